Background: an optimization exercise with open tools, aiming at small area. Do not read the settings as production practice. At most, simulation tests tie the RTL to the original design; equivalence was not proved. Order is by start time. A run may have started before the one above it ended, and the first run may already hold edits. Not every run is shown, and edits may drop behaviour that the tests do not exercise. For runs 1, 5 and 14 to 21, only the layout was checked, not whether the RTL still works. No activity file was given, so power comes from the tool's default toggle rates.

==> flow/run.sh <==
#!/bin/bash
# synth_recipe.tcl (not shown) runs the flow's synth.tcl, then flattens the netlist and writes it again
# the make line also repeats each setting of config.mk as NAME=value (left out here)
make -C /OpenROAD-flow-scripts/flow DESIGN_CONFIG=/design/flow/config.mk WORK_HOME=/design/flow/orfs CLKGATE_MAP_FILE= SYNTH_SCRIPT=/design/flow/synth_recipe.tcl finish
==> flow/config.mk <==
export PLATFORM = sky130hd
export DESIGN_NAME = wqe_fetch_top
export DESIGN_NICKNAME = wqe_fetch_top
export VERILOG_FILES = /design/flow/design.v
export SDC_FILE = /design/flow/constraint.sdc
export NUM_CORES = 4
export LEC_CHECK = 0
export CAP_MARGIN = 20
export CORE_AREA = 5 5 220 220
export CTS_BUF_LIST = sky130_fd_sc_hd__clkbuf_4 sky130_fd_sc_hd__clkbuf_8
export DIE_AREA = 0 0 225 225
export PLACE_DENSITY = 0.75
export SLEW_MARGIN = 20
==> flow/constraint.sdc <==
create_clock -name core_clock -period 8.0 [get_ports {clk}]
set_input_delay 1.6000 -clock core_clock [delete_from_list [all_inputs] [get_ports {clk}]]
set_output_delay 1.6000 -clock core_clock [all_outputs]
set_load 0.01 [all_outputs]
==> flow/design.v <==
`default_nettype none
package wqe_fetch_pkg;
    localparam int WQE_WIDTH  = 512;
    localparam int WQE_BYTES  = WQE_WIDTH / 8;
    localparam int ADDR_WIDTH = 32;
    localparam int QPID_LSB   = 328;
    localparam int QPID_WIDTH = 4;
    localparam int QPID_MSB   = QPID_LSB + QPID_WIDTH - 1;
    localparam int PAD_WIDTH  = WQE_WIDTH - QPID_MSB - 1;
    typedef logic [ADDR_WIDTH-1:0] addr_t;
    typedef union packed {
        logic [WQE_WIDTH-1:0] raw;
        struct packed {
            logic [PAD_WIDTH-1:0]  pad;
            logic [QPID_WIDTH-1:0] qpn;
            logic [QPID_LSB-1:0]   body;
        } f;
    } wqe_u;
endpackage
`default_nettype wire
`timescale 1ns/100ps
`default_nettype none
import wqe_fetch_pkg::*;
module wqe_fetch_top
#(
    parameter int MAX_QP   = 16,
    parameter int SQ_DEPTH = 4096
)(
    input  logic                  clk,
    input  logic                  rst_n,
    output logic                  o_fetch_ready,
    input  logic                  i_arbit_val,
    input  logic [QPID_WIDTH-1:0] i_qp_idx,
    input  logic [MAX_QP-1:0]     i_active,
    input  logic [MAX_QP-1:0]     i_wqe_cache_alfull,
    input  logic [ADDR_WIDTH-1:0] i_sq_base,
    output logic [ADDR_WIDTH-1:0] o_axi_araddr,
    output logic                  o_axi_arvalid,
    input  logic                  i_axi_arready,
    input  logic [WQE_WIDTH-1:0]  i_axi_rdata,
    input  logic                  i_axi_rvalid,
    output logic                  o_axi_rready,
    output logic                  o_wqe_cache_wr,
    output logic [WQE_WIDTH-1:0]  o_wqe,
    input  logic [MAX_QP-1:0]     i_wqe_cache_full
);
    localparam int PI_WIDTH = $clog2(SQ_DEPTH);
    localparam int WQE_LSB  = $clog2(WQE_BYTES);
    logic                  iss;      
    logic                  rdv;      
    logic                  busy;
    logic                  grant;
    logic                  push;
    logic                  req_ok;
    logic [QPID_WIDTH-1:0] qp_q;
    logic [QPID_LSB-1:0]   body_q;
    logic [PI_WIDTH-1:0]   pi [MAX_QP];
    logic [MAX_QP-1:0]     pi_ok;
    logic [PI_WIDTH-1:0]   pi_cur;
    assign grant  = o_fetch_ready & i_arbit_val;
    assign push   = o_wqe_cache_wr & ~i_wqe_cache_full[qp_q];
    assign req_ok = (|i_active) & ~(&i_wqe_cache_alfull);
    assign busy   = iss | o_axi_arvalid | o_axi_rready | rdv | o_wqe_cache_wr;
    always_ff @(posedge clk or negedge rst_n)
    begin
        if (!rst_n)
        begin
            o_fetch_ready  <= 1'b0;
            iss            <= 1'b0;
            o_axi_arvalid  <= 1'b0;
            o_axi_rready   <= 1'b0;
            rdv            <= 1'b0;
            o_wqe_cache_wr <= 1'b0;
        end
        else
        begin
            o_fetch_ready  <= req_ok & ((~busy & ~grant) | push);
            iss            <= grant;
            o_axi_arvalid  <= iss | (o_axi_arvalid & ~i_axi_arready);
            o_axi_rready   <= (o_axi_arvalid & i_axi_arready) | (o_axi_rready & ~i_axi_rvalid);
            rdv            <= o_axi_rready & i_axi_rvalid;
            o_wqe_cache_wr <= rdv | (o_wqe_cache_wr & i_wqe_cache_full[qp_q]);
        end
    end
    always_ff @(posedge clk)
    begin
        if (o_fetch_ready)
            qp_q <= i_qp_idx;
    end
    always_ff @(posedge clk)
    begin
        if (o_axi_rready)
            body_q <= i_axi_rdata[QPID_LSB-1:0];
    end
    assign pi_cur = pi_ok[qp_q] ? pi[qp_q] : '0;
    always_ff @(posedge clk or negedge rst_n)
    begin
        if (!rst_n)
            pi_ok <= '0;
        else if (rdv)
            pi_ok[qp_q] <= 1'b1;
    end
    always_ff @(posedge clk)
    begin
        if (rdv)
            pi[qp_q] <= pi_cur + 1'b1;
    end
    assign o_axi_araddr = i_sq_base + {{(ADDR_WIDTH-QPID_WIDTH-PI_WIDTH-WQE_LSB){1'b0}}, qp_q, pi_cur, {WQE_LSB{1'b0}}};
    assign o_wqe = {{PAD_WIDTH{1'b0}}, qp_q, body_q};
endmodule
`default_nettype wire
==> run notes, run 1 <==
Post-Syn Instances=between 1k and 1.5k; FF+latch count, synth=between 500 and 600; top post-synthesis cells by area=edfxtp_1, buf_4, mux4_2; number of flops mapped to enable cells by yosys=between 500 and 600; Yosys Warn Count=1; Initial Utilization=0.472; post-synth top area share=0.731; Run Error=[ERROR PPL-0024] Number of IO pins (1149) exceeds maximum number of available positions (810). Increase the die perimeter from 900.00um to 1562.64um.; syn avg cell area=roughly 19 um^2; sequential share of the synthesized area=0.761; synth unique cells=64; FP Rows=78; Synth async-reset ratio=0.0400; Top FF cell, synth=edfxtp_1; Die Wd=~230 um; Mapped Area=between 0.02 and 0.025 mm^2; last flow stage reached=I/O pin placement; most area-hungry cell type in the Yosys netlist=edfxtp_1; Vert. Die Dim=225 um; status=stopped before the end
Yosys cell counts (all sizes together), types with 3 or more instances:
library cell	n
o21bai	3
buf	197
nor4	6
nor3	10
nand4	7
a41o	3
a22oi	4
clkbuf	15
nand2	32
xor2	10
dfxtp	4
xnor2	28
nand2b	5
mux2	20
nor2	35
o211ai	3
maj3	3
nand3	12
and2	8
dfrtp	22
a21oi	17
inv	13
a21o	16
edfxtp	524
nor2b	5
and3	8
o21ai	12
ha	19
mux4	59
o21a	4
mux2i	9
logic make-up after synthesis:
logic type / synth area share
XOR/XNOR: 0.0155
AO/OA/AOI/OAI: 0.0295
adder cells (fa/ha/maj): 0.0125
buffers and inverters: 0.0743
flip-flops: 0.761
multiplexers: 0.0768
AND/OR/NAND/NOR: 0.0306
other: 0.000174
==> inputs of run 2 (changes only) <==
--- a/flow/design.v
+++ b/flow/design.v
@@ -56,2 +56,4 @@
     logic [QPID_LSB-1:0]   body_q;
+    logic                  rready_n;     
+    logic                  rready_nxt;
     logic [PI_WIDTH-1:0]   pi [MAX_QP];
@@ -62,2 +64,3 @@
     assign req_ok = (|i_active) & ~(&i_wqe_cache_alfull);
+    assign rready_nxt = (o_axi_arvalid & i_axi_arready) | (o_axi_rready & ~i_axi_rvalid);
     assign busy   = iss | o_axi_arvalid | o_axi_rready | rdv | o_wqe_cache_wr;
@@ -79,3 +82,3 @@
             o_axi_arvalid  <= iss | (o_axi_arvalid & ~i_axi_arready);
-            o_axi_rready   <= (o_axi_arvalid & i_axi_arready) | (o_axi_rready & ~i_axi_rvalid);
+            o_axi_rready   <= rready_nxt;
             rdv            <= o_axi_rready & i_axi_rvalid;
@@ -91,4 +94,5 @@
     begin
-        if (o_axi_rready)
-            body_q <= i_axi_rdata[QPID_LSB-1:0];
+        rready_n <= ~rready_nxt;
+        body_q   <= ({QPID_LSB{o_axi_rready}} & i_axi_rdata[QPID_LSB-1:0])
+                  | ({QPID_LSB{rready_n}}     & body_q);
     end
--- a/flow/config.mk
+++ b/flow/config.mk
@@ -8,6 +8,7 @@
 export CAP_MARGIN = 20
-export CORE_AREA = 5 5 220 220
-export CTS_BUF_LIST = sky130_fd_sc_hd__clkbuf_4 sky130_fd_sc_hd__clkbuf_8
-export DIE_AREA = 0 0 225 225
-export PLACE_DENSITY = 0.75
+export CORE_AREA = 10 10 410 410
+export CTS_BUF_LIST = sky130_fd_sc_hd__clkbuf_8 sky130_fd_sc_hd__clkbuf_16
+export CTS_CLUSTER_DIAMETER = 60
+export CTS_CLUSTER_SIZE = 20
+export DIE_AREA = 0 0 420 420
 export SLEW_MARGIN = 20
==> run notes, run 2 <==
crit-path max cell delay=0.77 ns; Worst Path Buf+Inv=2; most area-hungry cell type in the Yosys netlist=dfxtp_1; share of post-route cells with drive strength above 1=0.101; filler instances=16.9k; total negative slack=0 ns; Worst setup EP type=primary output; Post-synth top cells=dfxtp_1, a22o_1, edfxtp_1; WL final=115 mm; Worst setup SP type=flip-flop; H-tree Lvls=2; max reg flops=about 330; Final Hold Vio Count=0; Worst Skew=a little over 0.05 ns; Crit Path Category=reg -> out; setup violators final=0; FP Rows=146 (+87%); DRT iter0 DRCs=roughly 1.2k; global-route usage over all layers=0.122; Final period util=0.913; CTS max path bufs=3; WP data arrival=5.70 ns; pin count of the biggest net entering global routing=between 150 and 200; Layout Nets=~3.0k; grt total ovfl=0; number of remaining DRC errors=0; first-pass GRT wire length=roughly 150 mm; Hold Path Class=reg -> reg; Static Leakage=roughly 13 nW; Top FF cell, synth=dfxtp_1; io pins=between 1k and 1.5k; most frequent cells in the layout=clkdlybuf4s50_1, a22o_1, dfxtp_1, edfxtp_1, conb_1; die area=between 0.15 and 0.2 mm^2; CP dominant cell by count=mux4_2; Initial Utilization=0.137 (-0.335); Vias=between 15k and 20k; post_cts resized=0; post-synth top area share=0.307 (-0.424); Slew @ Worst Pin=~1.1 ns; clock latency on the worst-skew pair=between 0.6 and 0.7 ns; critical path fanouts, max=22; top-count cell post-synth=dfxtp_1; Worst-path clk slew=0.08 ns; layout overhead on the synthesized area=53.4%; Post-Syn Instances=1592 (+40%); Root Buffer=clkbuf_16; synth unique cells=74 (+16%); Max-Cap Viols=0; cell family with most CP delay=multiplexers; DRT antenna net count=0; Biggest register=body_q; clk sinks=approximately 550; PortBufs=~770; worst hold slack=around 0.46 ns; Max Slew Vio Count=0; RSZ-0062 raised after global routing=no; Yosys Warn Count=1 (unchanged); top post-synthesis cells by area=dfxtp_1, edfxtp_1, a22o_1; PwrDens=418 mW/mm^2; Max Fclk=137 MHz; commonest non-fill, non-tap cell in the layout=clkdlybuf4s50_1; Synth async-reset ratio=0.0399 (-0.0000726); initial antenna violation count=42; GPL Wtd Cong=a little under 0.9; Mapped Area=0.0217 mm^2 (+0.88%); status=no timing/DRC/antenna violations; core area=approximately 0.16 mm^2; number of flops mapped to enable cells by yosys=196 (-63%); Vert. Die Dim=420 um (+87%); vias per cell=~3.6; Post-CTS Hold Fix Bufs=0; Slew headroom=0.246; WP data required=6.40 ns; FF+latch count, synth=551 (+0.18%); routed length per instance=between 20 and 30 um; TritonCTS Buffers=just under 60; drt first pass iters=5; CP cell instances=buf_12, mux4_2, mux4_2, and2_1, ha_1, and3_1, nand2_1, nor4_2, a22o_1, o21ai_2, o311ai_1, clkdlybuf4s50_1; Die Wd=420 um (+87%); Slowest cell on crit path=dfxtp_2; Largest regs=body_q x328, pi x192, pi_ok x16; vias in the first global route=approximately 16k; crit path time final=~7.3 ns; sequential share of the synthesized area=0.604 (-0.157); Max VDD drop=0.000188 V; Setup Fix Bufs, Post-CTS=0; DP HPWL=slightly above 90 mm; CTS tree=built; syn avg cell area=13.6 um^2 (-28%)
==> run 2: cell types whose count changed after synthesis, sizes merged, moves of 7 or more <==
cell    before  now
a22o         0  329
dfxtp        4  333
edfxtp     524  196
clkbuf      15   83
nand2       32   48
mux2        20    7
buf        197  207
xnor2       28   20
nand2b       5   12
nor2b        5   12
o311ai       0    7
==> run 2: logic make-up after synthesis <==
group,Yosys count,share of synthesized area
flops,551,0.604
buf+inv,305,0.0876
simple gates,187,0.0450
xor+xnor,29,0.0117
fa+ha+maj,22,0.0124
other cells,1,0.000173
compound gates,422,0.167
mux,75,0.0722
==> run 2: path summary, 6_finish.rpt <==
check                                    to  slack [ns]  depth (start not counted)      start
max                        o_axi_araddr[23]        0.70                         12  flip-flop
min                                pi_ok[2]        0.46                          1   pi_ok[2]
max reg2reg                        pi[0][9]        3.66                         10  flip-flop
min reg2reg                        pi_ok[2]        0.46                          1   pi_ok[2]
max in group asynchronous      o_axi_rready        6.34                          2      rst_n
min in group asynchronous          pi_ok[4]        1.32                          2      rst_n
==> run 2: layout make-up <==
class | count | area [um^2] | share of cell area
sequential | 551 | 13100 | 0.394
timing repair buffer | 799 | 7980 | 0.240
multi-input combinational | 915 | 7440 | 0.223
tap | 2072 | 2590 | 0.0779
clock buffer | 60 | 1480 | 0.0444
clock inverter | 49 | 614 | 0.0185
inverter | 15 | 56.3 | 0.00169
antenna | 4 | 10.0 | 0.000301
==> run 2: worst register-to-register path, delay by kind of cell (launching register included) <==
kind / cells / cell delay, ns
compound gates: 1 / 0.18
xor+xnor: 1 / 0.85
buf+inv: 2 / 0.58
flops: 1 / 0.77
mux: 1 / 0.56
simple gates: 5 / 1.01
==> run 2: stage by stage <==
step	instance area (um^2)	setup WS, ns	util	cells	total power, mW
after CTS	33200	0.584	0.209	4461	14.1
after detailed placement	31100	1.37	0.196	4352	11.1
final	33300	0.699	0.210	4465	13.9
after floorplan	22400	2.29	-	1771	7.37
after global placement	31100	1.32	0.196	4352	11.1
after global routing	33300	0.319	0.210	4463	14.6
==> run 2: power breakdown <==
group          switching [mW]  leakage, nW  total [mW]  internal [mW]
Combinational            3.10         6.64        6.07           2.97
Sequential              0.841         4.87        4.92           4.08
Clock                    1.43         1.02        2.93           1.49
==> run 2: per-layer routing <==
metal  GRT usage  share of wire  up-vias
li1            -              -     7255
met1       0.139           0.37     7891
met2       0.210           0.50      789
met3      0.0506           0.10      167
met4      0.0300          0.027        6
met5           0        0.00019        -
==> inputs of run 3 (changes only) <==
==> flow/flow/run.sh (new file) <==
#!/bin/bash
# Standard ORFS layout with smaller port buffers and a lighter clock tree.
set -euo pipefail
here=$(cd "$(dirname "$0")" && pwd)
source "$here/knobs.sh"
bash standard.sh > standard.log 2>&1
==> flow/flow/knobs.sh (new file) <==
export BUFFER_PORTS_ARGS="-buffer_cell sky130_fd_sc_hd__buf_1"
==> flow/standard.sh (new file) <==
#!/bin/bash
# synth_recipe.tcl (not shown) runs the flow's synth.tcl, then flattens the netlist and writes it again
# the make line also repeats each setting of config.mk as NAME=value (left out here)
make -C /OpenROAD-flow-scripts/flow DESIGN_CONFIG=/design/flow/config.mk WORK_HOME=/design/flow/orfs CLKGATE_MAP_FILE= SYNTH_SCRIPT=/design/flow/synth_recipe.tcl "${@:-finish}"
--- a/flow/config.mk
+++ b/flow/config.mk
@@ -9,5 +9,2 @@
 export CORE_AREA = 10 10 410 410
-export CTS_BUF_LIST = sky130_fd_sc_hd__clkbuf_8 sky130_fd_sc_hd__clkbuf_16
-export CTS_CLUSTER_DIAMETER = 60
-export CTS_CLUSTER_SIZE = 20
 export DIE_AREA = 0 0 420 420
removed: flow/run.sh
==> run notes, run 3 <==
drt first pass iters=5 (unchanged); Logic pwr share=0.379 (-0.057); Vias=16.4k (+1.7%); Slew headroom=0.204 (-0.0428); M2 GR Usage=0.197 (-0.0126); Post-Syn Instances=1592 (unchanged); Max Fclk=144 MHz (+5.4%); status=no timing/DRC/antenna violations; pre-CTS setup slack=1.72 ns (+0.350 ns); die area=0.176 mm^2 (unchanged); FF+latch count, synth=551 (unchanged); RR Startpoint=qp_q[0]; Slowest cell on crit path=dfxtp_2; DRT iter0 DRCs=1175 (-0.085%); NetSw=5.05 mW (-6.1%); RSZ-0062 raised after global routing=no; initial antenna violation count=56 (+33%); number of remaining DRC errors=0 (unchanged); Final period util=0.866 (-0.0471); Synth async-reset ratio=0.0399 (unchanged); Max-Cap Viols=0 (unchanged); critical path fanouts, max=24 (+9.1%); share of post-route cells with drive strength above 1=0.0991 (-0.00221); r2r setup slk=3.54 ns (-0.12 ns); crit-path max cell delay=0.73 ns (-0.04 ns); syn avg cell area=13.6 um^2 (unchanged); vias in the first global route=16.4k (+1.6%); CP cell instances=buf_12, mux4_2, mux4_2, and2_1, ha_1, and3_1, nand2_1, nor4_2, a22o_1, o21ai_2, o311ai_1, buf_1; max reg flops=328 (unchanged); Static Leakage=10.5 nW (-16%); first-pass GRT wire length=145 mm (-2.2%); most area-hungry cell type in the Yosys netlist=dfxtp_1; commonest non-fill, non-tap cell in the layout=buf_1; CP dominant cell by count=mux4_2; Initial Utilization=0.137 (unchanged); PwrDens=439 mW/mm^2 (+4.8%); Max VDD drop=0.000214 V (+13%); Layout Nets=2974 (+0.47%); total negative slack=0 ns (unchanged); layout overhead on the synthesized area=31.9%; Flop pwr share=0.382 (+0.028); global-route usage over all layers=0.119 (-0.00264); Root Buffer=clkbuf_16; WP data required=6.40 ns (about the same); Largest regs=body_q x328, pi x192, pi_ok x16; most frequent cells in the layout=buf_1, a22o_1, dfxtp_1, edfxtp_1, conb_1; Yosys Warn Count=1 (unchanged); synth unique cells=74 (unchanged); Max Slew Vio Count=0 (unchanged); Final WS setup=1.08 ns (+0.377 ns); Final Instance Area=0.0286 mm^2 (-14%); Clock Power Share=0.239 (+0.029); Mapped Area=0.0217 mm^2 (unchanged); placed insts=4358 (+0.14%); Vert. Die Dim=420 um (unchanged); met3 Track Usage GR=0.0609 (+0.0103); post_cts resized=0 (unchanged); Layout Cells excl Fill=4502 (+0.83%); Worst setup SP type=flip-flop; worst setup path end=o_axi_araddr[29]; Biggest register=body_q; Setup Fix Bufs, Post-CTS=0 (unchanged); number of flops mapped to enable cells by yosys=196 (unchanged); Worst setup EP type=primary output; TritonCTS Buffers=66 (+14%); DP HPWL=92.5 mm (-0.91%); WL final=112 mm (-2.8%); Slew @ Worst Pin=1.19 ns (+0.0642 ns); CTS max path bufs=3 (unchanged); core area=0.159 mm^2 (unchanged); CTS tree=built; crit path time final=6.92 ns (-0.377 ns); GPL Wtd Cong=0.892 (+2.3%); Top FF cell, synth=dfxtp_1; top post-synthesis cells by area=dfxtp_1, edfxtp_1, a22o_1; Hold Path Class=reg -> reg; io pins=1149 (unchanged); DRT antenna net count=0 (unchanged); Post-CTS Hold Fix Bufs=0 (unchanged); WP data arrival=5.32 ns (-0.38 ns); reg2reg end=pi[15][10]; vias per cell=3.64 (+0.82%); Post-synth top cells=dfxtp_1, a22o_1, edfxtp_1; Final Hold Vio Count=0 (unchanged); clock latency on the worst-skew pair=0.67 ns (-0.02 ns); Worst-path clk slew=0.05 ns (-0.03 ns); post-synth top area share=0.307 (unchanged); total power=12.5 mW (-9.9%); clk sinks=551 (unchanged); GR peak layer=met2; sequential share of the synthesized area=0.604 (unchanged); Crit Path Category=reg -> out; Pint=7.50 mW (-12%); PortBufs=772 (unchanged); GR met1 Demand/Resource=0.126 (-0.0136); H-tree Lvls=3 (+1); pin count of the biggest net entering global routing=187 (+7.5%); grt total ovfl=0 (unchanged); top-count cell post-synth=dfxtp_1; routed length per instance=24.9 um (-3.6%); Sw Share=0.402 (+0.0162); Worst Skew=0.0604 ns (+0.00977 ns); Die Wd=420 um (unchanged); reg2reg path depth=10 (unchanged); setup violators final=0 (unchanged); Post-DP Area=0.0263 mm^2 (-15%); FP Rows=146 (unchanged)
==> run 3: metrics by stage <==
step           hold slack [ns]   util
5_1_grt                  0.471  0.180
4_1_cts                  0.458  0.180
6_report                 0.453  0.180
3_5_place_dp             0.443  0.166
2_1_floorplan            0.423      -
3_3_place_gp             0.432  0.166
==> run 3: power groups by stage <==
stage          sequential [mW]  clock (mW)  combinational (mW)
3_5_place_dp              4.81           0                4.78
6_report                  4.80        3.00                4.76
3_3_place_gp              4.80           0                4.75
4_1_cts                   4.79        3.09                4.80
2_1_floorplan             4.97           0                2.40
5_1_grt                   4.90        3.20                5.15
==> run 3: logic make-up after synthesis <==
group / Yosys count / synth area share
and+or+nand+nor: 187 / 0.0450
buffers and inverters: 305 / 0.0876
muxes: 75 / 0.0722
adders and majority gates: 22 / 0.0124
DFF: 551 / 0.604
other: 1 / 0.000173
xor gates and xnor gates: 29 / 0.0117
AOI/OAI and AO/OA: 422 / 0.167
==> run 3: layout make-up <==
type	instances	area, um^2
Clock buffer	86	1800
Inverter	15	56.3
Timing Repair Buffer	805	3200
Multi-Input combinational cell	915	7420
Antenna cell	28	70.1
Sequential cell	551	13100
Tap cell	2072	2590
Fill cell	17400	130000
Clock inverter	30	372
==> run 3: worst min path at each step <==
stage	start	endpoint	slack (ns)	cells past startpoint
floorplan	pi_ok[10]	pi_ok[10]	0.42	1
global placement	pi_ok[9]	pi_ok[9]	0.43	1
detailed placement	pi_ok[2]	pi_ok[2]	0.44	1
CTS	pi_ok[2]	pi_ok[2]	0.46	1
global route	pi_ok[10]	pi_ok[10]	0.47	1
finish	pi_ok[13]	pi_ok[13]	0.45	1
==> run 3: routing by layer <==
metal  wire length (um)  share of wire
met5                 13        0.00012
met1              39400           0.35
met3              12800           0.11
met2              56100           0.50
met4               3710          0.033
==> run 3: worst max-delay path, delay by kind of cell, from the launching register on <==
kind / cells / cell delay [ns]
multiplexers: 2 / 1.07
flip-flops: 1 / 0.73
AO/OA/AOI/OAI: 3 / 0.92
adder cells (fa/ha/maj): 1 / 0.37
buffers and inverters: 2 / 0.52
AND/OR/NAND/NOR: 4 / 1.02
==> inputs of run 4 (changes only) <==
==> flow/flow/knobs.sh (replaced) <==
export BUFFER_PORTS_ARGS="-buffer_cell sky130_fd_sc_hd__buf_1"
export CTS_ARGS="-sink_clustering_enable -repair_clock_nets -buf_list {sky130_fd_sc_hd__clkbuf_4 sky130_fd_sc_hd__clkbuf_8} -root_buf sky130_fd_sc_hd__clkbuf_16 -sink_clustering_size 16 -sink_clustering_max_diameter 50 -dont_use_dummy_load"
==> run notes, run 4 <==
met2 WL=55.2 mm (-1.6%); FF+latch count, synth=551 (unchanged); Layout Nets=2977 (+0.10%); commonest non-fill, non-tap cell in the layout=buf_1; Vias=16.2k (-1.2%); global-route usage over all layers=0.119 (-0.000518); die area=0.176 mm^2 (unchanged); RSZ-0062 raised after global routing=no; cell family with most CP delay=multiplexers; sequential cell area=0.0131 mm^2 (unchanged); Worst Skew=0.0776 ns (+0.0172 ns); crit-path max cell delay=0.75 ns (+0.02 ns); crit path time final=6.92 ns (-0.00427 ns); CTS tree=built; worst hold slack=0.449 ns (-0.00383 ns); Post-synth top cells=dfxtp_1, a22o_1, edfxtp_1; Multi-input gate area=0.00742 mm^2 (unchanged); WP data arrival=5.32 ns (about the same); Top FF cell, synth=dfxtp_1; initial antenna violation count=56 (unchanged); number of flops mapped to enable cells by yosys=196 (unchanged); Post-DP Area=0.0263 mm^2 (unchanged); Final period util=0.865 (about the same); first-pass GRT wire length=145 mm (-0.60%); Max-Cap Viols=0 (unchanged); total negative slack=0 ns (unchanged); total power=11.4 mW (-9.1%); max reg flops=328 (unchanged); drt first pass iters=5 (unchanged); Post-Syn Instances=1592 (unchanged); clk sinks=551 (unchanged); status=no timing/DRC/antenna violations; CTS max path bufs=3 (unchanged); filler instances=17.5k (+0.36%); grt total ovfl=0 (unchanged); Final WS setup=1.08 ns (+0.00427 ns); sequential share of the synthesized area=0.604 (unchanged); TritonCTS Buffers=69 (+4.5%); Static Leakage=10.0 nW (-4.8%); Worst-path clk slew=0.09 ns (+0.04 ns); placed insts=4358 (unchanged); FP Rows=146 (unchanged); post_cts resized=0 (unchanged); Crit Path Category=reg -> out; Setup Fix Bufs, Post-CTS=0 (unchanged); post-synth top area share=0.307 (unchanged); Final Hold Vio Count=0 (unchanged); Layout Cells excl Fill=4450 (-1.2%); layout overhead on the synthesized area=26.7%; Mapped Area=0.0217 mm^2 (unchanged); WP data required=6.40 ns (about the same); DRT antenna net count=0 (unchanged); Root Buffer=clkbuf_16; most frequent cells in the layout=buf_1, a22o_1, dfxtp_1, edfxtp_1, conb_1; met3 wire length=12.7 mm (-0.55%); DP HPWL=92.5 mm (unchanged); fin util=0.173 (-0.00712); Synth async-reset ratio=0.0399 (unchanged); syn avg cell area=13.6 um^2 (unchanged); vias in the first global route=16.3k (-0.84%); most area-hungry cell type in the Yosys netlist=dfxtp_1; Worst Path Buf+Inv=3 (+1); vias per cell=3.64 (about the same); GPL Wtd Cong=0.892 (unchanged); share of post-route cells with drive strength above 1=0.0879 (-0.0112); PwrDens=415 mW/mm^2 (-5.4%); pin count of the biggest net entering global routing=187 (unchanged); WL final=112 mm (-0.44%); io pins=1149 (unchanged); H-tree Lvls=3 (unchanged); Hold Path Class=reg -> reg; Worst setup SP type=flip-flop; number of remaining DRC errors=0 (unchanged); Initial Utilization=0.137 (unchanged); top post-synthesis cells by area=dfxtp_1, edfxtp_1, a22o_1; core area=0.159 mm^2 (unchanged); PortBufs=772 (unchanged); Worst setup EP type=primary output; Max VDD drop=0.000213 V (-0.32%); critical path fanouts, max=17 (-29%); synth unique cells=74 (unchanged); Max Slew Vio Count=0 (unchanged); setup violators final=0 (unchanged); Post-CTS Hold Fix Bufs=0 (unchanged); Yosys Warn Count=1 (unchanged); clock latency on the worst-skew pair=0.63 ns (-0.04 ns); Final Instance Area=0.0275 mm^2 (-4.0%); Vert. Die Dim=420 um (unchanged); Slowest cell on crit path=dfxtp_2; CP cell instances=buf_4, mux4_2, mux4_2, nand2_1, inv_1, ha_1, nand3_1, o21a_2, o2111ai_1, and4_4, mux2i_1, o2111ai_1, buf_1; Largest regs=body_q x328, pi x192, pi_ok x16; Biggest register=body_q; Slew headroom=0.187 (-0.0162); Max Fclk=144 MHz (about the same); pre-CTS setup slack=1.72 ns (unchanged); Die Wd=420 um (unchanged); top layer reached by signal wires=met5; wl on met1=39.1 mm (-0.89%); Slew @ Worst Pin=1.22 ns (+0.0244 ns); routed length per instance=25.1 um (+0.73%); top-count cell post-synth=dfxtp_1; DRT iter0 DRCs=1202 (+2.3%)
run 4: cell families after synthesis:
family,count (synthesis),synth area share
buf+inv,305,0.0876
compound gates,422,0.167
xor+xnor,29,0.0117
fa+ha+maj,22,0.0124
simple gates,187,0.0450
flops,551,0.604
mux,75,0.0722
other cells,1,0.000173
run 4: layout make-up:
cell class / count / area share
Sequential cell: 551 / 0.477
Multi-Input combinational cell: 915 / 0.270
Timing Repair Buffer: 805 / 0.116
Tap cell: 2072 / 0.0943
Clock buffer: 69 / 0.0382
Antenna cell: 23 / 0.00209
Inverter: 15 / 0.00205
run 4: path summary, 6_finish.rpt:
kind                            from                to  slack (ns)  cells after the start
max reg2reg                flip-flop        pi[15][10]        3.51                     11
max in group asynchronous      rst_n      o_axi_rready        6.45                      1
min                         pi_ok[2]          pi_ok[2]        0.45                      1
min reg2reg                 pi_ok[2]          pi_ok[2]        0.45                      1
min in group asynchronous      rst_n          pi_ok[0]        1.05                      1
max                        flip-flop  o_axi_araddr[22]        1.08                     13
run 4: worst reg2reg max path: stages, from the launching register on:
cell      delay, ns
dfxtp_2        0.75
buf_4          0.33
mux4_2         0.24
nor2b_1        0.16
a211oi_1       0.09
a211oi_2       0.59
ha_1           0.33
nand2_1        0.09
nor4_1         0.48
and3_1         0.32
nand3_1        0.14
xnor2_2        0.60
run 4: metal layers:
metal,up-vias,global-route usage
met5,-,0
met4,2,0.0560
met3,197,0.0593
met2,853,0.197
met1,7908,0.126
li1,7225,-
run 4: report_power, final:
group / switching, mW / total, mW / leakage [nW] / internal (mW)
sequential: 0.707 / 4.79 / 4.87 / 4.08
combinational: 3.04 / 4.75 / 4.61 / 1.70
clock: 1.01 / 1.87 / 0.542 / 0.865
==> inputs of run 5 (changes only) <==
--- a/flow/design.v
+++ b/flow/design.v
@@ -61,4 +61,5 @@
     logic [PI_WIDTH-1:0]   pi_cur;
+    logic [MAX_QP-1:0]     qsel;     
     assign grant  = o_fetch_ready & i_arbit_val;
-    assign push   = o_wqe_cache_wr & ~i_wqe_cache_full[qp_q];
+    assign push   = o_wqe_cache_wr & ~(|(qsel & i_wqe_cache_full));
     assign req_ok = (|i_active) & ~(&i_wqe_cache_alfull);
@@ -84,3 +85,3 @@
             rdv            <= o_axi_rready & i_axi_rvalid;
-            o_wqe_cache_wr <= rdv | (o_wqe_cache_wr & i_wqe_cache_full[qp_q]);
+            o_wqe_cache_wr <= rdv | (o_wqe_cache_wr & (|(qsel & i_wqe_cache_full)));
         end
@@ -98,3 +99,13 @@
     end
-    assign pi_cur = pi_ok[qp_q] ? pi[qp_q] : '0;
+    always_comb
+    begin
+        for (int q = 0; q < MAX_QP; q++)
+            qsel[q] = (qp_q == QPID_WIDTH'(q));
+    end
+    always_comb
+    begin
+        pi_cur = '0;
+        for (int q = 0; q < MAX_QP; q++)
+            pi_cur = pi_cur | ({PI_WIDTH{qsel[q] & pi_ok[q]}} & pi[q]);
+    end
     always_ff @(posedge clk or negedge rst_n)
@@ -103,4 +114,4 @@
             pi_ok <= '0;
-        else if (rdv)
-            pi_ok[qp_q] <= 1'b1;
+        else
+            pi_ok <= pi_ok | ({MAX_QP{rdv}} & qsel);
     end
@@ -108,4 +119,5 @@
     begin
-        if (rdv)
-            pi[qp_q] <= pi_cur + 1'b1;
+        for (int q = 0; q < MAX_QP; q++)
+            if (rdv & qsel[q])
+                pi[q] <= pi_cur + 1'b1;
     end
==> run notes, run 5 <==
status=no timing/DRC/antenna violations; Yosys Warn Count=2 (+1); Max Slew Vio Count=0 (unchanged); commonest non-fill, non-tap cell in the layout=buf_1; vias in the first global route=16.6k (+1.9%); crit path time final=7.54 ns (+0.621 ns); r2r setup slk=3.53 ns (+0.02 ns); Top FF cell, synth=dfxtp_1; Die Wd=420 um (unchanged); CTS tree=built; post-synth top area share=0.313 (+0.00537); core area=0.159 mm^2 (unchanged); sequential share of the synthesized area=0.618 (+0.0142); Crit Path Category=reg -> out; Mapped Area=0.0211 mm^2 (-2.9%); Worst Path Buf+Inv=5 (+2); FP Rows=146 (unchanged); drt first pass iters=8 (+3); setup violators final=0 (unchanged); WP data arrival=5.94 ns (+0.62 ns); PortBufs=772 (unchanged); Post-Syn Instances=1641 (+3.1%); Final Hold Vio Count=0 (unchanged); Hold Path Class=reg -> reg; pre-CTS setup slack=0.869 ns (-0.853 ns); vias per cell=3.79 (+4.1%); Vias=17.1k (+5.4%); pin count of the biggest net entering global routing=221 (+18%); routed length per instance=28.7 um (+14%); io pins=1149 (unchanged); grt total ovfl=0 (unchanged); Vert. Die Dim=420 um (unchanged); CP dominant cell by count=buf_4; number of flops mapped to enable cells by yosys=196 (unchanged); die area=0.176 mm^2 (unchanged); placed insts=4409 (+1.2%); Worst Skew=0.0923 ns (+0.0147 ns); most area-hungry cell type in the Yosys netlist=dfxtp_1; Final WS setup=0.459 ns (-0.621 ns); clock latency on the worst-skew pair=0.63 ns (about the same); most frequent cells in the layout=buf_1, a22o_1, dfxtp_1, edfxtp_1, conb_1; crit-path max cell delay=0.91 ns (+0.16 ns); max reg flops=328 (unchanged); DRT iter0 DRCs=1395 (+16%); critical path fanouts, max=12 (-5); Biggest register=body_q; Layout Nets=3039 (+2.1%); GPL Wtd Cong=0.955 (+7.1%); DRT antenna net count=0 (unchanged); Max VDD drop=0.000243 V (+14%); WP data required=6.40 ns (about the same); cell family with most CP delay=compound AO/OA/AOI/OAI gates; first-pass GRT wire length=162 mm (+12%); DP HPWL=106 mm (+15%); Slew @ Worst Pin=1.23 ns (+0.00831 ns); FF+latch count, synth=547 (-0.73%); total negative slack=0 ns (unchanged); H-tree Lvls=3 (unchanged); CP cell instances=buf_4, nor4_4, and2_1, a2111oi_1, nand4_2, ha_1, nand2_1, o21ai_0, a21o_1, o41ai_2, buf_4, o21ai_0, buf_4, nand4_1, xnor2_1, buf_4, buf_1; Layout Cells excl Fill=4505 (+1.2%); Slowest cell on crit path=edfxtp_1; Largest regs=body_q x328, pi x192, pi_ok x16; clk sinks=547 (-0.73%); Worst setup SP type=flip-flop; Initial Utilization=0.133 (-0.00396); top post-synthesis cells by area=dfxtp_1, edfxtp_1, a22o_1; PwrDens=416 mW/mm^2 (+0.14%); Static Leakage=10.3 nW (+3.0%); layout overhead on the synthesized area=28.3%; Max-Cap Viols=0 (unchanged); Slew headroom=0.182 (-0.00554); Max Fclk=133 MHz (-8.2%); RSZ-0062 raised after global routing=no; Post-synth top cells=a22o_1, dfxtp_1, edfxtp_1; number of remaining DRC errors=0 (unchanged); share of post-route cells with drive strength above 1=0.0744 (-0.0135); Worst setup EP type=primary output; Worst-path clk slew=0.04 ns (-0.05 ns); Final period util=0.943 (+0.0776); Root Buffer=clkbuf_16; Setup Fix Bufs, Post-CTS=0 (unchanged); Synth async-reset ratio=0.0402 (+0.000292); syn avg cell area=12.8 um^2 (-5.8%); synth unique cells=64 (-14%); initial antenna violation count=55 (-1.8%); CTS max path bufs=3 (unchanged); TritonCTS Buffers=80 (+16%); WL final=129 mm (+16%); global-route usage over all layers=0.137 (+0.0180)
[run 5: kinds of logic after synthesis]
logic type,share of synthesized area
buf+inv,0.0926
mux,0.00154
fa+ha+maj,0.0110
compound gates,0.176
flops,0.618
simple gates,0.0868
xor+xnor,0.0137
other cells,0.000178
[run 5: metal layers]
layer	up-vias	wire, um	global-route usage
met1	8390	47400	0.157
met5	-	24	0
li1	7414	-	-
met2	1049	58800	0.211
met4	4	2550	0.0329
met3	200	20400	0.0889
[run 5: metrics by stage]
step	instance area [um^2]	hold WS (ns)	util	power (mW)
finish	27000	0.464	0.170	11.2
global route	27000	0.474	0.170	11.9
CTS	26900	0.466	0.170	11.4
detailed placement	25700	0.446	0.162	9.21
global placement	25700	0.443	0.162	9.17
floorplan	21700	0.429	-	6.69
[run 5: repair_timing]
item,in CTS,in global routing
hold endpoints to repair,0,0
resized for setup,0,1
setup endpoints to repair,0,2
hold buffers,0,0
[run 5: path summary, 6_finish.rpt]
| check | from | end | cells past startpoint |
|---|---|---|---|
| max | qp_q[1] | o_axi_araddr[31] | 17 |
| min | body_q[324] | body_q[324] | 1 |
| max reg2reg | qp_q[1] | pi[1][9] | 9 |
| min reg2reg | body_q[324] | body_q[324] | 1 |
| max in group asynchronous | rst_n | o_axi_rready | 2 |
| min in group asynchronous | rst_n | pi_ok[2] | 2 |
[run 5: final cells by class]
type                    count  area, um^2
well taps                2072        2590
multi-input cells         964        6870
flip-flops and latches    547       13000
repair buffers            816        3270
clock buffers              80        1200
diodes                     15        37.5
inverters                  11        41.3
fillers                 17700      132000
[run 5: where the power goes]
part           switching [mW]  internal, mW
Sequential              0.647          4.00
Clock                    1.08         0.981
Combinational            3.18          1.35
Total                    4.91          6.33
[run 5: worst register-to-register path, cell delays in order (launching register included)]
cell and delay, ns:
edfxtp_1 0.91, nor2b_1 0.73, buf_4 0.35, and3_1 0.43, a2111oi_0 0.20, buf_4 0.18, nand4_2 0.17, nand4_2 0.19
nor4b_2 0.40, xor2_2 0.62
==> inputs of run 6 (changes only) <==
--- a/flow/design.v
+++ b/flow/design.v
@@ -56,4 +56,2 @@
     logic [QPID_LSB-1:0]   body_q;
-    logic                  rready_n;     
-    logic                  rready_nxt;
     logic [PI_WIDTH-1:0]   pi [MAX_QP];
@@ -65,3 +63,2 @@
     assign req_ok = (|i_active) & ~(&i_wqe_cache_alfull);
-    assign rready_nxt = (o_axi_arvalid & i_axi_arready) | (o_axi_rready & ~i_axi_rvalid);
     assign busy   = iss | o_axi_arvalid | o_axi_rready | rdv | o_wqe_cache_wr;
@@ -83,3 +80,3 @@
             o_axi_arvalid  <= iss | (o_axi_arvalid & ~i_axi_arready);
-            o_axi_rready   <= rready_nxt;
+            o_axi_rready   <= (o_axi_arvalid & i_axi_arready) | (o_axi_rready & ~i_axi_rvalid);
             rdv            <= o_axi_rready & i_axi_rvalid;
@@ -95,5 +92,4 @@
     begin
-        rready_n <= ~rready_nxt;
-        body_q   <= ({QPID_LSB{o_axi_rready}} & i_axi_rdata[QPID_LSB-1:0])
-                  | ({QPID_LSB{rready_n}}     & body_q);
+        body_q <= ({QPID_LSB{o_axi_rready}}          & i_axi_rdata[QPID_LSB-1:0])
+                | ({QPID_LSB{rdv | o_wqe_cache_wr}} & body_q);
     end
==> run notes, run 6 <==
status=no timing/DRC/antenna violations; Layout Nets=3042 (+0.099%); cell family with most CP delay=compound AO/OA/AOI/OAI gates; first-pass GRT wire length=162 mm (about the same); Worst Path Buf+Inv=4 (-1); total negative slack=0 ns (unchanged); DRT antenna net count=0 (unchanged); Worst setup SP type=flip-flop; CTS tree=built; post_cts resized=0 (unchanged); Hold Path Class=reg -> reg; RSZ-0062 raised after global routing=no; FF+latch count, synth=546 (-0.18%); Yosys Warn Count=2 (unchanged); Final Instance Area=0.0269 mm^2 (-0.37%); PwrDens=370 mW/mm^2 (-11%); Max VDD drop=0.000167 V (-31%); syn avg cell area=12.8 um^2 (-0.16%); TritonCTS Buffers=70 (-13%); Worst setup EP type=primary output; Cells on Worst Hold Path=1 (unchanged); RR Startpoint=qp_q[3]; initial antenna violation count=50 (-9.1%); Slowest cell on crit path=edfxtp_1; reg2reg end=pi[11][10]; number of flops mapped to enable cells by yosys=196 (unchanged); CTS max path bufs=3 (unchanged); synth unique cells=63 (-1.6%); number of remaining DRC errors=0 (unchanged); top post-synthesis cells by area=dfxtp_1, edfxtp_1, a22o_1; clock latency on the worst-skew pair=0.65 ns (+0.02 ns); GPL Wtd Cong=0.923 (-3.4%); Biggest register=body_q; Final Hold Vio Count=0 (unchanged); Max Fclk=134 MHz (+1.4%); critical path fanouts, max=22 (+10); vias per cell=3.75 (-1.1%); Vias=16.8k (-1.3%); Vert. Die Dim=420 um (unchanged); Root Buffer=clkbuf_16; Post-synth top cells=a22o_1, dfxtp_1, edfxtp_1; routed length per instance=28.4 um (-0.89%); Max-Cap Viols=0 (unchanged); Post-DP Area=0.0258 mm^2 (+0.35%); DP HPWL=106 mm (-0.22%); reg2reg path depth=10 (+1); WL final=128 mm (-1.1%); Die Wd=420 um (unchanged); core area=0.159 mm^2 (unchanged); crit-path max cell delay=0.87 ns (-0.04 ns); CP cell instances=buf_4, nor2b_1, buf_4, and3_1, a2111oi_0, nand4_1, fa_1, a21oi_1, o211ai_1, o311a_1, o311a_1, o21ai_1, buf_4, nor2_1, xor2_1, buf_1; layout overhead on the synthesized area=27.4%; io pins=1149 (unchanged); Initial Utilization=0.133 (+0.000434); Crit Path Category=reg -> out; Static Leakage=10.0 nW (-3.2%); die area=0.176 mm^2 (unchanged); Worst Skew=0.0747 ns (-0.0176 ns); DRT iter0 DRCs=1697 (+22%); grt total ovfl=0 (unchanged); pin count of the biggest net entering global routing=206 (-6.8%); Post-Syn Instances=1649 (+0.49%); max reg flops=328 (unchanged); Synth async-reset ratio=0.0403 (+0.0000737); drt first pass iters=8 (unchanged); FP Rows=146 (unchanged); crit path time final=7.44 ns (-0.102 ns); setup violators final=0 (unchanged); Setup Fix Bufs, Post-CTS=0 (unchanged); Post-CTS Hold Fix Bufs=0 (unchanged); Worst-path clk slew=0.08 ns (+0.04 ns); WP data arrival=5.84 ns (-0.10 ns); Top FF cell, synth=dfxtp_1; Mapped Area=0.0211 mm^2 (+0.33%); clk sinks=546 (-0.18%); Final period util=0.930 (-0.0128); CP dominant cell by count=buf_4; r2r setup slk=3.43 ns (-0.10 ns); WP depth=16 (-1); vias in the first global route=16.8k (+0.96%); fin util=0.170 (-0.000638); most area-hungry cell type in the Yosys netlist=dfxtp_1; Max Slew Vio Count=0 (unchanged); most frequent cells in the layout=buf_1, a22o_1, dfxtp_1, edfxtp_1, conb_1; commonest non-fill, non-tap cell in the layout=buf_1; Slew headroom=0.222 (+0.0404); crit path launch=qp_q[3]; Slew @ Worst Pin=1.17 ns (-0.0606 ns); H-tree Lvls=3 (unchanged); Largest regs=body_q x328, pi x192, pi_ok x16; share of post-route cells with drive strength above 1=0.0764 (+0.00197); worst setup path end=o_axi_araddr[26]; post-synth top area share=0.311 (-0.00196); WP data required=6.40 ns (about the same); PortBufs=772 (unchanged); sequential share of the synthesized area=0.615 (-0.00296); global-route usage over all layers=0.136 (-0.000491)
[run 6: how the worst min path moves through the flow]
stage | startpoint | to | slack [ns]
3_3_place_gp | iss | o_axi_arvalid | 0.44
4_1_cts | pi_ok[15] | pi_ok[15] | 0.46
2_1_floorplan | iss | o_axi_arvalid | 0.42
6_report | pi_ok[15] | pi_ok[15] | 0.46
5_1_grt | pi_ok[15] | pi_ok[15] | 0.47
3_5_place_dp | pi_ok[8] | pi_ok[8] | 0.44
[run 6: cell families (layout without fill, tap and decap cells)]
group,Yosys count,in the layout,share of synthesized area
other,1,184,0.000177
muxes,4,4,0.00249
AOI/OAI and AO/OA,439,439,0.181
DFF,546,546,0.615
buffers and inverters,313,906,0.0917
xor gates and xnor gates,29,29,0.0120
adders and majority gates,18,18,0.0110
and+or+nand+nor,299,299,0.0868
[run 6: worst register-to-register path: cells and delay by family (launching register included)]
family	cells	cell delay, ns
fa+ha+maj	1	0.23
simple gates	5	1.77
flops	1	0.87
xor+xnor	1	0.63
compound gates	1	0.06
buf+inv	2	0.65
[run 6: layout make-up]
| type | count | area, um^2 |
|---|---|---|
| Fill cell | 17700 | 132000 |
| Inverter | 15 | 56.3 |
| Clock buffer | 70 | 1060 |
| Timing Repair Buffer | 821 | 3280 |
| Multi-Input combinational cell | 969 | 6930 |
| Antenna cell | 4 | 10.0 |
| Tap cell | 2072 | 2590 |
| Sequential cell | 546 | 13000 |
[run 6: routing by layer]
| metal | vias up | track usage | routed length, um | part of all wire |
|---|---|---|---|---|
| li1 | 7408 | - | - | - |
| met1 | 8289 | 0.155 | 47300 | 0.37 |
| met2 | 981 | 0.226 | 61900 | 0.48 |
| met3 | 160 | 0.0722 | 16200 | 0.13 |
| met4 | 4 | 0.0280 | 2300 | 0.018 |
| met5 | - | 0 | 27 | 0.00021 |
[run 6: stage by stage]
stage,hold slack [ns],setup WS [ns],power (mW),instances
after floorplan,0.422,2.24,6.05,1828
after global placement,0.441,1.01,8.13,4419
after detailed placement,0.443,1.00,8.15,4419
after CTS,0.461,0.254,10.1,4489
after global routing,0.470,0.0251,10.5,4496
final,0.461,0.561,9.96,4497
[run 6: report_power, final]
group	internal [mW]	total, mW	switching, mW	leakage [nW]
clock network	0.876	1.90	1.02	0.550
registers	3.73	4.18	0.449	4.79
logic	1.08	3.89	2.80	4.67
==> inputs of run 7 (changes only) <==
==> flow/flow/knobs.sh (replaced) <==
export BUFFER_PORTS_ARGS="-buffer_cell sky130_fd_sc_hd__buf_1"
export CTS_ARGS="-sink_clustering_enable -repair_clock_nets -buf_list {sky130_fd_sc_hd__clkbuf_4 sky130_fd_sc_hd__clkbuf_8} -root_buf sky130_fd_sc_hd__clkbuf_16 -sink_clustering_size 16 -sink_clustering_max_diameter 50 -dont_use_dummy_load"
export PRE_IO_PLACEMENT_TCL="$here/pins.tcl"
==> flow/flow/pins.tcl (new file) <==
# Each body bit's input and output pins side by side, so each bit's register
# sits next to its pins and the registers stay in one corner.
set bottom {}
set left {}
for {set i 0} {$i < 328} {incr i} {
  if {$i < 200} {
    lappend bottom "i_axi_rdata\[$i\]" "o_wqe\[$i\]"
  } else {
    lappend left "i_axi_rdata\[$i\]" "o_wqe\[$i\]"
  }
}
set_io_pin_constraint -group -order -pin_names $bottom -region bottom:*
set_io_pin_constraint -group -order -pin_names $left -region left:*
==> run notes, run 7 <==
Worst Path Buf+Inv=3 (-1); drt first pass iters=5 (-3); clk sinks=546 (unchanged); H-tree Lvls=2 (-1); crit-path max cell delay=0.85 ns (-0.02 ns); critical path fanouts, max=18 (-18%); Post-Syn Instances=1649 (unchanged); CTS tree=built; commonest non-fill, non-tap cell in the layout=buf_1; Max Fclk=128 MHz (-4.6%); Initial Utilization=0.133 (unchanged); Setup Fix Bufs, Post-CTS=0 (unchanged); Max Slew Vio Count=0 (unchanged); placed insts=4421 (+0.045%); core area=0.159 mm^2 (unchanged); DRT antenna net count=0 (unchanged); Final period util=0.975 (+0.0452); vias per cell=3.45 (-7.9%); CP cell instances=buf_4, nor2b_1, and3_1, a2111oi_0, and4_4, inv_1, ha_1, fa_1, a21oi_1, o211ai_1, o311a_1, o311a_1, o21ai_1, nor3_1, xor2_1, buf_1; Die Wd=420 um (unchanged); worst hold slack=0.455 ns (-0.00562 ns); cell family with most CP delay=compound AO/OA/AOI/OAI gates; Worst setup SP type=flip-flop; initial antenna violation count=0 (-100%); Layout Nets=3026 (-0.53%); most frequent cells in the layout=buf_1, a22o_1, dfxtp_1, edfxtp_1, conb_1; Slew @ Worst Pin=1.05 ns (-0.114 ns); Largest regs=body_q x328, pi x192, pi_ok x16; GPL Wtd Cong=0.791 (-14%); PwrDens=328 mW/mm^2 (-11%); Max-Cap Viols=0 (unchanged); Root Buffer=clkbuf_16; CP dominant cell by count=o311a_1; DP HPWL=48.1 mm (-55%); grt total ovfl=0 (unchanged); Static Leakage=9.90 nW (-1.1%); setup violators final=0 (unchanged); Vias=15.5k (-8.2%); post-synth top area share=0.311 (unchanged); syn avg cell area=12.8 um^2 (unchanged); routed length per instance=14.8 um (-48%); max reg flops=328 (unchanged); Worst setup EP type=primary output; layout overhead on the synthesized area=26.4%; Slew headroom=0.298 (+0.0754); TritonCTS Buffers=56 (-20%); RSZ-0062 raised after global routing=no; pin count of the biggest net entering global routing=184 (-11%); sequential share of the synthesized area=0.615 (unchanged); total negative slack=0 ns (unchanged); Top FF cell, synth=dfxtp_1; Layout Cells excl Fill=4478 (-0.42%); clock latency on the worst-skew pair=0.63 ns (-0.02 ns); Mapped Area=0.0211 mm^2 (unchanged); number of flops mapped to enable cells by yosys=196 (unchanged); Slowest cell on crit path=edfxtp_1; Worst-path clk slew=0.05 ns (-0.03 ns); Max VDD drop=0.000213 V (+27%); Vert. Die Dim=420 um (unchanged); Synth async-reset ratio=0.0403 (unchanged); io pins=1149 (unchanged); Hold Path Class=reg -> reg; WP data arrival=6.20 ns (+0.36 ns); number of remaining DRC errors=0 (unchanged); sequential cell area=0.0130 mm^2 (unchanged); most area-hungry cell type in the Yosys netlist=dfxtp_1; FF+latch count, synth=546 (unchanged); Yosys Warn Count=2 (unchanged); post_cts resized=0 (unchanged); fin util=0.168 (-0.00143); PortBufs=772 (unchanged); WL final=66.4 mm (-48%); global-route usage over all layers=0.0694 (-0.0670); vias in the first global route=16.5k (-1.9%); filler instances=17.6k (-0.41%); DRT iter0 DRCs=950 (-44%); share of post-route cells with drive strength above 1=0.0690 (-0.00739); crit path time final=7.80 ns (+0.361 ns); die area=0.176 mm^2 (unchanged); top post-synthesis cells by area=dfxtp_1, edfxtp_1, a22o_1; Post-CTS Hold Fix Bufs=0 (unchanged); Final Hold Vio Count=0 (unchanged); Crit Path Category=reg -> out; status=no timing/DRC/antenna violations; Biggest register=body_q; Worst Skew=0.0753 ns (+0.000513 ns); WP data required=6.40 ns (about the same); first-pass GRT wire length=97.0 mm (-40%); synth unique cells=63 (unchanged); CTS max path bufs=3 (unchanged); Post-synth top cells=a22o_1, dfxtp_1, edfxtp_1; Multi-input gate area=0.00693 mm^2 (about the same); FP Rows=146 (unchanged)
-- run 7: changes by cell type in the layout (fill, tap and decap cells not counted), moves of 3 or more --
cell and change:
nor2_2 -3, buf_4 -5, clkbuf_8 -10, buf_12 +3, clkbuf_16 -4, diode_2 -3, nor2_1 +3
-- run 7: where the power goes --
part | switching (mW) | internal, mW
Clock | 0.908 | 0.678
Combinational | 1.95 | 1.09
Sequential | 0.422 | 3.73
-- run 7: final timing paths --
path,depth (start not counted),slack (ns),endpoint,from
min in group asynchronous,1,1.03,pi_ok[6],rst_n
worst min-delay path,1,0.46,pi_ok[1],pi_ok[1]
max in group asynchronous,1,6.34,o_axi_rready,rst_n
worst max-delay path,16,0.20,o_axi_araddr[28],qp_q[1]
worst max register to register,9,3.55,pi[2][11],qp_q[2]
worst min register to register,1,0.46,pi_ok[1],pi_ok[1]
-- run 7: kinds of logic (layout without fill, tap and decap cells) --
group                      after synthesis  in the layout  synth area share
AOI/OAI and AO/OA                      439            439             0.181
xor gates and xnor gates                29             29            0.0120
adders and majority gates               18             18            0.0110
buffers and inverters                  313            890            0.0917
DFF                                    546            546             0.615
muxes                                    4              4           0.00249
other                                    1            181          0.000177
and+or+nand+nor                        299            299            0.0868
-- run 7: layer usage --
metal | global-route usage | wire length [um] | vias to the layer above
li1 | - | - | 7356
met1 | 0.0792 | 25600 | 7325
met2 | 0.120 | 32900 | 665
met3 | 0.0233 | 5880 | 108
met4 | 0.0252 | 2060 | 0
met5 | 0 | 0 | -
-- run 7: worst register-to-register path: cells and delay by family, from the launching register on --
| kind | cells | cell delay, ns |
|---|---|---|
| compound gates | 1 | 0.18 |
| xor+xnor | 1 | 0.63 |
| buf+inv | 2 | 0.50 |
| flops | 1 | 0.95 |
| simple gates | 5 | 1.90 |
-- run 7: layout make-up --
class	instances	area share
clock buffer	56	0.0310
antenna	1	0.0000937
tap	2072	0.0970
sequential	546	0.487
multi-input combinational	969	0.259
timing repair buffer	819	0.124
inverter	15	0.00211
-- run 7: through the flow --
stage / setup slack [ns] / total power [mW] / area [um^2]
floorplan: 2.24 / 6.05 / 21800
global placement: 0.916 / 7.20 / 25800
detailed placement: 0.946 / 7.26 / 25900
CTS: 0.276 / 8.89 / 26700
global route: 0.0402 / 9.34 / 26700
finish: 0.199 / 8.77 / 26700
==> inputs of run 8 (changes only) <==
==> flow/flow/knobs.sh (replaced) <==
export BUFFER_PORTS_ARGS="-buffer_cell sky130_fd_sc_hd__buf_1"
export CTS_ARGS="-sink_clustering_enable -repair_clock_nets -buf_list {sky130_fd_sc_hd__clkbuf_4 sky130_fd_sc_hd__clkbuf_8} -root_buf sky130_fd_sc_hd__clkbuf_16 -sink_clustering_size 24 -sink_clustering_max_diameter 50 -dont_use_dummy_load"
export PRE_IO_PLACEMENT_TCL="$here/pins.tcl"
==> run notes, run 8 <==
Max Slew Vio Count=0 (unchanged); met3 Track Usage GR=0.0233 (unchanged); Worst setup SP type=flip-flop; PwrDens=328 mW/mm^2 (about the same); post_cts resized=0 (unchanged); GR met1 Demand/Resource=0.0791 (about the same); Max-Cap Viols=0 (unchanged); Final period util=0.970 (-0.00543); number of remaining DRC errors=0 (unchanged); DP HPWL=48.1 mm (unchanged); share of post-route cells with drive strength above 1=0.0690 (unchanged); Simple-Gate Fraction of Synth Area=0.0868 (unchanged); synth unique cells=63 (unchanged); largest family of logic cells by synthesized area=compound AO/OA/AOI/OAI gates; first-pass GRT wire length=97.0 mm (about the same); status=no timing/DRC/antenna violations; CTS tree=built; grt total ovfl=0 (unchanged); sequential share of the synthesized area=0.615 (unchanged); Multi-input gate area=0.00693 mm^2 (unchanged); core area=0.159 mm^2 (unchanged); Slew headroom=0.297 (-0.00101); post-synthesis compound-gate area fraction=0.181 (unchanged); Vias=15.5k (+0.36%); WL final=66.6 mm (+0.19%); GPL Wtd Cong=0.791 (unchanged); CTS max path bufs=3 (unchanged); DRT iter0 DRCs=990 (+4.2%); Slew @ Worst Pin=1.05 ns (+0.00151 ns); clock latency on the worst-skew pair=0.63 ns (about the same); max reg flops=328 (unchanged); top post-synthesis cells by area=dfxtp_1, edfxtp_1, a22o_1; WP data required=6.40 ns (about the same); Max VDD drop=0.000212 V (-0.50%); crit path time final=7.76 ns (-0.0434 ns); total negative slack=0 ns (unchanged); clk sinks=546 (unchanged); Static Leakage=9.90 nW (unchanged); Root Buffer=clkbuf_16; post-synthesis mux area share=0.00249 (unchanged); M2 GR Usage=0.120 (about the same); Hold Path Class=reg -> reg; layout overhead on the synthesized area=26.4% (unchanged); Worst-path clk slew=0.05 ns (about the same); initial antenna violation count=0 (unchanged); syn avg cell area=12.8 um^2 (unchanged); Post-Syn Instances=1649 (unchanged); routed length per instance=14.9 um (+0.19%); most area-hungry cell type in the Yosys netlist=dfxtp_1; reg2reg path depth=10 (+1); Yosys Warn Count=2 (unchanged); FF+latch count, synth=546 (unchanged); GR peak layer=met2; DRT antenna net count=0 (unchanged); Crit Path Category=reg -> out; Post-CTS Hold Fix Bufs=0 (unchanged); vias in the first global route=16.5k (+0.036%); XOR/XNOR Fraction of Synth Area=0.0120 (unchanged); critical path fanouts, max=18 (unchanged); setup violators final=0 (unchanged); commonest non-fill, non-tap cell in the layout=buf_1; Biggest register=body_q; Post-synth top cells=a22o_1, dfxtp_1, edfxtp_1; filler instances=17.6k (+0.023%); sequential cell area=0.0130 mm^2 (unchanged); Cells on Worst Hold Path=1 (unchanged); Max Fclk=129 MHz (+0.56%); vias per cell=3.46 (+0.36%); most frequent cells in the layout=buf_1, a22o_1, dfxtp_1, edfxtp_1, conb_1; Mapped Area=0.0211 mm^2 (unchanged); WP data arrival=6.16 ns (-0.04 ns); RSZ-0062 raised after global routing=no; Setup Fix Bufs, Post-CTS=0 (unchanged); Layout Nets=3026 (unchanged); Initial Utilization=0.133 (unchanged); Top FF cell, synth=dfxtp_1; Die Wd=420 um (unchanged); post-synthesis adder-cell area fraction=0.0110 (unchanged); PortBufs=772 (unchanged); H-tree Lvls=2 (unchanged); post-synth top area share=0.311 (unchanged); Vert. Die Dim=420 um (unchanged); Worst setup EP type=primary output; global-route usage over all layers=0.0694 (about the same); FP Rows=146 (unchanged); TritonCTS Buffers=56 (unchanged); pin count of the biggest net entering global routing=184 (unchanged); number of flops mapped to enable cells by yosys=196 (unchanged); Synth async-reset ratio=0.0403 (unchanged); drt first pass iters=5 (unchanged); Largest regs=body_q x328, pi x192, pi_ok x16; Worst Skew=0.0770 ns (+0.00172 ns); Final Hold Vio Count=0 (unchanged); total power=8.77 mW (about the same); die area=0.176 mm^2 (unchanged); io pins=1149 (unchanged)
## run 8: final timing paths
| path | startpoint | to | slack, ns |
|---|---|---|---|
| setup / recovery | qp_q[1] | o_axi_araddr[28] | 0.24 |
| hold / removal | pi_ok[1] | pi_ok[1] | 0.46 |
| setup reg to reg | qp_q[1] | pi[11][10] | 3.56 |
| hold reg to reg | pi_ok[1] | pi_ok[1] | 0.46 |
| max in group asynchronous | rst_n | o_axi_rready | 6.34 |
| min in group asynchronous | rst_n | pi_ok[6] | 1.03 |
## run 8: worst max-delay path, stage by stage (launching register included)
cell and delay [ns]:
edfxtp_1 0.86, and3b_1 0.45, and3_1 0.28, a2111oi_0 0.60
and4_4 0.50, inv_1 0.19, ha_1 0.26, fa_1 0.44
a21oi_1 0.22, o211ai_1 0.20, o311a_1 0.40, o311a_1 0.41
o21ai_1 0.33, nor3_1 0.11, xor2_1 0.14, buf_1 0.17
## run 8: routing by layer
metal,vias up,wire (um)
met4,0,2050
met1,7371,25700
met5,-,0
li1,7357,-
met3,109,5920
met2,673,32900
## run 8: cells by family after synthesis
family	after synthesis
other cells	1
simple gates	299
flops	546
mux	4
xor+xnor	29
buf+inv	313
compound gates	439
fa+ha+maj	18
## run 8: cell type report
type	count	share of cell area
Sequential cell	546	0.487
Multi-Input combinational cell	969	0.259
Timing Repair Buffer	819	0.124
Tap cell	2072	0.0970
Clock buffer	56	0.0310
Inverter	15	0.00211
Antenna cell	1	0.0000937
## run 8: where the power goes
part	switching, mW	leakage (nW)	internal (mW)
combinational	1.95	4.69	1.09
sequential	0.422	4.79	3.73
clock	0.911	0.428	0.678
## run 8: stage by stage
| stage | setup WS, ns | hold WS, ns | cell area [um^2] | std cells | utilization |
|---|---|---|---|---|---|
| 2_1_floorplan | 2.24 | 0.422 | 21800 | 1828 | - |
| 3_3_place_gp | 0.916 | 0.439 | 25800 | 4421 | 0.163 |
| 3_5_place_dp | 0.946 | 0.444 | 25900 | 4421 | 0.163 |
| 4_1_cts | 0.276 | 0.457 | 26700 | 4477 | 0.168 |
| 5_1_grt | 0.0402 | 0.473 | 26700 | 4477 | 0.168 |
| 6_report | 0.243 | 0.458 | 26700 | 4478 | 0.168 |
==> inputs of run 9 (changes only) <==
==> flow/flow/knobs.sh (replaced) <==
export BUFFER_PORTS_ARGS="-buffer_cell sky130_fd_sc_hd__buf_1"
export CTS_ARGS="-sink_clustering_enable -repair_clock_nets -buf_list {sky130_fd_sc_hd__clkbuf_4 sky130_fd_sc_hd__clkbuf_8} -root_buf sky130_fd_sc_hd__clkbuf_16 -sink_clustering_size 16 -sink_clustering_max_diameter 50 -dont_use_dummy_load"
export PRE_IO_PLACEMENT_TCL="$here/pins.tcl"
--- a/flow/config.mk
+++ b/flow/config.mk
@@ -7,2 +7,3 @@
 export LEC_CHECK = 0
+export ABC_AREA = 1
 export CAP_MARGIN = 20
==> run notes, run 9 <==
RSZ-0062 raised after global routing=no; synth unique cells=45 (-29%); grt total ovfl=0 (unchanged); Root Buffer=clkbuf_16; Max VDD drop=0.000198 V (-6.5%); Vert. Die Dim=420 um (unchanged); most frequent cells in the layout=nand2_1, buf_1, o21ai_0, dfxtp_1, edfxtp_1; Worst Skew=0.0864 ns (+0.00943 ns); io pins=1149 (unchanged); Final Hold Vio Count=0 (unchanged); DP HPWL=56.6 mm (+18%); share of post-route cells with drive strength above 1=0.0568 (-0.0122); Yosys Warn Count=2 (unchanged); layout overhead on the synthesized area=22.4%; Synth async-reset ratio=0.0403 (unchanged); Cells on Worst Hold Path=2 (+1); WP data arrival=5.25 ns (-0.91 ns); Mapped Area=0.0233 mm^2 (+10%); sequential share of the synthesized area=0.557 (-0.0576); Static Leakage=11.5 nW (+16%); PwrDens=302 mW/mm^2 (-8.0%); Setup Fix Bufs, Post-CTS=0 (unchanged); Post-CTS Hold Fix Bufs=0 (unchanged); vias in the first global route=19.2k (+17%); number of remaining DRC errors=0 (unchanged); Max Fclk=146 MHz (+13%); syn avg cell area=8.93 um^2 (-30%); top post-synthesis cells by area=dfxtp_1, edfxtp_1, nand2_1; setup violators final=0 (unchanged); Slew headroom=0.205 (-0.0915); Max Slew Vio Count=0 (unchanged); PortBufs=772 (unchanged); Slew @ Worst Pin=1.19 ns (+0.138 ns); Worst setup SP type=flip-flop; critical path fanouts, max=45 (+27); Post-synth top cells=nand2_1, o21ai_0, dfxtp_1; Hold Path Class=reg -> reg; post-synth top area share=0.281 (-0.0291); Crit Path Category=reg -> out; Biggest register=body_q; vias per cell=3.69 (+6.4%); post_cts resized=0 (unchanged); commonest non-fill, non-tap cell in the layout=nand2_1; CTS tree=built; CTS max path bufs=3 (unchanged); most area-hungry cell type in the Yosys netlist=dfxtp_1; Worst-path clk slew=0.07 ns (+0.02 ns); clock latency on the worst-skew pair=0.64 ns (about the same); Final period util=0.856 (-0.114); Max-Cap Viols=0 (unchanged); routed length per instance=14.5 um (-2.3%); Vias=19.9k (+28%); clk sinks=546 (unchanged); Initial Utilization=0.147 (+0.0138); filler instances=17.8k (+1.1%); total negative slack=0 ns (unchanged); pre-CTS setup slack=1.67 ns (+0.727 ns); worst hold slack=0.453 ns (-0.00424 ns); FP Rows=146 (unchanged); Layout Nets=3930 (+30%); WP data required=6.40 ns (about the same); GPL Wtd Cong=0.829 (+4.9%); TritonCTS Buffers=58 (+3.6%); drt first pass iters=5 (unchanged); fin util=0.180 (+0.0116); initial antenna violation count=1 (+1); core area=0.159 mm^2 (unchanged); Post-Syn Instances=2613 (+58%); FF+latch count, synth=546 (unchanged); H-tree Lvls=2 (unchanged); Worst setup EP type=primary output; reg2reg path depth=11 (+1); DRT iter0 DRCs=1360 (+37%); global-route usage over all layers=0.0813 (+0.0119); die area=0.176 mm^2 (unchanged); first-pass GRT wire length=113 mm (+17%); status=no timing/DRC/antenna violations; number of flops mapped to enable cells by yosys=196 (unchanged); Largest regs=body_q x328, pi x192, pi_ok x16; top-count cell post-synth=nand2_1; Die Wd=420 um (unchanged); max reg flops=328 (unchanged); WL final=78.2 mm (+18%); pin count of the biggest net entering global routing=231 (+26%); Top FF cell, synth=dfxtp_1; DRT antenna net count=0 (unchanged); Final WS setup=1.15 ns (+0.911 ns); crit path time final=6.85 ns (-0.911 ns)
-- run 9: changes by cell type in the layout (fill, tap and decap cells not counted), sizes merged, moves of 42 or more --
| cell | delta |
|---|---|
| nand3 | +104 |
| inv | +42 |
| o21ai | +332 |
| a22o | -328 |
| nand2 | +839 |
| nand4 | +66 |
| and3 | -99 |
| nor2 | +84 |
-- run 9: path summary, 6_finish.rpt --
| kind | from | end | slack, ns |
|---|---|---|---|
| min in group asynchronous | rst_n | pi_ok[1] | 1.13 |
| min | body_q[214] | body_q[214] | 0.45 |
| max reg2reg | qp_q[1] | pi[6][6] | 3.66 |
| max | qp_q[1] | o_axi_araddr[17] | 1.15 |
| min reg2reg | body_q[214] | body_q[214] | 0.45 |
| max in group asynchronous | rst_n | rdv | 6.12 |
-- run 9: kinds of logic (layout without fill, tap and decap cells) --
| family | Yosys count | after routing | synth area share |
|---|---|---|---|
| simple gates | 1244 | 1244 | 0.237 |
| flops | 546 | 546 | 0.557 |
| buf+inv | 398 | 915 | 0.102 |
| compound gates | 379 | 379 | 0.0830 |
| xor+xnor | 27 | 27 | 0.0101 |
| fa+ha+maj | 18 | 18 | 0.00998 |
| other cells | 1 | 184 | 0.000161 |
-- run 9: worst max-delay path: stages (launching register included) --
cell	delay, ns
edfxtp_1	0.79
nor2_8	0.82
nand2_2	0.15
nor2_1	0.29
nand2_1	0.16
nand4_1	0.11
nor2_1	0.06
nand2_2	0.13
ha_1	0.30
nand3_1	0.10
nand3_1	0.15
a21oi_1	0.33
inv_1	0.08
a21oi_1	0.23
o21ai_0	0.15
xor2_1	0.55
buf_1	0.22
-- run 9: layout make-up --
class	count	area, um^2	area share
sequential	546	13000	0.456
tap	2072	2590	0.0908
timing repair buffer	799	3140	0.110
multi-input combinational	1848	8710	0.305
inverter	58	238	0.00833
clock buffer	58	855	0.0299
antenna	4	10.0	0.000351
-- run 9: through the flow --
step,std cells,cell area [um^2],power [mW]
finish,5385,28600,8.62
global route,5381,28500,9.20
CTS,5381,28500,8.77
detailed placement,5323,27700,7.08
global placement,5323,27700,7.02
floorplan,2792,24000,5.81
-- run 9: layer usage --
| layer | vias to the layer above | routed length [um] | part of all wire | global-route usage |
|---|---|---|---|---|
| met5 | - | 13 | 0.00017 | 0 |
| met4 | 2 | 2590 | 0.033 | 0.0307 |
| met3 | 130 | 7790 | 0.10 | 0.0261 |
| met2 | 869 | 38200 | 0.49 | 0.141 |
| met1 | 9199 | 29600 | 0.38 | 0.0930 |
| li1 | 9653 | - | - | - |
-- run 9: power breakdown --
group | leakage (nW) | switching, mW | internal [mW]
Sequential | 4.77 | 0.507 | 3.61
Clock | 0.443 | 0.941 | 0.699
Combinational | 6.31 | 2.10 | 0.769
Total | 11.5 | 3.55 | 5.08
==> inputs of run 10 (changes only) <==
--- a/flow/flow/knobs.sh
+++ b/flow/flow/knobs.sh
@@ -3 +3,3 @@
 export PRE_IO_PLACEMENT_TCL="$here/pins.tcl"
+export SKIP_REPAIR_TIE_FANOUT=1
+export POST_FLOORPLAN_TCL="$here/ties.tcl"
--- a/flow/flow/pins.tcl
+++ b/flow/flow/pins.tcl
@@ -13 +13,5 @@
 set_io_pin_constraint -group -order -pin_names $left -region left:*
+# the constant-zero pad of the written WQE together on the top edge
+set pad {}
+for {set i 332} {$i < 512} {incr i} { lappend pad "o_wqe\[$i\]" }
+set_io_pin_constraint -group -order -pin_names $pad -region top:*
==> flow/flow/ties.tcl (new file) <==
# One tie cell per group of constant outputs instead of one per output.
set lo [get_lib_pins */sky130_fd_sc_hd__conb_1/LO]
repair_tie_fanout -max_fanout 12 $lo
--- a/flow/config.mk
+++ b/flow/config.mk
@@ -7,3 +7,2 @@
 export LEC_CHECK = 0
-export ABC_AREA = 1
 export CAP_MARGIN = 20
==> run notes, run 10 <==
Slew @ Worst Pin=1.05 ns (-0.145 ns); cell family with most CP delay=compound AO/OA/AOI/OAI gates; crit path time final=7.51 ns (+0.665 ns); most area-hungry cell type in the Yosys netlist=dfxtp_1; CTS max path bufs=3 (unchanged); Worst setup SP type=flip-flop; number of flops mapped to enable cells by yosys=196 (unchanged); crit-path max cell delay=0.75 ns (-0.07 ns); commonest non-fill, non-tap cell in the layout=buf_1; PwrDens=329 mW/mm^2 (+8.9%); Final Hold Vio Count=0 (unchanged); Post-CTS Hold Fix Bufs=0 (unchanged); crit path launch=qp_q[2]; sequential share of the synthesized area=0.615 (+0.0576); H-tree Lvls=2 (unchanged); Static Leakage=9.88 nW (-14%); Slowest cell on crit path=edfxtp_1; max reg flops=328 (unchanged); Worst Path Buf+Inv=3 (+1); first-pass GRT wire length=100 mm (-12%); routed length per instance=15.6 um (+7.1%); post-synth top area share=0.311 (+0.0291); TritonCTS Buffers=55 (-5.2%); Initial Utilization=0.133 (-0.0138); clock latency on the worst-skew pair=0.62 ns (-0.02 ns); synth unique cells=63 (+40%); DP HPWL=51.0 mm (-9.8%); core area=0.159 mm^2 (unchanged); Setup Fix Bufs, Post-CTS=0 (unchanged); vias per cell=3.48 (-5.5%); FP Rows=146 (unchanged); Max Slew Vio Count=0 (unchanged); initial antenna violation count=5 (+4); grt total ovfl=0 (unchanged); Crit Path Category=reg -> out; RR Startpoint=qp_q[1]; total negative slack=0 ns (unchanged); Final period util=0.939 (+0.0831); Layout Cells excl Fill=4483 (-17%); Vias=15.6k (-21%); most frequent cells in the layout=buf_1, a22o_1, dfxtp_1, edfxtp_1, conb_1; global-route usage over all layers=0.0727 (-0.00863); number of remaining DRC errors=0 (unchanged); worst setup path end=o_axi_araddr[26]; setup violators final=0 (unchanged); pin count of the biggest net entering global routing=176 (-24%); RSZ-0062 raised after global routing=no; Final WS setup=0.489 ns (-0.665 ns); Max-Cap Viols=0 (unchanged); layout overhead on the synthesized area=26.3%; share of post-route cells with drive strength above 1=0.0685 (+0.0117); reg2reg end=pi[6][10]; Hold Path Class=reg -> reg; Die Wd=420 um (unchanged); FF+latch count, synth=546 (unchanged); WP data required=6.40 ns (about the same); CP cell instances=buf_4, nor2b_2, and2_1, a2111oi_0, and4_4, inv_1, ha_1, fa_1, a21oi_1, o211ai_1, o311a_1, o311a_1, o21ai_1, nor2_1, xor2_1, buf_1; WP depth=16 (unchanged); CTS tree=built; sequential cell area=0.0130 mm^2 (about the same); Worst Skew=0.0805 ns (-0.00588 ns); Synth async-reset ratio=0.0403 (unchanged); post_cts resized=0 (unchanged); Mapped Area=0.0211 mm^2 (-9.4%); Vert. Die Dim=420 um (unchanged); Top FF cell, synth=dfxtp_1; Slew headroom=0.300 (+0.0951); filler instances=17.7k (-0.51%); Largest regs=body_q x328, pi x192, pi_ok x16; reg2reg path depth=10 (-1); critical path fanouts, max=18 (-60%); syn avg cell area=12.8 um^2 (+44%); WL final=69.8 mm (-11%); r2r setup slk=3.52 ns (-0.14 ns); DRT antenna net count=0 (unchanged); Max VDD drop=0.000180 V (-8.8%); Post-Syn Instances=1649 (-37%); PortBufs=772 (unchanged); top post-synthesis cells by area=dfxtp_1, edfxtp_1, a22o_1; placed insts=4422 (-17%); drt first pass iters=5 (unchanged); die area=0.176 mm^2 (unchanged); GPL Wtd Cong=0.812 (-2.1%); Yosys Warn Count=2 (unchanged); DRT iter0 DRCs=915 (-33%); Root Buffer=clkbuf_16; Post-synth top cells=a22o_1, dfxtp_1, edfxtp_1; io pins=1149 (unchanged); Multi-input gate area=0.00689 mm^2 (-21%); Max Fclk=133 MHz (-8.8%); Worst-path clk slew=0.06 ns (about the same); Layout Nets=3030 (-23%); Worst setup EP type=primary output; CP dominant cell by count=o311a_1; pre-CTS setup slack=0.941 ns (-0.732 ns); Biggest register=body_q; clk sinks=546 (unchanged); status=no timing/DRC/antenna violations; vias in the first global route=16.4k (-14%); WP data arrival=5.91 ns (+0.66 ns)
## run 10: cell types whose count changed after synthesis, moves of 12 or more
| cell | before | now |
|---|---|---|
| a2111oi_0 | 0 | 17 |
| a2111oi_2 | 0 | 12 |
| a22o_1 | 0 | 328 |
| and3_1 | 0 | 98 |
| and4_1 | 0 | 13 |
| clkbuf_1 | 119 | 93 |
| inv_1 | 43 | 15 |
| nand2_1 | 840 | 23 |
| nand2_2 | 15 | 0 |
| nand3_1 | 130 | 30 |
| nand4_1 | 90 | 19 |
| nor2_1 | 87 | 33 |
| nor2_4 | 17 | 0 |
| o21ai_0 | 344 | 12 |
## run 10: routing by layer
metal	up-vias	GRT usage	wire length, um
met5	-	0	0
met4	0	0.0262	2170
met3	107	0.0257	6500
met2	667	0.122	33900
met1	7499	0.0853	27200
li1	7350	-	-
## run 10: how the worst min path moves through the flow
stage                   from             to  slack [ns]  depth (start not counted)
global route        pi_ok[1]       pi_ok[1]        0.47                          1
detailed placement  pi_ok[2]       pi_ok[2]        0.45                          1
CTS                 pi_ok[2]       pi_ok[2]        0.46                          1
global placement         iss  o_axi_arvalid        0.43                          1
finish              pi_ok[9]       pi_ok[9]        0.46                          1
floorplan                iss  o_axi_arvalid        0.42                          1
## run 10: kinds of logic after synthesis
group                    count (synthesis)  synth area share
flip-flops                             546             0.615
XOR/XNOR                                29            0.0120
AO/OA/AOI/OAI                          439             0.181
other                                    1          0.000177
adder cells (fa/ha/maj)                 18            0.0110
AND/OR/NAND/NOR                        299            0.0868
buffers and inverters                  313            0.0917
multiplexers                             4           0.00249
## run 10: final cells by class
type	count	area share
antenna	2	0.000187
inverter	15	0.00211
timing repair buffer	824	0.125
clock buffer	55	0.0305
multi-input combinational	969	0.258
sequential	546	0.487
tap	2072	0.0971
## run 10: stage by stage
| step | cell area (um^2) | hold WS (ns) | util | power (mW) |
|---|---|---|---|---|
| after floorplan | 21100 | 0.422 | - | 6.05 |
| after global placement | 25800 | 0.431 | 0.163 | 7.23 |
| after detailed placement | 25800 | 0.446 | 0.163 | 7.28 |
| after CTS | 26600 | 0.461 | 0.168 | 8.91 |
| after global routing | 26700 | 0.471 | 0.168 | 9.34 |
| final | 26700 | 0.461 | 0.168 | 8.78 |
## run 10: power breakdown
part	internal [mW]	leakage, nW	switching (mW)	total, mW
clock	0.667	0.421	0.904	1.57
combinational	1.09	4.67	2.00	3.09
sequential	3.73	4.79	0.395	4.12
==> inputs of run 11 (changes only) <==
--- a/flow/flow/knobs.sh
+++ b/flow/flow/knobs.sh
@@ -4,2 +4 @@
 export SKIP_REPAIR_TIE_FANOUT=1
-export POST_FLOORPLAN_TCL="$here/ties.tcl"
removed: flow/flow/ties.tcl
==> run notes, run 11 <==
number of remaining DRC errors=0 (unchanged); Flop pwr share=0.465 (-0.004); Final period util=0.944 (+0.00513); Yosys Warn Count=2 (unchanged); crit path time final=7.55 ns (+0.0411 ns); reg2reg end=pi[7][6]; clk sinks=546 (unchanged); Worst Path Buf+Inv=2 (-1); DRT antenna net count=0 (unchanged); status=no timing/DRC/antenna violations; die area=0.176 mm^2 (unchanged); Vert. Die Dim=420 um (unchanged); Clock Power Share=0.183 (+0.004); Logic pwr share=0.351 (about the same); setup violators final=0 (unchanged); Hold Path Class=reg -> reg; WP data required=6.40 ns (about the same); r2r setup slk=3.29 ns (-0.23 ns); Static Leakage=9.31 nW (-5.7%); Post-Syn Instances=1649 (unchanged); Worst Skew=0.0898 ns (+0.00928 ns); Slew headroom=0.149 (-0.151); vias per cell=3.54 (+1.6%); share of post-route cells with drive strength above 1=0.0768 (+0.00829); Max VDD drop=0.000236 V (+31%); Largest regs=body_q x328, pi x192, pi_ok x16; grt total ovfl=0 (unchanged); Worst Hold Endpoint=o_axi_arvalid; Slew @ Worst Pin=1.27 ns (+0.221 ns); Post-synth top cells=a22o_1, dfxtp_1, edfxtp_1; Post-CTS Hold Fix Bufs=0 (unchanged); WP data arrival=5.95 ns (+0.04 ns); PwrDens=340 mW/mm^2 (+3.4%); Layout Nets=2848 (-6.0%); top post-synthesis cells by area=dfxtp_1, edfxtp_1, a22o_1; NetSw=3.35 mW (+1.4%); fin util=0.164 (-0.00411); Crit Path Category=reg -> out; cell family with most CP delay=compound AO/OA/AOI/OAI gates; reg2reg path depth=9 (-1); sequential share of the synthesized area=0.615 (unchanged); vias in the first global route=16.0k (-2.6%); syn avg cell area=12.8 um^2 (unchanged); global-route usage over all layers=0.0714 (-0.00125); layout overhead on the synthesized area=23.2%; most frequent cells in the layout=buf_1, a22o_1, dfxtp_1, edfxtp_1, and3_1; crit-path max cell delay=0.98 ns (+0.23 ns); Initial Utilization=0.133 (unchanged); commonest non-fill, non-tap cell in the layout=buf_1; DRT iter0 DRCs=845 (-7.7%); CTS max path bufs=3 (unchanged); Sw Share=0.378 (+0.00194); H-tree Lvls=2 (unchanged); Pint=5.51 mW (+0.59%); Worst setup EP type=primary output; RSZ-0062 raised after global routing=no; GPL Wtd Cong=0.808 (-0.46%); Max Fclk=132 MHz (-0.54%); routed length per instance=15.7 um (+1.2%); Max Slew Vio Count=0 (unchanged); post_cts resized=0 (unchanged); FP Rows=146 (unchanged); number of flops mapped to enable cells by yosys=196 (unchanged); Worst-path clk slew=0.04 ns (-0.02 ns); io pins=1149 (unchanged); Cells on Worst Hold Path=1 (unchanged); Worst setup SP type=flip-flop; total negative slack=0 ns (unchanged); initial antenna violation count=8 (+3); RR Startpoint=qp_q[1]; WL final=67.7 mm (-2.9%); first-pass GRT wire length=97.5 mm (-2.6%); Synth async-reset ratio=0.0403 (unchanged); post-synth top area share=0.311 (unchanged); TritonCTS Buffers=58 (+5.5%); Root Buffer=clkbuf_16; synth unique cells=63 (unchanged); worst hold slack=0.445 ns (-0.0161 ns); FF+latch count, synth=546 (unchanged); CP cell instances=and3b_1, and2_1, a2111oi_0, and4_4, inv_1, ha_1, fa_1, a21oi_1, o211ai_1, o311a_1, o311a_1, o21ai_1, nor2_1, xor2_1, buf_1; most area-hungry cell type in the Yosys netlist=dfxtp_1; critical path fanouts, max=21 (+3); total power=8.86 mW (+0.90%); PortBufs=772 (unchanged); clock latency on the worst-skew pair=0.63 ns (about the same); max reg flops=328 (unchanged); Final Hold Vio Count=0 (unchanged); Biggest register=body_q; CP dominant cell by count=o311a_1; Die Wd=420 um (unchanged); DP HPWL=49.2 mm (-3.5%); Mapped Area=0.0211 mm^2 (unchanged); core area=0.159 mm^2 (unchanged); drt first pass iters=5 (unchanged); Vias=15.2k (-2.5%); hold path start=iss; Top FF cell, synth=dfxtp_1; CTS tree=built; pin count of the biggest net entering global routing=181 (+2.8%); Slowest cell on crit path=edfxtp_1; Setup Fix Bufs, Post-CTS=0 (unchanged); Max-Cap Viols=0 (unchanged)
## run 11: cell types whose count changed in the layout (fill, tap and decap cells not counted), sizes merged
cell	before	now
conb	180	1
diode	2	3
clkbuf	56	59
buf	823	817
## run 11: layout make-up
class	instances	area [um^2]
fill	17600	133000
sequential	546	13000
multi-input combinational	790	6260
timing repair buffer	818	3270
tap	2072	2590
clock buffer	58	855
inverter	15	56.3
antenna	3	7.51
## run 11: cells by family after synthesis
| logic type | count (synthesis) | share of synthesized area |
|---|---|---|
| buffers and inverters | 313 | 0.0917 |
| AOI/OAI and AO/OA | 439 | 0.181 |
| adders and majority gates | 18 | 0.0110 |
| muxes | 4 | 0.00249 |
| other | 1 | 0.000177 |
| DFF | 546 | 0.615 |
| xor gates and xnor gates | 29 | 0.0120 |
| and+or+nand+nor | 299 | 0.0868 |
## run 11: layer usage
layer	track usage	up-vias	wire length, um
met1	0.0832	7254	26800
met4	0.0281	2	2340
met2	0.118	673	32100
met5	0	-	13
li1	-	7178	-
met3	0.0266	124	6510
## run 11: metrics by stage
stage | cell area, um^2 | worst slack (ns) | instances
2_1_floorplan | 21100 | 2.24 | 1649
3_3_place_gp | 25100 | 1.07 | 4241
3_5_place_dp | 25200 | 1.03 | 4241
4_1_cts | 26000 | 0.388 | 4299
5_1_grt | 26000 | 0.0961 | 4299
6_report | 26000 | 0.448 | 4302
## run 11: worst max-delay path by stage
stage | start | to | slack [ns] | cells past startpoint
CTS | qp_q[1] | o_axi_araddr[24] | 0.39 | 15
global placement | qp_q[1] | o_axi_araddr[26] | 1.07 | 15
finish | qp_q[1] | o_axi_araddr[30] | 0.45 | 15
detailed placement | qp_q[1] | o_axi_araddr[24] | 1.03 | 15
floorplan | qp_q[2] | o_axi_araddr[28] | 2.24 | 16
global route | qp_q[1] | o_axi_araddr[24] | 0.1 | 15
## run 11: power groups by stage
stage	combinational, mW	sequential, mW	clock [mW]
3_5_place_dp	3.17	4.15	0
3_3_place_gp	3.12	4.15	0
6_report	3.11	4.12	1.62
4_1_cts	3.17	4.12	1.71
5_1_grt	3.40	4.21	1.80
2_1_floorplan	1.64	4.41	0
==> inputs of run 12 (changes only) <==
--- a/flow/flow/knobs.sh
+++ b/flow/flow/knobs.sh
@@ -4 +4,2 @@
 export SKIP_REPAIR_TIE_FANOUT=1
+export POST_FLOORPLAN_TCL="$here/ties.tcl"
==> flow/flow/ties.tcl (new file) <==
# The constant-zero outputs share tie cells in groups of consecutive bits
# (their pins sit side by side) instead of one tie cell per output.
set group_size 20
set block [ord::get_db_block]
set master [[ord::get_db] findMaster sky130_fd_sc_hd__conb_1]
set ties {}
foreach inst [$block getInsts] {
  if {[[$inst getMaster] getName] == "sky130_fd_sc_hd__conb_1"} { lappend ties $inst }
}
puts "ties.tcl: [llength $ties] tie cell(s) before regrouping"
set n_new 0
foreach tie $ties {
  set lo_net [[$tie findITerm LO] getNet]
  if {$lo_net == "NULL"} { continue }
  # loads keyed by the output port they lead to (through the synthesis buffer)
  set loads {}
  foreach it [$lo_net getITerms] {
    if {[$it isOutputSignal]} { continue }
    set key ""
    foreach o [[$it getInst] getITerms] {
      if {[$o isOutputSignal] && [$o getNet] != "NULL"} {
        foreach bt [[$o getNet] getBTerms] { set key [$bt getName] }
      }
    }
    if {[regexp {\[(\d+)\]} $key -> idx]} { lappend loads [list $idx $it] }
  }
  set loads [lsort -integer -index 0 $loads]
  set k 0
  for {set i $group_size} {$i < [llength $loads]} {incr i $group_size} {
    set inst [odb::dbInst_create $block $master "tie_lo_grp_[incr n_new]"]
    set net [odb::dbNet_create $block "tie_lo_grp_net_$n_new"]
    [$inst findITerm LO] connect $net
    foreach l [lrange $loads $i [expr {$i + $group_size - 1}]] {
      set it [lindex $l 1]
      $it disconnect
      $it connect $net
    }
  }
}
puts "ties.tcl: added $n_new tie cell(s)"
==> run notes, run 12 <==
status=no timing/DRC/antenna violations; die area=0.176 mm^2 (unchanged); post_cts resized=0 (unchanged); Yosys Warn Count=2 (unchanged); Vert. Die Dim=420 um (unchanged); PortBufs=772 (unchanged); first-pass GRT wire length=97.1 mm (-0.37%); RSZ-0062 raised after global routing=no; RR Startpoint=qp_q[1]; reg2reg path depth=9 (unchanged); Worst-path clk slew=0.04 ns (about the same); CTS tree=built; Initial Utilization=0.133 (unchanged); crit-path max cell delay=0.99 ns (about the same); Worst Skew=0.0563 ns (-0.0335 ns); vias per cell=3.53 (-0.22%); most area-hungry cell type in the Yosys netlist=dfxtp_1; Crit Path Category=reg -> out; reg2reg end=pi[3][11]; hold path start=body_q[172]; Worst Path Buf+Inv=2 (unchanged); WL final=66.5 mm (-1.8%); DRT antenna net count=0 (unchanged); Post-Syn Instances=1649 (unchanged); Worst Hold Endpoint=body_q[172]; Biggest register=body_q; total negative slack=0 ns (unchanged); Final Hold Vio Count=0 (unchanged); WP data arrival=5.98 ns (+0.03 ns); PwrDens=337 mW/mm^2 (-0.87%); Slew headroom=0.267 (+0.118); Die Wd=420 um (unchanged); Max Fclk=132 MHz (-0.38%); Post-synth top cells=a22o_1, dfxtp_1, edfxtp_1; share of post-route cells with drive strength above 1=0.0750 (-0.00182); Static Leakage=9.35 nW (+0.35%); FP Rows=146 (unchanged); crit path time final=7.58 ns (+0.0288 ns); CP dominant cell by count=o311a_1; core area=0.159 mm^2 (unchanged); Final WS setup=0.419 ns (-0.0288 ns); global-route usage over all layers=0.0706 (-0.000870); number of remaining DRC errors=0 (unchanged); Mapped Area=0.0211 mm^2 (unchanged); Max-Cap Viols=0 (unchanged); layout overhead on the synthesized area=23.4%; DRT iter0 DRCs=951 (+13%); CTS max path bufs=3 (unchanged); critical path fanouts, max=21 (unchanged); WP data required=6.40 ns (about the same); clock latency on the worst-skew pair=0.61 ns (-0.02 ns); setup violators final=0 (unchanged); pre-CTS setup slack=0.962 ns (-0.0714 ns); filler instances=17.6k (-0.051%); initial antenna violation count=2 (-6); Max VDD drop=0.000492 V (+110%); top post-synthesis cells by area=dfxtp_1, edfxtp_1, a22o_1; grt total ovfl=0 (unchanged); Slowest cell on crit path=edfxtp_1; Slew @ Worst Pin=1.10 ns (-0.170 ns); Vias=15.2k (+0.085%); H-tree Lvls=2 (unchanged); Final period util=0.948 (+0.00360); total power=8.79 mW (-0.74%); post-synth top area share=0.311 (unchanged); cell family with most CP delay=compound AO/OA/AOI/OAI gates; synth unique cells=63 (unchanged); Worst setup EP type=primary output; FF+latch count, synth=546 (unchanged); commonest non-fill, non-tap cell in the layout=buf_1; Cells on Worst Hold Path=1 (unchanged); Synth async-reset ratio=0.0403 (unchanged); Layout Nets=2862 (+0.49%); sequential cell area=0.0130 mm^2 (unchanged); Worst setup SP type=flip-flop; pin count of the biggest net entering global routing=201 (+11%); Root Buffer=clkbuf_16; sequential share of the synthesized area=0.615 (unchanged); io pins=1149 (unchanged); number of flops mapped to enable cells by yosys=196 (unchanged); vias in the first global route=16.1k (+0.36%); drt first pass iters=7 (+2); Largest regs=body_q x328, pi x192, pi_ok x16; DP HPWL=47.7 mm (-3.0%); Multi-input gate area=0.00625 mm^2 (-0.16%); TritonCTS Buffers=54 (-6.9%); CP cell instances=and3b_1, and2_1, a2111oi_0, and4_4, inv_1, ha_1, fa_1, a21oi_1, o211ai_1, o311a_1, o311a_1, o21ai_1, nor2_1, xor2_1, buf_1; most frequent cells in the layout=buf_1, a22o_1, dfxtp_1, edfxtp_1, and3_1; routed length per instance=15.4 um (-2.1%); max reg flops=328 (unchanged); GPL Wtd Cong=0.793 (-1.8%); clk sinks=546 (unchanged); Max Slew Vio Count=0 (unchanged); Top FF cell, synth=dfxtp_1; syn avg cell area=12.8 um^2 (unchanged); Hold Path Class=reg -> reg; r2r setup slk=3.49 ns (+0.20 ns)
## run 12: changes by cell type in the layout (fill, tap and decap cells not counted), moves of 2 or more
cell	change
conb_1	+8
buf_4	+8
xnor2_2	-2
nor2_2	-4
clkbuf_8	-4
xnor2_1	+2
buf_12	+2
nor2_1	+4
## run 12: logic make-up after synthesis
kind of cell / synth area share
AOI/OAI and AO/OA: 0.181
xor gates and xnor gates: 0.0120
adders and majority gates: 0.0110
buffers and inverters: 0.0917
DFF: 0.615
muxes: 0.00249
other: 0.000177
and+or+nand+nor: 0.0868
## run 12: what timing repair did
item                       4_1_cts  5_1_grt
setup endpoints to repair        0        5
setup buffers                    0        4
hold buffers                     0        0
## run 12: power by group
| part | internal [mW] | switching [mW] | total (mW) |
|---|---|---|---|
| clock | 0.658 | 0.913 | 1.57 |
| sequential | 3.73 | 0.407 | 4.13 |
| combinational | 1.11 | 1.98 | 3.09 |
## run 12: worst max-delay path by stage
stage,from,endpoint,slack [ns],cells past startpoint
final,qp_q[1],o_axi_araddr[30],0.42,15
after global routing,qp_q[1],o_axi_araddr[30],0.04,15
after CTS,qp_q[1],o_axi_araddr[30],0.33,15
after detailed placement,qp_q[1],o_axi_araddr[30],0.96,15
after global placement,qp_q[1],o_axi_araddr[28],1.01,15
after floorplan,qp_q[2],o_axi_araddr[28],2.24,16
## run 12: metal layers
layer,GRT usage,routed length [um],vias up,share of wire
met1,0.0827,26300,7255,0.39
met4,0.0268,2210,0,0.033
met3,0.0284,6880,105,0.10
li1,-,-,7193,-
met2,0.115,31200,691,0.47
met5,0,0,-,0
## run 12: final cells by class
class                   count  area share
well taps                2072      0.0994
inverters                  15     0.00216
multi-input cells         798       0.240
flip-flops and latches    546       0.499
repair buffers            828       0.129
diodes                      2    0.000192
clock buffers              54      0.0307
## run 12: metrics by stage
step | hold WS (ns) | utilization | area (um^2) | instances
global route | 0.477 | 0.164 | 26100 | 4313
detailed placement | 0.445 | 0.159 | 25200 | 4255
floorplan | 0.422 | - | 21100 | 1649
CTS | 0.462 | 0.164 | 26000 | 4309
finish | 0.462 | 0.164 | 26100 | 4315
global placement | 0.442 | 0.159 | 25200 | 4254
==> inputs of run 13 (changes only) <==
==> flow/flow/knobs.sh (replaced) <==
export BUFFER_PORTS_ARGS="-buffer_cell sky130_fd_sc_hd__buf_1"
export CTS_ARGS="-sink_clustering_enable -repair_clock_nets -buf_list {sky130_fd_sc_hd__clkbuf_4 sky130_fd_sc_hd__clkbuf_8} -root_buf sky130_fd_sc_hd__clkbuf_16 -tree_buf sky130_fd_sc_hd__clkbuf_8 -sink_clustering_buffer sky130_fd_sc_hd__clkbuf_4 -sink_clustering_size 12 -sink_clustering_max_diameter 40 -dont_use_dummy_load"
export PRE_IO_PLACEMENT_TCL="$here/pins.tcl"
export SKIP_REPAIR_TIE_FANOUT=1
export POST_FLOORPLAN_TCL="$here/ties.tcl"
==> run notes, run 13 <==
status=no timing/DRC/antenna violations; worst setup path end=o_axi_araddr[30]; Biggest register=body_q; Worst setup EP type=primary output; core area=0.159 mm^2 (unchanged); Yosys Warn Count=2 (unchanged); XOR/XNOR Fraction of Synth Area=0.0120 (unchanged); io pins=1149 (unchanged); fin util=0.164 (-0.000339); r2r setup slk=3.47 ns (-0.02 ns); crit path launch=qp_q[1]; Final period util=0.950 (+0.00243); global-route usage over all layers=0.0719 (+0.00131); Max Fclk=132 MHz (-0.26%); DRT iter0 DRCs=1055 (+11%); Final Hold Vio Count=0 (unchanged); top post-synthesis cells by area=dfxtp_1, edfxtp_1, a22o_1; FF+latch count, synth=546 (unchanged); H-tree Lvls=3 (+1); Max-Cap Viols=0 (unchanged); grt total ovfl=0 (unchanged); Worst setup SP type=flip-flop; worst hold slack=0.466 ns (+0.00426 ns); Crit Path Category=reg -> out; setup violators final=0 (unchanged); most area-hungry cell type in the Yosys netlist=dfxtp_1; CP dominant cell by count=o311a_1; most frequent cells in the layout=buf_1, a22o_1, dfxtp_1, edfxtp_1, and3_1; reg2reg end=pi[9][11]; TritonCTS Buffers=78 (+44%); total negative slack=0 ns (unchanged); CP cell instances=and3b_1, and2_1, a2111oi_0, and4_4, inv_1, ha_1, fa_1, a21oi_1, o211ai_1, o311a_1, o311a_1, o21ai_1, nor2_1, xor2_1, buf_1; Simple-Gate Fraction of Synth Area=0.0868 (unchanged); Largest regs=body_q x328, pi x192, pi_ok x16; commonest non-fill, non-tap cell in the layout=buf_1; Max Slew Vio Count=0 (unchanged); WP depth=15 (unchanged); critical path fanouts, max=21 (unchanged); Synth async-reset ratio=0.0403 (unchanged); cell family with most CP delay=compound AO/OA/AOI/OAI gates; WP data required=6.40 ns (about the same); Post-synth top cells=a22o_1, dfxtp_1, edfxtp_1; Mapped Area=0.0211 mm^2 (unchanged); routed length per instance=15.4 um (about the same); RR Startpoint=qp_q[3]; Die Wd=420 um (unchanged); layout overhead on the synthesized area=23.1%; clock latency on the worst-skew pair=0.63 ns (+0.02 ns); die area=0.176 mm^2 (unchanged); CTS max path bufs=3 (unchanged); Initial Utilization=0.133 (unchanged); post_cts resized=0 (unchanged); CTS tree=built; Worst Skew=0.104 ns (+0.0481 ns); Static Leakage=9.36 nW (+0.15%); Vert. Die Dim=420 um (unchanged); synth unique cells=63 (unchanged); max reg flops=328 (unchanged); WL final=66.9 mm (+0.58%); Hold Path Class=reg -> reg; number of flops mapped to enable cells by yosys=196 (unchanged); vias in the first global route=16.2k (+0.98%); sequential share of the synthesized area=0.615 (unchanged); initial antenna violation count=2 (unchanged); DRT antenna net count=0 (unchanged); share of post-route cells with drive strength above 1=0.0848 (+0.00980); post-synthesis mux area share=0.00249 (unchanged); reg2reg path depth=9 (unchanged); WP data arrival=6.00 ns (+0.02 ns); Root Buffer=clkbuf_16; GPL Wtd Cong=0.793 (unchanged); post-synth top area share=0.311 (unchanged); pin count of the biggest net entering global routing=201 (unchanged); Layout Nets=2886 (+0.84%); PwrDens=336 mW/mm^2 (-0.28%); first-pass GRT wire length=97.7 mm (+0.65%); crit path time final=7.60 ns (+0.0194 ns); Top FF cell, synth=dfxtp_1; PortBufs=772 (unchanged); filler instances=17.6k (+0.062%); Max VDD drop=0.000493 V (+0.19%); number of remaining DRC errors=0 (unchanged); Vias=15.4k (+1.3%); drt first pass iters=5 (-2); crit-path max cell delay=1.00 ns (about the same); FP Rows=146 (unchanged); RSZ-0062 raised after global routing=no; Post-Syn Instances=1649 (unchanged); Slowest cell on crit path=edfxtp_1; DP HPWL=47.7 mm (unchanged); Slew headroom=0.270 (+0.00258); Worst-path clk slew=0.06 ns (+0.02 ns); clk sinks=546 (unchanged); Worst Path Buf+Inv=2 (unchanged); vias per cell=3.56 (+0.73%); post-synthesis compound-gate area fraction=0.181 (unchanged); Slew @ Worst Pin=1.09 ns (-0.00386 ns); post-synthesis adder-cell area fraction=0.0110 (unchanged); largest family of logic cells by synthesized area=compound AO/OA/AOI/OAI gates; syn avg cell area=12.8 um^2 (unchanged)
==> run 13: routing by layer <==
metal,part of all wire,vias to the layer above,global-route usage
li1,-,7267,-
met1,0.39,7314,0.0827
met2,0.46,728,0.115
met3,0.11,135,0.0332
met4,0.035,0,0.0294
met5,0,-,0
==> run 13: cell families after synthesis <==
logic type               Yosys count
AO/OA/AOI/OAI                    439
XOR/XNOR                          29
adder cells (fa/ha/maj)           18
buffers and inverters            313
flip-flops                       546
multiplexers                       4
other                              1
AND/OR/NAND/NOR                  299
==> run 13: power breakdown <==
| part | internal [mW] | switching, mW | leakage [nW] | total [mW] |
|---|---|---|---|---|
| sequential | 3.72 | 0.407 | 4.79 | 4.13 |
| combinational | 1.11 | 1.98 | 4.15 | 3.09 |
| clock | 0.601 | 0.929 | 0.428 | 1.53 |
| total | 5.43 | 3.32 | 9.36 | 8.75 |
==> run 13: repair_timing <==
item                                    4_1_cts  5_1_grt
endpoints found under the setup margin        0        5
hold buffers                                  0        0
setup buffers                                 0        4
==> run 13: worst min path at each step <==
stage               from       endpoint  slack [ns]  cells past startpoint
2_1_floorplan        iss  o_axi_arvalid        0.42                      1
3_3_place_gp   pi_ok[10]      pi_ok[10]        0.44                      1
3_5_place_dp    pi_ok[4]       pi_ok[4]        0.44                      1
4_1_cts         pi_ok[4]       pi_ok[4]        0.47                      1
5_1_grt         pi_ok[0]       pi_ok[0]        0.48                      1
6_report        pi_ok[5]       pi_ok[5]        0.47                      1
==> run 13: worst reg2reg max path, delay by kind of cell, from the launching register on <==
family,cells,cell delay (ns)
buf+inv,2,0.48
compound gates,1,0.21
xor+xnor,1,0.64
flops,1,0.79
simple gates,5,2.25
==> run 13: area by class of cell <==
cell class	instances	area [um^2]	area share
inverters	15	56.3	0.00216
diodes	3	7.51	0.000288
flip-flops and latches	546	13000	0.500
multi-input cells	798	6250	0.240
well taps	2072	2590	0.0996
clock buffers	78	743	0.0286
repair buffers	828	3370	0.129
==> run 13: through the flow <==
stage / instance area [um^2] / total power, mW / worst slack [ns] / std cells
after CTS: 26000 / 8.89 / 0.280 / 4333
after detailed placement: 25200 / 7.30 / 0.962 / 4255
after global routing: 26000 / 9.36 / 0.00605 / 4337
final: 26000 / 8.75 / 0.400 / 4340
after floorplan: 21100 / 6.05 / 2.24 / 1649
after global placement: 25200 / 7.24 / 1.01 / 4254
==> inputs of run 14 (changes only) <==
--- a/flow/design.v
+++ b/flow/design.v
@@ -119,3 +119,17 @@
     end
-    assign o_axi_araddr = i_sq_base + {{(ADDR_WIDTH-QPID_WIDTH-PI_WIDTH-WQE_LSB){1'b0}}, qp_q, pi_cur, {WQE_LSB{1'b0}}};
+    localparam int AW = ADDR_WIDTH - WQE_LSB;
+    logic [AW-1:0] add_a, add_b, add_s;
+    logic [AW:0]   add_c;
+    assign add_a = i_sq_base[ADDR_WIDTH-1:WQE_LSB];
+    assign add_b = {{(AW-QPID_WIDTH-PI_WIDTH){1'b0}}, qp_q, pi_cur};
+    always_comb
+    begin
+        add_c[0] = 1'b0;
+        for (int i = 0; i < AW; i++)
+        begin
+            add_s[i]   = add_a[i] ^ add_b[i] ^ add_c[i];
+            add_c[i+1] = (add_a[i] & add_b[i]) | (add_c[i] & (add_a[i] ^ add_b[i]));
+        end
+    end
+    assign o_axi_araddr = {add_s, i_sq_base[WQE_LSB-1:0]};
     assign o_wqe = {{PAD_WIDTH{1'b0}}, qp_q, body_q};
==> flow/flow/knobs.sh (replaced) <==
export BUFFER_PORTS_ARGS="-buffer_cell sky130_fd_sc_hd__buf_1"
export CTS_ARGS="-sink_clustering_enable -repair_clock_nets -buf_list {sky130_fd_sc_hd__clkbuf_4 sky130_fd_sc_hd__clkbuf_8} -root_buf sky130_fd_sc_hd__clkbuf_16 -sink_clustering_size 16 -sink_clustering_max_diameter 50 -dont_use_dummy_load"
export PRE_IO_PLACEMENT_TCL="$here/pins.tcl"
export SKIP_REPAIR_TIE_FANOUT=1
export POST_FLOORPLAN_TCL="$here/ties.tcl"
==> run notes, run 14 <==
Max Fclk=96.0 MHz (-27%); global-route usage over all layers=0.0735 (+0.00157); crit path time final=10.42 ns (+2.82 ns); NetSw=3.20 mW (-3.5%); Biggest register=body_q; Mapped Area=0.0204 mm^2 (-3.6%); pre-CTS setup slack=-2.08 ns (-3.04 ns); routed length per instance=16.2 um (+5.0%); vias in the first global route=15.6k (-4.0%); Slew headroom=0.100 (-0.170); Vias=14.5k (-6.2%); Root Buffer=clkbuf_16; Final Hold Vio Count=0 (unchanged); status=finished with violations; sequential share of the synthesized area=0.638 (+0.0230); syn avg cell area=13.3 um^2 (+3.7%); setup violators final=15 (+15); Worst-path clk slew=0.04 ns (-0.02 ns); Clock Power Share=0.179 (+0.004); Flop pwr share=0.470 (-0.002); share of post-route cells with drive strength above 1=0.122 (+0.0372); DP HPWL=51.7 mm (+8.2%); CTS max path bufs=3 (unchanged); post-synth top area share=0.322 (+0.0116); TritonCTS Buffers=55 (-29%); Yosys Warn Count=2 (unchanged); Post-Syn Instances=1533 (-7.0%); most area-hungry cell type in the Yosys netlist=dfxtp_1; Post-synth top cells=a22o_1, dfxtp_1, edfxtp_1; critical path fanouts, max=15 (-29%); CTS tree=built; FP Rows=146 (unchanged); top-count cell post-synth=a22o_1; clk sinks=546 (unchanged); grt total ovfl=0 (unchanged); Largest regs=body_q x328, pi x192, pi_ok x16; max reg flops=328 (unchanged); Slowest cell on crit path=fa_2; worst hold slack=0.443 ns (-0.0230 ns); WP data arrival=8.82 ns (+2.82 ns); crit-path max cell delay=0.48 ns (-0.52 ns); Max-Cap Viols=0 (unchanged); GPL Wtd Cong=0.805 (+1.5%); die area=0.176 mm^2 (unchanged); Worst setup SP type=flip-flop; layout overhead on the synthesized area=28.8%; Die Wd=420 um (unchanged); PwrDens=332 mW/mm^2 (-1.2%); first-pass GRT wire length=99.1 mm (+1.4%); Crit Path Category=reg -> out; CP dominant cell by count=fa_2; number of remaining DRC errors=0 (unchanged); top post-synthesis cells by area=dfxtp_1, edfxtp_1, a22o_1; Layout Nets=2818 (-2.4%); DRT antenna net count=0 (unchanged); Initial Utilization=0.128 (-0.00480); drt first pass iters=5 (unchanged); Static Leakage=9.08 nW (-3.0%); initial antenna violation count=11 (+9); core area=0.159 mm^2 (unchanged); Max Slew Vio Count=0 (unchanged); Top FF cell, synth=dfxtp_1; Sw Share=0.367 (-0.0120); layout check failures=setup timing; io pins=1149 (unchanged); WP data required=6.40 ns (about the same); commonest non-fill, non-tap cell in the layout=buf_1; filler instances=17.5k (-0.53%); Worst Skew=0.0858 ns (-0.0186 ns); vias per cell=3.40 (-4.5%); Post-DP Area=0.0251 mm^2 (-0.49%); Pint=5.52 mW (+1.6%); Synth async-reset ratio=0.0403 (unchanged); pin count of the biggest net entering global routing=205 (+2.0%); clock latency on the worst-skew pair=0.65 ns (+0.02 ns); WL final=69.0 mm (+3.1%); number of flops mapped to enable cells by yosys=196 (unchanged); FF+latch count, synth=546 (unchanged); Worst setup EP type=primary output; Final WS setup=-2.42 ns (-2.82 ns); Final Instance Area=0.0262 mm^2 (+0.82%); PortBufs=772 (unchanged); H-tree Lvls=2 (-1); Vert. Die Dim=420 um (unchanged); Final period util=1.30 (+0.353); Hold Path Class=reg -> reg; synth unique cells=63 (unchanged); Max VDD drop=0.000272 V (-45%); most frequent cells in the layout=buf_1, a22o_1, dfxtp_1, edfxtp_1, buf_4; Logic pwr share=0.350 (-0.003); reg2reg path depth=14 (+5); fin util=0.165 (+0.00134); DRT iter0 DRCs=862 (-18%); Cells on Worst Hold Path=1 (unchanged); RSZ-0062 raised after global routing=yes; Slew @ Worst Pin=1.34 ns (+0.245 ns)
[run 14: cell types whose count changed after synthesis, moves of 9 or more]
cell	previous run	this run
a2111oi_0	17	6
a2111oi_2	12	0
a21oi_1	19	10
a22oi_1	5	45
and3_1	98	31
and4_1	13	4
buf_2	11	2
fa_1	1	15
inv_1	15	34
xnor2_1	17	6
[run 14: final cells by class]
class	count	area, um^2	area share
flip-flops and latches	546	13000	0.496
multi-input cells	670	5800	0.221
repair buffers	884	3900	0.149
well taps	2072	2590	0.0988
clock buffers	55	813	0.0310
inverters	34	128	0.00486
diodes	2	5.00	0.000191
[run 14: routing by layer]
metal	vias up	track usage	wire (um)
met2	620	0.118	32100
met3	105	0.0244	5930
li1	6826	-	-
met5	-	0	13
met4	2	0.0262	2260
met1	6932	0.0911	28700
[run 14: critical path: cells and delay by family (launching register included)]
family | cells | cell delay, ns
AO/OA/AOI/OAI | 2 | 0.23
buffers and inverters | 6 | 0.77
AND/OR/NAND/NOR | 3 | 0.58
XOR/XNOR | 1 | 0.11
flip-flops | 1 | 0.44
adder cells (fa/ha/maj) | 24 | 6.12
[run 14: what timing repair did]
action,4_1_cts,5_1_grt
hold buffers,0,0
setup buffers,3,3
endpoints found under the setup margin,16,16
gates cloned,1,0
resized for setup,58,4
pin swaps,8,5
[run 14: cell families (layout without fill, tap and decap cells)]
| family | count (synthesis) | in the layout | share of synthesized area |
|---|---|---|---|
| other cells | 1 | 11 | 0.000184 |
| mux | 3 | 3 | 0.00215 |
| xor+xnor | 10 | 10 | 0.00430 |
| compound gates | 426 | 426 | 0.178 |
| fa+ha+maj | 26 | 26 | 0.0215 |
| flops | 546 | 546 | 0.638 |
| simple gates | 196 | 196 | 0.0587 |
| buf+inv | 325 | 973 | 0.0972 |
[run 14: worst paths after layout]
path	from	end	slack [ns]
worst max-delay path	qp_q[3]	o_axi_araddr[31]	-2.42
worst min-delay path	iss	o_axi_arvalid	0.44
worst max register to register	qp_q[3]	pi[8][10]	4.07
worst min register to register	iss	o_axi_arvalid	0.44
max in group asynchronous	rst_n	o_axi_rready	6.32
min in group asynchronous	rst_n	pi_ok[3]	1.02
[run 14: power groups by stage]
stage	Clock (mW)	Combinational, mW	Sequential, mW
4_1_cts	1.65	3.11	4.11
6_report	1.56	3.05	4.10
5_1_grt	1.74	3.35	4.20
3_5_place_dp	0	3.04	4.14
3_3_place_gp	0	3.00	4.13
2_1_floorplan	0	1.48	4.38
[run 14: metrics by stage]
| step | std cells | setup TNS, ns | total power [mW] |
|---|---|---|---|
| 3_5_place_dp | 4199 | -17.89 | 7.18 |
| 4_1_cts | 4258 | -25.80 | 8.87 |
| 3_3_place_gp | 4199 | -17.44 | 7.14 |
| 5_1_grt | 4261 | -28.36 | 9.28 |
| 2_1_floorplan | 1533 | -10.93 | 5.86 |
| 6_report | 4263 | -23.71 | 8.72 |
==> inputs of run 15 (changes only) <==
--- a/flow/design.v
+++ b/flow/design.v
@@ -120,4 +120,3 @@
     localparam int AW = ADDR_WIDTH - WQE_LSB;
-    logic [AW-1:0] add_a, add_b, add_s;
-    logic [AW:0]   add_c;
+    logic [AW-1:0] add_a, add_b, add_g, add_p, add_x;
     assign add_a = i_sq_base[ADDR_WIDTH-1:WQE_LSB];
@@ -126,10 +125,19 @@
     begin
-        add_c[0] = 1'b0;
-        for (int i = 0; i < AW; i++)
-        begin
-            add_s[i]   = add_a[i] ^ add_b[i] ^ add_c[i];
-            add_c[i+1] = (add_a[i] & add_b[i]) | (add_c[i] & (add_a[i] ^ add_b[i]));
-        end
+        add_g = add_a & add_b;
+        add_p = add_a ^ add_b;
+        add_x = add_p;
+        for (int d = 1; d < AW; d = d * 2)
+            for (int i = 2 * d - 1; i < AW; i = i + 2 * d)
+            begin
+                add_g[i] = add_g[i] | (add_p[i] & add_g[i-d]);
+                add_p[i] = add_p[i] & add_p[i-d];
+            end
+        for (int d = 16; d >= 1; d = d / 2)
+            for (int i = 3 * d - 1; i < AW; i = i + 2 * d)
+            begin
+                add_g[i] = add_g[i] | (add_p[i] & add_g[i-d]);
+                add_p[i] = add_p[i] & add_p[i-d];
+            end
     end
-    assign o_axi_araddr = {add_s, i_sq_base[WQE_LSB-1:0]};
+    assign o_axi_araddr = {add_x ^ {add_g[AW-2:0], 1'b0}, i_sq_base[WQE_LSB-1:0]};
     assign o_wqe = {{PAD_WIDTH{1'b0}}, qp_q, body_q};
==> run notes, run 15 <==
layout overhead on the synthesized area=23.5%; syn avg cell area=13.1 um^2 (-1.8%); commonest non-fill, non-tap cell in the layout=buf_1; initial antenna violation count=7 (-4); Post-Syn Instances=1610 (+5.0%); CTS tree=built; wl on met1=28.1 mm (-2.0%); DRT antenna net count=0 (unchanged); Final period util=0.933 (-0.370); critical path fanouts, max=11 (-4); die area=0.176 mm^2 (unchanged); FP Rows=146 (unchanged); WL final=69.3 mm (+0.53%); Layout Nets=2822 (+0.14%); Max Slew Vio Count=0 (unchanged); Worst setup EP type=primary output; met3 wire length=6.04 mm (+1.8%); Vias=15.2k (+4.6%); post-synth top area share=0.312 (-0.00973); top layer reached by signal wires=met4; Top FF cell, synth=dfxtp_1; Max VDD drop=0.000364 V (+34%); core area=0.159 mm^2 (unchanged); number of remaining DRC errors=0 (unchanged); Max-Cap Viols=0 (unchanged); Post-synth top cells=a22o_1, dfxtp_1, edfxtp_1; PwrDens=336 mW/mm^2 (+1.2%); most frequent cells in the layout=buf_1, a22o_1, dfxtp_1, edfxtp_1, and3_1; Slew @ Worst Pin=1.08 ns (-0.259 ns); Initial Utilization=0.132 (+0.00400); Worst Skew=0.124 ns (+0.0381 ns); RSZ-0062 raised after global routing=no; first-pass GRT wire length=99.8 mm (+0.77%); total power=8.72 mW (about the same); share of post-route cells with drive strength above 1=0.0712 (-0.0507); number of flops mapped to enable cells by yosys=196 (unchanged); post_cts resized=0 (-100%); clock latency on the worst-skew pair=0.61 ns (-0.04 ns); sequential share of the synthesized area=0.619 (-0.0193); Biggest register=body_q; setup violators final=0 (-15); status=no timing/DRC/antenna violations; global-route usage over all layers=0.0735 (+0.0000783); PortBufs=772 (unchanged); DP HPWL=50.3 mm (-2.7%); io pins=1149 (unchanged); Post-CTS Hold Fix Bufs=0 (unchanged); vias per cell=3.55 (+4.6%); WP data arrival=5.86 ns (-2.96 ns); Root Buffer=clkbuf_16; Worst setup SP type=flip-flop; Worst-path clk slew=0.07 ns (+0.03 ns); Mapped Area=0.0210 mm^2 (+3.1%); Post-DP Area=0.0250 mm^2 (-0.38%); fin util=0.163 (-0.00185); Crit Path Category=reg -> out; Final Instance Area=0.0259 mm^2 (-1.1%); synth unique cells=59 (-6.3%); H-tree Lvls=2 (unchanged); Vert. Die Dim=420 um (unchanged); max reg flops=328 (unchanged); met2 WL=33.5 mm (+4.5%); vias in the first global route=15.9k (+2.2%); Yosys Warn Count=2 (unchanged); Setup Fix Bufs, Post-CTS=0 (-3); Slew headroom=0.278 (+0.178); Static Leakage=9.15 nW (+0.77%); CTS max path bufs=3 (unchanged); grt total ovfl=0 (unchanged); sequential cell area=0.0130 mm^2 (unchanged); Hold Path Class=reg -> reg; pin count of the biggest net entering global routing=204 (-0.49%); routed length per instance=16.3 um (+0.51%); total negative slack=0 ns (+23.71 ns); Largest regs=body_q x328, pi x192, pi_ok x16; top post-synthesis cells by area=dfxtp_1, edfxtp_1, a22o_1; Synth async-reset ratio=0.0403 (unchanged); filler instances=17.6k (+0.43%); FF+latch count, synth=546 (unchanged); crit path time final=7.46 ns (-2.96 ns); most area-hungry cell type in the Yosys netlist=dfxtp_1; TritonCTS Buffers=55 (unchanged); GPL Wtd Cong=0.775 (-3.8%); Final Hold Vio Count=0 (unchanged); Max Fclk=134 MHz (+40%); clk sinks=546 (unchanged); Multi-input gate area=0.00615 mm^2 (+6.1%); drt first pass iters=6 (+1); Die Wd=420 um (unchanged); WP data required=6.40 ns (about the same); DRT iter0 DRCs=961 (+11%)
## run 15: cell types whose count changed after synthesis, moves of 10 or more
cell / delta
and4_1: +45
a22oi_1: -41
and3_1: +29
inv_1: -16
nand4_1: +16
xor2_1: +13
a2111oi_0: +12
ha_1: +10
## run 15: critical path, stage by stage (launching register included)
cell and delay, ns:
edfxtp_1 0.75, and3b_1 0.46, and3_1 0.28, a2111oi_0 0.68
nand4_1 0.42, ha_1 0.32, inv_1 0.07, fa_1 0.19
nor2b_1 0.05, o21ai_0 0.19, a21boi_0 0.11, o21ai_0 0.25
a21oi_1 0.12, buf_4 0.20, a31oi_1 0.27, o21bai_1 0.12
fa_1 0.38, xor2_1 0.18, buf_1 0.17
## run 15: metrics by stage
stage / setup slack, ns / hold WS, ns / cells
after floorplan: 2.60 / 0.422 / 1610
after global placement: 0.953 / 0.440 / 4201
after detailed placement: 0.951 / 0.446 / 4201
after CTS: 0.228 / 0.464 / 4256
after global routing: 0.0298 / 0.474 / 4262
final: 0.535 / 0.460 / 4264
## run 15: worst paths after layout
check	slack (ns)	from	endpoint	cells past startpoint
setup / recovery	0.54	qp_q[0]	o_axi_araddr[21]	18
hold reg to reg	0.46	pi_ok[6]	pi_ok[6]	1
min in group asynchronous	1.00	rst_n	pi_ok[5]	2
setup reg to reg	3.37	qp_q[0]	pi[6][6]	9
hold / removal	0.46	pi_ok[6]	pi_ok[6]	1
max in group asynchronous	6.59	rst_n	pi_ok[15]	2
## run 15: area by class of cell
class | count | area share
flip-flops and latches | 546 | 0.501
multi-input cells | 754 | 0.237
repair buffers | 817 | 0.128
well taps | 2072 | 0.0999
clock buffers | 55 | 0.0313
inverters | 18 | 0.00260
diodes | 2 | 0.000193
## run 15: per-layer routing
layer  track usage  vias to the layer above
met4        0.0227                        0
met2         0.122                      709
met5             0                        -
met1        0.0905                     7299
met3        0.0223                       87
li1              -                     7055
## run 15: cell families after synthesis
logic type | count (synthesis) | synth area share
AND/OR/NAND/NOR | 281 | 0.0878
other | 1 | 0.000178
flip-flops | 546 | 0.619
multiplexers | 2 | 0.000953
buffers and inverters | 318 | 0.0937
XOR/XNOR | 22 | 0.00917
AO/OA/AOI/OAI | 411 | 0.169
adder cells (fa/ha/maj) | 29 | 0.0201
## run 15: report_power, final
group | switching (mW) | internal (mW) | leakage, nW
Combinational | 1.92 | 1.04 | 3.94
Clock | 0.905 | 0.668 | 0.421
Sequential | 0.459 | 3.72 | 4.78
==> inputs of run 16 (changes only) <==
--- a/flow/design.v
+++ b/flow/design.v
@@ -119,25 +119,42 @@
     end
-    localparam int AW = ADDR_WIDTH - WQE_LSB;
-    logic [AW-1:0] add_a, add_b, add_g, add_p, add_x;
+    localparam int AW = ADDR_WIDTH - WQE_LSB;    
+    localparam int BW = QPID_WIDTH + PI_WIDTH;   
+    localparam int LW = BW / 2;                  
+    logic [AW-1:0] add_a;
+    logic [BW-1:0] add_b;
+    logic [BW-1:0] sum_lo;                       
+    logic [BW-1:LW] sum_hi1;                     
+    logic [AW-1:BW] top_inc;
+    logic          c_lo, c0, c1, c_bw, ci, ti;
     assign add_a = i_sq_base[ADDR_WIDTH-1:WQE_LSB];
-    assign add_b = {{(AW-QPID_WIDTH-PI_WIDTH){1'b0}}, qp_q, pi_cur};
+    assign add_b = {qp_q, pi_cur};
     always_comb
     begin
-        add_g = add_a & add_b;
-        add_p = add_a ^ add_b;
-        add_x = add_p;
-        for (int d = 1; d < AW; d = d * 2)
-            for (int i = 2 * d - 1; i < AW; i = i + 2 * d)
-            begin
-                add_g[i] = add_g[i] | (add_p[i] & add_g[i-d]);
-                add_p[i] = add_p[i] & add_p[i-d];
-            end
-        for (int d = 16; d >= 1; d = d / 2)
-            for (int i = 3 * d - 1; i < AW; i = i + 2 * d)
-            begin
-                add_g[i] = add_g[i] | (add_p[i] & add_g[i-d]);
-                add_p[i] = add_p[i] & add_p[i-d];
-            end
+        c_lo = 1'b0;
+        for (int i = 0; i < LW; i++)
+        begin
+            sum_lo[i] = add_a[i] ^ add_b[i] ^ c_lo;
+            c_lo      = (add_a[i] & add_b[i]) | (c_lo & (add_a[i] ^ add_b[i]));
+        end
+        c0 = 1'b0;
+        c1 = 1'b1;
+        for (int i = LW; i < BW; i++)
+        begin
+            sum_lo[i]  = add_a[i] ^ add_b[i] ^ c0;
+            c0         = (add_a[i] & add_b[i]) | (c0 & (add_a[i] ^ add_b[i]));
+            sum_hi1[i] = add_a[i] ^ add_b[i] ^ c1;
+            c1         = (add_a[i] & add_b[i]) | (c1 & (add_a[i] ^ add_b[i]));
+        end
+        c_bw = c_lo ? c1 : c0;
+        ti = 1'b1;
+        for (int i = BW; i < AW; i++)
+        begin
+            top_inc[i] = add_a[i] ^ ti;
+            ti         = add_a[i] & ti;
+        end
     end
-    assign o_axi_araddr = {add_x ^ {add_g[AW-2:0], 1'b0}, i_sq_base[WQE_LSB-1:0]};
+    assign o_axi_araddr = {c_bw ? top_inc : add_a[AW-1:BW],
+                           c_lo ? sum_hi1 : sum_lo[BW-1:LW],
+                           sum_lo[LW-1:0],
+                           i_sq_base[WQE_LSB-1:0]};
     assign o_wqe = {{PAD_WIDTH{1'b0}}, qp_q, body_q};
==> run notes, run 16 <==
io pins=1149 (unchanged); Crit Path Category=reg -> out; CP dominant cell by count=fa_2; Post-DP Area=0.0249 mm^2 (-0.33%); vias in the first global route=15.3k (-3.7%); Worst-path clk slew=0.06 ns (about the same); Yosys Warn Count=2 (unchanged); largest family of logic cells by synthesized area=compound AO/OA/AOI/OAI gates; Worst setup EP type=primary output; Worst Skew=0.0845 ns (-0.0394 ns); Post-Syn Instances=1520 (-5.6%); Slew @ Worst Pin=1.11 ns (+0.0312 ns); number of flops mapped to enable cells by yosys=196 (unchanged); DRT iter0 DRCs=990 (+3.0%); r2r setup slk=4.00 ns (+0.63 ns); routed length per instance=15.0 um (-7.5%); Die Wd=420 um (unchanged); reg2reg path depth=12 (+3); WP data arrival=7.79 ns (+1.93 ns); max reg flops=328 (unchanged); XOR/XNOR Fraction of Synth Area=0.00557 (-0.00360); setup violators final=15 (+15); Slowest cell on crit path=edfxtp_1; WL final=63.6 mm (-8.2%); TritonCTS Buffers=55 (unchanged); Initial Utilization=0.129 (-0.00365); share of post-route cells with drive strength above 1=0.120 (+0.0490); clock latency on the worst-skew pair=0.63 ns (+0.02 ns); most frequent cells in the layout=buf_1, a22o_1, dfxtp_1, edfxtp_1, buf_4; Largest regs=body_q x328, pi x192, pi_ok x16; FF+latch count, synth=546 (unchanged); Max Slew Vio Count=0 (unchanged); DP HPWL=45.2 mm (-10%); Root Buffer=clkbuf_16; Biggest register=body_q; layout check failures=setup timing; Max-Cap Viols=0 (unchanged); PortBufs=772 (unchanged); sequential share of the synthesized area=0.636 (+0.0175); top-count cell post-synth=a22o_1; Max VDD drop=0.000345 V (-5.3%); top post-synthesis cells by area=dfxtp_1, edfxtp_1, a22o_1; syn avg cell area=13.4 um^2 (+3.0%); fin util=0.164 (+0.000346); initial antenna violation count=4 (-3); vias per cell=3.39 (-4.5%); Post-synth top cells=a22o_1, dfxtp_1, edfxtp_1; die area=0.176 mm^2 (unchanged); post-synthesis compound-gate area fraction=0.183 (+0.0133); Final WS setup=-1.39 ns (-1.93 ns); CTS tree=built; CTS max path bufs=3 (unchanged); Max Fclk=106 MHz (-21%); Slew headroom=0.258 (-0.0208); Static Leakage=9.07 nW (-0.84%); Synth async-reset ratio=0.0403 (unchanged); Vert. Die Dim=420 um (unchanged); synth unique cells=63 (+6.8%); H-tree Lvls=2 (unchanged); global-route usage over all layers=0.0674 (-0.00617); commonest non-fill, non-tap cell in the layout=buf_1; Layout Nets=2783 (-1.4%); post-synthesis adder-cell area fraction=0.0211 (+0.000938); PwrDens=325 mW/mm^2 (-3.4%); grt total ovfl=0 (unchanged); post-synth top area share=0.321 (+0.00886); DRT antenna net count=0 (unchanged); status=finished with violations; Final period util=1.17 (+0.241); first-pass GRT wire length=92.7 mm (-7.2%); crit path time final=9.39 ns (+1.93 ns); post-synthesis mux area share=0.00594 (+0.00499); Cells on Worst Hold Path=1 (unchanged); layout overhead on the synthesized area=27.2%; GPL Wtd Cong=0.779 (+0.58%); Final Instance Area=0.0260 mm^2 (+0.21%); most area-hungry cell type in the Yosys netlist=dfxtp_1; Mapped Area=0.0204 mm^2 (-2.8%); drt first pass iters=5 (-1); clk sinks=546 (unchanged); Vias=14.4k (-5.3%); RSZ-0062 raised after global routing=yes; critical path fanouts, max=8 (-3); WP data required=6.40 ns (about the same); number of remaining DRC errors=0 (unchanged); FP Rows=146 (unchanged); Hold Path Class=reg -> reg; pin count of the biggest net entering global routing=195 (-4.4%); Simple-Gate Fraction of Synth Area=0.0520 (-0.0358); Worst setup SP type=flip-flop; crit-path max cell delay=0.41 ns (-0.34 ns); Final Hold Vio Count=0 (unchanged); core area=0.159 mm^2 (unchanged); Top FF cell, synth=dfxtp_1
run 16: routing by layer:
layer,global-route usage,vias to the layer above,part of all wire
met2,0.115,573,0.50
met5,0,-,0.00011
met4,0.0236,2,0.029
li1,-,6737,-
met1,0.0781,6941,0.39
met3,0.0228,100,0.085
run 16: path summary, 6_finish.rpt:
path,from,end
worst min register to register,pi_ok[15],pi_ok[15]
worst max-delay path,qp_q[0],o_axi_araddr[26]
worst max register to register,qp_q[1],pi[4][11]
worst min-delay path,pi_ok[15],pi_ok[15]
max in group asynchronous,rst_n,o_axi_rready
min in group asynchronous,rst_n,pi_ok[8]
run 16: cell type report:
type / count / area [um^2]
inverter: 34 / 128
multi-input combinational: 664 / 5740
sequential: 546 / 13000
tap: 2072 / 2590
antenna: 3 / 7.51
clock buffer: 55 / 813
fill: 17600 / 133000
timing repair buffer: 855 / 3710
run 16: cells by family (layout without fill, tap and decap cells):
logic type / after synthesis / count (layout)
flops: 546 / 546
compound gates: 436 / 436
buf+inv: 318 / 944
simple gates: 169 / 169
fa+ha+maj: 26 / 26
xor+xnor: 13 / 13
mux: 11 / 11
other cells: 1 / 12
run 16: power by group:
group	total [mW]	internal [mW]	leakage, nW	switching (mW)
clock network	1.58	0.668	0.421	0.913
logic	2.85	1.10	3.87	1.75
registers	4.01	3.67	4.78	0.342
total	8.44	5.43	9.07	3.01
run 16: worst max-delay path, delay by kind of cell, from the launching register on:
kind                       cells  cell delay (ns)
AOI/OAI and AO/OA              1             0.05
adders and majority gates     15             4.68
buffers and inverters          9             0.82
DFF                            1             0.41
muxes                          2             0.55
and+or+nand+nor                4             0.67
run 16: timing repair:
action                     in CTS  in global routing
hold buffers                    0                  0
setup buffers                   5                  1
pin swaps                       9                  7
setup endpoints to repair      15                 15
gates resized for setup        41                 12
run 16: metrics by stage:
stage	total power, mW	cells	TNS, ns	setup WS, ns	hold slack, ns
global route	8.98	4227	-21.76	-1.74	0.470
floorplan	5.74	1520	-5.30	-0.505	0.422
global placement	6.81	4164	-13.62	-1.18	0.443
detailed placement	6.87	4164	-14.14	-1.24	0.447
finish	8.44	4229	-16.79	-1.39	0.463
CTS	8.56	4224	-19.57	-1.58	0.457
==> inputs of run 17 (changes only) <==
--- a/flow/design.v
+++ b/flow/design.v
@@ -117,44 +117,38 @@
             if (rdv & qsel[q])
-                pi[q] <= pi_cur + 1'b1;
+                pi[q] <= pi_inc;
     end
-    localparam int AW = ADDR_WIDTH - WQE_LSB;    
-    localparam int BW = QPID_WIDTH + PI_WIDTH;   
-    localparam int LW = BW / 2;                  
-    logic [AW-1:0] add_a;
-    logic [BW-1:0] add_b;
-    logic [BW-1:0] sum_lo;                       
-    logic [BW-1:LW] sum_hi1;                     
-    logic [AW-1:BW] top_inc;
-    logic          c_lo, c0, c1, c_bw, ci, ti;
-    assign add_a = i_sq_base[ADDR_WIDTH-1:WQE_LSB];
-    assign add_b = {qp_q, pi_cur};
+    logic [PI_WIDTH-1:0] pi_inc;
     always_comb
     begin
-        c_lo = 1'b0;
-        for (int i = 0; i < LW; i++)
+        logic c;
+        c = 1'b1;
+        for (int i = 0; i < PI_WIDTH; i++)
         begin
-            sum_lo[i] = add_a[i] ^ add_b[i] ^ c_lo;
-            c_lo      = (add_a[i] & add_b[i]) | (c_lo & (add_a[i] ^ add_b[i]));
-        end
-        c0 = 1'b0;
-        c1 = 1'b1;
-        for (int i = LW; i < BW; i++)
-        begin
-            sum_lo[i]  = add_a[i] ^ add_b[i] ^ c0;
-            c0         = (add_a[i] & add_b[i]) | (c0 & (add_a[i] ^ add_b[i]));
-            sum_hi1[i] = add_a[i] ^ add_b[i] ^ c1;
-            c1         = (add_a[i] & add_b[i]) | (c1 & (add_a[i] ^ add_b[i]));
-        end
-        c_bw = c_lo ? c1 : c0;
-        ti = 1'b1;
-        for (int i = BW; i < AW; i++)
-        begin
-            top_inc[i] = add_a[i] ^ ti;
-            ti         = add_a[i] & ti;
+            pi_inc[i] = pi_cur[i] ^ c;
+            c         = pi_cur[i] & c;
         end
     end
-    assign o_axi_araddr = {c_bw ? top_inc : add_a[AW-1:BW],
-                           c_lo ? sum_hi1 : sum_lo[BW-1:LW],
-                           sum_lo[LW-1:0],
-                           i_sq_base[WQE_LSB-1:0]};
+    localparam int AW = ADDR_WIDTH - WQE_LSB;
+    logic [AW-1:0] add_a, add_b, add_g, add_p, add_x;
+    assign add_a = i_sq_base[ADDR_WIDTH-1:WQE_LSB];
+    assign add_b = {{(AW-QPID_WIDTH-PI_WIDTH){1'b0}}, qp_q, pi_cur};
+    always_comb
+    begin
+        add_g = add_a & add_b;
+        add_p = add_a ^ add_b;
+        add_x = add_p;
+        for (int d = 1; d < AW; d = d * 2)
+            for (int i = 2 * d - 1; i < AW; i = i + 2 * d)
+            begin
+                add_g[i] = add_g[i] | (add_p[i] & add_g[i-d]);
+                add_p[i] = add_p[i] & add_p[i-d];
+            end
+        for (int d = 16; d >= 1; d = d / 2)
+            for (int i = 3 * d - 1; i < AW; i = i + 2 * d)
+            begin
+                add_g[i] = add_g[i] | (add_p[i] & add_g[i-d]);
+                add_p[i] = add_p[i] & add_p[i-d];
+            end
+    end
+    assign o_axi_araddr = {add_x ^ {add_g[AW-2:0], 1'b0}, i_sq_base[WQE_LSB-1:0]};
     assign o_wqe = {{PAD_WIDTH{1'b0}}, qp_q, body_q};
==> run notes, run 17 <==
max reg flops=328 (unchanged); WP data required=6.40 ns (about the same); Final Instance Area=0.0252 mm^2 (-3.0%); grt total ovfl=0 (unchanged); vias in the first global route=15.2k (-0.76%); Biggest register=body_q; clk sinks=546 (unchanged); Hold Path Class=reg -> reg; Crit Path Category=reg -> out; Vert. Die Dim=420 um (unchanged); hold path start=pi_ok[12]; Post-CTS Hold Fix Bufs=0 (unchanged); Worst setup SP type=flip-flop; most area-hungry cell type in the Yosys netlist=dfxtp_1; status=no timing/DRC/antenna violations; layout overhead on the synthesized area=23.4%; reg2reg path depth=17 (+5); Final period util=0.871 (-0.303); r2r setup slk=2.00 ns (-2.00 ns); most frequent cells in the layout=buf_1, a22o_1, dfxtp_1, edfxtp_1, a22oi_1; Final WS setup=1.03 ns (+2.42 ns); DP HPWL=50.2 mm (+11%); Post-DP Area=0.0244 mm^2 (-2.0%); pin count of the biggest net entering global routing=169 (-13%); drt first pass iters=5 (unchanged); routed length per instance=16.4 um (+8.8%); top-count cell post-synth=a22o_1; FF+latch count, synth=546 (unchanged); Static Leakage=8.70 nW (-4.1%); commonest non-fill, non-tap cell in the layout=buf_1; RSZ-0062 raised after global routing=no; post-synth top area share=0.321 (about the same); H-tree Lvls=2 (unchanged); Layout Cells excl Fill=4164 (-1.5%); post_cts resized=0 (-100%); Vias=14.2k (-0.94%); Synth async-reset ratio=0.0403 (unchanged); GPL Wtd Cong=0.792 (+1.6%); WP data arrival=5.37 ns (-2.42 ns); io pins=1149 (unchanged); DRT iter0 DRCs=795 (-20%); number of remaining DRC errors=0 (unchanged); Yosys Warn Count=2 (unchanged); Slew @ Worst Pin=1.13 ns (+0.0184 ns); top post-synthesis cells by area=dfxtp_1, edfxtp_1, a22o_1; Worst Skew=0.0789 ns (-0.00565 ns); TritonCTS Buffers=53 (-3.6%); Layout Nets=2732 (-1.8%); initial antenna violation count=8 (+4); Post-synth top cells=a22o_1, dfxtp_1, edfxtp_1; PortBufs=772 (unchanged); Post-Syn Instances=1517 (-0.20%); critical path fanouts, max=13 (+5); core area=0.159 mm^2 (unchanged); pre-CTS setup slack=1.63 ns (+2.87 ns); die area=0.176 mm^2 (unchanged); DRT antenna net count=0 (unchanged); Max VDD drop=0.000225 V (-35%); Slew headroom=0.245 (-0.0123); syn avg cell area=13.5 um^2 (+0.21%); crit path launch=qp_q[1]; setup violators final=0 (-15); crit-path max cell delay=0.64 ns (+0.23 ns); crit path time final=6.97 ns (-2.42 ns); Initial Utilization=0.129 (about the same); global-route usage over all layers=0.0724 (+0.00508); Worst-path clk slew=0.06 ns (about the same); Max-Cap Viols=0 (unchanged); Root Buffer=clkbuf_16; Max Fclk=143 MHz (+35%); CP cell instances=buf_4, nor2b_1, and3_1, a22oi_1, and3_1, or4b_1, ha_1, inv_1, fa_1, nand2b_1, a211o_1, a21oi_1, o2111ai_1, nor3_1, ha_1, xor2_1, buf_1; clock latency on the worst-skew pair=0.62 ns (about the same); share of post-route cells with drive strength above 1=0.0636 (-0.0566); synth unique cells=59 (-6.3%); FP Rows=146 (unchanged); CTS max path bufs=3 (unchanged); PwrDens=327 mW/mm^2 (+0.88%); vias per cell=3.41 (+0.61%); first-pass GRT wire length=97.1 mm (+4.7%); Setup Fix Bufs, Post-CTS=0 (-5); Final Hold Vio Count=0 (unchanged); Die Wd=420 um (unchanged); RR Startpoint=qp_q[1]; Max Slew Vio Count=0 (unchanged); Mapped Area=0.0204 mm^2 (about the same); sequential share of the synthesized area=0.636 (about the same); number of flops mapped to enable cells by yosys=196 (unchanged); worst setup path end=o_axi_araddr[31]; Slowest cell on crit path=nor2b_1; WL final=68.2 mm (+7.1%); Top FF cell, synth=dfxtp_1; total negative slack=0 ns (+16.79 ns); placed insts=4110 (-1.3%); fin util=0.159 (-0.00488); Worst setup EP type=primary output; CTS tree=built; Largest regs=body_q x328, pi x192, pi_ok x16; reg2reg end=pi[13][11]
[run 17: cell count changes in the layout (fill, tap and decap cells not counted), sizes merged, moves of 8 or more]
cell	delta
and4	+13
nand3	-8
ha	+18
inv	-23
a21oi	+8
buf	-55
[run 17: logic make-up (layout without fill, tap and decap cells)]
group	after synthesis	after routing	synth area share
AOI/OAI and AO/OA	450	450	0.187
xor gates and xnor gates	13	13	0.00557
adders and majority gates	38	38	0.0262
buffers and inverters	296	862	0.0913
DFF	546	546	0.636
muxes	5	5	0.00324
other	1	10	0.000183
and+or+nand+nor	168	168	0.0502
[run 17: metrics by stage]
stage / total power, mW / hold slack, ns
finish: 8.26 / 0.463
global route: 8.76 / 0.480
CTS: 8.39 / 0.462
detailed placement: 6.80 / 0.439
global placement: 6.76 / 0.443
floorplan: 5.73 / 0.422
[run 17: layer usage]
layer / share of wire / vias to the layer above / track usage
li1: - / 6676 / -
met1: 0.37 / 6807 / 0.0790
met2: 0.51 / 619 / 0.128
met3: 0.088 / 114 / 0.0239
met4: 0.038 / 2 / 0.0297
met5: 0.00019 / - / 0
[run 17: final cells by class]
type                    instances  area (um^2)
well taps                    2072         2590
clock buffers                  53          786
fillers                     17700       134000
inverters                      11         41.3
repair buffers                798         3130
diodes                          1         2.50
multi-input cells             683         5670
flip-flops and latches        546        13000
[run 17: worst max-delay path, delay by kind of cell (launching register included)]
family                   cells  cell delay, ns
buffers and inverters        3            0.55
AO/OA/AOI/OAI                4            0.91
XOR/XNOR                     1            0.16
adder cells (fa/ha/maj)      3            0.78
flip-flops                   1            0.51
AND/OR/NAND/NOR              6            1.91
[run 17: how the worst min path moves through the flow]
stage	end	depth (start not counted)
finish	pi_ok[12]	1
global route	body_q[132]	1
CTS	pi_ok[12]	1
detailed placement	o_axi_arvalid	1
global placement	pi_ok[10]	1
floorplan	o_axi_arvalid	1
[run 17: power breakdown]
group          switching, mW  internal, mW  total (mW)
registers              0.367          3.68        4.04
logic                   1.72         0.949        2.67
clock network          0.897         0.647        1.54
total                   2.99          5.27        8.26
==> inputs of run 18 (changes only) <==
--- a/flow/design.v
+++ b/flow/design.v
@@ -58,2 +58,3 @@
     logic [MAX_QP-1:0]     pi_ok;
+    logic [PI_WIDTH-1:0]   pi_rd;
     logic [PI_WIDTH-1:0]   pi_cur;
@@ -102,5 +103,9 @@
     begin
-        pi_cur = '0;
+        pi_rd = '0;
         for (int q = 0; q < MAX_QP; q++)
-            pi_cur = pi_cur | ({PI_WIDTH{qsel[q] & pi_ok[q]}} & pi[q]);
+            pi_rd = pi_rd | ({PI_WIDTH{qsel[q] & pi_ok[q]}} & pi[q]);
+    end
+    always_ff @(posedge clk)
+    begin
+        pi_cur <= pi_rd;
     end
==> run notes, run 18 <==
Max-Cap Viols=0 (unchanged); share of post-route cells with drive strength above 1=0.0500 (-0.0136); Setup Fix Bufs, Post-CTS=0 (unchanged); Crit Path Category=in -> out; Hold Path Class=reg -> reg; pre-CTS setup slack=2.12 ns (+0.484 ns); Max VDD drop=0.000252 V (+12%); Slew headroom=0.270 (+0.0248); commonest non-fill, non-tap cell in the layout=buf_1; CTS max path bufs=3 (unchanged); Yosys Warn Count=2 (unchanged); clock latency on the worst-skew pair=0.61 ns (about the same); setup violators final=0 (unchanged); layout overhead on the synthesized area=22.8%; Worst setup SP type=input pin; Multi-input gate area=0.00551 mm^2 (-2.8%); max reg flops=328 (unchanged); Top FF cell, synth=dfxtp_1; Post-Syn Instances=1543 (+1.7%); PortBufs=772 (unchanged); Post-synth top cells=dfxtp_1, a22o_1, edfxtp_1; H-tree Lvls=2 (unchanged); synth unique cells=51 (-14%); Worst-path clk slew=0.04 ns (-0.02 ns); Largest regs=body_q x328, pi x192, pi_ok x16; DRT antenna net count=0 (unchanged); most frequent cells in the layout=buf_1, dfxtp_1, a22o_1, edfxtp_1, a22oi_1; Slew @ Worst Pin=1.09 ns (-0.0371 ns); number of remaining DRC errors=0 (unchanged); FF+latch count, synth=558 (+2.2%); WP data arrival=4.28 ns (-1.09 ns); post_cts resized=0 (unchanged); top-count cell post-synth=dfxtp_1; drt first pass iters=5 (unchanged); r2r setup slk=4.51 ns (+2.51 ns); post-synth top area share=0.331 (+0.0102); DP HPWL=44.1 mm (-12%); io pins=1149 (unchanged); Worst Skew=0.0597 ns (-0.0191 ns); clk sinks=558 (+2.2%); TritonCTS Buffers=55 (+3.8%); pin count of the biggest net entering global routing=187 (+11%); Worst setup EP type=primary output; Vias=14.0k (-1.5%); worst hold slack=0.454 ns (-0.00894 ns); sequential share of the synthesized area=0.645 (+0.00868); sequential cell area=0.0132 mm^2 (+1.8%); global-route usage over all layers=0.0660 (-0.00642); Layout Nets=2742 (+0.37%); Vert. Die Dim=420 um (unchanged); DRT iter0 DRCs=792 (-0.38%); Max Slew Vio Count=0 (unchanged); top post-synthesis cells by area=dfxtp_1, edfxtp_1, a22o_1; WP data required=6.40 ns (about the same); most area-hungry cell type in the Yosys netlist=dfxtp_1; GPL Wtd Cong=0.764 (-3.5%); FP Rows=146 (unchanged); Mapped Area=0.0205 mm^2 (+0.48%); Max Fclk=170 MHz (+19%); Final period util=0.735 (-0.136); PwrDens=323 mW/mm^2 (-1.5%); initial antenna violation count=3 (-5); crit path time final=5.88 ns (-1.09 ns); Final Hold Vio Count=0 (unchanged); Initial Utilization=0.129 (+0.000615); grt total ovfl=0 (unchanged); Synth async-reset ratio=0.0394 (-0.000867); fin util=0.159 (about the same); Static Leakage=8.74 nW (+0.42%); Biggest register=body_q; Final WS setup=2.12 ns (+1.09 ns); status=no timing/DRC/antenna violations; Root Buffer=clkbuf_16; filler instances=17.7k (+0.028%); syn avg cell area=13.3 um^2 (-1.2%); RSZ-0062 raised after global routing=no; vias in the first global route=14.8k (-2.7%); total negative slack=0 ns (unchanged); Die Wd=420 um (unchanged); CTS tree=built; die area=0.176 mm^2 (unchanged); Post-CTS Hold Fix Bufs=0 (unchanged); WL final=62.0 mm (-9.0%); first-pass GRT wire length=90.1 mm (-7.2%); routed length per instance=14.9 um (-9.2%); vias per cell=3.35 (-1.8%); core area=0.159 mm^2 (unchanged); critical path fanouts, max=2 (-11); number of flops mapped to enable cells by yosys=196 (unchanged)
-- run 18: cell count changes after synthesis, sizes merged, moves of 4 or more --
cell     delta
nor2        +5
a22o        -7
dfxtp      +12
and4       -19
a2111oi     -4
nand2      +23
nand3       +4
a22oi      +22
-- run 18: per-stage QoR --
| step | power (mW) | instances | instance area, um^2 |
|---|---|---|---|
| final | 8.14 | 4174 | 25200 |
| after detailed placement | 6.68 | 4118 | 24400 |
| after global routing | 8.67 | 4173 | 25200 |
| after global placement | 6.62 | 4118 | 24400 |
| after floorplan | 5.66 | 1543 | 20500 |
| after CTS | 8.30 | 4173 | 25200 |
-- run 18: final cells by class --
cell class | instances | share of cell area
flip-flops and latches | 558 | 0.525
repair buffers | 780 | 0.119
diodes | 1 | 0.0000992
multi-input cells | 695 | 0.218
well taps | 2072 | 0.103
inverters | 13 | 0.00193
clock buffers | 55 | 0.0322
-- run 18: per-layer routing --
layer / vias to the layer above / global-route usage / wire (um)
met3: 94 / 0.0269 / 6140
met5: - / 0 / 12
met2: 550 / 0.117 / 31600
met1: 6659 / 0.0706 / 22800
met4: 2 / 0.0213 / 1490
li1: 6694 / - / -
-- run 18: logic make-up (layout without fill, tap and decap cells) --
kind of cell    Yosys count  after routing  synth area share
xor+xnor                 13             13           0.00554
compound gates          460            460             0.187
flops                   558            558             0.645
simple gates            174            174            0.0450
other cells               1             10          0.000183
buf+inv                 298            848            0.0906
fa+ha+maj                38             38            0.0261
mux                       1              1          0.000548
-- run 18: worst paths after layout --
kind,cells past startpoint,to,from
max,12,o_axi_araddr[31],i_sq_base[6]
min,1,pi_ok[4],pi_ok[4]
max reg2reg,11,pi[11][11],pi_cur[0]
min reg2reg,1,pi_ok[4],pi_ok[4]
max in group asynchronous,2,pi_ok[4],rst_n
min in group asynchronous,2,pi_ok[0],rst_n
-- run 18: power by group --
part           internal (mW)  total [mW]  switching, mW
Clock                  0.668        1.58          0.913
Sequential              3.71        4.11          0.401
Combinational          0.882        2.45           1.57
-- run 18: critical path: stages --
cell and delay [ns]:
buf_1 0.10, ha_1 0.15, inv_1 0.05, fa_1 0.40
nor2b_1 0.16, o2111ai_1 0.16, a21oi_1 0.27, o21ai_1 0.13
a21oi_1 0.20, ha_1 0.22, xor2_2 0.60, buf_1 0.23
==> inputs of run 19 (changes only) <==
--- a/flow/design.v
+++ b/flow/design.v
@@ -135,25 +135,42 @@
     end
-    localparam int AW = ADDR_WIDTH - WQE_LSB;
-    logic [AW-1:0] add_a, add_b, add_g, add_p, add_x;
+    localparam int AW = ADDR_WIDTH - WQE_LSB;    
+    localparam int BW = QPID_WIDTH + PI_WIDTH;   
+    localparam int LW = BW / 2;                  
+    logic [AW-1:0] add_a;
+    logic [BW-1:0] add_b;
+    logic [BW-1:0] sum_lo;                       
+    logic [BW-1:LW] sum_hi1;                     
+    logic [AW-1:BW] top_inc;
+    logic          c_lo, c0, c1, c_bw, ci, ti;
     assign add_a = i_sq_base[ADDR_WIDTH-1:WQE_LSB];
-    assign add_b = {{(AW-QPID_WIDTH-PI_WIDTH){1'b0}}, qp_q, pi_cur};
+    assign add_b = {qp_q, pi_cur};
     always_comb
     begin
-        add_g = add_a & add_b;
-        add_p = add_a ^ add_b;
-        add_x = add_p;
-        for (int d = 1; d < AW; d = d * 2)
-            for (int i = 2 * d - 1; i < AW; i = i + 2 * d)
-            begin
-                add_g[i] = add_g[i] | (add_p[i] & add_g[i-d]);
-                add_p[i] = add_p[i] & add_p[i-d];
-            end
-        for (int d = 16; d >= 1; d = d / 2)
-            for (int i = 3 * d - 1; i < AW; i = i + 2 * d)
-            begin
-                add_g[i] = add_g[i] | (add_p[i] & add_g[i-d]);
-                add_p[i] = add_p[i] & add_p[i-d];
-            end
+        c_lo = 1'b0;
+        for (int i = 0; i < LW; i++)
+        begin
+            sum_lo[i] = add_a[i] ^ add_b[i] ^ c_lo;
+            c_lo      = (add_a[i] & add_b[i]) | (c_lo & (add_a[i] ^ add_b[i]));
+        end
+        c0 = 1'b0;
+        c1 = 1'b1;
+        for (int i = LW; i < BW; i++)
+        begin
+            sum_lo[i]  = add_a[i] ^ add_b[i] ^ c0;
+            c0         = (add_a[i] & add_b[i]) | (c0 & (add_a[i] ^ add_b[i]));
+            sum_hi1[i] = add_a[i] ^ add_b[i] ^ c1;
+            c1         = (add_a[i] & add_b[i]) | (c1 & (add_a[i] ^ add_b[i]));
+        end
+        c_bw = c_lo ? c1 : c0;
+        ti = 1'b1;
+        for (int i = BW; i < AW; i++)
+        begin
+            top_inc[i] = add_a[i] ^ ti;
+            ti         = add_a[i] & ti;
+        end
     end
-    assign o_axi_araddr = {add_x ^ {add_g[AW-2:0], 1'b0}, i_sq_base[WQE_LSB-1:0]};
+    assign o_axi_araddr = {c_bw ? top_inc : add_a[AW-1:BW],
+                           c_lo ? sum_hi1 : sum_lo[BW-1:LW],
+                           sum_lo[LW-1:0],
+                           i_sq_base[WQE_LSB-1:0]};
     assign o_wqe = {{PAD_WIDTH{1'b0}}, qp_q, body_q};
==> run notes, run 19 <==
PortBufs=772 (unchanged); Mapped Area=0.0204 mm^2 (-0.65%); most area-hungry cell type in the Yosys netlist=dfxtp_1; clock latency on the worst-skew pair=0.61 ns (about the same); Hold Path Class=reg -> reg; H-tree Lvls=2 (unchanged); die area=0.176 mm^2 (unchanged); sequential share of the synthesized area=0.649 (+0.00419); status=finished with violations; FP Rows=146 (unchanged); XOR/XNOR Fraction of Synth Area=0.00172 (-0.00383); DRT antenna net count=0 (unchanged); Max Slew Vio Count=0 (unchanged); WP data arrival=7.48 ns (+3.20 ns); core area=0.159 mm^2 (unchanged); post-synthesis mux area share=0.00589 (+0.00534); Post-Syn Instances=1491 (-3.4%); RSZ-0062 raised after global routing=yes; TritonCTS Buffers=52 (-5.5%); Max-Cap Viols=0 (unchanged); Static Leakage=8.76 nW (+0.26%); post-synthesis adder-cell area fraction=0.0266 (+0.000537); first-pass GRT wire length=101 mm (+12%); number of flops mapped to enable cells by yosys=196 (unchanged); post-synth top area share=0.334 (+0.00215); top post-synthesis cells by area=dfxtp_1, edfxtp_1, a22o_1; max reg flops=328 (unchanged); number of remaining DRC errors=0 (unchanged); clk sinks=558 (unchanged); WP data required=6.40 ns (about the same); commonest non-fill, non-tap cell in the layout=buf_1; setup violators final=12 (+12); initial antenna violation count=17 (+14); Setup Fix Bufs, Post-CTS=0 (unchanged); FF+latch count, synth=558 (unchanged); routed length per instance=17.5 um (+18%); crit path time final=9.08 ns (+3.20 ns); Post-synth top cells=dfxtp_1, a22o_1, edfxtp_1; Final WS setup=-1.08 ns (-3.20 ns); Die Wd=420 um (unchanged); DP HPWL=55.4 mm (+25%); grt total ovfl=0 (unchanged); PwrDens=338 mW/mm^2 (+4.7%); Max VDD drop=0.000408 V (+62%); Slew @ Worst Pin=1.03 ns (-0.0629 ns); syn avg cell area=13.7 um^2 (+2.8%); CTS max path bufs=3 (unchanged); top-count cell post-synth=dfxtp_1; pre-CTS setup slack=-1.16 ns (-3.27 ns); Layout Nets=2699 (-1.6%); Max Fclk=110 MHz (-35%); placed insts=4080 (-0.92%); CTS tree=built; layout overhead on the synthesized area=24.6%; Final Hold Vio Count=0 (unchanged); Largest regs=body_q x328, pi x192, pi_ok x16; Worst setup EP type=primary output; vias per cell=3.37 (+0.51%); Post-CTS Hold Fix Bufs=0 (unchanged); most frequent cells in the layout=buf_1, dfxtp_1, a22o_1, edfxtp_1, a22oi_1; GPL Wtd Cong=0.755 (-1.1%); Synth async-reset ratio=0.0394 (unchanged); Crit Path Category=in -> out; vias in the first global route=14.7k (-0.59%); io pins=1149 (unchanged); Worst setup SP type=input pin; DRT iter0 DRCs=931 (+18%); synth unique cells=50 (-2.0%); Top FF cell, synth=dfxtp_1; drt first pass iters=7 (+2); Slew headroom=0.313 (+0.0427); Final period util=1.14 (+0.400); Initial Utilization=0.129 (-0.000835); largest family of logic cells by synthesized area=compound AO/OA/AOI/OAI gates; Biggest register=body_q; Root Buffer=clkbuf_16; Vert. Die Dim=420 um (unchanged); global-route usage over all layers=0.0775 (+0.0115); Simple-Gate Fraction of Synth Area=0.0406 (-0.00443); WL final=72.5 mm (+17%); Vias=13.9k (-0.43%); critical path fanouts, max=8 (+6); Worst Skew=0.0837 ns (+0.0239 ns); pin count of the biggest net entering global routing=238 (+27%); Layout Cells excl Fill=4135 (-0.93%); layout check failures=setup timing; share of post-route cells with drive strength above 1=0.0820 (+0.0320); Worst-path clk slew=0.06 ns (+0.02 ns); total power=8.58 mW (+5.5%); Yosys Warn Count=2 (unchanged); post-synthesis compound-gate area fraction=0.182 (-0.00528)
-- run 19: logic make-up (layout without fill, tap and decap cells) --
group | Yosys count | in the layout
compound gates | 437 | 437
xor+xnor | 4 | 4
fa+ha+maj | 35 | 35
buf+inv | 300 | 862
flops | 558 | 558
mux | 11 | 11
other cells | 1 | 11
simple gates | 145 | 145
-- run 19: cell type report --
class / count / area [um^2]
fill: 17600 / 133000
sequential: 558 / 13200
multi-input combinational: 641 / 5380
timing repair buffer: 794 / 3360
tap: 2072 / 2590
clock buffer: 52 / 772
inverter: 16 / 60.1
antenna: 2 / 5.00
-- run 19: metrics by stage --
| stage | area (um^2) | util | hold slack, ns | setup TNS (ns) |
|---|---|---|---|---|
| after global placement | 24600 | 0.155 | 0.443 | -12.79 |
| after global routing | 25400 | 0.160 | 0.477 | -13.68 |
| after detailed placement | 24600 | 0.155 | 0.439 | -12.58 |
| after CTS | 25400 | 0.160 | 0.464 | -12.32 |
| after floorplan | 20500 | - | 0.422 | -4.67 |
| final | 25400 | 0.160 | 0.463 | -11.69 |
-- run 19: per-layer routing --
metal  vias up  global-route usage  wire (um)
li1       6504                   -          -
met1      6731              0.0905      28800
met2       605               0.134      35800
met3        91              0.0255       6020
met4         8              0.0224       1750
met5         -                   0         61
-- run 19: power breakdown --
| part | leakage, nW | switching, mW | internal (mW) |
|---|---|---|---|
| Clock | 0.400 | 0.915 | 0.637 |
| Combinational | 3.48 | 1.79 | 1.04 |
| Sequential | 4.88 | 0.401 | 3.80 |
| Total | 8.76 | 3.11 | 5.47 |
-- run 19: path summary, 6_finish.rpt --
check,end,cells past startpoint,slack (ns),startpoint
min in group asynchronous,pi_ok[2],1,1.02,rst_n
worst min register to register,pi_ok[5],1,0.46,pi_ok[5]
worst min-delay path,pi_ok[5],1,0.46,pi_ok[5]
worst max-delay path,o_axi_araddr[23],23,-1.08,i_sq_base[6]
max in group asynchronous,o_axi_rready,1,6.46,rst_n
worst max register to register,pi[10][11],11,4.80,pi_cur[0]
-- run 19: worst max-delay path, cell delays in order --
cell and delay [ns]:
buf_6 0.10, ha_4 0.15, fa_2 0.33, fa_2 0.35, fa_2 0.35, fa_2 0.35, fa_2 0.35, fa_2 0.34
inv_2 0.07, fa_2 0.23, mux2i_2 0.09, fa_2 0.34, fa_2 0.34, fa_2 0.36, fa_2 0.35, inv_2 0.06
fa_2 0.18, inv_2 0.04, fa_2 0.43, fa_2 0.41, buf_12 0.17, mux2_4 0.32, buf_12 0.13
-- run 19: timing repair --
| action | CTS | global route |
|---|---|---|
| endpoints found under the setup margin | 13 | 13 |
| resized for setup | 4 | 3 |
| pin swaps | 0 | 0 |
| hold endpoints to repair | 0 | 0 |
==> inputs of run 20 (changes only) <==
--- a/flow/design.v
+++ b/flow/design.v
@@ -135,42 +135,53 @@
     end
-    localparam int AW = ADDR_WIDTH - WQE_LSB;    
-    localparam int BW = QPID_WIDTH + PI_WIDTH;   
-    localparam int LW = BW / 2;                  
-    logic [AW-1:0] add_a;
-    logic [BW-1:0] add_b;
-    logic [BW-1:0] sum_lo;                       
-    logic [BW-1:LW] sum_hi1;                     
-    logic [AW-1:BW] top_inc;
-    logic          c_lo, c0, c1, c_bw, ci, ti;
+    localparam int AW = ADDR_WIDTH - WQE_LSB;
+    localparam int GK = 6;
+    localparam int NG = (AW + GK - 1) / GK;
+    logic [AW-1:0] add_a, add_b, add_p, add_s;
+    logic [NG-1:0] grp_g, grp_p;
+    logic [NG:0]   grp_c;
+    logic          rc;
     assign add_a = i_sq_base[ADDR_WIDTH-1:WQE_LSB];
-    assign add_b = {qp_q, pi_cur};
+    assign add_b = {{(AW-QPID_WIDTH-PI_WIDTH){1'b0}}, qp_q, pi_cur};
+    assign add_p = add_a ^ add_b;
     always_comb
     begin
-        c_lo = 1'b0;
-        for (int i = 0; i < LW; i++)
+        for (int g = 0; g < NG; g++)
         begin
-            sum_lo[i] = add_a[i] ^ add_b[i] ^ c_lo;
-            c_lo      = (add_a[i] & add_b[i]) | (c_lo & (add_a[i] ^ add_b[i]));
+            grp_g[g] = 1'b0;
+            grp_p[g] = 1'b1;
+            for (int i = g * GK; i < (g + 1) * GK && i < AW; i++)
+            begin
+                grp_g[g] = (add_a[i] & add_b[i]) | (add_p[i] & grp_g[g]);
+                grp_p[g] = grp_p[g] & add_p[i];
+            end
         end
-        c0 = 1'b0;
-        c1 = 1'b1;
-        for (int i = LW; i < BW; i++)
         begin
-            sum_lo[i]  = add_a[i] ^ add_b[i] ^ c0;
-            c0         = (add_a[i] & add_b[i]) | (c0 & (add_a[i] ^ add_b[i]));
-            sum_hi1[i] = add_a[i] ^ add_b[i] ^ c1;
-            c1         = (add_a[i] & add_b[i]) | (c1 & (add_a[i] ^ add_b[i]));
+            logic [NG-1:0] pg, pp;
+            pg = grp_g;
+            pp = grp_p;
+            for (int d = 1; d < NG; d = d * 2)
+                for (int i = 2 * d - 1; i < NG; i = i + 2 * d)
+                begin
+                    pg[i] = pg[i] | (pp[i] & pg[i-d]);
+                    pp[i] = pp[i] & pp[i-d];
+                end
+            for (int d = 8; d >= 1; d = d / 2)
+                for (int i = 3 * d - 1; i < NG; i = i + 2 * d)
+                begin
+                    pg[i] = pg[i] | (pp[i] & pg[i-d]);
+                    pp[i] = pp[i] & pp[i-d];
+                end
+            grp_c = {pg, 1'b0};
         end
-        c_bw = c_lo ? c1 : c0;
-        ti = 1'b1;
-        for (int i = BW; i < AW; i++)
+        for (int g = 0; g < NG; g++)
         begin
-            top_inc[i] = add_a[i] ^ ti;
-            ti         = add_a[i] & ti;
+            rc = grp_c[g];
+            for (int i = g * GK; i < (g + 1) * GK && i < AW; i++)
+            begin
+                add_s[i] = add_p[i] ^ rc;
+                rc = (add_a[i] & add_b[i]) | (add_p[i] & rc);
+            end
         end
     end
-    assign o_axi_araddr = {c_bw ? top_inc : add_a[AW-1:BW],
-                           c_lo ? sum_hi1 : sum_lo[BW-1:LW],
-                           sum_lo[LW-1:0],
-                           i_sq_base[WQE_LSB-1:0]};
+    assign o_axi_araddr = {add_s, i_sq_base[WQE_LSB-1:0]};
     assign o_wqe = {{PAD_WIDTH{1'b0}}, qp_q, body_q};
==> run notes, run 20 <==
filler instances=17.7k (+0.59%); clock latency on the worst-skew pair=0.61 ns (about the same); Top FF cell, synth=dfxtp_1; first-pass GRT wire length=98.4 mm (-2.7%); Vert. Die Dim=420 um (unchanged); top-count cell post-synth=a22o_1; Post-CTS Hold Fix Bufs=0 (unchanged); WP data arrival=6.12 ns (-1.36 ns); number of flops mapped to enable cells by yosys=196 (unchanged); Final period util=0.966 (-0.169); Static Leakage=8.56 nW (-2.3%); Max-Cap Viols=0 (unchanged); core area=0.159 mm^2 (unchanged); sequential share of the synthesized area=0.648 (-0.00127); vias in the first global route=15.1k (+2.2%); status=no timing/DRC/antenna violations; Worst Path Buf+Inv=4 (-2); Root Buffer=clkbuf_16; sequential cell area=0.0132 mm^2 (unchanged); Post-synth top cells=a22o_1, dfxtp_1, edfxtp_1; Post-Syn Instances=1491 (unchanged); worst hold slack=0.459 ns (-0.00337 ns); Largest regs=body_q x328, pi x192, pi_ok x16; Mapped Area=0.0204 mm^2 (+0.20%); Worst setup SP type=input pin; io pins=1149 (unchanged); critical path fanouts, max=2 (-6); Worst setup EP type=primary output; RR Startpoint=pi_cur[0]; total power=8.60 mW (+0.24%); setup violators final=0 (-12); pin count of the biggest net entering global routing=169 (-29%); Multi-input gate area=0.00538 mm^2 (unchanged); CP cell instances=buf_1, ha_1, fa_1, fa_2, fa_1, fa_2, inv_1, fa_1, nor2b_1, o21ai_1, a211oi_1, nor2_1, fa_1, inv_1, fa_1, fa_1, fa_1, ha_1, xor2_1, buf_4; Max Slew Vio Count=0 (unchanged); vias per cell=3.41 (+1.1%); Slew headroom=0.260 (-0.0532); global-route usage over all layers=0.0741 (-0.00345); FF+latch count, synth=558 (unchanged); CTS max path bufs=3 (unchanged); r2r setup slk=4.59 ns (-0.21 ns); Max Fclk=129 MHz (+18%); drt first pass iters=5 (-2); post_cts resized=0 (-4); CP dominant cell by count=fa_1; H-tree Lvls=2 (unchanged); DP HPWL=50.9 mm (-8.0%); Cells on Worst Hold Path=1 (unchanged); DRT iter0 DRCs=858 (-7.8%); most frequent cells in the layout=buf_1, a22o_1, dfxtp_1, edfxtp_1, a22oi_1; Yosys Warn Count=2 (unchanged); fin util=0.158 (-0.00187); max reg flops=328 (unchanged); most area-hungry cell type in the Yosys netlist=dfxtp_1; TritonCTS Buffers=53 (+1.9%); GPL Wtd Cong=0.777 (+2.9%); routed length per instance=16.8 um (-4.1%); Synth async-reset ratio=0.0394 (unchanged); Biggest register=body_q; WP data required=6.40 ns (about the same); grt total ovfl=0 (unchanged); top post-synthesis cells by area=dfxtp_1, edfxtp_1, a22o_1; cell family with most CP delay=adder cells; share of post-route cells with drive strength above 1=0.0594 (-0.0226); PortBufs=772 (unchanged); Crit Path Category=in -> out; syn avg cell area=13.7 um^2 (+0.20%); Initial Utilization=0.129 (+0.000252); crit-path max cell delay=0.42 ns (about the same); RSZ-0062 raised after global routing=no; synth unique cells=50 (unchanged); reg2reg end=pi[14][11]; PwrDens=343 mW/mm^2 (+1.4%); WL final=69.4 mm (-4.3%); Worst Hold Endpoint=pi_ok[14]; Final Hold Vio Count=0 (unchanged); total negative slack=0 ns (+11.69 ns); crit path time final=7.72 ns (-1.36 ns); die area=0.176 mm^2 (unchanged); Worst-path clk slew=0.04 ns (-0.02 ns); Worst Skew=0.0658 ns (-0.0179 ns); hold path start=pi_ok[14]; reg2reg path depth=11 (unchanged); post-synth top area share=0.333 (-0.000653); commonest non-fill, non-tap cell in the layout=buf_1; layout overhead on the synthesized area=22.9%; Die Wd=420 um (unchanged); Vias=14.1k (+0.92%); number of remaining DRC errors=0 (unchanged); crit path launch=i_sq_base[6]; clk sinks=558 (unchanged); Layout Nets=2699 (unchanged); DRT antenna net count=0 (unchanged); CTS tree=built; Hold Path Class=reg -> reg; Max VDD drop=0.000249 V (-39%); Slew @ Worst Pin=1.11 ns (+0.0786 ns); initial antenna violation count=4 (-13); Setup Fix Bufs, Post-CTS=0 (unchanged); Slowest cell on crit path=fa_1; FP Rows=146 (unchanged)
-- run 20: worst register-to-register path: stages (launching register included) --
cell	delay, ns
dfxtp_1	0.39
ha_1	0.25
ha_1	0.19
ha_1	0.20
ha_1	0.24
ha_1	0.20
ha_1	0.22
ha_1	0.20
ha_1	0.21
ha_1	0.19
ha_1	0.21
xor2_2	0.61
-- run 20: how the worst max path moves through the flow --
stage          cells past startpoint               end  slack [ns]
3_3_place_gp                      20  o_axi_araddr[23]       0.004
5_1_grt                           20  o_axi_araddr[23]       0.002
4_1_cts                           20  o_axi_araddr[23]        0.03
6_report                          20  o_axi_araddr[23]        0.28
2_1_floorplan                     18  o_axi_araddr[23]        0.73
3_5_place_dp                      20  o_axi_araddr[23]      -0.002
-- run 20: kinds of logic (layout without fill, tap and decap cells) --
kind of cell,Yosys count,count (layout),synth area share
other,1,12,0.000183
AO/OA/AOI/OAI,447,447,0.186
buffers and inverters,301,856,0.0931
flip-flops,558,558,0.648
AND/OR/NAND/NOR,136,136,0.0399
XOR/XNOR,5,5,0.00214
multiplexers,1,1,0.000490
adder cells (fa/ha/maj),42,42,0.0308
-- run 20: power breakdown --
part           switching, mW  internal, mW
logic                   1.82         0.978
clock network          0.919         0.647
registers              0.427          3.82
total                   3.16          5.44
-- run 20: layer usage --
| layer | GRT usage | part of all wire | wire length (um) | up-vias |
|---|---|---|---|---|
| li1 | - | - | - | 6528 |
| met1 | 0.0747 | 0.35 | 24000 | 6775 |
| met2 | 0.126 | 0.49 | 33900 | 613 |
| met3 | 0.0306 | 0.099 | 6850 | 145 |
| met4 | 0.0470 | 0.066 | 4580 | 6 |
| met5 | 0 | 0.00065 | 45 | - |
-- run 20: per-stage QoR --
stage	worst slack, ns	instances	instance area [um^2]
finish	0.275	4129	25100
global route	0.00190	4127	25100
CTS	0.0253	4126	25100
detailed placement	-0.00193	4073	24300
global placement	0.00417	4073	24300
floorplan	0.731	1491	20400
-- run 20: area by class of cell --
class                      instances  area share
sequential                       558       0.527
inverter                          17     0.00254
clock buffer                      53      0.0313
antenna                            3    0.000299
multi-input combinational        640       0.214
tap                             2072       0.103
timing repair buffer             786       0.121
==> inputs of run 21 (changes only) <==
--- a/flow/design.v
+++ b/flow/design.v
@@ -136,3 +136,3 @@
     localparam int AW = ADDR_WIDTH - WQE_LSB;
-    localparam int GK = 6;
+    localparam int GK = 8;
     localparam int NG = (AW + GK - 1) / GK;
==> run notes, run 21 <==
status=finished with violations; layout check failures=setup timing; Slew @ Worst Pin=1.26 ns (+0.149 ns); Initial Utilization=0.129 (about the same); Post-Syn Instances=1485 (-0.40%); Worst Path Buf+Inv=2 (-2); Hold Path Class=reg -> reg; routed length per instance=18.6 um (+11%); DRT antenna net count=0 (unchanged); Die Wd=420 um (unchanged); DRT iter0 DRCs=933 (+8.7%); post-synth top area share=0.333 (about the same); FF+latch count, synth=558 (unchanged); Post-CTS Hold Fix Bufs=0 (unchanged); Worst Skew=0.0898 ns (+0.0240 ns); Top FF cell, synth=dfxtp_1; Max Fclk=110 MHz (-15%); die area=0.176 mm^2 (unchanged); commonest non-fill, non-tap cell in the layout=buf_1; clk sinks=558 (unchanged); filler instances=17.6k (-0.59%); Final Hold Vio Count=0 (unchanged); synth unique cells=52 (+4.0%); Slew headroom=0.161 (-0.0986); Biggest register=body_q; DP HPWL=58.7 mm (+15%); CP cell instances=buf_6, ha_4, fa_2, fa_2, fa_2, fa_2, fa_2, fa_2, fa_2, fa_2, fa_2, fa_2, fa_2, fa_2, fa_2, fa_2, xor2_2, buf_12; clock latency on the worst-skew pair=0.62 ns (about the same); Multi-input gate area=0.00561 mm^2 (+4.3%); max reg flops=328 (unchanged); fin util=0.162 (+0.00351); WP data arrival=7.50 ns (+1.38 ns); share of post-route cells with drive strength above 1=0.0865 (+0.0271); GPL Wtd Cong=0.738 (-5.0%); number of remaining DRC errors=0 (unchanged); Max VDD drop=0.000198 V (-21%); CTS max path bufs=3 (unchanged); core area=0.159 mm^2 (unchanged); Root Buffer=clkbuf_16; Max-Cap Viols=0 (unchanged); PortBufs=772 (unchanged); Worst setup SP type=input pin; pre-CTS setup slack=-1.60 ns (-1.59 ns); pin count of the biggest net entering global routing=196 (+16%); most area-hungry cell type in the Yosys netlist=dfxtp_1; layout overhead on the synthesized area=25.5%; Post-synth top cells=a22o_1, dfxtp_1, edfxtp_1; crit path time final=9.10 ns (+1.37 ns); Mapped Area=0.0205 mm^2 (about the same); FP Rows=146 (unchanged); Synth async-reset ratio=0.0394 (unchanged); number of flops mapped to enable cells by yosys=196 (unchanged); WL final=77.0 mm (+11%); sequential cell area=0.0132 mm^2 (unchanged); H-tree Lvls=2 (unchanged); most frequent cells in the layout=buf_1, a22o_1, dfxtp_1, edfxtp_1, a22oi_1; first-pass GRT wire length=106 mm (+8.1%); global-route usage over all layers=0.0824 (+0.00836); WP data required=6.40 ns (about the same); Vias=14.2k (+0.79%); cell family with most CP delay=adder cells; Layout Nets=2701 (+0.074%); drt first pass iters=5 (unchanged); initial antenna violation count=23 (+19); CP dominant cell by count=fa_2; Final WS setup=-1.10 ns (-1.37 ns); r2r setup slk=4.35 ns (-0.24 ns); top post-synthesis cells by area=dfxtp_1, edfxtp_1, a22o_1; PwrDens=326 mW/mm^2 (-4.8%); Crit Path Category=in -> out; top-count cell post-synth=a22o_1; Largest regs=body_q x328, pi x192, pi_ok x16; Worst setup EP type=primary output; vias per cell=3.43 (+0.72%); syn avg cell area=13.8 um^2 (+0.47%); setup violators final=11 (+11); Max Slew Vio Count=0 (unchanged); placed insts=4072 (-0.025%); Final period util=1.14 (+0.171); Vert. Die Dim=420 um (unchanged); vias in the first global route=15.2k (+1.2%); Worst-path clk slew=0.06 ns (+0.02 ns); CTS tree=built; RSZ-0062 raised after global routing=yes; critical path fanouts, max=2 (unchanged); grt total ovfl=0 (unchanged); Slowest cell on crit path=fa_2; crit-path max cell delay=0.46 ns (+0.04 ns); sequential share of the synthesized area=0.647 (about the same); Yosys Warn Count=2 (unchanged); TritonCTS Buffers=55 (+3.8%); Static Leakage=8.68 nW (+1.4%); io pins=1149 (unchanged); Layout Cells excl Fill=4132 (+0.073%)
[run 21: cell types whose count changed in the layout (fill, tap and decap cells not counted), moves of 4 or more]
cell | previous run | this run
ha_1 | 28 | 18
fa_1 | 12 | 0
and3_1 | 11 | 4
nand4_1 | 16 | 12
nand2_1 | 23 | 27
inv_1 | 17 | 6
fa_2 | 2 | 14
ha_4 | 0 | 8
buf_4 | 13 | 22
buf_12 | 2 | 17
buf_1 | 770 | 755
[run 21: through the flow]
| stage | power, mW | hold WS, ns | instance area (um^2) | TNS [ns] |
|---|---|---|---|---|
| floorplan | 5.64 | 0.429 | 20500 | -0.698 |
| global placement | 6.86 | 0.437 | 24700 | -12.67 |
| detailed placement | 6.89 | 0.444 | 24700 | -12.31 |
| CTS | 8.53 | 0.463 | 25600 | -6.41 |
| global route | 8.88 | 0.470 | 25700 | -7.86 |
| finish | 8.37 | 0.459 | 25700 | -5.88 |
[run 21: layout make-up]
cell class,count,share of cell area
diodes,3,0.000292
inverters,6,0.000877
well taps,2072,0.101
repair buffers,798,0.132
flip-flops and latches,558,0.516
clock buffers,55,0.0317
multi-input cells,640,0.219
[run 21: final timing paths]
kind,cells past startpoint,startpoint,end
hold reg to reg,1,iss,o_axi_arvalid
max in group asynchronous,1,rst_n,o_axi_rready
setup / recovery,18,i_sq_base[6],o_axi_araddr[21]
hold / removal,1,iss,o_axi_arvalid
setup reg to reg,11,pi_cur[0],pi[12][11]
min in group asynchronous,1,rst_n,pi_ok[13]
[run 21: report_power, final]
part           internal (mW)  switching (mW)
Clock                  0.669           0.906
Sequential              3.70           0.371
Combinational           1.01            1.71
[run 21: cell families (layout without fill, tap and decap cells)]
logic type                 count (synthesis)  count (layout)  synth area share
DFF                                      558             558             0.647
and+or+nand+nor                          139             139            0.0417
other                                      1              12          0.000183
xor gates and xnor gates                   4               4           0.00171
buffers and inverters                    295             859            0.0932
AOI/OAI and AO/OA                        447             447             0.186
adders and majority gates                 41              41            0.0302
[run 21: repair_timing]
action,in CTS,in global routing
setup endpoints to repair,15,12
pin swaps,10,1
gates resized for setup,23,2
gates cloned,0,0
setup buffers,0,2
[run 21: layer usage]
layer / up-vias / global-route usage / share of wire
met5: - / 0 / 0.00069
li1: 6545 / - / -
met3: 119 / 0.0252 / 0.083
met4: 8 / 0.0238 / 0.025
met1: 6819 / 0.108 / 0.44
met2: 687 / 0.130 / 0.45
[run 21: worst reg2reg max path: stages (launching register included)]
cell and delay (ns):
dfxtp_1 0.38, ha_1 0.22, ha_1 0.24, ha_1 0.22, ha_1 0.19, ha_1 0.18, ha_1 0.20, ha_1 0.24
ha_1 0.21, ha_1 0.20, ha_1 0.21, xor2_1 0.76
==> inputs of run 22 (changes only) <==
--- a/flow/design.v
+++ b/flow/design.v
@@ -136,3 +136,3 @@
     localparam int AW = ADDR_WIDTH - WQE_LSB;
-    localparam int GK = 8;
+    localparam int GK = 4;
     localparam int NG = (AW + GK - 1) / GK;
==> run notes, run 22 <==
r2r setup slk=4.42 ns (+0.07 ns); share of post-route cells with drive strength above 1=0.0558 (-0.0307); Die Wd=420 um (unchanged); post-synthesis compound-gate area fraction=0.185 (-0.000593); worst hold slack=0.460 ns (+0.000301 ns); max reg flops=328 (unchanged); post-synth top area share=0.332 (-0.000407); Synth async-reset ratio=0.0394 (unchanged); sequential share of the synthesized area=0.647 (-0.000791); number of flops mapped to enable cells by yosys=196 (unchanged); H-tree Lvls=2 (unchanged); Worst setup SP type=input pin; syn avg cell area=13.6 um^2 (-0.94%); WP data required=6.40 ns (about the same); die area=0.176 mm^2 (unchanged); Hold Path Class=reg -> reg; clk sinks=558 (unchanged); synth unique cells=51 (-1.9%); clock latency on the worst-skew pair=0.58 ns (-0.04 ns); Largest regs=body_q x328, pi x192, pi_ok x16; DRT antenna net count=0 (unchanged); Post-synth top cells=dfxtp_1, a22o_1, edfxtp_1; top-count cell post-synth=dfxtp_1; first-pass GRT wire length=95.0 mm (-11%); layout overhead on the synthesized area=22.6%; WL final=66.8 mm (-13%); TritonCTS Buffers=52 (-5.5%); routed length per instance=16.2 um (-13%); DRT iter0 DRCs=744 (-20%); Layout Cells excl Fill=4133 (+0.024%); Yosys Warn Count=2 (unchanged); vias per cell=3.39 (-1.2%); Post-CTS Hold Fix Bufs=0 (unchanged); vias in the first global route=15.0k (-1.8%); Max VDD drop=0.000273 V (+38%); status=no timing/DRC/antenna violations; Max-Cap Viols=0 (unchanged); io pins=1149 (unchanged); Final WS setup=1.18 ns (+2.28 ns); setup violators final=0 (-11); Final period util=0.852 (-0.285); Initial Utilization=0.129 (+0.000158); Static Leakage=8.58 nW (-1.2%); crit path time final=6.82 ns (-2.28 ns); FP Rows=146 (unchanged); post-synthesis adder-cell area fraction=0.0301 (-0.000159); global-route usage over all layers=0.0710 (-0.0115); pre-CTS setup slack=1.10 ns (+2.69 ns); post-synthesis mux area share=0.00214 (+0.00214); Post-Syn Instances=1501 (+1.1%); critical path fanouts, max=2 (unchanged); Worst Skew=0.0949 ns (+0.00503 ns); Worst setup EP type=primary output; FF+latch count, synth=558 (unchanged); drt first pass iters=5 (unchanged); Vert. Die Dim=420 um (unchanged); PortBufs=772 (unchanged); Setup Fix Bufs, Post-CTS=0 (unchanged); placed insts=4081 (+0.22%); number of remaining DRC errors=0 (unchanged); Max Fclk=147 MHz (+33%); Layout Nets=2706 (+0.19%); Max Slew Vio Count=0 (unchanged); Final Hold Vio Count=0 (unchanged); most area-hungry cell type in the Yosys netlist=dfxtp_1; GPL Wtd Cong=0.766 (+3.7%); Simple-Gate Fraction of Synth Area=0.0402 (-0.00146); most frequent cells in the layout=buf_1, dfxtp_1, a22o_1, edfxtp_1, a22oi_1; total negative slack=0 ns (+5.88 ns); CTS max path bufs=3 (unchanged); post_cts resized=0 (-100%); diodes inserted=0 (-3); initial antenna violation count=11 (-52%); DP HPWL=49.0 mm (-16%); commonest non-fill, non-tap cell in the layout=buf_1; top post-synthesis cells by area=dfxtp_1, edfxtp_1, a22o_1; grt total ovfl=0 (unchanged); Slew headroom=0.289 (+0.128); filler instances=17.6k (+0.54%); RSZ-0062 raised after global routing=no; WP data arrival=5.22 ns (-2.28 ns); PwrDens=332 mW/mm^2 (+2.0%); XOR/XNOR Fraction of Synth Area=0.00299 (+0.00128); largest family of logic cells by synthesized area=compound AO/OA/AOI/OAI gates; total power=8.34 mW (-0.29%); Crit Path Category=in -> out; Biggest register=body_q; pin count of the biggest net entering global routing=199 (+1.5%); Worst-path clk slew=0.09 ns (+0.03 ns); Top FF cell, synth=dfxtp_1; Vias=14.0k (-1.2%); Mapped Area=0.0205 mm^2 (+0.12%); core area=0.159 mm^2 (unchanged); Slew @ Worst Pin=1.07 ns (-0.193 ns); CTS tree=built; Root Buffer=clkbuf_16
run 22: path summary, 6_finish.rpt:
path                               from               end  depth (start not counted)
min in group asynchronous         rst_n         pi_ok[12]                          2
max                        i_sq_base[6]  o_axi_araddr[21]                         16
min reg2reg                    pi[3][3]         pi_cur[3]                          2
max in group asynchronous         rst_n      o_axi_rready                          2
min                            pi[3][3]         pi_cur[3]                          2
max reg2reg                   pi_cur[0]         pi[0][11]                         11
run 22: cell families (layout without fill, tap and decap cells):
kind of cell / after synthesis / in the layout
adders and majority gates: 42 / 42
DFF: 558 / 558
buffers and inverters: 301 / 853
xor gates and xnor gates: 7 / 7
and+or+nand+nor: 137 / 137
muxes: 4 / 4
other: 1 / 9
AOI/OAI and AO/OA: 451 / 451
run 22: worst max-delay path, stage by stage:
cell      delay (ns)
buf_1           0.10
ha_1            0.21
fa_1            0.42
fa_1            0.38
inv_1           0.17
fa_1            0.24
nor2b_1         0.06
o21ai_0         0.16
a21oi_1         0.10
nor2_1          0.18
o21bai_1        0.11
fa_1            0.39
fa_1            0.39
fa_1            0.38
xor2_1          0.14
buf_1           0.18
run 22: layout make-up:
type | instances | area (um^2) | area share
Tap cell | 2072 | 2590 | 0.103
Clock buffer | 52 | 772 | 0.0307
Sequential cell | 558 | 13200 | 0.528
Timing Repair Buffer | 784 | 3010 | 0.120
Multi-Input combinational cell | 650 | 5420 | 0.216
Inverter | 17 | 63.8 | 0.00254
run 22: routing by layer:
metal  track usage  share of wire
met1        0.0746           0.36
met2         0.129           0.52
met3        0.0214          0.078
met4        0.0320          0.044
met5             0              0
run 22: power by group:
part	internal [mW]	switching (mW)
Sequential	3.78	0.382
Combinational	0.930	1.72
Clock	0.637	0.900
Total	5.35	3.00
run 22: metrics by stage:
step | utilization | cell area [um^2]
after floorplan | - | 20500
after global placement | 0.153 | 24300
after detailed placement | 0.153 | 24300
after CTS | 0.158 | 25100
after global routing | 0.158 | 25100
final | 0.158 | 25100
==> inputs of run 23 (changes only) <==
==> flow/flow/knobs.sh (replaced) <==
export BUFFER_PORTS_ARGS="-buffer_cell sky130_fd_sc_hd__buf_1"
export CTS_ARGS="-sink_clustering_enable -repair_clock_nets -buf_list {sky130_fd_sc_hd__clkbuf_8} -root_buf sky130_fd_sc_hd__clkbuf_16 -sink_clustering_size 20 -sink_clustering_max_diameter 60 -dont_use_dummy_load"
export PRE_IO_PLACEMENT_TCL="$here/pins.tcl"
export SKIP_REPAIR_TIE_FANOUT=1
export POST_FLOORPLAN_TCL="$here/ties.tcl"
==> run notes, run 23 <==
status=no timing/DRC/antenna violations; share of post-route cells with drive strength above 1=0.0512 (-0.00460); Max-Cap Viols=0 (unchanged); post_cts resized=0 (unchanged); Slew @ Worst Pin=1.09 ns (+0.0223 ns); core area=0.159 mm^2 (unchanged); Final WS setup=1.17 ns (-0.0102 ns); fin util=0.157 (-0.000914); Worst-path clk slew=0.12 ns (+0.03 ns); sequential cell area=0.0132 mm^2 (unchanged); CP cell instances=buf_1, ha_1, fa_1, fa_1, inv_1, fa_1, nor2b_1, o21ai_0, a21oi_1, nor2_1, o21bai_1, fa_1, fa_1, fa_1, xor2_1, buf_1; CTS max path bufs=3 (unchanged); Static Leakage=8.50 nW (-0.85%); FP Rows=146 (unchanged); Worst setup SP type=input pin; reg2reg end=pi[8][11]; Root Buffer=clkbuf_16; critical path fanouts, max=2 (unchanged); Vert. Die Dim=420 um (unchanged); Max Slew Vio Count=0 (unchanged); hold path start=pi[6][4]; H-tree Lvls=2 (unchanged); worst setup path end=o_axi_araddr[21]; Top FF cell, synth=dfxtp_1; WP depth=16 (unchanged); grt total ovfl=0 (unchanged); WL final=66.8 mm (-0.12%); Worst Skew=0.0851 ns (-0.00976 ns); Worst Path Buf+Inv=3 (unchanged); crit path time final=6.83 ns (+0.0102 ns); global-route usage over all layers=0.0709 (-0.0000767); DRT antenna net count=0 (unchanged); pre-CTS setup slack=1.10 ns (unchanged); pin count of the biggest net entering global routing=199 (unchanged); synth unique cells=51 (unchanged); Post-CTS Hold Fix Bufs=0 (unchanged); r2r setup slk=4.41 ns (about the same); cell family with most CP delay=adder cells; RR Startpoint=pi_cur[0]; vias in the first global route=14.8k (-1.0%); Layout Nets=2696 (-0.37%); number of remaining DRC errors=0 (unchanged); clk sinks=558 (unchanged); Crit Path Category=in -> out; vias per cell=3.36 (-0.78%); CTS tree=built; Max Fclk=146 MHz (-0.15%); crit path launch=i_sq_base[6]; PortBufs=772 (unchanged); clock latency on the worst-skew pair=0.57 ns (about the same); Max VDD drop=0.000325 V (+19%); crit-path max cell delay=0.41 ns (about the same); Final period util=0.853 (+0.00128); max reg flops=328 (unchanged); routed length per instance=16.2 um (+0.13%); io pins=1149 (unchanged); TritonCTS Buffers=41 (-21%); PwrDens=328 mW/mm^2 (-1.2%); Post-Syn Instances=1501 (unchanged); Setup Fix Bufs, Post-CTS=0 (unchanged); Biggest register=body_q; Hold Path Class=reg -> reg; WP data arrival=5.23 ns (about the same); die area=0.176 mm^2 (unchanged); layout overhead on the synthesized area=21.9%; total negative slack=0 ns (unchanged); Mapped Area=0.0205 mm^2 (unchanged); Yosys Warn Count=2 (unchanged); DP HPWL=49.0 mm (unchanged); Vias=13.9k (-1.0%); filler instances=17.7k (+0.096%); CP dominant cell by count=fa_1; FF+latch count, synth=558 (unchanged); diodes inserted=0 (unchanged); syn avg cell area=13.6 um^2 (unchanged); initial antenna violation count=11 (unchanged); setup violators final=0 (unchanged); sequential share of the synthesized area=0.647 (unchanged); post-synth top area share=0.332 (unchanged); Die Wd=420 um (unchanged); most frequent cells in the layout=buf_1, dfxtp_1, a22o_1, edfxtp_1, a22oi_1; Post-synth top cells=dfxtp_1, a22o_1, edfxtp_1; top-count cell post-synth=dfxtp_1; Slowest cell on crit path=fa_1; Largest regs=body_q x328, pi x192, pi_ok x16; top post-synthesis cells by area=dfxtp_1, edfxtp_1, a22o_1; commonest non-fill, non-tap cell in the layout=buf_1; Worst setup EP type=primary output; GPL Wtd Cong=0.766 (unchanged); Final Hold Vio Count=0 (unchanged); number of flops mapped to enable cells by yosys=196 (unchanged); WP data required=6.40 ns (about the same); most area-hungry cell type in the Yosys netlist=dfxtp_1; drt first pass iters=5 (unchanged); Multi-input gate area=0.00541 mm^2 (about the same); Initial Utilization=0.129 (unchanged); reg2reg path depth=11 (unchanged); first-pass GRT wire length=94.7 mm (-0.32%); DRT iter0 DRCs=757 (+1.7%); Slew headroom=0.274 (-0.0149); Synth async-reset ratio=0.0394 (unchanged); RSZ-0062 raised after global routing=no
-- run 23: cell families (layout without fill, tap and decap cells) --
family                     after synthesis  count (layout)  share of synthesized area
DFF                                    558             558                      0.647
AOI/OAI and AO/OA                      451             451                      0.185
buffers and inverters                  301             843                     0.0927
and+or+nand+nor                        137             137                     0.0402
adders and majority gates               42              42                     0.0301
xor gates and xnor gates                 7               7                    0.00299
muxes                                    4               4                    0.00214
other                                    1               9                   0.000183
-- run 23: worst min path at each step --
stage                     to  depth (start not counted)  slack (ns)
6_report           pi_cur[4]                          2        0.45
5_1_grt             pi_ok[3]                          1        0.48
4_1_cts            pi_cur[3]                          2        0.43
3_5_place_dp   o_axi_arvalid                          1        0.45
3_3_place_gp       pi_ok[11]                          1        0.44
2_1_floorplan  o_axi_arvalid                          1        0.42
-- run 23: routing by layer --
layer  GRT usage  wire (um)  vias to the layer above
met2       0.131      34900                      603
met4      0.0284       2570                        0
met3      0.0210       4890                      108
met5           0          0                        -
li1            -          -                     6528
met1      0.0749      24400                     6626
-- run 23: area by class of cell --
type                    count  share of cell area
well taps                2072               0.104
flip-flops and latches    558               0.531
repair buffers            785               0.121
multi-input cells         650               0.217
clock buffers              41              0.0249
inverters                  17             0.00256
-- run 23: worst min-delay path, delay by kind of cell, from the launching register on --
family             cells  cell delay, ns
AOI/OAI and AO/OA      1            0.07
DFF                    1            0.32
and+or+nand+nor        1            0.08
-- run 23: power breakdown --
group,total (mW),switching (mW),internal [mW]
sequential,4.16,0.380,3.78
combinational,2.65,1.72,0.930
clock,1.39,0.871,0.520
total,8.20,2.97,5.23
-- run 23: through the flow --
step | hold slack [ns] | cell area, um^2 | power [mW] | cells
2_1_floorplan | 0.422 | 20500 | 5.83 | 1501
3_3_place_gp | 0.443 | 24300 | 6.86 | 4081
3_5_place_dp | 0.446 | 24300 | 6.90 | 4081
4_1_cts | 0.431 | 24900 | 8.34 | 4122
5_1_grt | 0.481 | 25000 | 8.70 | 4123
6_report | 0.452 | 25000 | 8.20 | 4123
==> inputs of run 24 (changes only) <==
==> flow/flow/knobs.sh (replaced) <==
export BUFFER_PORTS_ARGS="-buffer_cell sky130_fd_sc_hd__buf_1"
export CTS_ARGS="-sink_clustering_enable -repair_clock_nets -buf_list {sky130_fd_sc_hd__clkbuf_16} -root_buf sky130_fd_sc_hd__clkbuf_16 -sink_clustering_buffer sky130_fd_sc_hd__clkbuf_16 -sink_clustering_size 30 -sink_clustering_max_diameter 60 -dont_use_dummy_load"
export PRE_IO_PLACEMENT_TCL="$here/pins.tcl"
export SKIP_REPAIR_TIE_FANOUT=1
export POST_FLOORPLAN_TCL="$here/ties.tcl"
==> run notes, run 24 <==
status=no timing/DRC/antenna violations; Setup Fix Bufs, Post-CTS=0 (unchanged); Max Fclk=147 MHz (about the same); Root Buffer=clkbuf_16; DRT iter0 DRCs=733 (-3.2%); Worst setup SP type=input pin; Post-synth top cells=dfxtp_1, a22o_1, edfxtp_1; post-synth top area share=0.332 (unchanged); top-count cell post-synth=dfxtp_1; Worst Skew=0.0975 ns (+0.0124 ns); grt total ovfl=0 (unchanged); pin count of the biggest net entering global routing=199 (unchanged); die area=0.176 mm^2 (unchanged); Final Instance Area=0.0253 mm^2 (+1.5%); io pins=1149 (unchanged); total negative slack=0 ns (unchanged); vias per cell=3.38 (+0.41%); crit path launch=i_sq_base[6]; post_cts resized=0 (unchanged); syn avg cell area=13.6 um^2 (unchanged); Vias=13.9k (+0.38%); WL final=66.8 mm (about the same); WP data arrival=5.22 ns (about the same); DRT antenna net count=0 (unchanged); Post-Syn Instances=1501 (unchanged); initial antenna violation count=11 (unchanged); Mapped Area=0.0205 mm^2 (unchanged); Biggest register=body_q; global-route usage over all layers=0.0709 (about the same); number of flops mapped to enable cells by yosys=196 (unchanged); Initial Utilization=0.129 (unchanged); Worst setup EP type=primary output; Yosys Warn Count=2 (unchanged); routed length per instance=16.2 um (about the same); setup violators final=0 (unchanged); CTS tree=built; Post-DP Area=0.0243 mm^2 (unchanged); PwrDens=340 mW/mm^2 (+3.5%); Synth async-reset ratio=0.0394 (unchanged); Die Wd=420 um (unchanged); PortBufs=772 (unchanged); Worst-path clk slew=0.09 ns (-0.03 ns); RR Startpoint=pi_cur[0]; placed insts=4081 (unchanged); FP Rows=146 (unchanged); Max VDD drop=0.000350 V (+7.7%); worst hold slack=0.457 ns (+0.00497 ns); share of post-route cells with drive strength above 1=0.0507 (-0.000463); layout overhead on the synthesized area=23.7%; clock latency on the worst-skew pair=0.60 ns (+0.03 ns); Final Hold Vio Count=0 (unchanged); most area-hungry cell type in the Yosys netlist=dfxtp_1; synth unique cells=51 (unchanged); H-tree Lvls=2 (unchanged); Max-Cap Viols=0 (unchanged); top post-synthesis cells by area=dfxtp_1, edfxtp_1, a22o_1; Top FF cell, synth=dfxtp_1; most frequent cells in the layout=buf_1, dfxtp_1, a22o_1, edfxtp_1, a22oi_1; commonest non-fill, non-tap cell in the layout=buf_1; hold path start=pi[0][4]; Slew @ Worst Pin=1.09 ns (-0.000902 ns); clk sinks=558 (unchanged); max reg flops=328 (unchanged); DP HPWL=49.0 mm (unchanged); first-pass GRT wire length=94.8 mm (about the same); Layout Cells excl Fill=4122 (-0.024%); Max Slew Vio Count=0 (unchanged); diodes inserted=0 (unchanged); crit path time final=6.82 ns (-0.00285 ns); fin util=0.160 (+0.00240); Static Leakage=8.68 nW (+2.0%); drt first pass iters=7 (+2); GPL Wtd Cong=0.766 (unchanged); RSZ-0062 raised after global routing=no; Layout Nets=2695 (-0.037%); Crit Path Category=in -> out; vias in the first global route=14.8k (-0.014%); Hold Path Class=reg -> reg; CTS max path bufs=3 (unchanged); Post-CTS Hold Fix Bufs=0 (unchanged); number of remaining DRC errors=0 (unchanged); FF+latch count, synth=558 (unchanged); Slew headroom=0.275 (+0.000602); sequential share of the synthesized area=0.647 (unchanged); Vert. Die Dim=420 um (unchanged); WP data required=6.40 ns (about the same); Final period util=0.853 (about the same); core area=0.159 mm^2 (unchanged); critical path fanouts, max=2 (unchanged); TritonCTS Buffers=40 (-2.4%); Largest regs=body_q x328, pi x192, pi_ok x16
[run 24: cell counts after synthesis]
Identical to the previous run, type by type.
[run 24: metrics by stage]
stage | setup WS, ns | power, mW
floorplan | 1.76 | 5.83
global placement | 1.06 | 6.86
detailed placement | 1.10 | 6.90
CTS | 1.11 | 8.76
global route | 0.937 | 9.12
finish | 1.18 | 8.62
[run 24: kinds of logic after synthesis]
logic type,Yosys count,synth area share
xor+xnor,7,0.00299
buf+inv,301,0.0927
other cells,1,0.000183
simple gates,137,0.0402
compound gates,451,0.185
flops,558,0.647
fa+ha+maj,42,0.0301
mux,4,0.00214
[run 24: worst max-delay path: stages]
cell and delay (ns):
buf_1 0.10, ha_1 0.21, fa_1 0.41, fa_1 0.38, inv_1 0.18, fa_1 0.25
nor2b_1 0.06, o21ai_0 0.16, a21oi_1 0.10, nor2_1 0.18, o21bai_1 0.11, fa_1 0.39
fa_1 0.39, fa_1 0.38, xor2_1 0.14, buf_1 0.18
[run 24: where the power goes]
group          leakage (nW)  internal, mW  switching, mW
Sequential             4.88          3.78          0.381
Clock                 0.493         0.882          0.925
Combinational          3.30         0.930           1.72
Total                  8.68          5.59           3.02
[run 24: cell type report]
| class | instances | area [um^2] |
|---|---|---|
| multi-input cells | 650 | 5410 |
| well taps | 2072 | 2590 |
| flip-flops and latches | 558 | 13200 |
| inverters | 17 | 63.8 |
| repair buffers | 785 | 3020 |
| clock buffers | 40 | 1000 |
| fillers | 17600 | 133000 |
[run 24: worst paths after layout]
check                                    to  depth (start not counted)  slack (ns)
setup / recovery           o_axi_araddr[21]                         16        1.18
hold / removal                    pi_cur[4]                          2        0.46
setup reg to reg                  pi[8][11]                         11        4.43
hold reg to reg                   pi_cur[4]                          2        0.46
max in group asynchronous      o_axi_rready                          2        6.55
min in group asynchronous          pi_ok[0]                          2        1.09
[run 24: routing by layer]
layer,part of all wire,global-route usage,wire length [um],vias up
met5,0,0,0,-
met4,0.039,0.0289,2630,0
met3,0.074,0.0207,4970,113
met2,0.52,0.131,34900,612
met1,0.36,0.0750,24300,6661
li1,-,-,-,6532
==> inputs of run 25 (changes only) <==
==> flow/flow/knobs.sh (replaced) <==
export BUFFER_PORTS_ARGS="-buffer_cell sky130_fd_sc_hd__buf_1"
export CTS_ARGS="-sink_clustering_enable -repair_clock_nets -buf_list {sky130_fd_sc_hd__clkbuf_16} -root_buf sky130_fd_sc_hd__clkbuf_16 -sink_clustering_buffer sky130_fd_sc_hd__clkbuf_16 -sink_clustering_size 24 -sink_clustering_max_diameter 50 -dont_use_dummy_load"
export PRE_IO_PLACEMENT_TCL="$here/pins.tcl"
export SKIP_REPAIR_TIE_FANOUT=1
export POST_FLOORPLAN_TCL="$here/ties.tcl"
==> run notes, run 25 <==
status=no timing/DRC/antenna violations; RR Startpoint=pi_cur[0]; Cells on Worst Hold Path=1 (-1); Slew @ Worst Pin=1.09 ns (+0.00537 ns); CTS max path bufs=3 (unchanged); clock latency on the worst-skew pair=0.62 ns (+0.02 ns); crit path time final=6.81 ns (-0.0152 ns); PortBufs=772 (unchanged); post-synth top area share=0.332 (unchanged); Max Slew Vio Count=0 (unchanged); WP data required=6.40 ns (about the same); number of flops mapped to enable cells by yosys=196 (unchanged); FP Rows=146 (unchanged); Final period util=0.851 (-0.00191); Max-Cap Viols=0 (unchanged); TritonCTS Buffers=50 (+25%); DP HPWL=49.0 mm (unchanged); io pins=1149 (unchanged); hold path start=pi_ok[3]; layout overhead on the synthesized area=25.0%; sequential share of the synthesized area=0.647 (unchanged); initial antenna violation count=11 (unchanged); CP dominant cell by count=fa_1; crit-path max cell delay=0.41 ns (about the same); post-synthesis mux area share=0.00214 (unchanged); most frequent cells in the layout=buf_1, dfxtp_1, a22o_1, edfxtp_1, a22oi_1; max reg flops=328 (unchanged); WP data arrival=5.21 ns (about the same); pin count of the biggest net entering global routing=199 (unchanged); Layout Nets=2705 (+0.37%); Worst setup EP type=primary output; DRT iter0 DRCs=769 (+4.9%); Largest regs=body_q x328, pi x192, pi_ok x16; Worst Hold Endpoint=pi_ok[3]; largest family of logic cells by synthesized area=compound AO/OA/AOI/OAI gates; reg2reg path depth=11 (unchanged); post-synthesis compound-gate area fraction=0.185 (unchanged); Worst-path clk slew=0.05 ns (-0.04 ns); Die Wd=420 um (unchanged); total power=8.86 mW (+2.8%); Worst setup SP type=input pin; PwrDens=346 mW/mm^2 (+1.8%); vias in the first global route=14.9k (+0.88%); FF+latch count, synth=558 (unchanged); post_cts resized=0 (unchanged); CP cell instances=buf_1, ha_1, fa_1, fa_1, inv_1, fa_1, nor2b_1, o21ai_0, a21oi_1, nor2_1, o21bai_1, fa_1, fa_1, fa_1, xor2_1, buf_1; Max VDD drop=0.000342 V (-2.4%); Initial Utilization=0.129 (unchanged); diodes inserted=0 (unchanged); r2r setup slk=4.43 ns (about the same); drt first pass iters=5 (-2); Root Buffer=clkbuf_16; total negative slack=0 ns (unchanged); reg2reg end=pi[9][11]; core area=0.159 mm^2 (unchanged); Top FF cell, synth=dfxtp_1; Max Fclk=147 MHz (+0.22%); clk sinks=558 (unchanged); Slew headroom=0.271 (-0.00358); Synth async-reset ratio=0.0394 (unchanged); Post-CTS Hold Fix Bufs=0 (unchanged); XOR/XNOR Fraction of Synth Area=0.00299 (unchanged); Vert. Die Dim=420 um (unchanged); Mapped Area=0.0205 mm^2 (unchanged); filler instances=17.6k (-0.15%); routed length per instance=16.2 um (-0.33%); Post-Syn Instances=1501 (unchanged); Static Leakage=8.80 nW (+1.4%); GPL Wtd Cong=0.766 (unchanged); Hold Path Class=reg -> reg; Yosys Warn Count=2 (unchanged); first-pass GRT wire length=94.9 mm (+0.12%); most area-hungry cell type in the Yosys netlist=dfxtp_1; Worst Skew=0.0887 ns (-0.00882 ns); commonest non-fill, non-tap cell in the layout=buf_1; syn avg cell area=13.6 um^2 (unchanged); Simple-Gate Fraction of Synth Area=0.0402 (unchanged); Setup Fix Bufs, Post-CTS=0 (unchanged); number of remaining DRC errors=0 (unchanged); Biggest register=body_q; H-tree Lvls=2 (unchanged); CTS tree=built; vias per cell=3.38 (about the same); RSZ-0062 raised after global routing=no; Crit Path Category=in -> out; DRT antenna net count=0 (unchanged); setup violators final=0 (unchanged); WL final=66.8 mm (about the same); share of post-route cells with drive strength above 1=0.0553 (+0.00461); post-synthesis adder-cell area fraction=0.0301 (unchanged); synth unique cells=51 (unchanged); die area=0.176 mm^2 (unchanged); Vias=14.0k (+0.28%); Slowest cell on crit path=fa_1; Final Hold Vio Count=0 (unchanged); top-count cell post-synth=dfxtp_1; top post-synthesis cells by area=dfxtp_1, edfxtp_1, a22o_1; global-route usage over all layers=0.0709 (about the same); critical path fanouts, max=2 (unchanged); grt total ovfl=0 (unchanged); Post-synth top cells=dfxtp_1, a22o_1, edfxtp_1; worst hold slack=0.461 ns (+0.00403 ns)
run 25: cell counts after synthesis:
No cell type changed its count.
run 25: layer usage:
layer,vias to the layer above,global-route usage,part of all wire
met5,-,0,0
met4,0,0.0321,0.044
met3,125,0.0211,0.078
met2,640,0.129,0.52
met1,6647,0.0745,0.36
li1,6545,-,-
run 25: worst max-delay path by stage:
stage,end,depth (start not counted),slack (ns),from
6_report,o_axi_araddr[21],16,1.19,i_sq_base[6]
5_1_grt,o_axi_araddr[21],16,0.94,i_sq_base[6]
4_1_cts,o_axi_araddr[21],16,1.11,i_sq_base[6]
3_5_place_dp,o_axi_araddr[21],16,1.10,i_sq_base[6]
3_3_place_gp,o_axi_araddr[21],16,1.06,i_sq_base[6]
2_1_floorplan,o_axi_araddr[21],14,1.76,i_sq_base[6]
run 25: power by group:
part	internal (mW)	switching (mW)	leakage, nW
sequential	3.78	0.382	4.88
combinational	0.930	1.71	3.30
clock	1.09	0.962	0.616
total	5.80	3.06	8.80
run 25: kinds of logic after synthesis:
group	Yosys count
other cells	1
flops	558
simple gates	137
mux	4
fa+ha+maj	42
xor+xnor	7
buf+inv	301
compound gates	451
run 25: area by class of cell:
| type | count | area (um^2) | area share |
|---|---|---|---|
| clock buffer | 50 | 1250 | 0.0489 |
| tap | 2072 | 2590 | 0.101 |
| inverter | 17 | 63.8 | 0.00249 |
| timing repair buffer | 785 | 3020 | 0.118 |
| multi-input combinational | 650 | 5410 | 0.212 |
| sequential | 558 | 13200 | 0.518 |
run 25: metrics by stage:
| step | util | instance area (um^2) | instances | setup slack, ns |
|---|---|---|---|---|
| 2_1_floorplan | - | 20500 | 1501 | 1.76 |
| 3_3_place_gp | 0.153 | 24300 | 4081 | 1.06 |
| 3_5_place_dp | 0.153 | 24300 | 4081 | 1.10 |
| 4_1_cts | 0.161 | 25600 | 4131 | 1.11 |
| 5_1_grt | 0.161 | 25600 | 4132 | 0.937 |
| 6_report | 0.161 | 25600 | 4132 | 1.19 |
run 25: worst max-delay path, delay by kind of cell:
family	cells	cell delay (ns)
adder cells (fa/ha/maj)	7	2.40
AO/OA/AOI/OAI	3	0.37
XOR/XNOR	1	0.14
AND/OR/NAND/NOR	2	0.24
buffers and inverters	3	0.46
==> inputs of run 26 (changes only) <==
==> flow/flow/knobs.sh (replaced) <==
export BUFFER_PORTS_ARGS="-buffer_cell sky130_fd_sc_hd__buf_1"
export CTS_ARGS="-sink_clustering_enable -repair_clock_nets -buf_list {sky130_fd_sc_hd__clkbuf_8} -root_buf sky130_fd_sc_hd__clkbuf_16 -sink_clustering_size 20 -sink_clustering_max_diameter 45 -dont_use_dummy_load"
export PRE_IO_PLACEMENT_TCL="$here/pins.tcl"
export SKIP_REPAIR_TIE_FANOUT=1
export POST_FLOORPLAN_TCL="$here/ties.tcl"
==> run notes, run 26 <==
status=no timing/DRC/antenna violations; WL final=66.9 mm (+0.19%); Worst Skew=0.0944 ns (+0.00568 ns); synth unique cells=51 (unchanged); sequential share of the synthesized area=0.647 (unchanged); Mapped Area=0.0205 mm^2 (unchanged); setup violators final=0 (unchanged); global-route usage over all layers=0.0710 (about the same); Hold Path Class=reg -> reg; Post-DP Area=0.0243 mm^2 (unchanged); clk sinks=558 (unchanged); Layout Nets=2714 (+0.33%); reg2reg path depth=11 (unchanged); Max Slew Vio Count=0 (unchanged); top-count cell post-synth=dfxtp_1; post-synth top area share=0.332 (unchanged); syn avg cell area=13.6 um^2 (unchanged); share of post-route cells with drive strength above 1=0.0594 (+0.00411); vias per cell=3.39 (+0.31%); Slew @ Worst Pin=1.08 ns (-0.0119 ns); PwrDens=335 mW/mm^2 (-3.3%); Cells on Worst Hold Path=3 (+2); Initial Utilization=0.129 (unchanged); number of remaining DRC errors=0 (unchanged); number of flops mapped to enable cells by yosys=196 (unchanged); most area-hungry cell type in the Yosys netlist=dfxtp_1; total negative slack=0 ns (unchanged); Post-synth top cells=dfxtp_1, a22o_1, edfxtp_1; DRT iter0 DRCs=784 (+2.0%); commonest non-fill, non-tap cell in the layout=buf_1; Vias=14.0k (+0.60%); H-tree Lvls=2 (unchanged); CTS max path bufs=3 (unchanged); Worst setup EP type=primary output; Max-Cap Viols=0 (unchanged); max reg flops=328 (unchanged); Worst setup SP type=input pin; initial antenna violation count=11 (unchanged); r2r setup slk=4.45 ns (+0.02 ns); Static Leakage=8.63 nW (-1.9%); most frequent cells in the layout=buf_1, dfxtp_1, a22o_1, edfxtp_1, a22oi_1; vias in the first global route=15.0k (+0.27%); FP Rows=146 (unchanged); drt first pass iters=5 (unchanged); Root Buffer=clkbuf_16; first-pass GRT wire length=95.1 mm (+0.18%); PortBufs=772 (unchanged); hold path start=pi[13][2]; Final Hold Vio Count=0 (unchanged); Final WS setup=1.18 ns (-0.00810 ns); Vert. Die Dim=420 um (unchanged); pin count of the biggest net entering global routing=199 (unchanged); core area=0.159 mm^2 (unchanged); Worst-path clk slew=0.10 ns (+0.05 ns); Crit Path Category=in -> out; grt total ovfl=0 (unchanged); Post-CTS Hold Fix Bufs=0 (unchanged); RR Startpoint=pi_cur[0]; Max VDD drop=0.000272 V (-20%); io pins=1149 (unchanged); Max Fclk=147 MHz (-0.12%); Final period util=0.852 (+0.00101); Yosys Warn Count=2 (unchanged); layout overhead on the synthesized area=23.1%; DRT antenna net count=0 (unchanged); Top FF cell, synth=dfxtp_1; reg2reg end=pi[0][11]; placed insts=4081 (unchanged); Final Instance Area=0.0252 mm^2 (-1.5%); Die Wd=420 um (unchanged); FF+latch count, synth=558 (unchanged); RSZ-0062 raised after global routing=no; Slew headroom=0.279 (+0.00793); WP data required=6.40 ns (about the same); die area=0.176 mm^2 (unchanged); Layout Cells excl Fill=4144 (+0.29%); routed length per instance=16.1 um (about the same); GPL Wtd Cong=0.766 (unchanged); post_cts resized=0 (unchanged); Synth async-reset ratio=0.0394 (unchanged); crit path time final=6.82 ns (+0.00810 ns); DP HPWL=49.0 mm (unchanged); WP data arrival=5.22 ns (about the same); Worst Hold Endpoint=pi_cur[2]; Setup Fix Bufs, Post-CTS=0 (unchanged); TritonCTS Buffers=59 (+18%); Biggest register=body_q; pre-CTS setup slack=1.10 ns (unchanged); Post-Syn Instances=1501 (unchanged); CTS tree=built; Largest regs=body_q x328, pi x192, pi_ok x16; clock latency on the worst-skew pair=0.60 ns (-0.02 ns); critical path fanouts, max=2 (unchanged); top post-synthesis cells by area=dfxtp_1, edfxtp_1, a22o_1
## run 26: cell families (layout without fill, tap and decap cells)
family | after synthesis | after routing | share of synthesized area
other | 1 | 12 | 0.000183
muxes | 4 | 4 | 0.00214
and+or+nand+nor | 137 | 137 | 0.0402
buffers and inverters | 301 | 861 | 0.0927
AOI/OAI and AO/OA | 451 | 451 | 0.185
xor gates and xnor gates | 7 | 7 | 0.00299
adders and majority gates | 42 | 42 | 0.0301
DFF | 558 | 558 | 0.647
## run 26: area by class of cell
type	count	area, um^2
multi-input cells	650	5410
inverters	17	63.8
clock buffers	59	868
flip-flops and latches	558	13200
fillers	17600	134000
well taps	2072	2590
repair buffers	785	3020
diodes	3	7.51
## run 26: worst max-delay path by stage
stage	start	to	slack, ns	cells past startpoint
2_1_floorplan	i_sq_base[6]	o_axi_araddr[21]	1.76	14
3_3_place_gp	i_sq_base[6]	o_axi_araddr[21]	1.06	16
3_5_place_dp	i_sq_base[6]	o_axi_araddr[21]	1.10	16
4_1_cts	i_sq_base[6]	o_axi_araddr[21]	1.11	16
5_1_grt	i_sq_base[6]	o_axi_araddr[21]	0.94	16
6_report	i_sq_base[6]	o_axi_araddr[21]	1.18	16
## run 26: where the power goes
group	switching, mW	total [mW]	internal (mW)
combinational	1.72	2.65	0.930
clock	0.917	1.63	0.710
sequential	0.382	4.16	3.78
## run 26: through the flow
stage               utilization  power, mW  hold slack [ns]
finish                    0.159       8.44            0.455
global route              0.159       8.94            0.475
CTS                       0.159       8.58            0.463
detailed placement        0.153       6.90            0.446
global placement          0.153       6.86            0.443
floorplan                     -       5.83            0.422
## run 26: layer usage
| layer | wire length, um | part of all wire | up-vias | global-route usage |
|---|---|---|---|---|
| met5 | 0 | 0 | - | 0 |
| met4 | 3080 | 0.046 | 0 | 0.0310 |
| met3 | 4890 | 0.073 | 144 | 0.0210 |
| met2 | 34500 | 0.52 | 609 | 0.130 |
| met1 | 24400 | 0.37 | 6722 | 0.0749 |
| li1 | - | - | 6566 | - |
## run 26: critical path: stages
cell and delay (ns):
buf_1 0.10, ha_1 0.21, fa_1 0.41, fa_1 0.38, inv_1 0.17, fa_1 0.24
nor2b_1 0.06, o21ai_0 0.16, a21oi_1 0.10, nor2_1 0.18, o21bai_1 0.11, fa_1 0.39
fa_1 0.39, fa_1 0.38, xor2_1 0.15, buf_1 0.18
==> inputs of run 27 (changes only) <==
==> flow/flow/knobs.sh (replaced) <==
export BUFFER_PORTS_ARGS="-buffer_cell sky130_fd_sc_hd__buf_1"
export CTS_ARGS="-sink_clustering_enable -repair_clock_nets -buf_list {sky130_fd_sc_hd__clkbuf_8} -root_buf sky130_fd_sc_hd__clkbuf_16 -tree_buf sky130_fd_sc_hd__clkbuf_16 -sink_clustering_size 18 -sink_clustering_max_diameter 60 -dont_use_dummy_load"
export PRE_IO_PLACEMENT_TCL="$here/pins.tcl"
export SKIP_REPAIR_TIE_FANOUT=1
export POST_FLOORPLAN_TCL="$here/ties.tcl"
==> run notes, run 27 <==
status=no timing/DRC/antenna violations; DRT antenna net count=0 (unchanged); vias per cell=3.36 (-0.90%); initial antenna violation count=11 (unchanged); total negative slack=0 ns (unchanged); NetSw=2.97 mW (-1.6%); Max-Cap Viols=0 (unchanged); first-pass GRT wire length=94.7 mm (-0.40%); share of post-route cells with drive strength above 1=0.0521 (-0.00733); io pins=1149 (unchanged); Max Fclk=146 MHz (-0.19%); Largest regs=body_q x328, pi x192, pi_ok x16; Pint=5.25 mW (-3.2%); Flop pwr share=0.506 (+0.013); Vias=13.9k (-1.4%); fin util=0.157 (-0.00143); cell family with most CP delay=adder cells; most area-hungry cell type in the Yosys netlist=dfxtp_1; Crit Path Category=in -> out; Static Leakage=8.52 nW (-1.3%); drt first pass iters=5 (unchanged); Logic pwr share=0.322 (+0.008); worst hold slack=0.459 ns (+0.00421 ns); Final WS setup=1.17 ns (-0.0130 ns); CTS tree=built; Worst setup EP type=primary output; Root Buffer=clkbuf_16; Max VDD drop=0.000330 V (+21%); Synth async-reset ratio=0.0394 (unchanged); top post-synthesis cells by area=dfxtp_1, edfxtp_1, a22o_1; WP data arrival=5.23 ns (about the same); crit path time final=6.83 ns (+0.0130 ns); Final period util=0.854 (+0.00162); TritonCTS Buffers=43 (-27%); grt total ovfl=0 (unchanged); Worst-path clk slew=0.10 ns (about the same); Slew @ Worst Pin=1.10 ns (+0.0182 ns); WL final=66.7 mm (-0.35%); Post-DP Area=0.0243 mm^2 (unchanged); PwrDens=329 mW/mm^2 (-1.7%); synth unique cells=51 (unchanged); most frequent cells in the layout=buf_1, dfxtp_1, a22o_1, edfxtp_1, a22oi_1; Yosys Warn Count=2 (unchanged); Hold Path Class=reg -> reg; Vert. Die Dim=420 um (unchanged); hold path start=pi[13][2]; crit-path max cell delay=0.41 ns (about the same); RR Startpoint=pi_cur[0]; layout overhead on the synthesized area=22.0%; Slew headroom=0.268 (-0.0113); Die Wd=420 um (unchanged); vias in the first global route=14.8k (-0.86%); die area=0.176 mm^2 (unchanged); setup violators final=0 (unchanged); routed length per instance=16.2 um (+0.11%); core area=0.159 mm^2 (unchanged); max reg flops=328 (unchanged); Clock Power Share=0.172 (-0.021); Worst setup SP type=input pin; Layout Cells excl Fill=4125 (-0.46%); pre-CTS setup slack=1.10 ns (unchanged); Biggest register=body_q; crit path launch=i_sq_base[6]; Final Instance Area=0.0250 mm^2 (-0.90%); post_cts resized=0 (unchanged); GPL Wtd Cong=0.766 (unchanged); CP dominant cell by count=fa_1; Mapped Area=0.0205 mm^2 (unchanged); sequential share of the synthesized area=0.647 (unchanged); DRT iter0 DRCs=779 (-0.64%); Worst Skew=0.0863 ns (-0.00807 ns); placed insts=4081 (unchanged); Post-Syn Instances=1501 (unchanged); post-synth top area share=0.332 (unchanged); CTS max path bufs=3 (unchanged); Worst Path Buf+Inv=3 (unchanged); RSZ-0062 raised after global routing=no; WP data required=6.40 ns (about the same); Post-CTS Hold Fix Bufs=0 (unchanged); Initial Utilization=0.129 (unchanged); syn avg cell area=13.6 um^2 (unchanged); total power=8.22 mW (-2.6%); Top FF cell, synth=dfxtp_1; H-tree Lvls=2 (unchanged); Setup Fix Bufs, Post-CTS=0 (unchanged); clock latency on the worst-skew pair=0.58 ns (-0.02 ns); critical path fanouts, max=2 (unchanged); number of remaining DRC errors=0 (unchanged); Final Hold Vio Count=0 (unchanged); clk sinks=558 (unchanged); pin count of the biggest net entering global routing=199 (unchanged); Max Slew Vio Count=0 (unchanged); Post-synth top cells=dfxtp_1, a22o_1, edfxtp_1; FP Rows=146 (unchanged); number of flops mapped to enable cells by yosys=196 (unchanged); CP cell instances=buf_1, ha_1, fa_1, fa_1, inv_1, fa_1, nor2b_1, o21ai_0, a21oi_1, nor2_1, o21bai_1, fa_1, fa_1, fa_1, xor2_1, buf_1; global-route usage over all layers=0.0708 (-0.000156); FF+latch count, synth=558 (unchanged); Sw Share=0.361 (+0.00382); Slowest cell on crit path=fa_1; DP HPWL=49.0 mm (unchanged); commonest non-fill, non-tap cell in the layout=buf_1; top-count cell post-synth=dfxtp_1; Layout Nets=2698 (-0.59%); PortBufs=772 (unchanged); diodes inserted=0 (-3)
run 27: layout make-up:
cell class	instances	area (um^2)
inverters	17	63.8
fillers	17700	134000
multi-input cells	650	5410
repair buffers	785	3020
well taps	2072	2590
flip-flops and latches	558	13200
clock buffers	43	648
run 27: worst paths after layout:
check | endpoint | slack [ns] | cells after the start
setup reg to reg | pi[8][11] | 4.40 | 11
hold reg to reg | pi_cur[2] | 0.46 | 3
hold / removal | pi_cur[2] | 0.46 | 3
setup / recovery | o_axi_araddr[21] | 1.17 | 16
max in group asynchronous | o_axi_rready | 6.53 | 2
min in group asynchronous | pi_ok[12] | 1.09 | 2
run 27: cell families (layout without fill, tap and decap cells):
group,Yosys count,after routing,share of synthesized area
compound gates,451,451,0.185
simple gates,137,137,0.0402
buf+inv,301,845,0.0927
flops,558,558,0.647
fa+ha+maj,42,42,0.0301
mux,4,4,0.00214
other cells,1,9,0.000183
xor+xnor,7,7,0.00299
run 27: worst reg2reg max path: cells and delay by family, from the launching register on:
family     cells  cell delay [ns]
fa+ha+maj     10             2.08
xor+xnor       1             0.79
flops          1             0.37
run 27: power by group through the flow:
| stage | sequential, mW | clock [mW] | combinational [mW] |
|---|---|---|---|
| floorplan | 4.44 | 0 | 1.39 |
| global placement | 4.19 | 0 | 2.66 |
| detailed placement | 4.20 | 0 | 2.70 |
| CTS | 4.16 | 1.50 | 2.70 |
| global route | 4.24 | 1.58 | 2.90 |
| finish | 4.16 | 1.41 | 2.65 |
run 27: metal layers:
metal	global-route usage	routed length [um]	part of all wire	vias to the layer above
li1	-	-	-	6537
met1	0.0749	24300	0.36	6583
met2	0.130	34700	0.52	615
met3	0.0209	4980	0.075	116
met4	0.0288	2650	0.040	0
met5	0	0	0	-
==> inputs of run 28 (changes only) <==
--- a/flow/config.mk
+++ b/flow/config.mk
@@ -10,2 +10,3 @@
 export DIE_AREA = 0 0 420 420
+export PLACE_DENSITY = 0.45
 export SLEW_MARGIN = 20
==> run notes, run 28 <==
drt first pass iters=5 (unchanged); Worst Hold Endpoint=body_q[70]; critical path fanouts, max=2 (unchanged); FP Rows=146 (unchanged); PortBufs=772 (unchanged); initial antenna violation count=3 (-8); RSZ-0062 raised after global routing=no; Worst Skew=0.103 ns (+0.0170 ns); wl on met1=25.9 mm (+6.5%); grt total ovfl=0 (unchanged); most frequent cells in the layout=buf_1, dfxtp_1, a22o_1, edfxtp_1, a22oi_1; crit path time final=7.00 ns (+0.171 ns); vias per cell=3.33 (-0.90%); layout overhead on the synthesized area=22.8%; DP HPWL=50.4 mm (+2.7%); setup violators final=0 (unchanged); Initial Utilization=0.129 (unchanged); Post-CTS Hold Fix Bufs=0 (unchanged); DRT antenna net count=0 (unchanged); post_cts resized=0 (unchanged); Sw Share=0.363 (+0.00135); total negative slack=0 ns (unchanged); WP data arrival=5.40 ns (+0.17 ns); hold path start=body_q[70]; CTS tree=built; Layout Nets=2716 (+0.67%); Hold Path Class=reg -> reg; PwrDens=333 mW/mm^2 (+1.3%); clock latency on the worst-skew pair=0.63 ns (+0.05 ns); TritonCTS Buffers=52 (+21%); Max Fclk=143 MHz (-2.4%); GPL Wtd Cong=0.778 (+1.6%); Static Leakage=8.64 nW (+1.4%); Crit Path Category=in -> out; r2r setup slk=4.40 ns (about the same); reg2reg path depth=11 (unchanged); H-tree Lvls=2 (unchanged); RR Startpoint=pi_cur[0]; number of flops mapped to enable cells by yosys=196 (unchanged); Post-Syn Instances=1501 (unchanged); Vias=13.8k (-0.45%); Final period util=0.875 (+0.0213); WL final=69.2 mm (+3.8%); Flop pwr share=0.495 (-0.011); Yosys Warn Count=2 (unchanged); Biggest register=body_q; status=no timing/DRC/antenna violations; top layer reached by signal wires=met4; met2 WL=36.0 mm (+3.5%); most area-hungry cell type in the Yosys netlist=dfxtp_1; pin count of the biggest net entering global routing=163 (-18%); clk sinks=558 (unchanged); pre-CTS setup slack=0.933 ns (-0.164 ns); die area=0.176 mm^2 (unchanged); Root Buffer=clkbuf_16; Pint=5.34 mW (+1.7%); Max VDD drop=0.000195 V (-41%); reg2reg end=pi[11][11]; Worst setup SP type=input pin; Worst setup EP type=primary output; Cells on Worst Hold Path=1 (-2); core area=0.159 mm^2 (unchanged); share of post-route cells with drive strength above 1=0.0560 (+0.00389); Top FF cell, synth=dfxtp_1; FF+latch count, synth=558 (unchanged); Vert. Die Dim=420 um (unchanged); sequential share of the synthesized area=0.647 (unchanged); synth unique cells=51 (unchanged); Clock Power Share=0.187 (+0.015); number of remaining DRC errors=0 (unchanged); Post-synth top cells=dfxtp_1, a22o_1, edfxtp_1; Die Wd=420 um (unchanged); Setup Fix Bufs, Post-CTS=0 (unchanged); Slew headroom=0.278 (+0.0101); syn avg cell area=13.6 um^2 (unchanged); io pins=1149 (unchanged); CTS max path bufs=3 (unchanged); Slew @ Worst Pin=1.08 ns (-0.0163 ns); DRT iter0 DRCs=661 (-15%); post-synth top area share=0.332 (unchanged); first-pass GRT wire length=98.4 mm (+3.9%); Max-Cap Viols=0 (unchanged); Final Hold Vio Count=0 (unchanged); top post-synthesis cells by area=dfxtp_1, edfxtp_1, a22o_1; Max Slew Vio Count=0 (unchanged); Synth async-reset ratio=0.0394 (unchanged); max reg flops=328 (unchanged); worst hold slack=0.459 ns (-0.000743 ns); top-count cell post-synth=dfxtp_1; global-route usage over all layers=0.0740 (+0.00318); Largest regs=body_q x328, pi x192, pi_ok x16; Final WS setup=1.00 ns (-0.171 ns); WP data required=6.40 ns (about the same); Mapped Area=0.0205 mm^2 (unchanged); commonest non-fill, non-tap cell in the layout=buf_1; NetSw=3.04 mW (+2.3%); Logic pwr share=0.318 (-0.004); Worst-path clk slew=0.03 ns (-0.07 ns); met3 wire length=5.12 mm (+2.7%); routed length per instance=16.7 um (+3.3%); vias in the first global route=14.9k (+0.65%)
-- run 28: power groups by stage --
stage	clock network [mW]	logic [mW]	registers (mW)
after floorplan	0	1.39	4.44
after global placement	0	2.74	4.19
after detailed placement	0	2.75	4.19
after CTS	1.67	2.75	4.15
after global routing	1.76	2.94	4.24
final	1.57	2.66	4.15
-- run 28: cell families (layout without fill, tap and decap cells) --
logic type      count (synthesis)  after routing  share of synthesized area
simple gates                  137            137                     0.0402
flops                         558            558                      0.647
buf+inv                       301            863                     0.0927
mux                             4              4                    0.00214
xor+xnor                        7              7                    0.00299
compound gates                451            451                      0.185
other cells                     1             10                   0.000183
fa+ha+maj                      42             42                     0.0301
-- run 28: final cells by class --
type | instances | area (um^2)
fill | 17700 | 134000
inverter | 17 | 63.8
antenna | 1 | 2.50
tap | 2072 | 2590
multi-input combinational | 650 | 5380
sequential | 558 | 13200
timing repair buffer | 794 | 3090
clock buffer | 52 | 772
-- run 28: critical path: stages --
cell and delay, ns:
buf_1 0.07, ha_1 0.20, fa_1 0.39, fa_1 0.38
inv_1 0.07, fa_1 0.39, nor2b_1 0.08, o21ai_0 0.16
a21oi_1 0.11, nor2_1 0.17, o21bai_1 0.23, fa_1 0.45
fa_1 0.39, fa_1 0.38, xor2_1 0.14, buf_1 0.18
-- run 28: layer usage --
layer	GRT usage	up-vias
met5	0	-
met4	0.0273	0
met3	0.0221	92
met2	0.136	525
met1	0.0792	6598
li1	-	6574
-- run 28: how the worst max path moves through the flow --
stage | start | endpoint | slack [ns] | cells past startpoint
final | i_sq_base[6] | o_axi_araddr[21] | 1.0 | 16
after global routing | i_sq_base[6] | o_axi_araddr[21] | 0.76 | 16
after floorplan | i_sq_base[6] | o_axi_araddr[21] | 1.76 | 14
after detailed placement | i_sq_base[6] | o_axi_araddr[21] | 0.93 | 16
after CTS | i_sq_base[6] | o_axi_araddr[21] | 0.89 | 16
after global placement | i_sq_base[6] | o_axi_araddr[21] | 0.82 | 16
-- run 28: per-stage QoR --
stage	util	power [mW]	std cells	instance area [um^2]
detailed placement	0.154	6.94	4091	24400
global route	0.158	8.94	4143	25100
floorplan	-	5.83	1501	20500
global placement	0.154	6.93	4091	24400
CTS	0.158	8.57	4143	25100
finish	0.158	8.38	4144	25200
==> inputs of run 29 (changes only) <==
--- a/flow/config.mk
+++ b/flow/config.mk
@@ -10,3 +10,3 @@
 export DIE_AREA = 0 0 420 420
-export PLACE_DENSITY = 0.45
+export PLACE_DENSITY = 0.8
 export SLEW_MARGIN = 20
==> run notes, run 29 <==
Worst setup SP type=input pin; commonest non-fill, non-tap cell in the layout=buf_1; most area-hungry cell type in the Yosys netlist=dfxtp_1; CTS max path bufs=3 (unchanged); Logic pwr share=0.315 (-0.003); CP dominant cell by count=fa_1; Max Slew Vio Count=0 (unchanged); post-synth top area share=0.332 (unchanged); first-pass GRT wire length=90.1 mm (-8.5%); syn avg cell area=13.6 um^2 (unchanged); top post-synthesis cells by area=dfxtp_1, edfxtp_1, a22o_1; Final period util=0.836 (-0.0391); Vert. Die Dim=420 um (unchanged); Clock Power Share=0.170 (-0.017); worst hold slack=0.443 ns (-0.0160 ns); DRT iter0 DRCs=892 (+35%); total power=8.12 mW (-3.1%); CTS tree=built; synth unique cells=51 (unchanged); PortBufs=772 (unchanged); setup violators final=0 (unchanged); DRT antenna net count=0 (unchanged); Final Hold Vio Count=0 (unchanged); Flop pwr share=0.515 (+0.020); DP HPWL=47.0 mm (-6.6%); clk sinks=558 (unchanged); Worst setup EP type=primary output; TritonCTS Buffers=41 (-21%); Setup Fix Bufs, Post-CTS=0 (unchanged); GPL Wtd Cong=0.791 (+1.6%); WP data required=6.40 ns (about the same); FF+latch count, synth=558 (unchanged); Slowest cell on crit path=fa_1; r2r setup slk=4.48 ns (+0.08 ns); max reg flops=328 (unchanged); share of post-route cells with drive strength above 1=0.0502 (-0.00582); global-route usage over all layers=0.0666 (-0.00746); WP data arrival=5.09 ns (-0.31 ns); hold path start=pi[9][4]; RSZ-0062 raised after global routing=no; Largest regs=body_q x328, pi x192, pi_ok x16; Root Buffer=clkbuf_16; WP depth=16 (unchanged); Yosys Warn Count=2 (unchanged); worst setup path end=o_axi_araddr[21]; WL final=63.2 mm (-8.7%); Vias=14.0k (+1.8%); crit path launch=i_sq_base[6]; crit path time final=6.69 ns (-0.313 ns); critical path fanouts, max=2 (unchanged); status=no timing/DRC/antenna violations; Hold Path Class=reg -> reg; Initial Utilization=0.129 (unchanged); total negative slack=0 ns (unchanged); Sw Share=0.357 (-0.00571); NetSw=2.90 mW (-4.6%); Slew @ Worst Pin=1.23 ns (+0.149 ns); vias per cell=3.40 (+2.2%); crit-path max cell delay=0.40 ns (-0.05 ns); Post-Syn Instances=1501 (unchanged); core area=0.159 mm^2 (unchanged); Worst Skew=0.0527 ns (-0.0506 ns); number of flops mapped to enable cells by yosys=196 (unchanged); initial antenna violation count=11 (+8); Worst-path clk slew=0.10 ns (+0.07 ns); Top FF cell, synth=dfxtp_1; Slew headroom=0.179 (-0.0987); Post-synth top cells=dfxtp_1, a22o_1, edfxtp_1; number of remaining DRC errors=0 (unchanged); Synth async-reset ratio=0.0394 (unchanged); Die Wd=420 um (unchanged); Crit Path Category=in -> out; Layout Nets=2697 (-0.70%); die area=0.176 mm^2 (unchanged); PwrDens=325 mW/mm^2 (-2.4%); Post-CTS Hold Fix Bufs=0 (unchanged); FP Rows=146 (unchanged); io pins=1149 (unchanged); Max-Cap Viols=0 (unchanged); reg2reg path depth=11 (unchanged); sequential share of the synthesized area=0.647 (unchanged); RR Startpoint=pi_cur[0]; cell family with most CP delay=adder cells; grt total ovfl=0 (unchanged); Mapped Area=0.0205 mm^2 (unchanged); Biggest register=body_q; post_cts resized=0 (unchanged); reg2reg end=pi[15][11]; Static Leakage=8.51 nW (-1.5%); pin count of the biggest net entering global routing=234 (+44%); Worst Path Buf+Inv=3 (unchanged); vias in the first global route=15.1k (+0.85%); routed length per instance=15.3 um (-8.3%); Max Fclk=150 MHz (+4.7%); top-count cell post-synth=dfxtp_1; H-tree Lvls=2 (unchanged); filler instances=17.4k (-1.7%); drt first pass iters=5 (unchanged); most frequent cells in the layout=buf_1, dfxtp_1, a22o_1, edfxtp_1, a22oi_1; layout overhead on the synthesized area=21.9%; Max VDD drop=0.000374 V (+92%); clock latency on the worst-skew pair=0.55 ns (-0.08 ns); CP cell instances=buf_1, ha_1, fa_1, fa_1, inv_1, fa_1, nor2b_1, o21ai_0, a21oi_1, nor2_1, o21bai_1, fa_1, fa_1, fa_1, xor2_1, buf_1; Pint=5.22 mW (-2.3%)
==> run 29: changes by cell type in the layout (fill, tap and decap cells not counted), sizes merged <==
| cell | change |
|---|---|
| buf | -7 |
| clkbuf | -12 |
| diode | +1 |
==> run 29: worst min-delay path: cells and delay by family (launching register included) <==
family | cells | cell delay (ns)
AO/OA/AOI/OAI | 1 | 0.07
flip-flops | 1 | 0.32
AND/OR/NAND/NOR | 1 | 0.08
==> run 29: worst min-delay path by stage <==
stage	endpoint	slack [ns]	depth (start not counted)
floorplan	o_axi_arvalid	0.42	1
global placement	pi_ok[0]	0.44	1
detailed placement	pi_ok[11]	0.45	1
CTS	pi_cur[4]	0.45	2
global route	pi_cur[4]	0.46	2
finish	pi_cur[4]	0.44	2
==> run 29: layout make-up <==
class	instances	area [um^2]	share of cell area
sequential	558	13200	0.531
multi-input combinational	650	5400	0.216
clock buffer	41	621	0.0249
antenna	2	5.00	0.000201
inverter	17	63.8	0.00256
timing repair buffer	786	3030	0.121
tap	2072	2590	0.104
==> run 29: routing by layer <==
layer  global-route usage  part of all wire
met1               0.0673              0.35
met2                0.114              0.49
met3               0.0245             0.089
met4               0.0455             0.066
met5              0.00219            0.0011
==> run 29: through the flow <==
| step | setup slack, ns | instance area [um^2] | utilization | cells |
|---|---|---|---|---|
| after floorplan | 1.76 | 20500 | - | 1501 |
| after global placement | 1.29 | 24300 | 0.153 | 4083 |
| after detailed placement | 1.32 | 24300 | 0.153 | 4083 |
| after CTS | 1.29 | 25000 | 0.157 | 4124 |
| after global routing | 1.14 | 25000 | 0.157 | 4126 |
| final | 1.31 | 25000 | 0.157 | 4126 |
==> run 29: power by group through the flow <==
stage               logic, mW  registers [mW]  clock network, mW
finish                   2.56            4.18               1.38
global route             2.79            4.26               1.54
CTS                      2.59            4.18               1.45
detailed placement       2.60            4.22                  0
global placement         2.52            4.20                  0
floorplan                1.39            4.44                  0
==> run 29: cells by family after synthesis <==
| kind of cell | synth area share |
|---|---|
| flops | 0.647 |
| compound gates | 0.185 |
| buf+inv | 0.0927 |
| simple gates | 0.0402 |
| fa+ha+maj | 0.0301 |
| xor+xnor | 0.00299 |
| mux | 0.00214 |
| other cells | 0.000183 |
==> inputs of run 30 (changes only) <==
--- a/flow/design.v
+++ b/flow/design.v
@@ -60,2 +60,3 @@
     logic [PI_WIDTH-1:0]   pi_cur;
+    logic                  ar_fire;
     logic [MAX_QP-1:0]     qsel;     
@@ -94,3 +95,4 @@
         body_q <= ({QPID_LSB{o_axi_rready}}          & i_axi_rdata[QPID_LSB-1:0])
-                | ({QPID_LSB{rdv | o_wqe_cache_wr}} & body_q);
+                | ({QPID_LSB{rdv | o_wqe_cache_wr}} & body_q)
+                | ({QPID_LSB{iss | o_axi_arvalid}}  & QPID_LSB'(pi_rd));
     end
@@ -107,6 +109,4 @@
     end
-    always_ff @(posedge clk)
-    begin
-        pi_cur <= pi_rd;
-    end
+    assign pi_cur  = body_q[PI_WIDTH-1:0];
+    assign ar_fire = o_axi_arvalid & i_axi_arready;
     always_ff @(posedge clk or negedge rst_n)
@@ -116,3 +116,3 @@
         else
-            pi_ok <= pi_ok | ({MAX_QP{rdv}} & qsel);
+            pi_ok <= pi_ok | ({MAX_QP{ar_fire}} & qsel);
     end
@@ -121,3 +121,3 @@
         for (int q = 0; q < MAX_QP; q++)
-            if (rdv & qsel[q])
+            if (ar_fire & qsel[q])
                 pi[q] <= pi_inc;
--- a/flow/config.mk
+++ b/flow/config.mk
@@ -10,3 +10,2 @@
 export DIE_AREA = 0 0 420 420
-export PLACE_DENSITY = 0.8
 export SLEW_MARGIN = 20
==> run notes, run 30 <==
Worst Skew=0.148 ns (+0.0949 ns); H-tree Lvls=2 (unchanged); top post-synthesis cells by area=dfxtp_1, edfxtp_1, a22o_1; Largest regs=body_q x328, pi x192, pi_ok x16; Root Buffer=clkbuf_16; share of post-route cells with drive strength above 1=0.0502 (about the same); Top FF cell, synth=dfxtp_1; first-pass GRT wire length=100 mm (+11%); WL final=72.4 mm (+15%); total power=8.47 mW (+4.3%); Post-CTS Hold Fix Bufs=0 (unchanged); Worst setup EP type=primary output; Post-Syn Instances=1489 (-0.80%); drt first pass iters=5 (unchanged); FP Rows=146 (unchanged); core area=0.159 mm^2 (unchanged); crit path time final=6.78 ns (+0.0937 ns); Worst Path Buf+Inv=4 (+1); die area=0.176 mm^2 (unchanged); worst hold slack=0.467 ns (+0.0239 ns); Mapped Area=0.0202 mm^2 (-1.4%); TritonCTS Buffers=42 (+2.4%); io pins=1149 (unchanged); Static Leakage=8.45 nW (-0.65%); FF+latch count, synth=546 (-2.2%); initial antenna violation count=13 (+2); most area-hungry cell type in the Yosys netlist=dfxtp_1; Slowest cell on crit path=fa_1; Slew @ Worst Pin=1.10 ns (-0.128 ns); RSZ-0062 raised after global routing=no; number of remaining DRC errors=0 (unchanged); CTS tree=built; vias per cell=3.45 (+1.5%); WP data arrival=5.18 ns (+0.09 ns); Biggest register=body_q; Slew headroom=0.262 (+0.0829); pin count of the biggest net entering global routing=200 (-15%); clock latency on the worst-skew pair=0.62 ns (+0.07 ns); post_cts resized=0 (unchanged); GPL Wtd Cong=0.787 (-0.51%); Max Slew Vio Count=0 (unchanged); CP cell instances=buf_1, ha_1, fa_1, fa_1, inv_1, fa_1, nand2b_1, a21oi_1, nor4_1, o21ai_1, buf_4, fa_1, fa_1, fa_1, xor2_1, buf_1; Max VDD drop=0.000285 V (-24%); r2r setup slk=3.98 ns (-0.50 ns); status=no timing/DRC/antenna violations; setup violators final=0 (unchanged); Initial Utilization=0.127 (-0.00174); Final Instance Area=0.0249 mm^2 (-0.19%); Setup Fix Bufs, Post-CTS=0 (unchanged); Max-Cap Viols=0 (unchanged); Synth async-reset ratio=0.0403 (+0.000867); Vert. Die Dim=420 um (unchanged); Die Wd=420 um (unchanged); post-synth top area share=0.325 (-0.00734); Layout Nets=2698 (+0.037%); Vias=14.3k (+1.6%); filler instances=17.6k (+0.97%); synth unique cells=50 (-2.0%); clk sinks=546 (-2.2%); number of flops mapped to enable cells by yosys=196 (unchanged); vias in the first global route=14.9k (-0.86%); PwrDens=340 mW/mm^2 (+4.5%); cell family with most CP delay=adder cells; Final Hold Vio Count=0 (unchanged); grt total ovfl=0 (unchanged); top-count cell post-synth=a22o_1; most frequent cells in the layout=buf_1, a22o_1, dfxtp_1, edfxtp_1, a22oi_1; layout overhead on the synthesized area=23.3%; commonest non-fill, non-tap cell in the layout=buf_1; Final period util=0.848 (+0.0117); Post-synth top cells=a22o_1, dfxtp_1, edfxtp_1; CTS max path bufs=3 (unchanged); Hold Path Class=reg -> reg; Yosys Warn Count=2 (unchanged); DRT iter0 DRCs=1034 (+16%); max reg flops=328 (unchanged); global-route usage over all layers=0.0765 (+0.00994); Worst setup SP type=input pin; DRT antenna net count=0 (unchanged); total negative slack=0 ns (unchanged); Post-DP Area=0.0243 mm^2 (-0.27%); critical path fanouts, max=3 (+1); syn avg cell area=13.6 um^2 (-0.56%); Max Fclk=147 MHz (-1.4%); routed length per instance=17.5 um (+14%); CP dominant cell by count=fa_1; WP data required=6.40 ns (about the same); sequential share of the synthesized area=0.644 (-0.00304); DP HPWL=54.5 mm (+16%); Crit Path Category=in -> out; Worst-path clk slew=0.11 ns (about the same); crit-path max cell delay=0.40 ns (about the same); PortBufs=772 (unchanged)
run 30: cell count changes after synthesis, sizes merged, moves of 8 or more:
cell,change
nor3,+19
a221oi,+18
o21ai,+8
nand2,-17
a22oi,-25
dfxtp,-12
run 30: path summary, 6_finish.rpt:
kind / startpoint / end / cells after the start
max in group asynchronous: rst_n / o_axi_rready / 1
min: pi_ok[5] / pi_ok[5] / 1
min in group asynchronous: rst_n / pi_ok[13] / 1
max: i_sq_base[6] / o_axi_araddr[21] / 16
max reg2reg: body_q[1] / pi[0][11] / 11
min reg2reg: pi_ok[5] / pi_ok[5] / 1
run 30: power breakdown:
part           switching [mW]  internal, mW  total (mW)
combinational            1.86         0.986        2.85
clock                   0.866         0.530        1.40
sequential              0.521          3.70        4.23
total                    3.25          5.22        8.47
run 30: logic make-up (layout without fill, tap and decap cells):
family,after synthesis,in the layout,synth area share
multiplexers,2,2,0.000991
other,1,14,0.000186
AND/OR/NAND/NOR,131,131,0.0381
AO/OA/AOI/OAI,460,460,0.192
adder cells (fa/ha/maj),42,42,0.0305
flip-flops,546,546,0.644
XOR/XNOR,7,7,0.00303
buffers and inverters,300,856,0.0914
run 30: routing by layer:
metal	track usage	vias up	wire length, um	part of all wire
li1	-	6578	-	-
met1	0.0923	6847	28700	0.40
met2	0.127	713	34700	0.48
met3	0.0246	114	6450	0.089
met4	0.0275	0	2530	0.035
met5	0	-	0	0
run 30: area by class of cell:
class | count | area (um^2) | area share
Antenna cell | 5 | 12.5 | 0.000502
Tap cell | 2072 | 2590 | 0.104
Timing Repair Buffer | 797 | 3110 | 0.125
Inverter | 17 | 63.8 | 0.00256
Multi-Input combinational cell | 651 | 5490 | 0.220
Sequential cell | 546 | 13000 | 0.522
Clock buffer | 42 | 634 | 0.0255
run 30: worst reg2reg max path: stages, from the launching register on:
cell     delay (ns)
dfxtp_1        0.61
ha_1           0.37
ha_1           0.18
ha_1           0.20
ha_1           0.21
ha_1           0.19
ha_1           0.18
ha_1           0.19
ha_1           0.19
ha_1           0.18
ha_1           0.19
xor2_1         0.85
run 30: metrics by stage:
| step | instances | utilization | worst slack [ns] |
|---|---|---|---|
| 6_report | 4130 | 0.157 | 1.22 |
| 5_1_grt | 4128 | 0.157 | 1.01 |
| 4_1_cts | 4125 | 0.157 | 1.20 |
| 3_5_place_dp | 4083 | 0.153 | 1.21 |
| 3_3_place_gp | 4083 | 0.153 | 1.20 |
| 2_1_floorplan | 1489 | - | 1.79 |
==> inputs of run 31 (changes only) <==
--- a/flow/config.mk
+++ b/flow/config.mk
@@ -10,2 +10,3 @@
 export DIE_AREA = 0 0 420 420
+export PLACE_DENSITY = 0.8
 export SLEW_MARGIN = 20
==> run notes, run 31 <==
Max Slew Vio Count=0 (unchanged); RR Startpoint=body_q[1]; sequential share of the synthesized area=0.644 (unchanged); Worst Skew=0.0684 ns (-0.0793 ns); crit-path max cell delay=0.40 ns (about the same); pin count of the biggest net entering global routing=201 (+0.50%); cell family with most CP delay=adder cells; CP dominant cell by count=fa_1; status=no timing/DRC/antenna violations; crit path launch=i_sq_base[6]; post-synthesis compound-gate area fraction=0.192 (unchanged); first-pass GRT wire length=95.6 mm (-4.3%); Worst Path Buf+Inv=4 (unchanged); WL final=68.4 mm (-5.5%); vias in the first global route=15.0k (+0.12%); Simple-Gate Fraction of Synth Area=0.0381 (unchanged); Post-Syn Instances=1489 (unchanged); GPL Wtd Cong=0.816 (+3.7%); Top FF cell, synth=dfxtp_1; vias per cell=3.50 (+1.4%); Yosys Warn Count=2 (unchanged); top post-synthesis cells by area=dfxtp_1, edfxtp_1, a22o_1; CTS max path bufs=3 (unchanged); grt total ovfl=0 (unchanged); CTS tree=built; FP Rows=146 (unchanged); Mapped Area=0.0202 mm^2 (unchanged); Max Fclk=149 MHz (+0.80%); H-tree Lvls=2 (unchanged); most frequent cells in the layout=buf_1, a22o_1, dfxtp_1, edfxtp_1, a22oi_1; DRT iter0 DRCs=1113 (+7.6%); FF+latch count, synth=546 (unchanged); io pins=1149 (unchanged); fin util=0.156 (-0.000481); clock latency on the worst-skew pair=0.60 ns (-0.02 ns); critical path fanouts, max=2 (-1); Post-synth top cells=a22o_1, dfxtp_1, edfxtp_1; number of flops mapped to enable cells by yosys=196 (unchanged); XOR/XNOR Fraction of Synth Area=0.00303 (unchanged); Final Hold Vio Count=0 (unchanged); clk sinks=546 (unchanged); max reg flops=328 (unchanged); Hold Path Class=reg -> reg; Layout Nets=2702 (+0.15%); routed length per instance=16.6 um (-5.5%); Max VDD drop=0.000327 V (+15%); crit path time final=6.73 ns (-0.0536 ns); core area=0.159 mm^2 (unchanged); setup violators final=0 (unchanged); Slowest cell on crit path=fa_1; Max-Cap Viols=0 (unchanged); CP cell instances=buf_1, ha_1, fa_1, fa_1, inv_1, fa_1, nand2b_1, a21oi_1, nor4_1, o21ai_1, buf_4, fa_1, fa_1, fa_1, xor2_1, buf_1; Vert. Die Dim=420 um (unchanged); PortBufs=772 (unchanged); Slew headroom=0.275 (+0.0130); Setup Fix Bufs, Post-CTS=0 (unchanged); WP data required=6.40 ns (about the same); Static Leakage=8.41 nW (-0.49%); RSZ-0062 raised after global routing=no; Initial Utilization=0.127 (unchanged); synth unique cells=50 (unchanged); layout overhead on the synthesized area=22.9%; post-synthesis adder-cell area fraction=0.0305 (unchanged); Biggest register=body_q; share of post-route cells with drive strength above 1=0.0481 (-0.00204); DRT antenna net count=0 (unchanged); DP HPWL=52.2 mm (-4.1%); total power=8.34 mW (-1.6%); total negative slack=0 ns (unchanged); PwrDens=336 mW/mm^2 (-1.3%); hold path start=pi_ok[9]; Final period util=0.841 (-0.00670); Post-CTS Hold Fix Bufs=0 (unchanged); most area-hungry cell type in the Yosys netlist=dfxtp_1; commonest non-fill, non-tap cell in the layout=buf_1; Worst setup SP type=input pin; post-synth top area share=0.325 (unchanged); WP data arrival=5.13 ns (-0.05 ns); Worst-path clk slew=0.06 ns (-0.05 ns); Die Wd=420 um (unchanged); syn avg cell area=13.6 um^2 (unchanged); die area=0.176 mm^2 (unchanged); top-count cell post-synth=a22o_1; largest family of logic cells by synthesized area=compound AO/OA/AOI/OAI gates; Synth async-reset ratio=0.0403 (unchanged); Slew @ Worst Pin=1.09 ns (-0.0165 ns); Largest regs=body_q x328, pi x192, pi_ok x16; Crit Path Category=in -> out; post-synthesis mux area share=0.000991 (unchanged); Vias=14.5k (+1.4%); initial antenna violation count=16 (+3); TritonCTS Buffers=39 (-7.1%); number of remaining DRC errors=0 (unchanged); Worst setup EP type=primary output; Root Buffer=clkbuf_16; drt first pass iters=5 (unchanged); post_cts resized=0 (unchanged); global-route usage over all layers=0.0719 (-0.00463)
## run 31: cell counts after synthesis
Identical to the previous run, type by type.
## run 31: kinds of logic (layout without fill, tap and decap cells)
group / after synthesis / count (layout)
adders and majority gates: 42 / 42
xor gates and xnor gates: 7 / 7
muxes: 2 / 2
DFF: 546 / 546
other: 1 / 11
buffers and inverters: 300 / 860
AOI/OAI and AO/OA: 460 / 460
and+or+nand+nor: 131 / 131
## run 31: path summary, 6_finish.rpt
path / endpoint / cells after the start / slack [ns]
max in group asynchronous: iss / 2 / 6.68
worst max register to register: pi[5][11] / 11 / 4.07
worst min register to register: pi_ok[9] / 1 / 0.47
min in group asynchronous: o_axi_rready / 2 / 1.03
worst min-delay path: pi_ok[9] / 1 / 0.47
worst max-delay path: o_axi_araddr[21] / 16 / 1.27
## run 31: where the power goes
group	internal [mW]	total (mW)	switching, mW
logic	0.981	2.74	1.76
clock network	0.498	1.35	0.848
registers	3.70	4.25	0.545
total	5.18	8.34	3.16
## run 31: cell type report
cell class / instances / area, um^2
clock buffers: 39 / 593
well taps: 2072 / 2590
flip-flops and latches: 546 / 13000
inverters: 17 / 63.8
fillers: 17500 / 134000
repair buffers: 804 / 3150
multi-input cells: 651 / 5420
diodes: 2 / 5.00
## run 31: metrics by stage
stage / setup WS (ns) / std cells / hold WS (ns) / instance area, um^2
final: 1.27 / 4131 / 0.472 / 24800
after global routing: 1.02 / 4129 / 0.486 / 24800
after CTS: 1.22 / 4129 / 0.470 / 24800
after detailed placement: 1.25 / 4090 / 0.446 / 24200
after global placement: 1.27 / 4090 / 0.443 / 24200
after floorplan: 1.79 / 1489 / 0.430 / 20200
## run 31: metal layers
layer | up-vias | wire (um) | track usage
met5 | - | 13 | 0
met4 | 2 | 2330 | 0.0254
met3 | 114 | 6600 | 0.0233
met2 | 800 | 33100 | 0.121
met1 | 6960 | 26400 | 0.0854
li1 | 6574 | - | -
==> inputs of run 32 (changes only) <==
--- a/flow/flow/knobs.sh
+++ b/flow/flow/knobs.sh
@@ -5 +5,2 @@
 export POST_FLOORPLAN_TCL="$here/ties.tcl"
+export PLACE_PINS_ARGS="-min_distance 1 -min_distance_in_tracks"
==> flow/flow/pins.tcl (replaced) <==
# Every pin the design uses in one corner: the queue base and address bits
# interleaved at the left of the bottom edge, then each body bit's input and
# output pins side by side, the other control pins low on the left edge.
set bottom {}
for {set i 0} {$i < 32} {incr i} { lappend bottom "i_sq_base\[$i\]" "o_axi_araddr\[$i\]" }
for {set i 0} {$i < 328} {incr i} { lappend bottom "i_axi_rdata\[$i\]" "o_wqe\[$i\]" }
set_io_pin_constraint -group -order -pin_names $bottom -region bottom:*
set left {rst_n o_fetch_ready i_arbit_val o_axi_arvalid i_axi_arready o_axi_rready i_axi_rvalid o_wqe_cache_wr}
for {set i 0} {$i < 4} {incr i} { lappend left "i_qp_idx\[$i\]" "o_wqe\[[expr {328 + $i}]\]" }
for {set i 0} {$i < 16} {incr i} { lappend left "i_wqe_cache_full\[$i\]" "i_active\[$i\]" "i_wqe_cache_alfull\[$i\]" }
set_io_pin_constraint -group -order -pin_names $left -region left:*
# the constant-zero pad of the written WQE together on the top edge
set pad {}
for {set i 332} {$i < 512} {incr i} { lappend pad "o_wqe\[$i\]" }
set_io_pin_constraint -group -order -pin_names $pad -region top:*
==> run notes, run 32 <==
Final period util=0.842 (+0.00119); Vias=16.0k (+11%); Slew headroom=0.230 (-0.0449); Final WS setup=1.26 ns (-0.00948 ns); Mapped Area=0.0202 mm^2 (unchanged); Hold Path Class=reg -> reg; Max-Cap Viols=0 (unchanged); share of post-route cells with drive strength above 1=0.0479 (-0.000253); post_cts resized=0 (unchanged); routed length per instance=18.0 um (+8.6%); max reg flops=328 (unchanged); FF+latch count, synth=546 (unchanged); number of remaining DRC errors=0 (unchanged); WP data required=6.40 ns (about the same); hold path start=body_q[45]; Vert. Die Dim=420 um (unchanged); Layout Nets=2692 (-0.37%); pin count of the biggest net entering global routing=224 (+11%); Pint=5.14 mW (-0.72%); Sw Share=0.384 (+0.00568); Max Slew Vio Count=0 (unchanged); PortBufs=772 (unchanged); DRT iter0 DRCs=2119 (+90%); total negative slack=0 ns (unchanged); global-route usage over all layers=0.0865 (+0.0146); drt first pass iters=6 (+1); Setup Fix Bufs, Post-CTS=0 (unchanged); post-synth top area share=0.325 (unchanged); vias per cell=3.85 (+10%); sequential share of the synthesized area=0.644 (unchanged); pre-CTS setup slack=1.30 ns (+0.0495 ns); setup violators final=0 (unchanged); Initial Utilization=0.127 (unchanged); critical path fanouts, max=3 (+1); H-tree Lvls=2 (unchanged); CTS tree=built; WP data arrival=5.14 ns (about the same); commonest non-fill, non-tap cell in the layout=buf_1; io pins=1149 (unchanged); TritonCTS Buffers=37 (-5.1%); crit path time final=6.74 ns (+0.00948 ns); Cells on Worst Hold Path=1 (unchanged); clock latency on the worst-skew pair=0.55 ns (-0.05 ns); reg2reg path depth=11 (unchanged); CTS max path bufs=3 (unchanged); vias in the first global route=16.2k (+8.2%); NetSw=3.21 mW (+1.7%); Worst setup SP type=input pin; top post-synthesis cells by area=dfxtp_1, edfxtp_1, a22o_1; r2r setup slk=4.71 ns (+0.64 ns); Final Hold Vio Count=0 (unchanged); number of flops mapped to enable cells by yosys=196 (unchanged); grt total ovfl=0 (unchanged); DP HPWL=48.9 mm (-6.4%); Crit Path Category=in -> out; syn avg cell area=13.6 um^2 (unchanged); Max VDD drop=0.000339 V (+3.9%); Post-synth top cells=a22o_1, dfxtp_1, edfxtp_1; initial antenna violation count=45 (+29); Worst setup EP type=primary output; Layout Cells excl Fill=4155 (+0.58%); Biggest register=body_q; die area=0.176 mm^2 (unchanged); first-pass GRT wire length=112 mm (+17%); layout overhead on the synthesized area=23.1%; DRT antenna net count=0 (unchanged); clk sinks=546 (unchanged); synth unique cells=50 (unchanged); placed insts=4082 (-0.20%); RR Startpoint=body_q[0]; Worst Skew=0.0751 ns (+0.00677 ns); Yosys Warn Count=2 (unchanged); Worst Hold Endpoint=body_q[45]; Clock Power Share=0.157 (-0.004); PwrDens=336 mW/mm^2 (about the same); Synth async-reset ratio=0.0403 (unchanged); Flop pwr share=0.498 (-0.012); Largest regs=body_q x328, pi x192, pi_ok x16; Slew @ Worst Pin=1.16 ns (+0.0686 ns); core area=0.159 mm^2 (unchanged); Root Buffer=clkbuf_16; Worst-path clk slew=0.07 ns (about the same); status=no timing/DRC/antenna violations; Post-CTS Hold Fix Bufs=0 (unchanged); most frequent cells in the layout=buf_1, a22o_1, dfxtp_1, edfxtp_1, a22oi_1; Top FF cell, synth=dfxtp_1; Static Leakage=8.36 nW (-0.66%); most area-hungry cell type in the Yosys netlist=dfxtp_1; FP Rows=146 (unchanged); reg2reg end=pi[3][11]; top-count cell post-synth=a22o_1; Post-Syn Instances=1489 (unchanged); Logic pwr share=0.345 (+0.016); Die Wd=420 um (unchanged); RSZ-0062 raised after global routing=no; GPL Wtd Cong=0.940 (+15%); Max Fclk=148 MHz (-0.14%); WL final=74.7 mm (+9.3%)
-- run 32: cell counts after synthesis --
No cell type changed its count.
-- run 32: routing by layer --
metal	routed length, um	GRT usage
met2	34500	0.124
met5	211	0.00957
met3	7090	0.0468
met4	9470	0.0863
met1	23500	0.0863
-- run 32: power groups by stage --
stage	Clock (mW)	Sequential (mW)	Combinational, mW
6_report	1.31	4.16	2.88
5_1_grt	1.43	4.23	3.04
4_1_cts	1.32	4.14	2.79
3_5_place_dp	0	4.19	2.77
3_3_place_gp	0	4.16	2.70
2_1_floorplan	0	4.41	1.43
-- run 32: kinds of logic (layout without fill, tap and decap cells) --
| kind of cell | after synthesis | in the layout | share of synthesized area |
|---|---|---|---|
| flip-flops | 546 | 546 | 0.644 |
| AO/OA/AOI/OAI | 460 | 460 | 0.192 |
| buffers and inverters | 300 | 850 | 0.0914 |
| AND/OR/NAND/NOR | 131 | 131 | 0.0381 |
| adder cells (fa/ha/maj) | 42 | 42 | 0.0305 |
| XOR/XNOR | 7 | 7 | 0.00303 |
| multiplexers | 2 | 2 | 0.000991 |
| other | 1 | 45 | 0.000186 |
-- run 32: through the flow --
step	utilization	hold WS [ns]	cell area [um^2]	power, mW
6_report	0.157	0.470	24900	8.35
3_5_place_dp	0.152	0.447	24200	6.97
3_3_place_gp	0.152	0.443	24200	6.86
4_1_cts	0.156	0.473	24800	8.25
5_1_grt	0.156	0.482	24800	8.70
2_1_floorplan	-	0.430	20200	5.83
-- run 32: cell type report --
| cell class | instances | area, um^2 |
|---|---|---|
| antenna | 36 | 90.1 |
| clock buffer | 37 | 566 |
| multi-input combinational | 651 | 5460 |
| fill | 17400 | 134000 |
| sequential | 546 | 13000 |
| timing repair buffer | 796 | 3090 |
| tap | 2072 | 2590 |
| inverter | 17 | 63.8 |
-- run 32: how the worst max path moves through the flow --
| stage | start | slack, ns | depth (start not counted) | end |
|---|---|---|---|---|
| after floorplan | i_sq_base[6] | 1.79 | 13 | o_axi_araddr[21] |
| after global placement | i_sq_base[6] | 1.34 | 17 | o_axi_araddr[29] |
| after detailed placement | i_sq_base[6] | 1.30 | 15 | o_axi_araddr[21] |
| after CTS | i_sq_base[6] | 1.29 | 17 | o_axi_araddr[29] |
| after global routing | i_sq_base[6] | 1.03 | 17 | o_axi_araddr[29] |
| final | i_sq_base[6] | 1.26 | 17 | o_axi_araddr[29] |
-- run 32: worst max-delay path: stages --
cell,delay (ns)
buf_1,0.08
ha_1,0.20
fa_1,0.38
fa_1,0.37
inv_1,0.08
fa_1,0.20
nand2b_1,0.12
a21oi_1,0.08
nor4_1,0.15
o21ai_0,0.20
a221oi_1,0.64
nor2_1,0.13
ha_1,0.22
ha_1,0.19
ha_1,0.19
xor2_1,0.15
buf_1,0.19
==> inputs of run 33 (changes only) <==
--- a/flow/flow/knobs.sh
+++ b/flow/flow/knobs.sh
@@ -5,2 +5 @@
 export POST_FLOORPLAN_TCL="$here/ties.tcl"
-export PLACE_PINS_ARGS="-min_distance 1 -min_distance_in_tracks"
==> flow/flow/pins.tcl (replaced) <==
# Each body bit's input and output pins side by side, so each bit's register
# sits next to its pins and the registers stay in one corner.
set bottom {}
set left {}
for {set i 0} {$i < 328} {incr i} {
  if {$i < 200} {
    lappend bottom "i_axi_rdata\[$i\]" "o_wqe\[$i\]"
  } else {
    lappend left "i_axi_rdata\[$i\]" "o_wqe\[$i\]"
  }
}
set_io_pin_constraint -group -order -pin_names $bottom -region bottom:*
set_io_pin_constraint -group -order -pin_names $left -region left:*
# the constant-zero pad of the written WQE together on the top edge
set pad {}
for {set i 332} {$i < 512} {incr i} { lappend pad "o_wqe\[$i\]" }
set_io_pin_constraint -group -order -pin_names $pad -region top:*
--- a/flow/config.mk
+++ b/flow/config.mk
@@ -10,2 +10,3 @@
 export DIE_AREA = 0 0 420 420
+export GPL_TIMING_DRIVEN = 0
 export PLACE_DENSITY = 0.8
==> run notes, run 33 <==
CTS max path bufs=3 (unchanged); PwrDens=324 mW/mm^2 (-3.5%); DRT antenna net count=0 (unchanged); critical path fanouts, max=2 (-1); Synth async-reset ratio=0.0403 (unchanged); Max Fclk=148 MHz (-0.16%); crit-path max cell delay=0.40 ns (-0.24 ns); Final Instance Area=0.0267 mm^2 (+7.3%); NetSw=3.33 mW (+3.9%); core area=0.159 mm^2 (unchanged); placed insts=4365 (+6.9%); r2r setup slk=4.34 ns (-0.37 ns); Post-Syn Instances=1489 (unchanged); Final Hold Vio Count=0 (unchanged); Layout Nets=2981 (+11%); clock latency on the worst-skew pair=0.59 ns (+0.04 ns); Largest regs=body_q x328, pi x192, pi_ok x16; TritonCTS Buffers=43 (+16%); syn avg cell area=13.6 um^2 (unchanged); first-pass GRT wire length=102 mm (-9.0%); total power=8.65 mW (+3.5%); Yosys Warn Count=2 (unchanged); RR Startpoint=body_q[0]; crit path launch=i_sq_base[6]; CP cell instances=buf_1, ha_1, fa_1, fa_1, inv_1, fa_1, nand2b_1, a21oi_1, nor4_1, o21ai_2, buf_6, fa_1, fa_1, fa_1, xor2_1, buf_1; GPL Wtd Cong=0.822 (-13%); Slew @ Worst Pin=1.16 ns (+0.00486 ns); grt total ovfl=0 (unchanged); FF+latch count, synth=546 (unchanged); clk sinks=546 (unchanged); number of remaining DRC errors=0 (unchanged); reg2reg path depth=11 (unchanged); FP Rows=146 (unchanged); CP dominant cell by count=fa_1; Vias=15.5k (-2.8%); Crit Path Category=in -> out; Worst-path clk slew=0.08 ns (about the same); Root Buffer=clkbuf_16; Clock Power Share=0.162 (+0.005); Top FF cell, synth=dfxtp_1; crit path time final=6.75 ns (+0.0108 ns); Biggest register=body_q; Max Slew Vio Count=0 (unchanged); Worst Path Buf+Inv=4 (+1); Worst setup EP type=primary output; post_cts resized=0 (unchanged); Slowest cell on crit path=fa_1; worst setup path end=o_axi_araddr[21]; total negative slack=0 ns (unchanged); most area-hungry cell type in the Yosys netlist=dfxtp_1; sequential share of the synthesized area=0.644 (unchanged); global-route usage over all layers=0.0771 (-0.00938); WP depth=16 (-1); RSZ-0062 raised after global routing=no; vias in the first global route=16.0k (-1.3%); layout overhead on the synthesized area=32.1%; drt first pass iters=5 (-1); Vert. Die Dim=420 um (unchanged); number of flops mapped to enable cells by yosys=196 (unchanged); WL final=75.2 mm (+0.62%); Initial Utilization=0.127 (unchanged); Mapped Area=0.0202 mm^2 (unchanged); pin count of the biggest net entering global routing=21 (-91%); Pint=5.32 mW (+3.3%); Logic pwr share=0.343 (-0.002); post-synth top area share=0.325 (unchanged); H-tree Lvls=2 (unchanged); cell family with most CP delay=adder cells; max reg flops=328 (unchanged); top post-synthesis cells by area=dfxtp_1, edfxtp_1, a22o_1; initial antenna violation count=18 (-60%); Static Leakage=9.58 nW (+15%); Sw Share=0.386 (+0.00132); fin util=0.168 (+0.0115); Post-CTS Hold Fix Bufs=0 (unchanged); Max VDD drop=0.000237 V (-30%); reg2reg end=pi[15][11]; status=no timing/DRC/antenna violations; most frequent cells in the layout=buf_1, a22o_1, dfxtp_1, buf_4, edfxtp_1; Slew headroom=0.227 (-0.00324); setup violators final=0 (unchanged); top-count cell post-synth=a22o_1; Die Wd=420 um (unchanged); Post-synth top cells=a22o_1, dfxtp_1, edfxtp_1; vias per cell=3.52 (-8.5%); Worst setup SP type=input pin; routed length per instance=17.0 um (-5.3%); PortBufs=778 (+0.78%); die area=0.176 mm^2 (unchanged); DRT iter0 DRCs=1258 (-41%); share of post-route cells with drive strength above 1=0.129 (+0.0814); Post-DP Area=0.0260 mm^2 (+7.5%); Worst Skew=0.0983 ns (+0.0231 ns); commonest non-fill, non-tap cell in the layout=buf_1; WP data arrival=5.15 ns (about the same); Setup Fix Bufs, Post-CTS=0 (unchanged); Flop pwr share=0.495 (-0.003); CTS tree=built; Layout Cells excl Fill=4415 (+6.3%); WP data required=6.40 ns (about the same); synth unique cells=50 (unchanged); Max-Cap Viols=0 (unchanged); Final period util=0.843 (+0.00135); Hold Path Class=reg -> reg; DP HPWL=61.1 mm (+25%); io pins=1149 (unchanged)
==> run 33: cell type report <==
class,instances,area [um^2]
inverters,17,63.8
flip-flops and latches,546,13000
multi-input cells,651,5480
repair buffers,796,3100
fillers,17400,132000
clock buffers,43,648
diodes,7,17.5
well taps,2072,2590
plain buffers,283,1780
==> run 33: kinds of logic after synthesis <==
group / Yosys count / synth area share
other: 1 / 0.000186
multiplexers: 2 / 0.000991
adder cells (fa/ha/maj): 42 / 0.0305
AO/OA/AOI/OAI: 460 / 0.192
XOR/XNOR: 7 / 0.00303
buffers and inverters: 300 / 0.0914
flip-flops: 546 / 0.644
AND/OR/NAND/NOR: 131 / 0.0381
==> run 33: per-stage QoR <==
stage	hold slack, ns	worst slack, ns
5_1_grt	0.490	1.02
4_1_cts	0.472	1.22
3_3_place_gp	0.443	0.357
2_1_floorplan	0.430	1.79
6_report	0.472	1.25
3_5_place_dp	0.448	1.23
==> run 33: power by group through the flow <==
stage	Sequential (mW)	Clock, mW	Combinational, mW
2_1_floorplan	4.41	0	1.43
3_5_place_dp	4.32	0	3.00
5_1_grt	4.35	1.56	3.22
6_report	4.28	1.40	2.97
4_1_cts	4.28	1.45	3.00
3_3_place_gp	4.30	0	2.88
==> run 33: worst min path at each step <==
stage	startpoint	end	slack, ns	depth (start not counted)
2_1_floorplan	pi_ok[0]	pi_ok[0]	0.43	1
3_3_place_gp	rdv	o_wqe_cache_wr	0.44	1
3_5_place_dp	pi_ok[0]	pi_ok[0]	0.45	1
4_1_cts	pi_ok[3]	pi_ok[3]	0.47	1
5_1_grt	body_q[161]	body_q[161]	0.49	1
6_report	body_q[281]	body_q[281]	0.47	1
==> run 33: per-layer routing <==
layer	GRT usage	vias up	part of all wire
met5	0	-	0.00029
met4	0.0382	4	0.048
met3	0.0253	151	0.090
met2	0.132	864	0.49
met1	0.0851	7368	0.37
li1	-	7146	-
==> inputs of run 34 (changes only) <==
--- a/flow/config.mk
+++ b/flow/config.mk
@@ -7,7 +7,6 @@
 export LEC_CHECK = 0
-export CAP_MARGIN = 20
+export CAP_MARGIN = 5
 export CORE_AREA = 10 10 410 410
 export DIE_AREA = 0 0 420 420
-export GPL_TIMING_DRIVEN = 0
 export PLACE_DENSITY = 0.8
-export SLEW_MARGIN = 20
+export SLEW_MARGIN = 5
==> run notes, run 34 <==
WP data required=6.40 ns (about the same); fin util=0.157 (-0.0116); Final WS setup=1.28 ns (+0.0246 ns); Worst Skew=0.0805 ns (-0.0178 ns); Post-DP Area=0.0242 mm^2 (-6.9%); syn avg cell area=13.6 um^2 (unchanged); Layout Nets=2703 (-9.3%); Logic pwr share=0.328 (-0.015); status=no timing/DRC/antenna violations; Simple-Gate Fraction of Synth Area=0.0381 (unchanged); Final period util=0.840 (-0.00307); Biggest register=body_q; WL final=68.4 mm (-9.1%); Slew headroom=0.200 (-0.0267); post-synthesis mux area share=0.000991 (unchanged); DRT antenna net count=0 (unchanged); CTS max path bufs=3 (unchanged); share of post-route cells with drive strength above 1=0.0476 (-0.0817); Setup Fix Bufs, Post-CTS=0 (unchanged); Pint=5.19 mW (-2.3%); largest family of logic cells by synthesized area=compound AO/OA/AOI/OAI gates; total power=8.34 mW (-3.6%); most frequent cells in the layout=buf_1, a22o_1, dfxtp_1, edfxtp_1, a22oi_1; Final Hold Vio Count=0 (unchanged); Vert. Die Dim=420 um (unchanged); Post-synth top cells=a22o_1, dfxtp_1, edfxtp_1; Max-Cap Viols=0 (unchanged); vias in the first global route=15.0k (-6.0%); Layout Cells excl Fill=4136 (-6.3%); critical path fanouts, max=2 (unchanged); total negative slack=0 ns (unchanged); Initial Utilization=0.127 (unchanged); most area-hungry cell type in the Yosys netlist=dfxtp_1; initial antenna violation count=19 (+1); sequential share of the synthesized area=0.644 (unchanged); FP Rows=146 (unchanged); pre-CTS setup slack=1.24 ns (+0.00537 ns); FF+latch count, synth=546 (unchanged); die area=0.176 mm^2 (unchanged); NetSw=3.15 mW (-5.6%); Worst-path clk slew=0.06 ns (-0.02 ns); WP data arrival=5.12 ns (-0.03 ns); Multi-input gate area=0.00541 mm^2 (-1.2%); layout overhead on the synthesized area=23.0%; max reg flops=328 (unchanged); Yosys Warn Count=2 (unchanged); Largest regs=body_q x328, pi x192, pi_ok x16; post_cts resized=0 (unchanged); clock latency on the worst-skew pair=0.57 ns (-0.02 ns); placed insts=4090 (-6.3%); clk sinks=546 (unchanged); top post-synthesis cells by area=dfxtp_1, edfxtp_1, a22o_1; grt total ovfl=0 (unchanged); pin count of the biggest net entering global routing=201 (+860%); routed length per instance=16.5 um (-3.0%); XOR/XNOR Fraction of Synth Area=0.00303 (unchanged); Root Buffer=clkbuf_16; crit path time final=6.72 ns (-0.0246 ns); global-route usage over all layers=0.0718 (-0.00525); top-count cell post-synth=a22o_1; RSZ-0062 raised after global routing=no; Max Fclk=149 MHz (+0.37%); Crit Path Category=in -> out; Static Leakage=8.42 nW (-12%); Slew @ Worst Pin=1.19 ns (+0.0310 ns); post-synthesis adder-cell area fraction=0.0305 (unchanged); drt first pass iters=5 (unchanged); Final Instance Area=0.0248 mm^2 (-6.9%); Post-Syn Instances=1489 (unchanged); Worst setup EP type=primary output; Max Slew Vio Count=0 (unchanged); Worst setup SP type=input pin; PortBufs=772 (-0.77%); core area=0.159 mm^2 (unchanged); Max VDD drop=0.000340 V (+44%); Mapped Area=0.0202 mm^2 (unchanged); DP HPWL=52.2 mm (-15%); io pins=1149 (unchanged); DRT iter0 DRCs=1074 (-15%); filler instances=17.5k (+1.0%); Top FF cell, synth=dfxtp_1; commonest non-fill, non-tap cell in the layout=buf_1; synth unique cells=50 (unchanged); GPL Wtd Cong=0.816 (-0.72%); PwrDens=336 mW/mm^2 (+3.6%); Post-CTS Hold Fix Bufs=0 (unchanged); Hold Path Class=reg -> reg; first-pass GRT wire length=95.5 mm (-6.2%); Synth async-reset ratio=0.0403 (unchanged); number of remaining DRC errors=0 (unchanged); Vias=14.5k (-6.5%); Clock Power Share=0.162 (about the same); number of flops mapped to enable cells by yosys=196 (unchanged); H-tree Lvls=2 (unchanged); Flop pwr share=0.509 (+0.014); vias per cell=3.51 (-0.14%); CTS tree=built; setup violators final=0 (unchanged); TritonCTS Buffers=40 (-7.0%); Die Wd=420 um (unchanged); post-synthesis compound-gate area fraction=0.192 (unchanged); post-synth top area share=0.325 (unchanged); Sw Share=0.377 (-0.00804); sequential cell area=0.0130 mm^2 (about the same); worst hold slack=0.466 ns (-0.00590 ns)
-- run 34: cell counts after synthesis --
Identical to the previous run, type by type.
-- run 34: power by group through the flow --
stage	clock network (mW)	logic, mW	registers, mW
after global placement	0	2.71	4.28
after detailed placement	0	2.80	4.29
final	1.35	2.74	4.25
after floorplan	0	1.43	4.41
after global routing	1.50	3.00	4.33
after CTS	1.42	2.80	4.26
-- run 34: kinds of logic (layout without fill, tap and decap cells) --
logic type	Yosys count	after routing
buffers and inverters	300	861
AOI/OAI and AO/OA	460	460
adders and majority gates	42	42
DFF	546	546
other	1	15
muxes	2	2
and+or+nand+nor	131	131
xor gates and xnor gates	7	7
-- run 34: worst paths after layout --
kind,start,endpoint,slack [ns],cells past startpoint
max in group asynchronous,rst_n,pi_ok[3],6.67,2
worst min register to register,body_q[107],body_q[107],0.47,1
worst min-delay path,body_q[107],body_q[107],0.47,1
worst max-delay path,i_sq_base[6],o_axi_araddr[21],1.28,16
min in group asynchronous,rst_n,pi_ok[8],1.02,2
worst max register to register,body_q[1],pi[12][11],4.10,11
-- run 34: per-layer routing --
metal / track usage / wire (um) / up-vias
met1: 0.0860 / 26800 / 7032
met3: 0.0230 / 6090 / 132
met5: 0 / 13 / -
li1: - / - / 6580
met2: 0.119 / 32900 / 785
met4: 0.0276 / 2510 / 2
-- run 34: worst max-delay path, cell delays in order --
cell and delay, ns:
buf_1 0.07, ha_1 0.20, fa_1 0.39, fa_1 0.38
inv_1 0.07, fa_1 0.20, nand2b_1 0.11, a21oi_1 0.08
nor4_1 0.17, o21ai_1 0.12, buf_4 0.19, fa_1 0.40
fa_1 0.39, fa_1 0.39, xor2_1 0.16, buf_1 0.17
-- run 34: cell type report --
class,instances,area share
tap,2072,0.104
sequential,546,0.523
multi-input combinational,651,0.218
antenna,6,0.000604
clock buffer,40,0.0244
inverter,17,0.00257
timing repair buffer,804,0.127
==> inputs of run 35 (changes only) <==
--- a/flow/config.mk
+++ b/flow/config.mk
@@ -7,3 +7,3 @@
 export LEC_CHECK = 0
-export CAP_MARGIN = 5
+export CAP_MARGIN = 0
 export CORE_AREA = 10 10 410 410
@@ -11,2 +11,2 @@
 export PLACE_DENSITY = 0.8
-export SLEW_MARGIN = 5
+export SLEW_MARGIN = 0
==> run notes, run 35 <==
Static Leakage=8.42 nW (about the same); io pins=1149 (unchanged); H-tree Lvls=2 (unchanged); Worst-path clk slew=0.06 ns (about the same); DRT iter0 DRCs=1008 (-6.1%); Max Fclk=149 MHz (-0.14%); top post-synthesis cells by area=dfxtp_1, edfxtp_1, a22o_1; WL final=68.4 mm (about the same); filler instances=17.5k (-0.0057%); first-pass GRT wire length=95.5 mm (unchanged); Final period util=0.842 (+0.00115); Logic pwr share=0.328 (about the same); Post-Syn Instances=1489 (unchanged); FF+latch count, synth=546 (unchanged); share of post-route cells with drive strength above 1=0.0471 (-0.000486); Final Hold Vio Count=0 (unchanged); Slew @ Worst Pin=1.46 ns (+0.268 ns); TritonCTS Buffers=40 (unchanged); Max VDD drop=0.000341 V (+0.25%); WP data required=6.40 ns (about the same); Worst Path Buf+Inv=4 (unchanged); Largest regs=body_q x328, pi x192, pi_ok x16; GPL Wtd Cong=0.816 (unchanged); Multi-input gate area=0.00541 mm^2 (about the same); syn avg cell area=13.6 um^2 (unchanged); Top FF cell, synth=dfxtp_1; cell family with most CP delay=adder cells; Mapped Area=0.0202 mm^2 (unchanged); Worst Skew=0.0877 ns (+0.00723 ns); Post-synth top cells=a22o_1, dfxtp_1, edfxtp_1; DRT antenna net count=0 (unchanged); total negative slack=0 ns (unchanged); pin count of the biggest net entering global routing=201 (unchanged); Vert. Die Dim=420 um (unchanged); Final WS setup=1.27 ns (-0.00917 ns); most area-hungry cell type in the Yosys netlist=dfxtp_1; Worst setup SP type=input pin; Synth async-reset ratio=0.0403 (unchanged); Setup Fix Bufs, Post-CTS=0 (unchanged); sequential cell area=0.0130 mm^2 (unchanged); crit-path max cell delay=0.40 ns (about the same); drt first pass iters=5 (unchanged); max reg flops=328 (unchanged); crit path time final=6.73 ns (+0.00917 ns); status=no timing/DRC/antenna violations; grt total ovfl=0 (unchanged); core area=0.159 mm^2 (unchanged); Worst setup EP type=primary output; Max Slew Vio Count=0 (unchanged); Hold Path Class=reg -> reg; Post-CTS Hold Fix Bufs=0 (unchanged); most frequent cells in the layout=buf_1, a22o_1, dfxtp_1, edfxtp_1, a22oi_1; initial antenna violation count=19 (unchanged); Sw Share=0.378 (+0.000567); sequential share of the synthesized area=0.644 (unchanged); fin util=0.156 (about the same); WP depth=16 (unchanged); routed length per instance=16.5 um (+0.12%); reg2reg path depth=11 (unchanged); Pint=5.19 mW (about the same); top-count cell post-synth=a22o_1; post_cts resized=0 (unchanged); setup violators final=0 (unchanged); Root Buffer=clkbuf_16; die area=0.176 mm^2 (unchanged); Crit Path Category=in -> out; Initial Utilization=0.127 (unchanged); Biggest register=body_q; layout overhead on the synthesized area=22.9% (about the same); vias per cell=3.52 (+0.15%); Layout Nets=2703 (unchanged); Vias=14.5k (+0.048%); global-route usage over all layers=0.0718 (unchanged); DP HPWL=52.2 mm (unchanged); RSZ-0062 raised after global routing=no; CP cell instances=buf_1, ha_1, fa_1, fa_1, inv_1, fa_1, nand2b_1, a21oi_1, nor4_1, o21ai_1, buf_4, fa_1, fa_1, fa_1, xor2_1, buf_1; CP dominant cell by count=fa_1; Slowest cell on crit path=fa_1; number of remaining DRC errors=0 (unchanged); critical path fanouts, max=2 (unchanged); commonest non-fill, non-tap cell in the layout=buf_1; PortBufs=772 (unchanged); number of flops mapped to enable cells by yosys=196 (unchanged); PwrDens=336 mW/mm^2 (+0.15%); WP data arrival=5.13 ns (about the same); Yosys Warn Count=2 (unchanged); CTS max path bufs=3 (unchanged); NetSw=3.16 mW (+0.24%); post-synth top area share=0.325 (unchanged); Die Wd=420 um (unchanged); pre-CTS setup slack=1.24 ns (unchanged); FP Rows=146 (unchanged); Cells on Worst Hold Path=1 (unchanged); synth unique cells=50 (unchanged); clk sinks=546 (unchanged); Slew headroom=0.0199 (-0.180); vias in the first global route=15.0k (unchanged); clock latency on the worst-skew pair=0.58 ns (about the same); Clock Power Share=0.163 (about the same); Max-Cap Viols=0 (unchanged); worst hold slack=0.466 ns (unchanged); CTS tree=built; Flop pwr share=0.509 (about the same)
==> run 35: cell count changes in the layout (fill, tap and decap cells not counted) <==
cell     change
nor3_2       -1
nor3_1       +1
diode_2      -4
==> run 35: path summary, 6_finish.rpt <==
kind | start | to | slack, ns
max | i_sq_base[6] | o_axi_araddr[21] | 1.27
min | body_q[107] | body_q[107] | 0.47
max reg2reg | body_q[1] | pi[15][11] | 4.07
min reg2reg | body_q[107] | body_q[107] | 0.47
max in group asynchronous | rst_n | pi_ok[11] | 6.67
min in group asynchronous | rst_n | pi_ok[8] | 1.01
==> run 35: final cells by class <==
| cell class | instances | share of cell area |
|---|---|---|
| sequential | 546 | 0.524 |
| multi-input combinational | 651 | 0.218 |
| timing repair buffer | 804 | 0.127 |
| tap | 2072 | 0.104 |
| clock buffer | 40 | 0.0244 |
| inverter | 17 | 0.00257 |
| antenna | 2 | 0.000202 |
==> run 35: power groups by stage <==
stage | clock network, mW | registers, mW | logic, mW
6_report | 1.36 | 4.25 | 2.74
5_1_grt | 1.50 | 4.33 | 3.00
4_1_cts | 1.42 | 4.26 | 2.80
3_5_place_dp | 0 | 4.29 | 2.80
3_3_place_gp | 0 | 4.28 | 2.71
2_1_floorplan | 0 | 4.41 | 1.43
==> run 35: kinds of logic (layout without fill, tap and decap cells) <==
family          after synthesis  count (layout)  synth area share
buf+inv                     300             861            0.0914
mux                           2               2          0.000991
compound gates              460             460             0.192
other cells                   1              11          0.000186
simple gates                131             131            0.0381
flops                       546             546             0.644
fa+ha+maj                    42              42            0.0305
xor+xnor                      7               7           0.00303
==> run 35: metal layers <==
layer / GRT usage / part of all wire
met1: 0.0860 / 0.39
met4: 0.0276 / 0.037
met3: 0.0230 / 0.090
met5: 0 / 0.00019
met2: 0.119 / 0.48
==> run 35: stage by stage <==
step,area [um^2],cells,power (mW)
floorplan,20200,1489,5.83
finish,24800,4132,8.35
detailed placement,24200,4090,7.09
CTS,24800,4130,8.48
global route,24800,4131,8.83
global placement,24200,4090,6.99
==> run 35: worst reg2reg max path: stages, from the launching register on <==
cell and delay, ns:
dfxtp_1 0.65, ha_1 0.38, ha_1 0.18, ha_1 0.18
ha_1 0.19, ha_1 0.20, ha_1 0.19, ha_1 0.18
ha_1 0.18, ha_1 0.18, ha_1 0.19, xor2_1 0.85
==> inputs of run 36 (changes only) <==
==> flow/flow/knobs.sh (replaced) <==
export BUFFER_PORTS_ARGS="-buffer_cell sky130_fd_sc_hd__buf_1"
export CTS_ARGS="-sink_clustering_enable -repair_clock_nets -buf_list {sky130_fd_sc_hd__clkbuf_8} -root_buf sky130_fd_sc_hd__clkbuf_16 -tree_buf sky130_fd_sc_hd__clkbuf_8 -sink_clustering_size 18 -sink_clustering_max_diameter 60 -dont_use_dummy_load"
export PRE_IO_PLACEMENT_TCL="$here/pins.tcl"
export SKIP_REPAIR_TIE_FANOUT=1
export POST_FLOORPLAN_TCL="$here/ties.tcl"
--- a/flow/config.mk
+++ b/flow/config.mk
@@ -7,3 +7,3 @@
 export LEC_CHECK = 0
-export CAP_MARGIN = 0
+export CAP_MARGIN = 20
 export CORE_AREA = 10 10 410 410
@@ -11,2 +11,2 @@
 export PLACE_DENSITY = 0.8
-export SLEW_MARGIN = 0
+export SLEW_MARGIN = 20
==> run notes, run 36 <==
status=no timing/DRC/antenna violations; initial antenna violation count=16 (-3); setup violators final=0 (unchanged); Slew @ Worst Pin=1.09 ns (-0.372 ns); post-synth top area share=0.325 (unchanged); Initial Utilization=0.127 (unchanged); Flop pwr share=0.510 (about the same); RR Startpoint=body_q[1]; critical path fanouts, max=2 (unchanged); layout overhead on the synthesized area=22.9% (about the same); WL final=68.4 mm (about the same); PortBufs=772 (unchanged); Slew headroom=0.275 (+0.255); most frequent cells in the layout=buf_1, a22o_1, dfxtp_1, edfxtp_1, a22oi_1; core area=0.159 mm^2 (unchanged); Worst setup SP type=input pin; worst setup path end=o_axi_araddr[21]; Post-CTS Hold Fix Bufs=0 (unchanged); most area-hungry cell type in the Yosys netlist=dfxtp_1; Yosys Warn Count=2 (unchanged); Post-DP Area=0.0242 mm^2 (about the same); PwrDens=336 mW/mm^2 (-0.12%); pin count of the biggest net entering global routing=201 (unchanged); global-route usage over all layers=0.0719 (about the same); grt total ovfl=0 (unchanged); Vert. Die Dim=420 um (unchanged); DRT antenna net count=0 (unchanged); crit path time final=6.73 ns (-0.00484 ns); die area=0.176 mm^2 (unchanged); RSZ-0062 raised after global routing=no; clock latency on the worst-skew pair=0.60 ns (+0.02 ns); top post-synthesis cells by area=dfxtp_1, edfxtp_1, a22o_1; CTS tree=built; number of remaining DRC errors=0 (unchanged); Logic pwr share=0.329 (about the same); GPL Wtd Cong=0.816 (unchanged); max reg flops=328 (unchanged); H-tree Lvls=2 (unchanged); Layout Nets=2702 (-0.037%); Biggest register=body_q; clk sinks=546 (unchanged); FP Rows=146 (unchanged); reg2reg end=pi[5][11]; FF+latch count, synth=546 (unchanged); CP dominant cell by count=fa_1; io pins=1149 (unchanged); vias in the first global route=15.0k (-0.35%); Final Hold Vio Count=0 (unchanged); NetSw=3.16 mW (about the same); vias per cell=3.50 (-0.58%); Post-synth top cells=a22o_1, dfxtp_1, edfxtp_1; Synth async-reset ratio=0.0403 (unchanged); Final period util=0.841 (about the same); post_cts resized=0 (unchanged); Max Fclk=149 MHz (about the same); number of flops mapped to enable cells by yosys=196 (unchanged); top-count cell post-synth=a22o_1; WP data required=6.40 ns (about the same); Worst Skew=0.0684 ns (-0.0193 ns); Mapped Area=0.0202 mm^2 (unchanged); Crit Path Category=in -> out; Die Wd=420 um (unchanged); Max Slew Vio Count=0 (unchanged); CP cell instances=buf_1, ha_1, fa_1, fa_1, inv_1, fa_1, nand2b_1, a21oi_1, nor4_1, o21ai_1, buf_4, fa_1, fa_1, fa_1, xor2_1, buf_1; DRT iter0 DRCs=1113 (+10%); Static Leakage=8.41 nW (about the same); reg2reg path depth=11 (unchanged); Max VDD drop=0.000327 V (-4.1%); Max-Cap Viols=0 (unchanged); synth unique cells=50 (unchanged); Setup Fix Bufs, Post-CTS=0 (unchanged); DP HPWL=52.2 mm (about the same); TritonCTS Buffers=39 (-2.5%); routed length per instance=16.6 um (about the same); crit-path max cell delay=0.40 ns (about the same); WP data arrival=5.13 ns (about the same); Clock Power Share=0.161 (-0.002); Largest regs=body_q x328, pi x192, pi_ok x16; r2r setup slk=4.07 ns (about the same); Post-Syn Instances=1489 (unchanged); Vias=14.5k (-0.61%); sequential share of the synthesized area=0.644 (unchanged); syn avg cell area=13.6 um^2 (unchanged); Worst setup EP type=primary output; Final Instance Area=0.0248 mm^2 (about the same); Top FF cell, synth=dfxtp_1; crit path launch=i_sq_base[6]; Slowest cell on crit path=fa_1; first-pass GRT wire length=95.6 mm (+0.11%); Pint=5.18 mW (-0.18%); Hold Path Class=reg -> reg; drt first pass iters=5 (unchanged); Sw Share=0.379 (+0.000473); Worst-path clk slew=0.06 ns (about the same); Root Buffer=clkbuf_16; share of post-route cells with drive strength above 1=0.0481 (+0.000995); commonest non-fill, non-tap cell in the layout=buf_1; CTS max path bufs=3 (unchanged); total negative slack=0 ns (unchanged)
[run 36: power by group through the flow]
stage	combinational, mW	clock, mW	sequential, mW
floorplan	1.43	0	4.41
global placement	2.71	0	4.28
detailed placement	2.80	0	4.29
CTS	2.79	1.41	4.26
global route	3.00	1.50	4.33
finish	2.74	1.35	4.25
[run 36: metrics by stage]
step | util | hold WS [ns] | std cells | setup WS, ns | power [mW]
after floorplan | - | 0.430 | 1489 | 1.79 | 5.83
after global placement | 0.153 | 0.443 | 4090 | 1.27 | 6.99
after detailed placement | 0.153 | 0.446 | 4090 | 1.25 | 7.09
after CTS | 0.156 | 0.470 | 4129 | 1.22 | 8.46
after global routing | 0.156 | 0.486 | 4129 | 1.02 | 8.83
final | 0.156 | 0.472 | 4131 | 1.27 | 8.34
[run 36: logic make-up (layout without fill, tap and decap cells)]
family          after synthesis  in the layout  synth area share
flops                       546            546             0.644
fa+ha+maj                    42             42            0.0305
compound gates              460            460             0.192
mux                           2              2          0.000991
other cells                   1             11          0.000186
buf+inv                     300            860            0.0914
xor+xnor                      7              7           0.00303
simple gates                131            131            0.0381
[run 36: per-layer routing]
metal	GRT usage	up-vias	wire length (um)
li1	-	6574	-
met1	0.0854	6960	26400
met2	0.121	800	33100
met3	0.0233	114	6600
met4	0.0254	2	2330
met5	0	-	13
[run 36: worst min-delay path by stage]
stage	startpoint	cells after the start	endpoint	slack (ns)
final	pi_ok[9]	1	pi_ok[9]	0.47
after global routing	pi_ok[0]	1	pi_ok[0]	0.49
after CTS	pi_ok[15]	1	pi_ok[15]	0.47
after detailed placement	pi_ok[9]	1	pi_ok[9]	0.45
after global placement	pi_ok[10]	1	pi_ok[10]	0.44
after floorplan	pi_ok[0]	1	pi_ok[0]	0.43
[run 36: cell type report]
cell class                 instances  area, um^2
tap                             2072        2590
sequential                       546       13000
timing repair buffer             804        3150
clock buffer                      39         593
multi-input combinational        651        5420
fill                           17500      134000
antenna                            2        5.00
inverter                          17        63.8
[run 36: worst max-delay path: cells and delay by family]
family | cells | cell delay [ns]
fa+ha+maj | 7 | 2.34
compound gates | 2 | 0.20
simple gates | 2 | 0.29
xor+xnor | 1 | 0.16
buf+inv | 4 | 0.52
==> inputs of run 37 (changes only) <==
==> flow/flow/knobs.sh (replaced) <==
export BUFFER_PORTS_ARGS="-buffer_cell sky130_fd_sc_hd__buf_1"
export CTS_ARGS="-sink_clustering_enable -repair_clock_nets -buf_list {sky130_fd_sc_hd__clkbuf_8} -root_buf sky130_fd_sc_hd__clkbuf_16 -tree_buf sky130_fd_sc_hd__clkbuf_16 -sink_clustering_size 20 -sink_clustering_max_diameter 55 -dont_use_dummy_load"
export PRE_IO_PLACEMENT_TCL="$here/pins.tcl"
export SKIP_REPAIR_TIE_FANOUT=1
export POST_FLOORPLAN_TCL="$here/ties.tcl"
==> run notes, run 37 <==
status=no timing/DRC/antenna violations; die area=0.176 mm^2 (unchanged); DRT antenna net count=0 (unchanged); DP HPWL=52.2 mm (unchanged); reg2reg end=pi[10][11]; Final Instance Area=0.0248 mm^2 (about the same); io pins=1149 (unchanged); core area=0.159 mm^2 (unchanged); most area-hungry cell type in the Yosys netlist=dfxtp_1; worst setup path end=o_axi_araddr[21]; routed length per instance=16.6 um (about the same); placed insts=4090 (unchanged); number of flops mapped to enable cells by yosys=196 (unchanged); crit path launch=i_sq_base[6]; Final period util=0.841 (about the same); clock latency on the worst-skew pair=0.58 ns (-0.02 ns); H-tree Lvls=2 (unchanged); sequential share of the synthesized area=0.644 (unchanged); Initial Utilization=0.127 (unchanged); Max-Cap Viols=0 (unchanged); Hold Path Class=reg -> reg; Layout Cells excl Fill=4131 (unchanged); Pint=5.19 mW (+0.21%); Vert. Die Dim=420 um (unchanged); Layout Nets=2703 (+0.037%); crit path time final=6.73 ns (-0.00186 ns); Post-CTS Hold Fix Bufs=0 (unchanged); RR Startpoint=body_q[1]; Post-synth top cells=a22o_1, dfxtp_1, edfxtp_1; max reg flops=328 (unchanged); first-pass GRT wire length=95.5 mm (-0.16%); global-route usage over all layers=0.0718 (about the same); Final Hold Vio Count=0 (unchanged); Slew headroom=0.253 (-0.0219); Setup Fix Bufs, Post-CTS=0 (unchanged); Max Fclk=149 MHz (about the same); filler instances=17.5k (-0.034%); FP Rows=146 (unchanged); post_cts resized=0 (unchanged); Vias=14.5k (+0.042%); grt total ovfl=0 (unchanged); NetSw=3.15 mW (-0.21%); Largest regs=body_q x328, pi x192, pi_ok x16; initial antenna violation count=16 (unchanged); Post-DP Area=0.0242 mm^2 (unchanged); Post-Syn Instances=1489 (unchanged); top-count cell post-synth=a22o_1; layout overhead on the synthesized area=23.0% (about the same); synth unique cells=50 (unchanged); Top FF cell, synth=dfxtp_1; pin count of the biggest net entering global routing=201 (unchanged); GPL Wtd Cong=0.816 (unchanged); number of remaining DRC errors=0 (unchanged); FF+latch count, synth=546 (unchanged); Worst setup SP type=input pin; total power=8.34 mW (about the same); Max VDD drop=0.000334 V (+2.3%); pre-CTS setup slack=1.25 ns (unchanged); clk sinks=546 (unchanged); Biggest register=body_q; WP data required=6.40 ns (about the same); WL final=68.4 mm (about the same); Logic pwr share=0.329 (about the same); share of post-route cells with drive strength above 1=0.0486 (+0.000463); commonest non-fill, non-tap cell in the layout=buf_1; Slew @ Worst Pin=1.12 ns (+0.0326 ns); total negative slack=0 ns (unchanged); Crit Path Category=in -> out; Final WS setup=1.27 ns (+0.00186 ns); PortBufs=772 (unchanged); reg2reg path depth=11 (unchanged); CTS tree=built; worst hold slack=0.469 ns (-0.00344 ns); Die Wd=420 um (unchanged); Sw Share=0.378 (-0.000980); syn avg cell area=13.6 um^2 (unchanged); Mapped Area=0.0202 mm^2 (unchanged); fin util=0.157 (about the same); vias per cell=3.50 (about the same); Static Leakage=8.42 nW (about the same); Worst Skew=0.0803 ns (+0.0119 ns); Worst setup EP type=primary output; critical path fanouts, max=2 (unchanged); CTS max path bufs=3 (unchanged); DRT iter0 DRCs=1091 (-2.0%); WP data arrival=5.13 ns (about the same); Max Slew Vio Count=0 (unchanged); top post-synthesis cells by area=dfxtp_1, edfxtp_1, a22o_1; TritonCTS Buffers=40 (+2.6%); Clock Power Share=0.162 (about the same); RSZ-0062 raised after global routing=no; post-synth top area share=0.325 (unchanged); Yosys Warn Count=2 (unchanged); r2r setup slk=3.94 ns (-0.13 ns); Flop pwr share=0.509 (about the same); vias in the first global route=15.0k (+0.20%); most frequent cells in the layout=buf_1, a22o_1, dfxtp_1, edfxtp_1, a22oi_1; setup violators final=0 (unchanged); drt first pass iters=5 (unchanged); Synth async-reset ratio=0.0403 (unchanged); Root Buffer=clkbuf_16; PwrDens=336 mW/mm^2 (about the same); Worst-path clk slew=0.05 ns (about the same)
## run 37: cell counts after synthesis
No cell type changed its count.
## run 37: worst max-delay path: stages
cell and delay [ns]:
buf_1 0.08, ha_1 0.20, fa_1 0.38, fa_1 0.37, inv_1 0.07, fa_1 0.20
nand2b_1 0.12, a21oi_1 0.08, nor4_1 0.17, o21ai_1 0.12, buf_4 0.19, fa_1 0.40
fa_1 0.39, fa_1 0.39, xor2_1 0.16, buf_1 0.18
## run 37: power by group through the flow
stage	clock [mW]	sequential [mW]	combinational [mW]
3_3_place_gp	0	4.28	2.71
2_1_floorplan	0	4.41	1.43
6_report	1.35	4.25	2.74
4_1_cts	1.41	4.26	2.80
5_1_grt	1.49	4.33	2.99
3_5_place_dp	0	4.29	2.80
## run 37: cell type report
class | instances | area [um^2] | share of cell area
well taps | 2072 | 2590 | 0.104
multi-input cells | 651 | 5420 | 0.218
inverters | 17 | 63.8 | 0.00257
clock buffers | 40 | 607 | 0.0244
flip-flops and latches | 546 | 13000 | 0.523
diodes | 1 | 2.50 | 0.000101
repair buffers | 804 | 3150 | 0.127
## run 37: layer usage
metal | up-vias | wire length (um) | GRT usage
met1 | 6964 | 26800 | 0.0867
met4 | 0 | 1980 | 0.0226
li1 | 6583 | - | -
met2 | 784 | 33400 | 0.122
met5 | - | 0 | 0
met3 | 125 | 6220 | 0.0210
## run 37: how the worst min path moves through the flow
stage / end / startpoint / cells after the start
final: body_q[103] / body_q[103] / 1
after global routing: body_q[48] / body_q[48] / 1
after CTS: pi_ok[15] / pi_ok[15] / 1
after detailed placement: pi_ok[9] / pi_ok[9] / 1
after global placement: pi_ok[10] / pi_ok[10] / 1
after floorplan: pi_ok[0] / pi_ok[0] / 1
## run 37: cells by family (layout without fill, tap and decap cells)
group / count (synthesis) / count (layout) / share of synthesized area
AOI/OAI and AO/OA: 460 / 460 / 0.192
xor gates and xnor gates: 7 / 7 / 0.00303
adders and majority gates: 42 / 42 / 0.0305
buffers and inverters: 300 / 861 / 0.0914
DFF: 546 / 546 / 0.644
muxes: 2 / 2 / 0.000991
other: 1 / 10 / 0.000186
and+or+nand+nor: 131 / 131 / 0.0381
==> inputs of run 38 (changes only) <==
--- a/flow/design.v
+++ b/flow/design.v
@@ -60,2 +60,3 @@
     logic [PI_WIDTH-1:0]   pi_cur;
+    logic [PI_WIDTH-1:0]   pi_inc;
     logic                  ar_fire;
@@ -124,3 +125,2 @@
     end
-    logic [PI_WIDTH-1:0] pi_inc;
     always_comb
==> flow/flow/knobs.sh (replaced) <==
export BUFFER_PORTS_ARGS="-buffer_cell sky130_fd_sc_hd__buf_1"
export CTS_ARGS="-sink_clustering_enable -repair_clock_nets -buf_list {sky130_fd_sc_hd__clkbuf_8} -root_buf sky130_fd_sc_hd__clkbuf_16 -tree_buf sky130_fd_sc_hd__clkbuf_16 -sink_clustering_size 18 -sink_clustering_max_diameter 60 -dont_use_dummy_load"
export PRE_IO_PLACEMENT_TCL="$here/pins.tcl"
export SKIP_REPAIR_TIE_FANOUT=1
export POST_FLOORPLAN_TCL="$here/ties.tcl"
==> run notes, run 38 <==
post-synthesis adder-cell area fraction=0.0305 (unchanged); RSZ-0062 raised after global routing=no; Vert. Die Dim=420 um (unchanged); total negative slack=0 ns (unchanged); Max Fclk=149 MHz (about the same); Hold Path Class=reg -> reg; Setup Fix Bufs, Post-CTS=0 (unchanged); syn avg cell area=13.6 um^2 (unchanged); clock latency on the worst-skew pair=0.60 ns (+0.02 ns); clk sinks=546 (unchanged); drt first pass iters=5 (unchanged); Worst setup SP type=input pin; layout overhead on the synthesized area=22.9% (about the same); grt total ovfl=0 (unchanged); initial antenna violation count=16 (unchanged); Yosys Warn Count=2 (unchanged); post-synthesis compound-gate area fraction=0.192 (unchanged); vias in the first global route=15.0k (-0.20%); PwrDens=336 mW/mm^2 (about the same); pin count of the biggest net entering global routing=201 (unchanged); post_cts resized=0 (unchanged); r2r setup slk=4.07 ns (+0.13 ns); setup violators final=0 (unchanged); Slew headroom=0.275 (+0.0219); max reg flops=328 (unchanged); Crit Path Category=in -> out; top post-synthesis cells by area=dfxtp_1, edfxtp_1, a22o_1; Final Hold Vio Count=0 (unchanged); vias per cell=3.50 (about the same); commonest non-fill, non-tap cell in the layout=buf_1; Max VDD drop=0.000327 V (-2.2%); largest family of logic cells by synthesized area=compound AO/OA/AOI/OAI gates; critical path fanouts, max=2 (unchanged); Mapped Area=0.0202 mm^2 (unchanged); Final period util=0.841 (about the same); total power=8.34 mW (about the same); Max Slew Vio Count=0 (unchanged); FP Rows=146 (unchanged); TritonCTS Buffers=39 (-2.5%); Vias=14.5k (-0.042%); Max-Cap Viols=0 (unchanged); post-synth top area share=0.325 (unchanged); share of post-route cells with drive strength above 1=0.0481 (-0.000463); reg2reg path depth=11 (unchanged); Static Leakage=8.41 nW (about the same); WP data required=6.40 ns (about the same); Simple-Gate Fraction of Synth Area=0.0381 (unchanged); Post-Syn Instances=1489 (unchanged); XOR/XNOR Fraction of Synth Area=0.00303 (unchanged); sequential share of the synthesized area=0.644 (unchanged); number of remaining DRC errors=0 (unchanged); status=no timing/DRC/antenna violations; first-pass GRT wire length=95.6 mm (+0.16%); Biggest register=body_q; Slew @ Worst Pin=1.09 ns (-0.0326 ns); most area-hungry cell type in the Yosys netlist=dfxtp_1; DRT iter0 DRCs=1113 (+2.0%); Die Wd=420 um (unchanged); Worst-path clk slew=0.06 ns (about the same); WP data arrival=5.13 ns (about the same); H-tree Lvls=2 (unchanged); Initial Utilization=0.127 (unchanged); synth unique cells=50 (unchanged); global-route usage over all layers=0.0719 (about the same); die area=0.176 mm^2 (unchanged); Synth async-reset ratio=0.0403 (unchanged); routed length per instance=16.6 um (about the same); CTS tree=built; DRT antenna net count=0 (unchanged); Root Buffer=clkbuf_16; core area=0.159 mm^2 (unchanged); Worst Skew=0.0684 ns (-0.0119 ns); CTS max path bufs=3 (unchanged); post-synthesis mux area share=0.000991 (unchanged); FF+latch count, synth=546 (unchanged); crit path time final=6.73 ns (+0.00186 ns); worst setup path end=o_axi_araddr[21]; DP HPWL=52.2 mm (unchanged); io pins=1149 (unchanged); GPL Wtd Cong=0.816 (unchanged); PortBufs=772 (unchanged); top-count cell post-synth=a22o_1; number of flops mapped to enable cells by yosys=196 (unchanged); Worst setup EP type=primary output; RR Startpoint=body_q[1]; Largest regs=body_q x328, pi x192, pi_ok x16; Layout Nets=2702 (-0.037%); Post-CTS Hold Fix Bufs=0 (unchanged); most frequent cells in the layout=buf_1, a22o_1, dfxtp_1, edfxtp_1, a22oi_1; Top FF cell, synth=dfxtp_1; Post-synth top cells=a22o_1, dfxtp_1, edfxtp_1; crit path launch=i_sq_base[6]; reg2reg end=pi[5][11]; WL final=68.4 mm (about the same)
run 38: stage by stage:
step | setup slack, ns | cell area (um^2) | util | instances | hold slack [ns]
after CTS | 1.22 | 24800 | 0.156 | 4129 | 0.470
after detailed placement | 1.25 | 24200 | 0.153 | 4090 | 0.446
after global routing | 1.02 | 24800 | 0.156 | 4129 | 0.486
after global placement | 1.27 | 24200 | 0.153 | 4090 | 0.443
final | 1.27 | 24800 | 0.156 | 4131 | 0.472
after floorplan | 1.79 | 20200 | - | 1489 | 0.430
run 38: final cells by class:
type                    instances  area [um^2]
fillers                     17500       134000
flip-flops and latches        546        13000
multi-input cells             651         5420
repair buffers                804         3150
well taps                    2072         2590
clock buffers                  39          593
inverters                      17         63.8
diodes                          2         5.00
run 38: worst min-delay path by stage:
stage	from	depth (start not counted)	end
3_3_place_gp	pi_ok[10]	1	pi_ok[10]
4_1_cts	pi_ok[15]	1	pi_ok[15]
5_1_grt	pi_ok[0]	1	pi_ok[0]
6_report	pi_ok[9]	1	pi_ok[9]
3_5_place_dp	pi_ok[9]	1	pi_ok[9]
2_1_floorplan	pi_ok[0]	1	pi_ok[0]
run 38: cell families after synthesis:
kind of cell	count (synthesis)
and+or+nand+nor	131
AOI/OAI and AO/OA	460
DFF	546
buffers and inverters	300
muxes	2
adders and majority gates	42
xor gates and xnor gates	7
other	1
run 38: routing by layer:
metal  up-vias  wire length, um  GRT usage
li1       6574                -          -
met1      6960            26400     0.0854
met2       800            33100      0.121
met3       114             6600     0.0233
met4         2             2330     0.0254
met5         -               13          0
run 38: power breakdown:
part | total (mW) | switching, mW | internal, mW
registers | 4.25 | 0.545 | 3.70
clock network | 1.35 | 0.848 | 0.498
logic | 2.74 | 1.76 | 0.981
run 38: worst max-delay path, stage by stage:
cell and delay (ns):
buf_1 0.08, ha_1 0.20, fa_1 0.38, fa_1 0.38, inv_1 0.07, fa_1 0.20
nand2b_1 0.12, a21oi_1 0.08, nor4_1 0.17, o21ai_1 0.12, buf_4 0.19, fa_1 0.40
fa_1 0.39, fa_1 0.39, xor2_1 0.16, buf_1 0.18
==> inputs of run 39 (changes only) <==
==> flow/flow/knobs.sh (replaced) <==
export BUFFER_PORTS_ARGS="-buffer_cell sky130_fd_sc_hd__buf_1"
export CTS_ARGS="-sink_clustering_enable -repair_clock_nets -buf_list {sky130_fd_sc_hd__clkbuf_4 sky130_fd_sc_hd__clkbuf_8} -root_buf sky130_fd_sc_hd__clkbuf_16 -tree_buf sky130_fd_sc_hd__clkbuf_8 -sink_clustering_buffer sky130_fd_sc_hd__clkbuf_4 -sink_clustering_size 10 -sink_clustering_max_diameter 30 -dont_use_dummy_load"
export PRE_IO_PLACEMENT_TCL="$here/pins.tcl"
export SKIP_REPAIR_TIE_FANOUT=1
export POST_FLOORPLAN_TCL="$here/ties.tcl"
==> run notes, run 39 <==
top post-synthesis cells by area=dfxtp_1, edfxtp_1, a22o_1; Slowest cell on crit path=fa_1; layout overhead on the synthesized area=24.2%; most frequent cells in the layout=buf_1, a22o_1, dfxtp_1, edfxtp_1, clkbuf_4; CP cell instances=buf_1, ha_1, fa_1, fa_1, inv_1, fa_1, nand2b_1, a21oi_1, nor4_1, o21ai_1, buf_4, fa_1, fa_1, fa_1, xor2_1, buf_1; die area=0.176 mm^2 (unchanged); CTS tree=built; FF+latch count, synth=546 (unchanged); Sw Share=0.374 (-0.00438); io pins=1149 (unchanged); post_cts resized=0 (unchanged); Setup Fix Bufs, Post-CTS=0 (unchanged); Synth async-reset ratio=0.0403 (unchanged); Top FF cell, synth=dfxtp_1; Max VDD drop=0.000335 V (+2.5%); PwrDens=342 mW/mm^2 (+1.8%); total negative slack=0 ns (unchanged); Vias=14.7k (+1.6%); Final Hold Vio Count=0 (unchanged); worst hold slack=0.468 ns (-0.00458 ns); global-route usage over all layers=0.0731 (+0.00125); Post-CTS Hold Fix Bufs=0 (unchanged); Worst setup EP type=primary output; crit-path max cell delay=0.40 ns (about the same); Hold Path Class=reg -> reg; placed insts=4090 (unchanged); crit path launch=i_sq_base[6]; Root Buffer=clkbuf_16; Clock Power Share=0.186 (+0.025); status=no timing/DRC/antenna violations; RSZ-0062 raised after global routing=no; Largest regs=body_q x328, pi x192, pi_ok x16; CTS max path bufs=3 (unchanged); Multi-input gate area=0.00542 mm^2 (unchanged); Initial Utilization=0.127 (unchanged); number of remaining DRC errors=0 (unchanged); commonest non-fill, non-tap cell in the layout=buf_1; routed length per instance=16.4 um (-0.71%); grt total ovfl=0 (unchanged); WP data arrival=5.12 ns (about the same); vias per cell=3.51 (+0.31%); crit path time final=6.72 ns (-0.00256 ns); Max Fclk=149 MHz (about the same); H-tree Lvls=3 (+1); Worst setup SP type=input pin; critical path fanouts, max=2 (unchanged); Final period util=0.841 (about the same); synth unique cells=50 (unchanged); share of post-route cells with drive strength above 1=0.0720 (+0.0239); r2r setup slk=4.09 ns (+0.02 ns); Slew @ Worst Pin=1.09 ns (-0.00114 ns); CP dominant cell by count=fa_1; Worst Path Buf+Inv=4 (unchanged); Flop pwr share=0.495 (-0.015); Max-Cap Viols=0 (unchanged); Vert. Die Dim=420 um (unchanged); drt first pass iters=5 (unchanged); Post-Syn Instances=1489 (unchanged); Layout Nets=2755 (+2.0%); WP data required=6.40 ns (about the same); DRT antenna net count=0 (unchanged); syn avg cell area=13.6 um^2 (unchanged); Worst-path clk slew=0.06 ns (about the same); pin count of the biggest net entering global routing=201 (unchanged); PortBufs=772 (unchanged); max reg flops=328 (unchanged); Mapped Area=0.0202 mm^2 (unchanged); setup violators final=0 (unchanged); first-pass GRT wire length=96.7 mm (+1.1%); Biggest register=body_q; FP Rows=146 (unchanged); clk sinks=546 (unchanged); DRT iter0 DRCs=1036 (-6.9%); DP HPWL=52.2 mm (unchanged); TritonCTS Buffers=92 (+140%); RR Startpoint=body_q[0]; WL final=68.8 mm (+0.62%); GPL Wtd Cong=0.816 (unchanged); vias in the first global route=15.5k (+3.4%); Static Leakage=8.60 nW (+2.2%); top-count cell post-synth=a22o_1; sequential share of the synthesized area=0.644 (unchanged); initial antenna violation count=14 (-2); number of flops mapped to enable cells by yosys=196 (unchanged); Max Slew Vio Count=0 (unchanged); Yosys Warn Count=2 (unchanged); NetSw=3.21 mW (+1.6%); hold path start=body_q[92]; clock latency on the worst-skew pair=0.63 ns (+0.03 ns); Crit Path Category=in -> out; Die Wd=420 um (unchanged); Layout Cells excl Fill=4186 (+1.3%); core area=0.159 mm^2 (unchanged); Slew headroom=0.274 (-0.000913); cell family with most CP delay=adder cells; Worst Skew=0.0951 ns (+0.0267 ns); sequential cell area=0.0130 mm^2 (unchanged); Pint=5.37 mW (+3.6%); filler instances=17.5k (-0.080%); Logic pwr share=0.319 (-0.010); post-synth top area share=0.325 (unchanged); most area-hungry cell type in the Yosys netlist=dfxtp_1; Post-synth top cells=a22o_1, dfxtp_1, edfxtp_1
## run 39: cell counts after synthesis
Identical to the previous run, type by type.
## run 39: path summary, 6_finish.rpt
check	cells after the start	endpoint
setup / recovery	16	o_axi_araddr[21]
hold / removal	1	body_q[92]
setup reg to reg	11	pi[6][11]
hold reg to reg	1	body_q[92]
max in group asynchronous	2	o_axi_rready
min in group asynchronous	2	o_fetch_ready
## run 39: power by group through the flow
stage | registers (mW) | clock network, mW | logic [mW]
6_report | 4.24 | 1.60 | 2.73
5_1_grt | 4.34 | 1.78 | 3.00
4_1_cts | 4.26 | 1.67 | 2.79
3_5_place_dp | 4.29 | 0 | 2.80
3_3_place_gp | 4.28 | 0 | 2.71
2_1_floorplan | 4.41 | 0 | 1.43
## run 39: layout make-up
cell class | count | area share
sequential | 546 | 0.518
antenna | 4 | 0.000399
tap | 2072 | 0.103
clock buffer | 92 | 0.0338
timing repair buffer | 804 | 0.126
inverter | 17 | 0.00254
multi-input combinational | 651 | 0.216
## run 39: per-layer routing
| metal | share of wire | wire [um] | vias up | GRT usage |
|---|---|---|---|---|
| met4 | 0.033 | 2280 | 0 | 0.0301 |
| met3 | 0.11 | 7430 | 157 | 0.0298 |
| met5 | 0 | 0 | - | 0 |
| met1 | 0.37 | 25700 | 6965 | 0.0822 |
| li1 | - | - | 6718 | - |
| met2 | 0.49 | 33400 | 848 | 0.122 |
## run 39: logic make-up (layout without fill, tap and decap cells)
group                      after synthesis  in the layout  share of synthesized area
buffers and inverters                  300            913                     0.0914
muxes                                    2              2                   0.000991
DFF                                    546            546                      0.644
and+or+nand+nor                        131            131                     0.0381
AOI/OAI and AO/OA                      460            460                      0.192
other                                    1             13                   0.000186
xor gates and xnor gates                 7              7                    0.00303
adders and majority gates               42             42                     0.0305
## run 39: worst reg2reg max path, cell delays in order, from the launching register on
cell	delay (ns)
dfxtp_1	0.60
ha_1	0.37
ha_1	0.18
ha_1	0.18
ha_1	0.19
ha_1	0.20
ha_1	0.19
ha_1	0.18
ha_1	0.18
ha_1	0.19
ha_1	0.19
xor2_1	0.84
## run 39: stage by stage
step	total power, mW	worst slack (ns)	cell area [um^2]	utilization
floorplan	5.83	1.79	20200	-
global placement	6.99	1.27	24200	0.153
detailed placement	7.09	1.25	24200	0.153
finish	8.57	1.28	25100	0.158
global route	9.12	1.02	25100	0.158
CTS	8.72	1.22	25100	0.158

port drivers added, routing unchanged:
In the flow no input, the clock included, has a driving cell. The finished layouts below were timed again as built, in two steps. Step 1 (the two cells are an assumption about what drives the block):
set clk [get_ports {clk}]
set_driving_cell -lib_cell sky130_fd_sc_hd__clkbuf_16 $clk
set_driving_cell -lib_cell sky130_fd_sc_hd__buf_2 [delete_from_list [all_inputs] $clk]
Step 2 moves the port delays by t, midway between the first and last clock arrival at a register: inputs arrive t later, outputs are due t later. That takes back most of the time a late clock gives input paths. Three values: ideal ports, drivers, drivers and shift; two values: the first two.
| run | shift t [ns] | slack for setup (ns) | clock arrival spread, ns |
|---|---|---|---|
| run 2 | 0.720 | 0.699 / 0.636 / 1.355 | 0.059 / 0.059 |
| run 3 | 0.704 | 1.075 / 1.012 / 1.715 | 0.068 / 0.067 |
| run 4 | 0.671 | 1.079 / 1.016 / 1.688 | 0.117 / 0.117 |
| run 5 | 0.668 | 0.459 / 0.393 / 1.061 | 0.121 / 0.121 |
| run 6 | 0.671 | 0.561 / 0.497 / 1.169 | 0.096 / 0.095 |
| run 7 | 0.640 | 0.199 / 0.129 / 0.769 | 0.124 / 0.124 |
| run 8 | 0.639 | 0.243 / 0.173 / 0.812 | 0.127 / 0.127 |
| run 9 | 0.661 | 1.154 / 1.080 / 1.742 | 0.103 / 0.103 |
| run 10 | 0.649 | 0.489 / 0.415 / 1.064 | 0.098 / 0.098 |
| run 11 | 0.657 | 0.448 / 0.371 / 1.028 | 0.096 / 0.096 |
| run 12 | 0.637 | 0.419 / 0.344 / 0.981 | 0.093 / 0.093 |
| run 13 | 0.652 | 0.400 / 0.325 / 0.977 | 0.105 / 0.105 |
| run 14 | 0.638 | -2.421 / -2.482 / -1.960 | 0.137 / 0.137 |
| run 15 | 0.637 | 0.535 / 0.457 / 1.094 | 0.143 / 0.143 |
| run 16 | 0.645 | -1.394 / -1.455 / -1.119 | 0.085 / 0.085 |
| run 17 | 0.632 | 1.029 / 0.954 / 1.586 | 0.119 / 0.118 |
| run 18 | 0.651 | 2.121 / 2.094 / 2.094 | 0.070 / 0.070 |
| run 19 | 0.628 | -1.080 / -1.123 / -1.123 | 0.112 / 0.112 |
| run 20 | 0.634 | 0.275 / 0.246 / 0.246 | 0.107 / 0.106 |
| run 21 | 0.631 | -1.096 / -1.133 / -1.133 | 0.110 / 0.111 |
| run 22 | 0.627 | 1.184 / 1.152 / 1.152 | 0.129 / 0.128 |
| run 23 | 0.609 | 1.174 / 1.143 / 1.143 | 0.111 / 0.111 |
| run 24 | 0.636 | 1.176 / 1.145 / 1.145 | 0.119 / 0.120 |
| run 25 | 0.655 | 1.192 / 1.160 / 1.160 | 0.114 / 0.115 |
| run 26 | 0.645 | 1.184 / 1.153 / 1.153 | 0.128 / 0.129 |
| run 27 | 0.619 | 1.171 / 1.140 / 1.140 | 0.112 / 0.111 |
| run 28 | 0.646 | 1.000 / 0.976 / 0.976 | 0.116 / 0.116 |
| run 29 | 0.617 | 1.313 / 1.287 / 1.287 | 0.094 / 0.094 |
| run 30 | 0.623 | 1.219 / 1.192 / 1.192 | 0.148 / 0.147 |
| run 31 | 0.629 | 1.273 / 1.244 / 1.244 | 0.098 / 0.098 |
| run 32 | 0.583 | 1.263 / 1.238 / 1.238 | 0.076 / 0.076 |
| run 33 | 0.607 | 1.253 / 1.224 / 1.224 | 0.114 / 0.114 |
| run 34 | 0.615 | 1.277 / 1.250 / 1.250 | 0.104 / 0.104 |
| run 35 | 0.615 | 1.268 / 1.240 / 1.240 | 0.105 / 0.105 |
| run 36 | 0.629 | 1.273 / 1.244 / 1.244 | 0.098 / 0.098 |
| run 37 | 0.624 | 1.275 / 1.246 / 1.246 | 0.112 / 0.112 |
| run 38 | 0.629 | 1.273 / 1.244 / 1.244 | 0.098 / 0.098 |
| run 39 | 0.652 | 1.275 / 1.247 / 1.247 | 0.110 / 0.110 |
For run 19, which loses most, drivers alone change the setup slack by -0.043 ns; drivers and shift together by -0.043 ns.
